This design comes from an exercise in tuning for small area, a short achievable clock period and few clock cycles per item on the open sky130 flow, not from production work. RTL that was checked went through simulation tests only; none was proved equivalent to the original. Order is by start time. A run may have started before the one above it ended, and the first run may already hold edits. Not every run is shown, and edits may drop behaviour that the tests do not exercise. Function not checked in runs 1 and 3: the RTL went through the layout flow alone.

==> flow/design.v <==
package mult_pkg;
    localparam int OP_W   = 32;
    localparam int PROD_W = 2 * OP_W;
    typedef logic signed [PROD_W-1:0] res_t;
endpackage
`timescale 1ns/1ps
module mult_feeder #(
    parameter int OUT_CREDITS = 2
) (
    input  logic clk,
    input  logic arst_n,
    input  logic op_valid,
    output logic op_ready,
    output logic rows_valid,
    output logic res_load,
    output logic res_valid,
    input  logic res_credit
);
    localparam int CRD_W = $clog2(OUT_CREDITS + 1);
    logic [CRD_W-1:0] credits;
    logic [CRD_W-1:0] credits_d;
    logic             held;
    logic             held_d;
    logic             accept;
    assign res_valid = held && (credits != '0);
    assign res_load  = rows_valid;
    assign held_d    = rows_valid || (held && !res_valid);
    assign credits_d = credits - CRD_W'(res_valid) + CRD_W'(res_credit);
    assign op_ready  = !held_d || (credits_d != '0);
    assign accept    = op_valid && op_ready;
    always_ff @(posedge clk or negedge arst_n) begin
        if (!arst_n) begin
            credits    <= CRD_W'(OUT_CREDITS);
            held       <= 1'b0;
            rows_valid <= 1'b0;
        end else begin
            credits    <= credits_d;
            held       <= held_d;
            rows_valid <= accept;
        end
    end
endmodule
`timescale 1ns/1ps
module mult_tree (
    input  logic [31:0] a,
    input  logic [31:0] b,
    output logic [3*64-1:0] rows
);
    wire one0 = b[0] ^ 1'b0;
    wire two0 = (b[1] & ~b[0] & ~1'b0) | (~b[1] & b[0] & 1'b0);
    wire neg0 = b[1];
    wire pp0_0 = (one0 & a[0]) ^ neg0;
    wire pp0_1 = ((one0 & a[1]) | (two0 & a[0])) ^ neg0;
    wire pp0_2 = ((one0 & a[2]) | (two0 & a[1])) ^ neg0;
    wire pp0_3 = ((one0 & a[3]) | (two0 & a[2])) ^ neg0;
    wire pp0_4 = ((one0 & a[4]) | (two0 & a[3])) ^ neg0;
    wire pp0_5 = ((one0 & a[5]) | (two0 & a[4])) ^ neg0;
    wire pp0_6 = ((one0 & a[6]) | (two0 & a[5])) ^ neg0;
    wire pp0_7 = ((one0 & a[7]) | (two0 & a[6])) ^ neg0;
    wire pp0_8 = ((one0 & a[8]) | (two0 & a[7])) ^ neg0;
    wire pp0_9 = ((one0 & a[9]) | (two0 & a[8])) ^ neg0;
    wire pp0_10 = ((one0 & a[10]) | (two0 & a[9])) ^ neg0;
    wire pp0_11 = ((one0 & a[11]) | (two0 & a[10])) ^ neg0;
    wire pp0_12 = ((one0 & a[12]) | (two0 & a[11])) ^ neg0;
    wire pp0_13 = ((one0 & a[13]) | (two0 & a[12])) ^ neg0;
    wire pp0_14 = ((one0 & a[14]) | (two0 & a[13])) ^ neg0;
    wire pp0_15 = ((one0 & a[15]) | (two0 & a[14])) ^ neg0;
    wire pp0_16 = ((one0 & a[16]) | (two0 & a[15])) ^ neg0;
    wire pp0_17 = ((one0 & a[17]) | (two0 & a[16])) ^ neg0;
    wire pp0_18 = ((one0 & a[18]) | (two0 & a[17])) ^ neg0;
    wire pp0_19 = ((one0 & a[19]) | (two0 & a[18])) ^ neg0;
    wire pp0_20 = ((one0 & a[20]) | (two0 & a[19])) ^ neg0;
    wire pp0_21 = ((one0 & a[21]) | (two0 & a[20])) ^ neg0;
    wire pp0_22 = ((one0 & a[22]) | (two0 & a[21])) ^ neg0;
    wire pp0_23 = ((one0 & a[23]) | (two0 & a[22])) ^ neg0;
    wire pp0_24 = ((one0 & a[24]) | (two0 & a[23])) ^ neg0;
    wire pp0_25 = ((one0 & a[25]) | (two0 & a[24])) ^ neg0;
    wire pp0_26 = ((one0 & a[26]) | (two0 & a[25])) ^ neg0;
    wire pp0_27 = ((one0 & a[27]) | (two0 & a[26])) ^ neg0;
    wire pp0_28 = ((one0 & a[28]) | (two0 & a[27])) ^ neg0;
    wire pp0_29 = ((one0 & a[29]) | (two0 & a[28])) ^ neg0;
    wire pp0_30 = ((one0 & a[30]) | (two0 & a[29])) ^ neg0;
    wire pp0_31 = ((one0 & a[31]) | (two0 & a[30])) ^ neg0;
    wire pp0_32 = ~(((one0 & a[31]) | (two0 & a[31])) ^ neg0);
    wire one1 = b[2] ^ b[1];
    wire two1 = (b[3] & ~b[2] & ~b[1]) | (~b[3] & b[2] & b[1]);
    wire neg1 = b[3];
    wire pp1_0 = (one1 & a[0]) ^ neg1;
    wire pp1_1 = ((one1 & a[1]) | (two1 & a[0])) ^ neg1;
    wire pp1_2 = ((one1 & a[2]) | (two1 & a[1])) ^ neg1;
    wire pp1_3 = ((one1 & a[3]) | (two1 & a[2])) ^ neg1;
    wire pp1_4 = ((one1 & a[4]) | (two1 & a[3])) ^ neg1;
    wire pp1_5 = ((one1 & a[5]) | (two1 & a[4])) ^ neg1;
    wire pp1_6 = ((one1 & a[6]) | (two1 & a[5])) ^ neg1;
    wire pp1_7 = ((one1 & a[7]) | (two1 & a[6])) ^ neg1;
    wire pp1_8 = ((one1 & a[8]) | (two1 & a[7])) ^ neg1;
    wire pp1_9 = ((one1 & a[9]) | (two1 & a[8])) ^ neg1;
    wire pp1_10 = ((one1 & a[10]) | (two1 & a[9])) ^ neg1;
    wire pp1_11 = ((one1 & a[11]) | (two1 & a[10])) ^ neg1;
    wire pp1_12 = ((one1 & a[12]) | (two1 & a[11])) ^ neg1;
    wire pp1_13 = ((one1 & a[13]) | (two1 & a[12])) ^ neg1;
    wire pp1_14 = ((one1 & a[14]) | (two1 & a[13])) ^ neg1;
    wire pp1_15 = ((one1 & a[15]) | (two1 & a[14])) ^ neg1;
    wire pp1_16 = ((one1 & a[16]) | (two1 & a[15])) ^ neg1;
    wire pp1_17 = ((one1 & a[17]) | (two1 & a[16])) ^ neg1;
    wire pp1_18 = ((one1 & a[18]) | (two1 & a[17])) ^ neg1;
    wire pp1_19 = ((one1 & a[19]) | (two1 & a[18])) ^ neg1;
    wire pp1_20 = ((one1 & a[20]) | (two1 & a[19])) ^ neg1;
    wire pp1_21 = ((one1 & a[21]) | (two1 & a[20])) ^ neg1;
    wire pp1_22 = ((one1 & a[22]) | (two1 & a[21])) ^ neg1;
    wire pp1_23 = ((one1 & a[23]) | (two1 & a[22])) ^ neg1;
    wire pp1_24 = ((one1 & a[24]) | (two1 & a[23])) ^ neg1;
    wire pp1_25 = ((one1 & a[25]) | (two1 & a[24])) ^ neg1;
    wire pp1_26 = ((one1 & a[26]) | (two1 & a[25])) ^ neg1;
    wire pp1_27 = ((one1 & a[27]) | (two1 & a[26])) ^ neg1;
    wire pp1_28 = ((one1 & a[28]) | (two1 & a[27])) ^ neg1;
    wire pp1_29 = ((one1 & a[29]) | (two1 & a[28])) ^ neg1;
    wire pp1_30 = ((one1 & a[30]) | (two1 & a[29])) ^ neg1;
    wire pp1_31 = ((one1 & a[31]) | (two1 & a[30])) ^ neg1;
    wire pp1_32 = ~(((one1 & a[31]) | (two1 & a[31])) ^ neg1);
    wire one2 = b[4] ^ b[3];
    wire two2 = (b[5] & ~b[4] & ~b[3]) | (~b[5] & b[4] & b[3]);
    wire neg2 = b[5];
    wire pp2_0 = (one2 & a[0]) ^ neg2;
    wire pp2_1 = ((one2 & a[1]) | (two2 & a[0])) ^ neg2;
    wire pp2_2 = ((one2 & a[2]) | (two2 & a[1])) ^ neg2;
    wire pp2_3 = ((one2 & a[3]) | (two2 & a[2])) ^ neg2;
    wire pp2_4 = ((one2 & a[4]) | (two2 & a[3])) ^ neg2;
    wire pp2_5 = ((one2 & a[5]) | (two2 & a[4])) ^ neg2;
    wire pp2_6 = ((one2 & a[6]) | (two2 & a[5])) ^ neg2;
    wire pp2_7 = ((one2 & a[7]) | (two2 & a[6])) ^ neg2;
    wire pp2_8 = ((one2 & a[8]) | (two2 & a[7])) ^ neg2;
    wire pp2_9 = ((one2 & a[9]) | (two2 & a[8])) ^ neg2;
    wire pp2_10 = ((one2 & a[10]) | (two2 & a[9])) ^ neg2;
    wire pp2_11 = ((one2 & a[11]) | (two2 & a[10])) ^ neg2;
    wire pp2_12 = ((one2 & a[12]) | (two2 & a[11])) ^ neg2;
    wire pp2_13 = ((one2 & a[13]) | (two2 & a[12])) ^ neg2;
    wire pp2_14 = ((one2 & a[14]) | (two2 & a[13])) ^ neg2;
    wire pp2_15 = ((one2 & a[15]) | (two2 & a[14])) ^ neg2;
    wire pp2_16 = ((one2 & a[16]) | (two2 & a[15])) ^ neg2;
    wire pp2_17 = ((one2 & a[17]) | (two2 & a[16])) ^ neg2;
    wire pp2_18 = ((one2 & a[18]) | (two2 & a[17])) ^ neg2;
    wire pp2_19 = ((one2 & a[19]) | (two2 & a[18])) ^ neg2;
    wire pp2_20 = ((one2 & a[20]) | (two2 & a[19])) ^ neg2;
    wire pp2_21 = ((one2 & a[21]) | (two2 & a[20])) ^ neg2;
    wire pp2_22 = ((one2 & a[22]) | (two2 & a[21])) ^ neg2;
    wire pp2_23 = ((one2 & a[23]) | (two2 & a[22])) ^ neg2;
    wire pp2_24 = ((one2 & a[24]) | (two2 & a[23])) ^ neg2;
    wire pp2_25 = ((one2 & a[25]) | (two2 & a[24])) ^ neg2;
    wire pp2_26 = ((one2 & a[26]) | (two2 & a[25])) ^ neg2;
    wire pp2_27 = ((one2 & a[27]) | (two2 & a[26])) ^ neg2;
    wire pp2_28 = ((one2 & a[28]) | (two2 & a[27])) ^ neg2;
    wire pp2_29 = ((one2 & a[29]) | (two2 & a[28])) ^ neg2;
    wire pp2_30 = ((one2 & a[30]) | (two2 & a[29])) ^ neg2;
    wire pp2_31 = ((one2 & a[31]) | (two2 & a[30])) ^ neg2;
    wire pp2_32 = ~(((one2 & a[31]) | (two2 & a[31])) ^ neg2);
    wire one3 = b[6] ^ b[5];
    wire two3 = (b[7] & ~b[6] & ~b[5]) | (~b[7] & b[6] & b[5]);
    wire neg3 = b[7];
    wire pp3_0 = (one3 & a[0]) ^ neg3;
    wire pp3_1 = ((one3 & a[1]) | (two3 & a[0])) ^ neg3;
    wire pp3_2 = ((one3 & a[2]) | (two3 & a[1])) ^ neg3;
    wire pp3_3 = ((one3 & a[3]) | (two3 & a[2])) ^ neg3;
    wire pp3_4 = ((one3 & a[4]) | (two3 & a[3])) ^ neg3;
    wire pp3_5 = ((one3 & a[5]) | (two3 & a[4])) ^ neg3;
    wire pp3_6 = ((one3 & a[6]) | (two3 & a[5])) ^ neg3;
    wire pp3_7 = ((one3 & a[7]) | (two3 & a[6])) ^ neg3;
    wire pp3_8 = ((one3 & a[8]) | (two3 & a[7])) ^ neg3;
    wire pp3_9 = ((one3 & a[9]) | (two3 & a[8])) ^ neg3;
    wire pp3_10 = ((one3 & a[10]) | (two3 & a[9])) ^ neg3;
    wire pp3_11 = ((one3 & a[11]) | (two3 & a[10])) ^ neg3;
    wire pp3_12 = ((one3 & a[12]) | (two3 & a[11])) ^ neg3;
    wire pp3_13 = ((one3 & a[13]) | (two3 & a[12])) ^ neg3;
    wire pp3_14 = ((one3 & a[14]) | (two3 & a[13])) ^ neg3;
    wire pp3_15 = ((one3 & a[15]) | (two3 & a[14])) ^ neg3;
    wire pp3_16 = ((one3 & a[16]) | (two3 & a[15])) ^ neg3;
    wire pp3_17 = ((one3 & a[17]) | (two3 & a[16])) ^ neg3;
    wire pp3_18 = ((one3 & a[18]) | (two3 & a[17])) ^ neg3;
    wire pp3_19 = ((one3 & a[19]) | (two3 & a[18])) ^ neg3;
    wire pp3_20 = ((one3 & a[20]) | (two3 & a[19])) ^ neg3;
    wire pp3_21 = ((one3 & a[21]) | (two3 & a[20])) ^ neg3;
    wire pp3_22 = ((one3 & a[22]) | (two3 & a[21])) ^ neg3;
    wire pp3_23 = ((one3 & a[23]) | (two3 & a[22])) ^ neg3;
    wire pp3_24 = ((one3 & a[24]) | (two3 & a[23])) ^ neg3;
    wire pp3_25 = ((one3 & a[25]) | (two3 & a[24])) ^ neg3;
    wire pp3_26 = ((one3 & a[26]) | (two3 & a[25])) ^ neg3;
    wire pp3_27 = ((one3 & a[27]) | (two3 & a[26])) ^ neg3;
    wire pp3_28 = ((one3 & a[28]) | (two3 & a[27])) ^ neg3;
    wire pp3_29 = ((one3 & a[29]) | (two3 & a[28])) ^ neg3;
    wire pp3_30 = ((one3 & a[30]) | (two3 & a[29])) ^ neg3;
    wire pp3_31 = ((one3 & a[31]) | (two3 & a[30])) ^ neg3;
    wire pp3_32 = ~(((one3 & a[31]) | (two3 & a[31])) ^ neg3);
    wire one4 = b[8] ^ b[7];
    wire two4 = (b[9] & ~b[8] & ~b[7]) | (~b[9] & b[8] & b[7]);
    wire neg4 = b[9];
    wire pp4_0 = (one4 & a[0]) ^ neg4;
    wire pp4_1 = ((one4 & a[1]) | (two4 & a[0])) ^ neg4;
    wire pp4_2 = ((one4 & a[2]) | (two4 & a[1])) ^ neg4;
    wire pp4_3 = ((one4 & a[3]) | (two4 & a[2])) ^ neg4;
    wire pp4_4 = ((one4 & a[4]) | (two4 & a[3])) ^ neg4;
    wire pp4_5 = ((one4 & a[5]) | (two4 & a[4])) ^ neg4;
    wire pp4_6 = ((one4 & a[6]) | (two4 & a[5])) ^ neg4;
    wire pp4_7 = ((one4 & a[7]) | (two4 & a[6])) ^ neg4;
    wire pp4_8 = ((one4 & a[8]) | (two4 & a[7])) ^ neg4;
    wire pp4_9 = ((one4 & a[9]) | (two4 & a[8])) ^ neg4;
    wire pp4_10 = ((one4 & a[10]) | (two4 & a[9])) ^ neg4;
    wire pp4_11 = ((one4 & a[11]) | (two4 & a[10])) ^ neg4;
    wire pp4_12 = ((one4 & a[12]) | (two4 & a[11])) ^ neg4;
    wire pp4_13 = ((one4 & a[13]) | (two4 & a[12])) ^ neg4;
    wire pp4_14 = ((one4 & a[14]) | (two4 & a[13])) ^ neg4;
    wire pp4_15 = ((one4 & a[15]) | (two4 & a[14])) ^ neg4;
    wire pp4_16 = ((one4 & a[16]) | (two4 & a[15])) ^ neg4;
    wire pp4_17 = ((one4 & a[17]) | (two4 & a[16])) ^ neg4;
    wire pp4_18 = ((one4 & a[18]) | (two4 & a[17])) ^ neg4;
    wire pp4_19 = ((one4 & a[19]) | (two4 & a[18])) ^ neg4;
    wire pp4_20 = ((one4 & a[20]) | (two4 & a[19])) ^ neg4;
    wire pp4_21 = ((one4 & a[21]) | (two4 & a[20])) ^ neg4;
    wire pp4_22 = ((one4 & a[22]) | (two4 & a[21])) ^ neg4;
    wire pp4_23 = ((one4 & a[23]) | (two4 & a[22])) ^ neg4;
    wire pp4_24 = ((one4 & a[24]) | (two4 & a[23])) ^ neg4;
    wire pp4_25 = ((one4 & a[25]) | (two4 & a[24])) ^ neg4;
    wire pp4_26 = ((one4 & a[26]) | (two4 & a[25])) ^ neg4;
    wire pp4_27 = ((one4 & a[27]) | (two4 & a[26])) ^ neg4;
    wire pp4_28 = ((one4 & a[28]) | (two4 & a[27])) ^ neg4;
    wire pp4_29 = ((one4 & a[29]) | (two4 & a[28])) ^ neg4;
    wire pp4_30 = ((one4 & a[30]) | (two4 & a[29])) ^ neg4;
    wire pp4_31 = ((one4 & a[31]) | (two4 & a[30])) ^ neg4;
    wire pp4_32 = ~(((one4 & a[31]) | (two4 & a[31])) ^ neg4);
    wire one5 = b[10] ^ b[9];
    wire two5 = (b[11] & ~b[10] & ~b[9]) | (~b[11] & b[10] & b[9]);
    wire neg5 = b[11];
    wire pp5_0 = (one5 & a[0]) ^ neg5;
    wire pp5_1 = ((one5 & a[1]) | (two5 & a[0])) ^ neg5;
    wire pp5_2 = ((one5 & a[2]) | (two5 & a[1])) ^ neg5;
    wire pp5_3 = ((one5 & a[3]) | (two5 & a[2])) ^ neg5;
    wire pp5_4 = ((one5 & a[4]) | (two5 & a[3])) ^ neg5;
    wire pp5_5 = ((one5 & a[5]) | (two5 & a[4])) ^ neg5;
    wire pp5_6 = ((one5 & a[6]) | (two5 & a[5])) ^ neg5;
    wire pp5_7 = ((one5 & a[7]) | (two5 & a[6])) ^ neg5;
    wire pp5_8 = ((one5 & a[8]) | (two5 & a[7])) ^ neg5;
    wire pp5_9 = ((one5 & a[9]) | (two5 & a[8])) ^ neg5;
    wire pp5_10 = ((one5 & a[10]) | (two5 & a[9])) ^ neg5;
    wire pp5_11 = ((one5 & a[11]) | (two5 & a[10])) ^ neg5;
    wire pp5_12 = ((one5 & a[12]) | (two5 & a[11])) ^ neg5;
    wire pp5_13 = ((one5 & a[13]) | (two5 & a[12])) ^ neg5;
    wire pp5_14 = ((one5 & a[14]) | (two5 & a[13])) ^ neg5;
    wire pp5_15 = ((one5 & a[15]) | (two5 & a[14])) ^ neg5;
    wire pp5_16 = ((one5 & a[16]) | (two5 & a[15])) ^ neg5;
    wire pp5_17 = ((one5 & a[17]) | (two5 & a[16])) ^ neg5;
    wire pp5_18 = ((one5 & a[18]) | (two5 & a[17])) ^ neg5;
    wire pp5_19 = ((one5 & a[19]) | (two5 & a[18])) ^ neg5;
    wire pp5_20 = ((one5 & a[20]) | (two5 & a[19])) ^ neg5;
    wire pp5_21 = ((one5 & a[21]) | (two5 & a[20])) ^ neg5;
    wire pp5_22 = ((one5 & a[22]) | (two5 & a[21])) ^ neg5;
    wire pp5_23 = ((one5 & a[23]) | (two5 & a[22])) ^ neg5;
    wire pp5_24 = ((one5 & a[24]) | (two5 & a[23])) ^ neg5;
    wire pp5_25 = ((one5 & a[25]) | (two5 & a[24])) ^ neg5;
    wire pp5_26 = ((one5 & a[26]) | (two5 & a[25])) ^ neg5;
    wire pp5_27 = ((one5 & a[27]) | (two5 & a[26])) ^ neg5;
    wire pp5_28 = ((one5 & a[28]) | (two5 & a[27])) ^ neg5;
    wire pp5_29 = ((one5 & a[29]) | (two5 & a[28])) ^ neg5;
    wire pp5_30 = ((one5 & a[30]) | (two5 & a[29])) ^ neg5;
    wire pp5_31 = ((one5 & a[31]) | (two5 & a[30])) ^ neg5;
    wire pp5_32 = ~(((one5 & a[31]) | (two5 & a[31])) ^ neg5);
    wire one6 = b[12] ^ b[11];
    wire two6 = (b[13] & ~b[12] & ~b[11]) | (~b[13] & b[12] & b[11]);
    wire neg6 = b[13];
    wire pp6_0 = (one6 & a[0]) ^ neg6;
    wire pp6_1 = ((one6 & a[1]) | (two6 & a[0])) ^ neg6;
    wire pp6_2 = ((one6 & a[2]) | (two6 & a[1])) ^ neg6;
    wire pp6_3 = ((one6 & a[3]) | (two6 & a[2])) ^ neg6;
    wire pp6_4 = ((one6 & a[4]) | (two6 & a[3])) ^ neg6;
    wire pp6_5 = ((one6 & a[5]) | (two6 & a[4])) ^ neg6;
    wire pp6_6 = ((one6 & a[6]) | (two6 & a[5])) ^ neg6;
    wire pp6_7 = ((one6 & a[7]) | (two6 & a[6])) ^ neg6;
    wire pp6_8 = ((one6 & a[8]) | (two6 & a[7])) ^ neg6;
    wire pp6_9 = ((one6 & a[9]) | (two6 & a[8])) ^ neg6;
    wire pp6_10 = ((one6 & a[10]) | (two6 & a[9])) ^ neg6;
    wire pp6_11 = ((one6 & a[11]) | (two6 & a[10])) ^ neg6;
    wire pp6_12 = ((one6 & a[12]) | (two6 & a[11])) ^ neg6;
    wire pp6_13 = ((one6 & a[13]) | (two6 & a[12])) ^ neg6;
    wire pp6_14 = ((one6 & a[14]) | (two6 & a[13])) ^ neg6;
    wire pp6_15 = ((one6 & a[15]) | (two6 & a[14])) ^ neg6;
    wire pp6_16 = ((one6 & a[16]) | (two6 & a[15])) ^ neg6;
    wire pp6_17 = ((one6 & a[17]) | (two6 & a[16])) ^ neg6;
    wire pp6_18 = ((one6 & a[18]) | (two6 & a[17])) ^ neg6;
    wire pp6_19 = ((one6 & a[19]) | (two6 & a[18])) ^ neg6;
    wire pp6_20 = ((one6 & a[20]) | (two6 & a[19])) ^ neg6;
    wire pp6_21 = ((one6 & a[21]) | (two6 & a[20])) ^ neg6;
    wire pp6_22 = ((one6 & a[22]) | (two6 & a[21])) ^ neg6;
    wire pp6_23 = ((one6 & a[23]) | (two6 & a[22])) ^ neg6;
    wire pp6_24 = ((one6 & a[24]) | (two6 & a[23])) ^ neg6;
    wire pp6_25 = ((one6 & a[25]) | (two6 & a[24])) ^ neg6;
    wire pp6_26 = ((one6 & a[26]) | (two6 & a[25])) ^ neg6;
    wire pp6_27 = ((one6 & a[27]) | (two6 & a[26])) ^ neg6;
    wire pp6_28 = ((one6 & a[28]) | (two6 & a[27])) ^ neg6;
    wire pp6_29 = ((one6 & a[29]) | (two6 & a[28])) ^ neg6;
    wire pp6_30 = ((one6 & a[30]) | (two6 & a[29])) ^ neg6;
    wire pp6_31 = ((one6 & a[31]) | (two6 & a[30])) ^ neg6;
    wire pp6_32 = ~(((one6 & a[31]) | (two6 & a[31])) ^ neg6);
    wire one7 = b[14] ^ b[13];
    wire two7 = (b[15] & ~b[14] & ~b[13]) | (~b[15] & b[14] & b[13]);
    wire neg7 = b[15];
    wire pp7_0 = (one7 & a[0]) ^ neg7;
    wire pp7_1 = ((one7 & a[1]) | (two7 & a[0])) ^ neg7;
    wire pp7_2 = ((one7 & a[2]) | (two7 & a[1])) ^ neg7;
    wire pp7_3 = ((one7 & a[3]) | (two7 & a[2])) ^ neg7;
    wire pp7_4 = ((one7 & a[4]) | (two7 & a[3])) ^ neg7;
    wire pp7_5 = ((one7 & a[5]) | (two7 & a[4])) ^ neg7;
    wire pp7_6 = ((one7 & a[6]) | (two7 & a[5])) ^ neg7;
    wire pp7_7 = ((one7 & a[7]) | (two7 & a[6])) ^ neg7;
    wire pp7_8 = ((one7 & a[8]) | (two7 & a[7])) ^ neg7;
    wire pp7_9 = ((one7 & a[9]) | (two7 & a[8])) ^ neg7;
    wire pp7_10 = ((one7 & a[10]) | (two7 & a[9])) ^ neg7;
    wire pp7_11 = ((one7 & a[11]) | (two7 & a[10])) ^ neg7;
    wire pp7_12 = ((one7 & a[12]) | (two7 & a[11])) ^ neg7;
    wire pp7_13 = ((one7 & a[13]) | (two7 & a[12])) ^ neg7;
    wire pp7_14 = ((one7 & a[14]) | (two7 & a[13])) ^ neg7;
    wire pp7_15 = ((one7 & a[15]) | (two7 & a[14])) ^ neg7;
    wire pp7_16 = ((one7 & a[16]) | (two7 & a[15])) ^ neg7;
    wire pp7_17 = ((one7 & a[17]) | (two7 & a[16])) ^ neg7;
    wire pp7_18 = ((one7 & a[18]) | (two7 & a[17])) ^ neg7;
    wire pp7_19 = ((one7 & a[19]) | (two7 & a[18])) ^ neg7;
    wire pp7_20 = ((one7 & a[20]) | (two7 & a[19])) ^ neg7;
    wire pp7_21 = ((one7 & a[21]) | (two7 & a[20])) ^ neg7;
    wire pp7_22 = ((one7 & a[22]) | (two7 & a[21])) ^ neg7;
    wire pp7_23 = ((one7 & a[23]) | (two7 & a[22])) ^ neg7;
    wire pp7_24 = ((one7 & a[24]) | (two7 & a[23])) ^ neg7;
    wire pp7_25 = ((one7 & a[25]) | (two7 & a[24])) ^ neg7;
    wire pp7_26 = ((one7 & a[26]) | (two7 & a[25])) ^ neg7;
    wire pp7_27 = ((one7 & a[27]) | (two7 & a[26])) ^ neg7;
    wire pp7_28 = ((one7 & a[28]) | (two7 & a[27])) ^ neg7;
    wire pp7_29 = ((one7 & a[29]) | (two7 & a[28])) ^ neg7;
    wire pp7_30 = ((one7 & a[30]) | (two7 & a[29])) ^ neg7;
    wire pp7_31 = ((one7 & a[31]) | (two7 & a[30])) ^ neg7;
    wire pp7_32 = ~(((one7 & a[31]) | (two7 & a[31])) ^ neg7);
    wire one8 = b[16] ^ b[15];
    wire two8 = (b[17] & ~b[16] & ~b[15]) | (~b[17] & b[16] & b[15]);
    wire neg8 = b[17];
    wire pp8_0 = (one8 & a[0]) ^ neg8;
    wire pp8_1 = ((one8 & a[1]) | (two8 & a[0])) ^ neg8;
    wire pp8_2 = ((one8 & a[2]) | (two8 & a[1])) ^ neg8;
    wire pp8_3 = ((one8 & a[3]) | (two8 & a[2])) ^ neg8;
    wire pp8_4 = ((one8 & a[4]) | (two8 & a[3])) ^ neg8;
    wire pp8_5 = ((one8 & a[5]) | (two8 & a[4])) ^ neg8;
    wire pp8_6 = ((one8 & a[6]) | (two8 & a[5])) ^ neg8;
    wire pp8_7 = ((one8 & a[7]) | (two8 & a[6])) ^ neg8;
    wire pp8_8 = ((one8 & a[8]) | (two8 & a[7])) ^ neg8;
    wire pp8_9 = ((one8 & a[9]) | (two8 & a[8])) ^ neg8;
    wire pp8_10 = ((one8 & a[10]) | (two8 & a[9])) ^ neg8;
    wire pp8_11 = ((one8 & a[11]) | (two8 & a[10])) ^ neg8;
    wire pp8_12 = ((one8 & a[12]) | (two8 & a[11])) ^ neg8;
    wire pp8_13 = ((one8 & a[13]) | (two8 & a[12])) ^ neg8;
    wire pp8_14 = ((one8 & a[14]) | (two8 & a[13])) ^ neg8;
    wire pp8_15 = ((one8 & a[15]) | (two8 & a[14])) ^ neg8;
    wire pp8_16 = ((one8 & a[16]) | (two8 & a[15])) ^ neg8;
    wire pp8_17 = ((one8 & a[17]) | (two8 & a[16])) ^ neg8;
    wire pp8_18 = ((one8 & a[18]) | (two8 & a[17])) ^ neg8;
    wire pp8_19 = ((one8 & a[19]) | (two8 & a[18])) ^ neg8;
    wire pp8_20 = ((one8 & a[20]) | (two8 & a[19])) ^ neg8;
    wire pp8_21 = ((one8 & a[21]) | (two8 & a[20])) ^ neg8;
    wire pp8_22 = ((one8 & a[22]) | (two8 & a[21])) ^ neg8;
    wire pp8_23 = ((one8 & a[23]) | (two8 & a[22])) ^ neg8;
    wire pp8_24 = ((one8 & a[24]) | (two8 & a[23])) ^ neg8;
    wire pp8_25 = ((one8 & a[25]) | (two8 & a[24])) ^ neg8;
    wire pp8_26 = ((one8 & a[26]) | (two8 & a[25])) ^ neg8;
    wire pp8_27 = ((one8 & a[27]) | (two8 & a[26])) ^ neg8;
    wire pp8_28 = ((one8 & a[28]) | (two8 & a[27])) ^ neg8;
    wire pp8_29 = ((one8 & a[29]) | (two8 & a[28])) ^ neg8;
    wire pp8_30 = ((one8 & a[30]) | (two8 & a[29])) ^ neg8;
    wire pp8_31 = ((one8 & a[31]) | (two8 & a[30])) ^ neg8;
    wire pp8_32 = ~(((one8 & a[31]) | (two8 & a[31])) ^ neg8);
    wire one9 = b[18] ^ b[17];
    wire two9 = (b[19] & ~b[18] & ~b[17]) | (~b[19] & b[18] & b[17]);
    wire neg9 = b[19];
    wire pp9_0 = (one9 & a[0]) ^ neg9;
    wire pp9_1 = ((one9 & a[1]) | (two9 & a[0])) ^ neg9;
    wire pp9_2 = ((one9 & a[2]) | (two9 & a[1])) ^ neg9;
    wire pp9_3 = ((one9 & a[3]) | (two9 & a[2])) ^ neg9;
    wire pp9_4 = ((one9 & a[4]) | (two9 & a[3])) ^ neg9;
    wire pp9_5 = ((one9 & a[5]) | (two9 & a[4])) ^ neg9;
    wire pp9_6 = ((one9 & a[6]) | (two9 & a[5])) ^ neg9;
    wire pp9_7 = ((one9 & a[7]) | (two9 & a[6])) ^ neg9;
    wire pp9_8 = ((one9 & a[8]) | (two9 & a[7])) ^ neg9;
    wire pp9_9 = ((one9 & a[9]) | (two9 & a[8])) ^ neg9;
    wire pp9_10 = ((one9 & a[10]) | (two9 & a[9])) ^ neg9;
    wire pp9_11 = ((one9 & a[11]) | (two9 & a[10])) ^ neg9;
    wire pp9_12 = ((one9 & a[12]) | (two9 & a[11])) ^ neg9;
    wire pp9_13 = ((one9 & a[13]) | (two9 & a[12])) ^ neg9;
    wire pp9_14 = ((one9 & a[14]) | (two9 & a[13])) ^ neg9;
    wire pp9_15 = ((one9 & a[15]) | (two9 & a[14])) ^ neg9;
    wire pp9_16 = ((one9 & a[16]) | (two9 & a[15])) ^ neg9;
    wire pp9_17 = ((one9 & a[17]) | (two9 & a[16])) ^ neg9;
    wire pp9_18 = ((one9 & a[18]) | (two9 & a[17])) ^ neg9;
    wire pp9_19 = ((one9 & a[19]) | (two9 & a[18])) ^ neg9;
    wire pp9_20 = ((one9 & a[20]) | (two9 & a[19])) ^ neg9;
    wire pp9_21 = ((one9 & a[21]) | (two9 & a[20])) ^ neg9;
    wire pp9_22 = ((one9 & a[22]) | (two9 & a[21])) ^ neg9;
    wire pp9_23 = ((one9 & a[23]) | (two9 & a[22])) ^ neg9;
    wire pp9_24 = ((one9 & a[24]) | (two9 & a[23])) ^ neg9;
    wire pp9_25 = ((one9 & a[25]) | (two9 & a[24])) ^ neg9;
    wire pp9_26 = ((one9 & a[26]) | (two9 & a[25])) ^ neg9;
    wire pp9_27 = ((one9 & a[27]) | (two9 & a[26])) ^ neg9;
    wire pp9_28 = ((one9 & a[28]) | (two9 & a[27])) ^ neg9;
    wire pp9_29 = ((one9 & a[29]) | (two9 & a[28])) ^ neg9;
    wire pp9_30 = ((one9 & a[30]) | (two9 & a[29])) ^ neg9;
    wire pp9_31 = ((one9 & a[31]) | (two9 & a[30])) ^ neg9;
    wire pp9_32 = ~(((one9 & a[31]) | (two9 & a[31])) ^ neg9);
    wire one10 = b[20] ^ b[19];
    wire two10 = (b[21] & ~b[20] & ~b[19]) | (~b[21] & b[20] & b[19]);
    wire neg10 = b[21];
    wire pp10_0 = (one10 & a[0]) ^ neg10;
    wire pp10_1 = ((one10 & a[1]) | (two10 & a[0])) ^ neg10;
    wire pp10_2 = ((one10 & a[2]) | (two10 & a[1])) ^ neg10;
    wire pp10_3 = ((one10 & a[3]) | (two10 & a[2])) ^ neg10;
    wire pp10_4 = ((one10 & a[4]) | (two10 & a[3])) ^ neg10;
    wire pp10_5 = ((one10 & a[5]) | (two10 & a[4])) ^ neg10;
    wire pp10_6 = ((one10 & a[6]) | (two10 & a[5])) ^ neg10;
    wire pp10_7 = ((one10 & a[7]) | (two10 & a[6])) ^ neg10;
    wire pp10_8 = ((one10 & a[8]) | (two10 & a[7])) ^ neg10;
    wire pp10_9 = ((one10 & a[9]) | (two10 & a[8])) ^ neg10;
    wire pp10_10 = ((one10 & a[10]) | (two10 & a[9])) ^ neg10;
    wire pp10_11 = ((one10 & a[11]) | (two10 & a[10])) ^ neg10;
    wire pp10_12 = ((one10 & a[12]) | (two10 & a[11])) ^ neg10;
    wire pp10_13 = ((one10 & a[13]) | (two10 & a[12])) ^ neg10;
    wire pp10_14 = ((one10 & a[14]) | (two10 & a[13])) ^ neg10;
    wire pp10_15 = ((one10 & a[15]) | (two10 & a[14])) ^ neg10;
    wire pp10_16 = ((one10 & a[16]) | (two10 & a[15])) ^ neg10;
    wire pp10_17 = ((one10 & a[17]) | (two10 & a[16])) ^ neg10;
    wire pp10_18 = ((one10 & a[18]) | (two10 & a[17])) ^ neg10;
    wire pp10_19 = ((one10 & a[19]) | (two10 & a[18])) ^ neg10;
    wire pp10_20 = ((one10 & a[20]) | (two10 & a[19])) ^ neg10;
    wire pp10_21 = ((one10 & a[21]) | (two10 & a[20])) ^ neg10;
    wire pp10_22 = ((one10 & a[22]) | (two10 & a[21])) ^ neg10;
    wire pp10_23 = ((one10 & a[23]) | (two10 & a[22])) ^ neg10;
    wire pp10_24 = ((one10 & a[24]) | (two10 & a[23])) ^ neg10;
    wire pp10_25 = ((one10 & a[25]) | (two10 & a[24])) ^ neg10;
    wire pp10_26 = ((one10 & a[26]) | (two10 & a[25])) ^ neg10;
    wire pp10_27 = ((one10 & a[27]) | (two10 & a[26])) ^ neg10;
    wire pp10_28 = ((one10 & a[28]) | (two10 & a[27])) ^ neg10;
    wire pp10_29 = ((one10 & a[29]) | (two10 & a[28])) ^ neg10;
    wire pp10_30 = ((one10 & a[30]) | (two10 & a[29])) ^ neg10;
    wire pp10_31 = ((one10 & a[31]) | (two10 & a[30])) ^ neg10;
    wire pp10_32 = ~(((one10 & a[31]) | (two10 & a[31])) ^ neg10);
    wire one11 = b[22] ^ b[21];
    wire two11 = (b[23] & ~b[22] & ~b[21]) | (~b[23] & b[22] & b[21]);
    wire neg11 = b[23];
    wire pp11_0 = (one11 & a[0]) ^ neg11;
    wire pp11_1 = ((one11 & a[1]) | (two11 & a[0])) ^ neg11;
    wire pp11_2 = ((one11 & a[2]) | (two11 & a[1])) ^ neg11;
    wire pp11_3 = ((one11 & a[3]) | (two11 & a[2])) ^ neg11;
    wire pp11_4 = ((one11 & a[4]) | (two11 & a[3])) ^ neg11;
    wire pp11_5 = ((one11 & a[5]) | (two11 & a[4])) ^ neg11;
    wire pp11_6 = ((one11 & a[6]) | (two11 & a[5])) ^ neg11;
    wire pp11_7 = ((one11 & a[7]) | (two11 & a[6])) ^ neg11;
    wire pp11_8 = ((one11 & a[8]) | (two11 & a[7])) ^ neg11;
    wire pp11_9 = ((one11 & a[9]) | (two11 & a[8])) ^ neg11;
    wire pp11_10 = ((one11 & a[10]) | (two11 & a[9])) ^ neg11;
    wire pp11_11 = ((one11 & a[11]) | (two11 & a[10])) ^ neg11;
    wire pp11_12 = ((one11 & a[12]) | (two11 & a[11])) ^ neg11;
    wire pp11_13 = ((one11 & a[13]) | (two11 & a[12])) ^ neg11;
    wire pp11_14 = ((one11 & a[14]) | (two11 & a[13])) ^ neg11;
    wire pp11_15 = ((one11 & a[15]) | (two11 & a[14])) ^ neg11;
    wire pp11_16 = ((one11 & a[16]) | (two11 & a[15])) ^ neg11;
    wire pp11_17 = ((one11 & a[17]) | (two11 & a[16])) ^ neg11;
    wire pp11_18 = ((one11 & a[18]) | (two11 & a[17])) ^ neg11;
    wire pp11_19 = ((one11 & a[19]) | (two11 & a[18])) ^ neg11;
    wire pp11_20 = ((one11 & a[20]) | (two11 & a[19])) ^ neg11;
    wire pp11_21 = ((one11 & a[21]) | (two11 & a[20])) ^ neg11;
    wire pp11_22 = ((one11 & a[22]) | (two11 & a[21])) ^ neg11;
    wire pp11_23 = ((one11 & a[23]) | (two11 & a[22])) ^ neg11;
    wire pp11_24 = ((one11 & a[24]) | (two11 & a[23])) ^ neg11;
    wire pp11_25 = ((one11 & a[25]) | (two11 & a[24])) ^ neg11;
    wire pp11_26 = ((one11 & a[26]) | (two11 & a[25])) ^ neg11;
    wire pp11_27 = ((one11 & a[27]) | (two11 & a[26])) ^ neg11;
    wire pp11_28 = ((one11 & a[28]) | (two11 & a[27])) ^ neg11;
    wire pp11_29 = ((one11 & a[29]) | (two11 & a[28])) ^ neg11;
    wire pp11_30 = ((one11 & a[30]) | (two11 & a[29])) ^ neg11;
    wire pp11_31 = ((one11 & a[31]) | (two11 & a[30])) ^ neg11;
    wire pp11_32 = ~(((one11 & a[31]) | (two11 & a[31])) ^ neg11);
    wire one12 = b[24] ^ b[23];
    wire two12 = (b[25] & ~b[24] & ~b[23]) | (~b[25] & b[24] & b[23]);
    wire neg12 = b[25];
    wire pp12_0 = (one12 & a[0]) ^ neg12;
    wire pp12_1 = ((one12 & a[1]) | (two12 & a[0])) ^ neg12;
    wire pp12_2 = ((one12 & a[2]) | (two12 & a[1])) ^ neg12;
    wire pp12_3 = ((one12 & a[3]) | (two12 & a[2])) ^ neg12;
    wire pp12_4 = ((one12 & a[4]) | (two12 & a[3])) ^ neg12;
    wire pp12_5 = ((one12 & a[5]) | (two12 & a[4])) ^ neg12;
    wire pp12_6 = ((one12 & a[6]) | (two12 & a[5])) ^ neg12;
    wire pp12_7 = ((one12 & a[7]) | (two12 & a[6])) ^ neg12;
    wire pp12_8 = ((one12 & a[8]) | (two12 & a[7])) ^ neg12;
    wire pp12_9 = ((one12 & a[9]) | (two12 & a[8])) ^ neg12;
    wire pp12_10 = ((one12 & a[10]) | (two12 & a[9])) ^ neg12;
    wire pp12_11 = ((one12 & a[11]) | (two12 & a[10])) ^ neg12;
    wire pp12_12 = ((one12 & a[12]) | (two12 & a[11])) ^ neg12;
    wire pp12_13 = ((one12 & a[13]) | (two12 & a[12])) ^ neg12;
    wire pp12_14 = ((one12 & a[14]) | (two12 & a[13])) ^ neg12;
    wire pp12_15 = ((one12 & a[15]) | (two12 & a[14])) ^ neg12;
    wire pp12_16 = ((one12 & a[16]) | (two12 & a[15])) ^ neg12;
    wire pp12_17 = ((one12 & a[17]) | (two12 & a[16])) ^ neg12;
    wire pp12_18 = ((one12 & a[18]) | (two12 & a[17])) ^ neg12;
    wire pp12_19 = ((one12 & a[19]) | (two12 & a[18])) ^ neg12;
    wire pp12_20 = ((one12 & a[20]) | (two12 & a[19])) ^ neg12;
    wire pp12_21 = ((one12 & a[21]) | (two12 & a[20])) ^ neg12;
    wire pp12_22 = ((one12 & a[22]) | (two12 & a[21])) ^ neg12;
    wire pp12_23 = ((one12 & a[23]) | (two12 & a[22])) ^ neg12;
    wire pp12_24 = ((one12 & a[24]) | (two12 & a[23])) ^ neg12;
    wire pp12_25 = ((one12 & a[25]) | (two12 & a[24])) ^ neg12;
    wire pp12_26 = ((one12 & a[26]) | (two12 & a[25])) ^ neg12;
    wire pp12_27 = ((one12 & a[27]) | (two12 & a[26])) ^ neg12;
    wire pp12_28 = ((one12 & a[28]) | (two12 & a[27])) ^ neg12;
    wire pp12_29 = ((one12 & a[29]) | (two12 & a[28])) ^ neg12;
    wire pp12_30 = ((one12 & a[30]) | (two12 & a[29])) ^ neg12;
    wire pp12_31 = ((one12 & a[31]) | (two12 & a[30])) ^ neg12;
    wire pp12_32 = ~(((one12 & a[31]) | (two12 & a[31])) ^ neg12);
    wire one13 = b[26] ^ b[25];
    wire two13 = (b[27] & ~b[26] & ~b[25]) | (~b[27] & b[26] & b[25]);
    wire neg13 = b[27];
    wire pp13_0 = (one13 & a[0]) ^ neg13;
    wire pp13_1 = ((one13 & a[1]) | (two13 & a[0])) ^ neg13;
    wire pp13_2 = ((one13 & a[2]) | (two13 & a[1])) ^ neg13;
    wire pp13_3 = ((one13 & a[3]) | (two13 & a[2])) ^ neg13;
    wire pp13_4 = ((one13 & a[4]) | (two13 & a[3])) ^ neg13;
    wire pp13_5 = ((one13 & a[5]) | (two13 & a[4])) ^ neg13;
    wire pp13_6 = ((one13 & a[6]) | (two13 & a[5])) ^ neg13;
    wire pp13_7 = ((one13 & a[7]) | (two13 & a[6])) ^ neg13;
    wire pp13_8 = ((one13 & a[8]) | (two13 & a[7])) ^ neg13;
    wire pp13_9 = ((one13 & a[9]) | (two13 & a[8])) ^ neg13;
    wire pp13_10 = ((one13 & a[10]) | (two13 & a[9])) ^ neg13;
    wire pp13_11 = ((one13 & a[11]) | (two13 & a[10])) ^ neg13;
    wire pp13_12 = ((one13 & a[12]) | (two13 & a[11])) ^ neg13;
    wire pp13_13 = ((one13 & a[13]) | (two13 & a[12])) ^ neg13;
    wire pp13_14 = ((one13 & a[14]) | (two13 & a[13])) ^ neg13;
    wire pp13_15 = ((one13 & a[15]) | (two13 & a[14])) ^ neg13;
    wire pp13_16 = ((one13 & a[16]) | (two13 & a[15])) ^ neg13;
    wire pp13_17 = ((one13 & a[17]) | (two13 & a[16])) ^ neg13;
    wire pp13_18 = ((one13 & a[18]) | (two13 & a[17])) ^ neg13;
    wire pp13_19 = ((one13 & a[19]) | (two13 & a[18])) ^ neg13;
    wire pp13_20 = ((one13 & a[20]) | (two13 & a[19])) ^ neg13;
    wire pp13_21 = ((one13 & a[21]) | (two13 & a[20])) ^ neg13;
    wire pp13_22 = ((one13 & a[22]) | (two13 & a[21])) ^ neg13;
    wire pp13_23 = ((one13 & a[23]) | (two13 & a[22])) ^ neg13;
    wire pp13_24 = ((one13 & a[24]) | (two13 & a[23])) ^ neg13;
    wire pp13_25 = ((one13 & a[25]) | (two13 & a[24])) ^ neg13;
    wire pp13_26 = ((one13 & a[26]) | (two13 & a[25])) ^ neg13;
    wire pp13_27 = ((one13 & a[27]) | (two13 & a[26])) ^ neg13;
    wire pp13_28 = ((one13 & a[28]) | (two13 & a[27])) ^ neg13;
    wire pp13_29 = ((one13 & a[29]) | (two13 & a[28])) ^ neg13;
    wire pp13_30 = ((one13 & a[30]) | (two13 & a[29])) ^ neg13;
    wire pp13_31 = ((one13 & a[31]) | (two13 & a[30])) ^ neg13;
    wire pp13_32 = ~(((one13 & a[31]) | (two13 & a[31])) ^ neg13);
    wire one14 = b[28] ^ b[27];
    wire two14 = (b[29] & ~b[28] & ~b[27]) | (~b[29] & b[28] & b[27]);
    wire neg14 = b[29];
    wire pp14_0 = (one14 & a[0]) ^ neg14;
    wire pp14_1 = ((one14 & a[1]) | (two14 & a[0])) ^ neg14;
    wire pp14_2 = ((one14 & a[2]) | (two14 & a[1])) ^ neg14;
    wire pp14_3 = ((one14 & a[3]) | (two14 & a[2])) ^ neg14;
    wire pp14_4 = ((one14 & a[4]) | (two14 & a[3])) ^ neg14;
    wire pp14_5 = ((one14 & a[5]) | (two14 & a[4])) ^ neg14;
    wire pp14_6 = ((one14 & a[6]) | (two14 & a[5])) ^ neg14;
    wire pp14_7 = ((one14 & a[7]) | (two14 & a[6])) ^ neg14;
    wire pp14_8 = ((one14 & a[8]) | (two14 & a[7])) ^ neg14;
    wire pp14_9 = ((one14 & a[9]) | (two14 & a[8])) ^ neg14;
    wire pp14_10 = ((one14 & a[10]) | (two14 & a[9])) ^ neg14;
    wire pp14_11 = ((one14 & a[11]) | (two14 & a[10])) ^ neg14;
    wire pp14_12 = ((one14 & a[12]) | (two14 & a[11])) ^ neg14;
    wire pp14_13 = ((one14 & a[13]) | (two14 & a[12])) ^ neg14;
    wire pp14_14 = ((one14 & a[14]) | (two14 & a[13])) ^ neg14;
    wire pp14_15 = ((one14 & a[15]) | (two14 & a[14])) ^ neg14;
    wire pp14_16 = ((one14 & a[16]) | (two14 & a[15])) ^ neg14;
    wire pp14_17 = ((one14 & a[17]) | (two14 & a[16])) ^ neg14;
    wire pp14_18 = ((one14 & a[18]) | (two14 & a[17])) ^ neg14;
    wire pp14_19 = ((one14 & a[19]) | (two14 & a[18])) ^ neg14;
    wire pp14_20 = ((one14 & a[20]) | (two14 & a[19])) ^ neg14;
    wire pp14_21 = ((one14 & a[21]) | (two14 & a[20])) ^ neg14;
    wire pp14_22 = ((one14 & a[22]) | (two14 & a[21])) ^ neg14;
    wire pp14_23 = ((one14 & a[23]) | (two14 & a[22])) ^ neg14;
    wire pp14_24 = ((one14 & a[24]) | (two14 & a[23])) ^ neg14;
    wire pp14_25 = ((one14 & a[25]) | (two14 & a[24])) ^ neg14;
    wire pp14_26 = ((one14 & a[26]) | (two14 & a[25])) ^ neg14;
    wire pp14_27 = ((one14 & a[27]) | (two14 & a[26])) ^ neg14;
    wire pp14_28 = ((one14 & a[28]) | (two14 & a[27])) ^ neg14;
    wire pp14_29 = ((one14 & a[29]) | (two14 & a[28])) ^ neg14;
    wire pp14_30 = ((one14 & a[30]) | (two14 & a[29])) ^ neg14;
    wire pp14_31 = ((one14 & a[31]) | (two14 & a[30])) ^ neg14;
    wire pp14_32 = ~(((one14 & a[31]) | (two14 & a[31])) ^ neg14);
    wire one15 = b[30] ^ b[29];
    wire two15 = (b[31] & ~b[30] & ~b[29]) | (~b[31] & b[30] & b[29]);
    wire neg15 = b[31];
    wire pp15_0 = (one15 & a[0]) ^ neg15;
    wire pp15_1 = ((one15 & a[1]) | (two15 & a[0])) ^ neg15;
    wire pp15_2 = ((one15 & a[2]) | (two15 & a[1])) ^ neg15;
    wire pp15_3 = ((one15 & a[3]) | (two15 & a[2])) ^ neg15;
    wire pp15_4 = ((one15 & a[4]) | (two15 & a[3])) ^ neg15;
    wire pp15_5 = ((one15 & a[5]) | (two15 & a[4])) ^ neg15;
    wire pp15_6 = ((one15 & a[6]) | (two15 & a[5])) ^ neg15;
    wire pp15_7 = ((one15 & a[7]) | (two15 & a[6])) ^ neg15;
    wire pp15_8 = ((one15 & a[8]) | (two15 & a[7])) ^ neg15;
    wire pp15_9 = ((one15 & a[9]) | (two15 & a[8])) ^ neg15;
    wire pp15_10 = ((one15 & a[10]) | (two15 & a[9])) ^ neg15;
    wire pp15_11 = ((one15 & a[11]) | (two15 & a[10])) ^ neg15;
    wire pp15_12 = ((one15 & a[12]) | (two15 & a[11])) ^ neg15;
    wire pp15_13 = ((one15 & a[13]) | (two15 & a[12])) ^ neg15;
    wire pp15_14 = ((one15 & a[14]) | (two15 & a[13])) ^ neg15;
    wire pp15_15 = ((one15 & a[15]) | (two15 & a[14])) ^ neg15;
    wire pp15_16 = ((one15 & a[16]) | (two15 & a[15])) ^ neg15;
    wire pp15_17 = ((one15 & a[17]) | (two15 & a[16])) ^ neg15;
    wire pp15_18 = ((one15 & a[18]) | (two15 & a[17])) ^ neg15;
    wire pp15_19 = ((one15 & a[19]) | (two15 & a[18])) ^ neg15;
    wire pp15_20 = ((one15 & a[20]) | (two15 & a[19])) ^ neg15;
    wire pp15_21 = ((one15 & a[21]) | (two15 & a[20])) ^ neg15;
    wire pp15_22 = ((one15 & a[22]) | (two15 & a[21])) ^ neg15;
    wire pp15_23 = ((one15 & a[23]) | (two15 & a[22])) ^ neg15;
    wire pp15_24 = ((one15 & a[24]) | (two15 & a[23])) ^ neg15;
    wire pp15_25 = ((one15 & a[25]) | (two15 & a[24])) ^ neg15;
    wire pp15_26 = ((one15 & a[26]) | (two15 & a[25])) ^ neg15;
    wire pp15_27 = ((one15 & a[27]) | (two15 & a[26])) ^ neg15;
    wire pp15_28 = ((one15 & a[28]) | (two15 & a[27])) ^ neg15;
    wire pp15_29 = ((one15 & a[29]) | (two15 & a[28])) ^ neg15;
    wire pp15_30 = ((one15 & a[30]) | (two15 & a[29])) ^ neg15;
    wire pp15_31 = ((one15 & a[31]) | (two15 & a[30])) ^ neg15;
    wire pp15_32 = ~(((one15 & a[31]) | (two15 & a[31])) ^ neg15);
    wire s0p = ~pp0_32;
    wire s1 = neg12 ^ pp0_24;
    wire c2 = neg12 & pp0_24;
    wire s3 = pp0_25 ^ pp1_23;
    wire c4 = pp0_25 & pp1_23;
    wire s5 = neg13 ^ pp0_26 ^ pp1_24;
    wire c6 = (neg13 & pp0_26) | (neg13 & pp1_24) | (pp0_26 & pp1_24);
    wire s7 = pp2_22 ^ pp3_20;
    wire c8 = pp2_22 & pp3_20;
    wire s9 = pp0_27 ^ pp1_25 ^ pp2_23;
    wire c10 = (pp0_27 & pp1_25) | (pp0_27 & pp2_23) | (pp1_25 & pp2_23);
    wire s11 = pp3_21 ^ pp4_19;
    wire c12 = pp3_21 & pp4_19;
    wire s13 = neg14 ^ pp0_28 ^ pp1_26;
    wire c14 = (neg14 & pp0_28) | (neg14 & pp1_26) | (pp0_28 & pp1_26);
    wire s15 = pp2_24 ^ pp3_22 ^ pp4_20;
    wire c16 = (pp2_24 & pp3_22) | (pp2_24 & pp4_20) | (pp3_22 & pp4_20);
    wire s17 = pp5_18 ^ pp6_16;
    wire c18 = pp5_18 & pp6_16;
    wire s19 = pp0_29 ^ pp1_27 ^ pp2_25;
    wire c20 = (pp0_29 & pp1_27) | (pp0_29 & pp2_25) | (pp1_27 & pp2_25);
    wire s21 = pp3_23 ^ pp4_21 ^ pp5_19;
    wire c22 = (pp3_23 & pp4_21) | (pp3_23 & pp5_19) | (pp4_21 & pp5_19);
    wire s23 = pp6_17 ^ pp7_15;
    wire c24 = pp6_17 & pp7_15;
    wire s25 = neg15 ^ pp0_30 ^ pp1_28;
    wire c26 = (neg15 & pp0_30) | (neg15 & pp1_28) | (pp0_30 & pp1_28);
    wire s27 = pp2_26 ^ pp3_24 ^ pp4_22;
    wire c28 = (pp2_26 & pp3_24) | (pp2_26 & pp4_22) | (pp3_24 & pp4_22);
    wire s29 = pp5_20 ^ pp6_18 ^ pp7_16;
    wire c30 = (pp5_20 & pp6_18) | (pp5_20 & pp7_16) | (pp6_18 & pp7_16);
    wire s31 = pp8_14 ^ pp9_12;
    wire c32 = pp8_14 & pp9_12;
    wire s33 = pp0_31 ^ pp1_29 ^ pp2_27;
    wire c34 = (pp0_31 & pp1_29) | (pp0_31 & pp2_27) | (pp1_29 & pp2_27);
    wire s35 = pp3_25 ^ pp4_23 ^ pp5_21;
    wire c36 = (pp3_25 & pp4_23) | (pp3_25 & pp5_21) | (pp4_23 & pp5_21);
    wire s37 = pp6_19 ^ pp7_17 ^ pp8_15;
    wire c38 = (pp6_19 & pp7_17) | (pp6_19 & pp8_15) | (pp7_17 & pp8_15);
    wire s39 = pp9_13 ^ pp10_11;
    wire c40 = pp9_13 & pp10_11;
    wire s41 = pp1_30 ^ pp2_28 ^ pp3_26;
    wire c42 = (pp1_30 & pp2_28) | (pp1_30 & pp3_26) | (pp2_28 & pp3_26);
    wire s43 = pp4_24 ^ pp5_22 ^ pp6_20;
    wire c44 = (pp4_24 & pp5_22) | (pp4_24 & pp6_20) | (pp5_22 & pp6_20);
    wire s45 = pp7_18 ^ pp8_16 ^ pp9_14;
    wire c46 = (pp7_18 & pp8_16) | (pp7_18 & pp9_14) | (pp8_16 & pp9_14);
    wire s47 = pp10_12 ^ pp11_10;
    wire c48 = pp10_12 & pp11_10;
    wire s49 = pp1_31 ^ pp2_29 ^ pp3_27;
    wire c50 = (pp1_31 & pp2_29) | (pp1_31 & pp3_27) | (pp2_29 & pp3_27);
    wire s51 = pp4_25 ^ pp5_23 ^ pp6_21;
    wire c52 = (pp4_25 & pp5_23) | (pp4_25 & pp6_21) | (pp5_23 & pp6_21);
    wire s53 = pp7_19 ^ pp8_17 ^ pp9_15;
    wire c54 = (pp7_19 & pp8_17) | (pp7_19 & pp9_15) | (pp8_17 & pp9_15);
    wire s55 = pp10_13 ^ pp11_11;
    wire c56 = pp10_13 & pp11_11;
    wire s57 = pp1_32 ^ pp2_30 ^ pp3_28;
    wire c58 = (pp1_32 & pp2_30) | (pp1_32 & pp3_28) | (pp2_30 & pp3_28);
    wire s59 = pp4_26 ^ pp5_24 ^ pp6_22;
    wire c60 = (pp4_26 & pp5_24) | (pp4_26 & pp6_22) | (pp5_24 & pp6_22);
    wire s61 = pp7_20 ^ pp8_18 ^ pp9_16;
    wire c62 = (pp7_20 & pp8_18) | (pp7_20 & pp9_16) | (pp8_18 & pp9_16);
    wire s63 = pp10_14 ^ pp11_12;
    wire c64 = pp10_14 & pp11_12;
    wire s65 = ~(pp2_31 ^ pp3_29);
    wire c66 = pp2_31 | pp3_29;
    wire s67 = pp4_27 ^ pp5_25 ^ pp6_23;
    wire c68 = (pp4_27 & pp5_25) | (pp4_27 & pp6_23) | (pp5_25 & pp6_23);
    wire s69 = pp7_21 ^ pp8_19 ^ pp9_17;
    wire c70 = (pp7_21 & pp8_19) | (pp7_21 & pp9_17) | (pp8_19 & pp9_17);
    wire s71 = pp2_32 ^ pp3_30 ^ pp4_28;
    wire c72 = (pp2_32 & pp3_30) | (pp2_32 & pp4_28) | (pp3_30 & pp4_28);
    wire s73 = pp5_26 ^ pp6_24 ^ pp7_22;
    wire c74 = (pp5_26 & pp6_24) | (pp5_26 & pp7_22) | (pp6_24 & pp7_22);
    wire s75 = ~(pp3_31 ^ pp4_29);
    wire c76 = pp3_31 | pp4_29;
    wire s77 = pp5_27 ^ pp6_25;
    wire c78 = pp5_27 & pp6_25;
    wire s79 = pp3_32 ^ pp4_30 ^ pp5_28;
    wire c80 = (pp3_32 & pp4_30) | (pp3_32 & pp5_28) | (pp4_30 & pp5_28);
    wire s81 = ~pp4_31;
    wire c82 = pp4_31;
    wire s83 = neg8 ^ pp0_16;
    wire c84 = neg8 & pp0_16;
    wire s85 = pp0_17 ^ pp1_15;
    wire c86 = pp0_17 & pp1_15;
    wire s87 = neg9 ^ pp0_18 ^ pp1_16;
    wire c88 = (neg9 & pp0_18) | (neg9 & pp1_16) | (pp0_18 & pp1_16);
    wire s89 = pp2_14 ^ pp3_12;
    wire c90 = pp2_14 & pp3_12;
    wire s91 = pp0_19 ^ pp1_17 ^ pp2_15;
    wire c92 = (pp0_19 & pp1_17) | (pp0_19 & pp2_15) | (pp1_17 & pp2_15);
    wire s93 = pp3_13 ^ pp4_11;
    wire c94 = pp3_13 & pp4_11;
    wire s95 = neg10 ^ pp0_20 ^ pp1_18;
    wire c96 = (neg10 & pp0_20) | (neg10 & pp1_18) | (pp0_20 & pp1_18);
    wire s97 = pp2_16 ^ pp3_14 ^ pp4_12;
    wire c98 = (pp2_16 & pp3_14) | (pp2_16 & pp4_12) | (pp3_14 & pp4_12);
    wire s99 = pp5_10 ^ pp6_8;
    wire c100 = pp5_10 & pp6_8;
    wire s101 = pp0_21 ^ pp1_19 ^ pp2_17;
    wire c102 = (pp0_21 & pp1_19) | (pp0_21 & pp2_17) | (pp1_19 & pp2_17);
    wire s103 = pp3_15 ^ pp4_13 ^ pp5_11;
    wire c104 = (pp3_15 & pp4_13) | (pp3_15 & pp5_11) | (pp4_13 & pp5_11);
    wire s105 = pp6_9 ^ pp7_7;
    wire c106 = pp6_9 & pp7_7;
    wire s107 = neg11 ^ pp0_22 ^ pp1_20;
    wire c108 = (neg11 & pp0_22) | (neg11 & pp1_20) | (pp0_22 & pp1_20);
    wire s109 = pp2_18 ^ pp3_16 ^ pp4_14;
    wire c110 = (pp2_18 & pp3_16) | (pp2_18 & pp4_14) | (pp3_16 & pp4_14);
    wire s111 = pp5_12 ^ pp6_10 ^ pp7_8;
    wire c112 = (pp5_12 & pp6_10) | (pp5_12 & pp7_8) | (pp6_10 & pp7_8);
    wire s113 = pp8_6 ^ pp9_4;
    wire c114 = pp8_6 & pp9_4;
    wire s115 = pp0_23 ^ pp1_21 ^ pp2_19;
    wire c116 = (pp0_23 & pp1_21) | (pp0_23 & pp2_19) | (pp1_21 & pp2_19);
    wire s117 = pp3_17 ^ pp4_15 ^ pp5_13;
    wire c118 = (pp3_17 & pp4_15) | (pp3_17 & pp5_13) | (pp4_15 & pp5_13);
    wire s119 = pp6_11 ^ pp7_9 ^ pp8_7;
    wire c120 = (pp6_11 & pp7_9) | (pp6_11 & pp8_7) | (pp7_9 & pp8_7);
    wire s121 = pp9_5 ^ pp10_3;
    wire c122 = pp9_5 & pp10_3;
    wire s123 = pp1_22 ^ pp2_20 ^ pp3_18;
    wire c124 = (pp1_22 & pp2_20) | (pp1_22 & pp3_18) | (pp2_20 & pp3_18);
    wire s125 = pp4_16 ^ pp5_14 ^ pp6_12;
    wire c126 = (pp4_16 & pp5_14) | (pp4_16 & pp6_12) | (pp5_14 & pp6_12);
    wire s127 = pp7_10 ^ pp8_8 ^ pp9_6;
    wire c128 = (pp7_10 & pp8_8) | (pp7_10 & pp9_6) | (pp8_8 & pp9_6);
    wire s129 = pp10_4 ^ pp11_2 ^ pp12_0;
    wire c130 = (pp10_4 & pp11_2) | (pp10_4 & pp12_0) | (pp11_2 & pp12_0);
    wire s131 = pp2_21 ^ pp3_19 ^ pp4_17;
    wire c132 = (pp2_21 & pp3_19) | (pp2_21 & pp4_17) | (pp3_19 & pp4_17);
    wire s133 = pp5_15 ^ pp6_13 ^ pp7_11;
    wire c134 = (pp5_15 & pp6_13) | (pp5_15 & pp7_11) | (pp6_13 & pp7_11);
    wire s135 = pp8_9 ^ pp9_7 ^ pp10_5;
    wire c136 = (pp8_9 & pp9_7) | (pp8_9 & pp10_5) | (pp9_7 & pp10_5);
    wire s137 = pp11_3 ^ pp12_1 ^ c2;
    wire c138 = (pp11_3 & pp12_1) | (pp11_3 & c2) | (pp12_1 & c2);
    wire s139 = pp4_18 ^ pp5_16 ^ pp6_14;
    wire c140 = (pp4_18 & pp5_16) | (pp4_18 & pp6_14) | (pp5_16 & pp6_14);
    wire s141 = pp7_12 ^ pp8_10 ^ pp9_8;
    wire c142 = (pp7_12 & pp8_10) | (pp7_12 & pp9_8) | (pp8_10 & pp9_8);
    wire s143 = pp10_6 ^ pp11_4 ^ pp12_2;
    wire c144 = (pp10_6 & pp11_4) | (pp10_6 & pp12_2) | (pp11_4 & pp12_2);
    wire s145 = pp13_0 ^ c4 ^ s7;
    wire c146 = (pp13_0 & c4) | (pp13_0 & s7) | (c4 & s7);
    wire s147 = pp5_17 ^ pp6_15 ^ pp7_13;
    wire c148 = (pp5_17 & pp6_15) | (pp5_17 & pp7_13) | (pp6_15 & pp7_13);
    wire s149 = pp8_11 ^ pp9_9 ^ pp10_7;
    wire c150 = (pp8_11 & pp9_9) | (pp8_11 & pp10_7) | (pp9_9 & pp10_7);
    wire s151 = pp11_5 ^ pp12_3 ^ pp13_1;
    wire c152 = (pp11_5 & pp12_3) | (pp11_5 & pp13_1) | (pp12_3 & pp13_1);
    wire s153 = c8 ^ s11 ^ c6;
    wire c154 = (c8 & s11) | (c8 & c6) | (s11 & c6);
    wire s155 = pp7_14 ^ pp8_12 ^ pp9_10;
    wire c156 = (pp7_14 & pp8_12) | (pp7_14 & pp9_10) | (pp8_12 & pp9_10);
    wire s157 = pp10_8 ^ pp11_6 ^ pp12_4;
    wire c158 = (pp10_8 & pp11_6) | (pp10_8 & pp12_4) | (pp11_6 & pp12_4);
    wire s159 = pp13_2 ^ pp14_0 ^ c12;
    wire c160 = (pp13_2 & pp14_0) | (pp13_2 & c12) | (pp14_0 & c12);
    wire s161 = s17 ^ c10 ^ s13;
    wire c162 = (s17 & c10) | (s17 & s13) | (c10 & s13);
    wire s163 = pp8_13 ^ pp9_11 ^ pp10_9;
    wire c164 = (pp8_13 & pp9_11) | (pp8_13 & pp10_9) | (pp9_11 & pp10_9);
    wire s165 = pp11_7 ^ pp12_5 ^ pp13_3;
    wire c166 = (pp11_7 & pp12_5) | (pp11_7 & pp13_3) | (pp12_5 & pp13_3);
    wire s167 = pp14_1 ^ c18 ^ s23;
    wire c168 = (pp14_1 & c18) | (pp14_1 & s23) | (c18 & s23);
    wire s169 = c14 ^ c16 ^ s19;
    wire c170 = (c14 & c16) | (c14 & s19) | (c16 & s19);
    wire s171 = pp10_10 ^ pp11_8 ^ pp12_6;
    wire c172 = (pp10_10 & pp11_8) | (pp10_10 & pp12_6) | (pp11_8 & pp12_6);
    wire s173 = pp13_4 ^ pp14_2 ^ pp15_0;
    wire c174 = (pp13_4 & pp14_2) | (pp13_4 & pp15_0) | (pp14_2 & pp15_0);
    wire s175 = c24 ^ s31 ^ c20;
    wire c176 = (c24 & s31) | (c24 & c20) | (s31 & c20);
    wire s177 = c22 ^ s25 ^ s27;
    wire c178 = (c22 & s25) | (c22 & s27) | (s25 & s27);
    wire s179 = pp11_9 ^ pp12_7 ^ pp13_5;
    wire c180 = (pp11_9 & pp12_7) | (pp11_9 & pp13_5) | (pp12_7 & pp13_5);
    wire s181 = pp14_3 ^ pp15_1 ^ c32;
    wire c182 = (pp14_3 & pp15_1) | (pp14_3 & c32) | (pp15_1 & c32);
    wire s183 = s39 ^ c26 ^ c28;
    wire c184 = (s39 & c26) | (s39 & c28) | (c26 & c28);
    wire s185 = c30 ^ s33 ^ s35;
    wire c186 = (c30 & s33) | (c30 & s35) | (s33 & s35);
    wire s187 = pp12_8 ^ pp13_6 ^ pp14_4;
    wire c188 = (pp12_8 & pp13_6) | (pp12_8 & pp14_4) | (pp13_6 & pp14_4);
    wire s189 = pp15_2 ^ s0p ^ c40;
    wire c190 = (pp15_2 & s0p) | (pp15_2 & c40) | (s0p & c40);
    wire s191 = s47 ^ c34 ^ c36;
    wire c192 = (s47 & c34) | (s47 & c36) | (c34 & c36);
    wire s193 = c38 ^ s41 ^ s43;
    wire c194 = (c38 & s41) | (c38 & s43) | (s41 & s43);
    wire s195 = pp12_9 ^ pp13_7 ^ pp14_5;
    wire c196 = (pp12_9 & pp13_7) | (pp12_9 & pp14_5) | (pp13_7 & pp14_5);
    wire s197 = pp15_3 ^ s0p ^ c48;
    wire c198 = (pp15_3 & s0p) | (pp15_3 & c48) | (s0p & c48);
    wire s199 = s55 ^ c42 ^ c44;
    wire c200 = (s55 & c42) | (s55 & c44) | (c42 & c44);
    wire s201 = c46 ^ s49 ^ s51;
    wire c202 = (c46 & s49) | (c46 & s51) | (s49 & s51);
    wire s203 = pp12_10 ^ pp13_8 ^ pp14_6;
    wire c204 = (pp12_10 & pp13_8) | (pp12_10 & pp14_6) | (pp13_8 & pp14_6);
    wire s205 = pp15_4 ^ pp0_32 ^ c56;
    wire c206 = (pp15_4 & pp0_32) | (pp15_4 & c56) | (pp0_32 & c56);
    wire s207 = s63 ^ c50 ^ c52;
    wire c208 = (s63 & c50) | (s63 & c52) | (c50 & c52);
    wire s209 = c54 ^ s57 ^ s59;
    wire c210 = (c54 & s57) | (c54 & s59) | (s57 & s59);
    wire s211 = pp10_15 ^ pp11_13 ^ pp12_11;
    wire c212 = (pp10_15 & pp11_13) | (pp10_15 & pp12_11) | (pp11_13 & pp12_11);
    wire s213 = pp13_9 ^ pp14_7 ^ pp15_5;
    wire c214 = (pp13_9 & pp14_7) | (pp13_9 & pp15_5) | (pp14_7 & pp15_5);
    wire s215 = c64 ^ s65 ^ c58;
    wire c216 = (c64 & s65) | (c64 & c58) | (s65 & c58);
    wire s217 = c60 ^ c62 ^ s67;
    wire c218 = (c60 & c62) | (c60 & s67) | (c62 & s67);
    wire s219 = pp8_20 ^ pp9_18 ^ pp10_16;
    wire c220 = (pp8_20 & pp9_18) | (pp8_20 & pp10_16) | (pp9_18 & pp10_16);
    wire s221 = pp11_14 ^ pp12_12 ^ pp13_10;
    wire c222 = (pp11_14 & pp12_12) | (pp11_14 & pp13_10) | (pp12_12 & pp13_10);
    wire s223 = pp14_8 ^ pp15_6 ^ c66;
    wire c224 = (pp14_8 & pp15_6) | (pp14_8 & c66) | (pp15_6 & c66);
    wire s225 = c68 ^ c70 ^ s71;
    wire c226 = (c68 & c70) | (c68 & s71) | (c70 & s71);
    wire s227 = pp7_23 ^ pp8_21 ^ pp9_19;
    wire c228 = (pp7_23 & pp8_21) | (pp7_23 & pp9_19) | (pp8_21 & pp9_19);
    wire s229 = pp10_17 ^ pp11_15 ^ pp12_13;
    wire c230 = (pp10_17 & pp11_15) | (pp10_17 & pp12_13) | (pp11_15 & pp12_13);
    wire s231 = pp13_11 ^ pp14_9 ^ pp15_7;
    wire c232 = (pp13_11 & pp14_9) | (pp13_11 & pp15_7) | (pp14_9 & pp15_7);
    wire s233 = s75 ^ s77 ^ c72;
    wire c234 = (s75 & s77) | (s75 & c72) | (s77 & c72);
    wire s235 = pp6_26 ^ pp7_24 ^ pp8_22;
    wire c236 = (pp6_26 & pp7_24) | (pp6_26 & pp8_22) | (pp7_24 & pp8_22);
    wire s237 = pp9_20 ^ pp10_18 ^ pp11_16;
    wire c238 = (pp9_20 & pp10_18) | (pp9_20 & pp11_16) | (pp10_18 & pp11_16);
    wire s239 = pp12_14 ^ pp13_12 ^ pp14_10;
    wire c240 = (pp12_14 & pp13_12) | (pp12_14 & pp14_10) | (pp13_12 & pp14_10);
    wire s241 = pp15_8 ^ c76 ^ c78;
    wire c242 = (pp15_8 & c76) | (pp15_8 & c78) | (c76 & c78);
    wire s243 = pp5_29 ^ pp6_27 ^ pp7_25;
    wire c244 = (pp5_29 & pp6_27) | (pp5_29 & pp7_25) | (pp6_27 & pp7_25);
    wire s245 = pp8_23 ^ pp9_21 ^ pp10_19;
    wire c246 = (pp8_23 & pp9_21) | (pp8_23 & pp10_19) | (pp9_21 & pp10_19);
    wire s247 = pp11_17 ^ pp12_15 ^ pp13_13;
    wire c248 = (pp11_17 & pp12_15) | (pp11_17 & pp13_13) | (pp12_15 & pp13_13);
    wire s249 = pp14_11 ^ pp15_9 ^ s81;
    wire c250 = (pp14_11 & pp15_9) | (pp14_11 & s81) | (pp15_9 & s81);
    wire s251 = c82 ^ pp4_32 ^ pp5_30;
    wire c252 = (c82 & pp4_32) | (c82 & pp5_30) | (pp4_32 & pp5_30);
    wire s253 = pp6_28 ^ pp7_26 ^ pp8_24;
    wire c254 = (pp6_28 & pp7_26) | (pp6_28 & pp8_24) | (pp7_26 & pp8_24);
    wire s255 = pp9_22 ^ pp10_20 ^ pp11_18;
    wire c256 = (pp9_22 & pp10_20) | (pp9_22 & pp11_18) | (pp10_20 & pp11_18);
    wire s257 = pp12_16 ^ pp13_14 ^ pp14_12;
    wire c258 = (pp12_16 & pp13_14) | (pp12_16 & pp14_12) | (pp13_14 & pp14_12);
    wire s259 = ~(pp5_31 ^ pp6_29);
    wire c260 = pp5_31 | pp6_29;
    wire s261 = pp7_27 ^ pp8_25 ^ pp9_23;
    wire c262 = (pp7_27 & pp8_25) | (pp7_27 & pp9_23) | (pp8_25 & pp9_23);
    wire s263 = pp10_21 ^ pp11_19 ^ pp12_17;
    wire c264 = (pp10_21 & pp11_19) | (pp10_21 & pp12_17) | (pp11_19 & pp12_17);
    wire s265 = pp13_15 ^ pp14_13;
    wire c266 = pp13_15 & pp14_13;
    wire s267 = pp5_32 ^ pp6_30 ^ pp7_28;
    wire c268 = (pp5_32 & pp6_30) | (pp5_32 & pp7_28) | (pp6_30 & pp7_28);
    wire s269 = pp8_26 ^ pp9_24 ^ pp10_22;
    wire c270 = (pp8_26 & pp9_24) | (pp8_26 & pp10_22) | (pp9_24 & pp10_22);
    wire s271 = pp11_20 ^ pp12_18 ^ pp13_16;
    wire c272 = (pp11_20 & pp12_18) | (pp11_20 & pp13_16) | (pp12_18 & pp13_16);
    wire s273 = ~(pp6_31 ^ pp7_29);
    wire c274 = pp6_31 | pp7_29;
    wire s275 = pp8_27 ^ pp9_25 ^ pp10_23;
    wire c276 = (pp8_27 & pp9_25) | (pp8_27 & pp10_23) | (pp9_25 & pp10_23);
    wire s277 = pp11_21 ^ pp12_19;
    wire c278 = pp11_21 & pp12_19;
    wire s279 = pp6_32 ^ pp7_30 ^ pp8_28;
    wire c280 = (pp6_32 & pp7_30) | (pp6_32 & pp8_28) | (pp7_30 & pp8_28);
    wire s281 = pp9_26 ^ pp10_24 ^ pp11_22;
    wire c282 = (pp9_26 & pp10_24) | (pp9_26 & pp11_22) | (pp10_24 & pp11_22);
    wire s283 = ~(pp7_31 ^ pp8_29);
    wire c284 = pp7_31 | pp8_29;
    wire s285 = pp9_27 ^ pp10_25;
    wire c286 = pp9_27 & pp10_25;
    wire s287 = pp7_32 ^ pp8_30 ^ pp9_28;
    wire c288 = (pp7_32 & pp8_30) | (pp7_32 & pp9_28) | (pp8_30 & pp9_28);
    wire s289 = ~pp8_31;
    wire c290 = pp8_31;
    wire s291 = neg5 ^ pp0_10;
    wire c292 = neg5 & pp0_10;
    wire s293 = pp0_11 ^ pp1_9;
    wire c294 = pp0_11 & pp1_9;
    wire s295 = neg6 ^ pp0_12 ^ pp1_10;
    wire c296 = (neg6 & pp0_12) | (neg6 & pp1_10) | (pp0_12 & pp1_10);
    wire s297 = pp2_8 ^ pp3_6;
    wire c298 = pp2_8 & pp3_6;
    wire s299 = pp0_13 ^ pp1_11 ^ pp2_9;
    wire c300 = (pp0_13 & pp1_11) | (pp0_13 & pp2_9) | (pp1_11 & pp2_9);
    wire s301 = pp3_7 ^ pp4_5;
    wire c302 = pp3_7 & pp4_5;
    wire s303 = neg7 ^ pp0_14 ^ pp1_12;
    wire c304 = (neg7 & pp0_14) | (neg7 & pp1_12) | (pp0_14 & pp1_12);
    wire s305 = pp2_10 ^ pp3_8 ^ pp4_6;
    wire c306 = (pp2_10 & pp3_8) | (pp2_10 & pp4_6) | (pp3_8 & pp4_6);
    wire s307 = pp5_4 ^ pp6_2;
    wire c308 = pp5_4 & pp6_2;
    wire s309 = pp0_15 ^ pp1_13 ^ pp2_11;
    wire c310 = (pp0_15 & pp1_13) | (pp0_15 & pp2_11) | (pp1_13 & pp2_11);
    wire s311 = pp3_9 ^ pp4_7 ^ pp5_5;
    wire c312 = (pp3_9 & pp4_7) | (pp3_9 & pp5_5) | (pp4_7 & pp5_5);
    wire s313 = pp6_3 ^ pp7_1;
    wire c314 = pp6_3 & pp7_1;
    wire s315 = pp1_14 ^ pp2_12 ^ pp3_10;
    wire c316 = (pp1_14 & pp2_12) | (pp1_14 & pp3_10) | (pp2_12 & pp3_10);
    wire s317 = pp4_8 ^ pp5_6 ^ pp6_4;
    wire c318 = (pp4_8 & pp5_6) | (pp4_8 & pp6_4) | (pp5_6 & pp6_4);
    wire s319 = pp7_2 ^ pp8_0 ^ s83;
    wire c320 = (pp7_2 & pp8_0) | (pp7_2 & s83) | (pp8_0 & s83);
    wire s321 = pp2_13 ^ pp3_11 ^ pp4_9;
    wire c322 = (pp2_13 & pp3_11) | (pp2_13 & pp4_9) | (pp3_11 & pp4_9);
    wire s323 = pp5_7 ^ pp6_5 ^ pp7_3;
    wire c324 = (pp5_7 & pp6_5) | (pp5_7 & pp7_3) | (pp6_5 & pp7_3);
    wire s325 = pp8_1 ^ c84 ^ s85;
    wire c326 = (pp8_1 & c84) | (pp8_1 & s85) | (c84 & s85);
    wire s327 = pp4_10 ^ pp5_8 ^ pp6_6;
    wire c328 = (pp4_10 & pp5_8) | (pp4_10 & pp6_6) | (pp5_8 & pp6_6);
    wire s329 = pp7_4 ^ pp8_2 ^ pp9_0;
    wire c330 = (pp7_4 & pp8_2) | (pp7_4 & pp9_0) | (pp8_2 & pp9_0);
    wire s331 = c86 ^ s89 ^ s87;
    wire c332 = (c86 & s89) | (c86 & s87) | (s89 & s87);
    wire s333 = pp5_9 ^ pp6_7 ^ pp7_5;
    wire c334 = (pp5_9 & pp6_7) | (pp5_9 & pp7_5) | (pp6_7 & pp7_5);
    wire s335 = pp8_3 ^ pp9_1 ^ c90;
    wire c336 = (pp8_3 & pp9_1) | (pp8_3 & c90) | (pp9_1 & c90);
    wire s337 = s93 ^ c88 ^ s91;
    wire c338 = (s93 & c88) | (s93 & s91) | (c88 & s91);
    wire s339 = pp7_6 ^ pp8_4 ^ pp9_2;
    wire c340 = (pp7_6 & pp8_4) | (pp7_6 & pp9_2) | (pp8_4 & pp9_2);
    wire s341 = pp10_0 ^ c94 ^ s99;
    wire c342 = (pp10_0 & c94) | (pp10_0 & s99) | (c94 & s99);
    wire s343 = c92 ^ s95 ^ s97;
    wire c344 = (c92 & s95) | (c92 & s97) | (s95 & s97);
    wire s345 = pp8_5 ^ pp9_3 ^ pp10_1;
    wire c346 = (pp8_5 & pp9_3) | (pp8_5 & pp10_1) | (pp9_3 & pp10_1);
    wire s347 = c100 ^ s105 ^ c96;
    wire c348 = (c100 & s105) | (c100 & c96) | (s105 & c96);
    wire s349 = c98 ^ s101 ^ s103;
    wire c350 = (c98 & s101) | (c98 & s103) | (s101 & s103);
    wire s351 = pp10_2 ^ pp11_0 ^ c106;
    wire c352 = (pp10_2 & pp11_0) | (pp10_2 & c106) | (pp11_0 & c106);
    wire s353 = s113 ^ c102 ^ c104;
    wire c354 = (s113 & c102) | (s113 & c104) | (c102 & c104);
    wire s355 = s107 ^ s109 ^ s111;
    wire c356 = (s107 & s109) | (s107 & s111) | (s109 & s111);
    wire s357 = pp11_1 ^ c114 ^ s121;
    wire c358 = (pp11_1 & c114) | (pp11_1 & s121) | (c114 & s121);
    wire s359 = c108 ^ c110 ^ c112;
    wire c360 = (c108 & c110) | (c108 & c112) | (c110 & c112);
    wire s361 = s115 ^ s117 ^ s119;
    wire c362 = (s115 & s117) | (s115 & s119) | (s117 & s119);
    wire s363 = c122 ^ s1 ^ c116;
    wire c364 = (c122 & s1) | (c122 & c116) | (s1 & c116);
    wire s365 = c118 ^ c120 ^ s123;
    wire c366 = (c118 & c120) | (c118 & s123) | (c120 & s123);
    wire s367 = s125 ^ s127 ^ s129;
    wire c368 = (s125 & s127) | (s125 & s129) | (s127 & s129);
    wire s369 = s3 ^ c124 ^ c126;
    wire c370 = (s3 & c124) | (s3 & c126) | (c124 & c126);
    wire s371 = c128 ^ c130 ^ s131;
    wire c372 = (c128 & c130) | (c128 & s131) | (c130 & s131);
    wire s373 = s133 ^ s135 ^ s137;
    wire c374 = (s133 & s135) | (s133 & s137) | (s135 & s137);
    wire s375 = c132 ^ c134 ^ c136;
    wire c376 = (c132 & c134) | (c132 & c136) | (c134 & c136);
    wire s377 = s139 ^ s141 ^ s143;
    wire c378 = (s139 & s141) | (s139 & s143) | (s141 & s143);
    wire s379 = s5 ^ c138 ^ s145;
    wire c380 = (s5 & c138) | (s5 & s145) | (c138 & s145);
    wire s381 = c140 ^ c142 ^ c144;
    wire c382 = (c140 & c142) | (c140 & c144) | (c142 & c144);
    wire s383 = s147 ^ s149 ^ s151;
    wire c384 = (s147 & s149) | (s147 & s151) | (s149 & s151);
    wire s385 = s9 ^ c146 ^ s153;
    wire c386 = (s9 & c146) | (s9 & s153) | (c146 & s153);
    wire s387 = c148 ^ c150 ^ c152;
    wire c388 = (c148 & c150) | (c148 & c152) | (c150 & c152);
    wire s389 = s155 ^ s157 ^ s15;
    wire c390 = (s155 & s157) | (s155 & s15) | (s157 & s15);
    wire s391 = s159 ^ c154 ^ s161;
    wire c392 = (s159 & c154) | (s159 & s161) | (c154 & s161);
    wire s393 = c156 ^ c158 ^ s163;
    wire c394 = (c156 & c158) | (c156 & s163) | (c158 & s163);
    wire s395 = s165 ^ s21 ^ c160;
    wire c396 = (s165 & s21) | (s165 & c160) | (s21 & c160);
    wire s397 = s167 ^ c162 ^ s169;
    wire c398 = (s167 & c162) | (s167 & s169) | (c162 & s169);
    wire s399 = c164 ^ c166 ^ s171;
    wire c400 = (c164 & c166) | (c164 & s171) | (c166 & s171);
    wire s401 = s173 ^ s29 ^ c168;
    wire c402 = (s173 & s29) | (s173 & c168) | (s29 & c168);
    wire s403 = c170 ^ s175 ^ s177;
    wire c404 = (c170 & s175) | (c170 & s177) | (s175 & s177);
    wire s405 = c172 ^ c174 ^ s179;
    wire c406 = (c172 & c174) | (c172 & s179) | (c174 & s179);
    wire s407 = s37 ^ s181 ^ c176;
    wire c408 = (s37 & s181) | (s37 & c176) | (s181 & c176);
    wire s409 = c178 ^ s183 ^ s185;
    wire c410 = (c178 & s183) | (c178 & s185) | (s183 & s185);
    wire s411 = c180 ^ s187 ^ s45;
    wire c412 = (c180 & s187) | (c180 & s45) | (s187 & s45);
    wire s413 = c182 ^ s189 ^ c184;
    wire c414 = (c182 & s189) | (c182 & c184) | (s189 & c184);
    wire s415 = c186 ^ s191 ^ s193;
    wire c416 = (c186 & s191) | (c186 & s193) | (s191 & s193);
    wire s417 = c188 ^ s195 ^ s53;
    wire c418 = (c188 & s195) | (c188 & s53) | (s195 & s53);
    wire s419 = c190 ^ s197 ^ c192;
    wire c420 = (c190 & s197) | (c190 & c192) | (s197 & c192);
    wire s421 = c194 ^ s199 ^ s201;
    wire c422 = (c194 & s199) | (c194 & s201) | (s199 & s201);
    wire s423 = c196 ^ s203 ^ s61;
    wire c424 = (c196 & s203) | (c196 & s61) | (s203 & s61);
    wire s425 = c198 ^ s205 ^ c200;
    wire c426 = (c198 & s205) | (c198 & c200) | (s205 & c200);
    wire s427 = c202 ^ s207 ^ s209;
    wire c428 = (c202 & s207) | (c202 & s209) | (s207 & s209);
    wire s429 = c204 ^ s211 ^ s213;
    wire c430 = (c204 & s211) | (c204 & s213) | (s211 & s213);
    wire s431 = s69 ^ c206 ^ c208;
    wire c432 = (s69 & c206) | (s69 & c208) | (c206 & c208);
    wire s433 = c210 ^ s215 ^ s217;
    wire c434 = (c210 & s215) | (c210 & s217) | (s215 & s217);
    wire s435 = c212 ^ c214 ^ s219;
    wire c436 = (c212 & c214) | (c212 & s219) | (c214 & s219);
    wire s437 = s221 ^ s73 ^ s223;
    wire c438 = (s221 & s73) | (s221 & s223) | (s73 & s223);
    wire s439 = c216 ^ c218 ^ s225;
    wire c440 = (c216 & c218) | (c216 & s225) | (c218 & s225);
    wire s441 = c220 ^ c222 ^ c74;
    wire c442 = (c220 & c222) | (c220 & c74) | (c222 & c74);
    wire s443 = s227 ^ s229 ^ s231;
    wire c444 = (s227 & s229) | (s227 & s231) | (s229 & s231);
    wire s445 = c224 ^ c226 ^ s233;
    wire c446 = (c224 & c226) | (c224 & s233) | (c226 & s233);
    wire s447 = c228 ^ c230 ^ c232;
    wire c448 = (c228 & c230) | (c228 & c232) | (c230 & c232);
    wire s449 = s235 ^ s237 ^ s239;
    wire c450 = (s235 & s237) | (s235 & s239) | (s237 & s239);
    wire s451 = s79 ^ s241 ^ c234;
    wire c452 = (s79 & s241) | (s79 & c234) | (s241 & c234);
    wire s453 = c236 ^ c238 ^ c240;
    wire c454 = (c236 & c238) | (c236 & c240) | (c238 & c240);
    wire s455 = c80 ^ s243 ^ s245;
    wire c456 = (c80 & s243) | (c80 & s245) | (s243 & s245);
    wire s457 = s247 ^ c242 ^ s249;
    wire c458 = (s247 & c242) | (s247 & s249) | (c242 & s249);
    wire s459 = pp15_10 ^ c244 ^ c246;
    wire c460 = (pp15_10 & c244) | (pp15_10 & c246) | (c244 & c246);
    wire s461 = c248 ^ c250 ^ s251;
    wire c462 = (c248 & c250) | (c248 & s251) | (c250 & s251);
    wire s463 = s253 ^ s255 ^ s257;
    wire c464 = (s253 & s255) | (s253 & s257) | (s255 & s257);
    wire s465 = pp15_11 ^ s259 ^ s265;
    wire c466 = (pp15_11 & s259) | (pp15_11 & s265) | (s259 & s265);
    wire s467 = c252 ^ c254 ^ c256;
    wire c468 = (c252 & c254) | (c252 & c256) | (c254 & c256);
    wire s469 = c258 ^ s261 ^ s263;
    wire c470 = (c258 & s261) | (c258 & s263) | (s261 & s263);
    wire s471 = pp14_14 ^ pp15_12 ^ c260;
    wire c472 = (pp14_14 & pp15_12) | (pp14_14 & c260) | (pp15_12 & c260);
    wire s473 = c266 ^ c262 ^ c264;
    wire c474 = (c266 & c262) | (c266 & c264) | (c262 & c264);
    wire s475 = s267 ^ s269 ^ s271;
    wire c476 = (s267 & s269) | (s267 & s271) | (s269 & s271);
    wire s477 = pp13_17 ^ pp14_15 ^ pp15_13;
    wire c478 = (pp13_17 & pp14_15) | (pp13_17 & pp15_13) | (pp14_15 & pp15_13);
    wire s479 = s273 ^ s277 ^ c268;
    wire c480 = (s273 & s277) | (s273 & c268) | (s277 & c268);
    wire s481 = c270 ^ c272 ^ s275;
    wire c482 = (c270 & c272) | (c270 & s275) | (c272 & s275);
    wire s483 = pp12_20 ^ pp13_18 ^ pp14_16;
    wire c484 = (pp12_20 & pp13_18) | (pp12_20 & pp14_16) | (pp13_18 & pp14_16);
    wire s485 = pp15_14 ^ c274 ^ c278;
    wire c486 = (pp15_14 & c274) | (pp15_14 & c278) | (c274 & c278);
    wire s487 = c276 ^ s279 ^ s281;
    wire c488 = (c276 & s279) | (c276 & s281) | (s279 & s281);
    wire s489 = pp11_23 ^ pp12_21 ^ pp13_19;
    wire c490 = (pp11_23 & pp12_21) | (pp11_23 & pp13_19) | (pp12_21 & pp13_19);
    wire s491 = pp14_17 ^ pp15_15 ^ s283;
    wire c492 = (pp14_17 & pp15_15) | (pp14_17 & s283) | (pp15_15 & s283);
    wire s493 = s285 ^ c280 ^ c282;
    wire c494 = (s285 & c280) | (s285 & c282) | (c280 & c282);
    wire s495 = pp10_26 ^ pp11_24 ^ pp12_22;
    wire c496 = (pp10_26 & pp11_24) | (pp10_26 & pp12_22) | (pp11_24 & pp12_22);
    wire s497 = pp13_20 ^ pp14_18 ^ pp15_16;
    wire c498 = (pp13_20 & pp14_18) | (pp13_20 & pp15_16) | (pp14_18 & pp15_16);
    wire s499 = c284 ^ c286 ^ s287;
    wire c500 = (c284 & c286) | (c284 & s287) | (c286 & s287);
    wire s501 = pp9_29 ^ pp10_27 ^ pp11_25;
    wire c502 = (pp9_29 & pp10_27) | (pp9_29 & pp11_25) | (pp10_27 & pp11_25);
    wire s503 = pp12_23 ^ pp13_21 ^ pp14_19;
    wire c504 = (pp12_23 & pp13_21) | (pp12_23 & pp14_19) | (pp13_21 & pp14_19);
    wire s505 = pp15_17 ^ s289 ^ c288;
    wire c506 = (pp15_17 & s289) | (pp15_17 & c288) | (s289 & c288);
    wire s507 = c290 ^ pp8_32 ^ pp9_30;
    wire c508 = (c290 & pp8_32) | (c290 & pp9_30) | (pp8_32 & pp9_30);
    wire s509 = pp10_28 ^ pp11_26 ^ pp12_24;
    wire c510 = (pp10_28 & pp11_26) | (pp10_28 & pp12_24) | (pp11_26 & pp12_24);
    wire s511 = pp13_22 ^ pp14_20 ^ pp15_18;
    wire c512 = (pp13_22 & pp14_20) | (pp13_22 & pp15_18) | (pp14_20 & pp15_18);
    wire s513 = ~(pp9_31 ^ pp10_29);
    wire c514 = pp9_31 | pp10_29;
    wire s515 = pp11_27 ^ pp12_25 ^ pp13_23;
    wire c516 = (pp11_27 & pp12_25) | (pp11_27 & pp13_23) | (pp12_25 & pp13_23);
    wire s517 = pp14_21 ^ pp15_19;
    wire c518 = pp14_21 & pp15_19;
    wire s519 = pp9_32 ^ pp10_30 ^ pp11_28;
    wire c520 = (pp9_32 & pp10_30) | (pp9_32 & pp11_28) | (pp10_30 & pp11_28);
    wire s521 = pp12_26 ^ pp13_24 ^ pp14_22;
    wire c522 = (pp12_26 & pp13_24) | (pp12_26 & pp14_22) | (pp13_24 & pp14_22);
    wire s523 = ~(pp10_31 ^ pp11_29);
    wire c524 = pp10_31 | pp11_29;
    wire s525 = pp12_27 ^ pp13_25;
    wire c526 = pp12_27 & pp13_25;
    wire s527 = pp10_32 ^ pp11_30 ^ pp12_28;
    wire c528 = (pp10_32 & pp11_30) | (pp10_32 & pp12_28) | (pp11_30 & pp12_28);
    wire s529 = ~pp11_31;
    wire c530 = pp11_31;
    wire s531 = neg3 ^ pp0_6;
    wire c532 = neg3 & pp0_6;
    wire s533 = pp0_7 ^ pp1_5;
    wire c534 = pp0_7 & pp1_5;
    wire s535 = neg4 ^ pp0_8 ^ pp1_6;
    wire c536 = (neg4 & pp0_8) | (neg4 & pp1_6) | (pp0_8 & pp1_6);
    wire s537 = pp2_4 ^ pp3_2;
    wire c538 = pp2_4 & pp3_2;
    wire s539 = pp0_9 ^ pp1_7 ^ pp2_5;
    wire c540 = (pp0_9 & pp1_7) | (pp0_9 & pp2_5) | (pp1_7 & pp2_5);
    wire s541 = pp3_3 ^ pp4_1;
    wire c542 = pp3_3 & pp4_1;
    wire s543 = pp1_8 ^ pp2_6 ^ pp3_4;
    wire c544 = (pp1_8 & pp2_6) | (pp1_8 & pp3_4) | (pp2_6 & pp3_4);
    wire s545 = pp4_2 ^ pp5_0 ^ s291;
    wire c546 = (pp4_2 & pp5_0) | (pp4_2 & s291) | (pp5_0 & s291);
    wire s547 = pp2_7 ^ pp3_5 ^ pp4_3;
    wire c548 = (pp2_7 & pp3_5) | (pp2_7 & pp4_3) | (pp3_5 & pp4_3);
    wire s549 = pp5_1 ^ c292 ^ s293;
    wire c550 = (pp5_1 & c292) | (pp5_1 & s293) | (c292 & s293);
    wire s551 = pp4_4 ^ pp5_2 ^ pp6_0;
    wire c552 = (pp4_4 & pp5_2) | (pp4_4 & pp6_0) | (pp5_2 & pp6_0);
    wire s553 = c294 ^ s297 ^ s295;
    wire c554 = (c294 & s297) | (c294 & s295) | (s297 & s295);
    wire s555 = pp5_3 ^ pp6_1 ^ c298;
    wire c556 = (pp5_3 & pp6_1) | (pp5_3 & c298) | (pp6_1 & c298);
    wire s557 = s301 ^ c296 ^ s299;
    wire c558 = (s301 & c296) | (s301 & s299) | (c296 & s299);
    wire s559 = pp7_0 ^ c302 ^ s307;
    wire c560 = (pp7_0 & c302) | (pp7_0 & s307) | (c302 & s307);
    wire s561 = c300 ^ s303 ^ s305;
    wire c562 = (c300 & s303) | (c300 & s305) | (s303 & s305);
    wire s563 = c308 ^ s313 ^ c304;
    wire c564 = (c308 & s313) | (c308 & c304) | (s313 & c304);
    wire s565 = c306 ^ s309 ^ s311;
    wire c566 = (c306 & s309) | (c306 & s311) | (s309 & s311);
    wire s567 = c314 ^ c310 ^ c312;
    wire c568 = (c314 & c310) | (c314 & c312) | (c310 & c312);
    wire s569 = s315 ^ s317 ^ s319;
    wire c570 = (s315 & s317) | (s315 & s319) | (s317 & s319);
    wire s571 = c316 ^ c318 ^ s321;
    wire c572 = (c316 & c318) | (c316 & s321) | (c318 & s321);
    wire s573 = s323 ^ c320 ^ s325;
    wire c574 = (s323 & c320) | (s323 & s325) | (c320 & s325);
    wire s575 = c322 ^ c324 ^ s327;
    wire c576 = (c322 & c324) | (c322 & s327) | (c324 & s327);
    wire s577 = s329 ^ c326 ^ s331;
    wire c578 = (s329 & c326) | (s329 & s331) | (c326 & s331);
    wire s579 = c328 ^ c330 ^ s333;
    wire c580 = (c328 & c330) | (c328 & s333) | (c330 & s333);
    wire s581 = s335 ^ c332 ^ s337;
    wire c582 = (s335 & c332) | (s335 & s337) | (c332 & s337);
    wire s583 = c334 ^ s339 ^ c336;
    wire c584 = (c334 & s339) | (c334 & c336) | (s339 & c336);
    wire s585 = s341 ^ c338 ^ s343;
    wire c586 = (s341 & c338) | (s341 & s343) | (c338 & s343);
    wire s587 = c340 ^ s345 ^ c342;
    wire c588 = (c340 & s345) | (c340 & c342) | (s345 & c342);
    wire s589 = c344 ^ s347 ^ s349;
    wire c590 = (c344 & s347) | (c344 & s349) | (s347 & s349);
    wire s591 = c346 ^ s351 ^ c348;
    wire c592 = (c346 & s351) | (c346 & c348) | (s351 & c348);
    wire s593 = c350 ^ s353 ^ s355;
    wire c594 = (c350 & s353) | (c350 & s355) | (s353 & s355);
    wire s595 = c352 ^ s357 ^ c354;
    wire c596 = (c352 & s357) | (c352 & c354) | (s357 & c354);
    wire s597 = c356 ^ s359 ^ s361;
    wire c598 = (c356 & s359) | (c356 & s361) | (s359 & s361);
    wire s599 = c358 ^ c360 ^ c362;
    wire c600 = (c358 & c360) | (c358 & c362) | (c360 & c362);
    wire s601 = s363 ^ s365 ^ s367;
    wire c602 = (s363 & s365) | (s363 & s367) | (s365 & s367);
    wire s603 = c364 ^ c366 ^ c368;
    wire c604 = (c364 & c366) | (c364 & c368) | (c366 & c368);
    wire s605 = s369 ^ s371 ^ s373;
    wire c606 = (s369 & s371) | (s369 & s373) | (s371 & s373);
    wire s607 = c370 ^ c372 ^ s375;
    wire c608 = (c370 & c372) | (c370 & s375) | (c372 & s375);
    wire s609 = s377 ^ c374 ^ s379;
    wire c610 = (s377 & c374) | (s377 & s379) | (c374 & s379);
    wire s611 = c376 ^ c378 ^ s381;
    wire c612 = (c376 & c378) | (c376 & s381) | (c378 & s381);
    wire s613 = s383 ^ c380 ^ s385;
    wire c614 = (s383 & c380) | (s383 & s385) | (c380 & s385);
    wire s615 = c382 ^ c384 ^ s387;
    wire c616 = (c382 & c384) | (c382 & s387) | (c384 & s387);
    wire s617 = s389 ^ c386 ^ s391;
    wire c618 = (s389 & c386) | (s389 & s391) | (c386 & s391);
    wire s619 = c388 ^ c390 ^ s393;
    wire c620 = (c388 & c390) | (c388 & s393) | (c390 & s393);
    wire s621 = s395 ^ c392 ^ s397;
    wire c622 = (s395 & c392) | (s395 & s397) | (c392 & s397);
    wire s623 = c394 ^ c396 ^ s399;
    wire c624 = (c394 & c396) | (c394 & s399) | (c396 & s399);
    wire s625 = s401 ^ c398 ^ s403;
    wire c626 = (s401 & c398) | (s401 & s403) | (c398 & s403);
    wire s627 = c400 ^ c402 ^ s405;
    wire c628 = (c400 & c402) | (c400 & s405) | (c402 & s405);
    wire s629 = s407 ^ c404 ^ s409;
    wire c630 = (s407 & c404) | (s407 & s409) | (c404 & s409);
    wire s631 = c406 ^ s411 ^ c408;
    wire c632 = (c406 & s411) | (c406 & c408) | (s411 & c408);
    wire s633 = s413 ^ c410 ^ s415;
    wire c634 = (s413 & c410) | (s413 & s415) | (c410 & s415);
    wire s635 = c412 ^ s417 ^ c414;
    wire c636 = (c412 & s417) | (c412 & c414) | (s417 & c414);
    wire s637 = s419 ^ c416 ^ s421;
    wire c638 = (s419 & c416) | (s419 & s421) | (c416 & s421);
    wire s639 = c418 ^ s423 ^ c420;
    wire c640 = (c418 & s423) | (c418 & c420) | (s423 & c420);
    wire s641 = s425 ^ c422 ^ s427;
    wire c642 = (s425 & c422) | (s425 & s427) | (c422 & s427);
    wire s643 = c424 ^ s429 ^ c426;
    wire c644 = (c424 & s429) | (c424 & c426) | (s429 & c426);
    wire s645 = s431 ^ c428 ^ s433;
    wire c646 = (s431 & c428) | (s431 & s433) | (c428 & s433);
    wire s647 = c430 ^ s435 ^ c432;
    wire c648 = (c430 & s435) | (c430 & c432) | (s435 & c432);
    wire s649 = s437 ^ c434 ^ s439;
    wire c650 = (s437 & c434) | (s437 & s439) | (c434 & s439);
    wire s651 = c436 ^ s441 ^ s443;
    wire c652 = (c436 & s441) | (c436 & s443) | (s441 & s443);
    wire s653 = c438 ^ c440 ^ s445;
    wire c654 = (c438 & c440) | (c438 & s445) | (c440 & s445);
    wire s655 = c442 ^ c444 ^ s447;
    wire c656 = (c442 & c444) | (c442 & s447) | (c444 & s447);
    wire s657 = s449 ^ c446 ^ s451;
    wire c658 = (s449 & c446) | (s449 & s451) | (c446 & s451);
    wire s659 = c448 ^ c450 ^ s453;
    wire c660 = (c448 & c450) | (c448 & s453) | (c450 & s453);
    wire s661 = s455 ^ s457 ^ c452;
    wire c662 = (s455 & s457) | (s455 & c452) | (s457 & c452);
    wire s663 = c454 ^ c456 ^ s459;
    wire c664 = (c454 & c456) | (c454 & s459) | (c456 & s459);
    wire s665 = c458 ^ s461 ^ s463;
    wire c666 = (c458 & s461) | (c458 & s463) | (s461 & s463);
    wire s667 = s465 ^ c460 ^ c462;
    wire c668 = (s465 & c460) | (s465 & c462) | (c460 & c462);
    wire s669 = c464 ^ s467 ^ s469;
    wire c670 = (c464 & s467) | (c464 & s469) | (s467 & s469);
    wire s671 = c466 ^ s471 ^ c468;
    wire c672 = (c466 & s471) | (c466 & c468) | (s471 & c468);
    wire s673 = c470 ^ s473 ^ s475;
    wire c674 = (c470 & s473) | (c470 & s475) | (s473 & s475);
    wire s675 = s477 ^ c472 ^ c474;
    wire c676 = (s477 & c472) | (s477 & c474) | (c472 & c474);
    wire s677 = c476 ^ s479 ^ s481;
    wire c678 = (c476 & s479) | (c476 & s481) | (s479 & s481);
    wire s679 = c478 ^ s483 ^ s485;
    wire c680 = (c478 & s483) | (c478 & s485) | (s483 & s485);
    wire s681 = c480 ^ c482 ^ s487;
    wire c682 = (c480 & c482) | (c480 & s487) | (c482 & s487);
    wire s683 = c484 ^ s489 ^ c486;
    wire c684 = (c484 & s489) | (c484 & c486) | (s489 & c486);
    wire s685 = s491 ^ c488 ^ s493;
    wire c686 = (s491 & c488) | (s491 & s493) | (c488 & s493);
    wire s687 = c490 ^ s495 ^ s497;
    wire c688 = (c490 & s495) | (c490 & s497) | (s495 & s497);
    wire s689 = c492 ^ c494 ^ s499;
    wire c690 = (c492 & c494) | (c492 & s499) | (c494 & s499);
    wire s691 = c496 ^ c498 ^ s501;
    wire c692 = (c496 & c498) | (c496 & s501) | (c498 & s501);
    wire s693 = s503 ^ c500 ^ s505;
    wire c694 = (s503 & c500) | (s503 & s505) | (c500 & s505);
    wire s695 = c502 ^ c504 ^ s507;
    wire c696 = (c502 & c504) | (c502 & s507) | (c504 & s507);
    wire s697 = s509 ^ s511 ^ c506;
    wire c698 = (s509 & s511) | (s509 & c506) | (s511 & c506);
    wire s699 = s513 ^ s517 ^ c508;
    wire c700 = (s513 & s517) | (s513 & c508) | (s517 & c508);
    wire s701 = c510 ^ c512 ^ s515;
    wire c702 = (c510 & c512) | (c510 & s515) | (c512 & s515);
    wire s703 = pp15_20 ^ c514 ^ c518;
    wire c704 = (pp15_20 & c514) | (pp15_20 & c518) | (c514 & c518);
    wire s705 = c516 ^ s519 ^ s521;
    wire c706 = (c516 & s519) | (c516 & s521) | (s519 & s521);
    wire s707 = pp14_23 ^ pp15_21 ^ s523;
    wire c708 = (pp14_23 & pp15_21) | (pp14_23 & s523) | (pp15_21 & s523);
    wire s709 = s525 ^ c520 ^ c522;
    wire c710 = (s525 & c520) | (s525 & c522) | (c520 & c522);
    wire s711 = pp13_26 ^ pp14_24 ^ pp15_22;
    wire c712 = (pp13_26 & pp14_24) | (pp13_26 & pp15_22) | (pp14_24 & pp15_22);
    wire s713 = c524 ^ c526 ^ s527;
    wire c714 = (c524 & c526) | (c524 & s527) | (c526 & s527);
    wire s715 = pp12_29 ^ pp13_27 ^ pp14_25;
    wire c716 = (pp12_29 & pp13_27) | (pp12_29 & pp14_25) | (pp13_27 & pp14_25);
    wire s717 = pp15_23 ^ s529 ^ c528;
    wire c718 = (pp15_23 & s529) | (pp15_23 & c528) | (s529 & c528);
    wire s719 = c530 ^ pp11_32 ^ pp12_30;
    wire c720 = (c530 & pp11_32) | (c530 & pp12_30) | (pp11_32 & pp12_30);
    wire s721 = pp13_28 ^ pp14_26 ^ pp15_24;
    wire c722 = (pp13_28 & pp14_26) | (pp13_28 & pp15_24) | (pp14_26 & pp15_24);
    wire s723 = ~(pp12_31 ^ pp13_29);
    wire c724 = pp12_31 | pp13_29;
    wire s725 = pp14_27 ^ pp15_25;
    wire c726 = pp14_27 & pp15_25;
    wire s727 = pp12_32 ^ pp13_30 ^ pp14_28;
    wire c728 = (pp12_32 & pp13_30) | (pp12_32 & pp14_28) | (pp13_30 & pp14_28);
    wire s729 = ~pp13_31;
    wire c730 = pp13_31;
    wire s731 = neg2 ^ pp0_4;
    wire c732 = neg2 & pp0_4;
    wire s733 = pp0_5 ^ pp1_3;
    wire c734 = pp0_5 & pp1_3;
    wire s735 = pp1_4 ^ pp2_2 ^ pp3_0;
    wire c736 = (pp1_4 & pp2_2) | (pp1_4 & pp3_0) | (pp2_2 & pp3_0);
    wire s737 = pp2_3 ^ pp3_1 ^ c532;
    wire c738 = (pp2_3 & pp3_1) | (pp2_3 & c532) | (pp3_1 & c532);
    wire s739 = pp4_0 ^ c534 ^ s537;
    wire c740 = (pp4_0 & c534) | (pp4_0 & s537) | (c534 & s537);
    wire s741 = c538 ^ s541 ^ c536;
    wire c742 = (c538 & s541) | (c538 & c536) | (s541 & c536);
    wire s743 = c542 ^ c540 ^ s543;
    wire c744 = (c542 & c540) | (c542 & s543) | (c540 & s543);
    wire s745 = c544 ^ s547 ^ c546;
    wire c746 = (c544 & s547) | (c544 & c546) | (s547 & c546);
    wire s747 = c548 ^ s551 ^ c550;
    wire c748 = (c548 & s551) | (c548 & c550) | (s551 & c550);
    wire s749 = c552 ^ s555 ^ c554;
    wire c750 = (c552 & s555) | (c552 & c554) | (s555 & c554);
    wire s751 = c556 ^ s559 ^ c558;
    wire c752 = (c556 & s559) | (c556 & c558) | (s559 & c558);
    wire s753 = c560 ^ c562 ^ s563;
    wire c754 = (c560 & c562) | (c560 & s563) | (c562 & s563);
    wire s755 = c564 ^ c566 ^ s567;
    wire c756 = (c564 & c566) | (c564 & s567) | (c566 & s567);
    wire s757 = c568 ^ s571 ^ c570;
    wire c758 = (c568 & s571) | (c568 & c570) | (s571 & c570);
    wire s759 = c572 ^ s575 ^ c574;
    wire c760 = (c572 & s575) | (c572 & c574) | (s575 & c574);
    wire s761 = c576 ^ s579 ^ c578;
    wire c762 = (c576 & s579) | (c576 & c578) | (s579 & c578);
    wire s763 = c580 ^ s583 ^ c582;
    wire c764 = (c580 & s583) | (c580 & c582) | (s583 & c582);
    wire s765 = c584 ^ s587 ^ c586;
    wire c766 = (c584 & s587) | (c584 & c586) | (s587 & c586);
    wire s767 = c588 ^ s591 ^ c590;
    wire c768 = (c588 & s591) | (c588 & c590) | (s591 & c590);
    wire s769 = c592 ^ s595 ^ c594;
    wire c770 = (c592 & s595) | (c592 & c594) | (s595 & c594);
    wire s771 = c596 ^ c598 ^ s599;
    wire c772 = (c596 & c598) | (c596 & s599) | (c598 & s599);
    wire s773 = c600 ^ c602 ^ s603;
    wire c774 = (c600 & c602) | (c600 & s603) | (c602 & s603);
    wire s775 = c604 ^ s607 ^ c606;
    wire c776 = (c604 & s607) | (c604 & c606) | (s607 & c606);
    wire s777 = c608 ^ s611 ^ c610;
    wire c778 = (c608 & s611) | (c608 & c610) | (s611 & c610);
    wire s779 = c612 ^ s615 ^ c614;
    wire c780 = (c612 & s615) | (c612 & c614) | (s615 & c614);
    wire s781 = c616 ^ s619 ^ c618;
    wire c782 = (c616 & s619) | (c616 & c618) | (s619 & c618);
    wire s783 = c620 ^ s623 ^ c622;
    wire c784 = (c620 & s623) | (c620 & c622) | (s623 & c622);
    wire s785 = c624 ^ s627 ^ c626;
    wire c786 = (c624 & s627) | (c624 & c626) | (s627 & c626);
    wire s787 = c628 ^ s631 ^ c630;
    wire c788 = (c628 & s631) | (c628 & c630) | (s631 & c630);
    wire s789 = c632 ^ s635 ^ c634;
    wire c790 = (c632 & s635) | (c632 & c634) | (s635 & c634);
    wire s791 = c636 ^ s639 ^ c638;
    wire c792 = (c636 & s639) | (c636 & c638) | (s639 & c638);
    wire s793 = c640 ^ s643 ^ c642;
    wire c794 = (c640 & s643) | (c640 & c642) | (s643 & c642);
    wire s795 = c644 ^ s647 ^ c646;
    wire c796 = (c644 & s647) | (c644 & c646) | (s647 & c646);
    wire s797 = s651 ^ c648 ^ c650;
    wire c798 = (s651 & c648) | (s651 & c650) | (c648 & c650);
    wire s799 = c652 ^ s655 ^ c654;
    wire c800 = (c652 & s655) | (c652 & c654) | (s655 & c654);
    wire s801 = c656 ^ s659 ^ c658;
    wire c802 = (c656 & s659) | (c656 & c658) | (s659 & c658);
    wire s803 = c660 ^ s663 ^ s665;
    wire c804 = (c660 & s663) | (c660 & s665) | (s663 & s665);
    wire s805 = c664 ^ c666 ^ s667;
    wire c806 = (c664 & c666) | (c664 & s667) | (c666 & s667);
    wire s807 = c668 ^ s671 ^ c670;
    wire c808 = (c668 & s671) | (c668 & c670) | (s671 & c670);
    wire s809 = c672 ^ s675 ^ c674;
    wire c810 = (c672 & s675) | (c672 & c674) | (s675 & c674);
    wire s811 = c676 ^ s679 ^ c678;
    wire c812 = (c676 & s679) | (c676 & c678) | (s679 & c678);
    wire s813 = c680 ^ s683 ^ c682;
    wire c814 = (c680 & s683) | (c680 & c682) | (s683 & c682);
    wire s815 = c684 ^ s687 ^ c686;
    wire c816 = (c684 & s687) | (c684 & c686) | (s687 & c686);
    wire s817 = c688 ^ s691 ^ c690;
    wire c818 = (c688 & s691) | (c688 & c690) | (s691 & c690);
    wire s819 = c692 ^ s695 ^ c694;
    wire c820 = (c692 & s695) | (c692 & c694) | (s695 & c694);
    wire s821 = c696 ^ s699 ^ s701;
    wire c822 = (c696 & s699) | (c696 & s701) | (s699 & s701);
    wire s823 = s703 ^ c700 ^ c702;
    wire c824 = (s703 & c700) | (s703 & c702) | (c700 & c702);
    wire s825 = c704 ^ s707 ^ c706;
    wire c826 = (c704 & s707) | (c704 & c706) | (s707 & c706);
    wire s827 = s711 ^ c708 ^ c710;
    wire c828 = (s711 & c708) | (s711 & c710) | (c708 & c710);
    wire s829 = c712 ^ s715 ^ c714;
    wire c830 = (c712 & s715) | (c712 & c714) | (s715 & c714);
    wire s831 = c716 ^ s719 ^ s721;
    wire c832 = (c716 & s719) | (c716 & s721) | (s719 & s721);
    wire s833 = s723 ^ s725 ^ c720;
    wire c834 = (s723 & s725) | (s723 & c720) | (s725 & c720);
    wire s835 = pp15_26 ^ c724 ^ c726;
    wire c836 = (pp15_26 & c724) | (pp15_26 & c726) | (c724 & c726);
    wire s837 = pp14_29 ^ pp15_27 ^ s729;
    wire c838 = (pp14_29 & pp15_27) | (pp14_29 & s729) | (pp15_27 & s729);
    wire s839 = c730 ^ pp13_32 ^ pp14_30;
    wire c840 = (c730 & pp13_32) | (c730 & pp14_30) | (pp13_32 & pp14_30);
    wire s841 = ~pp14_31;
    wire c842 = pp14_31;
    assign rows[63:0] = {1'b1, pp15_32, 1'b1, c842, c840, c838, c836, c834, c832, c830, c828, c826, c824, c822, c820, c818, c816, c814, c812, c810, c808, c806, c804, c802, c800, c798, c796, c794, c792, c790, c788, c786, c784, c782, c780, c778, c776, c774, c772, c770, c768, c766, c764, c762, c760, c758, c756, c754, c752, c750, c748, c746, c744, c742, c740, c738, c736, c734, c732, s731, pp0_3, neg1, pp0_1, neg0};
    assign rows[127:64] = {1'b0, 1'b0, pp15_31, pp14_32, s841, s839, s837, s835, s833, s831, s829, s827, s825, s823, s821, s819, s817, s815, s813, s811, s809, s807, s805, s803, s801, s799, s797, s795, s793, s791, s789, s787, s785, s783, s781, s779, s777, s775, s773, s771, s769, s767, s765, s763, s761, s759, s757, s755, s753, s751, s749, s747, s745, s743, s741, s739, s737, s735, s733, pp1_2, pp1_1, pp0_2, 1'b0, pp0_0};
    assign rows[191:128] = {1'b0, 1'b0, 1'b0, pp15_30, pp15_29, pp15_28, c728, s727, c722, c718, s717, s713, s709, s705, c698, s697, s693, s689, s685, s681, s677, s673, s669, c662, s661, s657, s653, s649, s645, s641, s637, s633, s629, s625, s621, s617, s613, s609, s605, s601, s597, s593, s589, s585, s581, s577, s573, s569, s565, s561, s557, s553, s549, s545, s539, s535, s533, s531, pp2_1, pp2_0, 1'b0, pp1_0, 1'b0, 1'b0};
endmodule
`timescale 1ns/1ps
module mult_drain #(
    parameter int ROWS = 3
) (
    input  logic               clk,
    input  logic [ROWS*64-1:0] rows_d,
    input  logic               res_load,
    output logic [63:0]        res
);
    logic [ROWS*64-1:0] rows;
    logic [63:0]        sum;
    always_ff @(posedge clk) begin
        rows <= rows_d;
    end
    always_comb begin
        sum = rows[63:0];
        for (int k = 1; k < ROWS; k++) begin
            sum = sum + rows[k*64 +: 64];
        end
    end
    always_ff @(posedge clk) begin
        if (res_load) begin
            res <= sum;
        end
    end
endmodule
`timescale 1ns/1ps
module mult_top #(
    parameter int OUT_DEPTH   = 4,
    parameter int OUT_CREDITS = 2
) (
    input  logic            clk,
    input  logic            arst_n,
    input  logic            op_valid,
    input  logic [63:0]     op,
    output logic            op_ready,
    output logic            res_valid,
    output logic [63:0]     res,
    input  logic            res_credit
);
    logic        rows_valid;
    logic        res_load;
    localparam int ROWS = 3;
    logic [ROWS*64-1:0] rows_d;
    mult_feeder #(
        .OUT_CREDITS (OUT_CREDITS)
    ) u_feeder (
        .clk        (clk),
        .arst_n     (arst_n),
        .op_valid   (op_valid),
        .op_ready   (op_ready),
        .rows_valid (rows_valid),
        .res_load   (res_load),
        .res_valid  (res_valid),
        .res_credit (res_credit)
    );
    mult_tree u_tree (
        .a (op[63:32]),
        .b (op[31:0]),
        .rows (rows_d)
    );
    mult_drain #(
        .ROWS (ROWS)
    ) u_drain (
        .clk      (clk),
        .rows_d   (rows_d),
        .res_load (res_load),
        .res      (res)
    );
endmodule
==> flow/run.sh <==
#!/bin/bash
# synth_recipe.tcl (not shown) runs the flow's synth.tcl, then flattens the netlist and writes it again
# the make line also repeats each setting of config.mk as NAME=value (left out here)
make -C /OpenROAD-flow-scripts/flow DESIGN_CONFIG=/design/flow/config.mk WORK_HOME=/design/flow/orfs CLKGATE_MAP_FILE= SYNTH_SCRIPT=/design/flow/synth_recipe.tcl finish
==> flow/config.mk <==
export PLATFORM = sky130hd
export DESIGN_NAME = mult_top
export DESIGN_NICKNAME = mult_top
export VERILOG_FILES = /design/flow/design.v
export SDC_FILE = /design/flow/constraint.sdc
export NUM_CORES = 4
export LEC_CHECK = 0
export ABC_AREA = 1
export CAP_MARGIN = 20
export CORE_MARGIN = 2
export CORE_UTILIZATION = 55
export GPL_TIMING_DRIVEN = 0
export SLEW_MARGIN = 20
==> flow/constraint.sdc <==
create_clock -name core_clock -period 4.0 [get_ports {clk}]
set_input_delay 0.8000 -clock core_clock [delete_from_list [all_inputs] [get_ports {clk}]]
set_output_delay 0.8000 -clock core_clock [all_outputs]
set_load 0.01 [all_outputs]
==> flow_metrics.env, run 1 <==
export IMPL_min_period_over_period_pct=102
export IMPL_so_faults="negative setup slack"
export IMPL_status="finished with violations"
export IMPL_path_cells="clkdlybuf4s50_1, inv_1, clkbuf_4, o22ai_1, xor2_1, fa_1, inv_1, fa_1, inv_1, fa_1, fa_1"
export IMPL_dp_hpwl_mm=112
export IMPL_chipHeight_um=244
export IMPL_period_needed_ns=4.07
export IMPL_timing_rr_end="u_drain.res[60]$_DFFE_PP_"
export IMPL_nFillCells=4682
export IMPL_r2r_cells=11
export IMPL_critical_path_required_ns=4.47
export IMPL_final_cell_mix="729 x inv_1, 591 x nand2_1, 534 x xor2_1"
export IMPL_drt_initial_drc_count=4865
export IMPL_worstSetupStartpoint="op[38]"
export IMPL_tightest_slew_ns=1.19
export IMPL_pre_cts_slack_ns=-1.65
export IMPL_clock_sinks=249
export IMPL_cts_buffer_depth=3
export IMPL_nets=4615
export IMPL_wl_per_cell_um=30.7
export IMPL_startpoint_type="input pin"
export IMPL_relSlewSlack_pct=20.6
export IMPL_ys_top_cells_by_area="fa_1 27%, xor2_1 15%, dfxtp_1 11%, o22ai_1 9.7%, inv_1 8.8%"
export IMPL_hold_viol=0
export IMPL_syn2layout_area_growth_pct=16.2
export IMPL_cts_clk_slew_worst_paths_ns=0.06
export IMPL_final_common_cell="inv_1"
export IMPL_grt_pass1_wl_mm=207
export IMPL_critPathCapture="u_drain.rows[89]$_DFF_P_"
export IMPL_cp_num_cells=11
export IMPL_cp_slowest_cell="fa_1"
export IMPL_grt_pass1_vias=30700
export IMPL_synth_warnings=2
export IMPL_syn_cell_area_um2=31700
export IMPL_crit_top_cell="fa_1"
export IMPL_avgSynthCellArea_um2=8.31
export IMPL_vias_per_cell=6.37
export IMPL_critPathMaxStageDelay_ns=0.59
export IMPL_layout_drive_gt1_share_pct=13.1
export IMPL_cp_arrival_ns=4.54
export IMPL_rrSetupSlack_ns=0.96
export IMPL_cp_max_fo=10
export IMPL_cts_root_buf="clkbuf_16"
export IMPL_synth_ff_type="dfxtp_1"
export IMPL_finClkSkew_ns=0.0204
export IMPL_setup_viol=12
export IMPL_critical_path_class="in2reg"
export IMPL_grt_setup_unrepaired="yes"
export IMPL_drt_pre_antenna_iters=9
export IMPL_initial_core_util_pct=55.9
export IMPL_synth_edf_count=64
export IMPL_gp_congestion=1.12
export IMPL_timing_rr_start="u_drain.rows[21]$_DFF_P_"
export IMPL_synth_seq_cells=249
export IMPL_fin_ws_ns=-0.0713
export IMPL_grt_start_max_net_pins=65
export IMPL_cts_tree="done"
export IMPL_cts_hold_buf=0
export IMPL_path_buf_inv=5
export IMPL_antenna_found_initial=10
export IMPL_grt_use_total_pct=48.7
export IMPL_wl_mm=147
export IMPL_synth_seq_area_share_pct=17.8
export IMPL_hold_class="in2async"
export IMPL_coreArea_um2=56700
export IMPL_num_io_pins=134
export IMPL_fmax_ghz=0.246
export IMPL_synth_top_area_cell="fa_1"
export IMPL_yosysTopAreaCellShare_pct=27.0
export IMPL_clk_latency_ns=0.60
export IMPL_cp_end_kind="flip-flop"
export IMPL_cts_made_buffers=29
export IMPL_die_x_um=244
export IMPL_slew_viol_final=0
export IMPL_portBuffers=132
export IMPL_h_tree_depth=1
export IMPL_maxCapViolCount=0
export IMPL_rows=87
export IMPL_synth_cell_types=42
export IMPL_grt_overflow=0
export IMPL_drc_errors=0
export IMPL_async_flop_share_pct=1.61
export IMPL_route_vias_total=30500
export IMPL_crit_family="adder cells"
export IMPL_syn_inst=3814
export IMPL_ant_nets=0
export IMPL_die_area_um2=59600
registers in the layout, summed over array words and instances (netlist names):
name	cells
u_drain.rows	181
u_drain.res	64
u_feeder.credits	2
u_feeder.held	1
u_feeder.rows_valid	1
metrics by stage:
step	cells	cell area [um2]	hold WS [ns]	setup TNS [ns]	util, %
after CTS	4771	36200	0.387	-0.0750	63.8
after global placement	4702	34300	0.506	-120.96	60.4
after global routing	4787	36800	0.394	-0.0406	64.9
final	4793	36800	0.399	-0.292	64.9
after floorplan	3814	32000	0.496	-0.165	-
after detailed placement	4703	34300	0.511	-122.81	60.5
cell usage after synthesis (9+ instances only):
| master | number |
|---|---|
| a211oi_1 | 10 |
| a21oi_1 | 54 |
| buf_1 | 35 |
| buf_2 | 134 |
| clkbuf_1 | 75 |
| dfxtp_1 | 181 |
| edfxtp_1 | 64 |
| fa_1 | 428 |
| ha_1 | 112 |
| inv_1 | 747 |
| inv_2 | 17 |
| nand2_1 | 609 |
| nand2_2 | 19 |
| nand3_1 | 52 |
| nand3_2 | 9 |
| nand4_1 | 16 |
| nor2_1 | 129 |
| nor2_2 | 9 |
| nor3_1 | 11 |
| o21ai_0 | 10 |
| o21ai_1 | 13 |
| o21bai_1 | 9 |
| o22ai_1 | 491 |
| xor2_1 | 544 |
worst reg2reg max path, stage by stage (launching register included):
cell	delay [ns]
dfxtp_1	0.53
fa_1	0.52
ha_1	0.48
nand2_1	0.16
nor2_1	0.19
nand2_1	0.10
inv_1	0.13
a21oi_1	0.08
nand2_1	0.26
nand2_1	0.15
nand3_1	0.11
nand2_1	0.07
logic make-up (layout without fill, tap and decap cells):
logic type,after synthesis,count (layout),synth area share (%)
buffers and inverters,1018,1234,12.7
and+or+nand+nor,866,866,11.3
AOI/OAI and AO/OA,597,597,11.7
xor gates and xnor gates,544,544,15.0
adders and majority gates,540,540,31.5
DFF,249,249,17.8
other,0,7,0
worst min path at each step:
stage	startpoint	to	slack (ns)
6_report	arst_n	u_feeder.credits[0]$_DFF_PN0_	0.40
2_1_floorplan	arst_n	u_feeder.credits[0]$_DFF_PN0_	0.50
5_1_grt	arst_n	u_feeder.credits[0]$_DFF_PN0_	0.39
3_3_place_gp	u_drain.rows[1]$_DFF_P_	u_drain.res[1]$_DFFE_PP_	0.51
3_5_place_dp	u_drain.rows[1]$_DFF_P_	u_drain.res[1]$_DFFE_PP_	0.51
4_1_cts	arst_n	u_feeder.credits[0]$_DFF_PN0_	0.39
what timing repair did:
action / 4_1_cts / 5_1_grt
setup buffers: 14 / 13
gates cloned: 0 / 2
pin swaps: 17 / 20
setup endpoints to repair: 98 / 37
gates resized for setup: 421 / 224
metal layers:
metal / track usage [%] / vias to the layer above / wire length [um]
li1: - / 12300 / -
met1: 56.6 / 14600 / 50300
met2: 70.8 / 2703 / 59600
met3: 24.1 / 895 / 24000
met4: 32.6 / 20 / 13100
met5: 0.817 / - / 399
layout make-up:
cell class / instances / area, um2 / share of cell area [%]
Timing Repair Buffer: 162 / 1560 / 4.23
Sequential cell: 249 / 5650 / 15.3
Inverter: 765 / 2910 / 7.89
Clock buffer: 35 / 758 / 2.06
Buffer: 253 / 2220 / 6.03
Antenna cell: 7 / 17.5 / 0.0476
Multi-Input combinational cell: 2547 / 22500 / 61.2
Clock inverter: 19 / 223 / 0.605
Tap cell: 756 / 946 / 2.57
Power of run 1 is not shown: the default activity estimate is doubtful for this run.
==> run 2: changes to the inputs <==
--- a/flow/design.v
+++ b/flow/design.v
@@ -45,5 +45,5 @@
     input  logic [31:0] a,
     input  logic [31:0] b,
-    output logic [3*64-1:0] rows
+    output logic [4*64-1:0] rows
 );
     wire one0 = b[0] ^ 1'b0;
@@ -1354,119 +1354,8 @@
     wire s729 = ~pp13_31;
     wire c730 = pp13_31;
-    wire s731 = neg2 ^ pp0_4;
-    wire c732 = neg2 & pp0_4;
-    wire s733 = pp0_5 ^ pp1_3;
-    wire c734 = pp0_5 & pp1_3;
-    wire s735 = pp1_4 ^ pp2_2 ^ pp3_0;
-    wire c736 = (pp1_4 & pp2_2) | (pp1_4 & pp3_0) | (pp2_2 & pp3_0);
-    wire s737 = pp2_3 ^ pp3_1 ^ c532;
-    wire c738 = (pp2_3 & pp3_1) | (pp2_3 & c532) | (pp3_1 & c532);
-    wire s739 = pp4_0 ^ c534 ^ s537;
-    wire c740 = (pp4_0 & c534) | (pp4_0 & s537) | (c534 & s537);
-    wire s741 = c538 ^ s541 ^ c536;
-    wire c742 = (c538 & s541) | (c538 & c536) | (s541 & c536);
-    wire s743 = c542 ^ c540 ^ s543;
-    wire c744 = (c542 & c540) | (c542 & s543) | (c540 & s543);
-    wire s745 = c544 ^ s547 ^ c546;
-    wire c746 = (c544 & s547) | (c544 & c546) | (s547 & c546);
-    wire s747 = c548 ^ s551 ^ c550;
-    wire c748 = (c548 & s551) | (c548 & c550) | (s551 & c550);
-    wire s749 = c552 ^ s555 ^ c554;
-    wire c750 = (c552 & s555) | (c552 & c554) | (s555 & c554);
-    wire s751 = c556 ^ s559 ^ c558;
-    wire c752 = (c556 & s559) | (c556 & c558) | (s559 & c558);
-    wire s753 = c560 ^ c562 ^ s563;
-    wire c754 = (c560 & c562) | (c560 & s563) | (c562 & s563);
-    wire s755 = c564 ^ c566 ^ s567;
-    wire c756 = (c564 & c566) | (c564 & s567) | (c566 & s567);
-    wire s757 = c568 ^ s571 ^ c570;
-    wire c758 = (c568 & s571) | (c568 & c570) | (s571 & c570);
-    wire s759 = c572 ^ s575 ^ c574;
-    wire c760 = (c572 & s575) | (c572 & c574) | (s575 & c574);
-    wire s761 = c576 ^ s579 ^ c578;
-    wire c762 = (c576 & s579) | (c576 & c578) | (s579 & c578);
-    wire s763 = c580 ^ s583 ^ c582;
-    wire c764 = (c580 & s583) | (c580 & c582) | (s583 & c582);
-    wire s765 = c584 ^ s587 ^ c586;
-    wire c766 = (c584 & s587) | (c584 & c586) | (s587 & c586);
-    wire s767 = c588 ^ s591 ^ c590;
-    wire c768 = (c588 & s591) | (c588 & c590) | (s591 & c590);
-    wire s769 = c592 ^ s595 ^ c594;
-    wire c770 = (c592 & s595) | (c592 & c594) | (s595 & c594);
-    wire s771 = c596 ^ c598 ^ s599;
-    wire c772 = (c596 & c598) | (c596 & s599) | (c598 & s599);
-    wire s773 = c600 ^ c602 ^ s603;
-    wire c774 = (c600 & c602) | (c600 & s603) | (c602 & s603);
-    wire s775 = c604 ^ s607 ^ c606;
-    wire c776 = (c604 & s607) | (c604 & c606) | (s607 & c606);
-    wire s777 = c608 ^ s611 ^ c610;
-    wire c778 = (c608 & s611) | (c608 & c610) | (s611 & c610);
-    wire s779 = c612 ^ s615 ^ c614;
-    wire c780 = (c612 & s615) | (c612 & c614) | (s615 & c614);
-    wire s781 = c616 ^ s619 ^ c618;
-    wire c782 = (c616 & s619) | (c616 & c618) | (s619 & c618);
-    wire s783 = c620 ^ s623 ^ c622;
-    wire c784 = (c620 & s623) | (c620 & c622) | (s623 & c622);
-    wire s785 = c624 ^ s627 ^ c626;
-    wire c786 = (c624 & s627) | (c624 & c626) | (s627 & c626);
-    wire s787 = c628 ^ s631 ^ c630;
-    wire c788 = (c628 & s631) | (c628 & c630) | (s631 & c630);
-    wire s789 = c632 ^ s635 ^ c634;
-    wire c790 = (c632 & s635) | (c632 & c634) | (s635 & c634);
-    wire s791 = c636 ^ s639 ^ c638;
-    wire c792 = (c636 & s639) | (c636 & c638) | (s639 & c638);
-    wire s793 = c640 ^ s643 ^ c642;
-    wire c794 = (c640 & s643) | (c640 & c642) | (s643 & c642);
-    wire s795 = c644 ^ s647 ^ c646;
-    wire c796 = (c644 & s647) | (c644 & c646) | (s647 & c646);
-    wire s797 = s651 ^ c648 ^ c650;
-    wire c798 = (s651 & c648) | (s651 & c650) | (c648 & c650);
-    wire s799 = c652 ^ s655 ^ c654;
-    wire c800 = (c652 & s655) | (c652 & c654) | (s655 & c654);
-    wire s801 = c656 ^ s659 ^ c658;
-    wire c802 = (c656 & s659) | (c656 & c658) | (s659 & c658);
-    wire s803 = c660 ^ s663 ^ s665;
-    wire c804 = (c660 & s663) | (c660 & s665) | (s663 & s665);
-    wire s805 = c664 ^ c666 ^ s667;
-    wire c806 = (c664 & c666) | (c664 & s667) | (c666 & s667);
-    wire s807 = c668 ^ s671 ^ c670;
-    wire c808 = (c668 & s671) | (c668 & c670) | (s671 & c670);
-    wire s809 = c672 ^ s675 ^ c674;
-    wire c810 = (c672 & s675) | (c672 & c674) | (s675 & c674);
-    wire s811 = c676 ^ s679 ^ c678;
-    wire c812 = (c676 & s679) | (c676 & c678) | (s679 & c678);
-    wire s813 = c680 ^ s683 ^ c682;
-    wire c814 = (c680 & s683) | (c680 & c682) | (s683 & c682);
-    wire s815 = c684 ^ s687 ^ c686;
-    wire c816 = (c684 & s687) | (c684 & c686) | (s687 & c686);
-    wire s817 = c688 ^ s691 ^ c690;
-    wire c818 = (c688 & s691) | (c688 & c690) | (s691 & c690);
-    wire s819 = c692 ^ s695 ^ c694;
-    wire c820 = (c692 & s695) | (c692 & c694) | (s695 & c694);
-    wire s821 = c696 ^ s699 ^ s701;
-    wire c822 = (c696 & s699) | (c696 & s701) | (s699 & s701);
-    wire s823 = s703 ^ c700 ^ c702;
-    wire c824 = (s703 & c700) | (s703 & c702) | (c700 & c702);
-    wire s825 = c704 ^ s707 ^ c706;
-    wire c826 = (c704 & s707) | (c704 & c706) | (s707 & c706);
-    wire s827 = s711 ^ c708 ^ c710;
-    wire c828 = (s711 & c708) | (s711 & c710) | (c708 & c710);
-    wire s829 = c712 ^ s715 ^ c714;
-    wire c830 = (c712 & s715) | (c712 & c714) | (s715 & c714);
-    wire s831 = c716 ^ s719 ^ s721;
-    wire c832 = (c716 & s719) | (c716 & s721) | (s719 & s721);
-    wire s833 = s723 ^ s725 ^ c720;
-    wire c834 = (s723 & s725) | (s723 & c720) | (s725 & c720);
-    wire s835 = pp15_26 ^ c724 ^ c726;
-    wire c836 = (pp15_26 & c724) | (pp15_26 & c726) | (c724 & c726);
-    wire s837 = pp14_29 ^ pp15_27 ^ s729;
-    wire c838 = (pp14_29 & pp15_27) | (pp14_29 & s729) | (pp15_27 & s729);
-    wire s839 = c730 ^ pp13_32 ^ pp14_30;
-    wire c840 = (c730 & pp13_32) | (c730 & pp14_30) | (pp13_32 & pp14_30);
-    wire s841 = ~pp14_31;
-    wire c842 = pp14_31;
-    assign rows[63:0] = {1'b1, pp15_32, 1'b1, c842, c840, c838, c836, c834, c832, c830, c828, c826, c824, c822, c820, c818, c816, c814, c812, c810, c808, c806, c804, c802, c800, c798, c796, c794, c792, c790, c788, c786, c784, c782, c780, c778, c776, c774, c772, c770, c768, c766, c764, c762, c760, c758, c756, c754, c752, c750, c748, c746, c744, c742, c740, c738, c736, c734, c732, s731, pp0_3, neg1, pp0_1, neg0};
-    assign rows[127:64] = {1'b0, 1'b0, pp15_31, pp14_32, s841, s839, s837, s835, s833, s831, s829, s827, s825, s823, s821, s819, s817, s815, s813, s811, s809, s807, s805, s803, s801, s799, s797, s795, s793, s791, s789, s787, s785, s783, s781, s779, s777, s775, s773, s771, s769, s767, s765, s763, s761, s759, s757, s755, s753, s751, s749, s747, s745, s743, s741, s739, s737, s735, s733, pp1_2, pp1_1, pp0_2, 1'b0, pp0_0};
-    assign rows[191:128] = {1'b0, 1'b0, 1'b0, pp15_30, pp15_29, pp15_28, c728, s727, c722, c718, s717, s713, s709, s705, c698, s697, s693, s689, s685, s681, s677, s673, s669, c662, s661, s657, s653, s649, s645, s641, s637, s633, s629, s625, s621, s617, s613, s609, s605, s601, s597, s593, s589, s585, s581, s577, s573, s569, s565, s561, s557, s553, s549, s545, s539, s535, s533, s531, pp2_1, pp2_0, 1'b0, pp1_0, 1'b0, 1'b0};
+    assign rows[63:0] = {1'b1, pp15_32, 1'b1, pp14_32, 1'b1, c730, c728, c724, c720, c716, c712, c708, c704, c700, c696, c692, c688, c684, c680, c676, c672, c668, c664, c660, c656, c652, c648, c644, c640, c636, c632, c628, c624, c620, c616, c612, c608, c604, c600, c596, c592, c588, c584, c580, c576, c572, c568, c564, c560, c556, c552, c548, c544, c540, c536, c534, c532, s531, pp0_5, neg2, pp0_3, neg1, pp0_1, neg0};
+    assign rows[127:64] = {1'b0, 1'b0, pp15_31, pp15_30, pp14_31, pp13_32, s729, c726, c722, c718, c714, c710, c706, c702, c698, c694, c690, c686, c682, c678, c674, c670, c666, c662, c658, c654, c650, c646, c642, c638, c634, c630, c626, c622, c618, c614, c610, c606, c602, c598, c594, c590, c586, c582, c578, c574, c570, c566, c562, c558, c554, c550, c546, c542, c538, s535, s533, pp1_4, pp1_3, pp0_4, pp1_1, pp0_2, 1'b0, pp0_0};
+    assign rows[191:128] = {1'b0, 1'b0, 1'b0, 1'b0, pp15_29, pp14_30, pp14_29, s727, s723, s719, s715, s711, s707, s703, s699, s695, s691, s687, s683, s679, s675, s671, s667, s663, s659, s655, s651, s647, s643, s639, s635, s631, s627, s623, s619, s615, s611, s607, s603, s599, s595, s591, s587, s583, s579, s575, s571, s567, s563, s559, s555, s551, s547, s543, s539, s537, pp2_3, pp2_2, pp2_1, pp1_2, 1'b0, pp1_0, 1'b0, 1'b0};
+    assign rows[255:192] = {1'b0, 1'b0, 1'b0, 1'b0, 1'b0, pp15_28, pp15_27, pp15_26, s725, s721, s717, s713, s709, s705, s701, s697, s693, s689, s685, s681, s677, s673, s669, s665, s661, s657, s653, s649, s645, s641, s637, s633, s629, s625, s621, s617, s613, s609, s605, s601, s597, s593, s589, s585, s581, s577, s573, s569, s565, s561, s557, s553, s549, s545, s541, pp4_0, pp3_1, pp3_0, 1'b0, pp2_0, 1'b0, 1'b0, 1'b0, 1'b0};
 endmodule
 `timescale 1ns/1ps
@@ -1512,5 +1401,5 @@
     logic        rows_valid;
     logic        res_load;
-    localparam int ROWS = 3;
+    localparam int ROWS = 4;
     logic [ROWS*64-1:0] rows_d;
     mult_feeder #(
==> flow_metrics.env, run 2 <==
export IMPL_synth_seq_area_share_pct=20.0
export IMPL_period_needed_ns=4.11
export IMPL_clock_sinks=301
export IMPL_chipHeight_um=251
export IMPL_worstSetupStartpoint="op[39]"
export IMPL_drc_errors=0
export IMPL_cts_hold_buf=0
export IMPL_largestRegisters="u_drain.rows x233, u_drain.res x64, u_feeder.credits x2"
export IMPL_cp_max_fo=10
export IMPL_slew_viol_final=0
export IMPL_grt_pass1_vias=29700
export IMPL_busiest_layer="met2"
export IMPL_ys_top_cells_by_count="918 x inv_1, 603 x nand2_1, 544 x xor2_1, 484 x o22ai_1, 427 x fa_1"
export IMPL_status="finished with violations"
export IMPL_syn_cell_area_um2=33400
export IMPL_yosysTopAreaCellShare_pct=25.6
export IMPL_die_area_um2=62800
export IMPL_top_register="u_drain.rows"
export IMPL_portBuffers=133
export IMPL_setup_viol=26
export IMPL_hold_class="in2reg"
export IMPL_wl_per_cell_um=28.8
export IMPL_rows=90
export IMPL_clk_latency_ns=0.59
export IMPL_fmax_ghz=0.243
export IMPL_critical_path_class="in2reg"
export IMPL_relSlewSlack_pct=12.8
export IMPL_cp_end_kind="flip-flop"
export IMPL_grt_pass1_wl_mm=204
export IMPL_nets=4831
export IMPL_synth_edf_count=64
export IMPL_grt_use_total_pct=46.0
export IMPL_grt_overflow=0
export IMPL_avgSynthCellArea_um2=8.30
export IMPL_vias_per_cell=6.02
export IMPL_synth_top_area_cell="fa_1"
export IMPL_cts_buffer_depth=3
export IMPL_hold_viol=0
export IMPL_tightest_slew_ns=1.31
export IMPL_layout_drive_gt1_share_pct=9.75
export IMPL_fin_ws_ns=-0.114
export IMPL_finClkSkew_ns=0.0326
export IMPL_cts_made_buffers=35
export IMPL_synth_ff_type="dfxtp_1"
export IMPL_dp_hpwl_mm=112
export IMPL_yosysMostFrequentCell="inv_1"
export IMPL_route_vias_total=30300
export IMPL_min_period_over_period_pct=103
export IMPL_die_x_um=251
export IMPL_ant_nets=0
export IMPL_drt_pre_antenna_iters=10
export IMPL_worstHoldStart="op[3]"
export IMPL_fin_area_um2=37800
export IMPL_gp_congestion=1.09
export IMPL_so_faults="negative setup slack"
export IMPL_grt_use_met3_pct=22.2
export IMPL_final_common_cell="inv_1"
export IMPL_maxCapViolCount=0
export IMPL_num_io_pins=134
export IMPL_drt_initial_drc_count=4329
export IMPL_grtUsageMet2_pct=65.7
export IMPL_cp_arrival_ns=4.55
export IMPL_startpoint_type="input pin"
export IMPL_antenna_found_initial=11
export IMPL_syn2layout_area_growth_pct=13.0
export IMPL_cts_root_buf="clkbuf_16"
export IMPL_grt_start_max_net_pins=59
export IMPL_ys_top_cells_by_area="fa_1 26%, xor2_1 14%, dfxtp_1 14%, inv_1 10%, o22ai_1 9.1%"
export IMPL_cts_clk_slew_worst_paths_ns=0.05
export IMPL_critical_path_required_ns=4.44
export IMPL_async_flop_share_pct=1.33
export IMPL_timing_rr_start="u_drain.rows[20]$_DFF_P_"
export IMPL_wl_mm=145
export IMPL_coreArea_um2=60200
export IMPL_cts_tree="done"
export IMPL_h_tree_depth=2
export IMPL_initial_core_util_pct=55.5
export IMPL_synth_seq_cells=301
export IMPL_final_cell_mix="915 x inv_1, 593 x nand2_1, 541 x xor2_1"
export IMPL_grt_setup_unrepaired="yes"
export IMPL_largest_reg_flops=233
export IMPL_synth_warnings=2
export IMPL_synth_cell_types=35
export IMPL_syn_inst=4028
export IMPL_placed_cell_area_um2=35800
export IMPL_met1_usage_pct=55.0
[run 2: final timing paths]
kind                                                      end  slack [ns]  depth (start not counted)
worst max-delay path                u_drain.rows[217]$_DFF_P_       -0.11                          9
worst min-delay path                  u_drain.rows[2]$_DFF_P_        0.42                          1
worst max register to register      u_drain.res[57]$_DFFE_PP_        0.19                         15
worst min register to register       u_drain.res[0]$_DFFE_PP_        0.52                          1
max in group asynchronous       u_feeder.credits[1]$_DFF_PN1_        3.32                          1
min in group asynchronous             u_feeder.held$_DFF_PN0_        0.44                          1
[run 2: layout make-up]
cell class                      count  area [um2]
Clock inverter                     15         136
Sequential cell                   301        6690
Buffer                            250        1670
Inverter                          935        3530
Fill cell                        5325       22500
Multi-Input combinational cell   2542       22200
Timing Repair Buffer              153        1540
Tap cell                          782         978
Clock buffer                       48         996
Antenna cell                        5        12.5
[run 2: metrics by stage]
stage	instances	util, %	worst slack (ns)	hold WS [ns]	setup TNS, ns
2_1_floorplan	4028	-	0.230	0.496	0
3_3_place_gp	4943	59.3	-1.35	0.504	-97.66
3_5_place_dp	4945	59.4	-1.33	0.508	-95.27
4_1_cts	5014	62.1	0.00105	0.442	0
5_1_grt	5028	62.7	-0.0238	0.414	-0.0660
6_report	5031	62.7	-0.114	0.424	-1.08
[run 2: cells by family (layout without fill, tap and decap cells)]
family	count (synthesis)	after routing	share of synthesized area, %
other	0	5	0
buffers and inverters	1185	1401	14.1
XOR/XNOR	544	544	14.3
flip-flops	301	301	20.0
AO/OA/AOI/OAI	598	598	11.2
adder cells (fa/ha/maj)	545	545	30.0
AND/OR/NAND/NOR	855	855	10.4
[run 2: layer usage]
| layer | wire [um] | vias to the layer above |
|---|---|---|
| met5 | 257 | - |
| met4 | 12800 | 16 |
| met3 | 21600 | 745 |
| met2 | 57900 | 2341 |
| met1 | 52400 | 14400 |
| li1 | - | 12800 |
[run 2: timing repair]
action                                  CTS  global route
setup buffers                             6            12
pin swaps                                 7            14
resized for setup                       183           163
endpoints found under the setup margin   90            51
[run 2: critical path: stages]
cell and delay, ns:
clkdlybuf4s50_1 0.51, inv_1 0.35, clkbuf_1 0.79, o22ai_1 0.23
xor2_1 0.34, fa_1 0.49, fa_1 0.53, inv_1 0.06
fa_1 0.43
Testbench counts for the RTL of run 2, summed over its fixed seeds: cycles 3,216, items 3,200.
Power of run 2 is left out: the tool's default activity adds up to more than one toggle a clock period on the data nets, which glitch-free logic cannot reach.
==> run 3: changes to the inputs <==
==> flow/design.v: back to that of run 1 <==
--- a/flow/config.mk
+++ b/flow/config.mk
@@ -11,3 +11,4 @@
 export CORE_UTILIZATION = 55
 export GPL_TIMING_DRIVEN = 0
+export SETUP_SLACK_MARGIN = 0.2
 export SLEW_MARGIN = 20
==> flow_metrics.env, run 3 <==
export IMPL_antenna_found_initial=13
export IMPL_cts_buffer_depth=3
export IMPL_cts_tree="done"
export IMPL_cts_clk_slew_worst_paths_ns=0.06
export IMPL_setup_viol=0
export IMPL_grt_start_max_net_pins=50
export IMPL_slew_viol_final=0
export IMPL_cp_arrival_ns=4.40
export IMPL_startpoint_type="input pin"
export IMPL_die_area_um2=59600
export IMPL_largestRegisters="u_drain.rows x181, u_drain.res x64, u_feeder.credits x2"
export IMPL_h_tree_depth=1
export IMPL_num_io_pins=134
export IMPL_fin_area_um2=39400
export IMPL_finClkSkew_ns=0.0295
export IMPL_multi_input_area_um2=23300
export IMPL_synth_ff_type="dfxtp_1"
export IMPL_synth_warnings=2
export IMPL_hold_class="in2reg"
export IMPL_critPathMaxStageDelay_ns=0.52
export IMPL_cts_root_buf="clkbuf_16"
export IMPL_final_cell_mix="706 x inv_1, 571 x nand2_1, 521 x xor2_1"
export IMPL_initial_core_util_pct=55.9
export IMPL_ant_nets=0
export IMPL_synth_top_area_cell="fa_1"
export IMPL_dp_hpwl_mm=113
export IMPL_placed_cell_area_um2=34500
export IMPL_route_vias_total=31600
export IMPL_synth_cell_types=42
export IMPL_min_period_over_period_pct=96.9
export IMPL_drt_pre_antenna_iters=12
export IMPL_wl_mm=154
export IMPL_synth_edf_count=64
export IMPL_clk_latency_ns=0.60
export IMPL_maxCapViolCount=0
export IMPL_cp_slowest_cell="fa_1"
export IMPL_syn_cell_area_um2=31700
export IMPL_die_x_um=244
export IMPL_nets=4743
export IMPL_cp_max_fo=10
export IMPL_portBuffers=132
export IMPL_vias_per_cell=6.43
export IMPL_drc_errors=0
export IMPL_gp_congestion=1.16
export IMPL_grt_pass1_vias=31300
export IMPL_critical_path_required_ns=4.52
export IMPL_fmax_ghz=0.258
export IMPL_largest_reg_flops=181
export IMPL_period_needed_ns=3.88
export IMPL_async_flop_share_pct=1.61
export IMPL_cts_made_buffers=29
export IMPL_register_area_um2=5650
export IMPL_ys_top_cells_by_count="747 x inv_1, 609 x nand2_1, 544 x xor2_1, 491 x o22ai_1, 428 x fa_1"
export IMPL_relSlewSlack_pct=33.2
export IMPL_syn2layout_area_growth_pct=24.4
export IMPL_layout_drive_gt1_share_pct=18.7
export IMPL_critical_path_class="in2reg"
export IMPL_wl_per_cell_um=31.4
export IMPL_syn_inst=3814
export IMPL_cp_end_kind="flip-flop"
export IMPL_finalSetupTns_ns=0
export IMPL_whs_ns=0.379
export IMPL_yosysTopAreaCellShare_pct=27.0
export IMPL_path_cells="clkdlybuf4s18_2, inv_1, clkbuf_2, o22ai_1, xor2_1, fa_1, inv_1, fa_1, inv_1, fa_1, fa_2, fa_2"
export IMPL_tightest_slew_ns=1.00
export IMPL_top_register="u_drain.rows"
export IMPL_final_common_cell="inv_1"
export IMPL_status="no timing/DRC/antenna violations"
export IMPL_synth_seq_cells=249
export IMPL_avgSynthCellArea_um2=8.31
export IMPL_grt_setup_unrepaired="yes"
export IMPL_clock_sinks=249
export IMPL_yosysMostFrequentCell="inv_1"
export IMPL_rows=87
export IMPL_drt_initial_drc_count=5209
export IMPL_chipHeight_um=244
export IMPL_coreArea_um2=56700
export IMPL_synth_seq_area_share_pct=17.8
export IMPL_grt_pass1_wl_mm=214
export IMPL_ys_top_cells_by_area="fa_1 27%, xor2_1 15%, dfxtp_1 11%, o22ai_1 9.7%, inv_1 8.8%"
export IMPL_hold_viol=0
export IMPL_grt_overflow=0
export IMPL_nFillCells=4348
export IMPL_grt_use_total_pct=50.6
-- run 3: changes by cell type in the layout (fill, tap and decap cells not counted), moves of 29 or more --
cell	previous run	this run
fa_1	424	395
inv_1	915	706
fa_2	3	33
clkdlybuf4s50_1	118	87
clkbuf_2	54	16
dfxtp_1	233	181
buf_4	40	169
o22ai_1	479	439
buf_8	3	41
-- run 3: final timing paths --
path                                                 endpoint                startpoint  slack (ns)  depth (start not counted)
worst max-delay path                 u_drain.rows[93]$_DFF_P_                     op[0]        0.12                         12
worst min-delay path                  u_drain.rows[0]$_DFF_P_                     op[1]        0.38                          1
worst max register to register      u_drain.res[59]$_DFFE_PP_  u_drain.rows[19]$_DFF_P_        0.99                         11
worst min register to register       u_drain.res[0]$_DFFE_PP_  u_drain.rows[64]$_DFF_P_        0.55                          1
max in group asynchronous       u_feeder.credits[1]$_DFF_PN1_                    arst_n        3.34                          1
min in group asynchronous       u_feeder.credits[0]$_DFF_PN0_                    arst_n        0.42                          1
-- run 3: kinds of logic after synthesis --
family,Yosys count,share of synthesized area (%)
flip-flops,249,17.8
XOR/XNOR,544,15.0
AO/OA/AOI/OAI,597,11.7
buffers and inverters,1018,12.7
adder cells (fa/ha/maj),540,31.5
AND/OR/NAND/NOR,866,11.3
-- run 3: worst max-delay path: cells and delay by family --
kind                       cells  cell delay, ns
adders and majority gates      5            2.32
buffers and inverters          5            0.91
xor gates and xnor gates       1            0.18
AOI/OAI and AO/OA              1            0.18
-- run 3: routing by layer --
layer | vias to the layer above | track usage (%) | share of wire [%]
met2 | 3003 | 71.2 | 39
met1 | 14900 | 57.7 | 33
met4 | 21 | 37.5 | 11
met5 | - | 6.70 | 0.45
met3 | 1124 | 26.7 | 16
li1 | 12600 | - | -
-- run 3: through the flow --
stage / setup WS, ns / instances / utilization [%]
after floorplan: -0.0476 / 3814 / -
after global placement: -1.83 / 4702 / 60.8
after detailed placement: -1.85 / 4703 / 60.8
after CTS: 0.180 / 4869 / 67.7
after global routing: 0.112 / 4914 / 69.5
final: 0.124 / 4919 / 69.5
-- run 3: layout make-up --
cell class | count | share of cell area (%)
Multi-Input combinational cell | 2547 | 59.0
Sequential cell | 249 | 14.3
Inverter | 765 | 7.48
Buffer | 252 | 7.41
Timing Repair Buffer | 291 | 6.76
Tap cell | 756 | 2.40
Clock buffer | 35 | 2.08
Clock inverter | 18 | 0.530
Antenna cell | 6 | 0.0381
-- run 3: timing repair --
action | CTS | global route
pin swaps | 56 | 59
resized for setup | 725 | 218
cloned | 3 | 2
setup buffers | 111 | 42
setup endpoints to repair | 113 | 37
hold buffers | 0 | 0
Power of run 3 is not shown: the default activity estimate is doubtful for this run.
==> run 4: changes to the inputs <==
==> flow/design.v: back to that of run 2 <==
==> flow_metrics.env, run 4 <==
export IMPL_status="no timing/DRC/antenna violations"
export IMPL_fin_util_pct=63.5
export IMPL_dp_hpwl_mm=112
export IMPL_syn_inst=4028
export IMPL_drt_initial_drc_count=4272
export IMPL_cts_made_buffers=35
export IMPL_wl_per_cell_um=28.7
export IMPL_hold_viol=0
export IMPL_largestRegisters="u_drain.rows x233, u_drain.res x64, u_feeder.credits x2"
export IMPL_fmax_ghz=0.256
export IMPL_critical_path_required_ns=4.44
export IMPL_initial_core_util_pct=55.5
export IMPL_rows=90
export IMPL_critical_path_class="in2reg"
export IMPL_largest_reg_flops=233
export IMPL_synth_ff_type="dfxtp_1"
export IMPL_nets=4858
export IMPL_ys_top_cells_by_count="918 x inv_1, 603 x nand2_1, 544 x xor2_1, 484 x o22ai_1, 427 x fa_1"
export IMPL_hold_class="in2async"
export IMPL_cts_hold_buf=0
export IMPL_chipHeight_um=251
export IMPL_route_vias_total=30400
export IMPL_tightest_slew_ns=1.18
export IMPL_cts_tree="done"
export IMPL_synth_seq_area_share_pct=20.0
export IMPL_top_register="u_drain.rows"
export IMPL_avgSynthCellArea_um2=8.30
export IMPL_synth_warnings=2
export IMPL_syn2layout_area_growth_pct=14.4
export IMPL_cp_slowest_cell="fa_1"
export IMPL_die_area_um2=62800
export IMPL_cts_buffer_depth=3
export IMPL_slew_viol_final=0
export IMPL_path_buf_inv=5
export IMPL_synth_cell_types=35
export IMPL_ant_nets=0
export IMPL_clock_sinks=301
export IMPL_gp_congestion=1.09
export IMPL_synth_edf_count=64
export IMPL_drt_pre_antenna_iters=7
export IMPL_yosysMostFrequentCell="inv_1"
export IMPL_h_tree_depth=2
export IMPL_grt_setup_unrepaired="yes"
export IMPL_portBuffers=133
export IMPL_cp_arrival_ns=4.35
export IMPL_antenna_found_initial=5
export IMPL_grt_pass1_wl_mm=205
export IMPL_coreArea_um2=60200
export IMPL_yosysTopAreaCellShare_pct=25.6
export IMPL_grt_overflow=0
export IMPL_dp_cells=4945
export IMPL_final_common_cell="inv_1"
export IMPL_synth_seq_cells=301
export IMPL_critPathMaxStageDelay_ns=0.51
export IMPL_rrSetupSlack_ns=0.30
export IMPL_grt_start_max_net_pins=59
export IMPL_async_flop_share_pct=1.33
export IMPL_num_io_pins=134
export IMPL_synth_top_area_cell="fa_1"
export IMPL_vias_per_cell=6.02
export IMPL_layout_drive_gt1_share_pct=11.4
export IMPL_crit_family="adder cells"
export IMPL_cts_root_buf="clkbuf_16"
export IMPL_wl_mm=145
export IMPL_setup_viol=0
export IMPL_instances_no_fill=5054
export IMPL_grt_pass1_vias=29800
export IMPL_clk_latency_ns=0.59
export IMPL_cp_end_kind="flip-flop"
export IMPL_relSlewSlack_pct=21.6
export IMPL_cts_clk_slew_worst_paths_ns=0.06
export IMPL_finClkSkew_ns=0.0289
export IMPL_path_cells="clkdlybuf4s50_1, inv_1, buf_4, o22ai_1, xor2_2, ha_1, inv_1, fa_1, fa_1, inv_1, fa_1"
export IMPL_cp_max_fo=10
export IMPL_grt_use_total_pct=46.2
export IMPL_period_needed_ns=3.90
export IMPL_startpoint_type="input pin"
export IMPL_maxCapViolCount=0
export IMPL_final_cell_mix="911 x inv_1, 591 x nand2_1, 540 x xor2_1"
export IMPL_drc_errors=0
export IMPL_die_x_um=251
export IMPL_syn_cell_area_um2=33400
export IMPL_ys_top_cells_by_area="fa_1 26%, xor2_1 14%, dfxtp_1 14%, inv_1 10%, o22ai_1 9.1%"
export IMPL_min_period_over_period_pct=97.6
## run 4: changes by cell type after synthesis, sizes merged, moves of 3 or more
| cell | delta |
|---|---|
| nand2 | -12 |
| dfxtp | +52 |
| ha | +6 |
| nor3 | -4 |
| clkbuf | -4 |
| nor2 | +12 |
| inv | +171 |
| nand3 | -3 |
## run 4: worst reg2reg max path, delay by kind of cell, from the launching register on
kind                     cells  cell delay (ns)
AO/OA/AOI/OAI                1             0.09
adder cells (fa/ha/maj)      3             1.72
AND/OR/NAND/NOR              7             1.04
buffers and inverters        3             0.30
flip-flops                   1             0.30
## run 4: logic make-up (layout without fill, tap and decap cells)
| family | after synthesis | in the layout | synth area share [%] |
|---|---|---|---|
| buffers and inverters | 1185 | 1428 | 14.1 |
| DFF | 301 | 301 | 20.0 |
| other | 0 | 1 | 0 |
| xor gates and xnor gates | 544 | 544 | 14.3 |
| adders and majority gates | 545 | 545 | 30.0 |
| AOI/OAI and AO/OA | 598 | 598 | 11.2 |
| and+or+nand+nor | 855 | 855 | 10.4 |
## run 4: path summary, 6_finish.rpt
kind,endpoint,startpoint,cells after the start
setup / recovery,u_drain.rows[223]$_DFF_P_,op[45],11
hold reg to reg,u_drain.res[0]$_DFFE_PP_,u_drain.rows[64]$_DFF_P_,1
min in group core_clock,u_drain.rows[4]$_DFF_P_,op[5],1
max in group asynchronous,u_feeder.credits[1]$_DFF_PN1_,arst_n,1
hold / removal,u_feeder.held$_DFF_PN0_,arst_n,1
setup reg to reg,u_drain.res[61]$_DFFE_PP_,u_drain.rows[21]$_DFF_P_,14
## run 4: per-layer routing
metal / part of all wire, % / vias to the layer above / global-route usage, %
li1: - / 12800 / -
met1: 36 / 14400 / 55.8
met2: 40 / 2403 / 66.1
met3: 15 / 764 / 21.1
met4: 8.7 / 10 / 30.2
met5: 0.11 / - / 1.54
## run 4: metrics by stage
stage	area, um2	worst slack, ns	setup TNS [ns]	hold WS (ns)
floorplan	33400	0.230	0	0.496
global placement	35700	-1.35	-97.66	0.504
detailed placement	35800	-1.33	-95.27	0.508
CTS	37900	0.184	0	0.442
global route	38200	0.126	0	0.431
finish	38200	0.0954	0	0.439
## run 4: final cells by class
cell class / count / area, um2
clock inverter: 15 / 136
tap: 782 / 978
antenna: 1 / 2.50
multi-input combinational: 2542 / 22300
buffer: 249 / 1860
timing repair buffer: 181 / 1700
clock buffer: 48 / 996
sequential: 301 / 6690
fill: 5285 / 22000
inverter: 935 / 3530
## run 4: repair_timing
action	4_1_cts	5_1_grt
pin swaps	15	11
gates resized for setup	362	130
setup endpoints to repair	110	61
setup buffers	33	13
Testbench counts for the RTL of run 4, summed over its fixed seeds: cycles 3,216, items 3,200.
Power of run 4 is left out: the tool's default activity adds up to more than one toggle a clock period on the data nets, which glitch-free logic cannot reach.
==> run 5: changes to the inputs <==
==> flow/flow/run.sh (new file) <==
#!/bin/bash
# The standard layout, with two changes to how the netlist is buffered:
# the buffers that synthesis (abc) put in are taken out at floorplan, so the
# placer's repair builds the fanout trees, and the port buffers are buf_4
# cells rather than the delay cells buffer_ports picks by default. Every port
# still gets its own buffer. The full make output goes to standard.log; each
# ORFS step also keeps its own log under orfs/logs.
set -euo pipefail
export REMOVE_ABC_BUFFERS=1
export BUFFER_PORTS_ARGS="-buffer_cell sky130_fd_sc_hd__buf_4"
bash standard.sh finish > standard.log 2>&1
==> flow/standard.sh (new file) <==
#!/bin/bash
# synth_recipe.tcl (not shown) runs the flow's synth.tcl, then flattens the netlist and writes it again
# the make line also repeats each setting of config.mk as NAME=value (left out here)
make -C /OpenROAD-flow-scripts/flow DESIGN_CONFIG=/design/flow/config.mk WORK_HOME=/design/flow/orfs CLKGATE_MAP_FILE= SYNTH_SCRIPT=/design/flow/synth_recipe.tcl "${@:-finish}"
removed: flow/run.sh
==> flow_metrics.env, run 5 <==
export IMPL_status="no timing/DRC/antenna violations"
export IMPL_pre_cts_slack_ns=-1.26
export IMPL_async_flop_share_pct=1.33
export IMPL_fin_util_pct=62.5
export IMPL_layout_drive_gt1_share_pct=10.3
export IMPL_crit_top_cell="fa_1"
export IMPL_syn_inst=4028
export IMPL_path_cells="buf_12, inv_8, nand2_1, o21ai_4, buf_16, buf_8, o22ai_1, xor2_1, fa_1, fa_1, fa_1, inv_1, fa_1"
export IMPL_hold_path_end="u_feeder.rows_valid$_DFF_PN0_"
export IMPL_timing_rr_end="u_drain.res[57]$_DFFE_PP_"
export IMPL_synth_top_area_cell="fa_1"
export IMPL_num_io_pins=134
export IMPL_top_register="u_drain.rows"
export IMPL_ys_top_cells_by_area="fa_1 26%, xor2_1 14%, dfxtp_1 14%, inv_1 10%, o22ai_1 9.1%"
export IMPL_fmax_ghz=0.265
export IMPL_grt_use_met3_pct=10.2
export IMPL_synth_cell_types=35
export IMPL_clk_latency_ns=0.57
export IMPL_yosysMostFrequentCell="inv_1"
export IMPL_chipHeight_um=251
export IMPL_tightest_slew_ns=0.837
export IMPL_critical_path_required_ns=4.42
export IMPL_min_period_over_period_pct=94.2
export IMPL_grt_pass1_vias=28500
export IMPL_met1_usage_pct=48.5
export IMPL_drt_initial_drc_count=3139
export IMPL_period_needed_ns=3.77
export IMPL_startpoint_type="input pin"
export IMPL_fin_area_um2=37600
export IMPL_timing_rr_start="u_drain.rows[18]$_DFF_P_"
export IMPL_cp_arrival_ns=4.19
export IMPL_largestRegisters="u_drain.rows x233, u_drain.res x64, u_feeder.credits x2"
export IMPL_dp_hpwl_mm=83.3
export IMPL_synth_edf_count=64
export IMPL_synth_ff_type="dfxtp_1"
export IMPL_grt_use_total_pct=37.0
export IMPL_final_cell_mix="881 x inv_1, 588 x nand2_1, 544 x xor2_1"
export IMPL_busiest_layer="met2"
export IMPL_path_buf_inv=5
export IMPL_h_tree_depth=2
export IMPL_wl_per_cell_um=23.7
export IMPL_nets=4659
export IMPL_clock_sinks=301
export IMPL_ant_nets=0
export IMPL_route_vias_total=28000
export IMPL_syn_cell_area_um2=33400
export IMPL_largest_reg_flops=233
export IMPL_die_x_um=251
export IMPL_cts_root_buf="clkbuf_16"
export IMPL_wl_mm=115
export IMPL_cts_clk_slew_worst_paths_ns=0.06
export IMPL_drt_pre_antenna_iters=6
export IMPL_fin_ws_ns=0.231
export IMPL_maxCapViolCount=0
export IMPL_r2r_cells=15
export IMPL_syn2layout_area_growth_pct=12.6
export IMPL_rrSetupSlack_ns=0.48
export IMPL_gp_congestion=0.926
export IMPL_critical_path_class="in2reg"
export IMPL_cp_slowest_cell="fa_1"
export IMPL_grtUsageMet2_pct=56.8
export IMPL_placed_cell_area_um2=35900
export IMPL_avgSynthCellArea_um2=8.30
export IMPL_diodes=0
export IMPL_worstHoldStart="op_valid"
export IMPL_portBuffers=133
export IMPL_grt_start_max_net_pins=63
export IMPL_slew_viol_final=0
export IMPL_yosysTopAreaCellShare_pct=25.6
export IMPL_synth_seq_cells=301
export IMPL_grt_pass1_wl_mm=174
export IMPL_initial_core_util_pct=55.5
export IMPL_crit_family="adder cells"
export IMPL_grt_overflow=0
export IMPL_cp_num_cells=13
export IMPL_setup_viol=0
export IMPL_die_area_um2=62800
export IMPL_finClkSkew_ns=0.0296
export IMPL_cts_made_buffers=37
export IMPL_cp_end_kind="flip-flop"
export IMPL_antenna_found_initial=0
export IMPL_critPathMaxStageDelay_ns=0.51
export IMPL_final_common_cell="inv_1"
export IMPL_ys_top_cells_by_count="918 x inv_1, 603 x nand2_1, 544 x xor2_1, 484 x o22ai_1, 427 x fa_1"
export IMPL_holdPathStages=2
export IMPL_synth_seq_area_share_pct=20.0
export IMPL_vias_per_cell=5.77
export IMPL_synth_warnings=2
export IMPL_hold_class="in2reg"
export IMPL_rows=90
export IMPL_hold_viol=0
export IMPL_relSlewSlack_pct=44.2
export IMPL_cts_tree="done"
export IMPL_drc_errors=0
export IMPL_cts_buffer_depth=3
export IMPL_coreArea_um2=60200
export IMPL_cp_max_fo=21
export IMPL_grt_setup_unrepaired="yes"
-- run 5: cell type report --
type | count | area [um2]
Fill cell | 5341 | 22600
Multi-Input combinational cell | 2542 | 22300
Sequential cell | 301 | 6690
Inverter | 935 | 3570
Timing Repair Buffer | 229 | 2970
Clock buffer | 51 | 1030
Tap cell | 782 | 978
Clock inverter | 9 | 103
-- run 5: metal layers --
metal  share of wire [%]  up-vias
met2                  44     1715
met1                  40    13400
li1                    -    12500
met4                 5.1        0
met3                  12      375
met5                   0        -
-- run 5: metrics by stage --
step | setup TNS [ns] | hold slack [ns] | std cells
6_report | 0 | 0.486 | 4849
5_1_grt | 0 | 0.476 | 4849
4_1_cts | 0 | 0.462 | 4849
3_5_place_dp | -65.89 | 0.528 | 4755
3_3_place_gp | -482.80 | 0.509 | 4693
2_1_floorplan | -32.23 | 0.496 | 3778
-- run 5: kinds of logic after synthesis --
logic type                 count (synthesis)  synth area share (%)
and+or+nand+nor                          855                  10.4
buffers and inverters                   1185                  14.1
AOI/OAI and AO/OA                        598                  11.2
adders and majority gates                545                  30.0
DFF                                      301                  20.0
xor gates and xnor gates                 544                  14.3
-- run 5: how the worst max path moves through the flow --
stage                      start                   endpoint  slack [ns]
after global placement    op[17]  u_drain.rows[225]$_DFF_P_       -3.61
after detailed placement   op[3]  u_drain.rows[225]$_DFF_P_       -1.26
after global routing      op[15]  u_drain.rows[226]$_DFF_P_        0.19
final                     op[13]  u_drain.rows[225]$_DFF_P_        0.23
after CTS                  op[7]  u_drain.rows[225]$_DFF_P_        0.17
after floorplan            op[9]  u_drain.rows[224]$_DFF_P_       -0.75
-- run 5: what timing repair did --
item | CTS | global route
endpoints found under the setup margin | 83 | 32
pin swaps | 14 | 0
gates resized for setup | 32 | 36
setup buffers | 33 | 0
hold endpoints to repair | 3 | 0
hold buffers | 1 | 0
Power of run 5 is left out for the same reason.
==> run 6: changes to the inputs <==
--- a/flow/config.mk
+++ b/flow/config.mk
@@ -11,4 +11,4 @@
 export CORE_UTILIZATION = 55
 export GPL_TIMING_DRIVEN = 0
-export SETUP_SLACK_MARGIN = 0.2
+export SETUP_SLACK_MARGIN = 0.4
 export SLEW_MARGIN = 20
==> flow_metrics.env, run 6 <==
export IMPL_synth_cell_types=35
export IMPL_synth_warnings=2
export IMPL_syn_inst=4028
export IMPL_setup_viol=0
export IMPL_drt_pre_antenna_iters=8
export IMPL_hold_class="in2reg"
export IMPL_die_x_um=251
export IMPL_whs_ns=0.433
export IMPL_hold_viol=0
export IMPL_grt_use_total_pct=37.1
export IMPL_grt_start_max_net_pins=63
export IMPL_nets=4689
export IMPL_register_area_um2=6690
export IMPL_async_flop_share_pct=1.33
export IMPL_maxCapViolCount=0
export IMPL_ys_top_cells_by_area="fa_1 26%, xor2_1 14%, dfxtp_1 14%, inv_1 10%, o22ai_1 9.1%"
export IMPL_clk_latency_ns=0.57
export IMPL_multi_input_area_um2=22500
export IMPL_slew_viol_final=0
export IMPL_clock_sinks=301
export IMPL_grt_overflow=0
export IMPL_min_period_over_period_pct=89.8
export IMPL_largestRegisters="u_drain.rows x233, u_drain.res x64, u_feeder.credits x2"
export IMPL_diodes=0
export IMPL_period_needed_ns=3.59
export IMPL_final_cell_mix="881 x inv_1, 582 x nand2_1, 544 x xor2_1"
export IMPL_cp_arrival_ns=4.01
export IMPL_chipHeight_um=251
export IMPL_cts_buffer_depth=3
export IMPL_drt_initial_drc_count=3173
export IMPL_grt_setup_unrepaired="yes"
export IMPL_cp_max_fo=19
export IMPL_gp_congestion=0.926
export IMPL_wl_per_cell_um=24.1
export IMPL_wl_mm=118
export IMPL_final_common_cell="inv_1"
export IMPL_rows=90
export IMPL_grt_pass1_wl_mm=175
export IMPL_wl_met1_mm=45.8
export IMPL_dr_wl_met2_mm=51.1
export IMPL_status="no timing/DRC/antenna violations"
export IMPL_fmax_ghz=0.278
export IMPL_cts_made_buffers=37
export IMPL_cts_tree="done"
export IMPL_route_vias_total=28400
export IMPL_synth_top_area_cell="fa_1"
export IMPL_ys_top_cells_by_count="918 x inv_1, 603 x nand2_1, 544 x xor2_1, 484 x o22ai_1, 427 x fa_1"
export IMPL_r2r_cells=15
export IMPL_coreArea_um2=60200
export IMPL_critical_path_class="in2reg"
export IMPL_num_io_pins=134
export IMPL_layout_drive_gt1_share_pct=11.5
export IMPL_h_tree_depth=2
export IMPL_die_area_um2=62800
export IMPL_largest_reg_flops=233
export IMPL_dp_hpwl_mm=83.3
export IMPL_drc_errors=0
export IMPL_cp_end_kind="flip-flop"
export IMPL_synth_seq_cells=301
export IMPL_grt_pass1_vias=28700
export IMPL_tightest_slew_ns=0.821
export IMPL_synth_ff_type="dfxtp_1"
export IMPL_portBuffers=133
export IMPL_finClkSkew_ns=0.0268
export IMPL_vias_per_cell=5.81
export IMPL_relSlewSlack_pct=45.3
export IMPL_yosysTopAreaCellShare_pct=25.6
export IMPL_startpoint_type="input pin"
export IMPL_cts_root_buf="clkbuf_16"
export IMPL_critical_path_required_ns=4.42
export IMPL_avgSynthCellArea_um2=8.30
export IMPL_nFillCells=5235
export IMPL_holdPathStages=1
export IMPL_routed_top_layer="met4"
export IMPL_cts_clk_slew_worst_paths_ns=0.06
export IMPL_dr_wl_met3_mm=14.4
export IMPL_ant_nets=0
export IMPL_initial_core_util_pct=55.5
export IMPL_finalSetupTns_ns=0
export IMPL_antenna_found_initial=0
export IMPL_top_register="u_drain.rows"
export IMPL_synth_seq_area_share_pct=20.0
export IMPL_syn2layout_area_growth_pct=14.9
export IMPL_yosysMostFrequentCell="inv_1"
export IMPL_syn_cell_area_um2=33400
export IMPL_synth_edf_count=64
## run 6: cell counts after synthesis
Identical to the previous run, type by type.
## run 6: what timing repair did
action,CTS,global route
endpoints found under the setup margin,104,34
cloned,1,10
hold endpoints to repair,3,0
gates resized for setup,81,75
hold buffers,1,0
pin swaps,14,17
setup buffers,34,18
## run 6: stage by stage
| step | cell area [um2] | util [%] | setup WS (ns) | instances |
|---|---|---|---|---|
| after global placement | 34200 | 56.7 | -3.61 | 4693 |
| final | 38400 | 63.7 | 0.408 | 4879 |
| after floorplan | 32200 | - | -0.745 | 3778 |
| after CTS | 37700 | 62.6 | 0.370 | 4851 |
| after detailed placement | 35900 | 59.6 | -1.26 | 4755 |
| after global routing | 38400 | 63.7 | 0.382 | 4879 |
## run 6: worst max-delay path: stages
cell and delay [ns]:
buf_16 0.15, inv_6 0.24, nand2_1 0.15, o21ai_4 0.09, buf_8 0.19, o22ai_1 0.11, xor2_1 0.19, fa_1 0.52
fa_2 0.46, fa_1 0.49, inv_1 0.06, fa_1 0.53
## run 6: kinds of logic after synthesis
family,after synthesis,share of synthesized area [%]
buffers and inverters,1185,14.1
and+or+nand+nor,855,10.4
AOI/OAI and AO/OA,598,11.2
adders and majority gates,545,30.0
xor gates and xnor gates,544,14.3
DFF,301,20.0
## run 6: area by class of cell
type / instances / area share, %
clock buffers: 51 / 2.69
clock inverters: 9 / 0.267
inverters: 935 / 9.53
multi-input cells: 2542 / 58.5
flip-flops and latches: 301 / 17.4
well taps: 782 / 2.55
repair buffers: 258 / 9.05
repair inverters: 1 / 0.0293
## run 6: final timing paths
check / from / to / slack [ns]
max in group asynchronous: arst_n / u_feeder.credits[1]$_DFF_PN1_ / 3.24
min in group asynchronous: arst_n / u_feeder.rows_valid$_DFF_PN0_ / 0.57
worst max register to register: u_drain.rows[24]$_DFF_P_ / u_drain.res[58]$_DFFE_PP_ / 0.49
worst min register to register: u_drain.rows[0]$_DFF_P_ / u_drain.res[0]$_DFFE_PP_ / 0.53
worst max-delay path: op[11] / u_drain.rows[225]$_DFF_P_ / 0.41
worst min-delay path: op[5] / u_drain.rows[4]$_DFF_P_ / 0.43
## run 6: metal layers
metal / global-route usage, % / up-vias
li1: - / 12500
met1: 48.6 / 13600
met2: 57.3 / 1794
met3: 10.0 / 402
met4: 17.4 / 0
met5: 0 / -
Power of run 6 is left out for the same reason.
==> run 7: changes to the inputs <==
--- a/flow/design.v
+++ b/flow/design.v
@@ -1359,7 +1359,480 @@
     assign rows[255:192] = {1'b0, 1'b0, 1'b0, 1'b0, 1'b0, pp15_28, pp15_27, pp15_26, s725, s721, s717, s713, s709, s705, s701, s697, s693, s689, s685, s681, s677, s673, s669, s665, s661, s657, s653, s649, s645, s641, s637, s633, s629, s625, s621, s617, s613, s609, s605, s601, s597, s593, s589, s585, s581, s577, s573, s569, s565, s561, s557, s553, s549, s545, s541, pp4_0, pp3_1, pp3_0, 1'b0, pp2_0, 1'b0, 1'b0, 1'b0, 1'b0};
 endmodule
+module mult_tree_post (
+    input  logic [4*64-1:0] rows,
+    output logic [63:0] x,
+    output logic [63:0] y
+);
+    wire q0_0 = rows[0];
+    wire q1_0 = rows[64];
+    wire q0_1 = rows[1];
+    wire q0_2 = rows[2];
+    wire q1_2 = rows[66];
+    wire q2_2 = rows[130];
+    wire q0_3 = rows[3];
+    wire q1_3 = rows[67];
+    wire q0_4 = rows[4];
+    wire q1_4 = rows[68];
+    wire q2_4 = rows[132];
+    wire q3_4 = rows[196];
+    wire q0_5 = rows[5];
+    wire q1_5 = rows[69];
+    wire q2_5 = rows[133];
+    wire q0_6 = rows[6];
+    wire q1_6 = rows[70];
+    wire q2_6 = rows[134];
+    wire q3_6 = rows[198];
+    wire q0_7 = rows[7];
+    wire q1_7 = rows[71];
+    wire q2_7 = rows[135];
+    wire q3_7 = rows[199];
+    wire q0_8 = rows[8];
+    wire q1_8 = rows[72];
+    wire q2_8 = rows[136];
+    wire q3_8 = rows[200];
+    wire q0_9 = rows[9];
+    wire q1_9 = rows[73];
+    wire q2_9 = rows[137];
+    wire q3_9 = rows[201];
+    wire q0_10 = rows[10];
+    wire q1_10 = rows[74];
+    wire q2_10 = rows[138];
+    wire q3_10 = rows[202];
+    wire q0_11 = rows[11];
+    wire q1_11 = rows[75];
+    wire q2_11 = rows[139];
+    wire q3_11 = rows[203];
+    wire q0_12 = rows[12];
+    wire q1_12 = rows[76];
+    wire q2_12 = rows[140];
+    wire q3_12 = rows[204];
+    wire q0_13 = rows[13];
+    wire q1_13 = rows[77];
+    wire q2_13 = rows[141];
+    wire q3_13 = rows[205];
+    wire q0_14 = rows[14];
+    wire q1_14 = rows[78];
+    wire q2_14 = rows[142];
+    wire q3_14 = rows[206];
+    wire q0_15 = rows[15];
+    wire q1_15 = rows[79];
+    wire q2_15 = rows[143];
+    wire q3_15 = rows[207];
+    wire q0_16 = rows[16];
+    wire q1_16 = rows[80];
+    wire q2_16 = rows[144];
+    wire q3_16 = rows[208];
+    wire q0_17 = rows[17];
+    wire q1_17 = rows[81];
+    wire q2_17 = rows[145];
+    wire q3_17 = rows[209];
+    wire q0_18 = rows[18];
+    wire q1_18 = rows[82];
+    wire q2_18 = rows[146];
+    wire q3_18 = rows[210];
+    wire q0_19 = rows[19];
+    wire q1_19 = rows[83];
+    wire q2_19 = rows[147];
+    wire q3_19 = rows[211];
+    wire q0_20 = rows[20];
+    wire q1_20 = rows[84];
+    wire q2_20 = rows[148];
+    wire q3_20 = rows[212];
+    wire q0_21 = rows[21];
+    wire q1_21 = rows[85];
+    wire q2_21 = rows[149];
+    wire q3_21 = rows[213];
+    wire q0_22 = rows[22];
+    wire q1_22 = rows[86];
+    wire q2_22 = rows[150];
+    wire q3_22 = rows[214];
+    wire q0_23 = rows[23];
+    wire q1_23 = rows[87];
+    wire q2_23 = rows[151];
+    wire q3_23 = rows[215];
+    wire q0_24 = rows[24];
+    wire q1_24 = rows[88];
+    wire q2_24 = rows[152];
+    wire q3_24 = rows[216];
+    wire q0_25 = rows[25];
+    wire q1_25 = rows[89];
+    wire q2_25 = rows[153];
+    wire q3_25 = rows[217];
+    wire q0_26 = rows[26];
+    wire q1_26 = rows[90];
+    wire q2_26 = rows[154];
+    wire q3_26 = rows[218];
+    wire q0_27 = rows[27];
+    wire q1_27 = rows[91];
+    wire q2_27 = rows[155];
+    wire q3_27 = rows[219];
+    wire q0_28 = rows[28];
+    wire q1_28 = rows[92];
+    wire q2_28 = rows[156];
+    wire q3_28 = rows[220];
+    wire q0_29 = rows[29];
+    wire q1_29 = rows[93];
+    wire q2_29 = rows[157];
+    wire q3_29 = rows[221];
+    wire q0_30 = rows[30];
+    wire q1_30 = rows[94];
+    wire q2_30 = rows[158];
+    wire q3_30 = rows[222];
+    wire q0_31 = rows[31];
+    wire q1_31 = rows[95];
+    wire q2_31 = rows[159];
+    wire q3_31 = rows[223];
+    wire q0_32 = rows[32];
+    wire q1_32 = rows[96];
+    wire q2_32 = rows[160];
+    wire q3_32 = rows[224];
+    wire q0_33 = rows[33];
+    wire q1_33 = rows[97];
+    wire q2_33 = rows[161];
+    wire q3_33 = rows[225];
+    wire q0_34 = rows[34];
+    wire q1_34 = rows[98];
+    wire q2_34 = rows[162];
+    wire q3_34 = rows[226];
+    wire q0_35 = rows[35];
+    wire q1_35 = rows[99];
+    wire q2_35 = rows[163];
+    wire q3_35 = rows[227];
+    wire q0_36 = rows[36];
+    wire q1_36 = rows[100];
+    wire q2_36 = rows[164];
+    wire q3_36 = rows[228];
+    wire q0_37 = rows[37];
+    wire q1_37 = rows[101];
+    wire q2_37 = rows[165];
+    wire q3_37 = rows[229];
+    wire q0_38 = rows[38];
+    wire q1_38 = rows[102];
+    wire q2_38 = rows[166];
+    wire q3_38 = rows[230];
+    wire q0_39 = rows[39];
+    wire q1_39 = rows[103];
+    wire q2_39 = rows[167];
+    wire q3_39 = rows[231];
+    wire q0_40 = rows[40];
+    wire q1_40 = rows[104];
+    wire q2_40 = rows[168];
+    wire q3_40 = rows[232];
+    wire q0_41 = rows[41];
+    wire q1_41 = rows[105];
+    wire q2_41 = rows[169];
+    wire q3_41 = rows[233];
+    wire q0_42 = rows[42];
+    wire q1_42 = rows[106];
+    wire q2_42 = rows[170];
+    wire q3_42 = rows[234];
+    wire q0_43 = rows[43];
+    wire q1_43 = rows[107];
+    wire q2_43 = rows[171];
+    wire q3_43 = rows[235];
+    wire q0_44 = rows[44];
+    wire q1_44 = rows[108];
+    wire q2_44 = rows[172];
+    wire q3_44 = rows[236];
+    wire q0_45 = rows[45];
+    wire q1_45 = rows[109];
+    wire q2_45 = rows[173];
+    wire q3_45 = rows[237];
+    wire q0_46 = rows[46];
+    wire q1_46 = rows[110];
+    wire q2_46 = rows[174];
+    wire q3_46 = rows[238];
+    wire q0_47 = rows[47];
+    wire q1_47 = rows[111];
+    wire q2_47 = rows[175];
+    wire q3_47 = rows[239];
+    wire q0_48 = rows[48];
+    wire q1_48 = rows[112];
+    wire q2_48 = rows[176];
+    wire q3_48 = rows[240];
+    wire q0_49 = rows[49];
+    wire q1_49 = rows[113];
+    wire q2_49 = rows[177];
+    wire q3_49 = rows[241];
+    wire q0_50 = rows[50];
+    wire q1_50 = rows[114];
+    wire q2_50 = rows[178];
+    wire q3_50 = rows[242];
+    wire q0_51 = rows[51];
+    wire q1_51 = rows[115];
+    wire q2_51 = rows[179];
+    wire q3_51 = rows[243];
+    wire q0_52 = rows[52];
+    wire q1_52 = rows[116];
+    wire q2_52 = rows[180];
+    wire q3_52 = rows[244];
+    wire q0_53 = rows[53];
+    wire q1_53 = rows[117];
+    wire q2_53 = rows[181];
+    wire q3_53 = rows[245];
+    wire q0_54 = rows[54];
+    wire q1_54 = rows[118];
+    wire q2_54 = rows[182];
+    wire q3_54 = rows[246];
+    wire q0_55 = rows[55];
+    wire q1_55 = rows[119];
+    wire q2_55 = rows[183];
+    wire q3_55 = rows[247];
+    wire q0_56 = rows[56];
+    wire q1_56 = rows[120];
+    wire q2_56 = rows[184];
+    wire q3_56 = rows[248];
+    wire q0_57 = rows[57];
+    wire q1_57 = rows[121];
+    wire q2_57 = rows[185];
+    wire q3_57 = rows[249];
+    wire q0_58 = rows[58];
+    wire q1_58 = rows[122];
+    wire q2_58 = rows[186];
+    wire q3_58 = rows[250];
+    wire q1_59 = rows[123];
+    wire q2_59 = rows[187];
+    wire q0_60 = rows[60];
+    wire q1_60 = rows[124];
+    wire q1_61 = rows[125];
+    wire q0_62 = rows[62];
+    wire s731 = q0_4 ^ q1_4;
+    wire c732 = q0_4 & q1_4;
+    wire s733 = q0_5 ^ q1_5;
+    wire c734 = q0_5 & q1_5;
+    wire s735 = q0_6 ^ q1_6 ^ q2_6;
+    wire c736 = (q0_6 & q1_6) | (q0_6 & q2_6) | (q1_6 & q2_6);
+    wire s737 = q0_7 ^ q1_7 ^ q2_7;
+    wire c738 = (q0_7 & q1_7) | (q0_7 & q2_7) | (q1_7 & q2_7);
+    wire s739 = q0_8 ^ q1_8 ^ q2_8;
+    wire c740 = (q0_8 & q1_8) | (q0_8 & q2_8) | (q1_8 & q2_8);
+    wire s741 = q0_9 ^ q1_9 ^ q2_9;
+    wire c742 = (q0_9 & q1_9) | (q0_9 & q2_9) | (q1_9 & q2_9);
+    wire s743 = q0_10 ^ q1_10 ^ q2_10;
+    wire c744 = (q0_10 & q1_10) | (q0_10 & q2_10) | (q1_10 & q2_10);
+    wire s745 = q0_11 ^ q1_11 ^ q2_11;
+    wire c746 = (q0_11 & q1_11) | (q0_11 & q2_11) | (q1_11 & q2_11);
+    wire s747 = q0_12 ^ q1_12 ^ q2_12;
+    wire c748 = (q0_12 & q1_12) | (q0_12 & q2_12) | (q1_12 & q2_12);
+    wire s749 = q0_13 ^ q1_13 ^ q2_13;
+    wire c750 = (q0_13 & q1_13) | (q0_13 & q2_13) | (q1_13 & q2_13);
+    wire s751 = q0_14 ^ q1_14 ^ q2_14;
+    wire c752 = (q0_14 & q1_14) | (q0_14 & q2_14) | (q1_14 & q2_14);
+    wire s753 = q0_15 ^ q1_15 ^ q2_15;
+    wire c754 = (q0_15 & q1_15) | (q0_15 & q2_15) | (q1_15 & q2_15);
+    wire s755 = q0_16 ^ q1_16 ^ q2_16;
+    wire c756 = (q0_16 & q1_16) | (q0_16 & q2_16) | (q1_16 & q2_16);
+    wire s757 = q0_17 ^ q1_17 ^ q2_17;
+    wire c758 = (q0_17 & q1_17) | (q0_17 & q2_17) | (q1_17 & q2_17);
+    wire s759 = q0_18 ^ q1_18 ^ q2_18;
+    wire c760 = (q0_18 & q1_18) | (q0_18 & q2_18) | (q1_18 & q2_18);
+    wire s761 = q0_19 ^ q1_19 ^ q2_19;
+    wire c762 = (q0_19 & q1_19) | (q0_19 & q2_19) | (q1_19 & q2_19);
+    wire s763 = q0_20 ^ q1_20 ^ q2_20;
+    wire c764 = (q0_20 & q1_20) | (q0_20 & q2_20) | (q1_20 & q2_20);
+    wire s765 = q0_21 ^ q1_21 ^ q2_21;
+    wire c766 = (q0_21 & q1_21) | (q0_21 & q2_21) | (q1_21 & q2_21);
+    wire s767 = q0_22 ^ q1_22 ^ q2_22;
+    wire c768 = (q0_22 & q1_22) | (q0_22 & q2_22) | (q1_22 & q2_22);
+    wire s769 = q0_23 ^ q1_23 ^ q2_23;
+    wire c770 = (q0_23 & q1_23) | (q0_23 & q2_23) | (q1_23 & q2_23);
+    wire s771 = q0_24 ^ q1_24 ^ q2_24;
+    wire c772 = (q0_24 & q1_24) | (q0_24 & q2_24) | (q1_24 & q2_24);
+    wire s773 = q0_25 ^ q1_25 ^ q2_25;
+    wire c774 = (q0_25 & q1_25) | (q0_25 & q2_25) | (q1_25 & q2_25);
+    wire s775 = q0_26 ^ q1_26 ^ q2_26;
+    wire c776 = (q0_26 & q1_26) | (q0_26 & q2_26) | (q1_26 & q2_26);
+    wire s777 = q0_27 ^ q1_27 ^ q2_27;
+    wire c778 = (q0_27 & q1_27) | (q0_27 & q2_27) | (q1_27 & q2_27);
+    wire s779 = q0_28 ^ q1_28 ^ q2_28;
+    wire c780 = (q0_28 & q1_28) | (q0_28 & q2_28) | (q1_28 & q2_28);
+    wire s781 = q0_29 ^ q1_29 ^ q2_29;
+    wire c782 = (q0_29 & q1_29) | (q0_29 & q2_29) | (q1_29 & q2_29);
+    wire s783 = q0_30 ^ q1_30 ^ q2_30;
+    wire c784 = (q0_30 & q1_30) | (q0_30 & q2_30) | (q1_30 & q2_30);
+    wire s785 = q0_31 ^ q1_31 ^ q2_31;
+    wire c786 = (q0_31 & q1_31) | (q0_31 & q2_31) | (q1_31 & q2_31);
+    wire s787 = q0_32 ^ q1_32 ^ q2_32;
+    wire c788 = (q0_32 & q1_32) | (q0_32 & q2_32) | (q1_32 & q2_32);
+    wire s789 = q0_33 ^ q1_33 ^ q2_33;
+    wire c790 = (q0_33 & q1_33) | (q0_33 & q2_33) | (q1_33 & q2_33);
+    wire s791 = q0_34 ^ q1_34 ^ q2_34;
+    wire c792 = (q0_34 & q1_34) | (q0_34 & q2_34) | (q1_34 & q2_34);
+    wire s793 = q0_35 ^ q1_35 ^ q2_35;
+    wire c794 = (q0_35 & q1_35) | (q0_35 & q2_35) | (q1_35 & q2_35);
+    wire s795 = q0_36 ^ q1_36 ^ q2_36;
+    wire c796 = (q0_36 & q1_36) | (q0_36 & q2_36) | (q1_36 & q2_36);
+    wire s797 = q0_37 ^ q1_37 ^ q2_37;
+    wire c798 = (q0_37 & q1_37) | (q0_37 & q2_37) | (q1_37 & q2_37);
+    wire s799 = q0_38 ^ q1_38 ^ q2_38;
+    wire c800 = (q0_38 & q1_38) | (q0_38 & q2_38) | (q1_38 & q2_38);
+    wire s801 = q0_39 ^ q1_39 ^ q2_39;
+    wire c802 = (q0_39 & q1_39) | (q0_39 & q2_39) | (q1_39 & q2_39);
+    wire s803 = q0_40 ^ q1_40 ^ q2_40;
+    wire c804 = (q0_40 & q1_40) | (q0_40 & q2_40) | (q1_40 & q2_40);
+    wire s805 = q0_41 ^ q1_41 ^ q2_41;
+    wire c806 = (q0_41 & q1_41) | (q0_41 & q2_41) | (q1_41 & q2_41);
+    wire s807 = q0_42 ^ q1_42 ^ q2_42;
+    wire c808 = (q0_42 & q1_42) | (q0_42 & q2_42) | (q1_42 & q2_42);
+    wire s809 = q0_43 ^ q1_43 ^ q2_43;
+    wire c810 = (q0_43 & q1_43) | (q0_43 & q2_43) | (q1_43 & q2_43);
+    wire s811 = q0_44 ^ q1_44 ^ q2_44;
+    wire c812 = (q0_44 & q1_44) | (q0_44 & q2_44) | (q1_44 & q2_44);
+    wire s813 = q0_45 ^ q1_45 ^ q2_45;
+    wire c814 = (q0_45 & q1_45) | (q0_45 & q2_45) | (q1_45 & q2_45);
+    wire s815 = q0_46 ^ q1_46 ^ q2_46;
+    wire c816 = (q0_46 & q1_46) | (q0_46 & q2_46) | (q1_46 & q2_46);
+    wire s817 = q0_47 ^ q1_47 ^ q2_47;
+    wire c818 = (q0_47 & q1_47) | (q0_47 & q2_47) | (q1_47 & q2_47);
+    wire s819 = q0_48 ^ q1_48 ^ q2_48;
+    wire c820 = (q0_48 & q1_48) | (q0_48 & q2_48) | (q1_48 & q2_48);
+    wire s821 = q0_49 ^ q1_49 ^ q2_49;
+    wire c822 = (q0_49 & q1_49) | (q0_49 & q2_49) | (q1_49 & q2_49);
+    wire s823 = q0_50 ^ q1_50 ^ q2_50;
+    wire c824 = (q0_50 & q1_50) | (q0_50 & q2_50) | (q1_50 & q2_50);
+    wire s825 = q0_51 ^ q1_51 ^ q2_51;
+    wire c826 = (q0_51 & q1_51) | (q0_51 & q2_51) | (q1_51 & q2_51);
+    wire s827 = q0_52 ^ q1_52 ^ q2_52;
+    wire c828 = (q0_52 & q1_52) | (q0_52 & q2_52) | (q1_52 & q2_52);
+    wire s829 = q0_53 ^ q1_53 ^ q2_53;
+    wire c830 = (q0_53 & q1_53) | (q0_53 & q2_53) | (q1_53 & q2_53);
+    wire s831 = q0_54 ^ q1_54 ^ q2_54;
+    wire c832 = (q0_54 & q1_54) | (q0_54 & q2_54) | (q1_54 & q2_54);
+    wire s833 = q0_55 ^ q1_55 ^ q2_55;
+    wire c834 = (q0_55 & q1_55) | (q0_55 & q2_55) | (q1_55 & q2_55);
+    wire s835 = q0_56 ^ q1_56 ^ q2_56;
+    wire c836 = (q0_56 & q1_56) | (q0_56 & q2_56) | (q1_56 & q2_56);
+    wire s837 = q0_57 ^ q1_57 ^ q2_57;
+    wire c838 = (q0_57 & q1_57) | (q0_57 & q2_57) | (q1_57 & q2_57);
+    wire s839 = q0_58 ^ q1_58 ^ q2_58;
+    wire c840 = (q0_58 & q1_58) | (q0_58 & q2_58) | (q1_58 & q2_58);
+    wire s841 = ~q1_59;
+    wire c842 = q1_59;
+    wire s843 = q0_2 ^ q1_2;
+    wire c844 = q0_2 & q1_2;
+    wire s845 = q0_3 ^ q1_3;
+    wire c846 = q0_3 & q1_3;
+    wire s847 = q2_4 ^ q3_4 ^ s731;
+    wire c848 = (q2_4 & q3_4) | (q2_4 & s731) | (q3_4 & s731);
+    wire s849 = q2_5 ^ c732 ^ s733;
+    wire c850 = (q2_5 & c732) | (q2_5 & s733) | (c732 & s733);
+    wire s851 = q3_6 ^ c734 ^ s735;
+    wire c852 = (q3_6 & c734) | (q3_6 & s735) | (c734 & s735);
+    wire s853 = q3_7 ^ c736 ^ s737;
+    wire c854 = (q3_7 & c736) | (q3_7 & s737) | (c736 & s737);
+    wire s855 = q3_8 ^ c738 ^ s739;
+    wire c856 = (q3_8 & c738) | (q3_8 & s739) | (c738 & s739);
+    wire s857 = q3_9 ^ c740 ^ s741;
+    wire c858 = (q3_9 & c740) | (q3_9 & s741) | (c740 & s741);
+    wire s859 = q3_10 ^ c742 ^ s743;
+    wire c860 = (q3_10 & c742) | (q3_10 & s743) | (c742 & s743);
+    wire s861 = q3_11 ^ c744 ^ s745;
+    wire c862 = (q3_11 & c744) | (q3_11 & s745) | (c744 & s745);
+    wire s863 = q3_12 ^ c746 ^ s747;
+    wire c864 = (q3_12 & c746) | (q3_12 & s747) | (c746 & s747);
+    wire s865 = q3_13 ^ c748 ^ s749;
+    wire c866 = (q3_13 & c748) | (q3_13 & s749) | (c748 & s749);
+    wire s867 = q3_14 ^ c750 ^ s751;
+    wire c868 = (q3_14 & c750) | (q3_14 & s751) | (c750 & s751);
+    wire s869 = q3_15 ^ c752 ^ s753;
+    wire c870 = (q3_15 & c752) | (q3_15 & s753) | (c752 & s753);
+    wire s871 = q3_16 ^ c754 ^ s755;
+    wire c872 = (q3_16 & c754) | (q3_16 & s755) | (c754 & s755);
+    wire s873 = q3_17 ^ c756 ^ s757;
+    wire c874 = (q3_17 & c756) | (q3_17 & s757) | (c756 & s757);
+    wire s875 = q3_18 ^ c758 ^ s759;
+    wire c876 = (q3_18 & c758) | (q3_18 & s759) | (c758 & s759);
+    wire s877 = q3_19 ^ c760 ^ s761;
+    wire c878 = (q3_19 & c760) | (q3_19 & s761) | (c760 & s761);
+    wire s879 = q3_20 ^ c762 ^ s763;
+    wire c880 = (q3_20 & c762) | (q3_20 & s763) | (c762 & s763);
+    wire s881 = q3_21 ^ c764 ^ s765;
+    wire c882 = (q3_21 & c764) | (q3_21 & s765) | (c764 & s765);
+    wire s883 = q3_22 ^ c766 ^ s767;
+    wire c884 = (q3_22 & c766) | (q3_22 & s767) | (c766 & s767);
+    wire s885 = q3_23 ^ c768 ^ s769;
+    wire c886 = (q3_23 & c768) | (q3_23 & s769) | (c768 & s769);
+    wire s887 = q3_24 ^ c770 ^ s771;
+    wire c888 = (q3_24 & c770) | (q3_24 & s771) | (c770 & s771);
+    wire s889 = q3_25 ^ c772 ^ s773;
+    wire c890 = (q3_25 & c772) | (q3_25 & s773) | (c772 & s773);
+    wire s891 = q3_26 ^ c774 ^ s775;
+    wire c892 = (q3_26 & c774) | (q3_26 & s775) | (c774 & s775);
+    wire s893 = q3_27 ^ c776 ^ s777;
+    wire c894 = (q3_27 & c776) | (q3_27 & s777) | (c776 & s777);
+    wire s895 = q3_28 ^ c778 ^ s779;
+    wire c896 = (q3_28 & c778) | (q3_28 & s779) | (c778 & s779);
+    wire s897 = q3_29 ^ c780 ^ s781;
+    wire c898 = (q3_29 & c780) | (q3_29 & s781) | (c780 & s781);
+    wire s899 = q3_30 ^ c782 ^ s783;
+    wire c900 = (q3_30 & c782) | (q3_30 & s783) | (c782 & s783);
+    wire s901 = q3_31 ^ c784 ^ s785;
+    wire c902 = (q3_31 & c784) | (q3_31 & s785) | (c784 & s785);
+    wire s903 = q3_32 ^ c786 ^ s787;
+    wire c904 = (q3_32 & c786) | (q3_32 & s787) | (c786 & s787);
+    wire s905 = q3_33 ^ c788 ^ s789;
+    wire c906 = (q3_33 & c788) | (q3_33 & s789) | (c788 & s789);
+    wire s907 = q3_34 ^ c790 ^ s791;
+    wire c908 = (q3_34 & c790) | (q3_34 & s791) | (c790 & s791);
+    wire s909 = q3_35 ^ c792 ^ s793;
+    wire c910 = (q3_35 & c792) | (q3_35 & s793) | (c792 & s793);
+    wire s911 = q3_36 ^ c794 ^ s795;
+    wire c912 = (q3_36 & c794) | (q3_36 & s795) | (c794 & s795);
+    wire s913 = q3_37 ^ c796 ^ s797;
+    wire c914 = (q3_37 & c796) | (q3_37 & s797) | (c796 & s797);
+    wire s915 = q3_38 ^ c798 ^ s799;
+    wire c916 = (q3_38 & c798) | (q3_38 & s799) | (c798 & s799);
+    wire s917 = q3_39 ^ c800 ^ s801;
+    wire c918 = (q3_39 & c800) | (q3_39 & s801) | (c800 & s801);
+    wire s919 = q3_40 ^ c802 ^ s803;
+    wire c920 = (q3_40 & c802) | (q3_40 & s803) | (c802 & s803);
+    wire s921 = q3_41 ^ c804 ^ s805;
+    wire c922 = (q3_41 & c804) | (q3_41 & s805) | (c804 & s805);
+    wire s923 = q3_42 ^ c806 ^ s807;
+    wire c924 = (q3_42 & c806) | (q3_42 & s807) | (c806 & s807);
+    wire s925 = q3_43 ^ c808 ^ s809;
+    wire c926 = (q3_43 & c808) | (q3_43 & s809) | (c808 & s809);
+    wire s927 = q3_44 ^ c810 ^ s811;
+    wire c928 = (q3_44 & c810) | (q3_44 & s811) | (c810 & s811);
+    wire s929 = q3_45 ^ c812 ^ s813;
+    wire c930 = (q3_45 & c812) | (q3_45 & s813) | (c812 & s813);
+    wire s931 = q3_46 ^ c814 ^ s815;
+    wire c932 = (q3_46 & c814) | (q3_46 & s815) | (c814 & s815);
+    wire s933 = q3_47 ^ c816 ^ s817;
+    wire c934 = (q3_47 & c816) | (q3_47 & s817) | (c816 & s817);
+    wire s935 = q3_48 ^ c818 ^ s819;
+    wire c936 = (q3_48 & c818) | (q3_48 & s819) | (c818 & s819);
+    wire s937 = q3_49 ^ c820 ^ s821;
+    wire c938 = (q3_49 & c820) | (q3_49 & s821) | (c820 & s821);
+    wire s939 = q3_50 ^ c822 ^ s823;
+    wire c940 = (q3_50 & c822) | (q3_50 & s823) | (c822 & s823);
+    wire s941 = q3_51 ^ c824 ^ s825;
+    wire c942 = (q3_51 & c824) | (q3_51 & s825) | (c824 & s825);
+    wire s943 = q3_52 ^ c826 ^ s827;
+    wire c944 = (q3_52 & c826) | (q3_52 & s827) | (c826 & s827);
+    wire s945 = q3_53 ^ c828 ^ s829;
+    wire c946 = (q3_53 & c828) | (q3_53 & s829) | (c828 & s829);
+    wire s947 = q3_54 ^ c830 ^ s831;
+    wire c948 = (q3_54 & c830) | (q3_54 & s831) | (c830 & s831);
+    wire s949 = q3_55 ^ c832 ^ s833;
+    wire c950 = (q3_55 & c832) | (q3_55 & s833) | (c832 & s833);
+    wire s951 = q3_56 ^ c834 ^ s835;
+    wire c952 = (q3_56 & c834) | (q3_56 & s835) | (c834 & s835);
+    wire s953 = q3_57 ^ c836 ^ s837;
+    wire c954 = (q3_57 & c836) | (q3_57 & s837) | (c836 & s837);
+    wire s955 = q3_58 ^ c838 ^ s839;
+    wire c956 = (q3_58 & c838) | (q3_58 & s839) | (c838 & s839);
+    wire s957 = q2_59 ^ s841 ^ c840;
+    wire c958 = (q2_59 & s841) | (q2_59 & c840) | (s841 & c840);
+    wire s959 = c842 ^ q0_60 ^ q1_60;
+    wire c960 = (c842 & q0_60) | (c842 & q1_60) | (q0_60 & q1_60);
+    wire s961 = ~q1_61;
+    wire c962 = q1_61;
+    assign x = {1'b1, c962, c960, c958, c956, c954, c952, c950, c948, c946, c944, c942, c940, c938, c936, c934, c932, c930, c928, c926, c924, c922, c920, c918, c916, c914, c912, c910, c908, c906, c904, c902, c900, c898, c896, c894, c892, c890, c888, c886, c884, c882, c880, c878, c876, c874, c872, c870, c868, c866, c864, c862, c860, c858, c856, c854, c852, c850, c848, c846, c844, s843, q0_1, q0_0};
+    assign y = {1'b0, q0_62, s961, s959, s957, s955, s953, s951, s949, s947, s945, s943, s941, s939, s937, s935, s933, s931, s929, s927, s925, s923, s921, s919, s917, s915, s913, s911, s909, s907, s905, s903, s901, s899, s897, s895, s893, s891, s889, s887, s885, s883, s881, s879, s877, s875, s873, s871, s869, s867, s865, s863, s861, s859, s857, s855, s853, s851, s849, s847, s845, q2_2, 1'b0, q1_0};
+endmodule
 `timescale 1ns/1ps
 module mult_drain #(
-    parameter int ROWS = 3
+    parameter int ROWS = 4
 ) (
     input  logic               clk,
@@ -1369,17 +1842,17 @@
 );
     logic [ROWS*64-1:0] rows;
-    logic [63:0]        sum;
+    logic [63:0]        x;
+    logic [63:0]        y;
     always_ff @(posedge clk) begin
         rows <= rows_d;
     end
-    always_comb begin
-        sum = rows[63:0];
-        for (int k = 1; k < ROWS; k++) begin
-            sum = sum + rows[k*64 +: 64];
-        end
-    end
+    mult_tree_post u_post (
+        .rows (rows),
+        .x    (x),
+        .y    (y)
+    );
     always_ff @(posedge clk) begin
         if (res_load) begin
-            res <= sum;
+            res <= x + y;
         end
     end
==> flow/flow/run.sh (replaced) <==
#!/bin/bash
# The standard layout with three changes to the netlist it lays out:
#  1. after the standard synthesis, flow/polarity.py removes the inverters
#     that synthesis left around full-adder cells (a full adder is self-dual,
#     so flipping its polarity changes no function); registers are untouched.
#  2. the buffers that synthesis (abc) put in are taken out at floorplan, so
#     the placer's repair builds the fanout trees.
#  3. the port buffers are buf_4 cells rather than the delay cells
#     buffer_ports picks by default. Every port still gets its own buffer.
# Each step writes its full output to a log of its own here (synth.log,
# polarity.log, standard.log); each ORFS step also keeps its log under
# orfs/logs.
set -euo pipefail
export REMOVE_ABC_BUFFERS=1
export BUFFER_PORTS_ARGS="-buffer_cell sky130_fd_sc_hd__buf_4"
bash standard.sh synth > synth.log 2>&1
R=orfs/results/${FLOW_PLATFORM}/mult_top/base
python3 flow/polarity.py $R/1_2_yosys.v $R/1_2_yosys_pol.v > polarity.log 2>&1
cp $R/1_2_yosys.v $R/1_2_yosys_std.v
cp $R/1_2_yosys_pol.v $R/1_2_yosys.v
rm -f $R/1_synth.odb $R/1_synth.sdc
bash standard.sh finish > standard.log 2>&1
==> flow/flow/polarity.py (new file) <==
#!/usr/bin/env python3
"""Removes inverters around full adders in a mapped sky130 netlist.

A full adder is self-dual: fa(~a, ~b, ~c) = (~sum, ~cout). Synthesis often
leaves inverters on the inputs or outputs of sky130_fd_sc_hd__fa_* cells. This
script flips the polarity of a full adder whenever that removes more
inverters than it adds, and removes inverter pairs, until nothing improves.
The logic function of every net that leaves the changed region is unchanged.

usage: polarity.py IN.v OUT.v
"""
import re
import sys
from collections import defaultdict

src = open(sys.argv[1]).read()
m = re.search(r'^(module\s+\w+\s*\(.*?\);)', src, re.S | re.M)
head_end = m.end()
inst_re = re.compile(r'^  (sky130_fd_sc_hd__\w+)\s+(\S+)\s*\(\n(.*?)\n  \);\n', re.S | re.M)
insts = {}
order = []
first = None
last = None
for mm in inst_re.finditer(src):
    if first is None:
        first = mm.start()
    last = mm.end()
    typ, name, body = mm.group(1), mm.group(2), mm.group(3)
    pins = {}
    for pm in re.finditer(r'\.(\w+)\((.*?)\)(?:,|$)', body, re.M):
        pins[pm.group(1)] = pm.group(2)
    insts[name] = [typ, pins]
    order.append(name)
pre = src[:first]
post = src[last:]
assert 'assign' not in post and 'assign' not in pre, 'netlist has assigns'

OUTPINS = {'X', 'Y', 'Q', 'Q_N', 'SUM', 'COUT', 'HI', 'LO'}
ports = set()
for pm in re.finditer(r'^\s*(input|output|inout)\s+(\[\d+:\d+\]\s+)?(\S+);', pre, re.M):
    ports.add(pm.group(3))

def is_port(net):
    base = net.split('[')[0].strip()
    return base in ports or net.strip() in ports

def is_inv(t):
    return re.match(r'sky130_fd_sc_hd__(clk)?inv_\d+$', t) is not None

def is_fa(t):
    return re.match(r'sky130_fd_sc_hd__fa_\d+$', t) is not None

drv = {}
loads = defaultdict(set)   # net -> set of (inst, pin)
def rebuild():
    drv.clear(); loads.clear()
    for n, (t, pins) in insts.items():
        for p, net in pins.items():
            if p in OUTPINS:
                drv[net] = (n, p)
            else:
                loads[net].add((n, p))
rebuild()

newid = [0]
newwires = []
def new_net():
    newid[0] += 1
    w = f'_pol{newid[0]}_'
    newwires.append(w)
    return w

def add_inv(a):
    y = new_net()
    newid[0] += 1
    name = f'_polinv{newid[0]}_'
    insts[name] = ['sky130_fd_sc_hd__inv_1', {'A': a, 'Y': y}]
    order.append(name)
    drv[y] = (name, 'Y')
    loads[a].add((name, 'A'))
    return y

def remove_inst(n):
    t, pins = insts.pop(n)
    for p, net in pins.items():
        if p in OUTPINS:
            drv.pop(net, None)
        else:
            loads[net].discard((n, p))

def connect(n, p, net):
    old = insts[n][1][p]
    loads[old].discard((n, p))
    insts[n][1][p] = net
    loads[net].add((n, p))

def inv_src(net):
    """If net is driven by an inverter, the inverter's input net."""
    d = drv.get(net)
    if d and is_inv(insts[d[0]][0]):
        return insts[d[0]][1]['A']
    return None

def existing_inv_of(net):
    for (n, p) in loads[net]:
        if is_inv(insts[n][0]) and p == 'A':
            return insts[n][1]['Y']
    return None

def dead_cleanup(net):
    """Remove inverters whose outputs have no loads, recursively."""
    d = drv.get(net)
    if d and is_inv(insts[d[0]][0]) and not loads[net] and not is_port(net):
        a = insts[d[0]][1]['A']
        remove_inst(d[0])
        dead_cleanup(a)

def n_inv():
    return sum(1 for t, _ in insts.values() if is_inv(t))

def flip_gain(n):
    """Inverters saved by flipping fa n (positive is good)."""
    t, pins = insts[n]
    gain = 0
    for p in ('A', 'B', 'CIN'):
        net = pins[p]
        s = inv_src(net)
        if s is not None:
            # the inverter goes away if this is its only load
            if len(loads[net]) == 1 and not is_port(net):
                gain += 1
        else:
            if existing_inv_of(net) is None:
                gain -= 1
    for p in ('SUM', 'COUT'):
        net = pins[p]
        ls = loads[net]
        invl = [x for x in ls if is_inv(insts[x[0]][0]) and not is_port(insts[x[0]][1]['Y'])]
        other = len(ls) - len(invl)
        gain += len(invl)
        if other or is_port(net):
            gain -= 1
    return gain

def do_flip(n):
    t, pins = insts[n]
    for p in ('A', 'B', 'CIN'):
        net = pins[p]
        s = inv_src(net)
        if s is not None:
            connect(n, p, s)
            dead_cleanup(net)
        else:
            e = existing_inv_of(net)
            connect(n, p, e if e is not None else add_inv(net))
    for p in ('SUM', 'COUT'):
        net = pins[p]
        # the fa now drives a new net m with the inverted value
        m = new_net()
        drv.pop(net, None)
        insts[n][1][p] = m
        drv[m] = (n, p)
        for (i, ip) in list(loads[net]):
            if is_inv(insts[i][0]) and not is_port(insts[i][1]['Y']):
                y = insts[i][1]['Y']
                for (ln, lp) in list(loads[y]):
                    connect(ln, lp, m)
                remove_inst(i)
        if loads[net] or is_port(net):
            # the remaining loads want the old value: an inverter drives net
            newid[0] += 1
            name = f'_polinv{newid[0]}_'
            insts[name] = ['sky130_fd_sc_hd__inv_1', {'A': m, 'Y': net}]
            order.append(name)
            drv[net] = (name, 'Y')
            loads[m].add((name, 'A'))

def remove_double_inverters():
    removed = 0
    for n in list(insts):
        if n not in insts or not is_inv(insts[n][0]):
            continue
        a = insts[n][1]['A']
        y = insts[n][1]['Y']
        s = inv_src(a)
        if s is None or is_port(y):
            continue
        for (ln, lp) in list(loads[y]):
            connect(ln, lp, s)
        remove_inst(n)
        dead_cleanup(a)
        removed += 1
    return removed

before = n_inv()
changed = True
rounds = 0
while changed and rounds < 50:
    rounds += 1
    changed = False
    if remove_double_inverters():
        changed = True
    for n in list(insts):
        if n in insts and is_fa(insts[n][0]) and len({insts[n][1][p] for p in ('A', 'B', 'CIN')}) == 3 and flip_gain(n) > 0:
            b = n_inv()
            do_flip(n)
            if n_inv() >= b:
                raise RuntimeError(f'flip of {n} did not help')
            changed = True
after = n_inv()
print(f'inverters: {before} -> {after}', file=sys.stderr)

# write back
out = [pre.rstrip('\n') + '\n']
for w in newwires:
    out.append(f'  wire {w};\n')
for n in order:
    if n not in insts:
        continue
    t, pins = insts[n]
    body = ',\n'.join(f'    .{p}({net})' for p, net in pins.items())
    out.append(f'  {t} {n} (\n{body}\n  );\n')
out.append(post)
open(sys.argv[2], 'w').write(''.join(out))
--- a/flow/config.mk
+++ b/flow/config.mk
@@ -11,4 +11,4 @@
 export CORE_UTILIZATION = 55
 export GPL_TIMING_DRIVEN = 0
-export SETUP_SLACK_MARGIN = 0.4
+export SETUP_SLACK_MARGIN = 0.2
 export SLEW_MARGIN = 20
==> flow_metrics.env, run 7 <==
export IMPL_status="no timing/DRC/antenna violations"
export IMPL_synth_warnings=2
export IMPL_hold_viol=0
export IMPL_cts_tree="done"
export IMPL_cts_made_buffers=36
export IMPL_cts_root_buf="clkbuf_16"
export IMPL_layout_drive_gt1_share_pct=11.4
export IMPL_cp_arrival_ns=4.21
export IMPL_vias_per_cell=6.18
export IMPL_fin_area_um2=35900
export IMPL_cts_clk_slew_worst_paths_ns=0.06
export IMPL_die_area_um2=59800
export IMPL_drc_errors=0
export IMPL_fin_util_pct=62.4
export IMPL_avgSynthCellArea_um2=8.75
export IMPL_initial_core_util_pct=55.4
export IMPL_cp_max_fo=20
export IMPL_nets=4259
export IMPL_placed_cell_area_um2=34100
export IMPL_hold_class="in2async"
export IMPL_slew_viol_final=0
export IMPL_tightest_slew_ns=0.973
export IMPL_wl_per_cell_um=26.4
export IMPL_startpoint_type="input pin"
export IMPL_gp_congestion=0.963
export IMPL_setup_viol=0
export IMPL_die_x_um=245
export IMPL_drt_pre_antenna_iters=5
export IMPL_critical_path_required_ns=4.43
export IMPL_syn_inst=3638
export IMPL_finClkSkew_ns=0.0400
export IMPL_clock_sinks=301
export IMPL_min_period_over_period_pct=94.6
export IMPL_cp_end_kind="flip-flop"
export IMPL_antenna_found_initial=1
export IMPL_critical_path_class="in2reg"
export IMPL_syn_cell_area_um2=31800
export IMPL_top_register="u_drain.rows"
export IMPL_largestRegisters="u_drain.rows x233, u_drain.res x64, u_feeder.credits x2"
export IMPL_period_needed_ns=3.78
export IMPL_dp_cells=4337
export IMPL_num_io_pins=134
export IMPL_cts_buffer_depth=3
export IMPL_rows=88
export IMPL_coreArea_um2=57500
export IMPL_grt_setup_unrepaired="yes"
export IMPL_chipHeight_um=245
export IMPL_grt_pass1_vias=28600
export IMPL_ant_nets=0
export IMPL_grt_pass1_wl_mm=175
export IMPL_syn2layout_area_growth_pct=12.7
export IMPL_wl_mm=117
export IMPL_largest_reg_flops=233
export IMPL_grt_start_max_net_pins=61
export IMPL_fmax_ghz=0.264
export IMPL_route_vias_total=27500
export IMPL_clk_latency_ns=0.59
export IMPL_maxCapViolCount=0
export IMPL_final_common_cell="nand2_1"
export IMPL_relSlewSlack_pct=35.2
export IMPL_h_tree_depth=2
export IMPL_instances_no_fill=4443
export IMPL_grt_use_total_pct=39.4
export IMPL_dp_hpwl_mm=82.5
export IMPL_grt_overflow=0
export IMPL_final_cell_mix="603 x nand2_1, 544 x xor2_1, 489 x o22ai_1"
export IMPL_portBuffers=133
export IMPL_drt_initial_drc_count=3218
## run 7: stage by stage
stage	TNS [ns]	setup WS (ns)	hold WS (ns)
2_1_floorplan	-30.88	-0.745	0.496
3_3_place_gp	-466.74	-3.57	0.513
3_5_place_dp	-61.75	-1.12	0.518
4_1_cts	0	0.168	0.0149
5_1_grt	0	0.169	0.0158
6_report	0	0.218	0.0356
## run 7: path summary, 6_finish.rpt
check	start	to	slack, ns	depth (start not counted)
setup / recovery	op[19]	u_drain.rows[224]$_DFF_P_	0.22	13
hold / removal	arst_n	u_feeder.rows_valid$_DFF_PN0_	0.04	1
setup reg to reg	u_drain.rows[24]$_DFF_P_	u_drain.res[58]$_DFFE_PP_	0.54	12
hold reg to reg	u_drain.rows[64]$_DFF_P_	u_drain.res[0]$_DFFE_PP_	0.52	1
max in group asynchronous	arst_n	u_feeder.credits[1]$_DFF_PN1_	3.77	1
min in group core_clock	res_credit	u_feeder.credits[0]$_DFF_PN0_	0.51	2
## run 7: routing by layer
layer	up-vias	global-route usage, %	part of all wire (%)
li1	11700	-	-
met1	13300	50.7	38
met2	1998	60.5	43
met3	497	11.4	12
met4	6	20.4	5.9
met5	-	1.47	0.11
## run 7: cell type report
class                           count  area, um2
Multi-Input combinational cell   2562      22300
Fill cell                        4999      21600
Sequential cell                   301       6690
Timing Repair Buffer              225       2730
Inverter                          525       2020
Clock buffer                       47        995
Tap cell                          765        957
Clock inverter                     17        174
Antenna cell                        1       2.50
## run 7: what timing repair did
action	in CTS	in global routing
hold buffers	0	0
setup buffers	41	0
setup endpoints to repair	83	21
pin swaps	15	1
gates resized for setup	31	28
## run 7: worst max-delay path: stages
cell     delay, ns
buf_6         0.21
nor2_1        0.32
inv_1         0.13
nand2_4       0.26
buf_16        0.23
o22ai_1       0.11
xor2_1        0.18
ha_1          0.31
inv_1         0.06
fa_1          0.49
fa_1          0.54
inv_1         0.06
fa_1          0.48
Testbench counts for the RTL of run 7, summed over its fixed seeds: cycles 3,216, items 3,200.
Power of run 7 is left out for the same reason.
==> run 8: changes to the inputs <==
--- a/flow/config.mk
+++ b/flow/config.mk
@@ -11,4 +11,4 @@
 export CORE_UTILIZATION = 55
 export GPL_TIMING_DRIVEN = 0
-export SETUP_SLACK_MARGIN = 0.2
+export SETUP_SLACK_MARGIN = 0.6
 export SLEW_MARGIN = 20
==> flow_metrics.env, run 8 <==
export IMPL_die_x_um=245
export IMPL_coreArea_um2=57500
export IMPL_grt_pass1_vias=29100
export IMPL_crit_family="adder cells"
export IMPL_status="no timing/DRC/antenna violations"
export IMPL_h_tree_depth=2
export IMPL_wl_mm=126
export IMPL_syn2layout_area_growth_pct=19.1
export IMPL_gp_congestion=0.963
export IMPL_hold_class="in2async"
export IMPL_cp_num_cells=12
export IMPL_path_cells="buf_16, nand2_2, nand2_2, o21ai_4, buf_12, o22ai_1, xor2_1, fa_1, fa_2, inv_1, fa_1, fa_1"
export IMPL_period_needed_ns=3.45
export IMPL_cts_tree="done"
export IMPL_critical_path_class="in2reg"
export IMPL_wl_per_cell_um=27.7
export IMPL_setup_viol=0
export IMPL_top_register="u_drain.rows"
export IMPL_cp_arrival_ns=3.89
export IMPL_slew_viol_final=0
export IMPL_grt_overflow=0
export IMPL_min_period_over_period_pct=86.3
export IMPL_grt_setup_unrepaired="yes"
export IMPL_critical_path_required_ns=4.43
export IMPL_cts_hold_buf=0
export IMPL_tightest_slew_ns=0.890
export IMPL_timing_rr_start="u_drain.rows[42]$_DFF_P_"
export IMPL_dp_hpwl_mm=82.5
export IMPL_avgSynthCellArea_um2=8.75
export IMPL_synth_warnings=2
export IMPL_syn_inst=3638
export IMPL_clock_sinks=301
export IMPL_largest_reg_flops=233
export IMPL_layout_drive_gt1_share_pct=15.9
export IMPL_ant_nets=0
export IMPL_chipHeight_um=245
export IMPL_drt_initial_drc_count=3369
export IMPL_nFillCells=4695
export IMPL_drc_errors=0
export IMPL_grt_use_total_pct=40.9
export IMPL_clk_latency_ns=0.59
export IMPL_largestRegisters="u_drain.rows x233, u_drain.res x64, u_feeder.credits x2"
export IMPL_finClkSkew_ns=0.0423
export IMPL_timing_rr_end="u_drain.res[60]$_DFFE_PP_"
export IMPL_cp_slowest_cell="fa_2"
export IMPL_final_cell_mix="584 x nand2_1, 543 x xor2_1, 479 x o22ai_1"
export IMPL_finalSetupTns_ns=0
export IMPL_drt_pre_antenna_iters=7
export IMPL_fmax_ghz=0.290
export IMPL_r2r_cells=12
export IMPL_cts_root_buf="clkbuf_16"
export IMPL_vias_per_cell=6.29
export IMPL_antenna_found_initial=2
export IMPL_initial_core_util_pct=55.4
export IMPL_rrSetupSlack_ns=0.69
export IMPL_cp_max_fo=11
export IMPL_portBuffers=133
export IMPL_crit_top_cell="fa_1"
export IMPL_worstSetupStartpoint="op[5]"
export IMPL_nets=4358
export IMPL_path_buf_inv=3
export IMPL_cts_clk_slew_worst_paths_ns=0.06
export IMPL_hold_viol=0
export IMPL_num_io_pins=134
export IMPL_critPathMaxStageDelay_ns=0.60
export IMPL_maxCapViolCount=0
export IMPL_syn_cell_area_um2=31800
export IMPL_final_common_cell="nand2_1"
export IMPL_relSlewSlack_pct=40.6
export IMPL_critPathCapture="u_drain.rows[223]$_DFF_P_"
export IMPL_grt_start_max_net_pins=61
export IMPL_route_vias_total=28600
export IMPL_rows=88
export IMPL_grt_pass1_wl_mm=180
export IMPL_cp_end_kind="flip-flop"
export IMPL_cts_buffer_depth=3
export IMPL_startpoint_type="input pin"
export IMPL_die_area_um2=59800
export IMPL_cts_made_buffers=36
run 8: timing repair:
item / CTS / global route
setup buffers: 54 / 63
setup endpoints to repair: 127 / 59
pin swaps: 25 / 37
gates cloned: 13 / 10
gates resized for setup: 158 / 117
run 8: how the worst min path moves through the flow:
stage	startpoint	endpoint	slack (ns)	depth (start not counted)
after detailed placement	u_drain.rows[64]$_DFF_P_	u_drain.res[0]$_DFFE_PP_	0.52	1
after global routing	arst_n	u_feeder.rows_valid$_DFF_PN0_	0.02	1
final	arst_n	u_feeder.rows_valid$_DFF_PN0_	0.03	1
after CTS	arst_n	u_feeder.rows_valid$_DFF_PN0_	0.01	1
after global placement	u_drain.rows[64]$_DFF_P_	u_drain.res[0]$_DFFE_PP_	0.51	1
after floorplan	arst_n	u_feeder.credits[0]$_DFF_PN0_	0.50	0
run 8: final cells by class:
type                            count  area [um2]  share of cell area (%)
Multi-Input combinational cell   2564       22800                    60.0
Sequential cell                   301        6690                    17.7
Timing Repair Buffer              318        4040                    10.7
Inverter                          525        2240                    5.92
Clock buffer                       47         995                    2.62
Tap cell                          765         957                    2.53
Clock inverter                     17         174                   0.459
Timing Repair inverter              4        42.5                   0.112
Antenna cell                        3        7.51                  0.0198
run 8: stage by stage:
step           setup slack (ns)  utilization (%)  area, um2  hold slack, ns  instances
4_1_cts                   0.572             64.0      36800          0.0149       4468
6_report                  0.546             65.9      37900          0.0334       4544
5_1_grt                   0.471             65.9      37900          0.0159       4541
2_1_floorplan            -0.745                -      30700           0.496       3388
3_5_place_dp              -1.12             59.3      34100           0.518       4337
3_3_place_gp              -3.57             56.8      32600           0.513       4286
run 8: metal layers:
layer	GRT usage, %	up-vias	part of all wire, %
met5	0.899	-	0.067
li1	-	11900	-
met1	51.5	13900	37
met2	62.4	2225	43
met4	22.7	4	7.0
met3	12.9	569	13
Power of run 8 is left out for the same reason.
==> run 9: changes to the inputs <==
--- a/flow/design.v
+++ b/flow/design.v
@@ -1841,7 +1841,10 @@
     output logic [63:0]        res
 );
+    localparam int N = 64;
+    localparam int LG = 6;
     logic [ROWS*64-1:0] rows;
-    logic [63:0]        x;
-    logic [63:0]        y;
+    logic [N-1:0]       x;
+    logic [N-1:0]       y;
+    logic [N-1:0]       sum;
     always_ff @(posedge clk) begin
         rows <= rows_d;
@@ -1852,7 +1855,24 @@
         .y    (y)
     );
+    logic [N-1:0] g [LG+1];
+    logic [N-1:0] p [LG+1];
+    assign g[0] = x & y;
+    assign p[0] = x ^ y;
+    for (genvar l = 0; l < LG; l++) begin : g_level
+        for (genvar i = 0; i < N; i++) begin : g_bit
+            if ((i >> l) % 2 == 1) begin : g_join
+                localparam int J = ((i >> l) << l) - 1;
+                assign g[l+1][i] = g[l][i] | (p[l][i] & g[l][J]);
+                assign p[l+1][i] = p[l][i] & p[l][J];
+            end else begin : g_pass
+                assign g[l+1][i] = g[l][i];
+                assign p[l+1][i] = p[l][i];
+            end
+        end
+    end
+    assign sum = p[0] ^ {g[LG][N-2:0], 1'b0};
     always_ff @(posedge clk) begin
         if (res_load) begin
-            res <= x + y;
+            res <= sum;
         end
     end
--- a/flow/config.mk
+++ b/flow/config.mk
@@ -11,4 +11,4 @@
 export CORE_UTILIZATION = 55
 export GPL_TIMING_DRIVEN = 0
-export SETUP_SLACK_MARGIN = 0.6
+export SETUP_SLACK_MARGIN = 0.4
 export SLEW_MARGIN = 20
==> flow_metrics.env, run 9 <==
export IMPL_grtUsageMet2_pct=55.6
export IMPL_cts_clk_slew_worst_paths_ns=0.06
export IMPL_grt_pass1_vias=25400
export IMPL_antenna_found_initial=0
export IMPL_initial_core_util_pct=55.3
export IMPL_busiest_layer="met2"
export IMPL_ant_nets=0
export IMPL_chipHeight_um=236
export IMPL_top_register="u_drain.rows"
export IMPL_min_period_over_period_pct=90.1
export IMPL_clk_latency_ns=0.57
export IMPL_nets=3675
export IMPL_grt_use_met3_pct=10.3
export IMPL_syn2layout_area_growth_pct=13.7
export IMPL_tightest_slew_ns=0.928
export IMPL_final_cell_mix="528 x xor2_1, 495 x o22ai_1, 431 x fa_1"
export IMPL_largestRegisters="u_drain.rows x233, u_drain.res x64, u_feeder.credits x2"
export IMPL_startpoint_type="input pin"
export IMPL_rows=85
export IMPL_die_x_um=236
export IMPL_grt_start_max_net_pins=42
export IMPL_cts_made_buffers=37
export IMPL_vias_per_cell=6.39
export IMPL_route_vias_total=24200
export IMPL_critical_path_required_ns=4.43
export IMPL_syn_inst=3069
export IMPL_layout_drive_gt1_share_pct=13.5
export IMPL_synth_warnings=4
export IMPL_fmax_ghz=0.277
export IMPL_cts_root_buf="clkbuf_16"
export IMPL_status="no timing/DRC/antenna violations"
export IMPL_final_common_cell="xor2_1"
export IMPL_num_io_pins=134
export IMPL_finClkSkew_ns=0.0306
export IMPL_drc_errors=0
export IMPL_dp_hpwl_mm=64.4
export IMPL_wl_per_cell_um=26.6
export IMPL_maxCapViolCount=0
export IMPL_multi_input_area_um2=21100
export IMPL_die_area_um2=55800
export IMPL_h_tree_depth=2
export IMPL_drt_pre_antenna_iters=6
export IMPL_grt_overflow=0
export IMPL_met1_usage_pct=45.7
export IMPL_diodes=0
export IMPL_hold_class="in2async"
export IMPL_grt_setup_unrepaired="yes"
export IMPL_clock_sinks=301
export IMPL_register_area_um2=6690
export IMPL_relSlewSlack_pct=38.1
export IMPL_portBuffers=133
export IMPL_cp_slowest_cell="inv_2"
export IMPL_slew_viol_final=0
export IMPL_nFillCells=4415
export IMPL_cts_buffer_depth=3
export IMPL_path_cells="buf_4, inv_2, o22ai_1, xor2_1, fa_1, fa_1, fa_1, fa_1"
export IMPL_grt_pass1_wl_mm=150
export IMPL_r2r_cells=12
export IMPL_coreArea_um2=53600
export IMPL_wl_mm=101
export IMPL_critPathMaxStageDelay_ns=0.59
export IMPL_avgSynthCellArea_um2=9.66
export IMPL_fin_ws_ns=0.396
export IMPL_largest_reg_flops=233
export IMPL_syn_cell_area_um2=29600
export IMPL_critical_path_class="in2reg"
export IMPL_setup_viol=0
export IMPL_hold_viol=0
export IMPL_crit_top_cell="fa_1"
export IMPL_cp_max_fo=32
export IMPL_drt_initial_drc_count=2905
export IMPL_pre_cts_slack_ns=-1.44
export IMPL_period_needed_ns=3.60
export IMPL_cp_arrival_ns=4.03
export IMPL_gp_congestion=0.903
export IMPL_grt_use_total_pct=35.8
export IMPL_cp_end_kind="flip-flop"
export IMPL_finalSetupTns_ns=0
export IMPL_cts_tree="done"
[run 9: layout make-up]
cell class	instances	area share, %
tap	696	2.58
timing repair buffer	205	7.21
inverter	328	4.07
multi-input combinational	2189	62.5
sequential	301	19.8
clock inverter	12	0.379
clock buffer	55	3.37
[run 9: metrics by stage]
stage               std cells  hold slack, ns  util (%)  area [um2]
floorplan                2814           0.496         -       28500
global placement         3643           0.503      56.6       30400
detailed placement       3679           0.508      58.7       31500
CTS                      3778          0.0153      62.3       33400
global route             3786          0.0218      62.9       33700
finish                   3786          0.0420      62.9       33700
[run 9: repair_timing]
item / 4_1_cts / 5_1_grt
pin swaps: 21 / 10
gates resized for setup: 91 / 72
endpoints found under the setup margin: 162 / 62
hold endpoints to repair: 0 / 0
hold buffers: 0 / 0
setup buffers: 30 / 3
cloned: 2 / 5
[run 9: per-layer routing]
metal,part of all wire [%],vias to the layer above
met5,0,-
met4,5.9,0
met3,12,479
met2,44,1705
met1,37,11900
li1,-,10100
[run 9: critical path: cells and delay by family]
family,cells,cell delay [ns]
buf+inv,2,0.70
xor+xnor,1,0.25
fa+ha+maj,4,2.00
compound gates,1,0.24
[run 9: path summary, 6_finish.rpt]
check / startpoint / to / slack, ns
max: op[61] / u_drain.rows[222]$_DFF_P_ / 0.40
min: arst_n / u_feeder.rows_valid$_DFF_PN0_ / 0.04
min in group core_clock: op[3] / u_drain.rows[2]$_DFF_P_ / 0.45
max in group asynchronous: arst_n / u_feeder.credits[1]$_DFF_PN1_ / 3.77
max reg2reg: u_drain.rows[22]$_DFF_P_ / u_drain.res[49]$_DFFE_PP_ / 0.45
min reg2reg: u_drain.rows[1]$_DFF_P_ / u_drain.res[1]$_DFFE_PP_ / 0.52
Testbench counts for the RTL of run 9, summed over its fixed seeds: cycles 3,216, items 3,200.
Power of run 9 is not shown: the default activity estimate is doubtful for this run.
==> run 10: changes to the inputs <==
--- a/flow/design.v
+++ b/flow/design.v
@@ -1841,10 +1841,7 @@
     output logic [63:0]        res
 );
-    localparam int N = 64;
-    localparam int LG = 6;
     logic [ROWS*64-1:0] rows;
-    logic [N-1:0]       x;
-    logic [N-1:0]       y;
-    logic [N-1:0]       sum;
+    logic [63:0]        x;
+    logic [63:0]        y;
     always_ff @(posedge clk) begin
         rows <= rows_d;
@@ -1855,24 +1852,7 @@
         .y    (y)
     );
-    logic [N-1:0] g [LG+1];
-    logic [N-1:0] p [LG+1];
-    assign g[0] = x & y;
-    assign p[0] = x ^ y;
-    for (genvar l = 0; l < LG; l++) begin : g_level
-        for (genvar i = 0; i < N; i++) begin : g_bit
-            if ((i >> l) % 2 == 1) begin : g_join
-                localparam int J = ((i >> l) << l) - 1;
-                assign g[l+1][i] = g[l][i] | (p[l][i] & g[l][J]);
-                assign p[l+1][i] = p[l][i] & p[l][J];
-            end else begin : g_pass
-                assign g[l+1][i] = g[l][i];
-                assign p[l+1][i] = p[l][i];
-            end
-        end
-    end
-    assign sum = p[0] ^ {g[LG][N-2:0], 1'b0};
     always_ff @(posedge clk) begin
         if (res_load) begin
-            res <= sum;
+            res <= x + y;
         end
     end
==> flow_metrics.env, run 10 <==
export IMPL_status="no timing/DRC/antenna violations"
export IMPL_final_cell_mix="596 x nand2_1, 544 x xor2_1, 489 x o22ai_1"
export IMPL_grt_pass1_wl_mm=175
export IMPL_drt_pre_antenna_iters=5
export IMPL_tightest_slew_ns=0.893
export IMPL_portBuffers=133
export IMPL_min_period_over_period_pct=89.6
export IMPL_grt_setup_unrepaired="yes"
export IMPL_drc_errors=0
export IMPL_cts_clk_slew_worst_paths_ns=0.06
export IMPL_critPathMaxStageDelay_ns=0.54
export IMPL_cp_end_kind="flip-flop"
export IMPL_nets=4269
export IMPL_cp_slowest_cell="fa_1"
export IMPL_hold_class="in2async"
export IMPL_clock_sinks=301
export IMPL_setup_viol=0
export IMPL_path_cells="buf_8, nand2_1, nand2_8, buf_16, o22ai_1, xor2_1, ha_1, inv_1, fa_1, fa_1, inv_1, fa_1"
export IMPL_period_needed_ns=3.58
export IMPL_timing_rr_start="u_drain.rows[18]$_DFF_P_"
export IMPL_cp_arrival_ns=4.01
export IMPL_final_common_cell="nand2_1"
export IMPL_coreArea_um2=57500
export IMPL_chipHeight_um=245
export IMPL_antenna_found_initial=1
export IMPL_die_area_um2=59800
export IMPL_syn2layout_area_growth_pct=14.2
export IMPL_maxCapViolCount=0
export IMPL_avgSynthCellArea_um2=8.75
export IMPL_diodes=0
export IMPL_cts_hold_buf=0
export IMPL_fmax_ghz=0.279
export IMPL_crit_top_cell="fa_1"
export IMPL_cts_made_buffers=36
export IMPL_r2r_cells=13
export IMPL_top_register="u_drain.rows"
export IMPL_timing_rr_end="u_drain.res[56]$_DFFE_PP_"
export IMPL_drt_initial_drc_count=3448
export IMPL_largestRegisters="u_drain.rows x233, u_drain.res x64, u_feeder.credits x2"
export IMPL_ant_nets=0
export IMPL_grt_pass1_vias=28700
export IMPL_initial_core_util_pct=55.4
export IMPL_cts_root_buf="clkbuf_16"
export IMPL_h_tree_depth=2
export IMPL_cts_tree="done"
export IMPL_wl_per_cell_um=26.8
export IMPL_layout_drive_gt1_share_pct=12.2
export IMPL_grt_overflow=0
export IMPL_num_io_pins=134
export IMPL_rows=88
export IMPL_syn_inst=3638
export IMPL_slew_viol_final=0
export IMPL_grt_start_max_net_pins=61
export IMPL_whs_ns=0.0346
export IMPL_clk_latency_ns=0.59
export IMPL_gp_congestion=0.963
export IMPL_cp_max_fo=19
export IMPL_wl_mm=119
export IMPL_critical_path_required_ns=4.43
export IMPL_worstSetupStartpoint="op[21]"
export IMPL_finClkSkew_ns=0.0418
export IMPL_synth_warnings=2
export IMPL_startpoint_type="input pin"
export IMPL_route_vias_total=27700
export IMPL_largest_reg_flops=233
export IMPL_rrSetupSlack_ns=0.53
export IMPL_cts_buffer_depth=3
export IMPL_critical_path_class="in2reg"
export IMPL_relSlewSlack_pct=40.5
export IMPL_die_x_um=245
export IMPL_vias_per_cell=6.23
export IMPL_grt_use_total_pct=39.6
export IMPL_syn_cell_area_um2=31800
export IMPL_dp_hpwl_mm=82.5
export IMPL_hold_viol=0
[run 10: timing repair]
| item | in CTS | in global routing |
|---|---|---|
| endpoints found under the setup margin | 101 | 30 |
| setup buffers | 43 | 3 |
| gates cloned | 0 | 5 |
| resized for setup | 76 | 75 |
| pin swaps | 15 | 7 |
| endpoints found under the hold margin | 0 | 0 |
[run 10: final cells by class]
type,instances,area [um2]
multi-input combinational,2563,22400
fill,4933,21100
sequential,301,6690
timing repair buffer,234,2990
inverter,525,2100
clock buffer,47,995
tap,765,957
clock inverter,17,174
[run 10: worst max path at each step]
stage	endpoint	slack, ns
6_report	u_drain.rows[224]$_DFF_P_	0.42
5_1_grt	u_drain.rows[224]$_DFF_P_	0.36
4_1_cts	u_drain.rows[226]$_DFF_P_	0.38
3_5_place_dp	u_drain.rows[226]$_DFF_P_	-1.12
3_3_place_gp	u_drain.rows[225]$_DFF_P_	-3.57
2_1_floorplan	u_drain.rows[224]$_DFF_P_	-0.75
[run 10: stage by stage]
step / cells / setup TNS (ns) / utilization, % / cell area [um2] / setup slack, ns
floorplan: 3388 / -30.88 / - / 30700 / -0.745
global placement: 4286 / -466.74 / 56.8 / 32600 / -3.57
detailed placement: 4337 / -61.75 / 59.3 / 34100 / -1.12
CTS: 4444 / 0 / 62.5 / 35900 / 0.380
global route: 4452 / 0 / 63.2 / 36300 / 0.364
finish: 4452 / 0 / 63.2 / 36300 / 0.417
[run 10: critical path: cells and delay by family]
family                     cells  cell delay, ns
adders and majority gates      4            1.81
buffers and inverters          4            0.59
and+or+nand+nor                2            0.51
xor gates and xnor gates       1            0.17
AOI/OAI and AO/OA              1            0.11
[run 10: layer usage]
layer,part of all wire [%],track usage (%),up-vias
met5,0.12,1.47,-
met4,6.2,21.4,6
met3,13,11.4,505
met2,44,60.6,2055
met1,38,50.7,13400
li1,-,-,11700
Testbench counts for the RTL of run 10, summed over its fixed seeds: cycles 3,216, items 3,200.
Power of run 10 is left out: the tool's default activity adds up to more than one toggle a clock period on the data nets, which glitch-free logic cannot reach.
==> run 11: changes to the inputs <==
--- a/flow/design.v
+++ b/flow/design.v
@@ -1841,7 +1841,10 @@
     output logic [63:0]        res
 );
+    localparam int N = 64;
+    localparam int LG = 6;
     logic [ROWS*64-1:0] rows;
-    logic [63:0]        x;
-    logic [63:0]        y;
+    logic [N-1:0]       x;
+    logic [N-1:0]       y;
+    logic [N-1:0]       sum;
     always_ff @(posedge clk) begin
         rows <= rows_d;
@@ -1852,7 +1855,24 @@
         .y    (y)
     );
+    logic [N-1:0] g [LG+1];
+    logic [N-1:0] p [LG+1];
+    assign g[0] = x & y;
+    assign p[0] = x ^ y;
+    for (genvar l = 0; l < LG; l++) begin : g_level
+        for (genvar i = 0; i < N; i++) begin : g_bit
+            if ((i >> l) % 2 == 1) begin : g_join
+                localparam int J = ((i >> l) << l) - 1;
+                assign g[l+1][i] = g[l][i] | (p[l][i] & g[l][J]);
+                assign p[l+1][i] = p[l][i] & p[l][J];
+            end else begin : g_pass
+                assign g[l+1][i] = g[l][i];
+                assign p[l+1][i] = p[l][i];
+            end
+        end
+    end
+    assign sum = p[0] ^ {g[LG][N-2:0], 1'b0};
     always_ff @(posedge clk) begin
         if (res_load) begin
-            res <= x + y;
+            res <= sum;
         end
     end
--- a/flow/config.mk
+++ b/flow/config.mk
@@ -9,6 +9,7 @@
 export CAP_MARGIN = 20
 export CORE_MARGIN = 2
-export CORE_UTILIZATION = 55
+export CORE_UTILIZATION = 65
 export GPL_TIMING_DRIVEN = 0
+export PLACE_DENSITY = 0.72
 export SETUP_SLACK_MARGIN = 0.4
 export SLEW_MARGIN = 20
==> flow_metrics.env, run 11 <==
export IMPL_largestRegisters="u_drain.rows x233, u_drain.res x64, u_feeder.credits x2"
export IMPL_h_tree_depth=2
export IMPL_dp_hpwl_mm=61.3
export IMPL_synth_warnings=4
export IMPL_grt_setup_unrepaired="yes"
export IMPL_period_needed_ns=3.59
export IMPL_slew_viol_final=0
export IMPL_chipHeight_um=218
export IMPL_cp_end_kind="flip-flop"
export IMPL_fin_util_pct=73.7
export IMPL_grt_start_max_net_pins=41
export IMPL_critical_path_required_ns=4.43
export IMPL_cts_made_buffers=36
export IMPL_fin_area_um2=33300
export IMPL_grt_overflow=0
export IMPL_drc_errors=0
export IMPL_nFillCells=3121
export IMPL_cts_hold_buf=0
export IMPL_syn2layout_area_growth_pct=12.3
export IMPL_vias_per_cell=6.81
export IMPL_startpoint_type="input pin"
export IMPL_grt_use_total_pct=41.1
export IMPL_relSlewSlack_pct=34.3
export IMPL_drt_pre_antenna_iters=9
export IMPL_largest_reg_flops=233
export IMPL_initial_core_util_pct=65.6
export IMPL_dp_cells=3570
export IMPL_num_io_pins=134
export IMPL_finClkSkew_ns=0.0388
export IMPL_layout_drive_gt1_share_pct=13.2
export IMPL_avgSynthCellArea_um2=9.66
export IMPL_instances_no_fill=3676
export IMPL_wl_per_cell_um=26.6
export IMPL_wl_mm=97.7
export IMPL_cts_clk_slew_worst_paths_ns=0.06
export IMPL_nets=3661
export IMPL_cp_max_fo=32
export IMPL_cp_arrival_ns=4.01
export IMPL_grt_pass1_vias=26300
export IMPL_ant_nets=0
export IMPL_clock_sinks=301
export IMPL_antenna_found_initial=2
export IMPL_clk_latency_ns=0.58
export IMPL_drt_initial_drc_count=3773
export IMPL_critical_path_class="in2reg"
export IMPL_setup_viol=0
export IMPL_status="no timing/DRC/antenna violations"
export IMPL_grt_pass1_wl_mm=147
export IMPL_coreArea_um2=45200
export IMPL_diodes=0
export IMPL_placed_cell_area_um2=31000
export IMPL_syn_inst=3069
export IMPL_tightest_slew_ns=0.985
export IMPL_cts_buffer_depth=3
export IMPL_fmax_ghz=0.279
export IMPL_min_period_over_period_pct=89.7
export IMPL_cts_tree="done"
export IMPL_die_x_um=218
export IMPL_gp_congestion=0.924
export IMPL_portBuffers=133
export IMPL_maxCapViolCount=0
export IMPL_hold_class="in2async"
export IMPL_cts_root_buf="clkbuf_16"
export IMPL_final_cell_mix="526 x xor2_1, 493 x o22ai_1, 431 x fa_1"
export IMPL_syn_cell_area_um2=29600
export IMPL_whs_ns=0.0317
export IMPL_rows=78
export IMPL_die_area_um2=47300
export IMPL_top_register="u_drain.rows"
export IMPL_route_vias_total=25000
export IMPL_hold_viol=0
export IMPL_final_common_cell="xor2_1"
run 11: metal layers:
metal	up-vias	track usage, %	part of all wire, %
met2	2222	61.9	43
met5	-	0	0.025
met4	4	24.5	6.8
li1	10100	-	-
met1	12100	52.1	35
met3	664	12.9	15
run 11: final timing paths:
check / end / startpoint / slack [ns] / cells past startpoint
setup / recovery: u_drain.rows[226]$_DFF_P_ / op[49] / 0.41 / 9
hold reg to reg: u_drain.res[1]$_DFFE_PP_ / u_drain.rows[1]$_DFF_P_ / 0.54 / 1
max in group asynchronous: u_feeder.credits[1]$_DFF_PN1_ / arst_n / 3.77 / 1
min in group core_clock: u_drain.rows[2]$_DFF_P_ / op[3] / 0.45 / 1
hold / removal: u_feeder.rows_valid$_DFF_PN0_ / arst_n / 0.03 / 1
setup reg to reg: u_drain.res[33]$_DFFE_PP_ / u_drain.rows[22]$_DFF_P_ / 0.52 / 13
run 11: per-stage QoR:
step / worst slack, ns / setup TNS, ns
after global routing: 0.363 / 0
after global placement: -3.09 / -422.48
after floorplan: -0.745 / -31.76
after detailed placement: -1.20 / -93.32
final: 0.413 / 0
after CTS: 0.401 / 0
run 11: critical path, cell delays in order:
cell and delay, ns:
buf_4 0.12, inv_2 0.60, o22ai_1 0.21, xor2_1 0.21, fa_1 0.54, fa_1 0.50
fa_1 0.54, inv_1 0.05, fa_1 0.43
run 11: cell type report:
cell class | instances | area [um2] | area share, %
multi-input cells | 2189 | 21100 | 63.5
inverters | 328 | 1370 | 4.12
clock buffers | 52 | 1070 | 3.23
flip-flops and latches | 301 | 6690 | 20.1
clock inverters | 14 | 144 | 0.432
repair buffers | 192 | 2110 | 6.35
well taps | 600 | 751 | 2.26
run 11: timing repair:
| action | CTS | global route |
|---|---|---|
| endpoints found under the setup margin | 153 | 74 |
| cloned | 1 | 4 |
| pin swaps | 19 | 14 |
| setup buffers | 29 | 6 |
| gates resized for setup | 86 | 79 |
Testbench counts for the RTL of run 11, summed over its fixed seeds: cycles 3,216, items 3,200.
Power of run 11 is not shown: the default activity estimate is doubtful for this run.
==> run 12: changes to the inputs <==
--- a/flow/config.mk
+++ b/flow/config.mk
@@ -9,7 +9,6 @@
 export CAP_MARGIN = 20
 export CORE_MARGIN = 2
-export CORE_UTILIZATION = 65
+export CORE_UTILIZATION = 55
 export GPL_TIMING_DRIVEN = 0
-export PLACE_DENSITY = 0.72
-export SETUP_SLACK_MARGIN = 0.4
+export SETUP_SLACK_MARGIN = 0.65
 export SLEW_MARGIN = 20
==> flow_metrics.env, run 12 <==
export IMPL_slew_viol_final=0
export IMPL_initial_core_util_pct=55.3
export IMPL_grt_overflow=0
export IMPL_die_area_um2=55800
export IMPL_grt_pass1_wl_mm=155
export IMPL_syn_inst=3069
export IMPL_cp_arrival_ns=3.80
export IMPL_grt_start_max_net_pins=42
export IMPL_dp_hpwl_mm=64.4
export IMPL_coreArea_um2=53600
export IMPL_avgSynthCellArea_um2=9.66
export IMPL_cp_max_fo=32
export IMPL_critical_path_class="in2reg"
export IMPL_nets=3772
export IMPL_cts_hold_buf=0
export IMPL_largestRegisters="u_drain.rows x233, u_drain.res x64, u_feeder.credits x2"
export IMPL_ant_nets=0
export IMPL_grt_use_total_pct=37.1
export IMPL_drt_initial_drc_count=3523
export IMPL_critPathMaxStageDelay_ns=0.55
export IMPL_cp_slowest_cell="fa_1"
export IMPL_grt_setup_unrepaired="yes"
export IMPL_cts_tree="done"
export IMPL_layout_drive_gt1_share_pct=18.7
export IMPL_die_x_um=236
export IMPL_fin_util_pct=66.5
export IMPL_fmax_ghz=0.297
export IMPL_crit_top_cell="fa_1"
export IMPL_fin_ws_ns=0.630
export IMPL_hold_class="in2async"
export IMPL_pre_cts_slack_ns=-1.44
export IMPL_path_cells="buf_4, inv_4, o22ai_1, xor2_1, fa_1, inv_1, fa_1, fa_1, fa_1"
export IMPL_wl_mm=107
export IMPL_gp_congestion=0.903
export IMPL_antenna_found_initial=0
export IMPL_dp_cells=3679
export IMPL_relSlewSlack_pct=39.7
export IMPL_clk_latency_ns=0.56
export IMPL_setup_viol=0
export IMPL_status="no timing/DRC/antenna violations"
export IMPL_wl_per_cell_um=27.5
export IMPL_cts_root_buf="clkbuf_16"
export IMPL_maxCapViolCount=0
export IMPL_vias_per_cell=6.47
export IMPL_chipHeight_um=236
export IMPL_finalSetupTns_ns=0
export IMPL_final_cell_mix="525 x xor2_1, 484 x o22ai_1, 419 x fa_1"
export IMPL_min_period_over_period_pct=84.3
export IMPL_period_needed_ns=3.37
export IMPL_largest_reg_flops=233
export IMPL_clock_sinks=301
export IMPL_drc_errors=0
export IMPL_finClkSkew_ns=0.0283
export IMPL_cp_end_kind="flip-flop"
export IMPL_num_io_pins=134
export IMPL_rows=85
export IMPL_drt_pre_antenna_iters=6
export IMPL_worstSetupStartpoint="op[57]"
export IMPL_cts_buffer_depth=3
export IMPL_syn_cell_area_um2=29600
export IMPL_final_common_cell="xor2_1"
export IMPL_top_register="u_drain.rows"
export IMPL_synth_warnings=4
export IMPL_cts_clk_slew_worst_paths_ns=0.06
export IMPL_portBuffers=133
export IMPL_diodes=0
export IMPL_startpoint_type="input pin"
export IMPL_tightest_slew_ns=0.903
export IMPL_route_vias_total=25100
export IMPL_critical_path_required_ns=4.43
export IMPL_grt_pass1_vias=25800
export IMPL_hold_viol=0
export IMPL_timing_rr_start="u_drain.rows[152]$_DFF_P_"
export IMPL_h_tree_depth=2
export IMPL_syn2layout_area_growth_pct=20.3
export IMPL_instances_no_fill=3883
export IMPL_cts_made_buffers=37
-- run 12: critical path, delay by kind of cell --
kind / cells / cell delay, ns
adder cells (fa/ha/maj): 4 / 2.02
buffers and inverters: 3 / 0.57
AO/OA/AOI/OAI: 1 / 0.19
XOR/XNOR: 1 / 0.19
-- run 12: layout make-up --
cell class,count,area [um2]
Clock inverter,12,128
Tap cell,696,871
Timing Repair Buffer,294,3440
Timing Repair inverter,4,40.0
Sequential cell,301,6690
Multi-Input combinational cell,2193,21800
Fill cell,4188,17900
Inverter,328,1580
Clock buffer,55,1140
-- run 12: per-stage QoR --
stage	hold WS (ns)	instance area, um2
5_1_grt	0.0218	35700
4_1_cts	0.0153	34200
3_3_place_gp	0.503	30400
6_report	0.0430	35700
2_1_floorplan	0.496	28500
3_5_place_dp	0.508	31500
-- run 12: per-layer routing --
| metal | wire length (um) | vias to the layer above | share of wire (%) | global-route usage, % |
|---|---|---|---|---|
| li1 | - | 10300 | - | - |
| met1 | 39100 | 12300 | 37 | 47.7 |
| met2 | 47000 | 1932 | 44 | 56.8 |
| met3 | 14000 | 544 | 13 | 11.2 |
| met4 | 6810 | 0 | 6.4 | 19.0 |
| met5 | 0 | - | 0 | 0 |
-- run 12: final timing paths --
| check | cells after the start | slack [ns] | endpoint |
|---|---|---|---|
| worst max register to register | 12 | 0.72 | u_drain.res[33]$_DFFE_PP_ |
| worst min-delay path | 1 | 0.04 | u_feeder.rows_valid$_DFF_PN0_ |
| worst max-delay path | 9 | 0.63 | u_drain.rows[222]$_DFF_P_ |
| max in group asynchronous | 1 | 3.77 | u_feeder.credits[1]$_DFF_PN1_ |
| worst min register to register | 1 | 0.52 | u_drain.res[1]$_DFFE_PP_ |
| min in group core_clock | 1 | 0.52 | u_drain.res[1]$_DFFE_PP_ |
-- run 12: timing repair --
| action | in CTS | in global routing |
|---|---|---|
| setup buffers | 46 | 63 |
| pin swaps | 36 | 51 |
| gates resized for setup | 201 | 156 |
| setup endpoints to repair | 185 | 82 |
| cloned | 13 | 15 |
Power of run 12 is not shown: the default activity estimate is doubtful for this run.
==> run 13: changes to the inputs <==
--- a/flow/config.mk
+++ b/flow/config.mk
@@ -11,4 +11,4 @@
 export CORE_UTILIZATION = 55
 export GPL_TIMING_DRIVEN = 0
-export SETUP_SLACK_MARGIN = 0.65
+export SETUP_SLACK_MARGIN = 0.5
 export SLEW_MARGIN = 20
==> flow_metrics.env, run 13 <==
export IMPL_clk_latency_ns=0.57
export IMPL_cts_made_buffers=37
export IMPL_path_buf_inv=4
export IMPL_setup_viol=0
export IMPL_final_cell_mix="528 x xor2_1, 494 x o22ai_1, 427 x fa_1"
export IMPL_slew_viol_final=0
export IMPL_gp_congestion=0.903
export IMPL_cts_buffer_depth=3
export IMPL_grt_pass1_vias=25600
export IMPL_grt_overflow=0
export IMPL_dp_hpwl_mm=64.4
export IMPL_syn2layout_area_growth_pct=15.4
export IMPL_drc_errors=0
export IMPL_status="no timing/DRC/antenna violations"
export IMPL_die_area_um2=55800
export IMPL_clock_sinks=301
export IMPL_synth_warnings=4
export IMPL_cp_end_kind="flip-flop"
export IMPL_largest_reg_flops=233
export IMPL_portBuffers=133
export IMPL_wl_per_cell_um=26.8
export IMPL_rows=85
export IMPL_startpoint_type="input pin"
export IMPL_fin_area_um2=34200
export IMPL_min_period_over_period_pct=87.9
export IMPL_wl_mm=102
export IMPL_initial_core_util_pct=55.3
export IMPL_chipHeight_um=236
export IMPL_crit_family="adder cells"
export IMPL_cp_slowest_cell="fa_1"
export IMPL_crit_top_cell="fa_1"
export IMPL_antenna_found_initial=0
export IMPL_cts_tree="done"
export IMPL_final_common_cell="xor2_1"
export IMPL_cts_root_buf="clkbuf_16"
export IMPL_h_tree_depth=2
export IMPL_grt_start_max_net_pins=42
export IMPL_period_needed_ns=3.52
export IMPL_fmax_ghz=0.284
export IMPL_top_register="u_drain.rows"
export IMPL_coreArea_um2=53600
export IMPL_critPathMaxStageDelay_ns=0.54
export IMPL_avgSynthCellArea_um2=9.66
export IMPL_syn_cell_area_um2=29600
export IMPL_grt_use_total_pct=36.2
export IMPL_tightest_slew_ns=0.891
export IMPL_critical_path_class="in2reg"
export IMPL_nets=3692
export IMPL_hold_viol=0
export IMPL_route_vias_total=24300
export IMPL_die_x_um=236
export IMPL_grt_pass1_wl_mm=152
export IMPL_grt_setup_unrepaired="yes"
export IMPL_num_io_pins=134
export IMPL_relSlewSlack_pct=40.5
export IMPL_maxCapViolCount=0
export IMPL_ant_nets=0
export IMPL_layout_drive_gt1_share_pct=14.6
export IMPL_path_cells="buf_12, clkinv_16, o21ai_4, clkbuf_16, o22ai_1, xor2_1, fa_1, fa_1, fa_1, inv_1, fa_1"
export IMPL_cp_arrival_ns=3.94
export IMPL_vias_per_cell=6.40
export IMPL_finClkSkew_ns=0.0293
export IMPL_rrSetupSlack_ns=0.62
export IMPL_hold_class="in2async"
export IMPL_largestRegisters="u_drain.rows x233, u_drain.res x64, u_feeder.credits x2"
export IMPL_cts_clk_slew_worst_paths_ns=0.05
export IMPL_placed_cell_area_um2=31500
export IMPL_syn_inst=3069
export IMPL_drt_pre_antenna_iters=8
export IMPL_cp_max_fo=19
export IMPL_drt_initial_drc_count=2873
export IMPL_diodes=0
export IMPL_critical_path_required_ns=4.42
run 13: routing by layer:
layer / routed length [um] / track usage, % / share of wire, % / up-vias
met5: 0 / 0 / 0 / -
met4: 5700 / 19.4 / 5.6 / 0
met3: 12400 / 10.5 / 12 / 436
met2: 45800 / 55.6 / 45 / 1695
met1: 38100 / 46.5 / 37 / 12100
li1: - / - / - / 10100
run 13: path summary, 6_finish.rpt:
kind	startpoint	endpoint	cells after the start
worst min register to register	u_drain.rows[1]$_DFF_P_	u_drain.res[1]$_DFFE_PP_	1
min in group core_clock	op[5]	u_drain.rows[4]$_DFF_P_	1
worst max-delay path	op[17]	u_drain.rows[227]$_DFF_P_	11
worst min-delay path	arst_n	u_feeder.rows_valid$_DFF_PN0_	1
worst max register to register	u_drain.rows[30]$_DFF_P_	u_drain.res[52]$_DFFE_PP_	14
max in group asynchronous	arst_n	u_feeder.credits[1]$_DFF_PN1_	1
run 13: per-stage QoR:
stage	utilization, %	worst slack, ns	TNS, ns	hold WS [ns]	std cells
after floorplan	-	-0.745	-31.76	0.496	2814
after global placement	56.6	-3.31	-472.89	0.503	3643
final	63.8	0.483	0	0.0421	3803
after detailed placement	58.7	-1.44	-112.48	0.508	3679
after CTS	62.7	0.463	0	0.0153	3782
after global routing	63.8	0.482	0	0.0218	3803
run 13: layout make-up:
type	count	area (um2)
tap	696	871
timing repair inverter	1	11.3
multi-input combinational	2189	21200
sequential	301	6690
inverter	328	1460
clock buffer	55	1140
fill	4362	19400
clock inverter	12	128
timing repair buffer	221	2700
run 13: worst register-to-register path, delay by kind of cell (launching register included):
| family | cells | cell delay [ns] |
|---|---|---|
| fa+ha+maj | 3 | 1.39 |
| buf+inv | 2 | 0.31 |
| flops | 1 | 0.32 |
| simple gates | 9 | 1.14 |
run 13: repair_timing:
| action | CTS | global route |
|---|---|---|
| hold buffers | 0 | 0 |
| gates cloned | 6 | 7 |
| endpoints found under the setup margin | 167 | 64 |
| hold endpoints to repair | 0 | 0 |
| resized for setup | 137 | 81 |
| pin swaps | 24 | 17 |
| setup buffers | 30 | 14 |
Power of run 13 is not shown: the default activity estimate is doubtful for this run.
==> run 14: changes to the inputs <==
--- a/flow/config.mk
+++ b/flow/config.mk
@@ -9,6 +9,7 @@
 export CAP_MARGIN = 20
 export CORE_MARGIN = 2
-export CORE_UTILIZATION = 55
+export CORE_UTILIZATION = 65
 export GPL_TIMING_DRIVEN = 0
+export PLACE_DENSITY = 0.72
 export SETUP_SLACK_MARGIN = 0.5
 export SLEW_MARGIN = 20
==> flow_metrics.env, run 14 <==
export IMPL_cts_made_buffers=36
export IMPL_nets=3694
export IMPL_fmax_ghz=0.283
export IMPL_fin_util_pct=75.2
export IMPL_dr_wl_met2_mm=43.4
export IMPL_grt_overflow=0
export IMPL_startpoint_type="input pin"
export IMPL_synth_warnings=4
export IMPL_vias_per_cell=6.86
export IMPL_layout_drive_gt1_share_pct=14.8
export IMPL_wl_met1_mm=34.3
export IMPL_grt_pass1_vias=26500
export IMPL_portBuffers=133
export IMPL_largest_reg_flops=233
export IMPL_gp_congestion=0.924
export IMPL_syn2layout_area_growth_pct=14.6
export IMPL_die_x_um=218
export IMPL_route_vias_total=25400
export IMPL_period_needed_ns=3.53
export IMPL_cts_hold_buf=0
export IMPL_tightest_slew_ns=0.941
export IMPL_clk_latency_ns=0.58
export IMPL_relSlewSlack_pct=37.3
export IMPL_num_io_pins=134
export IMPL_h_tree_depth=2
export IMPL_initial_core_util_pct=65.6
export IMPL_syn_inst=3069
export IMPL_ant_nets=0
export IMPL_cts_tree="done"
export IMPL_critical_path_class="in2reg"
export IMPL_dp_hpwl_mm=61.3
export IMPL_syn_cell_area_um2=29600
export IMPL_die_area_um2=47300
export IMPL_cp_max_fo=21
export IMPL_final_common_cell="xor2_1"
export IMPL_drc_errors=0
export IMPL_grt_setup_unrepaired="yes"
export IMPL_slew_viol_final=0
export IMPL_coreArea_um2=45200
export IMPL_antenna_found_initial=1
export IMPL_critical_path_required_ns=4.42
export IMPL_avgSynthCellArea_um2=9.66
export IMPL_wl_per_cell_um=27.2
export IMPL_drt_initial_drc_count=4034
export IMPL_drt_pre_antenna_iters=10
export IMPL_dr_wl_met3_mm=15.8
export IMPL_cp_arrival_ns=3.95
export IMPL_hold_viol=0
export IMPL_finClkSkew_ns=0.0365
export IMPL_grt_pass1_wl_mm=149
export IMPL_clock_sinks=301
export IMPL_grt_start_max_net_pins=41
export IMPL_top_register="u_drain.rows"
export IMPL_cts_clk_slew_worst_paths_ns=0.06
export IMPL_setup_viol=0
export IMPL_rows=78
export IMPL_status="no timing/DRC/antenna violations"
export IMPL_nFillCells=2996
export IMPL_grt_use_total_pct=41.6
export IMPL_cts_root_buf="clkbuf_16"
export IMPL_wl_mm=101
export IMPL_cp_end_kind="flip-flop"
export IMPL_cts_buffer_depth=3
export IMPL_chipHeight_um=218
export IMPL_final_cell_mix="526 x xor2_1, 490 x o22ai_1, 430 x fa_1"
export IMPL_routed_top_layer="met5"
export IMPL_maxCapViolCount=0
export IMPL_min_period_over_period_pct=88.2
export IMPL_hold_class="in2async"
export IMPL_largestRegisters="u_drain.rows x233, u_drain.res x64, u_feeder.credits x2"
export IMPL_diodes=0
==> run 14: critical path, cell delays in order <==
cell,delay (ns)
buf_16,0.19
inv_16,0.12
nand2_1,0.17
o21ai_4,0.08
buf_12,0.15
buf_4,0.16
buf_16,0.16
o22ai_1,0.20
xor2_1,0.21
fa_1,0.46
fa_1,0.55
inv_1,0.09
fa_1,0.51
==> run 14: final timing paths <==
| path | startpoint | end | slack (ns) | cells past startpoint |
|---|---|---|---|---|
| max | op[9] | u_drain.rows[214]$_DFF_P_ | 0.47 | 13 |
| max in group asynchronous | arst_n | u_feeder.credits[1]$_DFF_PN1_ | 3.77 | 1 |
| min in group core_clock | op[5] | u_drain.rows[4]$_DFF_P_ | 0.50 | 1 |
| min | arst_n | u_feeder.rows_valid$_DFF_PN0_ | 0.04 | 1 |
| max reg2reg | u_drain.rows[23]$_DFF_P_ | u_drain.res[33]$_DFFE_PP_ | 0.58 | 14 |
| min reg2reg | u_drain.rows[1]$_DFF_P_ | u_drain.res[1]$_DFFE_PP_ | 0.53 | 1 |
==> run 14: repair_timing <==
item	in CTS	in global routing
gates resized for setup	124	126
setup endpoints to repair	163	73
cloned	5	13
setup buffers	30	25
pin swaps	21	32
==> run 14: layer usage <==
| layer | vias to the layer above | track usage (%) |
|---|---|---|
| met1 | 12300 | 52.2 |
| met5 | - | 0 |
| li1 | 10100 | - |
| met3 | 705 | 13.8 |
| met4 | 2 | 25.5 |
| met2 | 2341 | 62.3 |
==> run 14: final cells by class <==
type | count | area [um2] | share of cell area [%]
inverters | 328 | 1480 | 4.35
well taps | 600 | 751 | 2.21
clock buffers | 52 | 1070 | 3.16
repair buffers | 221 | 2540 | 7.48
repair inverters | 2 | 22.5 | 0.0663
multi-input cells | 2191 | 21300 | 62.6
clock inverters | 14 | 144 | 0.423
flip-flops and latches | 301 | 6690 | 19.7
==> run 14: per-stage QoR <==
step / setup slack [ns] / instances / setup TNS (ns) / hold slack, ns / cell area [um2]
finish: 0.472 / 3709 / 0 / 0.0361 / 34000
global route: 0.435 / 3709 / 0 / 0.0222 / 34000
CTS: 0.494 / 3671 / 0 / 0.0168 / 33100
detailed placement: -1.20 / 3570 / -93.32 / 0.505 / 31000
global placement: -3.09 / 3547 / -422.48 / 0.502 / 30200
floorplan: -0.745 / 2814 / -31.76 / 0.496 / 28500
Power of run 14 is not shown: the default activity estimate is doubtful for this run.
==> run 15: changes to the inputs <==
--- a/flow/flow/run.sh
+++ b/flow/flow/run.sh
@@ -6,5 +6,5 @@
 #  2. the buffers that synthesis (abc) put in are taken out at floorplan, so
 #     the placer's repair builds the fanout trees.
-#  3. the port buffers are buf_4 cells rather than the delay cells
+#  3. the port buffers are buf_2 cells rather than the delay cells
 #     buffer_ports picks by default. Every port still gets its own buffer.
 # Each step writes its full output to a log of its own here (synth.log,
@@ -13,5 +13,5 @@
 set -euo pipefail
 export REMOVE_ABC_BUFFERS=1
-export BUFFER_PORTS_ARGS="-buffer_cell sky130_fd_sc_hd__buf_4"
+export BUFFER_PORTS_ARGS="-buffer_cell sky130_fd_sc_hd__buf_2"
 bash standard.sh synth > synth.log 2>&1
 R=orfs/results/${FLOW_PLATFORM}/mult_top/base
==> flow_metrics.env, run 15 <==
export IMPL_chipHeight_um=218
export IMPL_critical_path_class="in2reg"
export IMPL_relSlewSlack_pct=34.8
export IMPL_vias_per_cell=6.83
export IMPL_num_io_pins=134
export IMPL_die_x_um=218
export IMPL_grt_pass1_vias=26600
export IMPL_period_needed_ns=3.50
export IMPL_final_common_cell="xor2_1"
export IMPL_synth_warnings=4
export IMPL_finClkSkew_ns=0.0232
export IMPL_grt_setup_unrepaired="yes"
export IMPL_status="no timing/DRC/antenna violations"
export IMPL_critPathCapture="u_drain.rows[224]$_DFF_P_"
export IMPL_rrSetupSlack_ns=0.61
export IMPL_die_area_um2=47300
export IMPL_cp_max_fo=23
export IMPL_syn_cell_area_um2=29600
export IMPL_fmax_ghz=0.286
export IMPL_grt_overflow=0
export IMPL_cts_tree="done"
export IMPL_clk_latency_ns=0.57
export IMPL_startpoint_type="input pin"
export IMPL_portBuffers=133
export IMPL_wl_mm=101
export IMPL_slew_viol_final=0
export IMPL_final_cell_mix="526 x xor2_1, 490 x o22ai_1, 426 x fa_1"
export IMPL_maxCapViolCount=0
export IMPL_largestRegisters="u_drain.rows x233, u_drain.res x64, u_feeder.credits x2"
export IMPL_initial_core_util_pct=65.6
export IMPL_gp_congestion=0.918
export IMPL_cp_arrival_ns=3.93
export IMPL_met1_usage_pct=51.5
export IMPL_busiest_layer="met2"
export IMPL_syn2layout_area_growth_pct=13.4
export IMPL_setup_viol=0
export IMPL_layout_drive_gt1_share_pct=14.9
export IMPL_cts_hold_buf=0
export IMPL_rows=78
export IMPL_hold_class="in2async"
export IMPL_grtUsageMet2_pct=61.9
export IMPL_worstSetupStartpoint="op[21]"
export IMPL_tightest_slew_ns=0.977
export IMPL_top_register="u_drain.rows"
export IMPL_drt_pre_antenna_iters=9
export IMPL_grt_use_met3_pct=16.4
export IMPL_min_period_over_period_pct=87.5
export IMPL_fin_ws_ns=0.499
export IMPL_hold_viol=0
export IMPL_finalSetupTns_ns=0
export IMPL_grt_start_max_net_pins=41
export IMPL_cp_end_kind="flip-flop"
export IMPL_antenna_found_initial=4
export IMPL_drc_errors=0
export IMPL_pre_cts_slack_ns=-1.67
export IMPL_route_vias_total=25400
export IMPL_grt_use_total_pct=41.7
export IMPL_cts_clk_slew_worst_paths_ns=0.05
export IMPL_ant_nets=0
export IMPL_cts_root_buf="clkbuf_16"
export IMPL_largest_reg_flops=233
export IMPL_syn_inst=3069
export IMPL_h_tree_depth=2
export IMPL_timing_rr_start="u_drain.rows[17]$_DFF_P_"
export IMPL_critical_path_required_ns=4.43
export IMPL_cts_buffer_depth=3
export IMPL_timing_rr_end="u_drain.res[33]$_DFFE_PP_"
export IMPL_avgSynthCellArea_um2=9.66
export IMPL_cts_made_buffers=36
export IMPL_grt_pass1_wl_mm=149
export IMPL_dp_hpwl_mm=60.3
export IMPL_drt_initial_drc_count=3938
export IMPL_nets=3698
export IMPL_clock_sinks=301
export IMPL_wl_per_cell_um=27.1
export IMPL_coreArea_um2=45200
export IMPL_r2r_cells=15
-- run 15: cell types whose count changed in the layout (fill, tap and decap cells not counted), sizes merged --
cell,previous run,this run
nand2,339,340
inv,328,326
buf,209,216
clkbuf,62,56
clkinvlp,4,5
diode,0,1
clkinv,10,11
-- run 15: what timing repair did --
| action | CTS | global route |
|---|---|---|
| setup buffers | 35 | 27 |
| gates resized for setup | 141 | 129 |
| pin swaps | 25 | 33 |
| cloned | 7 | 9 |
| setup endpoints to repair | 199 | 71 |
-- run 15: layout make-up --
cell class / instances / area, um2
antenna: 1 / 2.50
tap: 600 / 751
multi-input combinational: 2192 / 21300
sequential: 301 / 6690
fill: 3027 / 11600
timing repair buffer: 226 / 2230
clock inverter: 16 / 146
clock buffer: 48 / 987
inverter: 328 / 1470
-- run 15: layer usage --
layer / wire, um / share of wire [%]
met1: 34000 / 34
met4: 7960 / 7.9
met3: 15700 / 16
met5: 90 / 0.089
met2: 42800 / 43
-- run 15: how the worst min path moves through the flow --
| stage | endpoint | cells past startpoint | from |
|---|---|---|---|
| 6_report | u_feeder.held$_DFF_PN0_ | 1 | arst_n |
| 3_5_place_dp | u_drain.res[0]$_DFFE_PP_ | 1 | u_drain.rows[64]$_DFF_P_ |
| 3_3_place_gp | u_drain.res[0]$_DFFE_PP_ | 1 | u_drain.rows[64]$_DFF_P_ |
| 4_1_cts | u_feeder.held$_DFF_PN0_ | 1 | arst_n |
| 5_1_grt | u_feeder.credits[0]$_DFF_PN0_ | 1 | arst_n |
| 2_1_floorplan | u_feeder.credits[0]$_DFF_PN0_ | 0 | arst_n |
-- run 15: critical path: stages --
cell	delay, ns
buf_8	0.28
inv_12	0.13
nand2_1	0.15
o21ai_4	0.09
buf_16	0.18
o22ai_1	0.18
xor2_1	0.31
ha_1	0.29
inv_1	0.08
fa_1	0.42
fa_1	0.51
inv_1	0.05
fa_1	0.42
-- run 15: per-stage QoR --
stage	area, um2	hold slack (ns)	cells	util, %
finish	33600	0.0362	3712	74.4
global route	33600	0.0350	3711	74.4
CTS	32800	0.0180	3675	72.5
detailed placement	30700	0.514	3569	67.9
global placement	29900	0.502	3547	66.2
floorplan	28500	0.496	2814	-
Power of run 15 is not shown: the default activity estimate is doubtful for this run.
==> run 16: changes to the inputs <==
--- a/flow/config.mk
+++ b/flow/config.mk
@@ -9,7 +9,6 @@
 export CAP_MARGIN = 20
 export CORE_MARGIN = 2
-export CORE_UTILIZATION = 65
+export CORE_UTILIZATION = 55
 export GPL_TIMING_DRIVEN = 0
-export PLACE_DENSITY = 0.72
 export SETUP_SLACK_MARGIN = 0.5
 export SLEW_MARGIN = 20
==> flow_metrics.env, run 16 <==
export IMPL_cp_max_fo=21
export IMPL_largestRegisters="u_drain.rows x233, u_drain.res x64, u_feeder.credits x2"
export IMPL_min_period_over_period_pct=87.1
export IMPL_largest_reg_flops=233
export IMPL_gp_congestion=0.906
export IMPL_critical_path_class="in2reg"
export IMPL_drt_pre_antenna_iters=7
export IMPL_crit_family="adder cells"
export IMPL_num_io_pins=134
export IMPL_path_buf_inv=4
export IMPL_wl_per_cell_um=26.6
export IMPL_coreArea_um2=53600
export IMPL_finalSetupTns_ns=0
export IMPL_die_area_um2=55800
export IMPL_clock_sinks=301
export IMPL_grt_start_max_net_pins=42
export IMPL_portBuffers=133
export IMPL_fin_area_um2=33900
export IMPL_syn2layout_area_growth_pct=14.5
export IMPL_synth_warnings=4
export IMPL_critPathMaxStageDelay_ns=0.53
export IMPL_ant_nets=0
export IMPL_placed_cell_area_um2=31200
export IMPL_clk_latency_ns=0.58
export IMPL_hold_class="in2async"
export IMPL_period_needed_ns=3.49
export IMPL_initial_core_util_pct=55.3
export IMPL_finClkSkew_ns=0.0458
export IMPL_syn_inst=3069
export IMPL_wl_mm=101
export IMPL_cp_slowest_cell="fa_1"
export IMPL_cts_clk_slew_worst_paths_ns=0.06
export IMPL_die_x_um=236
export IMPL_tightest_slew_ns=0.920
export IMPL_startpoint_type="input pin"
export IMPL_crit_top_cell="fa_1"
export IMPL_route_vias_total=24400
export IMPL_cts_buffer_depth=3
export IMPL_grt_overflow=0
export IMPL_fmax_ghz=0.287
export IMPL_path_cells="buf_16, nor2_4, inv_1, nand2_4, buf_12, o22ai_1, xor2_1, fa_1, inv_1, fa_1, fa_1, fa_1"
export IMPL_cts_tree="done"
export IMPL_top_register="u_drain.rows"
export IMPL_antenna_found_initial=1
export IMPL_avgSynthCellArea_um2=9.66
export IMPL_setup_viol=0
export IMPL_drt_initial_drc_count=2651
export IMPL_critical_path_required_ns=4.43
export IMPL_whs_ns=0.0507
export IMPL_cp_arrival_ns=3.92
export IMPL_chipHeight_um=236
export IMPL_relSlewSlack_pct=38.6
export IMPL_vias_per_cell=6.41
export IMPL_final_cell_mix="528 x xor2_1, 489 x o22ai_1, 425 x fa_1"
export IMPL_dp_hpwl_mm=65.0
export IMPL_hold_viol=0
export IMPL_nets=3694
export IMPL_h_tree_depth=2
export IMPL_pre_cts_slack_ns=-1.77
export IMPL_layout_drive_gt1_share_pct=14.8
export IMPL_cp_end_kind="flip-flop"
export IMPL_rows=85
export IMPL_maxCapViolCount=0
export IMPL_drc_errors=0
export IMPL_final_common_cell="xor2_1"
export IMPL_grt_pass1_wl_mm=152
export IMPL_status="no timing/DRC/antenna violations"
export IMPL_grt_setup_unrepaired="yes"
export IMPL_cts_root_buf="clkbuf_16"
export IMPL_grt_pass1_vias=25900
export IMPL_syn_cell_area_um2=29600
export IMPL_fin_ws_ns=0.515
export IMPL_nFillCells=4388
export IMPL_slew_viol_final=0
export IMPL_grt_use_total_pct=36.0
export IMPL_cts_made_buffers=37
## run 16: layout make-up
cell class	instances	area [um2]	share of cell area (%)
Inverter	328	1450	4.26
Clock buffer	53	1070	3.15
Tap cell	696	871	2.57
Clock inverter	14	124	0.365
Sequential cell	301	6690	19.7
Timing Repair Buffer	223	2490	7.35
Antenna cell	1	2.50	0.00737
Multi-Input combinational cell	2190	21200	62.6
## run 16: repair_timing
action,4_1_cts,5_1_grt
setup endpoints to repair,203,65
hold buffers,0,0
gates resized for setup,145,98
gates cloned,6,8
setup buffers,30,12
pin swaps,25,20
## run 16: per-layer routing
metal	share of wire (%)	vias to the layer above	track usage (%)
met4	5.6	2	17.5
met5	0.018	-	0
met3	12	460	9.44
met2	45	1748	57.1
met1	37	12000	46.0
li1	-	10200	-
## run 16: path summary, 6_finish.rpt
| kind | startpoint | end | slack, ns | depth (start not counted) |
|---|---|---|---|---|
| setup / recovery | op[5] | u_drain.rows[222]$_DFF_P_ | 0.51 | 12 |
| hold / removal | arst_n | u_feeder.rows_valid$_DFF_PN0_ | 0.05 | 1 |
| setup reg to reg | u_drain.rows[22]$_DFF_P_ | u_drain.res[32]$_DFFE_PP_ | 0.60 | 10 |
| hold reg to reg | u_drain.rows[64]$_DFF_P_ | u_drain.res[0]$_DFFE_PP_ | 0.53 | 1 |
| max in group asynchronous | arst_n | u_feeder.credits[1]$_DFF_PN1_ | 3.75 | 1 |
| min in group core_clock | op[5] | u_drain.rows[4]$_DFF_P_ | 0.50 | 1 |
## run 16: through the flow
| stage | cells | utilization, % |
|---|---|---|
| finish | 3806 | 63.3 |
| global placement | 3643 | 56.0 |
| floorplan | 2814 | - |
| detailed placement | 3682 | 58.2 |
| CTS | 3785 | 62.2 |
| global route | 3805 | 63.3 |
Power of run 16 is not shown: the default activity estimate is doubtful for this run.
==> run 17: changes to the inputs <==
--- a/flow/config.mk
+++ b/flow/config.mk
@@ -11,4 +11,4 @@
 export CORE_UTILIZATION = 55
 export GPL_TIMING_DRIVEN = 0
-export SETUP_SLACK_MARGIN = 0.5
+export SETUP_SLACK_MARGIN = 0.45
 export SLEW_MARGIN = 20
==> flow_metrics.env, run 17 <==
export IMPL_status="no timing/DRC/antenna violations"
export IMPL_path_buf_inv=4
export IMPL_cts_clk_slew_worst_paths_ns=0.06
export IMPL_die_x_um=236
export IMPL_largestRegisters="u_drain.rows x233, u_drain.res x64, u_feeder.credits x2"
export IMPL_cp_end_kind="flip-flop"
export IMPL_met1_usage_pct=46.2
export IMPL_critPathMaxStageDelay_ns=0.53
export IMPL_dp_hpwl_mm=65.0
export IMPL_timing_rr_start="u_drain.rows[22]$_DFF_P_"
export IMPL_synth_warnings=4
export IMPL_rows=85
export IMPL_nets=3691
export IMPL_busiest_layer="met2"
export IMPL_coreArea_um2=53600
export IMPL_relSlewSlack_pct=38.5
export IMPL_crit_top_cell="fa_1"
export IMPL_period_needed_ns=3.53
export IMPL_wl_mm=100
export IMPL_syn_inst=3069
export IMPL_fin_ws_ns=0.468
export IMPL_grt_setup_unrepaired="yes"
export IMPL_wl_per_cell_um=26.4
export IMPL_path_cells="buf_16, nor2_4, inv_1, nand2_4, buf_12, o22ai_1, xor2_1, fa_1, inv_1, fa_1, fa_1, fa_1"
export IMPL_final_cell_mix="528 x xor2_1, 495 x o22ai_1, 429 x fa_1"
export IMPL_fmax_ghz=0.283
export IMPL_diodes=0
export IMPL_clock_sinks=301
export IMPL_startpoint_type="input pin"
export IMPL_chipHeight_um=236
export IMPL_route_vias_total=24400
export IMPL_grt_pass1_wl_mm=152
export IMPL_cp_slowest_cell="fa_1"
export IMPL_ant_nets=0
export IMPL_final_common_cell="xor2_1"
export IMPL_min_period_over_period_pct=88.3
export IMPL_tightest_slew_ns=0.921
export IMPL_avgSynthCellArea_um2=9.66
export IMPL_cts_tree="done"
export IMPL_grt_use_met3_pct=8.86
export IMPL_num_io_pins=134
export IMPL_initial_core_util_pct=55.3
export IMPL_slew_viol_final=0
export IMPL_critical_path_class="in2reg"
export IMPL_grt_pass1_vias=25900
export IMPL_nFillCells=4418
export IMPL_critical_path_required_ns=4.44
export IMPL_cp_num_cells=12
export IMPL_worstSetupStartpoint="op[5]"
export IMPL_cts_made_buffers=37
export IMPL_largest_reg_flops=233
export IMPL_grt_overflow=0
export IMPL_setup_viol=0
export IMPL_layout_drive_gt1_share_pct=14.0
export IMPL_grt_start_max_net_pins=42
export IMPL_cp_arrival_ns=3.97
export IMPL_drt_pre_antenna_iters=6
export IMPL_hold_class="in2async"
export IMPL_antenna_found_initial=1
export IMPL_crit_family="adder cells"
export IMPL_drt_initial_drc_count=2868
export IMPL_drc_errors=0
export IMPL_cts_buffer_depth=3
export IMPL_finClkSkew_ns=0.0452
export IMPL_cp_max_fo=21
export IMPL_maxCapViolCount=0
export IMPL_pre_cts_slack_ns=-1.77
export IMPL_grt_use_total_pct=35.9
export IMPL_r2r_cells=14
export IMPL_portBuffers=133
export IMPL_gp_congestion=0.906
export IMPL_top_register="u_drain.rows"
export IMPL_grtUsageMet2_pct=56.5
export IMPL_hold_viol=0
export IMPL_die_area_um2=55800
export IMPL_vias_per_cell=6.41
export IMPL_cts_root_buf="clkbuf_16"
export IMPL_syn2layout_area_growth_pct=13.8
export IMPL_h_tree_depth=2
export IMPL_clk_latency_ns=0.58
export IMPL_syn_cell_area_um2=29600
run 17: cell types whose count changed in the layout (fill, tap and decap cells not counted), sizes merged:
cell | previous run | this run
bufbuf | 3 | 1
clkinv | 10 | 12
inv | 327 | 325
clkbuf | 60 | 59
diode | 1 | 0
run 17: timing repair:
action / 4_1_cts / 5_1_grt
hold buffers: 0 / 0
gates resized for setup: 122 / 89
gates cloned: 4 / 7
setup buffers: 29 / 13
pin swaps: 23 / 16
setup endpoints to repair: 199 / 62
run 17: metal layers:
metal | routed length (um) | part of all wire (%) | vias up
met3 | 11900 | 12 | 464
met4 | 5860 | 5.8 | 2
li1 | - | - | 10100
met2 | 44900 | 45 | 1627
met5 | 13 | 0.013 | -
met1 | 37700 | 38 | 12100
run 17: through the flow:
stage               std cells  utilization, %  hold slack, ns  setup TNS [ns]  cell area (um2)
global placement         3643            56.0           0.503         -547.32            30000
CTS                      3782            61.9          0.0291               0            33200
finish                   3802            62.9          0.0504               0            33700
floorplan                2814               -           0.496          -31.76            28500
detailed placement       3682            58.2           0.518         -170.49            31200
global route             3802            62.9          0.0378               0            33700
run 17: layout make-up:
class | instances | area [um2] | share of cell area [%]
inverter | 328 | 1410 | 4.19
timing repair buffer | 220 | 2410 | 7.15
tap | 696 | 871 | 2.58
multi-input combinational | 2190 | 21100 | 62.7
sequential | 301 | 6690 | 19.8
clock inverter | 14 | 124 | 0.367
clock buffer | 53 | 1070 | 3.17
run 17: path summary, 6_finish.rpt:
check	slack (ns)	to
hold / removal	0.05	u_feeder.rows_valid$_DFF_PN0_
hold reg to reg	0.53	u_drain.res[0]$_DFFE_PP_
setup / recovery	0.47	u_drain.rows[222]$_DFF_P_
min in group core_clock	0.46	u_drain.rows[2]$_DFF_P_
setup reg to reg	0.59	u_drain.res[50]$_DFFE_PP_
max in group asynchronous	3.75	u_feeder.credits[1]$_DFF_PN1_
Power of run 17 is not shown: the default activity estimate is doubtful for this run.
==> run 18: changes to the inputs <==
--- a/flow/config.mk
+++ b/flow/config.mk
@@ -11,4 +11,4 @@
 export CORE_UTILIZATION = 55
 export GPL_TIMING_DRIVEN = 0
-export SETUP_SLACK_MARGIN = 0.45
+export SETUP_SLACK_MARGIN = 0.55
 export SLEW_MARGIN = 20
==> flow_metrics.env, run 18 <==
export IMPL_status="no timing/DRC/antenna violations"
export IMPL_antenna_found_initial=0
export IMPL_grt_pass1_vias=25900
export IMPL_drt_initial_drc_count=2868
export IMPL_h_tree_depth=2
export IMPL_hold_viol=0
export IMPL_wl_mm=102
export IMPL_critical_path_class="in2reg"
export IMPL_relSlewSlack_pct=38.6
export IMPL_grt_use_total_pct=36.1
export IMPL_cts_hold_buf=0
export IMPL_startpoint_type="input pin"
export IMPL_nets=3713
export IMPL_avgSynthCellArea_um2=9.66
export IMPL_syn_cell_area_um2=29600
export IMPL_coreArea_um2=53600
export IMPL_grt_pass1_wl_mm=152
export IMPL_wl_per_cell_um=26.7
export IMPL_multi_input_area_um2=21400
export IMPL_gp_congestion=0.906
export IMPL_cts_buffer_depth=3
export IMPL_maxCapViolCount=0
export IMPL_syn_inst=3069
export IMPL_cts_root_buf="clkbuf_16"
export IMPL_nFillCells=4354
export IMPL_instances_no_fill=3824
export IMPL_setup_viol=0
export IMPL_cp_slowest_cell="fa_1"
export IMPL_min_period_over_period_pct=86.8
export IMPL_dp_hpwl_mm=65.0
export IMPL_die_x_um=236
export IMPL_drc_errors=0
export IMPL_cp_end_kind="flip-flop"
export IMPL_ant_nets=0
export IMPL_rows=85
export IMPL_chipHeight_um=236
export IMPL_synth_warnings=4
export IMPL_grt_start_max_net_pins=42
export IMPL_drt_pre_antenna_iters=6
export IMPL_critPathMaxStageDelay_ns=0.59
export IMPL_tightest_slew_ns=0.920
export IMPL_final_cell_mix="527 x xor2_1, 485 x o22ai_1, 423 x fa_1"
export IMPL_timing_rr_end="u_drain.res[32]$_DFFE_PP_"
export IMPL_portBuffers=133
export IMPL_cp_max_fo=23
export IMPL_vias_per_cell=6.43
export IMPL_clk_latency_ns=0.58
export IMPL_r2r_cells=10
export IMPL_cp_arrival_ns=3.91
export IMPL_cts_tree="done"
export IMPL_fin_util_pct=64.0
export IMPL_final_common_cell="xor2_1"
export IMPL_route_vias_total=24600
export IMPL_initial_core_util_pct=55.3
export IMPL_num_io_pins=134
export IMPL_rrSetupSlack_ns=0.67
export IMPL_dp_cells=3682
export IMPL_diodes=0
export IMPL_die_area_um2=55800
export IMPL_register_area_um2=6690
export IMPL_path_cells="buf_6, inv_4, nand2_1, o21ai_4, buf_16, o22ai_1, xor2_1, inv_1, fa_1, fa_1, fa_1"
export IMPL_largest_reg_flops=233
export IMPL_fmax_ghz=0.288
export IMPL_grt_overflow=0
export IMPL_slew_viol_final=0
export IMPL_cts_clk_slew_worst_paths_ns=0.06
export IMPL_clock_sinks=301
export IMPL_hold_class="in2async"
export IMPL_finalSetupTns_ns=0
export IMPL_crit_top_cell="fa_1"
export IMPL_largestRegisters="u_drain.rows x233, u_drain.res x64, u_feeder.credits x2"
export IMPL_timing_rr_start="u_drain.rows[24]$_DFF_P_"
export IMPL_top_register="u_drain.rows"
export IMPL_cts_made_buffers=37
export IMPL_grt_setup_unrepaired="yes"
export IMPL_layout_drive_gt1_share_pct=15.8
export IMPL_syn2layout_area_growth_pct=15.8
export IMPL_critical_path_required_ns=4.44
export IMPL_period_needed_ns=3.47
export IMPL_whs_ns=0.0513
export IMPL_finClkSkew_ns=0.0457
## run 18: cell count changes in the layout (fill, tap and decap cells not counted), sizes merged
cell,previous run,this run
inv,325,326
bufbuf,1,3
buf,213,227
clkbuf,59,64
## run 18: cell type report
class | instances | area share (%)
Tap cell | 696 | 2.54
Clock inverter | 14 | 0.361
Timing Repair inverter | 1 | 0.0328
Sequential cell | 301 | 19.5
Clock buffer | 53 | 3.12
Multi-Input combinational cell | 2190 | 62.3
Timing Repair Buffer | 241 | 7.89
Inverter | 328 | 4.30
## run 18: worst max path at each step
stage / startpoint / endpoint / slack, ns / cells past startpoint
final: op[27] / u_drain.rows[220]$_DFF_P_ / 0.53 / 11
after global routing: op[23] / u_drain.rows[226]$_DFF_P_ / 0.49 / 13
after CTS: op[5] / u_drain.rows[222]$_DFF_P_ / 0.55 / 12
after detailed placement: op[29] / u_drain.rows[222]$_DFF_P_ / -1.77 / 10
after global placement: op[9] / u_drain.rows[222]$_DFF_P_ / -3.53 / 10
after floorplan: op[9] / u_drain.rows[224]$_DFF_P_ / -0.75 / 9
## run 18: what timing repair did
item	4_1_cts	5_1_grt
pin swaps	29	25
gates cloned	7	10
endpoints found under the setup margin	206	70
setup buffers	31	27
resized for setup	171	95
## run 18: per-layer routing
layer	track usage (%)	up-vias	share of wire [%]
met2	56.7	1733	45
li1	-	10200	-
met1	46.5	12200	38
met4	17.9	0	5.8
met3	9.44	471	12
met5	0	-	0
## run 18: worst max-delay path, delay by kind of cell
family,cells,cell delay [ns]
compound gates,2,0.24
fa+ha+maj,3,1.53
buf+inv,4,0.87
xor+xnor,1,0.19
simple gates,1,0.21
## run 18: per-stage QoR
stage          instance area [um2]  worst slack [ns]
2_1_floorplan                28500            -0.745
3_3_place_gp                 30000             -3.53
3_5_place_dp                 31200             -1.77
4_1_cts                      33500             0.548
5_1_grt                      34300             0.494
6_report                     34300             0.528
Power of run 18 is not shown: the default activity estimate is doubtful for this run.
==> run 19: changes to the inputs <==
--- a/flow/config.mk
+++ b/flow/config.mk
@@ -11,4 +11,5 @@
 export CORE_UTILIZATION = 55
 export GPL_TIMING_DRIVEN = 0
-export SETUP_SLACK_MARGIN = 0.55
+export SETUP_SLACK_MARGIN = 0.5
 export SLEW_MARGIN = 20
+export TNS_END_PERCENT = 30
==> flow_metrics.env, run 19 <==
export IMPL_dp_cells=3682
export IMPL_grt_pass1_vias=25900
export IMPL_grt_overflow=0
export IMPL_instances_no_fill=3805
export IMPL_num_io_pins=134
export IMPL_period_needed_ns=3.50
export IMPL_largest_reg_flops=233
export IMPL_dp_hpwl_mm=65.0
export IMPL_cts_hold_buf=0
export IMPL_cp_arrival_ns=3.92
export IMPL_grt_use_total_pct=36.0
export IMPL_status="no timing/DRC/antenna violations"
export IMPL_h_tree_depth=2
export IMPL_top_register="u_drain.rows"
export IMPL_route_vias_total=24400
export IMPL_nets=3694
export IMPL_fmax_ghz=0.285
export IMPL_initial_core_util_pct=55.3
export IMPL_rows=85
export IMPL_drt_pre_antenna_iters=7
export IMPL_timing_rr_end="u_drain.res[48]$_DFFE_PP_"
export IMPL_tightest_slew_ns=0.895
export IMPL_syn_inst=3069
export IMPL_cp_end_kind="flip-flop"
export IMPL_syn2layout_area_growth_pct=14.1
export IMPL_grt_pass1_wl_mm=152
export IMPL_cts_buffer_depth=3
export IMPL_cts_made_buffers=37
export IMPL_hold_class="in2async"
export IMPL_largestRegisters="u_drain.rows x233, u_drain.res x64, u_feeder.credits x2"
export IMPL_cts_clk_slew_worst_paths_ns=0.05
export IMPL_vias_per_cell=6.40
export IMPL_relSlewSlack_pct=40.2
export IMPL_finClkSkew_ns=0.0445
export IMPL_hold_viol=0
export IMPL_slew_viol_final=0
export IMPL_portBuffers=133
export IMPL_final_cell_mix="528 x xor2_1, 492 x o22ai_1, 426 x fa_1"
export IMPL_r2r_cells=13
export IMPL_die_x_um=236
export IMPL_avgSynthCellArea_um2=9.66
export IMPL_synth_warnings=4
export IMPL_syn_cell_area_um2=29600
export IMPL_rrSetupSlack_ns=0.62
export IMPL_min_period_over_period_pct=87.6
export IMPL_die_area_um2=55800
export IMPL_clock_sinks=301
export IMPL_grt_start_max_net_pins=42
export IMPL_wl_per_cell_um=26.5
export IMPL_setup_viol=0
export IMPL_gp_congestion=0.906
export IMPL_maxCapViolCount=0
export IMPL_drt_initial_drc_count=2757
export IMPL_drc_errors=0
export IMPL_chipHeight_um=236
export IMPL_wl_mm=101
export IMPL_clk_latency_ns=0.58
export IMPL_startpoint_type="input pin"
export IMPL_grt_setup_unrepaired="yes"
export IMPL_final_common_cell="xor2_1"
export IMPL_critical_path_class="in2reg"
export IMPL_critical_path_required_ns=4.42
export IMPL_layout_drive_gt1_share_pct=14.6
export IMPL_timing_rr_start="u_drain.rows[22]$_DFF_P_"
export IMPL_coreArea_um2=53600
export IMPL_cp_max_fo=20
export IMPL_diodes=0
export IMPL_antenna_found_initial=1
export IMPL_cts_tree="done"
export IMPL_ant_nets=0
export IMPL_cts_root_buf="clkbuf_16"
[run 19: layout make-up]
cell class / count / area (um2)
clock buffer: 53 / 1070
clock inverter: 14 / 124
fill: 4411 / 19800
inverter: 328 / 1410
multi-input combinational: 2190 / 21200
sequential: 301 / 6690
tap: 696 / 871
timing repair buffer: 223 / 2450
[run 19: critical path, stage by stage]
cell	delay, ns
buf_12	0.18
inv_12	0.20
nand2_1	0.13
o21ai_4	0.10
buf_16	0.20
o22ai_1	0.09
xor2_1	0.19
fa_1	0.48
inv_1	0.11
fa_1	0.43
fa_1	0.50
inv_1	0.05
fa_1	0.42
[run 19: what timing repair did]
action | CTS | global route
pin swaps | 24 | 21
resized for setup | 144 | 82
cloned | 6 | 6
setup buffers | 29 | 15
endpoints found under the setup margin | 203 | 63
[run 19: layer usage]
layer / vias up / track usage, % / routed length (um)
met5: - / 0 / 18
met4: 2 / 17.7 / 5640
met3: 459 / 9.40 / 12300
met2: 1705 / 57.0 / 45200
met1: 12000 / 46.1 / 37700
li1: 10100 / - / -
[run 19: worst max-delay path by stage]
| stage | from | endpoint | slack, ns |
|---|---|---|---|
| after floorplan | op[9] | u_drain.rows[224]$_DFF_P_ | -0.75 |
| after global placement | op[9] | u_drain.rows[222]$_DFF_P_ | -3.53 |
| after detailed placement | op[29] | u_drain.rows[222]$_DFF_P_ | -1.77 |
| after CTS | u_drain.rows[7]$_DFF_P_ | u_drain.res[33]$_DFFE_PP_ | 0.47 |
| after global routing | op[21] | u_drain.rows[226]$_DFF_P_ | 0.45 |
| final | op[15] | u_drain.rows[228]$_DFF_P_ | 0.50 |
[run 19: through the flow]
step | hold WS [ns] | utilization (%) | setup slack (ns) | TNS (ns) | area (um2)
CTS | 0.0291 | 62.2 | 0.466 | 0 | 33300
detailed placement | 0.518 | 58.2 | -1.77 | -170.49 | 31200
finish | 0.0524 | 63.1 | 0.496 | 0 | 33800
global route | 0.0379 | 63.1 | 0.445 | 0 | 33800
floorplan | 0.496 | - | -0.745 | -31.76 | 28500
global placement | 0.503 | 56.0 | -3.53 | -547.32 | 30000
Power of run 19 is not shown: the default activity estimate is doubtful for this run.
==> run 20: changes to the inputs <==
--- a/flow/config.mk
+++ b/flow/config.mk
@@ -11,5 +11,5 @@
 export CORE_UTILIZATION = 55
 export GPL_TIMING_DRIVEN = 0
+export PLACE_DENSITY = 0.7
 export SETUP_SLACK_MARGIN = 0.5
 export SLEW_MARGIN = 20
-export TNS_END_PERCENT = 30
==> flow_metrics.env, run 20 <==
export IMPL_nets=3689
export IMPL_coreArea_um2=53600
export IMPL_die_area_um2=55800
export IMPL_cts_clk_slew_worst_paths_ns=0.05
export IMPL_chipHeight_um=236
export IMPL_top_register="u_drain.rows"
export IMPL_vias_per_cell=6.53
export IMPL_wl_per_cell_um=25.9
export IMPL_drc_errors=0
export IMPL_h_tree_depth=2
export IMPL_syn2layout_area_growth_pct=13.4
export IMPL_grt_overflow=0
export IMPL_cts_root_buf="clkbuf_16"
export IMPL_rows=85
export IMPL_setup_viol=0
export IMPL_crit_family="adder cells"
export IMPL_largest_reg_flops=233
export IMPL_cp_max_fo=22
export IMPL_final_cell_mix="528 x xor2_1, 491 x o22ai_1, 428 x fa_1"
export IMPL_clk_latency_ns=0.56
export IMPL_dp_hpwl_mm=61.1
export IMPL_antenna_found_initial=0
export IMPL_nFillCells=4231
export IMPL_slew_viol_final=0
export IMPL_hold_class="in2async"
export IMPL_avgSynthCellArea_um2=9.66
export IMPL_status="no timing/DRC/antenna violations"
export IMPL_placed_cell_area_um2=30700
export IMPL_cts_made_buffers=35
export IMPL_die_x_um=236
export IMPL_initial_core_util_pct=55.3
export IMPL_path_buf_inv=4
export IMPL_min_period_over_period_pct=87.8
export IMPL_layout_drive_gt1_share_pct=14.5
export IMPL_route_vias_total=24800
export IMPL_cts_hold_buf=0
export IMPL_crit_top_cell="fa_1"
export IMPL_final_common_cell="xor2_1"
export IMPL_ant_nets=0
export IMPL_largestRegisters="u_drain.rows x233, u_drain.res x64, u_feeder.credits x2"
export IMPL_cp_arrival_ns=3.93
export IMPL_finClkSkew_ns=0.0243
export IMPL_syn_inst=3069
export IMPL_grt_pass1_wl_mm=149
export IMPL_grt_use_total_pct=34.8
export IMPL_cts_buffer_depth=3
export IMPL_drt_initial_drc_count=3614
export IMPL_cp_slowest_cell="fa_1"
export IMPL_critPathMaxStageDelay_ns=0.55
export IMPL_clock_sinks=301
export IMPL_critical_path_class="in2reg"
export IMPL_relSlewSlack_pct=41.2
export IMPL_fin_area_um2=33600
export IMPL_synth_warnings=4
export IMPL_grt_setup_unrepaired="yes"
export IMPL_grt_pass1_vias=26300
export IMPL_wl_mm=98.4
export IMPL_gp_congestion=0.916
export IMPL_maxCapViolCount=0
export IMPL_tightest_slew_ns=0.882
export IMPL_hold_viol=0
export IMPL_cts_tree="done"
export IMPL_fmax_ghz=0.285
export IMPL_syn_cell_area_um2=29600
export IMPL_grt_start_max_net_pins=41
export IMPL_period_needed_ns=3.51
export IMPL_portBuffers=133
export IMPL_startpoint_type="input pin"
export IMPL_num_io_pins=134
export IMPL_finalSetupTns_ns=0
export IMPL_cp_end_kind="flip-flop"
export IMPL_drt_pre_antenna_iters=9
export IMPL_path_cells="buf_12, clkinv_16, o21ai_4, buf_4, buf_4, o22ai_1, xor2_1, ha_1, fa_1, fa_1, fa_1"
export IMPL_critical_path_required_ns=4.42
==> run 20: final timing paths <==
| check | cells after the start | slack, ns | startpoint | end |
|---|---|---|---|---|
| max | 11 | 0.49 | op[17] | u_drain.rows[222]$_DFF_P_ |
| min | 1 | 0.05 | arst_n | u_feeder.credits[0]$_DFF_PN0_ |
| max reg2reg | 14 | 0.59 | u_drain.rows[23]$_DFF_P_ | u_drain.res[33]$_DFFE_PP_ |
| min reg2reg | 1 | 0.52 | u_drain.rows[64]$_DFF_P_ | u_drain.res[0]$_DFFE_PP_ |
| max in group asynchronous | 1 | 3.75 | arst_n | u_feeder.credits[1]$_DFF_PN1_ |
| min in group core_clock | 1 | 0.43 | op[5] | u_drain.rows[4]$_DFF_P_ |
==> run 20: stage by stage <==
step                      worst slack, ns  hold WS (ns)  cells  util (%)
after floorplan                    -0.745         0.496   2814         -
after global placement              -3.34         0.509   3643      56.0
after detailed placement            -1.50         0.505   3664      57.3
after CTS                           0.502        0.0292   3783      61.7
after global routing                0.463        0.0382   3799      62.7
final                               0.487        0.0480   3800      62.7
==> run 20: cell type report <==
cell class	count	area, um2	share of cell area (%)
multi-input cells	2193	21300	63.4
diodes	1	2.50	0.00744
repair buffers	215	2140	6.37
well taps	696	871	2.59
repair inverters	2	16.3	0.0484
clock buffers	52	1020	3.04
clock inverters	12	106	0.316
flip-flops and latches	301	6690	19.9
inverters	328	1440	4.29
==> run 20: per-layer routing <==
layer  GRT usage (%)  up-vias  routed length, um
met3            11.1      567              13900
li1                -    10200                  -
met5           0.606        -                  0
met1            42.5    12000              34100
met4            21.2        0               6570
met2            54.1     2076              43900
==> run 20: repair_timing <==
action                     CTS  global route
gates cloned                11             7
resized for setup          161            79
pin swaps                   27            21
setup buffers               44             9
setup endpoints to repair  201            74
Power of run 20 is not shown: the default activity estimate is doubtful for this run.
==> run 21: changes to the inputs <==
--- a/flow/config.mk
+++ b/flow/config.mk
@@ -9,7 +9,6 @@
 export CAP_MARGIN = 20
 export CORE_MARGIN = 2
-export CORE_UTILIZATION = 55
+export CORE_UTILIZATION = 48
 export GPL_TIMING_DRIVEN = 0
-export PLACE_DENSITY = 0.7
 export SETUP_SLACK_MARGIN = 0.5
 export SLEW_MARGIN = 20
==> flow_metrics.env, run 21 <==
export IMPL_status="no timing/DRC/antenna violations"
export IMPL_register_area_um2=6690
export IMPL_multi_input_area_um2=21400
export IMPL_cts_buffer_depth=3
export IMPL_startpoint_type="input pin"
export IMPL_layout_drive_gt1_share_pct=15.8
export IMPL_drt_initial_drc_count=2910
export IMPL_period_needed_ns=3.47
export IMPL_syn_inst=3069
export IMPL_cts_clk_slew_worst_paths_ns=0.06
export IMPL_crit_top_cell="fa_1"
export IMPL_vias_per_cell=6.21
export IMPL_coreArea_um2=61400
export IMPL_cp_slowest_cell="fa_1"
export IMPL_h_tree_depth=2
export IMPL_nets=3717
export IMPL_tightest_slew_ns=0.901
export IMPL_cts_made_buffers=37
export IMPL_largestRegisters="u_drain.rows x233, u_drain.res x64, u_feeder.credits x2"
export IMPL_cp_end_kind="flip-flop"
export IMPL_critPathMaxStageDelay_ns=0.59
export IMPL_relSlewSlack_pct=39.9
export IMPL_grt_start_max_net_pins=41
export IMPL_placed_cell_area_um2=31000
export IMPL_setup_viol=0
export IMPL_hold_viol=0
export IMPL_finClkSkew_ns=0.0193
export IMPL_cts_tree="done"
export IMPL_grt_pass1_vias=25700
export IMPL_gp_congestion=0.896
export IMPL_wl_mm=101
export IMPL_ant_nets=0
export IMPL_cts_hold_buf=0
export IMPL_syn2layout_area_growth_pct=15.6
export IMPL_drt_pre_antenna_iters=8
export IMPL_syn_cell_area_um2=29600
export IMPL_wl_per_cell_um=25.7
export IMPL_num_io_pins=134
export IMPL_die_area_um2=63800
export IMPL_rows=91
export IMPL_route_vias_total=24400
export IMPL_grt_pass1_wl_mm=149
export IMPL_avgSynthCellArea_um2=9.66
export IMPL_rrSetupSlack_ns=0.65
export IMPL_top_register="u_drain.rows"
export IMPL_nFillCells=5197
export IMPL_cp_arrival_ns=3.91
export IMPL_portBuffers=133
export IMPL_clk_latency_ns=0.57
export IMPL_antenna_found_initial=1
export IMPL_maxCapViolCount=0
export IMPL_drc_errors=0
export IMPL_grt_overflow=0
export IMPL_min_period_over_period_pct=86.8
export IMPL_diodes=0
export IMPL_critical_path_class="in2reg"
export IMPL_chipHeight_um=252
export IMPL_critical_path_required_ns=4.44
export IMPL_slew_viol_final=0
export IMPL_final_common_cell="xor2_1"
export IMPL_die_x_um=252
export IMPL_fmax_ghz=0.288
export IMPL_clock_sinks=301
export IMPL_largest_reg_flops=233
export IMPL_cp_max_fo=21
export IMPL_fin_area_um2=34300
export IMPL_hold_class="in2async"
export IMPL_cts_root_buf="clkbuf_16"
export IMPL_final_cell_mix="528 x xor2_1, 490 x o22ai_1, 425 x fa_1"
export IMPL_dp_hpwl_mm=63.9
export IMPL_finalSetupTns_ns=0
export IMPL_path_cells="buf_8, inv_6, nand2_1, o21ai_4, buf_4, buf_16, o22ai_1, xor2_1, fa_1, fa_1, inv_1, fa_1"
export IMPL_synth_warnings=4
export IMPL_grt_use_total_pct=30.6
export IMPL_initial_core_util_pct=48.3
export IMPL_grt_setup_unrepaired="yes"
## run 21: cell types whose count changed in the layout (fill, tap and decap cells not counted), sizes merged
cell	change
buf	+26
clkinv	+4
bufbuf	-2
clkinvlp	-2
inv	+2
clkbuf	+1
diode	-1
nand2	+1
o21ai	-1
## run 21: metal layers
metal	track usage, %	vias up	share of wire (%)
li1	-	10200	-
met1	39.0	12100	37
met2	49.2	1674	45
met3	7.46	440	11
met4	14.3	2	5.7
met5	0	-	0.045
## run 21: critical path, delay by kind of cell
kind,cells,cell delay [ns]
adders and majority gates,3,1.57
buffers and inverters,5,0.85
AOI/OAI and AO/OA,2,0.27
xor gates and xnor gates,1,0.23
and+or+nand+nor,1,0.16
## run 21: metrics by stage
stage | hold slack, ns | setup slack [ns] | util (%) | instances
after floorplan | 0.496 | -0.745 | - | 2814
after global routing | 0.0266 | 0.478 | 55.8 | 3922
after global placement | 0.511 | -3.29 | 49.1 | 3737
after detailed placement | 0.509 | -1.75 | 50.5 | 3763
after CTS | 0.0173 | 0.501 | 54.1 | 3869
final | 0.0328 | 0.530 | 55.8 | 3922
## run 21: final cells by class
class | count | share of cell area [%]
Inverter | 328 | 4.28
Clock buffer | 50 | 3.27
Tap cell | 790 | 2.88
Timing Repair inverter | 1 | 0.0329
Clock inverter | 17 | 0.427
Timing Repair Buffer | 242 | 7.19
Sequential cell | 301 | 19.5
Multi-Input combinational cell | 2193 | 62.4
## run 21: path summary, 6_finish.rpt
kind	start	end	depth (start not counted)
min in group core_clock	op[5]	u_drain.rows[4]$_DFF_P_	1
hold / removal	arst_n	u_feeder.credits[0]$_DFF_PN0_	1
hold reg to reg	u_drain.rows[1]$_DFF_P_	u_drain.res[1]$_DFFE_PP_	1
setup / recovery	op[23]	u_drain.rows[220]$_DFF_P_	12
max in group asynchronous	arst_n	u_feeder.credits[1]$_DFF_PN1_	1
setup reg to reg	u_drain.rows[26]$_DFF_P_	u_drain.res[58]$_DFFE_PP_	16
## run 21: timing repair
item                                    CTS  global route
gates cloned                              3            16
setup buffers                            36            37
endpoints found under the setup margin  206            76
gates resized for setup                 135           136
pin swaps                                23            35
Power of run 21 is not shown: the default activity estimate is doubtful for this run.

==> afterwards: timing with drivers on the ports <==
The results above use ideal ports. As a check the final layouts listed here were re-extracted and re-timed, cells and wires unchanged.
Step 1 (the two cells are an assumption about what drives the block):
set clk [get_ports {clk}]
set_driving_cell -lib_cell sky130_fd_sc_hd__clkbuf_16 $clk
set_driving_cell -lib_cell sky130_fd_sc_hd__buf_2 [delete_from_list [all_inputs] $clk]
Step 2 times the ports against the registers' clock, not the clock port: input delays grow and output delays shrink by t, the midpoint of the rising clock arrivals with the driver on.
a / b / c = ideal ports / drivers / drivers and shift; a / b = the first two.
run	t (ns)	setup WS [ns]	hold WS [ns]	latest minus earliest clock arrival (ns)
run 1	0.657	-0.071 / -0.031 / -0.688	0.399 / 0.363 / 0.528	0.021 / 0.021
run 2	0.646	-0.114 / -0.066 / -0.712	0.424 / 0.375 / 0.524	0.035 / 0.036
run 3	0.655	0.124 / 0.165 / -0.489	0.379 / 0.335 / 0.552	0.031 / 0.031
run 4	0.641	0.095 / 0.139 / -0.501	0.439 / 0.397 / 0.526	0.031 / 0.031
run 5	0.627	0.231 / 0.252 / -0.374	0.486 / 0.440 / 0.534	0.033 / 0.033
run 6	0.626	0.408 / 0.311 / -0.315	0.433 / 0.444 / 0.535	0.028 / 0.028
run 7	0.637	0.218 / 0.251 / -0.385	0.036 / -0.008 / 0.525	0.042 / 0.043
run 8	0.640	0.546 / 0.404 / -0.236	0.033 / -0.007 / 0.525	0.043 / 0.042
run 9	0.617	0.396 / 0.328 / -0.289	0.042 / 0.005 / 0.524	0.031 / 0.031
run 10	0.639	0.417 / 0.381 / -0.258	0.035 / -0.009 / 0.525	0.043 / 0.043
run 11	0.625	0.413 / 0.377 / -0.248	0.032 / -0.002 / 0.535	0.039 / 0.039
run 12	0.617	0.630 / 0.507 / -0.111	0.043 / 0.003 / 0.524	0.029 / 0.029
run 13	0.617	0.483 / 0.407 / -0.209	0.042 / 0.004 / 0.524	0.029 / 0.029
run 14	0.622	0.472 / 0.323 / -0.299	0.036 / 0.000 / 0.532	0.037 / 0.038
run 15	0.625	0.499 / 0.412 / -0.213	0.036 / -0.005 / 0.516	0.023 / 0.024
run 16	0.625	0.515 / 0.362 / -0.262	0.051 / 0.006 / 0.533	0.046 / 0.045
run 17	0.625	0.468 / 0.344 / -0.281	0.050 / 0.006 / 0.533	0.045 / 0.045
run 18	0.624	0.528 / 0.397 / -0.227	0.051 / 0.007 / 0.533	0.046 / 0.046
run 19	0.622	0.496 / 0.369 / -0.253	0.052 / 0.008 / 0.533	0.045 / 0.044
run 20	0.615	0.487 / 0.450 / -0.165	0.048 / 0.007 / 0.524	0.025 / 0.025
run 21	0.625	0.530 / 0.423 / -0.202	0.033 / 0.001 / 0.523	0.020 / 0.021
With both steps, setup timing fails in 19 of these runs, where it was met with ideal ports. For run 8, which loses most, drivers alone change the setup slack by -0.142 ns; drivers and shift together by -0.782 ns.
